What follows belongs to an exercise in optimizing a design on an open flow for small area; a production flow would make more cautious choices. Only simulation tests tie the RTL to the original design; equivalence was not proved. The runs stand in the order in which they began. Some may have run side by side, so a run need not build on the results above it, and the first need not be the original design. The series may have gaps, and a smaller design here may also do less where the tests do not look.

--- flow/config.mk ---
export PLATFORM = sky130hd
export DESIGN_NAME = mac_nch_acc
export DESIGN_NICKNAME = mac_nch_acc
export VERILOG_FILES = /design/flow/design.v
export SDC_FILE = /design/flow/constraint.sdc
export NUM_CORES = 4
export LEC_CHECK = 0
export CAP_MARGIN = 20
export CORE_MARGIN = 2
export CORE_UTILIZATION = 40
export SLEW_MARGIN = 20
--- flow/constraint.sdc ---
create_clock -name core_clock -period 7.5 [get_ports {clk}]
set_input_delay 1.5000 -clock core_clock [delete_from_list [all_inputs] [get_ports {clk}]]
set_output_delay 1.5000 -clock core_clock [all_outputs]
set_load 0.01 [all_outputs]
--- flow/design.v ---
module mac_round_sat #(
    parameter int IW     = 48,
    parameter int OW     = 20,
    parameter int OSHIFT = 24
) (
    input  logic [IW-1:0] acc,
    output logic [OW-1:0] dout,
    output logic          ovf
);
    localparam logic [127:0]       SATP_W = (128'd1 << (OW - 1)) - 128'd1;
    localparam logic [127:0]       SATN_W = ~SATP_W + 128'd1;
    localparam logic signed [IW:0] QMAX = SATP_W[IW:0];
    localparam logic signed [IW:0] QMIN = SATN_W[IW:0] - 1'b1;
    localparam logic [OW-1:0]      SATP = SATP_W[OW-1:0];
    localparam logic [OW-1:0]      SATN = SATN_W[OW-1:0];
    localparam logic [IW:0]        HALF = (IW + 1)'(1) << (OSHIFT - 1);
    logic signed [IW:0] rnd;
    logic signed [IW:0] quo;
    logic        [IW:0] rconst;
    assign rconst = acc[IW-1] ? HALF - 1'b1 : HALF;
    assign rnd = $signed({acc[IW-1], acc}) +
                 $signed(rconst);
    assign quo = rnd >>> OSHIFT;
    assign ovf  = (quo > QMAX) || (quo < QMIN);
    assign dout = ovf ? (acc[IW-1] ? SATN : SATP) : quo[OW-1:0];
endmodule
module mac_nch_acc #(
    parameter int DW     = 18,
    parameter int CW     = 28,
    parameter int NCH    = 4,
    parameter int GUARD  = 2,
    parameter int OSHIFT = 24,
    parameter int OW     = 20
) (
    input  logic                         clk,
    input  logic                         rst,
    input  logic                         iv,
    input  logic [DW-1:0]                din,
    input  logic [CW-1:0]                cin,
    input  logic [((NCH <= 1) ? 1 : $clog2(NCH))-1:0]     ch,
    input  logic                         first,
    input  logic                         last,
    output logic [OW-1:0]                dout,
    output logic [((NCH <= 1) ? 1 : $clog2(NCH))-1:0]     och,
    output logic                         ov,
    output logic                         ovf
);
    localparam int ACC_W = DW + CW + GUARD;
    localparam int PW    = DW + CW;
    localparam int CH_W  = ((NCH <= 1) ? 1 : $clog2(NCH));
    localparam logic [CH_W:0] NCH_LIM = (CH_W + 1)'(NCH);
    logic                     accept;
    logic                     v1, f1, l1;
    logic [CH_W-1:0]          ch1;
    logic signed [DW-1:0]     d1;
    logic signed [CW-1:0]     c1;
    logic                     v2, f2, l2;
    logic [CH_W-1:0]          ch2;
    logic signed [PW-1:0]     p2;
    logic [ACC_W-1:0]         acc [NCH];
    logic                     v3;
    logic [CH_W-1:0]          ch3;
    logic                     v4;
    logic [CH_W-1:0]          ch4;
    logic [ACC_W-1:0]         sum4;
    logic [OW-1:0]            rs_dout;
    logic                     rs_ovf;
    assign accept = iv && ({1'b0, ch} < NCH_LIM);
    always_ff @(posedge clk or posedge rst) begin
        if (rst) begin
            v1  <= 1'b0;
            f1  <= 1'b0;
            l1  <= 1'b0;
            ch1 <= '0;
            d1  <= '0;
            c1  <= '0;
            v2  <= 1'b0;
            f2  <= 1'b0;
            l2  <= 1'b0;
            ch2 <= '0;
            p2  <= '0;
            v3  <= 1'b0;
            ch3 <= '0;
            v4  <= 1'b0;
            ch4 <= '0;
            sum4 <= '0;
            dout <= '0;
            och  <= '0;
            ov   <= 1'b0;
            ovf  <= 1'b0;
            for (int i = 0; i < NCH; i++) acc[i] <= '0;
        end else begin
            v1  <= accept;
            f1  <= first;
            l1  <= last;
            ch1 <= ch;
            d1  <= $signed(din);
            c1  <= $signed(cin);
            v2  <= v1;
            f2  <= f1;
            l2  <= l1;
            ch2 <= ch1;
            p2  <= PW'(d1) * PW'(c1);
            if (v2) begin
                acc[ch2] <= (f2 ? '0 : acc[ch2]) + ACC_W'(p2);
            end
            v3  <= v2 && l2;
            ch3 <= ch2;
            v4   <= v3;
            ch4  <= ch3;
            sum4 <= acc[ch3];
            ov <= v4;
            if (v4) begin
                dout <= rs_dout;
                och  <= ch4;
                ovf  <= rs_ovf;
            end
        end
    end
    mac_round_sat #(
        .IW     (ACC_W),
        .OW     (OW),
        .OSHIFT (OSHIFT)
    ) u_round_sat (
        .acc  (sum4),
        .dout (rs_dout),
        .ovf  (rs_ovf)
    );
endmodule
--- flow/run.sh ---
#!/bin/bash
# synth_recipe.tcl (not shown) runs the flow's synth.tcl, then flattens the netlist and writes it again
# the make line also repeats each setting of config.mk as NAME=value (left out here)
make -C /OpenROAD-flow-scripts/flow DESIGN_CONFIG=/design/flow/config.mk WORK_HOME=/design/flow/orfs CLKGATE_MAP_FILE= SYNTH_SCRIPT=/design/flow/synth_recipe.tcl finish
==> results.txt, run 1 <==
- Slew HR: 22.1%
- CTS root buffer: clkbuf_16
- Max Freq: 141 MHz
- Asr flop ratio synth: 100%
- Clock Latency Late Sink: 0.61 ns
- Syn avg cell area: 9.76 sq um
- Largest net degree at the start of global routing: 178
- Vias per inst: 5.18
- Die Span Y: 306 microns
- Slew Viols, Final: 0
- P&R area growth vs syn: 10.5%
- Detail Route Antenna Nets: 0
- Vias: 25591
- Sequential area share after synthesis: 25.6%
- DRC viols: 0
- Diode count: 0
- Synth area leader: fa_1
- CTS tree: done
- Critical path arrival: 7.64 ns
- CTS H-tree lvls: 2
- Kind of critical path: reg -> reg
- Synth cell types: 77
- Max Clock Skew: 0.0326 ns
- Synthesized instance count: 3727
- Die Wd: 306 microns
- Yosys reg bits: 372
- Total track usage: 20.1%
- Setup bufs post-CTS: 0
- Drt total wl: 91000 microns
- Post-CTS sizing: 0
- WL per Instance: 18.4 microns
- Crit-path max FO: 24
- Initial drt markers: 1726
- Fin crit period: 7.10 ns
- Crit-path leading delay family: adder cells
- Post-synth top area share: 27.0%
- Clock Pin Slew Worst Setup and Hold Paths: 0.06 ns
- Final Non-Filler Cells: 4941
- Setup crit end kind: flip-flop
- Die ar.: 93400 sq um
- Max Cap Violations: 0
- Post-CTS Hold Fix Bufs: 0
- CP max stage delay: 0.97 ns
- Final hold violations: 0
- # IOs: 77
- Num rows: 110
- Initial Util: 40.4%
- Synth area leaders: fa_1 (27%), dfrtp_1 (26%), ha_1 (6.3%)
- TritonCTS Buffers: 46
- Most used DFF post-synth: dfrtp_1
- Post-synth EDFFs: 0
- HP Class: reg -> reg
- Critical Path Slowest Stage Cell: dfrtp_1
- GRT overflow: 0
- Clk sinks: 372
- Clk buf depth: 3
- Setup violators final: 0
- Outcome: complete, no violations
- Crit share post-route: 94.7%
- CP required: 8.03 ns
- Most frequent cell after synthesis: inv_1
- List of most frequent post-synthesis cells: inv_1 (573), nand2_1 (568), fa_1 (490)
- Final #Nets: 4455
- First-pass iteration count of the detailed router: 7
- Least-Margin Pin Slew: 1.16 ns
- Most used cell, CP: fa_1
- PortBufs: 76
- Post-Synthesis Net Count: 4453
- First-pass GRT wire length: 149000 microns
- R2R setup slack: 0.40 ns
- Ys Warns: 2
- Fraction of layout cells with a size suffix above 1: 7.28%
- Placed Instances: 4855
- Vias in the first global route: 27137
- CP Buf/Inv Count: 2
- Setup tns final: 0 ns
- Crit-path cells: and2_1 > fa_1 > fa_1 > fa_1 > fa_1 > fa_1 > inv_1 > fa_1 > inv_1 > ha_1 > nand3_1 > or4_1 > o32ai_1 > o211ai_1 > a31oi_1 > a2111oi_1 > nor3_1 > xor2_1
- Crit start category: flip-flop
- Netlist Area Pre-Place: 36400 sq um
- Core Footprint: 90100 sq um
- Initial antenna violation count: 1
- Gpl congestion: 0.849
- Hpwl dp: 69500 microns
- Unrepaired setup endpoints after global routing: no
path summary, 6_finish.rpt:
check	cells past startpoint	endpoint	start
worst max-delay path	18	p2[43]	d1[15]
worst min-delay path	0	ch2[0]	ch1[0]
worst max register to register	18	p2[43]	d1[15]
worst min register to register	0	ch2[0]	ch1[0]
max in group asynchronous	4	p2[44]	rst
min in group asynchronous	2	ch1[1]	rst
cell families (layout without fill, tap and decap cells):
kind of cell,Yosys count,after routing,synth area share [%]
DFF,372,372,25.6
muxes,105,105,6.16
and+or+nand+nor,1131,1131,14.8
AOI/OAI and AO/OA,587,587,9.98
adders and majority gates,673,673,33.2
xor gates and xnor gates,99,99,2.38
buffers and inverters,760,798,7.87
final cells by class:
cell class	instances	area, sq um
clock inverters	27	462
inverters	573	2150
multi-input cells	2595	24200
repair buffers	141	1300
well taps	1176	1470
clock buffers	57	1240
fillers	8539	50000
flip-flops and latches	372	9330
routing by layer:
layer  track usage (%)  vias to the layer above  wire length, microns
met5                 0                        -                     0
met4              5.05                        0                  2060
met3              3.41                      104                  4930
met2              33.3                      553                 42900
met1              27.5                    12922                 41100
li1                  -                    12012                     -
sequential cells by signal, indices dropped and copies added, names as in the netlist:
register / cells
acc: 192
c1: 28
ch1: 2
ch2: 2
ch3: 2
ch4: 2
d1: 18
dout: 20
f1: 1
f2: 1
l1: 1
l2: 1
och: 2
ov: 1
ovf: 1
p2: 46
sum4: 48
v1: 1
v2: 1
v3: 1
v4: 1
cell usage in the layout (no fill, tap or decap), drive strengths merged, types with 9 or more instances in the layout:
cell type,netlist,layout
ha,183,183
o211ai,9,9
a21oi,129,129
a211o,12,12
clkbuf,162,57
clkdlybuf4s50,0,76
a31oi,11,11
o31ai,20,20
mux4,95,95
or4,15,15
buf,25,65
a22oi,13,13
bufinv,0,10
nand3,60,60
fa,490,490
o21ai,233,233
nand4,25,25
o21a,11,11
nand2b,23,23
and2,201,201
nor2b,62,62
or3,16,16
o21bai,18,18
xor2,26,26
a211oi,19,19
nand2,568,568
nor3,21,21
a21o,54,54
xnor2,73,73
and3,21,21
inv,573,575
nor2,97,97
dfrtp,372,372
through the flow:
step | area, sq um | hold WS, ns | utilization, % | setup slack, ns
2_1_floorplan | 36400 | 0.331 | - | 0.948
3_3_place_gp | 38400 | 0.334 | 42.6 | 0.440
3_5_place_dp | 38400 | 0.335 | 42.6 | 0.387
4_1_cts | 40100 | 0.348 | 44.5 | 0.357
5_1_grt | 40200 | 0.353 | 44.6 | 0.0264
6_report | 40200 | 0.345 | 44.6 | 0.397
Power of run 1 is not shown: default switching activity piles up to over one toggle a cycle in this logic, so the estimate is an artifact.
==> run 2: changes to the inputs <==
==> flow/design.v (replaced) <==
module mac_round_sat #(
    parameter int HW = 24,
    parameter int OW = 20
) (
    input  logic [HW-1:0] hi,
    input  logic          half,
    input  logic          rest,
    output logic [OW-1:0] dout,
    output logic          ovf
);
    localparam logic [OW-1:0] SATP = {1'b0, {(OW-1){1'b1}}};
    localparam logic [OW-1:0] SATN = {1'b1, {(OW-2){1'b0}}, 1'b1};
    logic          neg, up;
    logic [HW:0]   quo;
    assign neg = hi[HW-1];
    assign up  = half & (~neg | rest);
    assign quo = {neg, hi} + {{HW{1'b0}}, up};
    assign ovf = ~(&quo[HW:OW-1]) & (|quo[HW:OW-1]);
    assign dout = ovf ? (neg ? SATN : SATP) : quo[OW-1:0];
endmodule
module mac_nch_acc #(
    parameter int DW     = 18,
    parameter int CW     = 28,
    parameter int NCH    = 4,
    parameter int GUARD  = 2,
    parameter int OSHIFT = 24,
    parameter int OW     = 20
) (
    input  logic                         clk,
    input  logic                         rst,
    input  logic                         iv,
    input  logic [DW-1:0]                din,
    input  logic [CW-1:0]                cin,
    input  logic [((NCH <= 1) ? 1 : $clog2(NCH))-1:0]     ch,
    input  logic                         first,
    input  logic                         last,
    output logic [OW-1:0]                dout,
    output logic [((NCH <= 1) ? 1 : $clog2(NCH))-1:0]     och,
    output logic                         ov,
    output logic                         ovf
);
    localparam int AW = DW + CW + GUARD;    
    localparam int NR = DW / 2;             
    localparam int HW = AW - OSHIFT;        
    logic              v1, f1, l1;
    logic [1:0]        ch1;
    logic [DW-1:0]     d1;
    logic [CW-1:0]     c1;
    always_ff @(posedge clk or posedge rst) begin
        if (rst) v1 <= 1'b0;
        else     v1 <= iv;
    end
    always_ff @(posedge clk) begin
        f1  <= first;
        l1  <= last;
        ch1 <= ch;
        d1  <= din;
        c1  <= cin;
    end
    logic [AW-1:0] acc0, acc1, acc2, acc3;
    logic [3:0]    z;
    logic [AW-1:0] accsel, arow, sum;
    always_comb begin
        case (ch1)
            2'd0:    accsel = acc0;
            2'd1:    accsel = acc1;
            2'd2:    accsel = acc2;
            default: accsel = acc3;
        endcase
    end
    assign arow = (f1 | z[ch1]) ? '0 : accsel;
    logic [NR-1:0]    one, two, neg, ppt;
    logic [NR*CW-1:0] pp;
    always_comb begin
        for (int i = 0; i < NR; i++) begin
            logic dm, dc, dp;
            dm = (i == 0) ? 1'b0 : d1[2*i-1];
            dc = d1[2*i];
            dp = d1[2*i+1];
            one[i] = dc ^ dm;
            two[i] = (dp & ~dc & ~dm) | (~dp & dc & dm);
            neg[i] = dp;
            for (int j = 0; j < CW; j++)
                pp[i*CW+j] = ((one[i] & c1[j]) | (two[i] & ((j == 0) ? 1'b0 : c1[j-1]))) ^ neg[i];
            ppt[i] = ~((one[i] & c1[CW-1]) | (two[i] & c1[CW-1])) ^ neg[i];
        end
    end
    logic [AW-1:0] ta, tb;
    logic s1;
    logic c2;
    logic s3;
    logic c4;
    logic s5;
    logic c6;
    logic s7;
    logic c8;
    logic s9;
    logic c10;
    logic s11;
    logic c12;
    logic s13;
    logic c14;
    logic s15;
    logic c16;
    logic s17;
    logic c18;
    logic s19;
    logic c20;
    logic s21;
    logic c22;
    logic s23;
    logic c24;
    logic s25;
    logic c26;
    logic s27;
    logic c28;
    logic s29;
    logic c30;
    logic s31;
    logic c32;
    logic s33;
    logic c34;
    logic s35;
    logic c36;
    logic s37;
    logic c38;
    logic s39;
    logic c40;
    logic s41;
    logic c42;
    logic s43;
    logic c44;
    logic s45;
    logic c46;
    logic s47;
    logic c48;
    logic s49;
    logic c50;
    logic s51;
    logic c52;
    logic s53;
    logic c54;
    logic s55;
    logic c56;
    logic s57;
    logic c58;
    logic s59;
    logic c60;
    logic s61;
    logic c62;
    logic s63;
    logic c64;
    logic s65;
    logic c66;
    logic s67;
    logic c68;
    logic s69;
    logic c70;
    logic s71;
    logic c72;
    logic s73;
    logic c74;
    logic s75;
    logic c76;
    logic s77;
    logic c78;
    logic s79;
    logic c80;
    logic s81;
    logic c82;
    logic s83;
    logic c84;
    logic s85;
    logic c86;
    logic s87;
    logic c88;
    logic s89;
    logic c90;
    logic s91;
    logic c92;
    logic s93;
    logic c94;
    logic s95;
    logic c96;
    logic s97;
    logic c98;
    logic s99;
    logic c100;
    logic s101;
    logic c102;
    logic s103;
    logic c104;
    logic s105;
    logic c106;
    logic s107;
    logic c108;
    logic s109;
    logic c110;
    logic s111;
    logic c112;
    logic s113;
    logic c114;
    logic s115;
    logic c116;
    logic s117;
    logic c118;
    logic s119;
    logic c120;
    logic s121;
    logic c122;
    logic s123;
    logic c124;
    logic s125;
    logic c126;
    logic s127;
    logic c128;
    logic s129;
    logic c130;
    logic s131;
    logic c132;
    logic s133;
    logic c134;
    logic s135;
    logic c136;
    logic s137;
    logic c138;
    logic s139;
    logic c140;
    logic s141;
    logic c142;
    logic s143;
    logic c144;
    logic s145;
    logic c146;
    logic s147;
    logic c148;
    logic s149;
    logic c150;
    logic s151;
    logic c152;
    logic s153;
    logic c154;
    logic s155;
    logic c156;
    logic s157;
    logic c158;
    logic s159;
    logic c160;
    logic s161;
    logic c162;
    logic s163;
    logic c164;
    logic s165;
    logic c166;
    logic s167;
    logic c168;
    logic s169;
    logic c170;
    logic s171;
    logic c172;
    logic s173;
    logic c174;
    logic s175;
    logic c176;
    logic s177;
    logic c178;
    logic s179;
    logic c180;
    logic s181;
    logic c182;
    logic s183;
    logic c184;
    logic s185;
    logic c186;
    logic s187;
    logic c188;
    logic s189;
    logic c190;
    logic s191;
    logic c192;
    logic s193;
    logic c194;
    logic s195;
    logic c196;
    logic s197;
    logic c198;
    logic s199;
    logic c200;
    logic s201;
    logic c202;
    logic s203;
    logic c204;
    logic s205;
    logic c206;
    logic s207;
    logic c208;
    logic s209;
    logic c210;
    logic s211;
    logic c212;
    logic s213;
    logic c214;
    logic s215;
    logic c216;
    logic s217;
    logic c218;
    logic s219;
    logic c220;
    logic s221;
    logic c222;
    logic s223;
    logic c224;
    logic s225;
    logic c226;
    logic s227;
    logic c228;
    logic s229;
    logic c230;
    logic s231;
    logic c232;
    logic s233;
    logic c234;
    logic s235;
    logic c236;
    logic s237;
    logic c238;
    logic s239;
    logic c240;
    logic s241;
    logic c242;
    logic s243;
    logic c244;
    logic s245;
    logic c246;
    logic s247;
    logic c248;
    logic s249;
    logic c250;
    logic s251;
    logic c252;
    logic s253;
    logic c254;
    logic s255;
    logic c256;
    logic s257;
    logic c258;
    logic s259;
    logic c260;
    logic s261;
    logic c262;
    logic s263;
    logic c264;
    logic s265;
    logic c266;
    logic s267;
    logic c268;
    logic s269;
    logic c270;
    logic s271;
    logic c272;
    logic s273;
    logic c274;
    logic s275;
    logic c276;
    logic s277;
    logic c278;
    logic s279;
    logic c280;
    logic s281;
    logic c282;
    logic s283;
    logic c284;
    logic s285;
    logic c286;
    logic s287;
    logic c288;
    logic s289;
    logic c290;
    logic s291;
    logic c292;
    logic s293;
    logic c294;
    logic s295;
    logic c296;
    logic s297;
    logic c298;
    logic s299;
    logic c300;
    logic s301;
    logic c302;
    logic s303;
    logic c304;
    logic s305;
    logic c306;
    logic s307;
    logic c308;
    logic s309;
    logic c310;
    logic s311;
    logic c312;
    logic s313;
    logic c314;
    logic s315;
    logic c316;
    logic s317;
    logic c318;
    logic s319;
    logic c320;
    logic s321;
    logic c322;
    logic s323;
    logic c324;
    logic s325;
    logic c326;
    logic s327;
    logic c328;
    logic s329;
    logic c330;
    logic s331;
    logic c332;
    logic s333;
    logic c334;
    logic s335;
    logic c336;
    logic s337;
    logic c338;
    logic s339;
    logic c340;
    logic s341;
    logic c342;
    logic s343;
    logic c344;
    logic s345;
    logic c346;
    logic s347;
    logic c348;
    logic s349;
    logic c350;
    logic s351;
    logic c352;
    logic s353;
    logic c354;
    logic s355;
    logic c356;
    logic s357;
    logic c358;
    logic s359;
    logic c360;
    logic s361;
    logic c362;
    logic s363;
    logic c364;
    logic s365;
    logic c366;
    logic s367;
    logic c368;
    logic s369;
    logic c370;
    logic s371;
    logic c372;
    logic s373;
    logic c374;
    logic s375;
    logic c376;
    logic s377;
    logic c378;
    logic s379;
    logic c380;
    logic s381;
    logic c382;
    logic s383;
    logic c384;
    logic s385;
    logic c386;
    logic s387;
    logic c388;
    logic s389;
    logic c390;
    logic s391;
    logic c392;
    logic s393;
    logic c394;
    logic s395;
    logic c396;
    logic s397;
    logic c398;
    logic s399;
    logic c400;
    logic s401;
    logic c402;
    logic s403;
    logic c404;
    logic s405;
    logic c406;
    logic s407;
    logic c408;
    logic s409;
    logic c410;
    logic s411;
    logic c412;
    logic s413;
    logic c414;
    logic s415;
    logic c416;
    logic s417;
    logic c418;
    logic s419;
    logic c420;
    logic s421;
    logic c422;
    logic s423;
    logic c424;
    logic s425;
    logic c426;
    logic s427;
    logic c428;
    logic s429;
    logic c430;
    logic s431;
    logic c432;
    logic s433;
    logic c434;
    logic s435;
    logic c436;
    logic s437;
    logic c438;
    logic s439;
    logic c440;
    logic s441;
    logic c442;
    logic s443;
    logic c444;
    logic s445;
    logic c446;
    logic s447;
    logic c448;
    logic s449;
    logic c450;
    logic s451;
    logic c452;
    logic s453;
    logic c454;
    logic s455;
    logic c456;
    logic s457;
    logic c458;
    logic s459;
    logic c460;
    logic s461;
    logic c462;
    logic s463;
    logic c464;
    logic s465;
    logic c466;
    logic s467;
    logic c468;
    logic s469;
    logic c470;
    logic s471;
    logic c472;
    logic s473;
    logic c474;
    logic s475;
    logic c476;
    logic s477;
    logic c478;
    logic s479;
    logic c480;
    logic s481;
    logic c482;
    logic s483;
    logic c484;
    logic s485;
    logic c486;
    logic s487;
    logic c488;
    logic s489;
    logic c490;
    logic s491;
    logic c492;
    logic s493;
    logic c494;
    logic s495;
    logic c496;
    logic s497;
    logic c498;
    logic s499;
    logic c500;
    logic s501;
    logic c502;
    logic s503;
    logic c504;
    logic s505;
    logic c506;
    logic s507;
    logic c508;
    logic s509;
    logic c510;
    logic s511;
    logic c512;
    logic s513;
    logic c514;
    logic s515;
    logic c516;
    logic s517;
    logic c518;
    logic s519;
    logic c520;
    logic s521;
    logic c522;
    logic s523;
    logic c524;
    logic s525;
    logic c526;
    logic s527;
    logic c528;
    logic s529;
    logic c530;
    logic s531;
    logic c532;
    logic s533;
    logic c534;
    logic s535;
    logic c536;
    logic s537;
    logic c538;
    logic s539;
    logic c540;
    logic s541;
    logic c542;
    logic s543;
    logic c544;
    assign s1 = neg[7] ^ arow[14];
    assign c2 = neg[7] & arow[14];
    assign s3 = arow[15] ^ pp[15];
    assign c4 = arow[15] & pp[15];
    assign s5 = neg[8] ^ arow[16] ^ pp[16];
    assign c6 = (neg[8] & arow[16]) | (neg[8] & pp[16]) | (arow[16] & pp[16]);
    assign s7 = pp[42] ^ pp[68];
    assign c8 = pp[42] & pp[68];
    assign s9 = arow[17] ^ pp[17] ^ pp[43];
    assign c10 = (arow[17] & pp[17]) | (arow[17] & pp[43]) | (pp[17] & pp[43]);
    assign s11 = pp[69] ^ pp[95];
    assign c12 = pp[69] & pp[95];
    assign s13 = arow[18] ^ pp[18] ^ pp[44];
    assign c14 = (arow[18] & pp[18]) | (arow[18] & pp[44]) | (pp[18] & pp[44]);
    assign s15 = pp[70] ^ pp[96];
    assign c16 = pp[70] & pp[96];
    assign s17 = arow[19] ^ pp[19] ^ pp[45];
    assign c18 = (arow[19] & pp[19]) | (arow[19] & pp[45]) | (pp[19] & pp[45]);
    assign s19 = pp[71] ^ pp[97];
    assign c20 = pp[71] & pp[97];
    assign s21 = arow[20] ^ pp[20] ^ pp[46];
    assign c22 = (arow[20] & pp[20]) | (arow[20] & pp[46]) | (pp[20] & pp[46]);
    assign s23 = pp[72] ^ pp[98];
    assign c24 = pp[72] & pp[98];
    assign s25 = arow[21] ^ pp[21] ^ pp[47];
    assign c26 = (arow[21] & pp[21]) | (arow[21] & pp[47]) | (pp[21] & pp[47]);
    assign s27 = pp[73] ^ pp[99];
    assign c28 = pp[73] & pp[99];
    assign s29 = arow[22] ^ pp[22] ^ pp[48];
    assign c30 = (arow[22] & pp[22]) | (arow[22] & pp[48]) | (pp[22] & pp[48]);
    assign s31 = pp[74] ^ pp[100];
    assign c32 = pp[74] & pp[100];
    assign s33 = arow[23] ^ pp[23] ^ pp[49];
    assign c34 = (arow[23] & pp[23]) | (arow[23] & pp[49]) | (pp[23] & pp[49]);
    assign s35 = pp[75] ^ pp[101];
    assign c36 = pp[75] & pp[101];
    assign s37 = arow[24] ^ pp[24] ^ pp[50];
    assign c38 = (arow[24] & pp[24]) | (arow[24] & pp[50]) | (pp[24] & pp[50]);
    assign s39 = pp[76] ^ pp[102];
    assign c40 = pp[76] & pp[102];
    assign s41 = arow[25] ^ pp[25] ^ pp[51];
    assign c42 = (arow[25] & pp[25]) | (arow[25] & pp[51]) | (pp[25] & pp[51]);
    assign s43 = pp[77] ^ pp[103];
    assign c44 = pp[77] & pp[103];
    assign s45 = arow[26] ^ pp[26] ^ pp[52];
    assign c46 = (arow[26] & pp[26]) | (arow[26] & pp[52]) | (pp[26] & pp[52]);
    assign s47 = pp[78] ^ pp[104];
    assign c48 = pp[78] & pp[104];
    assign s49 = arow[27] ^ pp[27] ^ pp[53];
    assign c50 = (arow[27] & pp[27]) | (arow[27] & pp[53]) | (pp[27] & pp[53]);
    assign s51 = pp[79] ^ pp[105];
    assign c52 = pp[79] & pp[105];
    assign s53 = ~(arow[28] ^ ppt[0]);
    assign c54 = arow[28] | ppt[0];
    assign s55 = pp[54] ^ pp[80] ^ pp[106];
    assign c56 = (pp[54] & pp[80]) | (pp[54] & pp[106]) | (pp[80] & pp[106]);
    assign s57 = ~(arow[29] ^ pp[55]);
    assign c58 = arow[29] | pp[55];
    assign s59 = pp[81] ^ pp[107];
    assign c60 = pp[81] & pp[107];
    assign s61 = arow[30] ^ ppt[1] ^ pp[82];
    assign c62 = (arow[30] & ppt[1]) | (arow[30] & pp[82]) | (ppt[1] & pp[82]);
    assign s63 = ~arow[31];
    assign c64 = arow[31];
    assign s65 = neg[4] ^ arow[8];
    assign c66 = neg[4] & arow[8];
    assign s67 = arow[9] ^ pp[9];
    assign c68 = arow[9] & pp[9];
    assign s69 = neg[5] ^ arow[10] ^ pp[10];
    assign c70 = (neg[5] & arow[10]) | (neg[5] & pp[10]) | (arow[10] & pp[10]);
    assign s71 = pp[36] ^ pp[62];
    assign c72 = pp[36] & pp[62];
    assign s73 = arow[11] ^ pp[11] ^ pp[37];
    assign c74 = (arow[11] & pp[11]) | (arow[11] & pp[37]) | (pp[11] & pp[37]);
    assign s75 = pp[63] ^ pp[89];
    assign c76 = pp[63] & pp[89];
    assign s77 = neg[6] ^ arow[12] ^ pp[12];
    assign c78 = (neg[6] & arow[12]) | (neg[6] & pp[12]) | (arow[12] & pp[12]);
    assign s79 = pp[38] ^ pp[64] ^ pp[90];
    assign c80 = (pp[38] & pp[64]) | (pp[38] & pp[90]) | (pp[64] & pp[90]);
    assign s81 = pp[116] ^ pp[142];
    assign c82 = pp[116] & pp[142];
    assign s83 = arow[13] ^ pp[13] ^ pp[39];
    assign c84 = (arow[13] & pp[13]) | (arow[13] & pp[39]) | (pp[13] & pp[39]);
    assign s85 = pp[65] ^ pp[91] ^ pp[117];
    assign c86 = (pp[65] & pp[91]) | (pp[65] & pp[117]) | (pp[91] & pp[117]);
    assign s87 = pp[143] ^ pp[169];
    assign c88 = pp[143] & pp[169];
    assign s89 = pp[14] ^ pp[40] ^ pp[66];
    assign c90 = (pp[14] & pp[40]) | (pp[14] & pp[66]) | (pp[40] & pp[66]);
    assign s91 = pp[92] ^ pp[118] ^ pp[144];
    assign c92 = (pp[92] & pp[118]) | (pp[92] & pp[144]) | (pp[118] & pp[144]);
    assign s93 = pp[170] ^ pp[196] ^ s1;
    assign c94 = (pp[170] & pp[196]) | (pp[170] & s1) | (pp[196] & s1);
    assign s95 = pp[41] ^ pp[67] ^ pp[93];
    assign c96 = (pp[41] & pp[67]) | (pp[41] & pp[93]) | (pp[67] & pp[93]);
    assign s97 = pp[119] ^ pp[145] ^ pp[171];
    assign c98 = (pp[119] & pp[145]) | (pp[119] & pp[171]) | (pp[145] & pp[171]);
    assign s99 = pp[197] ^ c2 ^ s3;
    assign c100 = (pp[197] & c2) | (pp[197] & s3) | (c2 & s3);
    assign s101 = pp[94] ^ pp[120] ^ pp[146];
    assign c102 = (pp[94] & pp[120]) | (pp[94] & pp[146]) | (pp[120] & pp[146]);
    assign s103 = pp[172] ^ pp[198] ^ pp[224];
    assign c104 = (pp[172] & pp[198]) | (pp[172] & pp[224]) | (pp[198] & pp[224]);
    assign s105 = c4 ^ s5 ^ s7;
    assign c106 = (c4 & s5) | (c4 & s7) | (s5 & s7);
    assign s107 = pp[121] ^ pp[147] ^ pp[173];
    assign c108 = (pp[121] & pp[147]) | (pp[121] & pp[173]) | (pp[147] & pp[173]);
    assign s109 = pp[199] ^ pp[225] ^ c6;
    assign c110 = (pp[199] & pp[225]) | (pp[199] & c6) | (pp[225] & c6);
    assign s111 = c8 ^ s9 ^ s11;
    assign c112 = (c8 & s9) | (c8 & s11) | (s9 & s11);
    assign s113 = pp[122] ^ pp[148] ^ pp[174];
    assign c114 = (pp[122] & pp[148]) | (pp[122] & pp[174]) | (pp[148] & pp[174]);
    assign s115 = pp[200] ^ pp[226] ^ c10;
    assign c116 = (pp[200] & pp[226]) | (pp[200] & c10) | (pp[226] & c10);
    assign s117 = c12 ^ s13 ^ s15;
    assign c118 = (c12 & s13) | (c12 & s15) | (s13 & s15);
    assign s119 = pp[123] ^ pp[149] ^ pp[175];
    assign c120 = (pp[123] & pp[149]) | (pp[123] & pp[175]) | (pp[149] & pp[175]);
    assign s121 = pp[201] ^ pp[227] ^ c14;
    assign c122 = (pp[201] & pp[227]) | (pp[201] & c14) | (pp[227] & c14);
    assign s123 = c16 ^ s17 ^ s19;
    assign c124 = (c16 & s17) | (c16 & s19) | (s17 & s19);
    assign s125 = pp[124] ^ pp[150] ^ pp[176];
    assign c126 = (pp[124] & pp[150]) | (pp[124] & pp[176]) | (pp[150] & pp[176]);
    assign s127 = pp[202] ^ pp[228] ^ c18;
    assign c128 = (pp[202] & pp[228]) | (pp[202] & c18) | (pp[228] & c18);
    assign s129 = c20 ^ s21 ^ s23;
    assign c130 = (c20 & s21) | (c20 & s23) | (s21 & s23);
    assign s131 = pp[125] ^ pp[151] ^ pp[177];
    assign c132 = (pp[125] & pp[151]) | (pp[125] & pp[177]) | (pp[151] & pp[177]);
    assign s133 = pp[203] ^ pp[229] ^ c22;
    assign c134 = (pp[203] & pp[229]) | (pp[203] & c22) | (pp[229] & c22);
    assign s135 = c24 ^ s25 ^ s27;
    assign c136 = (c24 & s25) | (c24 & s27) | (s25 & s27);
    assign s137 = pp[126] ^ pp[152] ^ pp[178];
    assign c138 = (pp[126] & pp[152]) | (pp[126] & pp[178]) | (pp[152] & pp[178]);
    assign s139 = pp[204] ^ pp[230] ^ c26;
    assign c140 = (pp[204] & pp[230]) | (pp[204] & c26) | (pp[230] & c26);
    assign s141 = c28 ^ s29 ^ s31;
    assign c142 = (c28 & s29) | (c28 & s31) | (s29 & s31);
    assign s143 = pp[127] ^ pp[153] ^ pp[179];
    assign c144 = (pp[127] & pp[153]) | (pp[127] & pp[179]) | (pp[153] & pp[179]);
    assign s145 = pp[205] ^ pp[231] ^ c30;
    assign c146 = (pp[205] & pp[231]) | (pp[205] & c30) | (pp[231] & c30);
    assign s147 = c32 ^ s33 ^ s35;
    assign c148 = (c32 & s33) | (c32 & s35) | (s33 & s35);
    assign s149 = pp[128] ^ pp[154] ^ pp[180];
    assign c150 = (pp[128] & pp[154]) | (pp[128] & pp[180]) | (pp[154] & pp[180]);
    assign s151 = pp[206] ^ pp[232] ^ c34;
    assign c152 = (pp[206] & pp[232]) | (pp[206] & c34) | (pp[232] & c34);
    assign s153 = c36 ^ s37 ^ s39;
    assign c154 = (c36 & s37) | (c36 & s39) | (s37 & s39);
    assign s155 = pp[129] ^ pp[155] ^ pp[181];
    assign c156 = (pp[129] & pp[155]) | (pp[129] & pp[181]) | (pp[155] & pp[181]);
    assign s157 = pp[207] ^ pp[233] ^ c38;
    assign c158 = (pp[207] & pp[233]) | (pp[207] & c38) | (pp[233] & c38);
    assign s159 = c40 ^ s41 ^ s43;
    assign c160 = (c40 & s41) | (c40 & s43) | (s41 & s43);
    assign s161 = pp[130] ^ pp[156] ^ pp[182];
    assign c162 = (pp[130] & pp[156]) | (pp[130] & pp[182]) | (pp[156] & pp[182]);
    assign s163 = pp[208] ^ pp[234] ^ c42;
    assign c164 = (pp[208] & pp[234]) | (pp[208] & c42) | (pp[234] & c42);
    assign s165 = c44 ^ s45 ^ s47;
    assign c166 = (c44 & s45) | (c44 & s47) | (s45 & s47);
    assign s167 = pp[131] ^ pp[157] ^ pp[183];
    assign c168 = (pp[131] & pp[157]) | (pp[131] & pp[183]) | (pp[157] & pp[183]);
    assign s169 = pp[209] ^ pp[235] ^ c46;
    assign c170 = (pp[209] & pp[235]) | (pp[209] & c46) | (pp[235] & c46);
    assign s171 = c48 ^ s49 ^ s51;
    assign c172 = (c48 & s49) | (c48 & s51) | (s49 & s51);
    assign s173 = pp[132] ^ pp[158] ^ pp[184];
    assign c174 = (pp[132] & pp[158]) | (pp[132] & pp[184]) | (pp[158] & pp[184]);
    assign s175 = pp[210] ^ pp[236] ^ c50;
    assign c176 = (pp[210] & pp[236]) | (pp[210] & c50) | (pp[236] & c50);
    assign s177 = c52 ^ s53 ^ s55;
    assign c178 = (c52 & s53) | (c52 & s55) | (s53 & s55);
    assign s179 = pp[133] ^ pp[159] ^ pp[185];
    assign c180 = (pp[133] & pp[159]) | (pp[133] & pp[185]) | (pp[159] & pp[185]);
    assign s181 = pp[211] ^ pp[237] ^ c54;
    assign c182 = (pp[211] & pp[237]) | (pp[211] & c54) | (pp[237] & c54);
    assign s183 = c56 ^ s57 ^ s59;
    assign c184 = (c56 & s57) | (c56 & s59) | (s57 & s59);
    assign s185 = pp[108] ^ pp[134] ^ pp[160];
    assign c186 = (pp[108] & pp[134]) | (pp[108] & pp[160]) | (pp[134] & pp[160]);
    assign s187 = pp[186] ^ pp[212] ^ pp[238];
    assign c188 = (pp[186] & pp[212]) | (pp[186] & pp[238]) | (pp[212] & pp[238]);
    assign s189 = c58 ^ c60 ^ s61;
    assign c190 = (c58 & c60) | (c58 & s61) | (c60 & s61);
    assign s191 = pp[83] ^ pp[109] ^ pp[135];
    assign c192 = (pp[83] & pp[109]) | (pp[83] & pp[135]) | (pp[109] & pp[135]);
    assign s193 = pp[161] ^ pp[187] ^ pp[213];
    assign c194 = (pp[161] & pp[187]) | (pp[161] & pp[213]) | (pp[187] & pp[213]);
    assign s195 = pp[239] ^ s63 ^ c62;
    assign c196 = (pp[239] & s63) | (pp[239] & c62) | (s63 & c62);
    assign s197 = arow[32] ^ ppt[2] ^ pp[110];
    assign c198 = (arow[32] & ppt[2]) | (arow[32] & pp[110]) | (ppt[2] & pp[110]);
    assign s199 = pp[136] ^ pp[162] ^ pp[188];
    assign c200 = (pp[136] & pp[162]) | (pp[136] & pp[188]) | (pp[162] & pp[188]);
    assign s201 = pp[214] ^ pp[240] ^ c64;
    assign c202 = (pp[214] & pp[240]) | (pp[214] & c64) | (pp[240] & c64);
    assign s203 = ~(arow[33] ^ pp[111]);
    assign c204 = arow[33] | pp[111];
    assign s205 = pp[137] ^ pp[163] ^ pp[189];
    assign c206 = (pp[137] & pp[163]) | (pp[137] & pp[189]) | (pp[163] & pp[189]);
    assign s207 = pp[215] ^ pp[241];
    assign c208 = pp[215] & pp[241];
    assign s209 = arow[34] ^ ppt[3] ^ pp[138];
    assign c210 = (arow[34] & ppt[3]) | (arow[34] & pp[138]) | (ppt[3] & pp[138]);
    assign s211 = pp[164] ^ pp[190] ^ pp[216];
    assign c212 = (pp[164] & pp[190]) | (pp[164] & pp[216]) | (pp[190] & pp[216]);
    assign s213 = ~(arow[35] ^ pp[139]);
    assign c214 = arow[35] | pp[139];
    assign s215 = pp[165] ^ pp[191];
    assign c216 = pp[165] & pp[191];
    assign s217 = arow[36] ^ ppt[4] ^ pp[166];
    assign c218 = (arow[36] & ppt[4]) | (arow[36] & pp[166]) | (ppt[4] & pp[166]);
    assign s219 = ~arow[37];
    assign c220 = arow[37];
    assign s221 = neg[2] ^ arow[4];
    assign c222 = neg[2] & arow[4];
    assign s223 = arow[5] ^ pp[5];
    assign c224 = arow[5] & pp[5];
    assign s225 = neg[3] ^ arow[6] ^ pp[6];
    assign c226 = (neg[3] & arow[6]) | (neg[3] & pp[6]) | (arow[6] & pp[6]);
    assign s227 = pp[32] ^ pp[58];
    assign c228 = pp[32] & pp[58];
    assign s229 = arow[7] ^ pp[7] ^ pp[33];
    assign c230 = (arow[7] & pp[7]) | (arow[7] & pp[33]) | (pp[7] & pp[33]);
    assign s231 = pp[59] ^ pp[85];
    assign c232 = pp[59] & pp[85];
    assign s233 = pp[8] ^ pp[34] ^ pp[60];
    assign c234 = (pp[8] & pp[34]) | (pp[8] & pp[60]) | (pp[34] & pp[60]);
    assign s235 = pp[86] ^ pp[112] ^ s65;
    assign c236 = (pp[86] & pp[112]) | (pp[86] & s65) | (pp[112] & s65);
    assign s237 = pp[35] ^ pp[61] ^ pp[87];
    assign c238 = (pp[35] & pp[61]) | (pp[35] & pp[87]) | (pp[61] & pp[87]);
    assign s239 = pp[113] ^ c66 ^ s67;
    assign c240 = (pp[113] & c66) | (pp[113] & s67) | (c66 & s67);
    assign s241 = pp[88] ^ pp[114] ^ pp[140];
    assign c242 = (pp[88] & pp[114]) | (pp[88] & pp[140]) | (pp[114] & pp[140]);
    assign s243 = c68 ^ s69 ^ s71;
    assign c244 = (c68 & s69) | (c68 & s71) | (s69 & s71);
    assign s245 = pp[115] ^ pp[141] ^ c70;
    assign c246 = (pp[115] & pp[141]) | (pp[115] & c70) | (pp[141] & c70);
    assign s247 = c72 ^ s73 ^ s75;
    assign c248 = (c72 & s73) | (c72 & s75) | (s73 & s75);
    assign s249 = pp[168] ^ c74 ^ c76;
    assign c250 = (pp[168] & c74) | (pp[168] & c76) | (c74 & c76);
    assign s251 = s77 ^ s79 ^ s81;
    assign c252 = (s77 & s79) | (s77 & s81) | (s79 & s81);
    assign s253 = c78 ^ c80 ^ c82;
    assign c254 = (c78 & c80) | (c78 & c82) | (c80 & c82);
    assign s255 = s83 ^ s85 ^ s87;
    assign c256 = (s83 & s85) | (s83 & s87) | (s85 & s87);
    assign s257 = c84 ^ c86 ^ c88;
    assign c258 = (c84 & c86) | (c84 & c88) | (c86 & c88);
    assign s259 = s89 ^ s91 ^ s93;
    assign c260 = (s89 & s91) | (s89 & s93) | (s91 & s93);
    assign s261 = c90 ^ c92 ^ s95;
    assign c262 = (c90 & c92) | (c90 & s95) | (c92 & s95);
    assign s263 = s97 ^ c94 ^ s99;
    assign c264 = (s97 & c94) | (s97 & s99) | (c94 & s99);
    assign s265 = c96 ^ c98 ^ s101;
    assign c266 = (c96 & c98) | (c96 & s101) | (c98 & s101);
    assign s267 = s103 ^ c100 ^ s105;
    assign c268 = (s103 & c100) | (s103 & s105) | (c100 & s105);
    assign s269 = c102 ^ c104 ^ s107;
    assign c270 = (c102 & c104) | (c102 & s107) | (c104 & s107);
    assign s271 = s109 ^ c106 ^ s111;
    assign c272 = (s109 & c106) | (s109 & s111) | (c106 & s111);
    assign s273 = c108 ^ s113 ^ c110;
    assign c274 = (c108 & s113) | (c108 & c110) | (s113 & c110);
    assign s275 = s115 ^ c112 ^ s117;
    assign c276 = (s115 & c112) | (s115 & s117) | (c112 & s117);
    assign s277 = c114 ^ s119 ^ c116;
    assign c278 = (c114 & s119) | (c114 & c116) | (s119 & c116);
    assign s279 = s121 ^ c118 ^ s123;
    assign c280 = (s121 & c118) | (s121 & s123) | (c118 & s123);
    assign s281 = c120 ^ s125 ^ c122;
    assign c282 = (c120 & s125) | (c120 & c122) | (s125 & c122);
    assign s283 = s127 ^ c124 ^ s129;
    assign c284 = (s127 & c124) | (s127 & s129) | (c124 & s129);
    assign s285 = c126 ^ s131 ^ c128;
    assign c286 = (c126 & s131) | (c126 & c128) | (s131 & c128);
    assign s287 = s133 ^ c130 ^ s135;
    assign c288 = (s133 & c130) | (s133 & s135) | (c130 & s135);
    assign s289 = c132 ^ s137 ^ c134;
    assign c290 = (c132 & s137) | (c132 & c134) | (s137 & c134);
    assign s291 = s139 ^ c136 ^ s141;
    assign c292 = (s139 & c136) | (s139 & s141) | (c136 & s141);
    assign s293 = c138 ^ s143 ^ c140;
    assign c294 = (c138 & s143) | (c138 & c140) | (s143 & c140);
    assign s295 = s145 ^ c142 ^ s147;
    assign c296 = (s145 & c142) | (s145 & s147) | (c142 & s147);
    assign s297 = c144 ^ s149 ^ c146;
    assign c298 = (c144 & s149) | (c144 & c146) | (s149 & c146);
    assign s299 = s151 ^ c148 ^ s153;
    assign c300 = (s151 & c148) | (s151 & s153) | (c148 & s153);
    assign s301 = c150 ^ s155 ^ c152;
    assign c302 = (c150 & s155) | (c150 & c152) | (s155 & c152);
    assign s303 = s157 ^ c154 ^ s159;
    assign c304 = (s157 & c154) | (s157 & s159) | (c154 & s159);
    assign s305 = c156 ^ s161 ^ c158;
    assign c306 = (c156 & s161) | (c156 & c158) | (s161 & c158);
    assign s307 = s163 ^ c160 ^ s165;
    assign c308 = (s163 & c160) | (s163 & s165) | (c160 & s165);
    assign s309 = c162 ^ s167 ^ c164;
    assign c310 = (c162 & s167) | (c162 & c164) | (s167 & c164);
    assign s311 = s169 ^ c166 ^ s171;
    assign c312 = (s169 & c166) | (s169 & s171) | (c166 & s171);
    assign s313 = c168 ^ s173 ^ c170;
    assign c314 = (c168 & s173) | (c168 & c170) | (s173 & c170);
    assign s315 = s175 ^ c172 ^ s177;
    assign c316 = (s175 & c172) | (s175 & s177) | (c172 & s177);
    assign s317 = c174 ^ s179 ^ c176;
    assign c318 = (c174 & s179) | (c174 & c176) | (s179 & c176);
    assign s319 = s181 ^ c178 ^ s183;
    assign c320 = (s181 & c178) | (s181 & s183) | (c178 & s183);
    assign s321 = c180 ^ s185 ^ s187;
    assign c322 = (c180 & s185) | (c180 & s187) | (s185 & s187);
    assign s323 = c182 ^ c184 ^ s189;
    assign c324 = (c182 & c184) | (c182 & s189) | (c184 & s189);
    assign s325 = c186 ^ c188 ^ s191;
    assign c326 = (c186 & c188) | (c186 & s191) | (c188 & s191);
    assign s327 = s193 ^ s195 ^ c190;
    assign c328 = (s193 & s195) | (s193 & c190) | (s195 & c190);
    assign s329 = c192 ^ c194 ^ s197;
    assign c330 = (c192 & c194) | (c192 & s197) | (c194 & s197);
    assign s331 = s199 ^ s201 ^ c196;
    assign c332 = (s199 & s201) | (s199 & c196) | (s201 & c196);
    assign s333 = c198 ^ c200 ^ s203;
    assign c334 = (c198 & c200) | (c198 & s203) | (c200 & s203);
    assign s335 = s205 ^ s207 ^ c202;
    assign c336 = (s205 & s207) | (s205 & c202) | (s207 & c202);
    assign s337 = pp[242] ^ c204 ^ c206;
    assign c338 = (pp[242] & c204) | (pp[242] & c206) | (c204 & c206);
    assign s339 = c208 ^ s209 ^ s211;
    assign c340 = (c208 & s209) | (c208 & s211) | (s209 & s211);
    assign s341 = pp[217] ^ pp[243] ^ c210;
    assign c342 = (pp[217] & pp[243]) | (pp[217] & c210) | (pp[243] & c210);
    assign s343 = c212 ^ s213 ^ s215;
    assign c344 = (c212 & s213) | (c212 & s215) | (s213 & s215);
    assign s345 = pp[192] ^ pp[218] ^ pp[244];
    assign c346 = (pp[192] & pp[218]) | (pp[192] & pp[244]) | (pp[218] & pp[244]);
    assign s347 = c214 ^ c216 ^ s217;
    assign c348 = (c214 & c216) | (c214 & s217) | (c216 & s217);
    assign s349 = pp[167] ^ pp[193] ^ pp[219];
    assign c350 = (pp[167] & pp[193]) | (pp[167] & pp[219]) | (pp[193] & pp[219]);
    assign s351 = pp[245] ^ s219 ^ c218;
    assign c352 = (pp[245] & s219) | (pp[245] & c218) | (s219 & c218);
    assign s353 = arow[38] ^ ppt[5] ^ pp[194];
    assign c354 = (arow[38] & ppt[5]) | (arow[38] & pp[194]) | (ppt[5] & pp[194]);
    assign s355 = pp[220] ^ pp[246] ^ c220;
    assign c356 = (pp[220] & pp[246]) | (pp[220] & c220) | (pp[246] & c220);
    assign s357 = ~(arow[39] ^ pp[195]);
    assign c358 = arow[39] | pp[195];
    assign s359 = pp[221] ^ pp[247];
    assign c360 = pp[221] & pp[247];
    assign s361 = arow[40] ^ ppt[6] ^ pp[222];
    assign c362 = (arow[40] & ppt[6]) | (arow[40] & pp[222]) | (ppt[6] & pp[222]);
    assign s363 = ~arow[41];
    assign c364 = arow[41];
    assign s365 = neg[1] ^ arow[2];
    assign c366 = neg[1] & arow[2];
    assign s367 = arow[3] ^ pp[3];
    assign c368 = arow[3] & pp[3];
    assign s369 = pp[4] ^ pp[30] ^ pp[56];
    assign c370 = (pp[4] & pp[30]) | (pp[4] & pp[56]) | (pp[30] & pp[56]);
    assign s371 = pp[31] ^ pp[57] ^ c222;
    assign c372 = (pp[31] & pp[57]) | (pp[31] & c222) | (pp[57] & c222);
    assign s373 = pp[84] ^ c224 ^ s225;
    assign c374 = (pp[84] & c224) | (pp[84] & s225) | (c224 & s225);
    assign s375 = c226 ^ c228 ^ s229;
    assign c376 = (c226 & c228) | (c226 & s229) | (c228 & s229);
    assign s377 = c230 ^ c232 ^ s233;
    assign c378 = (c230 & c232) | (c230 & s233) | (c232 & s233);
    assign s379 = c234 ^ s237 ^ c236;
    assign c380 = (c234 & s237) | (c234 & c236) | (s237 & c236);
    assign s381 = c238 ^ s241 ^ c240;
    assign c382 = (c238 & s241) | (c238 & c240) | (s241 & c240);
    assign s383 = c242 ^ s245 ^ c244;
    assign c384 = (c242 & s245) | (c242 & c244) | (s245 & c244);
    assign s385 = c246 ^ s249 ^ c248;
    assign c386 = (c246 & s249) | (c246 & c248) | (s249 & c248);
    assign s387 = c250 ^ s253 ^ c252;
    assign c388 = (c250 & s253) | (c250 & c252) | (s253 & c252);
    assign s389 = c254 ^ s257 ^ c256;
    assign c390 = (c254 & s257) | (c254 & c256) | (s257 & c256);
    assign s391 = c258 ^ s261 ^ c260;
    assign c392 = (c258 & s261) | (c258 & c260) | (s261 & c260);
    assign s393 = c262 ^ s265 ^ c264;
    assign c394 = (c262 & s265) | (c262 & c264) | (s265 & c264);
    assign s395 = c266 ^ s269 ^ c268;
    assign c396 = (c266 & s269) | (c266 & c268) | (s269 & c268);
    assign s397 = c270 ^ s273 ^ c272;
    assign c398 = (c270 & s273) | (c270 & c272) | (s273 & c272);
    assign s399 = c274 ^ s277 ^ c276;
    assign c400 = (c274 & s277) | (c274 & c276) | (s277 & c276);
    assign s401 = c278 ^ s281 ^ c280;
    assign c402 = (c278 & s281) | (c278 & c280) | (s281 & c280);
    assign s403 = c282 ^ s285 ^ c284;
    assign c404 = (c282 & s285) | (c282 & c284) | (s285 & c284);
    assign s405 = c286 ^ s289 ^ c288;
    assign c406 = (c286 & s289) | (c286 & c288) | (s289 & c288);
    assign s407 = c290 ^ s293 ^ c292;
    assign c408 = (c290 & s293) | (c290 & c292) | (s293 & c292);
    assign s409 = c294 ^ s297 ^ c296;
    assign c410 = (c294 & s297) | (c294 & c296) | (s297 & c296);
    assign s411 = c298 ^ s301 ^ c300;
    assign c412 = (c298 & s301) | (c298 & c300) | (s301 & c300);
    assign s413 = c302 ^ s305 ^ c304;
    assign c414 = (c302 & s305) | (c302 & c304) | (s305 & c304);
    assign s415 = c306 ^ s309 ^ c308;
    assign c416 = (c306 & s309) | (c306 & c308) | (s309 & c308);
    assign s417 = c310 ^ s313 ^ c312;
    assign c418 = (c310 & s313) | (c310 & c312) | (s313 & c312);
    assign s419 = c314 ^ s317 ^ c316;
    assign c420 = (c314 & s317) | (c314 & c316) | (s317 & c316);
    assign s421 = s321 ^ c318 ^ c320;
    assign c422 = (s321 & c318) | (s321 & c320) | (c318 & c320);
    assign s423 = c322 ^ s325 ^ c324;
    assign c424 = (c322 & s325) | (c322 & c324) | (s325 & c324);
    assign s425 = c326 ^ s329 ^ c328;
    assign c426 = (c326 & s329) | (c326 & c328) | (s329 & c328);
    assign s427 = c330 ^ s333 ^ s335;
    assign c428 = (c330 & s333) | (c330 & s335) | (s333 & s335);
    assign s429 = s337 ^ c334 ^ s339;
    assign c430 = (s337 & c334) | (s337 & s339) | (c334 & s339);
    assign s431 = c338 ^ s341 ^ c340;
    assign c432 = (c338 & s341) | (c338 & c340) | (s341 & c340);
    assign s433 = s345 ^ c342 ^ c344;
    assign c434 = (s345 & c342) | (s345 & c344) | (c342 & c344);
    assign s435 = c346 ^ s349 ^ s351;
    assign c436 = (c346 & s349) | (c346 & s351) | (s349 & s351);
    assign s437 = c350 ^ s353 ^ s355;
    assign c438 = (c350 & s353) | (c350 & s355) | (s353 & s355);
    assign s439 = c354 ^ s357 ^ s359;
    assign c440 = (c354 & s357) | (c354 & s359) | (s357 & s359);
    assign s441 = pp[248] ^ c358 ^ c360;
    assign c442 = (pp[248] & c358) | (pp[248] & c360) | (c358 & c360);
    assign s443 = pp[223] ^ pp[249] ^ s363;
    assign c444 = (pp[223] & pp[249]) | (pp[223] & s363) | (pp[249] & s363);
    assign s445 = arow[42] ^ ppt[7] ^ pp[250];
    assign c446 = (arow[42] & ppt[7]) | (arow[42] & pp[250]) | (ppt[7] & pp[250]);
    assign s447 = ~arow[43];
    assign c448 = arow[43];
    assign s449 = neg[0] ^ arow[0];
    assign c450 = neg[0] & arow[0];
    assign s451 = arow[1] ^ pp[1];
    assign c452 = arow[1] & pp[1];
    assign s453 = pp[2] ^ pp[28] ^ s365;
    assign c454 = (pp[2] & pp[28]) | (pp[2] & s365) | (pp[28] & s365);
    assign s455 = pp[29] ^ c366 ^ s367;
    assign c456 = (pp[29] & c366) | (pp[29] & s367) | (c366 & s367);
    assign s457 = s221 ^ c368 ^ s369;
    assign c458 = (s221 & c368) | (s221 & s369) | (c368 & s369);
    assign s459 = c370 ^ s223 ^ s371;
    assign c460 = (c370 & s223) | (c370 & s371) | (s223 & s371);
    assign s461 = s227 ^ c372 ^ s373;
    assign c462 = (s227 & c372) | (s227 & s373) | (c372 & s373);
    assign s463 = s231 ^ c374 ^ s375;
    assign c464 = (s231 & c374) | (s231 & s375) | (c374 & s375);
    assign s465 = s235 ^ c376 ^ s377;
    assign c466 = (s235 & c376) | (s235 & s377) | (c376 & s377);
    assign s467 = c378 ^ s239 ^ s379;
    assign c468 = (c378 & s239) | (c378 & s379) | (s239 & s379);
    assign s469 = s243 ^ c380 ^ s381;
    assign c470 = (s243 & c380) | (s243 & s381) | (c380 & s381);
    assign s471 = s247 ^ c382 ^ s383;
    assign c472 = (s247 & c382) | (s247 & s383) | (c382 & s383);
    assign s473 = s251 ^ c384 ^ s385;
    assign c474 = (s251 & c384) | (s251 & s385) | (c384 & s385);
    assign s475 = s255 ^ c386 ^ s387;
    assign c476 = (s255 & c386) | (s255 & s387) | (c386 & s387);
    assign s477 = s259 ^ c388 ^ s389;
    assign c478 = (s259 & c388) | (s259 & s389) | (c388 & s389);
    assign s479 = c390 ^ s263 ^ s391;
    assign c480 = (c390 & s263) | (c390 & s391) | (s263 & s391);
    assign s481 = s267 ^ c392 ^ s393;
    assign c482 = (s267 & c392) | (s267 & s393) | (c392 & s393);
    assign s483 = s271 ^ c394 ^ s395;
    assign c484 = (s271 & c394) | (s271 & s395) | (c394 & s395);
    assign s485 = s275 ^ c396 ^ s397;
    assign c486 = (s275 & c396) | (s275 & s397) | (c396 & s397);
    assign s487 = s279 ^ c398 ^ s399;
    assign c488 = (s279 & c398) | (s279 & s399) | (c398 & s399);
    assign s489 = s283 ^ c400 ^ s401;
    assign c490 = (s283 & c400) | (s283 & s401) | (c400 & s401);
    assign s491 = s287 ^ c402 ^ s403;
    assign c492 = (s287 & c402) | (s287 & s403) | (c402 & s403);
    assign s493 = s291 ^ c404 ^ s405;
    assign c494 = (s291 & c404) | (s291 & s405) | (c404 & s405);
    assign s495 = s295 ^ c406 ^ s407;
    assign c496 = (s295 & c406) | (s295 & s407) | (c406 & s407);
    assign s497 = s299 ^ c408 ^ s409;
    assign c498 = (s299 & c408) | (s299 & s409) | (c408 & s409);
    assign s499 = s303 ^ c410 ^ s411;
    assign c500 = (s303 & c410) | (s303 & s411) | (c410 & s411);
    assign s501 = s307 ^ c412 ^ s413;
    assign c502 = (s307 & c412) | (s307 & s413) | (c412 & s413);
    assign s503 = s311 ^ c414 ^ s415;
    assign c504 = (s311 & c414) | (s311 & s415) | (c414 & s415);
    assign s505 = s315 ^ c416 ^ s417;
    assign c506 = (s315 & c416) | (s315 & s417) | (c416 & s417);
    assign s507 = s319 ^ c418 ^ s419;
    assign c508 = (s319 & c418) | (s319 & s419) | (c418 & s419);
    assign s509 = s323 ^ c420 ^ s421;
    assign c510 = (s323 & c420) | (s323 & s421) | (c420 & s421);
    assign s511 = s327 ^ c422 ^ s423;
    assign c512 = (s327 & c422) | (s327 & s423) | (c422 & s423);
    assign s513 = s331 ^ c424 ^ s425;
    assign c514 = (s331 & c424) | (s331 & s425) | (c424 & s425);
    assign s515 = c332 ^ s427 ^ c426;
    assign c516 = (c332 & s427) | (c332 & c426) | (s427 & c426);
    assign s517 = c336 ^ s429 ^ c428;
    assign c518 = (c336 & s429) | (c336 & c428) | (s429 & c428);
    assign s519 = s343 ^ c430 ^ s431;
    assign c520 = (s343 & c430) | (s343 & s431) | (c430 & s431);
    assign s521 = s347 ^ c432 ^ s433;
    assign c522 = (s347 & c432) | (s347 & s433) | (c432 & s433);
    assign s523 = c348 ^ c434 ^ s435;
    assign c524 = (c348 & c434) | (c348 & s435) | (c434 & s435);
    assign s525 = c352 ^ s437 ^ c436;
    assign c526 = (c352 & s437) | (c352 & c436) | (s437 & c436);
    assign s527 = c356 ^ s439 ^ c438;
    assign c528 = (c356 & s439) | (c356 & c438) | (s439 & c438);
    assign s529 = s361 ^ s441 ^ c440;
    assign c530 = (s361 & s441) | (s361 & c440) | (s441 & c440);
    assign s531 = c362 ^ s443 ^ c442;
    assign c532 = (c362 & s443) | (c362 & c442) | (s443 & c442);
    assign s533 = c364 ^ s445 ^ c444;
    assign c534 = (c364 & s445) | (c364 & c444) | (s445 & c444);
    assign s535 = pp[251] ^ s447 ^ c446;
    assign c536 = (pp[251] & s447) | (pp[251] & c446) | (s447 & c446);
    assign s537 = arow[44] ^ ppt[8] ^ c448;
    assign c538 = (arow[44] & ppt[8]) | (arow[44] & c448) | (ppt[8] & c448);
    assign s539 = ~arow[45];
    assign c540 = arow[45];
    assign s541 = ~arow[46];
    assign c542 = arow[46];
    assign s543 = ~arow[47];
    assign c544 = arow[47];
    assign ta = {c542, c540, c538, c536, c534, c532, c530, c528, c526, c524, c522, c520, c518, c516, c514, c512, c510, c508, c506, c504, c502, c500, c498, c496, c494, c492, c490, c488, c486, c484, c482, c480, c478, c476, c474, c472, c470, c468, c466, c464, c462, c460, c458, c456, c454, c452, c450, s449};
    assign tb = {s543, s541, s539, s537, s535, s533, s531, s529, s527, s525, s523, s521, s519, s517, s515, s513, s511, s509, s507, s505, s503, s501, s499, s497, s495, s493, s491, s489, s487, s485, s483, s481, s479, s477, s475, s473, s471, s469, s467, s465, s463, s461, s459, s457, s455, s453, s451, pp[0]};
    assign sum = ta + tb;
    always_ff @(posedge clk) begin
        if (v1 && ch1 == 2'd0) acc0 <= sum;
        if (v1 && ch1 == 2'd1) acc1 <= sum;
        if (v1 && ch1 == 2'd2) acc2 <= sum;
        if (v1 && ch1 == 2'd3) acc3 <= sum;
    end
    always_ff @(posedge clk or posedge rst) begin
        if (rst) z <= 4'hf;
        else if (v1) z[ch1] <= 1'b0;
    end
    logic          v2;
    logic [1:0]    ch2;
    logic [HW-1:0] h2;
    logic          b2, o2;
    always_ff @(posedge clk or posedge rst) begin
        if (rst) v2 <= 1'b0;
        else     v2 <= v1 & l1;
    end
    always_ff @(posedge clk) begin
        ch2 <= ch1;
        h2  <= sum[AW-1:OSHIFT];
        b2  <= sum[OSHIFT-1];
        o2  <= |sum[OSHIFT-2:0];
    end
    logic [OW-1:0] rs_dout;
    logic          rs_ovf;
    mac_round_sat #(.HW(HW), .OW(OW)) u_round_sat (
        .hi   (h2),
        .half (b2),
        .rest (o2),
        .dout (rs_dout),
        .ovf  (rs_ovf)
    );
    logic          v3, v4;
    logic [1:0]    ch3, ch4;
    logic [OW:0]   r3, r4;
    always_ff @(posedge clk or posedge rst) begin
        if (rst) begin
            v3 <= 1'b0;
            v4 <= 1'b0;
        end else begin
            v3 <= v2;
            v4 <= v3;
        end
    end
    always_ff @(posedge clk) begin
        ch3 <= ch2;
        r3  <= {rs_ovf, rs_dout};
        ch4 <= ch3;
        r4  <= r3;
    end
    always_ff @(posedge clk or posedge rst) begin
        if (rst) begin
            dout <= '0;
            och  <= '0;
            ovf  <= 1'b0;
            ov   <= 1'b0;
        end else begin
            ov <= v4;
            if (v4) begin
                dout <= r4[OW-1:0];
                ovf  <= r4[OW];
                och  <= ch4;
            end
        end
    end
endmodule
==> results.txt, run 2 <==
- Outcome: complete, no violations
- Synthesized instance count: 3118
- Initial Util: 40.4%
- Synth area leader: edfxtp_1
- Crit-path max FO: 12
- Die Span Y: 272 microns
- Setup crit end kind: flip-flop
- Vias: 23614
- Clock Latency Late Sink: 0.60 ns
- Critical path arrival: 7.39 ns
- Most frequent cell after synthesis: nand2_1
- Least-Margin Pin Slew: 1.12 ns
- Slew Viols, Final: 0
- HP Class: reg -> reg
- Setup violators final: 0
- Clk sinks: 348
- WL per Instance: 21.9 microns
- Crit share post-route: 94.2%
- Drt total wl: 87900 microns
- Fillers: 6746
- Diode count: 0
- First-pass iteration count of the detailed router: 6
- Total track usage: 23.7%
- GRT met2 Usage: 36.0%
- Clock Pin Slew Worst Setup and Hold Paths: 0.06 ns
- # IOs: 77
- DRC viols: 0
- Most frequent cells in the layout: nand2_1 (294), inv_1 (265), a21oi_1 (248)
- Fraction of layout cells with a size suffix above 1: 10.1%
- Post-synth top area share: 20.0%
- Unrepaired setup endpoints after global routing: no
- Most used DFF post-synth: edfxtp_1
- TritonCTS Buffers: 39
- Gpl congestion: 0.929
- Syn avg cell area: 9.24 sq um
- CTS H-tree lvls: 2
- Clk buf depth: 3
- Fin crit period: 7.07 ns
- Ys Warns: 1
- Busiest layer in global routing: met2
- Initial antenna violation count: 2
- First-pass GRT wire length: 138000 microns
- GRT overflow: 0
- CP required: 7.82 ns
- Detail Route Antenna Nets: 0
- Setup tns final: 0 ns
- Final #Nets: 3396
- Vias per inst: 5.89
- CTS tree: done
- Die ar.: 74200 sq um
- Final hold violations: 0
- Crit start category: flip-flop
- Synth cell types: 67
- Post-Synthesis Net Count: 3486
- Max Clock Skew: 0.0403 ns
- Core Footprint: 71400 sq um
- Die Wd: 272 microns
- Netlist Area Pre-Place: 28800 sq um
- Synth area leaders: edfxtp_1 (20%), fa_1 (16%), dfxtp_1 (8.6%)
- Commonest non-fill, non-tap cell in the layout: nand2_1
- Hpwl dp: 64900 microns
- Sequential area share after synthesis: 31.4%
- Post-synth EDFFs: 192
- Kind of critical path: reg -> reg
- Slew HR: 25.2%
- CTS root buffer: clkbuf_16
- Asr flop ratio synth: 9.20%
- Final Non-Filler Cells: 4008
- List of most frequent post-synthesis cells: nand2_1 (294), clkbuf_1 (279), inv_1 (265)
- Num rows: 98
- R2R setup slack: 0.43 ns
- Max Freq: 142 MHz
- Max Cap Violations: 0
- Post-CTS Hold Fix Bufs: 0
- Vias in the first global route: 22696
- Initial drt markers: 2735
- Placed Instances: 3935
- Grt met3 use: 4.02%
- Largest net degree at the start of global routing: 112
- Yosys reg bits: 348
- PortBufs: 76
- Met1 usage: 35.4%
- P&R area growth vs syn: 10.7%
[run 2: changes by cell type after synthesis, moves of 164 or more]
cell,delta
edfxtp_1,+192
nand2_1,-274
and2_1,-164
fa_1,-261
dfrtp_1,-344
inv_1,-308
[run 2: worst paths after layout]
kind                       startpoint  endpoint  cells past startpoint
max                             d1[2]  acc0[47]                     22
min                             r3[9]     r4[9]                      0
max reg2reg                     d1[2]  acc0[47]                     22
min reg2reg                     r3[9]     r4[9]                      0
max in group asynchronous         rst      z[2]                      3
min in group asynchronous         rst       ovf                      3
[run 2: worst max-delay path: stages (launching register included)]
cell       delay (ns)
dfxtp_1          0.38
buf_4            0.22
nor2_1           0.44
buf_4            0.28
a21oi_1          0.05
o21ai_0          0.19
buf_4            0.17
fa_1             0.43
fa_1             0.57
fa_1             0.39
inv_1            0.08
fa_1             0.43
fa_1             0.45
ha_1             0.38
nand4_1          0.15
a2111oi_0        0.39
buf_4            0.23
o21ai_0          0.15
a311oi_1         0.42
buf_4            0.19
a21oi_1          0.14
o21ai_0          0.30
xor2_1           0.39
[run 2: cell families after synthesis]
group           Yosys count  share of synthesized area (%)
flops                   348                           31.4
compound gates          932                           20.5
mux                     108                           5.90
simple gates            676                           10.2
fa+ha+maj               373                           21.7
xor+xnor                 79                           2.45
buf+inv                 602                           7.87
[run 2: final cells by class]
class	count	area, sq um	area share, %
Clock buffer	51	1050	3.30
Timing Repair Buffer	203	1760	5.53
Multi-Input combinational cell	2168	17600	55.0
Tap cell	950	1190	3.73
Sequential cell	348	9080	28.5
Inverter	268	1010	3.15
Clock inverter	20	253	0.792
[run 2: per-layer routing]
metal / routed length, microns / vias to the layer above / share of wire [%]
li1: - / 10779 / -
met3: 7340 / 139 / 8.4
met4: 1710 / 2 / 1.9
met5: 11 / - / 0.013
met1: 40000 / 11662 / 46
met2: 38800 / 1032 / 44
[run 2: through the flow]
| step | area (sq um) | hold slack, ns | utilization [%] | setup slack (ns) |
|---|---|---|---|---|
| 2_1_floorplan | 28800 | 0.310 | - | 0.560 |
| 3_3_place_gp | 30600 | 0.314 | 42.8 | 0.268 |
| 3_5_place_dp | 30600 | 0.312 | 42.8 | 0.215 |
| 4_1_cts | 31900 | 0.324 | 44.6 | 0.196 |
| 5_1_grt | 31900 | 0.331 | 44.7 | 0.0765 |
| 6_report | 31900 | 0.319 | 44.7 | 0.433 |
[run 2: timing repair]
item                       CTS  global route
gates resized for setup      0             3
setup buffers                0             2
setup endpoints to repair    0            15
Power of run 2 is left out for the same reason.
==> run 3: changes to the inputs <==
==> flow/design.v (replaced) <==
module mac_round_sat #(
    parameter int HW = 24,
    parameter int OW = 20
) (
    input  logic [HW-1:0] hi,
    input  logic          half,
    input  logic          rest,
    output logic [OW-1:0] dout,
    output logic          ovf
);
    localparam logic [OW-1:0] SATP = {1'b0, {(OW-1){1'b1}}};
    localparam logic [OW-1:0] SATN = {1'b1, {(OW-2){1'b0}}, 1'b1};
    logic          neg, up;
    logic [HW:0]   quo;
    assign neg = hi[HW-1];
    assign up  = half & (~neg | rest);
    assign quo = {neg, hi} + {{HW{1'b0}}, up};
    assign ovf = ~(&quo[HW:OW-1]) & (|quo[HW:OW-1]);
    assign dout = ovf ? (neg ? SATN : SATP) : quo[OW-1:0];
endmodule
module mac_fa (
    input  logic a, b, c,
    output logic s, co
);
    assign s  = a ^ b ^ c;
    assign co = (a & b) | (a & c) | (b & c);
endmodule
module mac_ha (
    input  logic a, b,
    output logic s, co
);
    assign s  = a ^ b;
    assign co = a & b;
endmodule
module mac_nch_acc #(
    parameter int DW     = 18,
    parameter int CW     = 28,
    parameter int NCH    = 4,
    parameter int GUARD  = 2,
    parameter int OSHIFT = 24,
    parameter int OW     = 20
) (
    input  logic                         clk,
    input  logic                         rst,
    input  logic                         iv,
    input  logic [DW-1:0]                din,
    input  logic [CW-1:0]                cin,
    input  logic [((NCH <= 1) ? 1 : $clog2(NCH))-1:0]     ch,
    input  logic                         first,
    input  logic                         last,
    output logic [OW-1:0]                dout,
    output logic [((NCH <= 1) ? 1 : $clog2(NCH))-1:0]     och,
    output logic                         ov,
    output logic                         ovf
);
    localparam int AW = DW + CW + GUARD;    
    localparam int NR = DW / 2;             
    localparam int HW = AW - OSHIFT;        
    logic              v1, f1, l1;
    logic [1:0]        ch1;
    logic [DW-1:0]     d1;
    logic [CW-1:0]     c1;
    always_ff @(posedge clk or posedge rst) begin
        if (rst) v1 <= 1'b0;
        else     v1 <= iv;
    end
    always_ff @(posedge clk) begin
        f1  <= first;
        l1  <= last;
        ch1 <= ch;
        d1  <= din;
        c1  <= cin;
    end
    logic [AW-1:0] acc0, acc1, acc2, acc3;
    logic [3:0]    z;
    logic [AW-1:0] accsel, arow, sum;
    always_comb begin
        case (ch1)
            2'd0:    accsel = acc0;
            2'd1:    accsel = acc1;
            2'd2:    accsel = acc2;
            default: accsel = acc3;
        endcase
    end
    assign arow = (f1 | z[ch1]) ? '0 : accsel;
    logic [NR-1:0]    one, two, neg, ppt;
    logic [NR*CW-1:0] pp;
    always_comb begin
        for (int i = 0; i < NR; i++) begin
            logic dm, dc, dp;
            dm = (i == 0) ? 1'b0 : d1[2*i-1];
            dc = d1[2*i];
            dp = d1[2*i+1];
            one[i] = dc ^ dm;
            two[i] = (dp & ~dc & ~dm) | (~dp & dc & dm);
            neg[i] = dp;
            for (int j = 0; j < CW; j++)
                pp[i*CW+j] = ((one[i] & c1[j]) | (two[i] & ((j == 0) ? 1'b0 : c1[j-1]))) ^ neg[i];
            ppt[i] = ~((one[i] & c1[CW-1]) | (two[i] & c1[CW-1])) ^ neg[i];
        end
    end
    logic [AW-1:0] ta, tb;
    logic s1;
    logic c2;
    logic s3;
    logic c4;
    logic s5;
    logic c6;
    logic s7;
    logic c8;
    logic s9;
    logic c10;
    logic s11;
    logic c12;
    logic s13;
    logic c14;
    logic s15;
    logic c16;
    logic s17;
    logic c18;
    logic s19;
    logic c20;
    logic s21;
    logic c22;
    logic s23;
    logic c24;
    logic s25;
    logic c26;
    logic s27;
    logic c28;
    logic s29;
    logic c30;
    logic s31;
    logic c32;
    logic s33;
    logic c34;
    logic s35;
    logic c36;
    logic s37;
    logic c38;
    logic s39;
    logic c40;
    logic s41;
    logic c42;
    logic s43;
    logic c44;
    logic s45;
    logic c46;
    logic s47;
    logic c48;
    logic s49;
    logic c50;
    logic s51;
    logic c52;
    logic s53;
    logic c54;
    logic s55;
    logic c56;
    logic s57;
    logic c58;
    logic s59;
    logic c60;
    logic s61;
    logic c62;
    logic s63;
    logic c64;
    logic s65;
    logic c66;
    logic s67;
    logic c68;
    logic s69;
    logic c70;
    logic s71;
    logic c72;
    logic s73;
    logic c74;
    logic s75;
    logic c76;
    logic s77;
    logic c78;
    logic s79;
    logic c80;
    logic s81;
    logic c82;
    logic s83;
    logic c84;
    logic s85;
    logic c86;
    logic s87;
    logic c88;
    logic s89;
    logic c90;
    logic s91;
    logic c92;
    logic s93;
    logic c94;
    logic s95;
    logic c96;
    logic s97;
    logic c98;
    logic s99;
    logic c100;
    logic s101;
    logic c102;
    logic s103;
    logic c104;
    logic s105;
    logic c106;
    logic s107;
    logic c108;
    logic s109;
    logic c110;
    logic s111;
    logic c112;
    logic s113;
    logic c114;
    logic s115;
    logic c116;
    logic s117;
    logic c118;
    logic s119;
    logic c120;
    logic s121;
    logic c122;
    logic s123;
    logic c124;
    logic s125;
    logic c126;
    logic s127;
    logic c128;
    logic s129;
    logic c130;
    logic s131;
    logic c132;
    logic s133;
    logic c134;
    logic s135;
    logic c136;
    logic s137;
    logic c138;
    logic s139;
    logic c140;
    logic s141;
    logic c142;
    logic s143;
    logic c144;
    logic s145;
    logic c146;
    logic s147;
    logic c148;
    logic s149;
    logic c150;
    logic s151;
    logic c152;
    logic s153;
    logic c154;
    logic s155;
    logic c156;
    logic s157;
    logic c158;
    logic s159;
    logic c160;
    logic s161;
    logic c162;
    logic s163;
    logic c164;
    logic s165;
    logic c166;
    logic s167;
    logic c168;
    logic s169;
    logic c170;
    logic s171;
    logic c172;
    logic s173;
    logic c174;
    logic s175;
    logic c176;
    logic s177;
    logic c178;
    logic s179;
    logic c180;
    logic s181;
    logic c182;
    logic s183;
    logic c184;
    logic s185;
    logic c186;
    logic s187;
    logic c188;
    logic s189;
    logic c190;
    logic s191;
    logic c192;
    logic s193;
    logic c194;
    logic s195;
    logic c196;
    logic s197;
    logic c198;
    logic s199;
    logic c200;
    logic s201;
    logic c202;
    logic s203;
    logic c204;
    logic s205;
    logic c206;
    logic s207;
    logic c208;
    logic s209;
    logic c210;
    logic s211;
    logic c212;
    logic s213;
    logic c214;
    logic s215;
    logic c216;
    logic s217;
    logic c218;
    logic s219;
    logic c220;
    logic s221;
    logic c222;
    logic s223;
    logic c224;
    logic s225;
    logic c226;
    logic s227;
    logic c228;
    logic s229;
    logic c230;
    logic s231;
    logic c232;
    logic s233;
    logic c234;
    logic s235;
    logic c236;
    logic s237;
    logic c238;
    logic s239;
    logic c240;
    logic s241;
    logic c242;
    logic s243;
    logic c244;
    logic s245;
    logic c246;
    logic s247;
    logic c248;
    logic s249;
    logic c250;
    logic s251;
    logic c252;
    logic s253;
    logic c254;
    logic s255;
    logic c256;
    logic s257;
    logic c258;
    logic s259;
    logic c260;
    logic s261;
    logic c262;
    logic s263;
    logic c264;
    logic s265;
    logic c266;
    logic s267;
    logic c268;
    logic s269;
    logic c270;
    logic s271;
    logic c272;
    logic s273;
    logic c274;
    logic s275;
    logic c276;
    logic s277;
    logic c278;
    logic s279;
    logic c280;
    logic s281;
    logic c282;
    logic s283;
    logic c284;
    logic s285;
    logic c286;
    logic s287;
    logic c288;
    logic s289;
    logic c290;
    logic s291;
    logic c292;
    logic s293;
    logic c294;
    logic s295;
    logic c296;
    logic s297;
    logic c298;
    logic s299;
    logic c300;
    logic s301;
    logic c302;
    logic s303;
    logic c304;
    logic s305;
    logic c306;
    logic s307;
    logic c308;
    logic s309;
    logic c310;
    logic s311;
    logic c312;
    logic s313;
    logic c314;
    logic s315;
    logic c316;
    logic s317;
    logic c318;
    logic s319;
    logic c320;
    logic s321;
    logic c322;
    logic s323;
    logic c324;
    logic s325;
    logic c326;
    logic s327;
    logic c328;
    logic s329;
    logic c330;
    logic s331;
    logic c332;
    logic s333;
    logic c334;
    logic s335;
    logic c336;
    logic s337;
    logic c338;
    logic s339;
    logic c340;
    logic s341;
    logic c342;
    logic s343;
    logic c344;
    logic s345;
    logic c346;
    logic s347;
    logic c348;
    logic s349;
    logic c350;
    logic s351;
    logic c352;
    logic s353;
    logic c354;
    logic s355;
    logic c356;
    logic s357;
    logic c358;
    logic s359;
    logic c360;
    logic s361;
    logic c362;
    logic s363;
    logic c364;
    logic s365;
    logic c366;
    logic s367;
    logic c368;
    logic s369;
    logic c370;
    logic s371;
    logic c372;
    logic s373;
    logic c374;
    logic s375;
    logic c376;
    logic s377;
    logic c378;
    logic s379;
    logic c380;
    logic s381;
    logic c382;
    logic s383;
    logic c384;
    logic s385;
    logic c386;
    logic s387;
    logic c388;
    logic s389;
    logic c390;
    logic s391;
    logic c392;
    logic s393;
    logic c394;
    logic s395;
    logic c396;
    logic s397;
    logic c398;
    logic s399;
    logic c400;
    logic s401;
    logic c402;
    logic s403;
    logic c404;
    logic s405;
    logic c406;
    logic s407;
    logic c408;
    logic s409;
    logic c410;
    logic s411;
    logic c412;
    logic s413;
    logic c414;
    logic s415;
    logic c416;
    logic s417;
    logic c418;
    logic s419;
    logic c420;
    logic s421;
    logic c422;
    logic s423;
    logic c424;
    logic s425;
    logic c426;
    logic s427;
    logic c428;
    logic s429;
    logic c430;
    logic s431;
    logic c432;
    logic s433;
    logic c434;
    logic s435;
    logic c436;
    logic s437;
    logic c438;
    logic s439;
    logic c440;
    logic s441;
    logic c442;
    logic s443;
    logic c444;
    logic s445;
    logic c446;
    logic s447;
    logic c448;
    logic s449;
    logic c450;
    logic s451;
    logic c452;
    logic s453;
    logic c454;
    logic s455;
    logic c456;
    logic s457;
    logic c458;
    logic s459;
    logic c460;
    logic s461;
    logic c462;
    logic s463;
    logic c464;
    logic s465;
    logic c466;
    logic s467;
    logic c468;
    logic s469;
    logic c470;
    logic s471;
    logic c472;
    logic s473;
    logic c474;
    logic s475;
    logic c476;
    logic s477;
    logic c478;
    logic s479;
    logic c480;
    logic s481;
    logic c482;
    logic s483;
    logic c484;
    logic s485;
    logic c486;
    logic s487;
    logic c488;
    logic s489;
    logic c490;
    logic s491;
    logic c492;
    logic s493;
    logic c494;
    logic s495;
    logic c496;
    logic s497;
    logic c498;
    logic s499;
    logic c500;
    logic s501;
    logic c502;
    logic s503;
    logic c504;
    logic s505;
    logic c506;
    logic s507;
    logic c508;
    logic s509;
    logic c510;
    logic s511;
    logic c512;
    logic s513;
    logic c514;
    logic s515;
    logic c516;
    logic s517;
    logic c518;
    logic s519;
    logic c520;
    logic s521;
    logic c522;
    logic s523;
    logic c524;
    logic s525;
    logic c526;
    logic s527;
    logic c528;
    logic s529;
    logic c530;
    logic s531;
    logic c532;
    logic s533;
    logic c534;
    logic s535;
    logic c536;
    logic s537;
    logic c538;
    logic s539;
    logic c540;
    logic s541;
    logic c542;
    logic s543;
    logic c544;
    mac_ha u_s1 (.a(neg[7]), .b(arow[14]), .s(s1), .co(c2));
    mac_ha u_s3 (.a(arow[15]), .b(pp[15]), .s(s3), .co(c4));
    mac_fa u_s5 (.a(neg[8]), .b(arow[16]), .c(pp[16]), .s(s5), .co(c6));
    mac_ha u_s7 (.a(pp[42]), .b(pp[68]), .s(s7), .co(c8));
    mac_fa u_s9 (.a(arow[17]), .b(pp[17]), .c(pp[43]), .s(s9), .co(c10));
    mac_ha u_s11 (.a(pp[69]), .b(pp[95]), .s(s11), .co(c12));
    mac_fa u_s13 (.a(arow[18]), .b(pp[18]), .c(pp[44]), .s(s13), .co(c14));
    mac_ha u_s15 (.a(pp[70]), .b(pp[96]), .s(s15), .co(c16));
    mac_fa u_s17 (.a(arow[19]), .b(pp[19]), .c(pp[45]), .s(s17), .co(c18));
    mac_ha u_s19 (.a(pp[71]), .b(pp[97]), .s(s19), .co(c20));
    mac_fa u_s21 (.a(arow[20]), .b(pp[20]), .c(pp[46]), .s(s21), .co(c22));
    mac_ha u_s23 (.a(pp[72]), .b(pp[98]), .s(s23), .co(c24));
    mac_fa u_s25 (.a(arow[21]), .b(pp[21]), .c(pp[47]), .s(s25), .co(c26));
    mac_ha u_s27 (.a(pp[73]), .b(pp[99]), .s(s27), .co(c28));
    mac_fa u_s29 (.a(arow[22]), .b(pp[22]), .c(pp[48]), .s(s29), .co(c30));
    mac_ha u_s31 (.a(pp[74]), .b(pp[100]), .s(s31), .co(c32));
    mac_fa u_s33 (.a(arow[23]), .b(pp[23]), .c(pp[49]), .s(s33), .co(c34));
    mac_ha u_s35 (.a(pp[75]), .b(pp[101]), .s(s35), .co(c36));
    mac_fa u_s37 (.a(arow[24]), .b(pp[24]), .c(pp[50]), .s(s37), .co(c38));
    mac_ha u_s39 (.a(pp[76]), .b(pp[102]), .s(s39), .co(c40));
    mac_fa u_s41 (.a(arow[25]), .b(pp[25]), .c(pp[51]), .s(s41), .co(c42));
    mac_ha u_s43 (.a(pp[77]), .b(pp[103]), .s(s43), .co(c44));
    mac_fa u_s45 (.a(arow[26]), .b(pp[26]), .c(pp[52]), .s(s45), .co(c46));
    mac_ha u_s47 (.a(pp[78]), .b(pp[104]), .s(s47), .co(c48));
    mac_fa u_s49 (.a(arow[27]), .b(pp[27]), .c(pp[53]), .s(s49), .co(c50));
    mac_ha u_s51 (.a(pp[79]), .b(pp[105]), .s(s51), .co(c52));
    assign s53 = ~(arow[28] ^ ppt[0]);
    assign c54 = arow[28] | ppt[0];
    mac_fa u_s55 (.a(pp[54]), .b(pp[80]), .c(pp[106]), .s(s55), .co(c56));
    assign s57 = ~(arow[29] ^ pp[55]);
    assign c58 = arow[29] | pp[55];
    mac_ha u_s59 (.a(pp[81]), .b(pp[107]), .s(s59), .co(c60));
    mac_fa u_s61 (.a(arow[30]), .b(ppt[1]), .c(pp[82]), .s(s61), .co(c62));
    assign s63 = ~arow[31];
    assign c64 = arow[31];
    mac_ha u_s65 (.a(neg[4]), .b(arow[8]), .s(s65), .co(c66));
    mac_ha u_s67 (.a(arow[9]), .b(pp[9]), .s(s67), .co(c68));
    mac_fa u_s69 (.a(neg[5]), .b(arow[10]), .c(pp[10]), .s(s69), .co(c70));
    mac_ha u_s71 (.a(pp[36]), .b(pp[62]), .s(s71), .co(c72));
    mac_fa u_s73 (.a(arow[11]), .b(pp[11]), .c(pp[37]), .s(s73), .co(c74));
    mac_ha u_s75 (.a(pp[63]), .b(pp[89]), .s(s75), .co(c76));
    mac_fa u_s77 (.a(neg[6]), .b(arow[12]), .c(pp[12]), .s(s77), .co(c78));
    mac_fa u_s79 (.a(pp[38]), .b(pp[64]), .c(pp[90]), .s(s79), .co(c80));
    mac_ha u_s81 (.a(pp[116]), .b(pp[142]), .s(s81), .co(c82));
    mac_fa u_s83 (.a(arow[13]), .b(pp[13]), .c(pp[39]), .s(s83), .co(c84));
    mac_fa u_s85 (.a(pp[65]), .b(pp[91]), .c(pp[117]), .s(s85), .co(c86));
    mac_ha u_s87 (.a(pp[143]), .b(pp[169]), .s(s87), .co(c88));
    mac_fa u_s89 (.a(pp[14]), .b(pp[40]), .c(pp[66]), .s(s89), .co(c90));
    mac_fa u_s91 (.a(pp[92]), .b(pp[118]), .c(pp[144]), .s(s91), .co(c92));
    mac_fa u_s93 (.a(pp[170]), .b(pp[196]), .c(s1), .s(s93), .co(c94));
    mac_fa u_s95 (.a(pp[41]), .b(pp[67]), .c(pp[93]), .s(s95), .co(c96));
    mac_fa u_s97 (.a(pp[119]), .b(pp[145]), .c(pp[171]), .s(s97), .co(c98));
    mac_fa u_s99 (.a(pp[197]), .b(c2), .c(s3), .s(s99), .co(c100));
    mac_fa u_s101 (.a(pp[94]), .b(pp[120]), .c(pp[146]), .s(s101), .co(c102));
    mac_fa u_s103 (.a(pp[172]), .b(pp[198]), .c(pp[224]), .s(s103), .co(c104));
    mac_fa u_s105 (.a(c4), .b(s5), .c(s7), .s(s105), .co(c106));
    mac_fa u_s107 (.a(pp[121]), .b(pp[147]), .c(pp[173]), .s(s107), .co(c108));
    mac_fa u_s109 (.a(pp[199]), .b(pp[225]), .c(c6), .s(s109), .co(c110));
    mac_fa u_s111 (.a(c8), .b(s9), .c(s11), .s(s111), .co(c112));
    mac_fa u_s113 (.a(pp[122]), .b(pp[148]), .c(pp[174]), .s(s113), .co(c114));
    mac_fa u_s115 (.a(pp[200]), .b(pp[226]), .c(c10), .s(s115), .co(c116));
    mac_fa u_s117 (.a(c12), .b(s13), .c(s15), .s(s117), .co(c118));
    mac_fa u_s119 (.a(pp[123]), .b(pp[149]), .c(pp[175]), .s(s119), .co(c120));
    mac_fa u_s121 (.a(pp[201]), .b(pp[227]), .c(c14), .s(s121), .co(c122));
    mac_fa u_s123 (.a(c16), .b(s17), .c(s19), .s(s123), .co(c124));
    mac_fa u_s125 (.a(pp[124]), .b(pp[150]), .c(pp[176]), .s(s125), .co(c126));
    mac_fa u_s127 (.a(pp[202]), .b(pp[228]), .c(c18), .s(s127), .co(c128));
    mac_fa u_s129 (.a(c20), .b(s21), .c(s23), .s(s129), .co(c130));
    mac_fa u_s131 (.a(pp[125]), .b(pp[151]), .c(pp[177]), .s(s131), .co(c132));
    mac_fa u_s133 (.a(pp[203]), .b(pp[229]), .c(c22), .s(s133), .co(c134));
    mac_fa u_s135 (.a(c24), .b(s25), .c(s27), .s(s135), .co(c136));
    mac_fa u_s137 (.a(pp[126]), .b(pp[152]), .c(pp[178]), .s(s137), .co(c138));
    mac_fa u_s139 (.a(pp[204]), .b(pp[230]), .c(c26), .s(s139), .co(c140));
    mac_fa u_s141 (.a(c28), .b(s29), .c(s31), .s(s141), .co(c142));
    mac_fa u_s143 (.a(pp[127]), .b(pp[153]), .c(pp[179]), .s(s143), .co(c144));
    mac_fa u_s145 (.a(pp[205]), .b(pp[231]), .c(c30), .s(s145), .co(c146));
    mac_fa u_s147 (.a(c32), .b(s33), .c(s35), .s(s147), .co(c148));
    mac_fa u_s149 (.a(pp[128]), .b(pp[154]), .c(pp[180]), .s(s149), .co(c150));
    mac_fa u_s151 (.a(pp[206]), .b(pp[232]), .c(c34), .s(s151), .co(c152));
    mac_fa u_s153 (.a(c36), .b(s37), .c(s39), .s(s153), .co(c154));
    mac_fa u_s155 (.a(pp[129]), .b(pp[155]), .c(pp[181]), .s(s155), .co(c156));
    mac_fa u_s157 (.a(pp[207]), .b(pp[233]), .c(c38), .s(s157), .co(c158));
    mac_fa u_s159 (.a(c40), .b(s41), .c(s43), .s(s159), .co(c160));
    mac_fa u_s161 (.a(pp[130]), .b(pp[156]), .c(pp[182]), .s(s161), .co(c162));
    mac_fa u_s163 (.a(pp[208]), .b(pp[234]), .c(c42), .s(s163), .co(c164));
    mac_fa u_s165 (.a(c44), .b(s45), .c(s47), .s(s165), .co(c166));
    mac_fa u_s167 (.a(pp[131]), .b(pp[157]), .c(pp[183]), .s(s167), .co(c168));
    mac_fa u_s169 (.a(pp[209]), .b(pp[235]), .c(c46), .s(s169), .co(c170));
    mac_fa u_s171 (.a(c48), .b(s49), .c(s51), .s(s171), .co(c172));
    mac_fa u_s173 (.a(pp[132]), .b(pp[158]), .c(pp[184]), .s(s173), .co(c174));
    mac_fa u_s175 (.a(pp[210]), .b(pp[236]), .c(c50), .s(s175), .co(c176));
    mac_fa u_s177 (.a(c52), .b(s53), .c(s55), .s(s177), .co(c178));
    mac_fa u_s179 (.a(pp[133]), .b(pp[159]), .c(pp[185]), .s(s179), .co(c180));
    mac_fa u_s181 (.a(pp[211]), .b(pp[237]), .c(c54), .s(s181), .co(c182));
    mac_fa u_s183 (.a(c56), .b(s57), .c(s59), .s(s183), .co(c184));
    mac_fa u_s185 (.a(pp[108]), .b(pp[134]), .c(pp[160]), .s(s185), .co(c186));
    mac_fa u_s187 (.a(pp[186]), .b(pp[212]), .c(pp[238]), .s(s187), .co(c188));
    mac_fa u_s189 (.a(c58), .b(c60), .c(s61), .s(s189), .co(c190));
    mac_fa u_s191 (.a(pp[83]), .b(pp[109]), .c(pp[135]), .s(s191), .co(c192));
    mac_fa u_s193 (.a(pp[161]), .b(pp[187]), .c(pp[213]), .s(s193), .co(c194));
    mac_fa u_s195 (.a(pp[239]), .b(s63), .c(c62), .s(s195), .co(c196));
    mac_fa u_s197 (.a(arow[32]), .b(ppt[2]), .c(pp[110]), .s(s197), .co(c198));
    mac_fa u_s199 (.a(pp[136]), .b(pp[162]), .c(pp[188]), .s(s199), .co(c200));
    mac_fa u_s201 (.a(pp[214]), .b(pp[240]), .c(c64), .s(s201), .co(c202));
    assign s203 = ~(arow[33] ^ pp[111]);
    assign c204 = arow[33] | pp[111];
    mac_fa u_s205 (.a(pp[137]), .b(pp[163]), .c(pp[189]), .s(s205), .co(c206));
    mac_ha u_s207 (.a(pp[215]), .b(pp[241]), .s(s207), .co(c208));
    mac_fa u_s209 (.a(arow[34]), .b(ppt[3]), .c(pp[138]), .s(s209), .co(c210));
    mac_fa u_s211 (.a(pp[164]), .b(pp[190]), .c(pp[216]), .s(s211), .co(c212));
    assign s213 = ~(arow[35] ^ pp[139]);
    assign c214 = arow[35] | pp[139];
    mac_ha u_s215 (.a(pp[165]), .b(pp[191]), .s(s215), .co(c216));
    mac_fa u_s217 (.a(arow[36]), .b(ppt[4]), .c(pp[166]), .s(s217), .co(c218));
    assign s219 = ~arow[37];
    assign c220 = arow[37];
    mac_ha u_s221 (.a(neg[2]), .b(arow[4]), .s(s221), .co(c222));
    mac_ha u_s223 (.a(arow[5]), .b(pp[5]), .s(s223), .co(c224));
    mac_fa u_s225 (.a(neg[3]), .b(arow[6]), .c(pp[6]), .s(s225), .co(c226));
    mac_ha u_s227 (.a(pp[32]), .b(pp[58]), .s(s227), .co(c228));
    mac_fa u_s229 (.a(arow[7]), .b(pp[7]), .c(pp[33]), .s(s229), .co(c230));
    mac_ha u_s231 (.a(pp[59]), .b(pp[85]), .s(s231), .co(c232));
    mac_fa u_s233 (.a(pp[8]), .b(pp[34]), .c(pp[60]), .s(s233), .co(c234));
    mac_fa u_s235 (.a(pp[86]), .b(pp[112]), .c(s65), .s(s235), .co(c236));
    mac_fa u_s237 (.a(pp[35]), .b(pp[61]), .c(pp[87]), .s(s237), .co(c238));
    mac_fa u_s239 (.a(pp[113]), .b(c66), .c(s67), .s(s239), .co(c240));
    mac_fa u_s241 (.a(pp[88]), .b(pp[114]), .c(pp[140]), .s(s241), .co(c242));
    mac_fa u_s243 (.a(c68), .b(s69), .c(s71), .s(s243), .co(c244));
    mac_fa u_s245 (.a(pp[115]), .b(pp[141]), .c(c70), .s(s245), .co(c246));
    mac_fa u_s247 (.a(c72), .b(s73), .c(s75), .s(s247), .co(c248));
    mac_fa u_s249 (.a(pp[168]), .b(c74), .c(c76), .s(s249), .co(c250));
    mac_fa u_s251 (.a(s77), .b(s79), .c(s81), .s(s251), .co(c252));
    mac_fa u_s253 (.a(c78), .b(c80), .c(c82), .s(s253), .co(c254));
    mac_fa u_s255 (.a(s83), .b(s85), .c(s87), .s(s255), .co(c256));
    mac_fa u_s257 (.a(c84), .b(c86), .c(c88), .s(s257), .co(c258));
    mac_fa u_s259 (.a(s89), .b(s91), .c(s93), .s(s259), .co(c260));
    mac_fa u_s261 (.a(c90), .b(c92), .c(s95), .s(s261), .co(c262));
    mac_fa u_s263 (.a(s97), .b(c94), .c(s99), .s(s263), .co(c264));
    mac_fa u_s265 (.a(c96), .b(c98), .c(s101), .s(s265), .co(c266));
    mac_fa u_s267 (.a(s103), .b(c100), .c(s105), .s(s267), .co(c268));
    mac_fa u_s269 (.a(c102), .b(c104), .c(s107), .s(s269), .co(c270));
    mac_fa u_s271 (.a(s109), .b(c106), .c(s111), .s(s271), .co(c272));
    mac_fa u_s273 (.a(c108), .b(s113), .c(c110), .s(s273), .co(c274));
    mac_fa u_s275 (.a(s115), .b(c112), .c(s117), .s(s275), .co(c276));
    mac_fa u_s277 (.a(c114), .b(s119), .c(c116), .s(s277), .co(c278));
    mac_fa u_s279 (.a(s121), .b(c118), .c(s123), .s(s279), .co(c280));
    mac_fa u_s281 (.a(c120), .b(s125), .c(c122), .s(s281), .co(c282));
    mac_fa u_s283 (.a(s127), .b(c124), .c(s129), .s(s283), .co(c284));
    mac_fa u_s285 (.a(c126), .b(s131), .c(c128), .s(s285), .co(c286));
    mac_fa u_s287 (.a(s133), .b(c130), .c(s135), .s(s287), .co(c288));
    mac_fa u_s289 (.a(c132), .b(s137), .c(c134), .s(s289), .co(c290));
    mac_fa u_s291 (.a(s139), .b(c136), .c(s141), .s(s291), .co(c292));
    mac_fa u_s293 (.a(c138), .b(s143), .c(c140), .s(s293), .co(c294));
    mac_fa u_s295 (.a(s145), .b(c142), .c(s147), .s(s295), .co(c296));
    mac_fa u_s297 (.a(c144), .b(s149), .c(c146), .s(s297), .co(c298));
    mac_fa u_s299 (.a(s151), .b(c148), .c(s153), .s(s299), .co(c300));
    mac_fa u_s301 (.a(c150), .b(s155), .c(c152), .s(s301), .co(c302));
    mac_fa u_s303 (.a(s157), .b(c154), .c(s159), .s(s303), .co(c304));
    mac_fa u_s305 (.a(c156), .b(s161), .c(c158), .s(s305), .co(c306));
    mac_fa u_s307 (.a(s163), .b(c160), .c(s165), .s(s307), .co(c308));
    mac_fa u_s309 (.a(c162), .b(s167), .c(c164), .s(s309), .co(c310));
    mac_fa u_s311 (.a(s169), .b(c166), .c(s171), .s(s311), .co(c312));
    mac_fa u_s313 (.a(c168), .b(s173), .c(c170), .s(s313), .co(c314));
    mac_fa u_s315 (.a(s175), .b(c172), .c(s177), .s(s315), .co(c316));
    mac_fa u_s317 (.a(c174), .b(s179), .c(c176), .s(s317), .co(c318));
    mac_fa u_s319 (.a(s181), .b(c178), .c(s183), .s(s319), .co(c320));
    mac_fa u_s321 (.a(c180), .b(s185), .c(s187), .s(s321), .co(c322));
    mac_fa u_s323 (.a(c182), .b(c184), .c(s189), .s(s323), .co(c324));
    mac_fa u_s325 (.a(c186), .b(c188), .c(s191), .s(s325), .co(c326));
    mac_fa u_s327 (.a(s193), .b(s195), .c(c190), .s(s327), .co(c328));
    mac_fa u_s329 (.a(c192), .b(c194), .c(s197), .s(s329), .co(c330));
    mac_fa u_s331 (.a(s199), .b(s201), .c(c196), .s(s331), .co(c332));
    mac_fa u_s333 (.a(c198), .b(c200), .c(s203), .s(s333), .co(c334));
    mac_fa u_s335 (.a(s205), .b(s207), .c(c202), .s(s335), .co(c336));
    mac_fa u_s337 (.a(pp[242]), .b(c204), .c(c206), .s(s337), .co(c338));
    mac_fa u_s339 (.a(c208), .b(s209), .c(s211), .s(s339), .co(c340));
    mac_fa u_s341 (.a(pp[217]), .b(pp[243]), .c(c210), .s(s341), .co(c342));
    mac_fa u_s343 (.a(c212), .b(s213), .c(s215), .s(s343), .co(c344));
    mac_fa u_s345 (.a(pp[192]), .b(pp[218]), .c(pp[244]), .s(s345), .co(c346));
    mac_fa u_s347 (.a(c214), .b(c216), .c(s217), .s(s347), .co(c348));
    mac_fa u_s349 (.a(pp[167]), .b(pp[193]), .c(pp[219]), .s(s349), .co(c350));
    mac_fa u_s351 (.a(pp[245]), .b(s219), .c(c218), .s(s351), .co(c352));
    mac_fa u_s353 (.a(arow[38]), .b(ppt[5]), .c(pp[194]), .s(s353), .co(c354));
    mac_fa u_s355 (.a(pp[220]), .b(pp[246]), .c(c220), .s(s355), .co(c356));
    assign s357 = ~(arow[39] ^ pp[195]);
    assign c358 = arow[39] | pp[195];
    mac_ha u_s359 (.a(pp[221]), .b(pp[247]), .s(s359), .co(c360));
    mac_fa u_s361 (.a(arow[40]), .b(ppt[6]), .c(pp[222]), .s(s361), .co(c362));
    assign s363 = ~arow[41];
    assign c364 = arow[41];
    mac_ha u_s365 (.a(neg[1]), .b(arow[2]), .s(s365), .co(c366));
    mac_ha u_s367 (.a(arow[3]), .b(pp[3]), .s(s367), .co(c368));
    mac_fa u_s369 (.a(pp[4]), .b(pp[30]), .c(pp[56]), .s(s369), .co(c370));
    mac_fa u_s371 (.a(pp[31]), .b(pp[57]), .c(c222), .s(s371), .co(c372));
    mac_fa u_s373 (.a(pp[84]), .b(c224), .c(s225), .s(s373), .co(c374));
    mac_fa u_s375 (.a(c226), .b(c228), .c(s229), .s(s375), .co(c376));
    mac_fa u_s377 (.a(c230), .b(c232), .c(s233), .s(s377), .co(c378));
    mac_fa u_s379 (.a(c234), .b(s237), .c(c236), .s(s379), .co(c380));
    mac_fa u_s381 (.a(c238), .b(s241), .c(c240), .s(s381), .co(c382));
    mac_fa u_s383 (.a(c242), .b(s245), .c(c244), .s(s383), .co(c384));
    mac_fa u_s385 (.a(c246), .b(s249), .c(c248), .s(s385), .co(c386));
    mac_fa u_s387 (.a(c250), .b(s253), .c(c252), .s(s387), .co(c388));
    mac_fa u_s389 (.a(c254), .b(s257), .c(c256), .s(s389), .co(c390));
    mac_fa u_s391 (.a(c258), .b(s261), .c(c260), .s(s391), .co(c392));
    mac_fa u_s393 (.a(c262), .b(s265), .c(c264), .s(s393), .co(c394));
    mac_fa u_s395 (.a(c266), .b(s269), .c(c268), .s(s395), .co(c396));
    mac_fa u_s397 (.a(c270), .b(s273), .c(c272), .s(s397), .co(c398));
    mac_fa u_s399 (.a(c274), .b(s277), .c(c276), .s(s399), .co(c400));
    mac_fa u_s401 (.a(c278), .b(s281), .c(c280), .s(s401), .co(c402));
    mac_fa u_s403 (.a(c282), .b(s285), .c(c284), .s(s403), .co(c404));
    mac_fa u_s405 (.a(c286), .b(s289), .c(c288), .s(s405), .co(c406));
    mac_fa u_s407 (.a(c290), .b(s293), .c(c292), .s(s407), .co(c408));
    mac_fa u_s409 (.a(c294), .b(s297), .c(c296), .s(s409), .co(c410));
    mac_fa u_s411 (.a(c298), .b(s301), .c(c300), .s(s411), .co(c412));
    mac_fa u_s413 (.a(c302), .b(s305), .c(c304), .s(s413), .co(c414));
    mac_fa u_s415 (.a(c306), .b(s309), .c(c308), .s(s415), .co(c416));
    mac_fa u_s417 (.a(c310), .b(s313), .c(c312), .s(s417), .co(c418));
    mac_fa u_s419 (.a(c314), .b(s317), .c(c316), .s(s419), .co(c420));
    mac_fa u_s421 (.a(s321), .b(c318), .c(c320), .s(s421), .co(c422));
    mac_fa u_s423 (.a(c322), .b(s325), .c(c324), .s(s423), .co(c424));
    mac_fa u_s425 (.a(c326), .b(s329), .c(c328), .s(s425), .co(c426));
    mac_fa u_s427 (.a(c330), .b(s333), .c(s335), .s(s427), .co(c428));
    mac_fa u_s429 (.a(s337), .b(c334), .c(s339), .s(s429), .co(c430));
    mac_fa u_s431 (.a(c338), .b(s341), .c(c340), .s(s431), .co(c432));
    mac_fa u_s433 (.a(s345), .b(c342), .c(c344), .s(s433), .co(c434));
    mac_fa u_s435 (.a(c346), .b(s349), .c(s351), .s(s435), .co(c436));
    mac_fa u_s437 (.a(c350), .b(s353), .c(s355), .s(s437), .co(c438));
    mac_fa u_s439 (.a(c354), .b(s357), .c(s359), .s(s439), .co(c440));
    mac_fa u_s441 (.a(pp[248]), .b(c358), .c(c360), .s(s441), .co(c442));
    mac_fa u_s443 (.a(pp[223]), .b(pp[249]), .c(s363), .s(s443), .co(c444));
    mac_fa u_s445 (.a(arow[42]), .b(ppt[7]), .c(pp[250]), .s(s445), .co(c446));
    assign s447 = ~arow[43];
    assign c448 = arow[43];
    mac_ha u_s449 (.a(neg[0]), .b(arow[0]), .s(s449), .co(c450));
    mac_ha u_s451 (.a(arow[1]), .b(pp[1]), .s(s451), .co(c452));
    mac_fa u_s453 (.a(pp[2]), .b(pp[28]), .c(s365), .s(s453), .co(c454));
    mac_fa u_s455 (.a(pp[29]), .b(c366), .c(s367), .s(s455), .co(c456));
    mac_fa u_s457 (.a(s221), .b(c368), .c(s369), .s(s457), .co(c458));
    mac_fa u_s459 (.a(c370), .b(s223), .c(s371), .s(s459), .co(c460));
    mac_fa u_s461 (.a(s227), .b(c372), .c(s373), .s(s461), .co(c462));
    mac_fa u_s463 (.a(s231), .b(c374), .c(s375), .s(s463), .co(c464));
    mac_fa u_s465 (.a(s235), .b(c376), .c(s377), .s(s465), .co(c466));
    mac_fa u_s467 (.a(c378), .b(s239), .c(s379), .s(s467), .co(c468));
    mac_fa u_s469 (.a(s243), .b(c380), .c(s381), .s(s469), .co(c470));
    mac_fa u_s471 (.a(s247), .b(c382), .c(s383), .s(s471), .co(c472));
    mac_fa u_s473 (.a(s251), .b(c384), .c(s385), .s(s473), .co(c474));
    mac_fa u_s475 (.a(s255), .b(c386), .c(s387), .s(s475), .co(c476));
    mac_fa u_s477 (.a(s259), .b(c388), .c(s389), .s(s477), .co(c478));
    mac_fa u_s479 (.a(c390), .b(s263), .c(s391), .s(s479), .co(c480));
    mac_fa u_s481 (.a(s267), .b(c392), .c(s393), .s(s481), .co(c482));
    mac_fa u_s483 (.a(s271), .b(c394), .c(s395), .s(s483), .co(c484));
    mac_fa u_s485 (.a(s275), .b(c396), .c(s397), .s(s485), .co(c486));
    mac_fa u_s487 (.a(s279), .b(c398), .c(s399), .s(s487), .co(c488));
    mac_fa u_s489 (.a(s283), .b(c400), .c(s401), .s(s489), .co(c490));
    mac_fa u_s491 (.a(s287), .b(c402), .c(s403), .s(s491), .co(c492));
    mac_fa u_s493 (.a(s291), .b(c404), .c(s405), .s(s493), .co(c494));
    mac_fa u_s495 (.a(s295), .b(c406), .c(s407), .s(s495), .co(c496));
    mac_fa u_s497 (.a(s299), .b(c408), .c(s409), .s(s497), .co(c498));
    mac_fa u_s499 (.a(s303), .b(c410), .c(s411), .s(s499), .co(c500));
    mac_fa u_s501 (.a(s307), .b(c412), .c(s413), .s(s501), .co(c502));
    mac_fa u_s503 (.a(s311), .b(c414), .c(s415), .s(s503), .co(c504));
    mac_fa u_s505 (.a(s315), .b(c416), .c(s417), .s(s505), .co(c506));
    mac_fa u_s507 (.a(s319), .b(c418), .c(s419), .s(s507), .co(c508));
    mac_fa u_s509 (.a(s323), .b(c420), .c(s421), .s(s509), .co(c510));
    mac_fa u_s511 (.a(s327), .b(c422), .c(s423), .s(s511), .co(c512));
    mac_fa u_s513 (.a(s331), .b(c424), .c(s425), .s(s513), .co(c514));
    mac_fa u_s515 (.a(c332), .b(s427), .c(c426), .s(s515), .co(c516));
    mac_fa u_s517 (.a(c336), .b(s429), .c(c428), .s(s517), .co(c518));
    mac_fa u_s519 (.a(s343), .b(c430), .c(s431), .s(s519), .co(c520));
    mac_fa u_s521 (.a(s347), .b(c432), .c(s433), .s(s521), .co(c522));
    mac_fa u_s523 (.a(c348), .b(c434), .c(s435), .s(s523), .co(c524));
    mac_fa u_s525 (.a(c352), .b(s437), .c(c436), .s(s525), .co(c526));
    mac_fa u_s527 (.a(c356), .b(s439), .c(c438), .s(s527), .co(c528));
    mac_fa u_s529 (.a(s361), .b(s441), .c(c440), .s(s529), .co(c530));
    mac_fa u_s531 (.a(c362), .b(s443), .c(c442), .s(s531), .co(c532));
    mac_fa u_s533 (.a(c364), .b(s445), .c(c444), .s(s533), .co(c534));
    mac_fa u_s535 (.a(pp[251]), .b(s447), .c(c446), .s(s535), .co(c536));
    mac_fa u_s537 (.a(arow[44]), .b(ppt[8]), .c(c448), .s(s537), .co(c538));
    assign s539 = ~arow[45];
    assign c540 = arow[45];
    assign s541 = ~arow[46];
    assign c542 = arow[46];
    assign s543 = ~arow[47];
    assign c544 = arow[47];
    assign ta = {c542, c540, c538, c536, c534, c532, c530, c528, c526, c524, c522, c520, c518, c516, c514, c512, c510, c508, c506, c504, c502, c500, c498, c496, c494, c492, c490, c488, c486, c484, c482, c480, c478, c476, c474, c472, c470, c468, c466, c464, c462, c460, c458, c456, c454, c452, c450, s449};
    assign tb = {s543, s541, s539, s537, s535, s533, s531, s529, s527, s525, s523, s521, s519, s517, s515, s513, s511, s509, s507, s505, s503, s501, s499, s497, s495, s493, s491, s489, s487, s485, s483, s481, s479, s477, s475, s473, s471, s469, s467, s465, s463, s461, s459, s457, s455, s453, s451, pp[0]};
    assign sum = ta + tb;
    always_ff @(posedge clk) begin
        if (v1 && ch1 == 2'd0) acc0 <= sum;
        if (v1 && ch1 == 2'd1) acc1 <= sum;
        if (v1 && ch1 == 2'd2) acc2 <= sum;
        if (v1 && ch1 == 2'd3) acc3 <= sum;
    end
    always_ff @(posedge clk or posedge rst) begin
        if (rst) z <= 4'hf;
        else if (v1) z[ch1] <= 1'b0;
    end
    logic          v2;
    logic [1:0]    ch2;
    logic [HW-1:0] h2;
    logic          b2, o2;
    always_ff @(posedge clk or posedge rst) begin
        if (rst) v2 <= 1'b0;
        else     v2 <= v1 & l1;
    end
    always_ff @(posedge clk) begin
        ch2 <= ch1;
        h2  <= sum[AW-1:OSHIFT];
        b2  <= sum[OSHIFT-1];
        o2  <= |sum[OSHIFT-2:0];
    end
    logic [OW-1:0] rs_dout;
    logic          rs_ovf;
    mac_round_sat #(.HW(HW), .OW(OW)) u_round_sat (
        .hi   (h2),
        .half (b2),
        .rest (o2),
        .dout (rs_dout),
        .ovf  (rs_ovf)
    );
    logic          v3, v4;
    logic [1:0]    ch3, ch4;
    logic [OW:0]   r3, r4;
    always_ff @(posedge clk or posedge rst) begin
        if (rst) begin
            v3 <= 1'b0;
            v4 <= 1'b0;
        end else begin
            v3 <= v2;
            v4 <= v3;
        end
    end
    always_ff @(posedge clk) begin
        ch3 <= ch2;
        r3  <= {rs_ovf, rs_dout};
        ch4 <= ch3;
        r4  <= r3;
    end
    always_ff @(posedge clk or posedge rst) begin
        if (rst) begin
            dout <= '0;
            och  <= '0;
            ovf  <= 1'b0;
            ov   <= 1'b0;
        end else begin
            ov <= v4;
            if (v4) begin
                dout <= r4[OW-1:0];
                ovf  <= r4[OW];
                och  <= ch4;
            end
        end
    end
endmodule
--- a/flow/config.mk
+++ b/flow/config.mk
@@ -7,5 +7,9 @@
 export LEC_CHECK = 0
+export ABC_AREA = 1
 export CAP_MARGIN = 20
 export CORE_MARGIN = 2
-export CORE_UTILIZATION = 40
+export CORE_UTILIZATION = 60
+export CTS_BUF_LIST = sky130_fd_sc_hd__clkbuf_4
 export SLEW_MARGIN = 20
+export SYNTH_HIERARCHICAL = 1
+export SYNTH_MINIMUM_KEEP_SIZE = 0
==> results.txt, run 3 <==
- Hpwl dp: 55900 microns
- CTS H-tree lvls: 3
- Detail Route Antenna Nets: 0
- # IOs: 77
- Initial Util: 61.2%
- Unrepaired setup endpoints after global routing: no
- TritonCTS Buffers: 88
- Drt total wl: 75300 microns
- Largest net degree at the start of global routing: 49
- Netlist Area Pre-Place: 25100 sq um
- Fin crit period: 6.89 ns
- Num rows: 74
- Outcome: complete, no violations
- Setup tns final: 0 ns
- Initial antenna violation count: 1
- Slew Viols, Final: 0
- Setup violators final: 0
- Synth area leader: edfxtp_1
- Gpl congestion: 1.03
- Most used DFF post-synth: edfxtp_1
- Vias per inst: 6.22
- Slew HR: 28.9%
- CP required: 7.98 ns
- Most frequent cell after synthesis: nand2_1
- First-pass GRT wire length: 116000 microns
- Post-CTS sizing: 0
- Clk sinks: 348
- Final Worst Setup Slack: 0.612 ns
- HP Class: reg -> reg
- Post-synth EDFFs: 192
- Die Wd: 209 microns
- Setup crit end kind: flip-flop
- First-pass iteration count of the detailed router: 6
- Sequential area share after synthesis: 36.0%
- Kind of critical path: reg -> reg
- Synth cell types: 50
- Crit start category: flip-flop
- Post-Synthesis Net Count: 2899
- Least-Margin Pin Slew: 1.06 ns
- Post-CTS Hold Fix Bufs: 0
- PortBufs: 76
- Core Footprint: 41100 sq um
- Worst hold slack: 0.324 ns
- Final #Nets: 2994
- Post-layout instance area: 27700 sq um
- List of most frequent post-synthesis cells: nand2_1 (415), xor2_1 (275), o22ai_1 (242)
- Max Clock Skew: 0.0858 ns
- Yosys reg bits: 348
- Total track usage: 34.8%
- Final hold violations: 0
- Die ar.: 43600 sq um
- Fraction of layout cells with a size suffix above 1: 11.6%
- DP Worst Slack: 0.771 ns
- Commonest non-fill, non-tap cell in the layout: nand2_1
- Most frequent cells in the layout: nand2_1 (415), xor2_1 (275), o22ai_1 (242)
- WL per Instance: 23.3 microns
- Critical path arrival: 7.37 ns
- Crit-path max FO: 20
- Crit share post-route: 91.8%
- Vias: 20105
- GRT overflow: 0
- Post-synth top area share: 22.9%
- Setup bufs post-CTS: 0
- Ys Warns: 7
- Clock Pin Slew Worst Setup and Hold Paths: 0.07 ns
- Synthesized instance count: 2531
- DRC viols: 0
- Initial drt markers: 2311
- CTS root buffer: clkbuf_4
- Clk buf depth: 3
- Die Span Y: 209 microns
- Synth area leaders: edfxtp_1 (23%), fa_1 (18%), dfxtp_1 (9.9%)
- Area post-placement: 26500 sq um
- Vias in the first global route: 20080
- Max Cap Violations: 0
- P&R area growth vs syn: 10.0%
- Max Freq: 145 MHz
- Asr flop ratio synth: 9.20%
- Syn avg cell area: 9.93 sq um
- CTS tree: done
- Clock Latency Late Sink: 0.85 ns
-- run 3: changes by cell type after synthesis, moves of 37 or more --
cell	before	now
xor2_1	41	275
o21ai_0	185	51
o22ai_1	135	242
a22oi_1	147	0
inv_1	265	164
buf_2	0	46
a21oi_1	248	79
clkbuf_1	279	57
nor2b_1	41	0
mux4_2	47	0
nand2_1	294	415
buf_1	54	17
maj3_1	58	0
-- run 3: per-layer routing --
| metal | global-route usage [%] | vias to the layer above | part of all wire [%] |
|---|---|---|---|
| met5 | 0 | - | 0 |
| met4 | 14.9 | 0 | 4.5 |
| met3 | 7.84 | 195 | 11 |
| met2 | 54.1 | 1257 | 45 |
| met1 | 47.4 | 9748 | 40 |
| li1 | - | 8905 | - |
-- run 3: area by class of cell --
class / instances / area [sq um]
fillers: 3400 / 13400
clock buffers: 127 / 953
flip-flops and latches: 348 / 9060
diodes: 2 / 5.00
repair buffers: 133 / 1190
well taps: 532 / 666
inverters: 204 / 768
multi-input cells: 1851 / 14800
clock inverters: 36 / 249
-- run 3: worst max-delay path: stages, from the launching register on --
cell,delay (ns)
dfxtp_1,0.69
nor2_4,0.10
nand2_1,0.08
nand2_1,0.08
nor3_4,0.45
inv_2,0.31
nor2_1,0.37
fa_1,0.52
fa_1,0.48
fa_1,0.39
fa_1,0.52
fa_1,0.43
ha_1,0.37
nand2_1,0.17
inv_1,0.06
nand2_1,0.06
nand3_1,0.11
a21oi_1,0.32
o21ai_0,0.17
nand2_1,0.09
nand3_1,0.19
xor2_1,0.61
-- run 3: path summary, 6_finish.rpt --
kind | from | cells after the start | slack (ns) | endpoint
hold / removal | r3[1] | 0 | 0.32 | r4[1]
hold reg to reg | r3[1] | 0 | 0.32 | r4[1]
max in group asynchronous | rst | 3 | 6.08 | dout[2]
setup / recovery | ch1[1] | 21 | 0.61 | acc1[34]
setup reg to reg | ch1[1] | 21 | 0.61 | acc1[34]
min in group asynchronous | rst | 3 | 1.08 | v4
-- run 3: logic make-up after synthesis --
| kind of cell | count (synthesis) | synth area share (%) |
|---|---|---|
| buffers and inverters | 332 | 5.40 |
| multiplexers | 23 | 1.03 |
| XOR/XNOR | 290 | 10.1 |
| AND/OR/NAND/NOR | 740 | 12.6 |
| adder cells (fa/ha/maj) | 315 | 22.5 |
| AO/OA/AOI/OAI | 483 | 12.3 |
| flip-flops | 348 | 36.0 |
-- run 3: per-stage QoR --
| step | std cells | utilization (%) |
|---|---|---|
| 2_1_floorplan | 2531 | - |
| 3_3_place_gp | 3068 | 64.4 |
| 3_5_place_dp | 3068 | 64.4 |
| 4_1_cts | 3231 | 67.3 |
| 5_1_grt | 3233 | 67.3 |
| 6_report | 3233 | 67.3 |
-- run 3: Yosys stat by module (local to each module, per instance), excerpt --
module,flops+latches,area [sq um],cells
mac_ha,0,12.5,1
mac_nch_acc,348,19300,2095
mac_fa,0,20.0,1
Power of run 3 is left out for the same reason.
==> run 4: changes to the inputs <==
--- a/flow/design.v
+++ b/flow/design.v
@@ -58,17 +58,2 @@
     localparam int HW = AW - OSHIFT;        
-    logic              v1, f1, l1;
-    logic [1:0]        ch1;
-    logic [DW-1:0]     d1;
-    logic [CW-1:0]     c1;
-    always_ff @(posedge clk or posedge rst) begin
-        if (rst) v1 <= 1'b0;
-        else     v1 <= iv;
-    end
-    always_ff @(posedge clk) begin
-        f1  <= first;
-        l1  <= last;
-        ch1 <= ch;
-        d1  <= din;
-        c1  <= cin;
-    end
     logic [AW-1:0] acc0, acc1, acc2, acc3;
@@ -77,3 +62,3 @@
     always_comb begin
-        case (ch1)
+        case (ch)
             2'd0:    accsel = acc0;
@@ -84,3 +69,3 @@
     end
-    assign arow = (f1 | z[ch1]) ? '0 : accsel;
+    assign arow = (first | z[ch]) ? '0 : accsel;
     logic [NR-1:0]    one, two, neg, ppt;
@@ -90,5 +75,5 @@
             logic dm, dc, dp;
-            dm = (i == 0) ? 1'b0 : d1[2*i-1];
-            dc = d1[2*i];
-            dp = d1[2*i+1];
+            dm = (i == 0) ? 1'b0 : din[2*i-1];
+            dc = din[2*i];
+            dp = din[2*i+1];
             one[i] = dc ^ dm;
@@ -97,4 +82,4 @@
             for (int j = 0; j < CW; j++)
-                pp[i*CW+j] = ((one[i] & c1[j]) | (two[i] & ((j == 0) ? 1'b0 : c1[j-1]))) ^ neg[i];
-            ppt[i] = ~((one[i] & c1[CW-1]) | (two[i] & c1[CW-1])) ^ neg[i];
+                pp[i*CW+j] = ((one[i] & cin[j]) | (two[i] & ((j == 0) ? 1'b0 : cin[j-1]))) ^ neg[i];
+            ppt[i] = ~((one[i] & cin[CW-1]) | (two[i] & cin[CW-1])) ^ neg[i];
         end
@@ -934,6 +919,6 @@
     always_ff @(posedge clk) begin
-        if (v1 && ch1 == 2'd0) acc0 <= sum;
-        if (v1 && ch1 == 2'd1) acc1 <= sum;
-        if (v1 && ch1 == 2'd2) acc2 <= sum;
-        if (v1 && ch1 == 2'd3) acc3 <= sum;
+        if (iv && ch == 2'd0) acc0 <= sum;
+        if (iv && ch == 2'd1) acc1 <= sum;
+        if (iv && ch == 2'd2) acc2 <= sum;
+        if (iv && ch == 2'd3) acc3 <= sum;
     end
@@ -941,3 +926,3 @@
         if (rst) z <= 4'hf;
-        else if (v1) z[ch1] <= 1'b0;
+        else if (iv) z[ch] <= 1'b0;
     end
@@ -949,6 +934,6 @@
         if (rst) v2 <= 1'b0;
-        else     v2 <= v1 & l1;
+        else     v2 <= iv & last;
     end
     always_ff @(posedge clk) begin
-        ch2 <= ch1;
+        ch2 <= ch;
         h2  <= sum[AW-1:OSHIFT];
@@ -966,5 +951,5 @@
     );
-    logic          v3, v4;
-    logic [1:0]    ch3, ch4;
-    logic [OW:0]   r3, r4;
+    logic          v3, v4, v5;
+    logic [1:0]    ch3, ch4, ch5;
+    logic [OW:0]   r3, r4, r5;
     always_ff @(posedge clk or posedge rst) begin
@@ -973,2 +958,3 @@
             v4 <= 1'b0;
+            v5 <= 1'b0;
         end else begin
@@ -976,2 +962,3 @@
             v4 <= v3;
+            v5 <= v4;
         end
@@ -983,2 +970,4 @@
         r4  <= r3;
+        ch5 <= ch4;
+        r5  <= r4;
     end
@@ -991,7 +980,7 @@
         end else begin
-            ov <= v4;
-            if (v4) begin
-                dout <= r4[OW-1:0];
-                ovf  <= r4[OW];
-                och  <= ch4;
+            ov <= v5;
+            if (v5) begin
+                dout <= r5[OW-1:0];
+                ovf  <= r5[OW];
+                och  <= ch5;
             end
==> results.txt, run 4 <==
- Placed Instances: 3204
- Ys Warns: 7
- Sequential area share after synthesis: 34.4%
- Synthesized instance count: 2521
- Most frequent cell after synthesis: nand2_1
- CTS root buffer: clkbuf_4
- Post-Synthesis Net Count: 2889
- DRC viols: 0
- Crit start category: primary input
- HP Class: reg -> reg
- Setup violators final: 0
- Setup bufs post-CTS: 0
- Drt total wl: 75700 microns
- Commonest non-fill, non-tap cell in the layout: nand2_1
- Critical path arrival: 7.47 ns
- Slew HR: 35.6%
- Gpl congestion: 1.06
- Initial drt markers: 1990
- CP required: 7.95 ns
- Vias in the first global route: 19785
- Final hold violations: 0
- Final #Nets: 3115
- Yosys reg bits: 321
- Initial Util: 60.7%
- Synth area leader: edfxtp_1
- Crit share post-route: 93.6%
- CTS H-tree lvls: 3
- Core Footprint: 40700 sq um
- CTS tree: done
- Unrepaired setup endpoints after global routing: no
- Total track usage: 35.9%
- Clk buf depth: 3
- Vias per inst: 6.07
- First-pass iteration count of the detailed router: 6
- Worst hold slack: 0.309 ns
- Least-Margin Pin Slew: 0.966 ns
- Detail Route Antenna Nets: 0
- Die ar.: 42800 sq um
- Post-synth EDFFs: 192
- Synth area leaders: edfxtp_1 (23%), fa_1 (19%), xor2_1 (9.6%)
- List of most frequent post-synthesis cells: nand2_1 (407), xor2_1 (272), o22ai_1 (242)
- Final Non-Filler Cells: 3339
- TritonCTS Buffers: 73
- Crit-path max FO: 16
- Post-CTS sizing: 0
- Vias: 20263
- Most frequent cells in the layout: nand2_1 (407), xor2_1 (272), o22ai_1 (242)
- Largest net degree at the start of global routing: 49
- PortBufs: 76
- Clk sinks: 321
- First-pass GRT wire length: 115000 microns
- Die Wd: 207 microns
- Die Span Y: 207 microns
- Most used DFF post-synth: edfxtp_1
- # IOs: 77
- Max Cap Violations: 0
- Fraction of layout cells with a size suffix above 1: 16.4%
- Hpwl dp: 59300 microns
- Asr flop ratio synth: 9.97%
- Initial antenna violation count: 4
- Clock Latency Late Sink: 0.74 ns
- WL per Instance: 22.7 microns
- Outcome: complete, no violations
- Max Freq: 142 MHz
- Syn avg cell area: 9.80 sq um
- Kind of critical path: in -> reg
- Num rows: 74
- Post-CTS Hold Fix Bufs: 0
- Netlist Area Pre-Place: 24700 sq um
- Synth cell types: 52
- Fin crit period: 7.02 ns
- Setup crit end kind: flip-flop
- P&R area growth vs syn: 13.8%
- Slew Viols, Final: 0
- Clock Pin Slew Worst Setup and Hold Paths: 0.07 ns
- Fillers: 3286
- Post-synth top area share: 23.3%
- Max Clock Skew: 0.0653 ns
- GRT overflow: 0
-- run 4: changes by cell type in the layout (fill, tap and decap cells not counted), sizes merged, moves of 4 or more --
cell	before	now
o21a	3	8
clkinv	56	39
buf	57	214
clkbuf	127	115
dfxtp	124	97
clkdlybuf4s50	76	67
nor3	18	14
nand3b	11	7
nor2	184	196
-- run 4: cell families after synthesis --
family	share of synthesized area [%]
AND/OR/NAND/NOR	13.1
AO/OA/AOI/OAI	12.7
buffers and inverters	5.69
flip-flops	34.4
adder cells (fa/ha/maj)	22.9
XOR/XNOR	10.1
multiplexers	1.05
-- run 4: critical path: stages --
cell             delay, ns
clkdlybuf4s50_1       0.51
buf_12                0.14
nor2_2                0.06
buf_4                 0.15
buf_4                 0.20
a22o_1                0.22
a221oi_1              0.25
nor2_1                0.07
buf_4                 0.16
fa_1                  0.57
fa_1                  0.44
fa_1                  0.40
fa_1                  0.55
fa_1                  0.43
ha_1                  0.36
nand2_1               0.13
nor2_1                0.22
a21oi_1               0.13
o21ai_0               0.25
nand2_1               0.10
nand3_1               0.12
xor2_1                0.49
-- run 4: per-stage QoR --
step                TNS [ns]  util, %  cell area [sq um]  setup slack, ns
floorplan                  0        -              24700             1.18
global placement       -3.93     66.5              27100           -0.144
detailed placement     -5.50     66.5              27100           -0.177
CTS                        0     69.0              28100            0.599
global route               0     69.0              28100            0.295
finish                     0     69.0              28100            0.478
-- run 4: worst paths after layout --
check                                 to   from  cells after the start  slack (ns)
worst max-delay path            acc2[45]  ch[0]                     22        0.48
min in group asynchronous             v2    rst                      3        1.18
max in group asynchronous           z[2]    rst                      3        5.98
worst max register to register  acc2[45]   z[0]                     20        1.64
worst min register to register     r4[8]  r3[8]                      0        0.31
worst min-delay path               r4[8]  r3[8]                      0        0.31
-- run 4: metal layers --
| metal | global-route usage [%] | up-vias | routed length, microns |
|---|---|---|---|
| met4 | 13.6 | 6 | 3160 |
| met2 | 57.1 | 1091 | 35400 |
| met3 | 7.85 | 208 | 6900 |
| met5 | 2.30 | - | 170 |
| met1 | 48.1 | 9839 | 30100 |
| li1 | - | 9119 | - |
-- run 4: final cells by class --
cell class	count	area, sq um	share of cell area [%]
clock inverter	18	149	0.529
clock buffer	115	863	3.07
inverter	207	779	2.77
antenna	2	5.00	0.0178
multi-input combinational	1863	14800	52.7
sequential	321	8510	30.3
timing repair buffer	281	2320	8.24
tap	532	666	2.37
-- run 4: per-module statistics from Yosys (local to each module, per instance), excerpt --
module / times used / flip-flops and latches
mac_fa: 228 / 0
mac_ha: 32 / 0
mac_nch_acc: 1 / 321
Power of run 4 is left out for the same reason.
==> run 5: changes to the inputs <==
==> flow/design.v: back to that of run 3 <==
==> flow/flow/run.sh (new file) <==
#!/bin/bash
# Layout flow: the standard flow (standard.sh, unchanged synthesis) with
#  - plain buf_1 port buffers instead of the default delay-cell port buffers,
#  - clock tree synthesis without dummy loads,
#  - area/power recovery (downsizing of non-critical cells) after global routing.
# Each make run's full output goes to its own log file in this folder; ORFS's
# per-step logs are under orfs/logs/.
set -euo pipefail
bash standard.sh synth > flow_synth.log 2>&1
bash standard.sh \
    "BUFFER_PORTS_ARGS=-buffer_cell sky130_fd_sc_hd__buf_1" \
    "CTS_ARGS=-sink_clustering_enable -repair_clock_nets -dont_use_dummy_load -buf_list sky130_fd_sc_hd__clkbuf_4" \
    RECOVER_POWER=100 \
    finish > flow_layout.log 2>&1
==> flow/standard.sh (new file) <==
#!/bin/bash
# synth_recipe.tcl (not shown) runs the flow's synth.tcl, then flattens the netlist and writes it again
# the make line also repeats each setting of config.mk as NAME=value (left out here)
make -C /OpenROAD-flow-scripts/flow DESIGN_CONFIG=/design/flow/config.mk WORK_HOME=/design/flow/orfs CLKGATE_MAP_FILE= SYNTH_SCRIPT=/design/flow/synth_recipe.tcl "${@:-finish}"
removed: flow/run.sh
==> results.txt, run 5 <==
- Asr flop ratio synth: 9.20%
- Final hold violations: 0
- Crit-path cells: nor2_4 > buf_4 > clkbuf_2 > a221oi_1 > nor2_1 > fa_1 > fa_1 > fa_1 > fa_1 > fa_1 > ha_1 > a21oi_1 > o21ai_0 > a21boi_0 > o21a_1 > nand3_1 > xor2_1
- Total track usage: 35.4%
- Max Clock Skew: 0.0772 ns
- Final #Nets: 3002
- Detail Route Antenna Nets: 0
- Clk buf depth: 3
- Worst reg2reg path depth: 17
- Most used cell, CP: fa_1
- Core Footprint: 41100 sq um
- CTS H-tree lvls: 3
- Drt total wl: 76300 microns
- Ys Warns: 7
- Max Freq: 141 MHz
- Commonest non-fill, non-tap cell in the layout: nand2_1
- Die Wd: 209 microns
- Vias in the first global route: 20066
- TritonCTS Buffers: 89
- Synth area leaders: edfxtp_1 (23%), fa_1 (18%), dfxtp_1 (9.9%)
- Hold depth: 0
- CP max stage delay: 0.80 ns
- Unrepaired setup endpoints after global routing: no
- Post-synth EDFFs: 192
- PortBufs: 76
- Initial Util: 61.2%
- Post-CTS sizing: 0
- Kind of critical path: reg -> reg
- Layout check failures: capacitance limit, slew limit
- First-pass iteration count of the detailed router: 6
- Largest net degree at the start of global routing: 50
- CP required: 8.00 ns
- Crit start category: flip-flop
- Initial drt markers: 2146
- Setup violators final: 0
- Critical Path Slowest Stage Cell: dfxtp_1
- GRT overflow: 0
- # IOs: 77
- Vias: 19868
- Gpl congestion: 1.02
- Slew Viols, Final: 218
- Max Cap Violations: 5
- Vias per inst: 6.28
- CTS root buffer: clkbuf_4
- Least-Margin Pin Slew: 3.52 ns
- HP Class: reg -> reg
- P&R area growth vs syn: 5.77%
- Clk sinks: 348
- CTS tree: done
- Critical path arrival: 7.60 ns
- First-pass GRT wire length: 116000 microns
- Initial antenna violation count: 4
- Post-Synthesis Net Count: 2899
- Crit share post-route: 94.6%
- DRC viols: 0
- Crit-path max FO: 30
- Synth area leader: edfxtp_1
- Syn avg cell area: 9.93 sq um
- Fraction of layout cells with a size suffix above 1: 9.00%
- Sequential area share after synthesis: 36.0%
- Fin crit period: 7.09 ns
- Setup tns final: 0 ns
- Synthesized instance count: 2531
- Outcome: failed layout checks
- Post-CTS Hold Fix Bufs: 0
- Yosys reg bits: 348
- Synth cell types: 50
- Most frequent cell after synthesis: nand2_1
- WL per Instance: 24.1 microns
- Post-synth top area share: 22.9%
- Setup crit end kind: flip-flop
- Setup bufs post-CTS: 0
- Netlist Area Pre-Place: 25100 sq um
- Num rows: 74
- Die ar.: 43600 sq um
- List of most frequent post-synthesis cells: nand2_1 (415), xor2_1 (275), o22ai_1 (242)
- Clock Latency Late Sink: 0.83 ns
- Slew HR: -135%
- Die Span Y: 209 microns
- Clock Pin Slew Worst Setup and Hold Paths: 0.06 ns
- Most frequent cells in the layout: nand2_1 (422), xor2_1 (275), o22ai_1 (242)
- Most used DFF post-synth: edfxtp_1
- Hpwl dp: 57500 microns
## run 5: kinds of logic after synthesis
family                     after synthesis  synth area share [%]
muxes                                   23                  1.03
buffers and inverters                  332                  5.40
AOI/OAI and AO/OA                      483                  12.3
and+or+nand+nor                        740                  12.6
adders and majority gates              315                  22.5
xor gates and xnor gates               290                  10.1
DFF                                    348                  36.0
## run 5: modules after synthesis, one instance, submodules excluded, excerpt
module / flip-flops and latches / times used
mac_nch_acc: 348 / 1
mac_ha: 0 / 32
mac_fa: 0 / 228
## run 5: stage by stage
step                      hold WS [ns]  worst slack, ns  instances  util [%]  area (sq um)
after floorplan                  0.310             2.41       2531         -         25100
after global placement           0.310            0.690       3075      63.3         26000
after detailed placement         0.312            0.655       3075      63.3         26000
after CTS                        0.288            0.578       3164      65.0         26700
after global routing             0.304            0.133       3166      64.7         26600
final                            0.270            0.408       3166      64.7         26600
## run 5: area by class of cell
type	instances	area, sq um
inverter	204	768
multi-input combinational	1851	14700
timing repair buffer	140	746
sequential	348	9060
antenna	2	5.00
clock buffer	89	668
fill	3431	14500
tap	532	666
## run 5: critical path, delay by kind of cell, from the launching register on
family	cells	cell delay (ns)
flops	1	0.80
fa+ha+maj	6	2.66
compound gates	5	1.74
simple gates	3	0.37
buf+inv	2	0.68
xor+xnor	1	0.48
## run 5: routing by layer
metal  wire length, microns  GRT usage (%)  up-vias
met3                   7800           7.89      240
met2                  33900           54.3     1185
met4                   3790           17.1        4
met1                  30800           48.0     9590
met5                     22              0        -
li1                       -              -     8849
## run 5: final timing paths
path / start / end / slack (ns)
max: ch1[1] / acc0[37] / 0.41
min: ch2[0] / ch3[0] / 0.27
max reg2reg: ch1[1] / acc0[37] / 0.41
min reg2reg: ch2[0] / ch3[0] / 0.27
max in group asynchronous: rst / dout[15] / 5.21
min in group asynchronous: rst / v1 / 1.25
Power of run 5 is left out for the same reason.
==> run 6: changes to the inputs <==
--- a/flow/flow/run.sh
+++ b/flow/flow/run.sh
@@ -4,3 +4,2 @@
 #  - clock tree synthesis without dummy loads,
-#  - area/power recovery (downsizing of non-critical cells) after global routing.
 # Each make run's full output goes to its own log file in this folder; ORFS's
@@ -12,3 +11,2 @@
     "CTS_ARGS=-sink_clustering_enable -repair_clock_nets -dont_use_dummy_load -buf_list sky130_fd_sc_hd__clkbuf_4" \
-    RECOVER_POWER=100 \
     finish > flow_layout.log 2>&1
==> results.txt, run 6 <==
- GRT overflow: 0
- CP required: 7.98 ns
- Most frequent cell after synthesis: nand2_1
- Initial Util: 61.2%
- Clock Pin Slew Worst Setup and Hold Paths: 0.06 ns
- Worst r2r src: ch1[1]
- Fillers: 3404
- Commonest non-fill, non-tap cell in the layout: nand2_1
- Least-Margin Pin Slew: 0.996 ns
- Asr flop ratio synth: 9.20%
- Vias per inst: 6.27
- Hpwl dp: 57500 microns
- Setup bufs post-CTS: 0
- Setup violators final: 0
- Final hold violations: 0
- Critical path arrival: 7.48 ns
- Die ar.: 43600 sq um
- Core Footprint: 41100 sq um
- Detail Route Antenna Nets: 0
- Initial drt markers: 2450
- R2r endpoint: acc2[30]
- Netlist Area Pre-Place: 25100 sq um
- Worst Hold End: ch3[0]
- First-pass GRT wire length: 116000 microns
- Vias: 19847
- Setup tns final: 0 ns
- WL per Instance: 24.1 microns
- Clk buf depth: 3
- Drt total wl: 76200 microns
- Total track usage: 35.4%
- Unrepaired setup endpoints after global routing: no
- Synthesized instance count: 2531
- DRC viols: 0
- PortBufs: 76
- Critical hold path startpoint: ch2[0]
- Slew Viols, Final: 0
- First-pass iteration count of the detailed router: 8
- Synth area leader: edfxtp_1
- HP Class: reg -> reg
- Num rows: 74
- Die Span Y: 209 microns
- Fin crit period: 7.00 ns
- Synth cell types: 50
- Crit share post-route: 93.4%
- Crit-path max FO: 27
- Most frequent cells in the layout: nand2_1 (415), xor2_1 (275), o22ai_1 (242)
- Sequential area share after synthesis: 36.0%
- Worst reg2reg path depth: 19
- Slew HR: 33.2%
- Clk sinks: 348
- Fraction of layout cells with a size suffix above 1: 10.1%
- Largest net degree at the start of global routing: 50
- Post-synth EDFFs: 192
- Gpl congestion: 1.02
- TritonCTS Buffers: 89
- Initial antenna violation count: 4
- Max Clock Skew: 0.0791 ns
- Max Freq: 143 MHz
- Final Worst Setup Slack: 0.498 ns
- Setup crit end kind: flip-flop
- Final #Nets: 3002
- Synth area leaders: edfxtp_1 (23%), fa_1 (18%), dfxtp_1 (9.9%)
- DP Worst Slack: 0.655 ns
- CTS tree: done
- Post-synth top area share: 22.9%
- Die Wd: 209 microns
- Most used DFF post-synth: edfxtp_1
- Crit path from: ch1[1]
- Clock Latency Late Sink: 0.82 ns
- Max Cap Violations: 0
- Kind of critical path: reg -> reg
- R2R setup slack: 0.50 ns
- CTS H-tree lvls: 3
- Yosys reg bits: 348
- Ys Warns: 7
- List of most frequent post-synthesis cells: nand2_1 (415), xor2_1 (275), o22ai_1 (242)
- CTS root buffer: clkbuf_4
- Post-CTS sizing: 0
- P&R area growth vs syn: 6.24%
- Worst hold slack: 0.267 ns
- # IOs: 77
- Syn avg cell area: 9.93 sq um
- Post-Synthesis Net Count: 2899
- Hold depth: 0
- Outcome: complete, no violations
- Crit start category: flip-flop
- Post-CTS Hold Fix Bufs: 0
- Vias in the first global route: 20066
-- run 6: cell counts after synthesis --
Identical to the previous run, type by type.
-- run 6: layout make-up --
class	instances	area (sq um)	share of cell area (%)
antenna	2	5.00	0.0187
timing repair buffer	140	778	2.91
clock buffer	89	668	2.50
multi-input combinational	1851	14800	55.3
tap	532	666	2.49
sequential	348	9060	33.9
inverter	204	768	2.88
-- run 6: kinds of logic (layout without fill, tap and decap cells) --
group	count (synthesis)	in the layout	synth area share, %
and+or+nand+nor	740	740	12.6
buffers and inverters	332	433	5.40
other	0	2	0
DFF	348	348	36.0
adders and majority gates	315	315	22.5
AOI/OAI and AO/OA	483	483	12.3
muxes	23	23	1.03
xor gates and xnor gates	290	290	10.1
-- run 6: stage by stage --
| stage | utilization [%] | std cells | area (sq um) |
|---|---|---|---|
| detailed placement | 63.3 | 3075 | 26000 |
| floorplan | - | 2531 | 25100 |
| CTS | 65.0 | 3164 | 26700 |
| finish | 65.0 | 3166 | 26700 |
| global route | 65.0 | 3166 | 26700 |
| global placement | 63.3 | 3075 | 26000 |
-- run 6: worst max-delay path by stage --
stage / end / cells past startpoint
after floorplan: acc0[34] / 25
after global placement: acc1[37] / 17
after detailed placement: acc2[34] / 22
after CTS: acc2[30] / 19
after global routing: acc2[30] / 19
final: acc2[30] / 19
-- run 6: per-module statistics from Yosys (local to each module, per instance), a selection --
module	times used	cell area, sq um
mac_fa	228	20.0
mac_nch_acc	1	19300
mac_ha	32	12.5
-- run 6: layer usage --
metal  track usage, %  up-vias  wire length [microns]
met1             48.0     9537                  30700
met3             7.89      228                   7910
met4             17.1        4                   3780
li1                 -     8853                      -
met2             54.3     1225                  33800
met5                0        -                     22
-- run 6: worst max-delay path, cell delays in order, from the launching register on --
cell	delay (ns)
dfxtp_1	0.79
nand2_4	0.13
inv_2	0.25
nand2_1	0.09
nand2_1	0.11
nor3_4	0.07
inv_2	0.54
nor2_1	0.18
fa_1	0.59
fa_1	0.44
fa_1	0.42
fa_1	0.55
fa_1	0.42
ha_1	0.40
nand2_1	0.13
o21ai_0	0.41
a21oi_1	0.19
o21ai_0	0.28
a21oi_1	0.14
xnor2_1	0.52
Power of run 6 is left out for the same reason.
==> run 7: changes to the inputs <==
--- a/flow/design.v
+++ b/flow/design.v
@@ -4,5 +4,5 @@
 ) (
-    input  logic [HW-1:0] hi,
-    input  logic          half,
-    input  logic          rest,
+    input  logic [HW-1:0] hin,
+    input  logic          halfn,
+    input  logic          restn,
     output logic [OW-1:0] dout,
@@ -13,5 +13,7 @@
     logic          neg, up;
+    logic [HW-1:0] hi;
     logic [HW:0]   quo;
+    assign hi  = ~hin;
     assign neg = hi[HW-1];
-    assign up  = half & (~neg | rest);
+    assign up  = ~halfn & (~neg | ~restn);
     assign quo = {neg, hi} + {{HW{1'b0}}, up};
@@ -34,2 +36,319 @@
 endmodule
+module mac_cpa (input logic [47:0] a, b, output logic [47:0] s);
+  logic [47:0] g0, p0;
+  assign g0 = a & b;
+  assign p0 = a ^ b;
+  logic gg1, pp1;
+  assign gg1 = g0[1] | (p0[1] & g0[0]);
+  assign pp1 = p0[1] & p0[0];
+  logic gg2, pp2;
+  assign gg2 = g0[3] | (p0[3] & g0[2]);
+  assign pp2 = p0[3] & p0[2];
+  logic gg3, pp3;
+  assign gg3 = g0[5] | (p0[5] & g0[4]);
+  assign pp3 = p0[5] & p0[4];
+  logic gg4, pp4;
+  assign gg4 = g0[7] | (p0[7] & g0[6]);
+  assign pp4 = p0[7] & p0[6];
+  logic gg5, pp5;
+  assign gg5 = g0[9] | (p0[9] & g0[8]);
+  assign pp5 = p0[9] & p0[8];
+  logic gg6, pp6;
+  assign gg6 = g0[11] | (p0[11] & g0[10]);
+  assign pp6 = p0[11] & p0[10];
+  logic gg7, pp7;
+  assign gg7 = g0[13] | (p0[13] & g0[12]);
+  assign pp7 = p0[13] & p0[12];
+  logic gg8, pp8;
+  assign gg8 = g0[15] | (p0[15] & g0[14]);
+  assign pp8 = p0[15] & p0[14];
+  logic gg9, pp9;
+  assign gg9 = g0[17] | (p0[17] & g0[16]);
+  assign pp9 = p0[17] & p0[16];
+  logic gg10, pp10;
+  assign gg10 = g0[19] | (p0[19] & g0[18]);
+  assign pp10 = p0[19] & p0[18];
+  logic gg11, pp11;
+  assign gg11 = g0[21] | (p0[21] & g0[20]);
+  assign pp11 = p0[21] & p0[20];
+  logic gg12, pp12;
+  assign gg12 = g0[23] | (p0[23] & g0[22]);
+  assign pp12 = p0[23] & p0[22];
+  logic gg13, pp13;
+  assign gg13 = g0[25] | (p0[25] & g0[24]);
+  assign pp13 = p0[25] & p0[24];
+  logic gg14, pp14;
+  assign gg14 = g0[27] | (p0[27] & g0[26]);
+  assign pp14 = p0[27] & p0[26];
+  logic gg15, pp15;
+  assign gg15 = g0[29] | (p0[29] & g0[28]);
+  assign pp15 = p0[29] & p0[28];
+  logic gg16, pp16;
+  assign gg16 = g0[31] | (p0[31] & g0[30]);
+  assign pp16 = p0[31] & p0[30];
+  logic gg17, pp17;
+  assign gg17 = g0[33] | (p0[33] & g0[32]);
+  assign pp17 = p0[33] & p0[32];
+  logic gg18, pp18;
+  assign gg18 = g0[35] | (p0[35] & g0[34]);
+  assign pp18 = p0[35] & p0[34];
+  logic gg19, pp19;
+  assign gg19 = g0[37] | (p0[37] & g0[36]);
+  assign pp19 = p0[37] & p0[36];
+  logic gg20, pp20;
+  assign gg20 = g0[39] | (p0[39] & g0[38]);
+  assign pp20 = p0[39] & p0[38];
+  logic gg21, pp21;
+  assign gg21 = g0[41] | (p0[41] & g0[40]);
+  assign pp21 = p0[41] & p0[40];
+  logic gg22, pp22;
+  assign gg22 = g0[43] | (p0[43] & g0[42]);
+  assign pp22 = p0[43] & p0[42];
+  logic gg23, pp23;
+  assign gg23 = g0[45] | (p0[45] & g0[44]);
+  assign pp23 = p0[45] & p0[44];
+  logic gg24, pp24;
+  assign gg24 = g0[47] | (p0[47] & g0[46]);
+  assign pp24 = p0[47] & p0[46];
+  logic gg25, pp25;
+  assign gg25 = gg2 | (pp2 & gg1);
+  assign pp25 = pp2 & pp1;
+  logic gg26, pp26;
+  assign gg26 = gg4 | (pp4 & gg3);
+  assign pp26 = pp4 & pp3;
+  logic gg27, pp27;
+  assign gg27 = gg6 | (pp6 & gg5);
+  assign pp27 = pp6 & pp5;
+  logic gg28, pp28;
+  assign gg28 = gg8 | (pp8 & gg7);
+  assign pp28 = pp8 & pp7;
+  logic gg29, pp29;
+  assign gg29 = gg10 | (pp10 & gg9);
+  assign pp29 = pp10 & pp9;
+  logic gg30, pp30;
+  assign gg30 = gg12 | (pp12 & gg11);
+  assign pp30 = pp12 & pp11;
+  logic gg31, pp31;
+  assign gg31 = gg14 | (pp14 & gg13);
+  assign pp31 = pp14 & pp13;
+  logic gg32, pp32;
+  assign gg32 = gg16 | (pp16 & gg15);
+  assign pp32 = pp16 & pp15;
+  logic gg33, pp33;
+  assign gg33 = gg18 | (pp18 & gg17);
+  assign pp33 = pp18 & pp17;
+  logic gg34, pp34;
+  assign gg34 = gg20 | (pp20 & gg19);
+  assign pp34 = pp20 & pp19;
+  logic gg35, pp35;
+  assign gg35 = gg22 | (pp22 & gg21);
+  assign pp35 = pp22 & pp21;
+  logic gg36, pp36;
+  assign gg36 = gg24 | (pp24 & gg23);
+  assign pp36 = pp24 & pp23;
+  logic gg37, pp37;
+  assign gg37 = gg26 | (pp26 & gg25);
+  assign pp37 = pp26 & pp25;
+  logic gg38, pp38;
+  assign gg38 = gg28 | (pp28 & gg27);
+  assign pp38 = pp28 & pp27;
+  logic gg39, pp39;
+  assign gg39 = gg30 | (pp30 & gg29);
+  assign pp39 = pp30 & pp29;
+  logic gg40, pp40;
+  assign gg40 = gg32 | (pp32 & gg31);
+  assign pp40 = pp32 & pp31;
+  logic gg41, pp41;
+  assign gg41 = gg34 | (pp34 & gg33);
+  assign pp41 = pp34 & pp33;
+  logic gg42, pp42;
+  assign gg42 = gg36 | (pp36 & gg35);
+  assign pp42 = pp36 & pp35;
+  logic gg43, pp43;
+  assign gg43 = gg38 | (pp38 & gg37);
+  assign pp43 = pp38 & pp37;
+  logic gg44, pp44;
+  assign gg44 = gg40 | (pp40 & gg39);
+  assign pp44 = pp40 & pp39;
+  logic gg45, pp45;
+  assign gg45 = gg42 | (pp42 & gg41);
+  assign pp45 = pp42 & pp41;
+  logic gg46, pp46;
+  assign gg46 = gg44 | (pp44 & gg43);
+  assign pp46 = pp44 & pp43;
+  logic gg47, pp47;
+  assign gg47 = gg45 | (pp45 & gg46);
+  assign pp47 = pp45 & pp46;
+  logic gg48, pp48;
+  assign gg48 = gg39 | (pp39 & gg43);
+  assign pp48 = pp39 & pp43;
+  logic gg49, pp49;
+  assign gg49 = gg41 | (pp41 & gg46);
+  assign pp49 = pp41 & pp46;
+  logic gg50, pp50;
+  assign gg50 = gg27 | (pp27 & gg37);
+  assign pp50 = pp27 & pp37;
+  logic gg51, pp51;
+  assign gg51 = gg29 | (pp29 & gg43);
+  assign pp51 = pp29 & pp43;
+  logic gg52, pp52;
+  assign gg52 = gg31 | (pp31 & gg48);
+  assign pp52 = pp31 & pp48;
+  logic gg53, pp53;
+  assign gg53 = gg33 | (pp33 & gg46);
+  assign pp53 = pp33 & pp46;
+  logic gg54, pp54;
+  assign gg54 = gg35 | (pp35 & gg49);
+  assign pp54 = pp35 & pp49;
+  logic gg55, pp55;
+  assign gg55 = gg3 | (pp3 & gg25);
+  assign pp55 = pp3 & pp25;
+  logic gg56, pp56;
+  assign gg56 = gg5 | (pp5 & gg37);
+  assign pp56 = pp5 & pp37;
+  logic gg57, pp57;
+  assign gg57 = gg7 | (pp7 & gg50);
+  assign pp57 = pp7 & pp50;
+  logic gg58, pp58;
+  assign gg58 = gg9 | (pp9 & gg43);
+  assign pp58 = pp9 & pp43;
+  logic gg59, pp59;
+  assign gg59 = gg11 | (pp11 & gg51);
+  assign pp59 = pp11 & pp51;
+  logic gg60, pp60;
+  assign gg60 = gg13 | (pp13 & gg48);
+  assign pp60 = pp13 & pp48;
+  logic gg61, pp61;
+  assign gg61 = gg15 | (pp15 & gg52);
+  assign pp61 = pp15 & pp52;
+  logic gg62, pp62;
+  assign gg62 = gg17 | (pp17 & gg46);
+  assign pp62 = pp17 & pp46;
+  logic gg63, pp63;
+  assign gg63 = gg19 | (pp19 & gg53);
+  assign pp63 = pp19 & pp53;
+  logic gg64, pp64;
+  assign gg64 = gg21 | (pp21 & gg49);
+  assign pp64 = pp21 & pp49;
+  logic gg65, pp65;
+  assign gg65 = gg23 | (pp23 & gg54);
+  assign pp65 = pp23 & pp54;
+  logic gg66, pp66;
+  assign gg66 = g0[2] | (p0[2] & gg1);
+  assign pp66 = p0[2] & pp1;
+  logic gg67, pp67;
+  assign gg67 = g0[4] | (p0[4] & gg25);
+  assign pp67 = p0[4] & pp25;
+  logic gg68, pp68;
+  assign gg68 = g0[6] | (p0[6] & gg55);
+  assign pp68 = p0[6] & pp55;
+  logic gg69, pp69;
+  assign gg69 = g0[8] | (p0[8] & gg37);
+  assign pp69 = p0[8] & pp37;
+  logic gg70, pp70;
+  assign gg70 = g0[10] | (p0[10] & gg56);
+  assign pp70 = p0[10] & pp56;
+  logic gg71, pp71;
+  assign gg71 = g0[12] | (p0[12] & gg50);
+  assign pp71 = p0[12] & pp50;
+  logic gg72, pp72;
+  assign gg72 = g0[14] | (p0[14] & gg57);
+  assign pp72 = p0[14] & pp57;
+  logic gg73, pp73;
+  assign gg73 = g0[16] | (p0[16] & gg43);
+  assign pp73 = p0[16] & pp43;
+  logic gg74, pp74;
+  assign gg74 = g0[18] | (p0[18] & gg58);
+  assign pp74 = p0[18] & pp58;
+  logic gg75, pp75;
+  assign gg75 = g0[20] | (p0[20] & gg51);
+  assign pp75 = p0[20] & pp51;
+  logic gg76, pp76;
+  assign gg76 = g0[22] | (p0[22] & gg59);
+  assign pp76 = p0[22] & pp59;
+  logic gg77, pp77;
+  assign gg77 = g0[24] | (p0[24] & gg48);
+  assign pp77 = p0[24] & pp48;
+  logic gg78, pp78;
+  assign gg78 = g0[26] | (p0[26] & gg60);
+  assign pp78 = p0[26] & pp60;
+  logic gg79, pp79;
+  assign gg79 = g0[28] | (p0[28] & gg52);
+  assign pp79 = p0[28] & pp52;
+  logic gg80, pp80;
+  assign gg80 = g0[30] | (p0[30] & gg61);
+  assign pp80 = p0[30] & pp61;
+  logic gg81, pp81;
+  assign gg81 = g0[32] | (p0[32] & gg46);
+  assign pp81 = p0[32] & pp46;
+  logic gg82, pp82;
+  assign gg82 = g0[34] | (p0[34] & gg62);
+  assign pp82 = p0[34] & pp62;
+  logic gg83, pp83;
+  assign gg83 = g0[36] | (p0[36] & gg53);
+  assign pp83 = p0[36] & pp53;
+  logic gg84, pp84;
+  assign gg84 = g0[38] | (p0[38] & gg63);
+  assign pp84 = p0[38] & pp63;
+  logic gg85, pp85;
+  assign gg85 = g0[40] | (p0[40] & gg49);
+  assign pp85 = p0[40] & pp49;
+  logic gg86, pp86;
+  assign gg86 = g0[42] | (p0[42] & gg64);
+  assign pp86 = p0[42] & pp64;
+  logic gg87, pp87;
+  assign gg87 = g0[44] | (p0[44] & gg54);
+  assign pp87 = p0[44] & pp54;
+  logic gg88, pp88;
+  assign gg88 = g0[46] | (p0[46] & gg65);
+  assign pp88 = p0[46] & pp65;
+  assign s[0] = p0[0];
+  assign s[1] = p0[1] ^ g0[0];
+  assign s[2] = p0[2] ^ gg1;
+  assign s[3] = p0[3] ^ gg66;
+  assign s[4] = p0[4] ^ gg25;
+  assign s[5] = p0[5] ^ gg67;
+  assign s[6] = p0[6] ^ gg55;
+  assign s[7] = p0[7] ^ gg68;
+  assign s[8] = p0[8] ^ gg37;
+  assign s[9] = p0[9] ^ gg69;
+  assign s[10] = p0[10] ^ gg56;
+  assign s[11] = p0[11] ^ gg70;
+  assign s[12] = p0[12] ^ gg50;
+  assign s[13] = p0[13] ^ gg71;
+  assign s[14] = p0[14] ^ gg57;
+  assign s[15] = p0[15] ^ gg72;
+  assign s[16] = p0[16] ^ gg43;
+  assign s[17] = p0[17] ^ gg73;
+  assign s[18] = p0[18] ^ gg58;
+  assign s[19] = p0[19] ^ gg74;
+  assign s[20] = p0[20] ^ gg51;
+  assign s[21] = p0[21] ^ gg75;
+  assign s[22] = p0[22] ^ gg59;
+  assign s[23] = p0[23] ^ gg76;
+  assign s[24] = p0[24] ^ gg48;
+  assign s[25] = p0[25] ^ gg77;
+  assign s[26] = p0[26] ^ gg60;
+  assign s[27] = p0[27] ^ gg78;
+  assign s[28] = p0[28] ^ gg52;
+  assign s[29] = p0[29] ^ gg79;
+  assign s[30] = p0[30] ^ gg61;
+  assign s[31] = p0[31] ^ gg80;
+  assign s[32] = p0[32] ^ gg46;
+  assign s[33] = p0[33] ^ gg81;
+  assign s[34] = p0[34] ^ gg62;
+  assign s[35] = p0[35] ^ gg82;
+  assign s[36] = p0[36] ^ gg53;
+  assign s[37] = p0[37] ^ gg83;
+  assign s[38] = p0[38] ^ gg63;
+  assign s[39] = p0[39] ^ gg84;
+  assign s[40] = p0[40] ^ gg49;
+  assign s[41] = p0[41] ^ gg85;
+  assign s[42] = p0[42] ^ gg64;
+  assign s[43] = p0[43] ^ gg86;
+  assign s[44] = p0[44] ^ gg54;
+  assign s[45] = p0[45] ^ gg87;
+  assign s[46] = p0[46] ^ gg65;
+  assign s[47] = p0[47] ^ gg88;
+endmodule
 module mac_nch_acc #(
@@ -60,4 +379,17 @@
     logic [1:0]        ch1;
-    logic [DW-1:0]     d1;
+    logic [NR-2:0]     q0, q1;           
+    logic [2:0]        qt;               
     logic [CW-1:0]     c1;
+    logic [NR-2:0]     rs0, rs1;
+    logic              rc;
+    always_comb begin
+        logic cy;
+        cy = 1'b0;
+        for (int i = 0; i < NR - 1; i++) begin
+            rs0[i] = din[2*i] ^ cy;
+            rs1[i] = din[2*i+1] ^ (din[2*i] & cy);
+            cy     = din[2*i+1] & (din[2*i] | cy);
+        end
+        rc = cy;
+    end
     always_ff @(posedge clk or posedge rst) begin
@@ -70,3 +402,5 @@
         ch1 <= ch;
-        d1  <= din;
+        q0  <= rs0;
+        q1  <= rs1;
+        qt  <= {din[DW-1], din[DW-2], rc};
         c1  <= cin;
@@ -84,17 +418,23 @@
     end
-    assign arow = (f1 | z[ch1]) ? '0 : accsel;
-    logic [NR-1:0]    one, two, neg, ppt;
+    assign arow = (f1 | z[ch1]) ? '1 : accsel;
+    logic [NR-1:0]    one, two, m1, m2, ppt, neg;
     logic [NR*CW-1:0] pp;
     always_comb begin
+        for (int i = 0; i < NR - 1; i++) begin
+            one[i] = ~q1[i] & q0[i];
+            two[i] = q1[i] & ~q0[i];
+            m1[i]  = q1[i] & q0[i];
+            m2[i]  = 1'b0;
+        end
+        one[NR-1] = ~qt[2] & (qt[1] ^ qt[0]);
+        two[NR-1] = ~qt[2] & qt[1] & qt[0];
+        m1[NR-1]  = qt[2] & (qt[1] ^ qt[0]);
+        m2[NR-1]  = qt[2] & ~qt[1] & ~qt[0];
         for (int i = 0; i < NR; i++) begin
-            logic dm, dc, dp;
-            dm = (i == 0) ? 1'b0 : d1[2*i-1];
-            dc = d1[2*i];
-            dp = d1[2*i+1];
-            one[i] = dc ^ dm;
-            two[i] = (dp & ~dc & ~dm) | (~dp & dc & dm);
-            neg[i] = dp;
             for (int j = 0; j < CW; j++)
-                pp[i*CW+j] = ((one[i] & c1[j]) | (two[i] & ((j == 0) ? 1'b0 : c1[j-1]))) ^ neg[i];
-            ppt[i] = ~((one[i] & c1[CW-1]) | (two[i] & c1[CW-1])) ^ neg[i];
+                pp[i*CW+j] = ~((one[i] & c1[j]) | (m1[i] & ~c1[j]) |
+                               (two[i] & ((j == 0) ? 1'b0 : c1[j-1])) |
+                               (m2[i] & ((j == 0) ? 1'b1 : ~c1[j-1])));
+            ppt[i] = ((one[i] | two[i]) & c1[CW-1]) | ((m1[i] | m2[i]) & ~c1[CW-1]);
+            neg[i] = ~(m1[i] | m2[i]);
         end
@@ -932,3 +1272,3 @@
     assign tb = {s543, s541, s539, s537, s535, s533, s531, s529, s527, s525, s523, s521, s519, s517, s515, s513, s511, s509, s507, s505, s503, s501, s499, s497, s495, s493, s491, s489, s487, s485, s483, s481, s479, s477, s475, s473, s471, s469, s467, s465, s463, s461, s459, s457, s455, s453, s451, pp[0]};
-    assign sum = ta + tb;
+    mac_cpa u_cpa (.a(ta), .b(tb), .s(sum));
     always_ff @(posedge clk) begin
@@ -955,3 +1295,3 @@
         b2  <= sum[OSHIFT-1];
-        o2  <= |sum[OSHIFT-2:0];
+        o2  <= &sum[OSHIFT-2:0];
     end
@@ -960,5 +1300,5 @@
     mac_round_sat #(.HW(HW), .OW(OW)) u_round_sat (
-        .hi   (h2),
-        .half (b2),
-        .rest (o2),
+        .hin   (h2),
+        .halfn (b2),
+        .restn (o2),
         .dout (rs_dout),
==> flow/run.sh (new file) <==
#!/bin/bash
# synth_recipe.tcl (not shown) runs the flow's synth.tcl, then flattens the netlist and writes it again
# the make line also repeats each setting of config.mk as NAME=value (left out here)
make -C /OpenROAD-flow-scripts/flow DESIGN_CONFIG=/design/flow/config.mk WORK_HOME=/design/flow/orfs CLKGATE_MAP_FILE= SYNTH_SCRIPT=/design/flow/synth_recipe.tcl finish
removed: flow/flow/run.sh
removed: flow/standard.sh
==> results.txt, run 7 <==
- Outcome: complete, no violations
- Slew HR: 23.1%
- CP Buf/Inv Count: 3
- HP Class: reg -> reg
- Die Span Y: 206 microns
- Detail Route Antenna Nets: 0
- First-pass GRT wire length: 106000 microns
- Clk sinks: 349
- CP required: 8.06 ns
- Worst reg2reg path depth: 29
- Commonest non-fill, non-tap cell in the layout: nor2_1
- First-pass iteration count of the detailed router: 6
- Initial drt markers: 1870
- CTS H-tree lvls: 3
- GRT overflow: 0
- Die Wd: 206 microns
- Setup tns final: 0 ns
- P&R area growth vs syn: 9.12%
- Number of cells on the critical path: 29
- Worst Hold End: v4
- Gpl congestion: 0.940
- Most used DFF post-synth: edfxtp_1
- Synth area leader: edfxtp_1
- WL per Instance: 22.3 microns
- Unrepaired setup endpoints after global routing: no
- Syn avg cell area: 10.0 sq um
- List of most frequent post-synthesis cells: nor2_1 (380), nand2_1 (318), fa_1 (252)
- Hpwl dp: 49600 microns
- Fin crit period: 6.69 ns
- Synth area leaders: edfxtp_1 (24%), fa_1 (21%), dfxtp_1 (10%)
- Post-CTS Hold Fix Bufs: 0
- Crit start category: flip-flop
- Most frequent cell after synthesis: nor2_1
- Max Clock Skew: 0.0734 ns
- Clock Pin Slew Worst Setup and Hold Paths: 0.07 ns
- Sequential area share after synthesis: 37.2%
- # IOs: 77
- Asr flop ratio synth: 9.17%
- Max Freq: 149 MHz
- Crit share post-route: 89.2%
- Post-layout util: 66.7%
- Netlist Area Pre-Place: 24400 sq um
- Ys Warns: 7
- CTS tree: done
- Vias per inst: 6.10
- Fillers: 3179
- Largest net degree at the start of global routing: 50
- Setup bufs post-CTS: 0
- CP max stage delay: 0.68 ns
- Most frequent cells in the layout: nor2_1 (377), nand2_1 (318), fa_1 (252)
- Multi-input combinational cell area: 13700 sq um
- Initial antenna violation count: 3
- PortBufs: 76
- CTS root buffer: clkbuf_4
- Synth cell types: 47
- Synthesized instance count: 2428
- Post-synth top area share: 23.6%
- Post-CTS sizing: 0
- Crit-path max FO: 31
- Most used cell, CP: nand2_2
- Slew Viols, Final: 0
- R2R setup slack: 0.81 ns
- Post-synth EDFFs: 192
- Final hold violations: 0
- Worst r2r src: ch1[1]
- Die ar.: 42300 sq um
- Initial Util: 61.1%
- Final #Nets: 2890
- Critical hold path startpoint: v3
- Post-Synthesis Net Count: 2856
- Hold depth: 0
- Total track usage: 33.4%
- Vias: 18718
- Least-Margin Pin Slew: 1.15 ns
- Drt total wl: 68300 microns
- Max Cap Violations: 0
- Crit-path leading delay family: adder cells
- Reg area: 9080 sq um
- Setup violators final: 0
- R2r endpoint: acc1[47]
- Clock Latency Late Sink: 0.85 ns
- Kind of critical path: reg -> reg
- Critical path arrival: 7.26 ns
- Critical Path Slowest Stage Cell: dfxtp_1
- Core Footprint: 39900 sq um
- Yosys reg bits: 349
- Setup crit end kind: flip-flop
- Fraction of layout cells with a size suffix above 1: 11.7%
- Clk buf depth: 3
- Vias in the first global route: 18822
- Num rows: 73
- DRC viols: 0
- TritonCTS Buffers: 89
run 7: logic make-up after synthesis:
group	count (synthesis)	share of synthesized area, %
buffers and inverters	390	6.81
and+or+nand+nor	921	16.0
DFF	349	37.2
adders and majority gates	375	27.0
AOI/OAI and AO/OA	322	10.2
xor gates and xnor gates	48	1.72
muxes	23	1.06
run 7: worst max-delay path by stage:
stage	start	endpoint	slack, ns
3_5_place_dp	ch1[1]	acc1[47]	0.88
4_1_cts	ch1[1]	acc1[47]	0.80
2_1_floorplan	q1[0]	acc0[47]	1.96
5_1_grt	ch1[1]	acc1[47]	0.34
6_report	ch1[1]	acc1[47]	0.81
3_3_place_gp	ch1[1]	acc1[47]	1.07
run 7: Yosys stat by module, one instance, submodules excluded, a selection:
module / copies in the design / cells inside / flops+latches
mac_cpa: 1 / 264 / 0
mac_fa: 228 / 1 / 0
mac_nch_acc: 1 / 1723 / 349
mac_ha: 32 / 1 / 0
run 7: stage by stage:
step,instance area [sq um],setup slack [ns],cells,hold slack [ns]
finish,26600,0.808,3069,0.303
global route,26600,0.341,3069,0.306
CTS,26600,0.801,3064,0.306
detailed placement,25400,0.879,2896,0.312
global placement,25400,1.07,2896,0.310
floorplan,24400,1.96,2428,0.310
run 7: layer usage:
| metal | up-vias | GRT usage, % | routed length [microns] |
|---|---|---|---|
| met5 | - | 0 | 0 |
| met1 | 9060 | 45.1 | 27800 |
| met2 | 1061 | 51.3 | 30800 |
| met4 | 0 | 11.8 | 1840 |
| li1 | 8446 | - | - |
| met3 | 151 | 10.3 | 7860 |
run 7: worst reg2reg max path: cells and delay by family, from the launching register on:
kind	cells	cell delay, ns
compound gates	1	0.14
xor+xnor	1	0.34
fa+ha+maj	7	2.78
buf+inv	3	0.90
simple gates	17	1.60
flops	1	0.68
run 7: cell type report:
type | count | area share, %
Clock buffer | 136 | 3.84
Tap cell | 525 | 2.47
Sequential cell | 349 | 34.1
Timing Repair Buffer | 144 | 4.78
Multi-Input combinational cell | 1689 | 51.4
Antenna cell | 5 | 0.0470
Clock inverter | 32 | 0.654
Inverter | 189 | 2.68
Power of run 7 is left out for the same reason.
==> run 8: changes to the inputs <==
==> flow/flow/run.sh (new file) <==
#!/bin/bash
# Layout flow: the standard flow (standard.sh, with the standard synthesis
# unchanged) with
#  - plain buf_1 port buffers instead of the default delay-cell port buffers,
#  - clock tree synthesis without dummy loads, with clkbuf_4 buffers and
#    clusters of at most 10 sinks within 40 um.
# Each make run's full output goes to its own log file in this folder; ORFS's
# per-step logs are under orfs/logs/.
set -euo pipefail
bash standard.sh synth > flow_synth.log 2>&1
bash standard.sh \
    "BUFFER_PORTS_ARGS=-buffer_cell sky130_fd_sc_hd__buf_1" \
    "CTS_ARGS=-sink_clustering_enable -repair_clock_nets -dont_use_dummy_load -buf_list sky130_fd_sc_hd__clkbuf_4 -sink_clustering_size 10 -sink_clustering_max_diameter 40" \
    finish > flow_layout.log 2>&1
==> flow/standard.sh (new file) <==
#!/bin/bash
# synth_recipe.tcl (not shown) runs the flow's synth.tcl, then flattens the netlist and writes it again
# the make line also repeats each setting of config.mk as NAME=value (left out here)
make -C /OpenROAD-flow-scripts/flow DESIGN_CONFIG=/design/flow/config.mk WORK_HOME=/design/flow/orfs CLKGATE_MAP_FILE= SYNTH_SCRIPT=/design/flow/synth_recipe.tcl "${@:-finish}"
removed: flow/run.sh
==> results.txt, run 8 <==
- Setup crit end kind: flip-flop
- Asr flop ratio synth: 9.17%
- Netlist Area Pre-Place: 24400 sq um
- Commonest non-fill, non-tap cell in the layout: nor2_1
- HP Class: reg -> reg
- Setup violators final: 0
- Setup bufs post-CTS: 0
- Simple-gate share of the synthesized area: 16.0%
- Initial drt markers: 2346
- Hpwl dp: 48700 microns
- Clk sinks: 349
- Clk buf depth: 3
- Crit-path max FO: 25
- CTS tree: done
- Critical Path Slowest Stage Cell: dfxtp_1
- Vias: 18342
- Max Freq: 146 MHz
- DRC viols: 0
- # IOs: 77
- Core Footprint: 39900 sq um
- Post-Synthesis Net Count: 2856
- Vias in the first global route: 18006
- TritonCTS Buffers: 49
- CTS H-tree lvls: 2
- XOR/XNOR Fraction of Synth Area: 1.72%
- Crit-path leading delay family: adder cells
- Most frequent cells in the layout: nor2_1 (377), nand2_1 (318), fa_1 (252)
- GRT overflow: 0
- Setup tns final: 0 ns
- Max Cap Violations: 0
- Critical path arrival: 7.41 ns
- List of most frequent post-synthesis cells: nor2_1 (380), nand2_1 (318), fa_1 (252)
- Largest net degree at the start of global routing: 49
- Final hold violations: 0
- Die ar.: 42300 sq um
- First-pass GRT wire length: 104000 microns
- Largest family of logic cells by synthesized area: adder cells
- WL per Instance: 23.0 microns
- Most used cell, CP: nand2_2
- Clock Latency Late Sink: 0.80 ns
- Crit share post-route: 91.3%
- Synth area leaders: edfxtp_1 (24%), fa_1 (21%), dfxtp_1 (10%)
- Vias per inst: 6.23
- Yosys reg bits: 349
- Clock Pin Slew Worst Setup and Hold Paths: 0.10 ns
- Sequential area share after synthesis: 37.2%
- Most used DFF post-synth: edfxtp_1
- Post-CTS sizing: 0
- Syn avg cell area: 10.0 sq um
- Kind of critical path: reg -> reg
- Crit start category: flip-flop
- Drt total wl: 67600 microns
- Detail Route Antenna Nets: 0
- Compound-gate portion of the synthesized area: 10.2%
- Post-CTS Hold Fix Bufs: 0
- Die Wd: 206 microns
- Mux contribution to synthesized area: 1.06%
- CTS root buffer: clkbuf_4
- First-pass iteration count of the detailed router: 6
- Gpl congestion: 0.966
- P&R area growth vs syn: 3.66%
- Slew Viols, Final: 0
- Outcome: complete, no violations
- Max Clock Skew: 0.0987 ns
- Post-synth EDFFs: 192
- R2R setup slack: 0.65 ns
- Num rows: 73
- Slew HR: 23.2%
- Synth cell types: 47
- Synth area leader: edfxtp_1
- Fin crit period: 6.85 ns
- Share of synthesized cell area in full adder, half adder and majority cells: 27.0%
- Final #Nets: 2846
- CP max stage delay: 0.78 ns
- Synthesized instance count: 2428
- CP Buf/Inv Count: 2
- Unrepaired setup endpoints after global routing: no
- Least-Margin Pin Slew: 1.15 ns
- Fraction of layout cells with a size suffix above 1: 8.07%
- Initial Util: 61.1%
- Most frequent cell after synthesis: nor2_1
- Post-synth top area share: 23.6%
- PortBufs: 76
- Die Span Y: 206 microns
- Total track usage: 32.9%
- Initial antenna violation count: 3
- Ys Warns: 7
- CP required: 8.06 ns
## run 8: cell counts after synthesis
No cell type changed its count.
## run 8: worst paths after layout
check	to	depth (start not counted)	from
worst max register to register	acc3[47]	27	ch1[1]
worst max-delay path	acc3[47]	27	ch1[1]
min in group asynchronous	ovf	3	rst
max in group asynchronous	z[2]	3	rst
worst min-delay path	r4[16]	0	r3[16]
worst min register to register	r4[16]	0	r3[16]
## run 8: area by class of cell
type,count,area [sq um]
Multi-Input combinational cell,1689,13700
Timing Repair Buffer,140,773
Sequential cell,349,9080
Tap cell,525,657
Clock buffer,49,368
Inverter,189,712
Fill cell,3292,14600
Antenna cell,3,7.51
## run 8: cell families (layout without fill, tap and decap cells)
kind of cell	count (synthesis)	after routing
xor gates and xnor gates	48	48
and+or+nand+nor	921	921
buffers and inverters	390	378
other	0	3
adders and majority gates	375	375
AOI/OAI and AO/OA	322	322
DFF	349	349
muxes	23	23
## run 8: metrics by stage
stage | hold WS, ns | worst slack [ns] | cells | cell area [sq um] | utilization [%]
5_1_grt | 0.254 | 0.166 | 2944 | 25300 | 63.3
3_3_place_gp | 0.310 | 0.834 | 2891 | 24900 | 62.3
4_1_cts | 0.263 | 0.624 | 2940 | 25300 | 63.3
6_report | 0.265 | 0.652 | 2944 | 25300 | 63.3
2_1_floorplan | 0.310 | 1.96 | 2428 | 24400 | -
3_5_place_dp | 0.312 | 0.682 | 2891 | 24900 | 62.3
## run 8: routing by layer
layer / global-route usage (%) / share of wire (%) / wire (microns)
met2: 48.6 / 43 / 29100
met5: 0 / 0.019 / 13
met4: 12.4 / 3.7 / 2480
met1: 46.6 / 42 / 28100
met3: 8.77 / 12 / 7930
## run 8: per-module statistics from Yosys (local to each module, per instance), a selection
module | copies in the design | flops+latches | cells inside
mac_nch_acc | 1 | 349 | 1723
mac_ha | 32 | 0 | 1
mac_cpa | 1 | 0 | 264
mac_fa | 228 | 0 | 1
Power of run 8 is left out for the same reason.
==> run 9: changes to the inputs <==
--- a/flow/design.v
+++ b/flow/design.v
@@ -10,7 +10,7 @@
 );
-    localparam logic [OW-1:0] SATP = {1'b0, {(OW-1){1'b1}}};
-    localparam logic [OW-1:0] SATN = {1'b1, {(OW-2){1'b0}}, 1'b1};
     logic          neg, up;
     logic [HW-1:0] hi;
-    logic [HW:0]   quo;
+    logic [OW-1:0] quo;
+    logic [OW:0]   cy;
+    logic [4:0]    t;
     assign hi  = ~hin;
@@ -18,5 +18,11 @@
     assign up  = ~halfn & (~neg | ~restn);
-    assign quo = {neg, hi} + {{HW{1'b0}}, up};
-    assign ovf = ~(&quo[HW:OW-1]) & (|quo[HW:OW-1]);
-    assign dout = ovf ? (neg ? SATN : SATP) : quo[OW-1:0];
+    assign cy[0] = up;
+    for (genvar j = 0; j < OW; j++) begin : g_inc
+        mac_ha u_inc (.a(hi[j]), .b(cy[j]), .s(quo[j]), .co(cy[j+1]));
+    end
+    assign t   = hi[HW-1:OW-1];
+    assign ovf = cy[OW-1] ? ~(&t[4:1]) : ~((&t) | ~(|t));
+    assign dout[0]      = ovf | quo[0];
+    assign dout[OW-2:1] = ovf ? {(OW-2){~neg}} : quo[OW-2:1];
+    assign dout[OW-1]   = ovf ? neg : quo[OW-1];
 endmodule
@@ -986,133 +992,133 @@
     logic c544;
-    mac_ha u_s1 (.a(neg[7]), .b(arow[14]), .s(s1), .co(c2));
-    mac_ha u_s3 (.a(arow[15]), .b(pp[15]), .s(s3), .co(c4));
-    mac_fa u_s5 (.a(neg[8]), .b(arow[16]), .c(pp[16]), .s(s5), .co(c6));
-    mac_ha u_s7 (.a(pp[42]), .b(pp[68]), .s(s7), .co(c8));
-    mac_fa u_s9 (.a(arow[17]), .b(pp[17]), .c(pp[43]), .s(s9), .co(c10));
-    mac_ha u_s11 (.a(pp[69]), .b(pp[95]), .s(s11), .co(c12));
-    mac_fa u_s13 (.a(arow[18]), .b(pp[18]), .c(pp[44]), .s(s13), .co(c14));
-    mac_ha u_s15 (.a(pp[70]), .b(pp[96]), .s(s15), .co(c16));
-    mac_fa u_s17 (.a(arow[19]), .b(pp[19]), .c(pp[45]), .s(s17), .co(c18));
-    mac_ha u_s19 (.a(pp[71]), .b(pp[97]), .s(s19), .co(c20));
-    mac_fa u_s21 (.a(arow[20]), .b(pp[20]), .c(pp[46]), .s(s21), .co(c22));
-    mac_ha u_s23 (.a(pp[72]), .b(pp[98]), .s(s23), .co(c24));
-    mac_fa u_s25 (.a(arow[21]), .b(pp[21]), .c(pp[47]), .s(s25), .co(c26));
-    mac_ha u_s27 (.a(pp[73]), .b(pp[99]), .s(s27), .co(c28));
-    mac_fa u_s29 (.a(arow[22]), .b(pp[22]), .c(pp[48]), .s(s29), .co(c30));
-    mac_ha u_s31 (.a(pp[74]), .b(pp[100]), .s(s31), .co(c32));
-    mac_fa u_s33 (.a(arow[23]), .b(pp[23]), .c(pp[49]), .s(s33), .co(c34));
-    mac_ha u_s35 (.a(pp[75]), .b(pp[101]), .s(s35), .co(c36));
-    mac_fa u_s37 (.a(arow[24]), .b(pp[24]), .c(pp[50]), .s(s37), .co(c38));
-    mac_ha u_s39 (.a(pp[76]), .b(pp[102]), .s(s39), .co(c40));
-    mac_fa u_s41 (.a(arow[25]), .b(pp[25]), .c(pp[51]), .s(s41), .co(c42));
-    mac_ha u_s43 (.a(pp[77]), .b(pp[103]), .s(s43), .co(c44));
-    mac_fa u_s45 (.a(arow[26]), .b(pp[26]), .c(pp[52]), .s(s45), .co(c46));
-    mac_ha u_s47 (.a(pp[78]), .b(pp[104]), .s(s47), .co(c48));
-    mac_fa u_s49 (.a(arow[27]), .b(pp[27]), .c(pp[53]), .s(s49), .co(c50));
-    mac_ha u_s51 (.a(pp[79]), .b(pp[105]), .s(s51), .co(c52));
-    assign s53 = ~(arow[28] ^ ppt[0]);
-    assign c54 = arow[28] | ppt[0];
-    mac_fa u_s55 (.a(pp[54]), .b(pp[80]), .c(pp[106]), .s(s55), .co(c56));
-    assign s57 = ~(arow[29] ^ pp[55]);
-    assign c58 = arow[29] | pp[55];
-    mac_ha u_s59 (.a(pp[81]), .b(pp[107]), .s(s59), .co(c60));
-    mac_fa u_s61 (.a(arow[30]), .b(ppt[1]), .c(pp[82]), .s(s61), .co(c62));
-    assign s63 = ~arow[31];
-    assign c64 = arow[31];
-    mac_ha u_s65 (.a(neg[4]), .b(arow[8]), .s(s65), .co(c66));
-    mac_ha u_s67 (.a(arow[9]), .b(pp[9]), .s(s67), .co(c68));
-    mac_fa u_s69 (.a(neg[5]), .b(arow[10]), .c(pp[10]), .s(s69), .co(c70));
-    mac_ha u_s71 (.a(pp[36]), .b(pp[62]), .s(s71), .co(c72));
-    mac_fa u_s73 (.a(arow[11]), .b(pp[11]), .c(pp[37]), .s(s73), .co(c74));
-    mac_ha u_s75 (.a(pp[63]), .b(pp[89]), .s(s75), .co(c76));
-    mac_fa u_s77 (.a(neg[6]), .b(arow[12]), .c(pp[12]), .s(s77), .co(c78));
-    mac_fa u_s79 (.a(pp[38]), .b(pp[64]), .c(pp[90]), .s(s79), .co(c80));
-    mac_ha u_s81 (.a(pp[116]), .b(pp[142]), .s(s81), .co(c82));
-    mac_fa u_s83 (.a(arow[13]), .b(pp[13]), .c(pp[39]), .s(s83), .co(c84));
-    mac_fa u_s85 (.a(pp[65]), .b(pp[91]), .c(pp[117]), .s(s85), .co(c86));
-    mac_ha u_s87 (.a(pp[143]), .b(pp[169]), .s(s87), .co(c88));
-    mac_fa u_s89 (.a(pp[14]), .b(pp[40]), .c(pp[66]), .s(s89), .co(c90));
-    mac_fa u_s91 (.a(pp[92]), .b(pp[118]), .c(pp[144]), .s(s91), .co(c92));
-    mac_fa u_s93 (.a(pp[170]), .b(pp[196]), .c(s1), .s(s93), .co(c94));
-    mac_fa u_s95 (.a(pp[41]), .b(pp[67]), .c(pp[93]), .s(s95), .co(c96));
-    mac_fa u_s97 (.a(pp[119]), .b(pp[145]), .c(pp[171]), .s(s97), .co(c98));
-    mac_fa u_s99 (.a(pp[197]), .b(c2), .c(s3), .s(s99), .co(c100));
-    mac_fa u_s101 (.a(pp[94]), .b(pp[120]), .c(pp[146]), .s(s101), .co(c102));
-    mac_fa u_s103 (.a(pp[172]), .b(pp[198]), .c(pp[224]), .s(s103), .co(c104));
+    mac_ha u_s1 (.a(neg[7]), .b(pp[14]), .s(s1), .co(c2));
+    mac_ha u_s3 (.a(pp[15]), .b(pp[41]), .s(s3), .co(c4));
+    mac_fa u_s5 (.a(neg[8]), .b(pp[16]), .c(pp[42]), .s(s5), .co(c6));
+    mac_ha u_s7 (.a(pp[68]), .b(pp[94]), .s(s7), .co(c8));
+    mac_fa u_s9 (.a(pp[17]), .b(pp[43]), .c(pp[69]), .s(s9), .co(c10));
+    mac_ha u_s11 (.a(pp[95]), .b(pp[121]), .s(s11), .co(c12));
+    mac_fa u_s13 (.a(pp[18]), .b(pp[44]), .c(pp[70]), .s(s13), .co(c14));
+    mac_ha u_s15 (.a(pp[96]), .b(pp[122]), .s(s15), .co(c16));
+    mac_fa u_s17 (.a(pp[19]), .b(pp[45]), .c(pp[71]), .s(s17), .co(c18));
+    mac_ha u_s19 (.a(pp[97]), .b(pp[123]), .s(s19), .co(c20));
+    mac_fa u_s21 (.a(pp[20]), .b(pp[46]), .c(pp[72]), .s(s21), .co(c22));
+    mac_ha u_s23 (.a(pp[98]), .b(pp[124]), .s(s23), .co(c24));
+    mac_fa u_s25 (.a(pp[21]), .b(pp[47]), .c(pp[73]), .s(s25), .co(c26));
+    mac_ha u_s27 (.a(pp[99]), .b(pp[125]), .s(s27), .co(c28));
+    mac_fa u_s29 (.a(pp[22]), .b(pp[48]), .c(pp[74]), .s(s29), .co(c30));
+    mac_ha u_s31 (.a(pp[100]), .b(pp[126]), .s(s31), .co(c32));
+    mac_fa u_s33 (.a(pp[23]), .b(pp[49]), .c(pp[75]), .s(s33), .co(c34));
+    mac_ha u_s35 (.a(pp[101]), .b(pp[127]), .s(s35), .co(c36));
+    mac_fa u_s37 (.a(pp[24]), .b(pp[50]), .c(pp[76]), .s(s37), .co(c38));
+    mac_ha u_s39 (.a(pp[102]), .b(pp[128]), .s(s39), .co(c40));
+    mac_fa u_s41 (.a(pp[25]), .b(pp[51]), .c(pp[77]), .s(s41), .co(c42));
+    mac_ha u_s43 (.a(pp[103]), .b(pp[129]), .s(s43), .co(c44));
+    mac_fa u_s45 (.a(pp[26]), .b(pp[52]), .c(pp[78]), .s(s45), .co(c46));
+    mac_ha u_s47 (.a(pp[104]), .b(pp[130]), .s(s47), .co(c48));
+    mac_fa u_s49 (.a(pp[27]), .b(pp[53]), .c(pp[79]), .s(s49), .co(c50));
+    mac_ha u_s51 (.a(pp[105]), .b(pp[131]), .s(s51), .co(c52));
+    assign s53 = ~(ppt[0] ^ pp[54]);
+    assign c54 = ppt[0] | pp[54];
+    mac_fa u_s55 (.a(pp[80]), .b(pp[106]), .c(pp[132]), .s(s55), .co(c56));
+    assign s57 = ~(pp[55] ^ pp[81]);
+    assign c58 = pp[55] | pp[81];
+    mac_ha u_s59 (.a(pp[107]), .b(pp[133]), .s(s59), .co(c60));
+    mac_fa u_s61 (.a(ppt[1]), .b(pp[82]), .c(pp[108]), .s(s61), .co(c62));
+    assign s63 = ~pp[83];
+    assign c64 = pp[83];
+    mac_ha u_s65 (.a(neg[4]), .b(pp[8]), .s(s65), .co(c66));
+    mac_ha u_s67 (.a(pp[9]), .b(pp[35]), .s(s67), .co(c68));
+    mac_fa u_s69 (.a(neg[5]), .b(pp[10]), .c(pp[36]), .s(s69), .co(c70));
+    mac_ha u_s71 (.a(pp[62]), .b(pp[88]), .s(s71), .co(c72));
+    mac_fa u_s73 (.a(pp[11]), .b(pp[37]), .c(pp[63]), .s(s73), .co(c74));
+    mac_ha u_s75 (.a(pp[89]), .b(pp[115]), .s(s75), .co(c76));
+    mac_fa u_s77 (.a(neg[6]), .b(pp[12]), .c(pp[38]), .s(s77), .co(c78));
+    mac_fa u_s79 (.a(pp[64]), .b(pp[90]), .c(pp[116]), .s(s79), .co(c80));
+    mac_ha u_s81 (.a(pp[142]), .b(pp[168]), .s(s81), .co(c82));
+    mac_fa u_s83 (.a(pp[13]), .b(pp[39]), .c(pp[65]), .s(s83), .co(c84));
+    mac_fa u_s85 (.a(pp[91]), .b(pp[117]), .c(pp[143]), .s(s85), .co(c86));
+    mac_ha u_s87 (.a(pp[169]), .b(arow[13]), .s(s87), .co(c88));
+    mac_fa u_s89 (.a(pp[40]), .b(pp[66]), .c(pp[92]), .s(s89), .co(c90));
+    mac_fa u_s91 (.a(pp[118]), .b(pp[144]), .c(pp[170]), .s(s91), .co(c92));
+    mac_fa u_s93 (.a(pp[196]), .b(arow[14]), .c(s1), .s(s93), .co(c94));
+    mac_fa u_s95 (.a(pp[67]), .b(pp[93]), .c(pp[119]), .s(s95), .co(c96));
+    mac_fa u_s97 (.a(pp[145]), .b(pp[171]), .c(pp[197]), .s(s97), .co(c98));
+    mac_fa u_s99 (.a(arow[15]), .b(c2), .c(s3), .s(s99), .co(c100));
+    mac_fa u_s101 (.a(pp[120]), .b(pp[146]), .c(pp[172]), .s(s101), .co(c102));
+    mac_fa u_s103 (.a(pp[198]), .b(pp[224]), .c(arow[16]), .s(s103), .co(c104));
     mac_fa u_s105 (.a(c4), .b(s5), .c(s7), .s(s105), .co(c106));
-    mac_fa u_s107 (.a(pp[121]), .b(pp[147]), .c(pp[173]), .s(s107), .co(c108));
-    mac_fa u_s109 (.a(pp[199]), .b(pp[225]), .c(c6), .s(s109), .co(c110));
+    mac_fa u_s107 (.a(pp[147]), .b(pp[173]), .c(pp[199]), .s(s107), .co(c108));
+    mac_fa u_s109 (.a(pp[225]), .b(arow[17]), .c(c6), .s(s109), .co(c110));
     mac_fa u_s111 (.a(c8), .b(s9), .c(s11), .s(s111), .co(c112));
-    mac_fa u_s113 (.a(pp[122]), .b(pp[148]), .c(pp[174]), .s(s113), .co(c114));
-    mac_fa u_s115 (.a(pp[200]), .b(pp[226]), .c(c10), .s(s115), .co(c116));
+    mac_fa u_s113 (.a(pp[148]), .b(pp[174]), .c(pp[200]), .s(s113), .co(c114));
+    mac_fa u_s115 (.a(pp[226]), .b(arow[18]), .c(c10), .s(s115), .co(c116));
     mac_fa u_s117 (.a(c12), .b(s13), .c(s15), .s(s117), .co(c118));
-    mac_fa u_s119 (.a(pp[123]), .b(pp[149]), .c(pp[175]), .s(s119), .co(c120));
-    mac_fa u_s121 (.a(pp[201]), .b(pp[227]), .c(c14), .s(s121), .co(c122));
+    mac_fa u_s119 (.a(pp[149]), .b(pp[175]), .c(pp[201]), .s(s119), .co(c120));
+    mac_fa u_s121 (.a(pp[227]), .b(arow[19]), .c(c14), .s(s121), .co(c122));
     mac_fa u_s123 (.a(c16), .b(s17), .c(s19), .s(s123), .co(c124));
-    mac_fa u_s125 (.a(pp[124]), .b(pp[150]), .c(pp[176]), .s(s125), .co(c126));
-    mac_fa u_s127 (.a(pp[202]), .b(pp[228]), .c(c18), .s(s127), .co(c128));
+    mac_fa u_s125 (.a(pp[150]), .b(pp[176]), .c(pp[202]), .s(s125), .co(c126));
+    mac_fa u_s127 (.a(pp[228]), .b(arow[20]), .c(c18), .s(s127), .co(c128));
     mac_fa u_s129 (.a(c20), .b(s21), .c(s23), .s(s129), .co(c130));
-    mac_fa u_s131 (.a(pp[125]), .b(pp[151]), .c(pp[177]), .s(s131), .co(c132));
-    mac_fa u_s133 (.a(pp[203]), .b(pp[229]), .c(c22), .s(s133), .co(c134));
+    mac_fa u_s131 (.a(pp[151]), .b(pp[177]), .c(pp[203]), .s(s131), .co(c132));
+    mac_fa u_s133 (.a(pp[229]), .b(arow[21]), .c(c22), .s(s133), .co(c134));
     mac_fa u_s135 (.a(c24), .b(s25), .c(s27), .s(s135), .co(c136));
-    mac_fa u_s137 (.a(pp[126]), .b(pp[152]), .c(pp[178]), .s(s137), .co(c138));
-    mac_fa u_s139 (.a(pp[204]), .b(pp[230]), .c(c26), .s(s139), .co(c140));
+    mac_fa u_s137 (.a(pp[152]), .b(pp[178]), .c(pp[204]), .s(s137), .co(c138));
+    mac_fa u_s139 (.a(pp[230]), .b(arow[22]), .c(c26), .s(s139), .co(c140));
     mac_fa u_s141 (.a(c28), .b(s29), .c(s31), .s(s141), .co(c142));
-    mac_fa u_s143 (.a(pp[127]), .b(pp[153]), .c(pp[179]), .s(s143), .co(c144));
-    mac_fa u_s145 (.a(pp[205]), .b(pp[231]), .c(c30), .s(s145), .co(c146));
+    mac_fa u_s143 (.a(pp[153]), .b(pp[179]), .c(pp[205]), .s(s143), .co(c144));
+    mac_fa u_s145 (.a(pp[231]), .b(arow[23]), .c(c30), .s(s145), .co(c146));
     mac_fa u_s147 (.a(c32), .b(s33), .c(s35), .s(s147), .co(c148));
-    mac_fa u_s149 (.a(pp[128]), .b(pp[154]), .c(pp[180]), .s(s149), .co(c150));
-    mac_fa u_s151 (.a(pp[206]), .b(pp[232]), .c(c34), .s(s151), .co(c152));
+    mac_fa u_s149 (.a(pp[154]), .b(pp[180]), .c(pp[206]), .s(s149), .co(c150));
+    mac_fa u_s151 (.a(pp[232]), .b(arow[24]), .c(c34), .s(s151), .co(c152));
     mac_fa u_s153 (.a(c36), .b(s37), .c(s39), .s(s153), .co(c154));
-    mac_fa u_s155 (.a(pp[129]), .b(pp[155]), .c(pp[181]), .s(s155), .co(c156));
-    mac_fa u_s157 (.a(pp[207]), .b(pp[233]), .c(c38), .s(s157), .co(c158));
+    mac_fa u_s155 (.a(pp[155]), .b(pp[181]), .c(pp[207]), .s(s155), .co(c156));
+    mac_fa u_s157 (.a(pp[233]), .b(arow[25]), .c(c38), .s(s157), .co(c158));
     mac_fa u_s159 (.a(c40), .b(s41), .c(s43), .s(s159), .co(c160));
-    mac_fa u_s161 (.a(pp[130]), .b(pp[156]), .c(pp[182]), .s(s161), .co(c162));
-    mac_fa u_s163 (.a(pp[208]), .b(pp[234]), .c(c42), .s(s163), .co(c164));
+    mac_fa u_s161 (.a(pp[156]), .b(pp[182]), .c(pp[208]), .s(s161), .co(c162));
+    mac_fa u_s163 (.a(pp[234]), .b(arow[26]), .c(c42), .s(s163), .co(c164));
     mac_fa u_s165 (.a(c44), .b(s45), .c(s47), .s(s165), .co(c166));
-    mac_fa u_s167 (.a(pp[131]), .b(pp[157]), .c(pp[183]), .s(s167), .co(c168));
-    mac_fa u_s169 (.a(pp[209]), .b(pp[235]), .c(c46), .s(s169), .co(c170));
+    mac_fa u_s167 (.a(pp[157]), .b(pp[183]), .c(pp[209]), .s(s167), .co(c168));
+    mac_fa u_s169 (.a(pp[235]), .b(arow[27]), .c(c46), .s(s169), .co(c170));
     mac_fa u_s171 (.a(c48), .b(s49), .c(s51), .s(s171), .co(c172));
-    mac_fa u_s173 (.a(pp[132]), .b(pp[158]), .c(pp[184]), .s(s173), .co(c174));
-    mac_fa u_s175 (.a(pp[210]), .b(pp[236]), .c(c50), .s(s175), .co(c176));
+    mac_fa u_s173 (.a(pp[158]), .b(pp[184]), .c(pp[210]), .s(s173), .co(c174));
+    mac_fa u_s175 (.a(pp[236]), .b(arow[28]), .c(c50), .s(s175), .co(c176));
     mac_fa u_s177 (.a(c52), .b(s53), .c(s55), .s(s177), .co(c178));
-    mac_fa u_s179 (.a(pp[133]), .b(pp[159]), .c(pp[185]), .s(s179), .co(c180));
-    mac_fa u_s181 (.a(pp[211]), .b(pp[237]), .c(c54), .s(s181), .co(c182));
+    mac_fa u_s179 (.a(pp[159]), .b(pp[185]), .c(pp[211]), .s(s179), .co(c180));
+    mac_fa u_s181 (.a(pp[237]), .b(arow[29]), .c(c54), .s(s181), .co(c182));
     mac_fa u_s183 (.a(c56), .b(s57), .c(s59), .s(s183), .co(c184));
-    mac_fa u_s185 (.a(pp[108]), .b(pp[134]), .c(pp[160]), .s(s185), .co(c186));
-    mac_fa u_s187 (.a(pp[186]), .b(pp[212]), .c(pp[238]), .s(s187), .co(c188));
+    mac_fa u_s185 (.a(pp[134]), .b(pp[160]), .c(pp[186]), .s(s185), .co(c186));
+    mac_fa u_s187 (.a(pp[212]), .b(pp[238]), .c(arow[30]), .s(s187), .co(c188));
     mac_fa u_s189 (.a(c58), .b(c60), .c(s61), .s(s189), .co(c190));
-    mac_fa u_s191 (.a(pp[83]), .b(pp[109]), .c(pp[135]), .s(s191), .co(c192));
-    mac_fa u_s193 (.a(pp[161]), .b(pp[187]), .c(pp[213]), .s(s193), .co(c194));
-    mac_fa u_s195 (.a(pp[239]), .b(s63), .c(c62), .s(s195), .co(c196));
-    mac_fa u_s197 (.a(arow[32]), .b(ppt[2]), .c(pp[110]), .s(s197), .co(c198));
-    mac_fa u_s199 (.a(pp[136]), .b(pp[162]), .c(pp[188]), .s(s199), .co(c200));
-    mac_fa u_s201 (.a(pp[214]), .b(pp[240]), .c(c64), .s(s201), .co(c202));
-    assign s203 = ~(arow[33] ^ pp[111]);
-    assign c204 = arow[33] | pp[111];
-    mac_fa u_s205 (.a(pp[137]), .b(pp[163]), .c(pp[189]), .s(s205), .co(c206));
-    mac_ha u_s207 (.a(pp[215]), .b(pp[241]), .s(s207), .co(c208));
-    mac_fa u_s209 (.a(arow[34]), .b(ppt[3]), .c(pp[138]), .s(s209), .co(c210));
-    mac_fa u_s211 (.a(pp[164]), .b(pp[190]), .c(pp[216]), .s(s211), .co(c212));
-    assign s213 = ~(arow[35] ^ pp[139]);
-    assign c214 = arow[35] | pp[139];
-    mac_ha u_s215 (.a(pp[165]), .b(pp[191]), .s(s215), .co(c216));
-    mac_fa u_s217 (.a(arow[36]), .b(ppt[4]), .c(pp[166]), .s(s217), .co(c218));
-    assign s219 = ~arow[37];
-    assign c220 = arow[37];
-    mac_ha u_s221 (.a(neg[2]), .b(arow[4]), .s(s221), .co(c222));
-    mac_ha u_s223 (.a(arow[5]), .b(pp[5]), .s(s223), .co(c224));
-    mac_fa u_s225 (.a(neg[3]), .b(arow[6]), .c(pp[6]), .s(s225), .co(c226));
-    mac_ha u_s227 (.a(pp[32]), .b(pp[58]), .s(s227), .co(c228));
-    mac_fa u_s229 (.a(arow[7]), .b(pp[7]), .c(pp[33]), .s(s229), .co(c230));
-    mac_ha u_s231 (.a(pp[59]), .b(pp[85]), .s(s231), .co(c232));
-    mac_fa u_s233 (.a(pp[8]), .b(pp[34]), .c(pp[60]), .s(s233), .co(c234));
-    mac_fa u_s235 (.a(pp[86]), .b(pp[112]), .c(s65), .s(s235), .co(c236));
-    mac_fa u_s237 (.a(pp[35]), .b(pp[61]), .c(pp[87]), .s(s237), .co(c238));
-    mac_fa u_s239 (.a(pp[113]), .b(c66), .c(s67), .s(s239), .co(c240));
-    mac_fa u_s241 (.a(pp[88]), .b(pp[114]), .c(pp[140]), .s(s241), .co(c242));
+    mac_fa u_s191 (.a(pp[109]), .b(pp[135]), .c(pp[161]), .s(s191), .co(c192));
+    mac_fa u_s193 (.a(pp[187]), .b(pp[213]), .c(pp[239]), .s(s193), .co(c194));
+    mac_fa u_s195 (.a(arow[31]), .b(c62), .c(s63), .s(s195), .co(c196));
+    mac_fa u_s197 (.a(ppt[2]), .b(pp[110]), .c(pp[136]), .s(s197), .co(c198));
+    mac_fa u_s199 (.a(pp[162]), .b(pp[188]), .c(pp[214]), .s(s199), .co(c200));
+    mac_fa u_s201 (.a(pp[240]), .b(arow[32]), .c(c64), .s(s201), .co(c202));
+    assign s203 = ~(pp[111] ^ pp[137]);
+    assign c204 = pp[111] | pp[137];
+    mac_fa u_s205 (.a(pp[163]), .b(pp[189]), .c(pp[215]), .s(s205), .co(c206));
+    mac_ha u_s207 (.a(pp[241]), .b(arow[33]), .s(s207), .co(c208));
+    mac_fa u_s209 (.a(ppt[3]), .b(pp[138]), .c(pp[164]), .s(s209), .co(c210));
+    mac_fa u_s211 (.a(pp[190]), .b(pp[216]), .c(pp[242]), .s(s211), .co(c212));
+    assign s213 = ~(pp[139] ^ pp[165]);
+    assign c214 = pp[139] | pp[165];
+    mac_ha u_s215 (.a(pp[191]), .b(pp[217]), .s(s215), .co(c216));
+    mac_fa u_s217 (.a(ppt[4]), .b(pp[166]), .c(pp[192]), .s(s217), .co(c218));
+    assign s219 = ~pp[167];
+    assign c220 = pp[167];
+    mac_ha u_s221 (.a(neg[2]), .b(pp[4]), .s(s221), .co(c222));
+    mac_ha u_s223 (.a(pp[5]), .b(pp[31]), .s(s223), .co(c224));
+    mac_fa u_s225 (.a(neg[3]), .b(pp[6]), .c(pp[32]), .s(s225), .co(c226));
+    mac_ha u_s227 (.a(pp[58]), .b(pp[84]), .s(s227), .co(c228));
+    mac_fa u_s229 (.a(pp[7]), .b(pp[33]), .c(pp[59]), .s(s229), .co(c230));
+    mac_ha u_s231 (.a(pp[85]), .b(arow[7]), .s(s231), .co(c232));
+    mac_fa u_s233 (.a(pp[34]), .b(pp[60]), .c(pp[86]), .s(s233), .co(c234));
+    mac_fa u_s235 (.a(pp[112]), .b(arow[8]), .c(s65), .s(s235), .co(c236));
+    mac_fa u_s237 (.a(pp[61]), .b(pp[87]), .c(pp[113]), .s(s237), .co(c238));
+    mac_fa u_s239 (.a(arow[9]), .b(c66), .c(s67), .s(s239), .co(c240));
+    mac_fa u_s241 (.a(pp[114]), .b(pp[140]), .c(arow[10]), .s(s241), .co(c242));
     mac_fa u_s243 (.a(c68), .b(s69), .c(s71), .s(s243), .co(c244));
-    mac_fa u_s245 (.a(pp[115]), .b(pp[141]), .c(c70), .s(s245), .co(c246));
+    mac_fa u_s245 (.a(pp[141]), .b(arow[11]), .c(c70), .s(s245), .co(c246));
     mac_fa u_s247 (.a(c72), .b(s73), .c(s75), .s(s247), .co(c248));
-    mac_fa u_s249 (.a(pp[168]), .b(c74), .c(c76), .s(s249), .co(c250));
+    mac_fa u_s249 (.a(arow[12]), .b(c74), .c(c76), .s(s249), .co(c250));
     mac_fa u_s251 (.a(s77), .b(s79), .c(s81), .s(s251), .co(c252));
@@ -1120,4 +1126,4 @@
     mac_fa u_s255 (.a(s83), .b(s85), .c(s87), .s(s255), .co(c256));
-    mac_fa u_s257 (.a(c84), .b(c86), .c(c88), .s(s257), .co(c258));
-    mac_fa u_s259 (.a(s89), .b(s91), .c(s93), .s(s259), .co(c260));
+    mac_fa u_s257 (.a(c84), .b(c86), .c(s89), .s(s257), .co(c258));
+    mac_fa u_s259 (.a(s91), .b(c88), .c(s93), .s(s259), .co(c260));
     mac_fa u_s261 (.a(c90), .b(c92), .c(s95), .s(s261), .co(c262));
@@ -1126,3 +1132,3 @@
     mac_fa u_s267 (.a(s103), .b(c100), .c(s105), .s(s267), .co(c268));
-    mac_fa u_s269 (.a(c102), .b(c104), .c(s107), .s(s269), .co(c270));
+    mac_fa u_s269 (.a(c102), .b(s107), .c(c104), .s(s269), .co(c270));
     mac_fa u_s271 (.a(s109), .b(c106), .c(s111), .s(s271), .co(c272));
@@ -1154,4 +1160,4 @@
     mac_fa u_s323 (.a(c182), .b(c184), .c(s189), .s(s323), .co(c324));
-    mac_fa u_s325 (.a(c186), .b(c188), .c(s191), .s(s325), .co(c326));
-    mac_fa u_s327 (.a(s193), .b(s195), .c(c190), .s(s327), .co(c328));
+    mac_fa u_s325 (.a(c186), .b(s191), .c(s193), .s(s325), .co(c326));
+    mac_fa u_s327 (.a(c188), .b(c190), .c(s195), .s(s327), .co(c328));
     mac_fa u_s329 (.a(c192), .b(c194), .c(s197), .s(s329), .co(c330));
@@ -1160,25 +1166,25 @@
     mac_fa u_s335 (.a(s205), .b(s207), .c(c202), .s(s335), .co(c336));
-    mac_fa u_s337 (.a(pp[242]), .b(c204), .c(c206), .s(s337), .co(c338));
-    mac_fa u_s339 (.a(c208), .b(s209), .c(s211), .s(s339), .co(c340));
-    mac_fa u_s341 (.a(pp[217]), .b(pp[243]), .c(c210), .s(s341), .co(c342));
+    mac_fa u_s337 (.a(arow[34]), .b(c204), .c(c206), .s(s337), .co(c338));
+    mac_fa u_s339 (.a(s209), .b(s211), .c(c208), .s(s339), .co(c340));
+    mac_fa u_s341 (.a(pp[243]), .b(arow[35]), .c(c210), .s(s341), .co(c342));
     mac_fa u_s343 (.a(c212), .b(s213), .c(s215), .s(s343), .co(c344));
-    mac_fa u_s345 (.a(pp[192]), .b(pp[218]), .c(pp[244]), .s(s345), .co(c346));
+    mac_fa u_s345 (.a(pp[218]), .b(pp[244]), .c(arow[36]), .s(s345), .co(c346));
     mac_fa u_s347 (.a(c214), .b(c216), .c(s217), .s(s347), .co(c348));
-    mac_fa u_s349 (.a(pp[167]), .b(pp[193]), .c(pp[219]), .s(s349), .co(c350));
-    mac_fa u_s351 (.a(pp[245]), .b(s219), .c(c218), .s(s351), .co(c352));
-    mac_fa u_s353 (.a(arow[38]), .b(ppt[5]), .c(pp[194]), .s(s353), .co(c354));
-    mac_fa u_s355 (.a(pp[220]), .b(pp[246]), .c(c220), .s(s355), .co(c356));
-    assign s357 = ~(arow[39] ^ pp[195]);
-    assign c358 = arow[39] | pp[195];
-    mac_ha u_s359 (.a(pp[221]), .b(pp[247]), .s(s359), .co(c360));
-    mac_fa u_s361 (.a(arow[40]), .b(ppt[6]), .c(pp[222]), .s(s361), .co(c362));
-    assign s363 = ~arow[41];
-    assign c364 = arow[41];
-    mac_ha u_s365 (.a(neg[1]), .b(arow[2]), .s(s365), .co(c366));
-    mac_ha u_s367 (.a(arow[3]), .b(pp[3]), .s(s367), .co(c368));
-    mac_fa u_s369 (.a(pp[4]), .b(pp[30]), .c(pp[56]), .s(s369), .co(c370));
-    mac_fa u_s371 (.a(pp[31]), .b(pp[57]), .c(c222), .s(s371), .co(c372));
-    mac_fa u_s373 (.a(pp[84]), .b(c224), .c(s225), .s(s373), .co(c374));
+    mac_fa u_s349 (.a(pp[193]), .b(pp[219]), .c(pp[245]), .s(s349), .co(c350));
+    mac_fa u_s351 (.a(arow[37]), .b(c218), .c(s219), .s(s351), .co(c352));
+    mac_fa u_s353 (.a(ppt[5]), .b(pp[194]), .c(pp[220]), .s(s353), .co(c354));
+    mac_fa u_s355 (.a(pp[246]), .b(arow[38]), .c(c220), .s(s355), .co(c356));
+    assign s357 = ~(pp[195] ^ pp[221]);
+    assign c358 = pp[195] | pp[221];
+    mac_ha u_s359 (.a(pp[247]), .b(arow[39]), .s(s359), .co(c360));
+    mac_fa u_s361 (.a(ppt[6]), .b(pp[222]), .c(pp[248]), .s(s361), .co(c362));
+    assign s363 = ~pp[223];
+    assign c364 = pp[223];
+    mac_ha u_s365 (.a(neg[1]), .b(pp[2]), .s(s365), .co(c366));
+    mac_ha u_s367 (.a(pp[3]), .b(pp[29]), .s(s367), .co(c368));
+    mac_fa u_s369 (.a(pp[30]), .b(pp[56]), .c(arow[4]), .s(s369), .co(c370));
+    mac_fa u_s371 (.a(pp[57]), .b(arow[5]), .c(c222), .s(s371), .co(c372));
+    mac_fa u_s373 (.a(arow[6]), .b(c224), .c(s225), .s(s373), .co(c374));
     mac_fa u_s375 (.a(c226), .b(c228), .c(s229), .s(s375), .co(c376));
-    mac_fa u_s377 (.a(c230), .b(c232), .c(s233), .s(s377), .co(c378));
+    mac_fa u_s377 (.a(c230), .b(s233), .c(c232), .s(s377), .co(c378));
     mac_fa u_s379 (.a(c234), .b(s237), .c(c236), .s(s379), .co(c380));
@@ -1204,27 +1210,27 @@
     mac_fa u_s419 (.a(c314), .b(s317), .c(c316), .s(s419), .co(c420));
-    mac_fa u_s421 (.a(s321), .b(c318), .c(c320), .s(s421), .co(c422));
-    mac_fa u_s423 (.a(c322), .b(s325), .c(c324), .s(s423), .co(c424));
+    mac_fa u_s421 (.a(c318), .b(s321), .c(c320), .s(s421), .co(c422));
+    mac_fa u_s423 (.a(s325), .b(c322), .c(c324), .s(s423), .co(c424));
     mac_fa u_s425 (.a(c326), .b(s329), .c(c328), .s(s425), .co(c426));
-    mac_fa u_s427 (.a(c330), .b(s333), .c(s335), .s(s427), .co(c428));
+    mac_fa u_s427 (.a(c330), .b(s333), .c(c332), .s(s427), .co(c428));
     mac_fa u_s429 (.a(s337), .b(c334), .c(s339), .s(s429), .co(c430));
-    mac_fa u_s431 (.a(c338), .b(s341), .c(c340), .s(s431), .co(c432));
+    mac_fa u_s431 (.a(c338), .b(s341), .c(s343), .s(s431), .co(c432));
     mac_fa u_s433 (.a(s345), .b(c342), .c(c344), .s(s433), .co(c434));
-    mac_fa u_s435 (.a(c346), .b(s349), .c(s351), .s(s435), .co(c436));
+    mac_fa u_s435 (.a(s349), .b(c346), .c(c348), .s(s435), .co(c436));
     mac_fa u_s437 (.a(c350), .b(s353), .c(s355), .s(s437), .co(c438));
     mac_fa u_s439 (.a(c354), .b(s357), .c(s359), .s(s439), .co(c440));
-    mac_fa u_s441 (.a(pp[248]), .b(c358), .c(c360), .s(s441), .co(c442));
-    mac_fa u_s443 (.a(pp[223]), .b(pp[249]), .c(s363), .s(s443), .co(c444));
-    mac_fa u_s445 (.a(arow[42]), .b(ppt[7]), .c(pp[250]), .s(s445), .co(c446));
-    assign s447 = ~arow[43];
-    assign c448 = arow[43];
-    mac_ha u_s449 (.a(neg[0]), .b(arow[0]), .s(s449), .co(c450));
-    mac_ha u_s451 (.a(arow[1]), .b(pp[1]), .s(s451), .co(c452));
-    mac_fa u_s453 (.a(pp[2]), .b(pp[28]), .c(s365), .s(s453), .co(c454));
-    mac_fa u_s455 (.a(pp[29]), .b(c366), .c(s367), .s(s455), .co(c456));
-    mac_fa u_s457 (.a(s221), .b(c368), .c(s369), .s(s457), .co(c458));
-    mac_fa u_s459 (.a(c370), .b(s223), .c(s371), .s(s459), .co(c460));
+    mac_fa u_s441 (.a(arow[40]), .b(c358), .c(s361), .s(s441), .co(c442));
+    mac_fa u_s443 (.a(pp[249]), .b(arow[41]), .c(c362), .s(s443), .co(c444));
+    mac_fa u_s445 (.a(ppt[7]), .b(pp[250]), .c(arow[42]), .s(s445), .co(c446));
+    assign s447 = ~pp[251];
+    assign c448 = pp[251];
+    mac_ha u_s449 (.a(neg[0]), .b(pp[0]), .s(s449), .co(c450));
+    mac_ha u_s451 (.a(pp[1]), .b(arow[1]), .s(s451), .co(c452));
+    mac_fa u_s453 (.a(pp[28]), .b(arow[2]), .c(s365), .s(s453), .co(c454));
+    mac_fa u_s455 (.a(arow[3]), .b(c366), .c(s367), .s(s455), .co(c456));
+    mac_fa u_s457 (.a(c368), .b(s221), .c(s369), .s(s457), .co(c458));
+    mac_fa u_s459 (.a(s223), .b(c370), .c(s371), .s(s459), .co(c460));
     mac_fa u_s461 (.a(s227), .b(c372), .c(s373), .s(s461), .co(c462));
     mac_fa u_s463 (.a(s231), .b(c374), .c(s375), .s(s463), .co(c464));
-    mac_fa u_s465 (.a(s235), .b(c376), .c(s377), .s(s465), .co(c466));
-    mac_fa u_s467 (.a(c378), .b(s239), .c(s379), .s(s467), .co(c468));
+    mac_fa u_s465 (.a(c376), .b(s235), .c(s377), .s(s465), .co(c466));
+    mac_fa u_s467 (.a(s239), .b(c378), .c(s379), .s(s467), .co(c468));
     mac_fa u_s469 (.a(s243), .b(c380), .c(s381), .s(s469), .co(c470));
@@ -1233,4 +1239,4 @@
     mac_fa u_s475 (.a(s255), .b(c386), .c(s387), .s(s475), .co(c476));
-    mac_fa u_s477 (.a(s259), .b(c388), .c(s389), .s(s477), .co(c478));
-    mac_fa u_s479 (.a(c390), .b(s263), .c(s391), .s(s479), .co(c480));
+    mac_fa u_s477 (.a(c388), .b(s259), .c(s389), .s(s477), .co(c478));
+    mac_fa u_s479 (.a(s263), .b(c390), .c(s391), .s(s479), .co(c480));
     mac_fa u_s481 (.a(s267), .b(c392), .c(s393), .s(s481), .co(c482));
@@ -1252,14 +1258,14 @@
     mac_fa u_s513 (.a(s331), .b(c424), .c(s425), .s(s513), .co(c514));
-    mac_fa u_s515 (.a(c332), .b(s427), .c(c426), .s(s515), .co(c516));
+    mac_fa u_s515 (.a(s335), .b(c426), .c(s427), .s(s515), .co(c516));
     mac_fa u_s517 (.a(c336), .b(s429), .c(c428), .s(s517), .co(c518));
-    mac_fa u_s519 (.a(s343), .b(c430), .c(s431), .s(s519), .co(c520));
+    mac_fa u_s519 (.a(c340), .b(s431), .c(c430), .s(s519), .co(c520));
     mac_fa u_s521 (.a(s347), .b(c432), .c(s433), .s(s521), .co(c522));
-    mac_fa u_s523 (.a(c348), .b(c434), .c(s435), .s(s523), .co(c524));
-    mac_fa u_s525 (.a(c352), .b(s437), .c(c436), .s(s525), .co(c526));
+    mac_fa u_s523 (.a(s351), .b(c434), .c(s435), .s(s523), .co(c524));
+    mac_fa u_s525 (.a(c352), .b(c436), .c(s437), .s(s525), .co(c526));
     mac_fa u_s527 (.a(c356), .b(s439), .c(c438), .s(s527), .co(c528));
-    mac_fa u_s529 (.a(s361), .b(s441), .c(c440), .s(s529), .co(c530));
-    mac_fa u_s531 (.a(c362), .b(s443), .c(c442), .s(s531), .co(c532));
+    mac_fa u_s529 (.a(c360), .b(s441), .c(c440), .s(s529), .co(c530));
+    mac_fa u_s531 (.a(s363), .b(s443), .c(c442), .s(s531), .co(c532));
     mac_fa u_s533 (.a(c364), .b(s445), .c(c444), .s(s533), .co(c534));
-    mac_fa u_s535 (.a(pp[251]), .b(s447), .c(c446), .s(s535), .co(c536));
-    mac_fa u_s537 (.a(arow[44]), .b(ppt[8]), .c(c448), .s(s537), .co(c538));
+    mac_fa u_s535 (.a(arow[43]), .b(s447), .c(c446), .s(s535), .co(c536));
+    mac_fa u_s537 (.a(ppt[8]), .b(arow[44]), .c(c448), .s(s537), .co(c538));
     assign s539 = ~arow[45];
@@ -1271,3 +1277,3 @@
     assign ta = {c542, c540, c538, c536, c534, c532, c530, c528, c526, c524, c522, c520, c518, c516, c514, c512, c510, c508, c506, c504, c502, c500, c498, c496, c494, c492, c490, c488, c486, c484, c482, c480, c478, c476, c474, c472, c470, c468, c466, c464, c462, c460, c458, c456, c454, c452, c450, s449};
-    assign tb = {s543, s541, s539, s537, s535, s533, s531, s529, s527, s525, s523, s521, s519, s517, s515, s513, s511, s509, s507, s505, s503, s501, s499, s497, s495, s493, s491, s489, s487, s485, s483, s481, s479, s477, s475, s473, s471, s469, s467, s465, s463, s461, s459, s457, s455, s453, s451, pp[0]};
+    assign tb = {s543, s541, s539, s537, s535, s533, s531, s529, s527, s525, s523, s521, s519, s517, s515, s513, s511, s509, s507, s505, s503, s501, s499, s497, s495, s493, s491, s489, s487, s485, s483, s481, s479, s477, s475, s473, s471, s469, s467, s465, s463, s461, s459, s457, s455, s453, s451, arow[0]};
     mac_cpa u_cpa (.a(ta), .b(tb), .s(sum));
==> results.txt, run 9 <==
- CP max stage delay: 0.83 ns
- TritonCTS Buffers: 47
- Slew Viols, Final: 0
- Post-layout instance area: 25100 sq um
- Core Footprint: 39600 sq um
- Max Clock Skew: 0.0926 ns
- Drt total wl: 62300 microns
- Clk sinks: 349
- Clock Latency Late Sink: 0.78 ns
- # IOs: 77
- First-pass GRT wire length: 98500 microns
- Die ar.: 41800 sq um
- Initial drt markers: 1730
- Clock Pin Slew Worst Setup and Hold Paths: 0.10 ns
- Asr flop ratio synth: 9.17%
- Compound-gate portion of the synthesized area: 10.1%
- HP Class: reg -> reg
- Max Freq: 154 MHz
- Synth area leaders: edfxtp_1 (24%), fa_1 (21%), dfxtp_1 (10%)
- Setup tns final: 0 ns
- Vias per inst: 5.99
- DRC viols: 0
- Post-synth top area share: 23.9%
- Setup crit end kind: flip-flop
- Max Cap Violations: 0
- Sequential area share after synthesis: 37.7%
- CP Buf/Inv Count: 0
- Unrepaired setup endpoints after global routing: no
- Final hold violations: 0
- Vias in the first global route: 17262
- First-pass iteration count of the detailed router: 8
- Detail Route Antenna Nets: 0
- Gpl congestion: 0.922
- Crit start category: flip-flop
- Initial antenna violation count: 1
- Die Wd: 204 microns
- Crit share post-route: 86.6%
- Area post-placement: 24700 sq um
- Met1 usage: 44.8%
- Most frequent cells in the layout: nor2_1 (352), nand2_1 (322), fa_1 (252)
- Crit-path max FO: 23
- Fraction of layout cells with a size suffix above 1: 7.22%
- Clk buf depth: 3
- CTS H-tree lvls: 2
- Vias: 17493
- Most used DFF post-synth: edfxtp_1
- Setup violators final: 0
- Syn avg cell area: 10.0 sq um
- Kind of critical path: reg -> reg
- PortBufs: 76
- Post-synth EDFFs: 192
- DP Worst Slack: 1.09 ns
- Die Span Y: 204 microns
- Grt met3 use: 6.30%
- CP required: 8.02 ns
- WL per Instance: 21.3 microns
- Netlist Area Pre-Place: 24100 sq um
- Share of synthesized cell area in full adder, half adder and majority cells: 28.2%
- Most used cell, CP: nand2_1
- Post-CTS sizing: 0
- Initial Util: 60.8%
- Final Worst Setup Slack: 1.01 ns
- Multi-input combinational cell area: 13300 sq um
- Commonest non-fill, non-tap cell in the layout: nor2_1
- GRT met2 Usage: 46.5%
- Busiest layer in global routing: met2
- Final #Nets: 2842
- Mux contribution to synthesized area: 1.08%
- Num rows: 73
- Total track usage: 30.7%
- CTS tree: done
- Hpwl dp: 45800 microns
- Critical Path Slowest Stage Cell: dfxtp_1
- Crit-path cells: nor2_2 > nand2_1 > nand2_1 > nor2_4 > nand2_1 > fa_1 > fa_1 > fa_1 > fa_1 > ha_1 > nand2_1 > nand2_1 > a21oi_1 > nand2_1 > a21oi_1 > nand2_2 > nand2_1 > nand2_1 > nand2_1 > nand2_2 > nand2_1 > nand2_1 > fa_1 > xnor2_1
- Least-Margin Pin Slew: 1.13 ns
- Synth area leader: edfxtp_1
- Largest family of logic cells by synthesized area: adder cells
- GRT overflow: 0
- Synth cell types: 40
- Post-CTS Hold Fix Bufs: 0
- Simple-gate share of the synthesized area: 14.4%
- List of most frequent post-synthesis cells: nor2_1 (356), nand2_1 (323), fa_1 (252)
- Largest net degree at the start of global routing: 49
- Setup bufs post-CTS: 0
- XOR/XNOR Fraction of Synth Area: 1.13%
- CTS root buffer: clkbuf_4
- Synthesized instance count: 2406
- Most frequent cell after synthesis: nor2_1
- Crit-path leading delay family: adder cells
- Reg area: 9070 sq um
- Critical path arrival: 7.02 ns
- Post-Synthesis Net Count: 2851
- Fin crit period: 6.49 ns
- P&R area growth vs syn: 4.08%
- Ys Warns: 7
- Fillers: 3270
- Slew HR: 24.2%
- Yosys reg bits: 349
- Outcome: complete, no violations
==> run 9: Yosys stat by module (local to each module, per instance), excerpt <==
module | copies in the design | cells | cell area, sq um | flops+latches
mac_fa | 228 | 1 | 20.0 | 0
mac_ha | 52 | 1 | 12.5 | 0
mac_nch_acc | 1 | 1752 | 16400 | 349
mac_cpa | 1 | 264 | 2000 | 0
==> run 9: through the flow <==
| step | hold slack (ns) | std cells | utilization (%) |
|---|---|---|---|
| floorplan | 0.310 | 2406 | - |
| detailed placement | 0.312 | 2873 | 62.4 |
| global route | 0.323 | 2921 | 63.3 |
| finish | 0.329 | 2921 | 63.3 |
| global placement | 0.310 | 2873 | 62.4 |
| CTS | 0.327 | 2920 | 63.3 |
==> run 9: logic make-up (layout without fill, tap and decap cells) <==
| logic type | count (synthesis) | in the layout |
|---|---|---|
| AO/OA/AOI/OAI | 318 | 318 |
| XOR/XNOR | 31 | 31 |
| adder cells (fa/ha/maj) | 392 | 392 |
| buffers and inverters | 442 | 431 |
| flip-flops | 349 | 349 |
| multiplexers | 23 | 23 |
| other | 0 | 1 |
| AND/OR/NAND/NOR | 851 | 851 |
==> run 9: cell type report <==
type,count,area share (%)
Antenna cell,1,0.00998
Multi-Input combinational cell,1615,53.0
Inverter,241,3.61
Sequential cell,349,36.2
Clock buffer,47,1.41
Timing Repair Buffer,143,3.19
Tap cell,525,2.62
==> run 9: final timing paths <==
check | endpoint | start | slack, ns | depth (start not counted)
setup reg to reg | acc1[47] | ch1[1] | 1.01 | 24
min in group asynchronous | v1 | rst | 0.66 | 2
setup / recovery | acc1[47] | ch1[1] | 1.01 | 24
max in group asynchronous | z[2] | rst | 6.17 | 3
hold reg to reg | ch4[1] | ch3[1] | 0.33 | 0
hold / removal | ch4[1] | ch3[1] | 0.33 | 0
==> run 9: routing by layer <==
layer / wire (microns) / vias up
met5: 0 / -
met4: 1530 / 0
met3: 5750 / 84
met2: 27300 / 833
met1: 27800 / 8505
li1: - / 8071
Power of run 9 is left out for the same reason.
==> run 10: changes to the inputs <==
--- a/flow/design.v
+++ b/flow/design.v
@@ -388,27 +388,33 @@
     logic [CW-1:0]     c1;
-    logic [NR-2:0]     rs0, rs1;
-    logic              rc;
+    logic [NR-1:0]     cy;               
+    logic [NR-2:0]     pg, pp0;
+    logic [NR-2:0]     g1, p1, g2, p2, g3;
     always_comb begin
-        logic cy;
-        cy = 1'b0;
         for (int i = 0; i < NR - 1; i++) begin
-            rs0[i] = din[2*i] ^ cy;
-            rs1[i] = din[2*i+1] ^ (din[2*i] & cy);
-            cy     = din[2*i+1] & (din[2*i] | cy);
+            pg[i]  = din[2*i+1] & din[2*i];    
+            pp0[i] = din[2*i+1];               
+        end
+        for (int i = 0; i < NR - 1; i++) begin
+            g1[i] = (i >= 1) ? pg[i] | (pp0[i] & pg[i-1]) : pg[i];
+            p1[i] = (i >= 1) ? pp0[i] & pp0[i-1] : pp0[i];
+        end
+        for (int i = 0; i < NR - 1; i++) begin
+            g2[i] = (i >= 2) ? g1[i] | (p1[i] & g1[i-2]) : g1[i];
+            p2[i] = (i >= 2) ? p1[i] & p1[i-2] : p1[i];
+        end
+        for (int i = 0; i < NR - 1; i++)
+            g3[i] = (i >= 4) ? g2[i] | (p2[i] & g2[i-4]) : g2[i];
+        cy[0] = 1'b0;
+        for (int i = 1; i < NR; i++) cy[i] = g3[i-1];
+        for (int i = 0; i < NR - 1; i++) begin
+            q0[i] = din[2*i] ^ cy[i];
+            q1[i] = din[2*i+1] ^ (din[2*i] & cy[i]);
         end
-        rc = cy;
-    end
-    always_ff @(posedge clk or posedge rst) begin
-        if (rst) v1 <= 1'b0;
-        else     v1 <= iv;
-    end
-    always_ff @(posedge clk) begin
-        f1  <= first;
-        l1  <= last;
-        ch1 <= ch;
-        q0  <= rs0;
-        q1  <= rs1;
-        qt  <= {din[DW-1], din[DW-2], rc};
-        c1  <= cin;
     end
+    assign qt  = {din[DW-1], din[DW-2], cy[NR-1]};
+    assign c1  = cin;
+    assign v1  = iv;
+    assign f1  = first;
+    assign l1  = last;
+    assign ch1 = ch;
     logic [AW-1:0] acc0, acc1, acc2, acc3;
@@ -1312,5 +1318,5 @@
     );
-    logic          v3, v4;
-    logic [1:0]    ch3, ch4;
-    logic [OW:0]   r3, r4;
+    logic          v3, v4, v5;
+    logic [1:0]    ch3, ch4, ch5;
+    logic [OW:0]   r3, r4, r5;
     always_ff @(posedge clk or posedge rst) begin
@@ -1319,2 +1325,3 @@
             v4 <= 1'b0;
+            v5 <= 1'b0;
         end else begin
@@ -1322,2 +1329,3 @@
             v4 <= v3;
+            v5 <= v4;
         end
@@ -1329,2 +1337,4 @@
         r4  <= r3;
+        ch5 <= ch4;
+        r5  <= r4;
     end
@@ -1337,7 +1347,7 @@
         end else begin
-            ov <= v4;
-            if (v4) begin
-                dout <= r4[OW-1:0];
-                ovf  <= r4[OW];
-                och  <= ch4;
+            ov <= v5;
+            if (v5) begin
+                dout <= r5[OW-1:0];
+                ovf  <= r5[OW];
+                och  <= ch5;
             end
==> results.txt, run 10 <==
- Setup violators final: 0
- Post-layout instance area: 27100 sq um
- CTS tree: done
- Largest net degree at the start of global routing: 50
- CP max stage delay: 0.55 ns
- Vias per inst: 6.02
- Worst hold slack: 0.306 ns
- PortBufs: 76
- Clk sinks: 321
- GRT overflow: 0
- Fillers: 2890
- Max Cap Violations: 0
- Clock Latency Late Sink: 0.76 ns
- Post-Synthesis Net Count: 2696
- Ys Warns: 7
- HP Class: reg -> reg
- First-pass iteration count of the detailed router: 6
- Post-CTS Hold Fix Bufs: 0
- Slew HR: 33.2%
- Final #Nets: 2940
- Fin crit period: 7.34 ns
- Initial Util: 60.4%
- Post-synth EDFFs: 192
- Clock Pin Slew Worst Setup and Hold Paths: 0.10 ns
- Final hold violations: 0
- DP Worst Slack: -0.857 ns
- Vias in the first global route: 18497
- Fraction of layout cells with a size suffix above 1: 22.5%
- Final Worst Setup Slack: 0.162 ns
- Outcome: complete, no violations
- Synth cell types: 43
- Gpl congestion: 0.976
- Asr flop ratio synth: 9.97%
- Commonest non-fill, non-tap cell in the layout: nand2_1
- CP required: 8.01 ns
- Max Clock Skew: 0.101 ns
- P&R area growth vs syn: 16.8%
- Least-Margin Pin Slew: 1.00 ns
- Clk buf depth: 3
- Core Footprint: 38500 sq um
- # IOs: 77
- Vias: 18175
- Hpwl dp: 51300 microns
- Crit start category: primary input
- Synthesized instance count: 2258
- Most frequent cells in the layout: nand2_1 (374), buf_4 (278), fa_1 (238)
- Initial drt markers: 1707
- Initial antenna violation count: 5
- Critical path arrival: 7.84 ns
- Total track usage: 34.2%
- Post-synth top area share: 24.8%
- Num rows: 72
- Most frequent cell after synthesis: nand2_1
- CTS root buffer: clkbuf_4
- Kind of critical path: in -> reg
- CTS H-tree lvls: 2
- Slew Viols, Final: 0
- Crit share post-route: 97.8%
- Detail Route Antenna Nets: 0
- Setup tns final: 0 ns
- Critical Path Slowest Stage Cell: fa_1
- DRC viols: 0
- Synth area leader: edfxtp_1
- Netlist Area Pre-Place: 23300 sq um
- Die ar.: 40300 sq um
- Crit-path max FO: 12
- Synth area leaders: edfxtp_1 (25%), fa_1 (22%), dfxtp_1 (8.4%)
- Area post-placement: 25900 sq um
- List of most frequent post-synthesis cells: nand2_1 (379), fa_1 (252), nor2_1 (235)
- First-pass GRT wire length: 105000 microns
- Yosys reg bits: 321
- Most used DFF post-synth: edfxtp_1
- Max Freq: 136 MHz
- Sequential area share after synthesis: 36.6%
- Die Wd: 201 microns
- Drt total wl: 67700 microns
- Syn avg cell area: 10.3 sq um
- Setup crit end kind: flip-flop
- TritonCTS Buffers: 44
- Die Span Y: 201 microns
- WL per Instance: 22.4 microns
run 10: area by class of cell:
class | instances | area (sq um) | share of cell area, %
Multi-Input combinational cell | 1540 | 13900 | 51.1
Sequential cell | 321 | 8510 | 31.4
Timing Repair Buffer | 390 | 3000 | 11.0
Inverter | 205 | 777 | 2.86
Tap cell | 518 | 648 | 2.39
Clock buffer | 44 | 330 | 1.22
Antenna cell | 3 | 7.51 | 0.0277
run 10: cells by family after synthesis:
logic type / count (synthesis) / share of synthesized area, %
AOI/OAI and AO/OA: 364 / 11.8
xor gates and xnor gates: 31 / 1.17
adders and majority gates: 385 / 28.9
buffers and inverters: 397 / 7.38
DFF: 321 / 36.6
muxes: 23 / 1.11
and+or+nand+nor: 737 / 13.1
run 10: metrics by stage:
| step | utilization, % | cells |
|---|---|---|
| 6_report | 70.6 | 3021 |
| 3_3_place_gp | 67.2 | 2967 |
| 3_5_place_dp | 67.2 | 2967 |
| 5_1_grt | 70.6 | 3020 |
| 4_1_cts | 68.2 | 3011 |
| 2_1_floorplan | - | 2258 |
run 10: critical path: cells and delay by family:
family	cells	cell delay, ns
adders and majority gates	9	3.38
AOI/OAI and AO/OA	4	0.91
xor gates and xnor gates	2	0.53
buffers and inverters	6	0.67
and+or+nand+nor	11	0.84
run 10: worst paths after layout:
check / start / end / slack, ns / cells after the start
max reg2reg: z[3] / acc0[31] / 1.52 / 25
max: din[0] / acc0[31] / 0.16 / 32
min in group asynchronous: rst / dout[18] / 0.81 / 3
min: r4[11] / r5[11] / 0.31 / 0
max in group asynchronous: rst / z[0] / 6.31 / 3
min reg2reg: r4[11] / r5[11] / 0.31 / 0
run 10: timing repair:
item,in CTS,in global routing
pin swaps,2,58
setup endpoints to repair,11,150
gates resized for setup,5,166
setup buffers,0,7
run 10: metal layers:
| metal | GRT usage [%] | part of all wire, % | vias to the layer above |
|---|---|---|---|
| met5 | 0 | 0.038 | - |
| met1 | 48.8 | 42 | 8945 |
| li1 | - | - | 8211 |
| met2 | 53.1 | 46 | 863 |
| met4 | 11.5 | 3.1 | 4 |
| met3 | 6.72 | 8.7 | 152 |
run 10: Yosys stat by module, one instance, submodules excluded, excerpt:
module | times used | cells inside | cell area [sq um] | flip-flops and latches
mac_cpa | 1 | 264 | 2000 | 0
mac_fa | 228 | 1 | 20.0 | 0
mac_ha | 52 | 1 | 12.5 | 0
mac_nch_acc | 1 | 1604 | 15600 | 321
Power of run 10 is left out for the same reason.
==> run 11: changes to the inputs <==
==> flow/design.v: back to that of run 9 <==
--- a/flow/config.mk
+++ b/flow/config.mk
@@ -11,3 +11,3 @@
 export CORE_UTILIZATION = 60
-export CTS_BUF_LIST = sky130_fd_sc_hd__clkbuf_4
+export GPL_TIMING_DRIVEN = 0
 export SLEW_MARGIN = 20
==> results.txt, run 11 <==
- Outcome: complete, no violations
- First-pass GRT wire length: 116000 microns
- Least-Margin Pin Slew: 0.980 ns
- Max Cap Violations: 0
- Critical path arrival: 7.77 ns
- CTS H-tree lvls: 2
- Most frequent cell after synthesis: nor2_1
- Initial Util: 60.8%
- P&R area growth vs syn: 6.40%
- Setup crit end kind: flip-flop
- Clock Latency Late Sink: 0.80 ns
- Crit share post-route: 96.6%
- Vias: 19201
- Most used DFF post-synth: edfxtp_1
- HP Class: reg -> reg
- Post-CTS sizing: 0
- Critical hold path startpoint: r3[17]
- Clock Pin Slew Worst Setup and Hold Paths: 0.09 ns
- TritonCTS Buffers: 46
- Detail Route Antenna Nets: 0
- Slew HR: 34.0%
- Initial drt markers: 2182
- Max Freq: 138 MHz
- Post-synth EDFFs: 192
- Die Wd: 204 microns
- Final #Nets: 2988
- Vias in the first global route: 19532
- Final hold violations: 0
- Die ar.: 41800 sq um
- Fin crit period: 7.24 ns
- Initial antenna violation count: 2
- Most frequent cells in the layout: nor2_1 (353), nand2_1 (323), fa_1 (252)
- DRC viols: 0
- List of most frequent post-synthesis cells: nor2_1 (356), nand2_1 (323), fa_1 (252)
- GRT overflow: 0
- Num rows: 73
- Synth area leaders: edfxtp_1 (24%), fa_1 (21%), dfxtp_1 (10%)
- Crit-path max FO: 10
- XOR/XNOR Fraction of Synth Area: 1.13%
- First-pass iteration count of the detailed router: 8
- Crit start category: flip-flop
- Setup tns final: 0 ns
- Fillers: 3147
- Netlist Area Pre-Place: 24100 sq um
- Synth cell types: 40
- Post-CTS Hold Fix Bufs: 0
- Commonest non-fill, non-tap cell in the layout: nor2_1
- CP required: 8.03 ns
- Clk buf depth: 3
- Hpwl dp: 59900 microns
- Share of synthesized cell area in full adder, half adder and majority cells: 28.2%
- Asr flop ratio synth: 9.17%
- CP max stage delay: 0.62 ns
- Largest net degree at the start of global routing: 24
- Setup bufs post-CTS: 0
- Unrepaired setup endpoints after global routing: no
- Most used cell, CP: nand2_1
- Largest family of logic cells by synthesized area: adder cells
- Compound-gate portion of the synthesized area: 10.1%
- Kind of critical path: reg -> reg
- Die Span Y: 204 microns
- Gpl congestion: 0.983
- Clk sinks: 349
- Yosys reg bits: 349
- Slew Viols, Final: 0
- Worst Hold End: r4[17]
- Fraction of layout cells with a size suffix above 1: 6.81%
- Hold depth: 0
- Syn avg cell area: 10.0 sq um
- Ys Warns: 7
- CTS root buffer: clkbuf_4
- Synthesized instance count: 2406
- Drt total wl: 77000 microns
- Mux contribution to synthesized area: 1.08%
- Sequential area share after synthesis: 37.7%
- R2R setup slack: 0.26 ns
- Max Clock Skew: 0.0747 ns
- Worst reg2reg path depth: 25
- Vias per inst: 6.25
- Core Footprint: 39600 sq um
- Post-synth top area share: 23.9%
- WL per Instance: 25.1 microns
- CTS tree: done
- Critical Path Slowest Stage Cell: clkbuf_1
- Synth area leader: edfxtp_1
- # IOs: 77
- Post-Synthesis Net Count: 2851
- R2r endpoint: acc0[47]
- PortBufs: 76
- Total track usage: 37.7%
- Simple-gate share of the synthesized area: 14.4%
- Setup violators final: 0
- Worst r2r src: q0[1]
-- run 11: per-module statistics from Yosys (local to each module, per instance), excerpt --
module       cell area [sq um]  flops+latches  copies in the design  cells
mac_fa                    20.0              0                   228      1
mac_cpa                   2000              0                     1    264
mac_nch_acc              16400            349                     1   1752
mac_ha                    12.5              0                    52      1
-- run 11: worst max-delay path by stage --
stage / from / end / depth (start not counted)
global placement: ch1[0] / acc0[18] / 4
global route: q0[1] / acc0[47] / 25
finish: q0[1] / acc0[47] / 25
detailed placement: q0[1] / acc3[47] / 25
floorplan: q0[2] / acc0[47] / 26
CTS: q0[1] / acc0[47] / 25
-- run 11: stage by stage --
step | instance area [sq um] | setup WS [ns] | utilization [%] | cells | hold slack, ns
after floorplan | 24100 | 1.92 | - | 2406 | 0.310
after detailed placement | 25300 | 0.483 | 63.8 | 3020 | 0.312
final | 25600 | 0.256 | 64.7 | 3070 | 0.303
after global placement | 25000 | 0.0863 | 63.2 | 3007 | 0.312
after CTS | 25600 | 0.449 | 64.6 | 3066 | 0.300
after global routing | 25600 | 0.148 | 64.7 | 3070 | 0.301
-- run 11: area by class of cell --
| cell class | count | area, sq um | share of cell area, % |
|---|---|---|---|
| multi-input combinational | 1615 | 13300 | 51.7 |
| sequential | 349 | 9070 | 35.4 |
| inverter | 241 | 905 | 3.53 |
| buffer | 201 | 878 | 3.43 |
| tap | 525 | 657 | 2.56 |
| timing repair buffer | 89 | 503 | 1.96 |
| clock buffer | 46 | 345 | 1.35 |
| antenna | 4 | 10.0 | 0.0390 |
-- run 11: critical path: cells and delay by family (launching register included) --
family                     cells  cell delay, ns
AOI/OAI and AO/OA              3            0.99
xor gates and xnor gates       1            0.36
adders and majority gates      8            3.41
buffers and inverters          2            0.90
DFF                            1            0.36
and+or+nand+nor               11            0.96
-- run 11: kinds of logic (layout without fill, tap and decap cells) --
group           Yosys count  after routing
mux                      23             23
other cells               0              4
flops                   349            349
buf+inv                 442            577
compound gates          318            318
fa+ha+maj               392            392
xor+xnor                 31             31
simple gates            851            851
-- run 11: per-layer routing --
layer / part of all wire, % / track usage (%) / up-vias
met1: 39 / 50.4 / 9371
met3: 10 / 7.49 / 226
li1: - / - / 8375
met4: 4.6 / 16.2 / 0
met2: 46 / 60.2 / 1229
met5: 0 / 0 / -
Power of run 11 is left out for the same reason.
==> run 12: changes to the inputs <==
--- a/flow/design.v
+++ b/flow/design.v
@@ -43,5 +43,19 @@
 module mac_cpa (input logic [47:0] a, b, output logic [47:0] s);
-  logic [47:0] g0, p0;
-  assign g0 = a & b;
-  assign p0 = a ^ b;
+  logic [10:0] rc;
+  assign rc[0] = 1'b0;
+  mac_fa u_r0 (.a(a[0]), .b(b[0]), .c(rc[0]), .s(s[0]), .co(rc[1]));
+  mac_fa u_r1 (.a(a[1]), .b(b[1]), .c(rc[1]), .s(s[1]), .co(rc[2]));
+  mac_fa u_r2 (.a(a[2]), .b(b[2]), .c(rc[2]), .s(s[2]), .co(rc[3]));
+  mac_fa u_r3 (.a(a[3]), .b(b[3]), .c(rc[3]), .s(s[3]), .co(rc[4]));
+  mac_fa u_r4 (.a(a[4]), .b(b[4]), .c(rc[4]), .s(s[4]), .co(rc[5]));
+  mac_fa u_r5 (.a(a[5]), .b(b[5]), .c(rc[5]), .s(s[5]), .co(rc[6]));
+  mac_fa u_r6 (.a(a[6]), .b(b[6]), .c(rc[6]), .s(s[6]), .co(rc[7]));
+  mac_fa u_r7 (.a(a[7]), .b(b[7]), .c(rc[7]), .s(s[7]), .co(rc[8]));
+  mac_fa u_r8 (.a(a[8]), .b(b[8]), .c(rc[8]), .s(s[8]), .co(rc[9]));
+  mac_fa u_r9 (.a(a[9]), .b(b[9]), .c(rc[9]), .s(s[9]), .co(rc[10]));
+  logic [38:0] g0, p0;
+  assign g0[0] = rc[10];
+  assign p0[0] = 1'b0;
+  assign g0[38:1] = a[47:10] & b[47:10];
+  assign p0[38:1] = a[47:10] ^ b[47:10];
   logic gg1, pp1;
@@ -104,256 +118,186 @@
   logic gg20, pp20;
-  assign gg20 = g0[39] | (p0[39] & g0[38]);
-  assign pp20 = p0[39] & p0[38];
+  assign gg20 = gg2 | (pp2 & gg1);
+  assign pp20 = pp2 & pp1;
   logic gg21, pp21;
-  assign gg21 = g0[41] | (p0[41] & g0[40]);
-  assign pp21 = p0[41] & p0[40];
+  assign gg21 = gg4 | (pp4 & gg3);
+  assign pp21 = pp4 & pp3;
   logic gg22, pp22;
-  assign gg22 = g0[43] | (p0[43] & g0[42]);
-  assign pp22 = p0[43] & p0[42];
+  assign gg22 = gg6 | (pp6 & gg5);
+  assign pp22 = pp6 & pp5;
   logic gg23, pp23;
-  assign gg23 = g0[45] | (p0[45] & g0[44]);
-  assign pp23 = p0[45] & p0[44];
+  assign gg23 = gg8 | (pp8 & gg7);
+  assign pp23 = pp8 & pp7;
   logic gg24, pp24;
-  assign gg24 = g0[47] | (p0[47] & g0[46]);
-  assign pp24 = p0[47] & p0[46];
+  assign gg24 = gg10 | (pp10 & gg9);
+  assign pp24 = pp10 & pp9;
   logic gg25, pp25;
-  assign gg25 = gg2 | (pp2 & gg1);
-  assign pp25 = pp2 & pp1;
+  assign gg25 = gg12 | (pp12 & gg11);
+  assign pp25 = pp12 & pp11;
   logic gg26, pp26;
-  assign gg26 = gg4 | (pp4 & gg3);
-  assign pp26 = pp4 & pp3;
+  assign gg26 = gg14 | (pp14 & gg13);
+  assign pp26 = pp14 & pp13;
   logic gg27, pp27;
-  assign gg27 = gg6 | (pp6 & gg5);
-  assign pp27 = pp6 & pp5;
+  assign gg27 = gg16 | (pp16 & gg15);
+  assign pp27 = pp16 & pp15;
   logic gg28, pp28;
-  assign gg28 = gg8 | (pp8 & gg7);
-  assign pp28 = pp8 & pp7;
+  assign gg28 = gg18 | (pp18 & gg17);
+  assign pp28 = pp18 & pp17;
   logic gg29, pp29;
-  assign gg29 = gg10 | (pp10 & gg9);
-  assign pp29 = pp10 & pp9;
+  assign gg29 = gg21 | (pp21 & gg20);
+  assign pp29 = pp21 & pp20;
   logic gg30, pp30;
-  assign gg30 = gg12 | (pp12 & gg11);
-  assign pp30 = pp12 & pp11;
+  assign gg30 = gg23 | (pp23 & gg22);
+  assign pp30 = pp23 & pp22;
   logic gg31, pp31;
-  assign gg31 = gg14 | (pp14 & gg13);
-  assign pp31 = pp14 & pp13;
+  assign gg31 = gg25 | (pp25 & gg24);
+  assign pp31 = pp25 & pp24;
   logic gg32, pp32;
-  assign gg32 = gg16 | (pp16 & gg15);
-  assign pp32 = pp16 & pp15;
+  assign gg32 = gg27 | (pp27 & gg26);
+  assign pp32 = pp27 & pp26;
   logic gg33, pp33;
-  assign gg33 = gg18 | (pp18 & gg17);
-  assign pp33 = pp18 & pp17;
+  assign gg33 = gg30 | (pp30 & gg29);
+  assign pp33 = pp30 & pp29;
   logic gg34, pp34;
-  assign gg34 = gg20 | (pp20 & gg19);
-  assign pp34 = pp20 & pp19;
+  assign gg34 = gg32 | (pp32 & gg31);
+  assign pp34 = pp32 & pp31;
   logic gg35, pp35;
-  assign gg35 = gg22 | (pp22 & gg21);
-  assign pp35 = pp22 & pp21;
+  assign gg35 = gg34 | (pp34 & gg33);
+  assign pp35 = pp34 & pp33;
   logic gg36, pp36;
-  assign gg36 = gg24 | (pp24 & gg23);
-  assign pp36 = pp24 & pp23;
+  assign gg36 = gg31 | (pp31 & gg33);
+  assign pp36 = pp31 & pp33;
   logic gg37, pp37;
-  assign gg37 = gg26 | (pp26 & gg25);
-  assign pp37 = pp26 & pp25;
+  assign gg37 = gg22 | (pp22 & gg29);
+  assign pp37 = pp22 & pp29;
   logic gg38, pp38;
-  assign gg38 = gg28 | (pp28 & gg27);
-  assign pp38 = pp28 & pp27;
+  assign gg38 = gg24 | (pp24 & gg33);
+  assign pp38 = pp24 & pp33;
   logic gg39, pp39;
-  assign gg39 = gg30 | (pp30 & gg29);
-  assign pp39 = pp30 & pp29;
+  assign gg39 = gg26 | (pp26 & gg36);
+  assign pp39 = pp26 & pp36;
   logic gg40, pp40;
-  assign gg40 = gg32 | (pp32 & gg31);
-  assign pp40 = pp32 & pp31;
+  assign gg40 = gg28 | (pp28 & gg35);
+  assign pp40 = pp28 & pp35;
   logic gg41, pp41;
-  assign gg41 = gg34 | (pp34 & gg33);
-  assign pp41 = pp34 & pp33;
+  assign gg41 = gg3 | (pp3 & gg20);
+  assign pp41 = pp3 & pp20;
   logic gg42, pp42;
-  assign gg42 = gg36 | (pp36 & gg35);
-  assign pp42 = pp36 & pp35;
+  assign gg42 = gg5 | (pp5 & gg29);
+  assign pp42 = pp5 & pp29;
   logic gg43, pp43;
-  assign gg43 = gg38 | (pp38 & gg37);
-  assign pp43 = pp38 & pp37;
+  assign gg43 = gg7 | (pp7 & gg37);
+  assign pp43 = pp7 & pp37;
   logic gg44, pp44;
-  assign gg44 = gg40 | (pp40 & gg39);
-  assign pp44 = pp40 & pp39;
+  assign gg44 = gg9 | (pp9 & gg33);
+  assign pp44 = pp9 & pp33;
   logic gg45, pp45;
-  assign gg45 = gg42 | (pp42 & gg41);
-  assign pp45 = pp42 & pp41;
+  assign gg45 = gg11 | (pp11 & gg38);
+  assign pp45 = pp11 & pp38;
   logic gg46, pp46;
-  assign gg46 = gg44 | (pp44 & gg43);
-  assign pp46 = pp44 & pp43;
+  assign gg46 = gg13 | (pp13 & gg36);
+  assign pp46 = pp13 & pp36;
   logic gg47, pp47;
-  assign gg47 = gg45 | (pp45 & gg46);
-  assign pp47 = pp45 & pp46;
+  assign gg47 = gg15 | (pp15 & gg39);
+  assign pp47 = pp15 & pp39;
   logic gg48, pp48;
-  assign gg48 = gg39 | (pp39 & gg43);
-  assign pp48 = pp39 & pp43;
+  assign gg48 = gg17 | (pp17 & gg35);
+  assign pp48 = pp17 & pp35;
   logic gg49, pp49;
-  assign gg49 = gg41 | (pp41 & gg46);
-  assign pp49 = pp41 & pp46;
+  assign gg49 = gg19 | (pp19 & gg40);
+  assign pp49 = pp19 & pp40;
   logic gg50, pp50;
-  assign gg50 = gg27 | (pp27 & gg37);
-  assign pp50 = pp27 & pp37;
+  assign gg50 = g0[2] | (p0[2] & gg1);
+  assign pp50 = p0[2] & pp1;
   logic gg51, pp51;
-  assign gg51 = gg29 | (pp29 & gg43);
-  assign pp51 = pp29 & pp43;
+  assign gg51 = g0[4] | (p0[4] & gg20);
+  assign pp51 = p0[4] & pp20;
   logic gg52, pp52;
-  assign gg52 = gg31 | (pp31 & gg48);
-  assign pp52 = pp31 & pp48;
+  assign gg52 = g0[6] | (p0[6] & gg41);
+  assign pp52 = p0[6] & pp41;
   logic gg53, pp53;
-  assign gg53 = gg33 | (pp33 & gg46);
-  assign pp53 = pp33 & pp46;
+  assign gg53 = g0[8] | (p0[8] & gg29);
+  assign pp53 = p0[8] & pp29;
   logic gg54, pp54;
-  assign gg54 = gg35 | (pp35 & gg49);
-  assign pp54 = pp35 & pp49;
+  assign gg54 = g0[10] | (p0[10] & gg42);
+  assign pp54 = p0[10] & pp42;
   logic gg55, pp55;
-  assign gg55 = gg3 | (pp3 & gg25);
-  assign pp55 = pp3 & pp25;
+  assign gg55 = g0[12] | (p0[12] & gg37);
+  assign pp55 = p0[12] & pp37;
   logic gg56, pp56;
-  assign gg56 = gg5 | (pp5 & gg37);
-  assign pp56 = pp5 & pp37;
+  assign gg56 = g0[14] | (p0[14] & gg43);
+  assign pp56 = p0[14] & pp43;
   logic gg57, pp57;
-  assign gg57 = gg7 | (pp7 & gg50);
-  assign pp57 = pp7 & pp50;
+  assign gg57 = g0[16] | (p0[16] & gg33);
+  assign pp57 = p0[16] & pp33;
   logic gg58, pp58;
-  assign gg58 = gg9 | (pp9 & gg43);
-  assign pp58 = pp9 & pp43;
+  assign gg58 = g0[18] | (p0[18] & gg44);
+  assign pp58 = p0[18] & pp44;
   logic gg59, pp59;
-  assign gg59 = gg11 | (pp11 & gg51);
-  assign pp59 = pp11 & pp51;
+  assign gg59 = g0[20] | (p0[20] & gg38);
+  assign pp59 = p0[20] & pp38;
   logic gg60, pp60;
-  assign gg60 = gg13 | (pp13 & gg48);
-  assign pp60 = pp13 & pp48;
+  assign gg60 = g0[22] | (p0[22] & gg45);
+  assign pp60 = p0[22] & pp45;
   logic gg61, pp61;
-  assign gg61 = gg15 | (pp15 & gg52);
-  assign pp61 = pp15 & pp52;
+  assign gg61 = g0[24] | (p0[24] & gg36);
+  assign pp61 = p0[24] & pp36;
   logic gg62, pp62;
-  assign gg62 = gg17 | (pp17 & gg46);
-  assign pp62 = pp17 & pp46;
+  assign gg62 = g0[26] | (p0[26] & gg46);
+  assign pp62 = p0[26] & pp46;
   logic gg63, pp63;
-  assign gg63 = gg19 | (pp19 & gg53);
-  assign pp63 = pp19 & pp53;
+  assign gg63 = g0[28] | (p0[28] & gg39);
+  assign pp63 = p0[28] & pp39;
   logic gg64, pp64;
-  assign gg64 = gg21 | (pp21 & gg49);
-  assign pp64 = pp21 & pp49;
+  assign gg64 = g0[30] | (p0[30] & gg47);
+  assign pp64 = p0[30] & pp47;
   logic gg65, pp65;
-  assign gg65 = gg23 | (pp23 & gg54);
-  assign pp65 = pp23 & pp54;
+  assign gg65 = g0[32] | (p0[32] & gg35);
+  assign pp65 = p0[32] & pp35;
   logic gg66, pp66;
-  assign gg66 = g0[2] | (p0[2] & gg1);
-  assign pp66 = p0[2] & pp1;
+  assign gg66 = g0[34] | (p0[34] & gg48);
+  assign pp66 = p0[34] & pp48;
   logic gg67, pp67;
-  assign gg67 = g0[4] | (p0[4] & gg25);
-  assign pp67 = p0[4] & pp25;
+  assign gg67 = g0[36] | (p0[36] & gg40);
+  assign pp67 = p0[36] & pp40;
   logic gg68, pp68;
-  assign gg68 = g0[6] | (p0[6] & gg55);
-  assign pp68 = p0[6] & pp55;
-  logic gg69, pp69;
-  assign gg69 = g0[8] | (p0[8] & gg37);
-  assign pp69 = p0[8] & pp37;
-  logic gg70, pp70;
-  assign gg70 = g0[10] | (p0[10] & gg56);
-  assign pp70 = p0[10] & pp56;
-  logic gg71, pp71;
-  assign gg71 = g0[12] | (p0[12] & gg50);
-  assign pp71 = p0[12] & pp50;
-  logic gg72, pp72;
-  assign gg72 = g0[14] | (p0[14] & gg57);
-  assign pp72 = p0[14] & pp57;
-  logic gg73, pp73;
-  assign gg73 = g0[16] | (p0[16] & gg43);
-  assign pp73 = p0[16] & pp43;
-  logic gg74, pp74;
-  assign gg74 = g0[18] | (p0[18] & gg58);
-  assign pp74 = p0[18] & pp58;
-  logic gg75, pp75;
-  assign gg75 = g0[20] | (p0[20] & gg51);
-  assign pp75 = p0[20] & pp51;
-  logic gg76, pp76;
-  assign gg76 = g0[22] | (p0[22] & gg59);
-  assign pp76 = p0[22] & pp59;
-  logic gg77, pp77;
-  assign gg77 = g0[24] | (p0[24] & gg48);
-  assign pp77 = p0[24] & pp48;
-  logic gg78, pp78;
-  assign gg78 = g0[26] | (p0[26] & gg60);
-  assign pp78 = p0[26] & pp60;
-  logic gg79, pp79;
-  assign gg79 = g0[28] | (p0[28] & gg52);
-  assign pp79 = p0[28] & pp52;
-  logic gg80, pp80;
-  assign gg80 = g0[30] | (p0[30] & gg61);
-  assign pp80 = p0[30] & pp61;
-  logic gg81, pp81;
-  assign gg81 = g0[32] | (p0[32] & gg46);
-  assign pp81 = p0[32] & pp46;
-  logic gg82, pp82;
-  assign gg82 = g0[34] | (p0[34] & gg62);
-  assign pp82 = p0[34] & pp62;
-  logic gg83, pp83;
-  assign gg83 = g0[36] | (p0[36] & gg53);
-  assign pp83 = p0[36] & pp53;
-  logic gg84, pp84;
-  assign gg84 = g0[38] | (p0[38] & gg63);
-  assign pp84 = p0[38] & pp63;
-  logic gg85, pp85;
-  assign gg85 = g0[40] | (p0[40] & gg49);
-  assign pp85 = p0[40] & pp49;
-  logic gg86, pp86;
-  assign gg86 = g0[42] | (p0[42] & gg64);
-  assign pp86 = p0[42] & pp64;
-  logic gg87, pp87;
-  assign gg87 = g0[44] | (p0[44] & gg54);
-  assign pp87 = p0[44] & pp54;
-  logic gg88, pp88;
-  assign gg88 = g0[46] | (p0[46] & gg65);
-  assign pp88 = p0[46] & pp65;
-  assign s[0] = p0[0];
-  assign s[1] = p0[1] ^ g0[0];
-  assign s[2] = p0[2] ^ gg1;
-  assign s[3] = p0[3] ^ gg66;
-  assign s[4] = p0[4] ^ gg25;
-  assign s[5] = p0[5] ^ gg67;
-  assign s[6] = p0[6] ^ gg55;
-  assign s[7] = p0[7] ^ gg68;
-  assign s[8] = p0[8] ^ gg37;
-  assign s[9] = p0[9] ^ gg69;
-  assign s[10] = p0[10] ^ gg56;
-  assign s[11] = p0[11] ^ gg70;
-  assign s[12] = p0[12] ^ gg50;
-  assign s[13] = p0[13] ^ gg71;
-  assign s[14] = p0[14] ^ gg57;
-  assign s[15] = p0[15] ^ gg72;
-  assign s[16] = p0[16] ^ gg43;
-  assign s[17] = p0[17] ^ gg73;
-  assign s[18] = p0[18] ^ gg58;
-  assign s[19] = p0[19] ^ gg74;
-  assign s[20] = p0[20] ^ gg51;
-  assign s[21] = p0[21] ^ gg75;
-  assign s[22] = p0[22] ^ gg59;
-  assign s[23] = p0[23] ^ gg76;
-  assign s[24] = p0[24] ^ gg48;
-  assign s[25] = p0[25] ^ gg77;
-  assign s[26] = p0[26] ^ gg60;
-  assign s[27] = p0[27] ^ gg78;
-  assign s[28] = p0[28] ^ gg52;
-  assign s[29] = p0[29] ^ gg79;
-  assign s[30] = p0[30] ^ gg61;
-  assign s[31] = p0[31] ^ gg80;
-  assign s[32] = p0[32] ^ gg46;
-  assign s[33] = p0[33] ^ gg81;
-  assign s[34] = p0[34] ^ gg62;
-  assign s[35] = p0[35] ^ gg82;
-  assign s[36] = p0[36] ^ gg53;
-  assign s[37] = p0[37] ^ gg83;
-  assign s[38] = p0[38] ^ gg63;
-  assign s[39] = p0[39] ^ gg84;
-  assign s[40] = p0[40] ^ gg49;
-  assign s[41] = p0[41] ^ gg85;
-  assign s[42] = p0[42] ^ gg64;
-  assign s[43] = p0[43] ^ gg86;
-  assign s[44] = p0[44] ^ gg54;
-  assign s[45] = p0[45] ^ gg87;
-  assign s[46] = p0[46] ^ gg65;
-  assign s[47] = p0[47] ^ gg88;
+  assign gg68 = g0[38] | (p0[38] & gg49);
+  assign pp68 = p0[38] & pp49;
+  assign s[10] = p0[1] ^ g0[0];
+  assign s[11] = p0[2] ^ gg1;
+  assign s[12] = p0[3] ^ gg50;
+  assign s[13] = p0[4] ^ gg20;
+  assign s[14] = p0[5] ^ gg51;
+  assign s[15] = p0[6] ^ gg41;
+  assign s[16] = p0[7] ^ gg52;
+  assign s[17] = p0[8] ^ gg29;
+  assign s[18] = p0[9] ^ gg53;
+  assign s[19] = p0[10] ^ gg42;
+  assign s[20] = p0[11] ^ gg54;
+  assign s[21] = p0[12] ^ gg37;
+  assign s[22] = p0[13] ^ gg55;
+  assign s[23] = p0[14] ^ gg43;
+  assign s[24] = p0[15] ^ gg56;
+  assign s[25] = p0[16] ^ gg33;
+  assign s[26] = p0[17] ^ gg57;
+  assign s[27] = p0[18] ^ gg44;
+  assign s[28] = p0[19] ^ gg58;
+  assign s[29] = p0[20] ^ gg38;
+  assign s[30] = p0[21] ^ gg59;
+  assign s[31] = p0[22] ^ gg45;
+  assign s[32] = p0[23] ^ gg60;
+  assign s[33] = p0[24] ^ gg36;
+  assign s[34] = p0[25] ^ gg61;
+  assign s[35] = p0[26] ^ gg46;
+  assign s[36] = p0[27] ^ gg62;
+  assign s[37] = p0[28] ^ gg39;
+  assign s[38] = p0[29] ^ gg63;
+  assign s[39] = p0[30] ^ gg47;
+  assign s[40] = p0[31] ^ gg64;
+  assign s[41] = p0[32] ^ gg35;
+  assign s[42] = p0[33] ^ gg65;
+  assign s[43] = p0[34] ^ gg48;
+  assign s[44] = p0[35] ^ gg66;
+  assign s[45] = p0[36] ^ gg40;
+  assign s[46] = p0[37] ^ gg67;
+  assign s[47] = p0[38] ^ gg49;
 endmodule
@@ -385,16 +329,22 @@
     logic [1:0]        ch1;
-    logic [NR-2:0]     q0, q1;           
-    logic [2:0]        qt;               
+    logic [NR-1:0]     one, two, m1;
+    logic              m2t;              
     logic [CW-1:0]     c1;
-    logic [NR-2:0]     rs0, rs1;
-    logic              rc;
+    logic [NR-1:0]     rone, rtwo, rm1;
+    logic              rm2t;
     always_comb begin
-        logic cy;
+        logic cy, s0, s1;
         cy = 1'b0;
         for (int i = 0; i < NR - 1; i++) begin
-            rs0[i] = din[2*i] ^ cy;
-            rs1[i] = din[2*i+1] ^ (din[2*i] & cy);
-            cy     = din[2*i+1] & (din[2*i] | cy);
+            s0 = din[2*i] ^ cy;
+            s1 = din[2*i+1] ^ (din[2*i] & cy);
+            cy = din[2*i+1] & (din[2*i] | cy);
+            rone[i] = ~s1 & s0;
+            rtwo[i] = s1 & ~s0;
+            rm1[i]  = s1 & s0;
         end
-        rc = cy;
+        rone[NR-1] = ~din[DW-1] & (din[DW-2] ^ cy);
+        rtwo[NR-1] = ~din[DW-1] & din[DW-2] & cy;
+        rm1[NR-1]  = din[DW-1] & (din[DW-2] ^ cy);
+        rm2t       = din[DW-1] & ~din[DW-2] & ~cy;
     end
@@ -408,5 +358,6 @@
         ch1 <= ch;
-        q0  <= rs0;
-        q1  <= rs1;
-        qt  <= {din[DW-1], din[DW-2], rc};
+        one <= rone;
+        two <= rtwo;
+        m1  <= rm1;
+        m2t <= rm2t;
         c1  <= cin;
@@ -425,15 +376,6 @@
     assign arow = (f1 | z[ch1]) ? '1 : accsel;
-    logic [NR-1:0]    one, two, m1, m2, ppt, neg;
+    logic [NR-1:0]    m2, ppt, neg;
     logic [NR*CW-1:0] pp;
+    assign m2 = {m2t, {(NR-1){1'b0}}};
     always_comb begin
-        for (int i = 0; i < NR - 1; i++) begin
-            one[i] = ~q1[i] & q0[i];
-            two[i] = q1[i] & ~q0[i];
-            m1[i]  = q1[i] & q0[i];
-            m2[i]  = 1'b0;
-        end
-        one[NR-1] = ~qt[2] & (qt[1] ^ qt[0]);
-        two[NR-1] = ~qt[2] & qt[1] & qt[0];
-        m1[NR-1]  = qt[2] & (qt[1] ^ qt[0]);
-        m2[NR-1]  = qt[2] & ~qt[1] & ~qt[0];
         for (int i = 0; i < NR; i++) begin
--- a/flow/config.mk
+++ b/flow/config.mk
@@ -10,4 +10,3 @@
 export CORE_MARGIN = 2
-export CORE_UTILIZATION = 60
-export GPL_TIMING_DRIVEN = 0
+export CORE_UTILIZATION = 70
 export SLEW_MARGIN = 20
==> results.txt, run 12 <==
- Outcome: complete, no violations
- Largest net degree at the start of global routing: 49
- Worst r2r src: ch1[0]
- Most used DFF post-synth: edfxtp_1
- Most used cell, CP: fa_1
- Synth cell types: 40
- R2r endpoint: acc0[40]
- Netlist Area Pre-Place: 23800 sq um
- Worst Hold End: ch4[1]
- Die Wd: 188 microns
- Max Clock Skew: 0.0752 ns
- Detail Route Antenna Nets: 0
- Asr flop ratio synth: 8.94%
- Syn avg cell area: 9.85 sq um
- Reg area: 9260 sq um
- Kind of critical path: reg -> reg
- First-pass iteration count of the detailed router: 6
- Fillers: 2318
- Final #Nets: 2870
- Setup violators final: 0
- DP Worst Slack: 0.117 ns
- Synth area leaders: edfxtp_1 (24%), fa_1 (22%), dfxtp_1 (11%)
- First-pass GRT wire length: 109000 microns
- Clk sinks: 358
- Synthesized instance count: 2417
- Num rows: 67
- Slew HR: 21.6%
- Critical path arrival: 7.66 ns
- Post-synth top area share: 24.2%
- Max Freq: 138 MHz
- Fraction of layout cells with a size suffix above 1: 8.28%
- Commonest non-fill, non-tap cell in the layout: nand2_1
- Crit start category: flip-flop
- Clock Latency Late Sink: 0.77 ns
- Slew Viols, Final: 0
- Crit share post-route: 96.3%
- WL per Instance: 24.6 microns
- Crit-path max FO: 14
- Most frequent cell after synthesis: nand2_1
- P&R area growth vs syn: 4.79%
- Post-layout util: 74.4%
- Die ar.: 35500 sq um
- HP Class: reg -> reg
- Vias in the first global route: 18860
- Initial Util: 71.0%
- Die Span Y: 188 microns
- TritonCTS Buffers: 46
- Hold depth: 0
- CTS H-tree lvls: 2
- Initial drt markers: 2586
- Critical Path Slowest Stage Cell: fa_1
- Hpwl dp: 51700 microns
- Initial antenna violation count: 4
- Ys Warns: 7
- Worst reg2reg path depth: 30
- # IOs: 77
- Vias per inst: 6.52
- Post-Synthesis Net Count: 2834
- Clk buf depth: 3
- Most frequent cells in the layout: nand2_1 (326), fa_1 (253), inv_1 (234)
- Yosys reg bits: 358
- Top routing layer in use: met4
- Fin crit period: 7.22 ns
- Post-CTS Hold Fix Bufs: 0
- CTS root buffer: clkbuf_4
- Final Non-Filler Cells: 2903
- Final hold violations: 0
- Post-synth EDFFs: 192
- DRC viols: 0
- Setup crit end kind: flip-flop
- CP required: 7.93 ns
- Vias: 18924
- CTS tree: done
- Max Cap Violations: 0
- Multi-input combinational cell area: 12800 sq um
- CP max stage delay: 0.52 ns
- Sequential area share after synthesis: 38.9%
- PortBufs: 76
- R2R setup slack: 0.28 ns
- Final Worst Setup Slack: 0.276 ns
- GRT overflow: 0
- Gpl congestion: 1.04
- Critical hold path startpoint: ch3[1]
- WL met2: 31000 microns
- Core Footprint: 33500 sq um
- Met1 wire length: 26900 microns
- Met3 wire length: 9730 microns
- Total track usage: 41.0%
- Clock Pin Slew Worst Setup and Hold Paths: 0.10 ns
- Synth area leader: edfxtp_1
- Least-Margin Pin Slew: 1.18 ns
- List of most frequent post-synthesis cells: nand2_1 (327), fa_1 (257), inv_1 (235)
- Placed Instances: 2847
- Drt total wl: 71500 microns
-- run 12: through the flow --
stage | setup TNS, ns | hold WS [ns] | area [sq um]
4_1_cts | 0 | 0.322 | 24900
5_1_grt | -0.0204 | 0.320 | 24900
6_report | 0 | 0.321 | 24900
3_5_place_dp | 0 | 0.312 | 24500
3_3_place_gp | 0 | 0.310 | 24500
2_1_floorplan | 0 | 0.310 | 23800
-- run 12: layer usage --
layer	up-vias	GRT usage (%)
met2	1520	62.5
met3	298	11.0
met1	8960	56.0
met4	0	17.8
li1	8146	-
met5	-	0
-- run 12: worst max-delay path by stage --
stage,from,to,slack (ns),cells after the start
after floorplan,c1[0],acc0[40],0.56,29
after global placement,ch1[0],acc0[40],0.33,31
after detailed placement,ch1[0],acc2[40],0.12,31
after CTS,ch1[0],acc0[40],0.04,31
after global routing,ch1[0],acc0[40],-0.01,30
final,ch1[0],acc0[40],0.28,30
-- run 12: critical path: cells and delay by family (launching register included) --
| family | cells | cell delay (ns) |
|---|---|---|
| and+or+nand+nor | 16 | 1.51 |
| adders and majority gates | 11 | 4.40 |
| xor gates and xnor gates | 1 | 0.18 |
| DFF | 1 | 0.39 |
| buffers and inverters | 2 | 0.40 |
-- run 12: area by class of cell --
type / count / area share [%]
multi-input cells: 1625 / 51.5
flip-flops and latches: 358 / 37.1
repair buffers: 167 / 3.90
inverters: 255 / 3.84
well taps: 448 / 2.25
clock buffers: 46 / 1.38
diodes: 4 / 0.0401
-- run 12: per-module statistics from Yosys, one instance, submodules excluded, excerpt --
module       cells  area [sq um]
mac_fa           1          20.0
mac_cpa        222          1650
mac_nch_acc   1795         16300
mac_ha           1          12.5
-- run 12: cell families (layout without fill, tap and decap cells) --
family	Yosys count	in the layout	synth area share [%]
XOR/XNOR	27	27	0.993
adder cells (fa/ha/maj)	364	364	27.2
buffers and inverters	434	468	7.49
AND/OR/NAND/NOR	686	686	12.0
flip-flops	358	358	38.9
other	1	5	0.0158
AO/OA/AOI/OAI	524	524	12.3
multiplexers	23	23	1.09
-- run 12: what timing repair did --
action | CTS | global route
setup endpoints to repair | 0 | 49
resized for setup | 0 | 9
setup buffers | 0 | 6
Power of run 12 is left out for the same reason.
==> run 13: changes to the inputs <==
--- a/flow/design.v
+++ b/flow/design.v
@@ -329,2 +329,3 @@
     logic [1:0]        ch1;
+    logic [3:0]        rd1;              
     logic [NR-1:0]     one, two, m1;
@@ -355,2 +356,3 @@
     always_ff @(posedge clk) begin
+        rd1 <= rdsel;
         f1  <= first;
@@ -365,13 +367,12 @@
     logic [AW-1:0] acc0, acc1, acc2, acc3;
-    logic [3:0]    z;
-    logic [AW-1:0] accsel, arow, sum;
+    logic [3:0]    z, znext, rdsel;
+    logic [AW-1:0] arow, sum;
     always_comb begin
-        case (ch1)
-            2'd0:    accsel = acc0;
-            2'd1:    accsel = acc1;
-            2'd2:    accsel = acc2;
-            default: accsel = acc3;
-        endcase
+        znext = z;
+        if (v1) znext[ch1] = 1'b0;
+        for (int c = 0; c < 4; c++)
+            rdsel[c] = (ch == 2'(c)) & ~first & ~znext[c];
     end
-    assign arow = (f1 | z[ch1]) ? '1 : accsel;
+    assign arow = ~(({AW{rd1[0]}} & ~acc0) | ({AW{rd1[1]}} & ~acc1) |
+                    ({AW{rd1[2]}} & ~acc2) | ({AW{rd1[3]}} & ~acc3));
     logic [NR-1:0]    m2, ppt, neg;
@@ -1229,3 +1230,3 @@
         if (rst) z <= 4'hf;
-        else if (v1) z[ch1] <= 1'b0;
+        else     z <= znext;
     end
--- a/flow/config.mk
+++ b/flow/config.mk
@@ -10,3 +10,3 @@
 export CORE_MARGIN = 2
-export CORE_UTILIZATION = 70
+export CORE_UTILIZATION = 60
 export SLEW_MARGIN = 20
==> results.txt, run 13 <==
- Initial drt markers: 1661
- Most frequent cell after synthesis: nand2_1
- Kind of critical path: reg -> reg
- Most used cell, CP: fa_1
- Unrepaired setup endpoints after global routing: no
- Yosys reg bits: 361
- Initial Util: 60.4%
- Crit path from: m1[0]
- Setup violators final: 0
- Clock Latency Late Sink: 0.82 ns
- CTS root buffer: clkbuf_4
- Hpwl dp: 45200 microns
- Least-Margin Pin Slew: 1.05 ns
- Final #Nets: 2756
- Slew Viols, Final: 0
- Placed Instances: 2809
- Post-Synthesis Net Count: 2743
- PortBufs: 76
- Clk sinks: 361
- Post-synth top area share: 24.2%
- Setup tns final: 0 ns
- Max Clock Skew: 0.0851 ns
- List of most frequent post-synthesis cells: nand2_1 (388), fa_1 (257), a21oi_1 (226)
- Crit share post-route: 96.1%
- Synth area leader: edfxtp_1
- Syn avg cell area: 10.2 sq um
- Fin crit period: 7.21 ns
- First-pass GRT wire length: 95800 microns
- Largest net degree at the start of global routing: 49
- Synthesized instance count: 2326
- Outcome: complete, no violations
- Fraction of layout cells with a size suffix above 1: 8.22%
- Most used DFF post-synth: edfxtp_1
- Die ar.: 41300 sq um
- Slew HR: 29.8%
- Most frequent cells in the layout: nand2_1 (388), fa_1 (257), a21oi_1 (226)
- Gpl congestion: 1.00
- Core Footprint: 39500 sq um
- Initial antenna violation count: 5
- Crit-path max FO: 12
- Critical path arrival: 7.72 ns
- Final Non-Filler Cells: 2866
- Drt total wl: 61800 microns
- Synth cell types: 43
- CTS H-tree lvls: 2
- Die Wd: 203 microns
- P&R area growth vs syn: 2.42%
- CP required: 8.01 ns
- Post-layout instance area: 24400 sq um
- Max Cap Violations: 0
- Num rows: 73
- DRC viols: 0
- WL per Instance: 21.6 microns
- Fillers: 3355
- CTS tree: done
- Post-synth EDFFs: 192
- Critical Path Slowest Stage Cell: fa_1
- GRT overflow: 0
- Setup crit end kind: flip-flop
- Netlist Area Pre-Place: 23800 sq um
- Vias in the first global route: 16490
- Die Span Y: 203 microns
- Crit-path leading delay family: adder cells
- Max Freq: 139 MHz
- Post-CTS Hold Fix Bufs: 0
- Critical hold path startpoint: r3[11]
- Commonest non-fill, non-tap cell in the layout: nand2_1
- # IOs: 77
- Ys Warns: 7
- CP Buf/Inv Count: 1
- Sequential area share after synthesis: 39.1%
- CP max stage delay: 0.45 ns
- Total track usage: 30.8%
- Worst hold slack: 0.299 ns
- Detail Route Antenna Nets: 0
- Crit start category: flip-flop
- Clk buf depth: 3
- First-pass iteration count of the detailed router: 6
- TritonCTS Buffers: 53
- Clock Pin Slew Worst Setup and Hold Paths: 0.10 ns
- Synth area leaders: edfxtp_1 (24%), fa_1 (22%), dfxtp_1 (12%)
- Final hold violations: 0
- Vias: 16649
- Area post-placement: 24000 sq um
- Vias per inst: 5.81
- Asr flop ratio synth: 8.86%
- HP Class: reg -> reg
- Worst r2r src: m1[0]
-- run 13: cell types whose count changed in the layout (fill, tap and decap cells not counted), moves of 5 or more --
cell,before,now
a211oi_1,18,1
o21ai_1,3,13
inv_2,8,21
o21ai_0,100,211
o211ai_1,16,27
o22ai_1,142,104
nand3_1,159,8
inv_1,234,171
clkbuf_4,46,53
clkinv_1,13,0
buf_4,89,63
nor2_1,164,154
nand2_1,326,388
nand4_1,6,1
-- run 13: cells by family (layout without fill, tap and decap cells) --
logic type | after synthesis | in the layout | synth area share [%]
fa+ha+maj | 364 | 364 | 27.2
xor+xnor | 27 | 27 | 0.992
compound gates | 595 | 595 | 13.6
simple gates | 582 | 582 | 9.57
buf+inv | 373 | 384 | 8.41
flops | 361 | 361 | 39.1
other cells | 1 | 5 | 0.0157
mux | 23 | 23 | 1.09
-- run 13: path summary, 6_finish.rpt --
path,endpoint,slack [ns],depth (start not counted)
worst max-delay path,acc2[40],0.29,27
worst min-delay path,r4[11],0.30,0
worst max register to register,acc2[40],0.29,27
worst min register to register,r4[11],0.30,0
max in group asynchronous,z[2],6.36,3
min in group asynchronous,dout[15],0.75,3
-- run 13: final cells by class --
type / instances / area, sq um / share of cell area, %
Inverter: 192 / 721 / 2.95
Antenna cell: 4 / 10.0 / 0.0410
Timing Repair Buffer: 139 / 758 / 3.11
Clock buffer: 53 / 398 / 1.63
Tap cell: 525 / 657 / 2.69
Sequential cell: 361 / 9320 / 38.2
Multi-Input combinational cell: 1592 / 12500 / 51.4
-- run 13: repair_timing --
action / CTS / global route
endpoints found under the hold margin: 0 / 0
resized for setup: 0 / 1
setup buffers: 0 / 0
endpoints found under the setup margin: 0 / 4
-- run 13: per-module statistics from Yosys, one instance, submodules excluded, excerpt --
module       copies in the design  cells  area, sq um
mac_nch_acc                     1   1705        16300
mac_ha                         52      1         12.5
mac_fa                        238      1         20.0
mac_cpa                         1    221         1650
-- run 13: metal layers --
metal	up-vias	track usage (%)	part of all wire (%)
li1	7749	-	-
met3	119	9.91	11
met2	731	45.0	43
met5	-	0	0.042
met1	8046	44.2	44
met4	4	9.31	2.8
-- run 13: metrics by stage --
| step | utilization, % | setup slack [ns] |
|---|---|---|
| 6_report | 61.8 | 0.291 |
| 5_1_grt | 61.8 | 0.0251 |
| 4_1_cts | 61.8 | 0.280 |
| 3_5_place_dp | 60.8 | 0.276 |
| 3_3_place_gp | 60.8 | 0.391 |
| 2_1_floorplan | - | 0.631 |
Power of run 13 is left out for the same reason.
==> run 14: changes to the inputs <==
--- a/flow/config.mk
+++ b/flow/config.mk
@@ -7,3 +7,2 @@
 export LEC_CHECK = 0
-export ABC_AREA = 1
 export CAP_MARGIN = 20
==> results.txt, run 14 <==
- Most frequent cell after synthesis: nor2_1
- Share of synthesized cell area in full adder, half adder and majority cells: 28.2%
- Initial drt markers: 1501
- Die Span Y: 200 microns
- Netlist Area Pre-Place: 23000 sq um
- Crit path from: c1[0]
- Drt total wl: 60500 microns
- Synth area leader: edfxtp_1
- Crit-path leading delay family: adder cells
- TritonCTS Buffers: 49
- Post-synth EDFFs: 192
- XOR/XNOR Fraction of Synth Area: 1.07%
- Fillers: 3028
- Max Freq: 137 MHz
- Setup bufs post-CTS: 0
- Number of cells on the critical path: 24
- Worst r2r src: c1[0]
- Post-Synthesis Net Count: 2325
- Sequential area share after synthesis: 40.5%
- Crit-path cells: mux2i_1 > ha_1 > fa_2 > fa_1 > fa_2 > fa_2 > fa_2 > fa_2 > fa_2 > fa_2 > fa_2 > fa_2 > fa_2 > a21o_1 > nand4_1 > and3b_2 > o31ai_2 > a211o_1 > a21bo_1 > a21o_1 > a21o_1 > a221oi_2 > fa_1 > inv_2
- Final hold violations: 0
- Worst reg2reg path depth: 24
- Clk buf depth: 3
- Most used DFF post-synth: edfxtp_1
- First-pass iteration count of the detailed router: 6
- PortBufs: 76
- R2r endpoint: acc0[41]
- Setup tns final: 0 ns
- Slew HR: 29.8%
- Syn avg cell area: 12.0 sq um
- Critical Path Slowest Stage Cell: fa_1
- Core Footprint: 37700 sq um
- Initial Util: 61.0%
- Capture point of the worst path: acc0[41]
- Setup crit end kind: flip-flop
- Max Cap Violations: 0
- Slew Viols, Final: 0
- Hpwl dp: 43200 microns
- Crit start category: flip-flop
- CP Buf/Inv Count: 1
- R2R setup slack: 0.21 ns
- Final #Nets: 2346
- Mux contribution to synthesized area: 2.65%
- Gpl congestion: 0.928
- CP required: 8.10 ns
- # IOs: 77
- GRT overflow: 0
- WL per Instance: 24.8 microns
- Max Clock Skew: 0.113 ns
- Vias in the first global route: 15191
- Vias: 15833
- DRC viols: 0
- HP Class: reg -> reg
- Simple-gate share of the synthesized area: 7.29%
- Least-Margin Pin Slew: 1.05 ns
- Post-synth top area share: 25.1%
- Synth cell types: 64
- Outcome: complete, no violations
- Asr flop ratio synth: 8.86%
- Num rows: 71
- Clock Latency Late Sink: 0.81 ns
- CTS H-tree lvls: 2
- Die ar.: 39900 sq um
- P&R area growth vs syn: 4.98%
- Synth area leaders: edfxtp_1 (25%), fa_1 (22%), dfxtp_1 (12%)
- CP max stage delay: 0.47 ns
- Fin crit period: 7.29 ns
- Largest net degree at the start of global routing: 50
- Vias per inst: 6.49
- Ys Warns: 7
- Kind of critical path: reg -> reg
- List of most frequent post-synthesis cells: nor2_1 (262), fa_1 (257), a221oi_1 (199)
- First-pass GRT wire length: 92600 microns
- Most used cell, CP: fa_2
- Reg area: 9310 sq um
- CTS tree: done
- Most frequent cells in the layout: nor2_1 (261), fa_1 (247), a221oi_1 (199)
- Compound-gate portion of the synthesized area: 15.1%
- Critical path arrival: 7.89 ns
- Clock Pin Slew Worst Setup and Hold Paths: 0.10 ns
- Detail Route Antenna Nets: 0
- Multi-input combinational cell area: 12600 sq um
- Post-CTS Hold Fix Bufs: 0
- Clk sinks: 361
- Synthesized instance count: 1908
- Commonest non-fill, non-tap cell in the layout: nor2_1
- Fraction of layout cells with a size suffix above 1: 11.9%
- Die Wd: 200 microns
- Total track usage: 31.4%
- Setup violators final: 0
- Initial antenna violation count: 1
- Yosys reg bits: 361
- Largest family of logic cells by synthesized area: adder cells
- CTS root buffer: clkbuf_4
- Crit share post-route: 97.2%
- Crit-path max FO: 5
[run 14: cell count changes after synthesis, moves of 43 or more]
cell,delta
buf_4,-45
a221oi_1,+199
inv_1,-92
o21ai_0,-187
nand2_1,-368
a21oi_1,-210
nor2_1,+106
nor2b_1,+43
clkbuf_1,+58
[run 14: worst min path at each step]
stage,from,depth (start not counted),slack [ns],end
3_5_place_dp,r3[16],0,0.31,r4[16]
2_1_floorplan,ch2[0],0,0.31,ch3[0]
4_1_cts,r3[20],0,0.32,r4[20]
3_3_place_gp,r3[18],0,0.31,r4[18]
6_report,r3[20],0,0.32,r4[20]
5_1_grt,r3[20],0,0.31,r4[20]
[run 14: through the flow]
step	cells	area [sq um]	hold slack, ns	utilization [%]	setup slack, ns
6_report	2440	24100	0.316	64.1	0.208
5_1_grt	2440	24100	0.312	64.1	-0.00719
4_1_cts	2438	24100	0.318	64.0	0.0278
3_5_place_dp	2389	23700	0.312	63.0	-0.138
3_3_place_gp	2389	23700	0.312	63.0	-0.0575
2_1_floorplan	1908	23000	0.310	-	0.0118
[run 14: layout make-up]
class	instances	share of cell area, %
antenna	2	0.0207
clock buffer	49	1.52
inverter	82	1.28
multi-input combinational	1273	52.1
sequential	361	38.6
tap	511	2.65
timing repair buffer	162	3.86
[run 14: repair_timing]
action / 4_1_cts / 5_1_grt
resized for setup: 6 / 6
endpoints found under the setup margin: 29 / 61
pin swaps: 3 / 5
[run 14: per-layer routing]
layer | track usage (%) | vias to the layer above | wire length [microns]
li1 | - | 6958 | -
met1 | 48.5 | 7843 | 26800
met2 | 44.3 | 928 | 25300
met3 | 7.92 | 104 | 7120
met4 | 7.74 | 0 | 1240
met5 | 0 | - | 0
[run 14: cells by family after synthesis]
group                    Yosys count
flip-flops                       361
buffers and inverters            274
AND/OR/NAND/NOR                  378
multiplexers                      55
XOR/XNOR                          28
adder cells (fa/ha/maj)          364
AO/OA/AOI/OAI                    447
other                              1
[run 14: modules after synthesis (local to each module, per instance), a selection]
module / flops+latches / cells inside / times used / area (sq um)
mac_nch_acc: 361 / 1396 / 1 / 15700
mac_fa: 0 / 1 / 238 / 20.0
mac_ha: 0 / 1 / 52 / 12.5
mac_cpa: 0 / 168 / 1 / 1560
Power of run 14 is left out for the same reason.
==> run 15: changes to the inputs <==
--- a/flow/config.mk
+++ b/flow/config.mk
@@ -7,6 +7,6 @@
 export LEC_CHECK = 0
-export CAP_MARGIN = 20
+export CAP_MARGIN = 5
 export CORE_MARGIN = 2
 export CORE_UTILIZATION = 60
-export SLEW_MARGIN = 20
+export SLEW_MARGIN = 5
 export SYNTH_HIERARCHICAL = 1
==> results.txt, run 15 <==
- Initial antenna violation count: 1
- Core Footprint: 37700 sq um
- Placed Instances: 2389
- Yosys reg bits: 361
- CTS root buffer: clkbuf_4
- Num rows: 71
- Sequential area share after synthesis: 40.5%
- Final #Nets: 2346
- Clk buf depth: 3
- HP Class: reg -> reg
- Fin crit period: 7.29 ns
- Detail Route Antenna Nets: 0
- Setup bufs post-CTS: 0
- Post-Synthesis Net Count: 2325
- Ys Warns: 7
- Hpwl dp: 43200 microns
- Die ar.: 39900 sq um
- Slew Viols, Final: 0
- Die Span Y: 200 microns
- Gpl congestion: 0.928
- Vias: 15833
- Share of synthesized cell area in full adder, half adder and majority cells: 28.2%
- XOR/XNOR Fraction of Synth Area: 1.07%
- GRT overflow: 0
- Commonest non-fill, non-tap cell in the layout: nor2_1
- Mux contribution to synthesized area: 2.65%
- Synth area leader: edfxtp_1
- Outcome: complete, no violations
- Setup crit end kind: flip-flop
- Critical Path Slowest Stage Cell: fa_1
- Initial drt markers: 1501
- Synthesized instance count: 1908
- Most used cell, CP: fa_2
- Fraction of layout cells with a size suffix above 1: 11.9%
- Clock Pin Slew Worst Setup and Hold Paths: 0.10 ns
- CTS H-tree lvls: 2
- Netlist Area Pre-Place: 23000 sq um
- Most used DFF post-synth: edfxtp_1
- Clock Latency Late Sink: 0.81 ns
- Drt total wl: 60500 microns
- Crit-path max FO: 5
- Setup violators final: 0
- List of most frequent post-synthesis cells: nor2_1 (262), fa_1 (257), a221oi_1 (199)
- CP Buf/Inv Count: 1
- Critical path arrival: 7.89 ns
- Asr flop ratio synth: 8.86%
- TritonCTS Buffers: 49
- Total track usage: 31.4%
- Final Non-Filler Cells: 2440
- PortBufs: 76
- Max Clock Skew: 0.113 ns
- CP required: 8.10 ns
- Crit-path cells: mux2i_1 > ha_1 > fa_2 > fa_1 > fa_2 > fa_2 > fa_2 > fa_2 > fa_2 > fa_2 > fa_2 > fa_2 > fa_2 > a21o_1 > nand4_1 > and3b_2 > o31ai_2 > a211o_1 > a21bo_1 > a21o_1 > a21o_1 > a221oi_2 > fa_1 > inv_2
- Final hold violations: 0
- Clk sinks: 361
- Post-synth top area share: 25.1%
- First-pass iteration count of the detailed router: 6
- DRC viols: 0
- First-pass GRT wire length: 92600 microns
- CP max stage delay: 0.47 ns
- Crit share post-route: 97.2%
- Kind of critical path: reg -> reg
- Least-Margin Pin Slew: 1.05 ns
- Max Cap Violations: 0
- Die Wd: 200 microns
- Crit-path leading delay family: adder cells
- Largest family of logic cells by synthesized area: adder cells
- CTS tree: done
- Largest net degree at the start of global routing: 50
- Vias in the first global route: 15191
- WL per Instance: 24.8 microns
- Initial Util: 61.0%
- Synth cell types: 64
- Syn avg cell area: 12.0 sq um
- P&R area growth vs syn: 4.98%
- Simple-gate share of the synthesized area: 7.29%
- Slew HR: 29.8%
- Crit start category: flip-flop
- Most frequent cells in the layout: nor2_1 (261), fa_1 (247), a221oi_1 (199)
- Vias per inst: 6.49
- Max Freq: 137 MHz
- # IOs: 77
- Synth area leaders: edfxtp_1 (25%), fa_1 (22%), dfxtp_1 (12%)
- Compound-gate portion of the synthesized area: 15.1%
- Post-synth EDFFs: 192
- Most frequent cell after synthesis: nor2_1
-- run 15: cell counts in the layout (fill, tap and decap cells not counted) --
No cell type changed its count.
-- run 15: per-layer routing --
metal  global-route usage (%)  routed length [microns]
met1                     48.5                    26800
met2                     44.3                    25300
met3                     7.92                     7120
met4                     7.74                     1240
met5                        0                        0
-- run 15: path summary, 6_finish.rpt --
path | start | to | slack [ns] | cells past startpoint
max in group asynchronous | rst | dout[9] | 6.12 | 3
hold / removal | r3[20] | r4[20] | 0.32 | 0
min in group asynchronous | rst | dout[1] | 0.73 | 2
setup reg to reg | c1[0] | acc0[41] | 0.21 | 24
setup / recovery | c1[0] | acc0[41] | 0.21 | 24
hold reg to reg | r3[20] | r4[20] | 0.32 | 0
-- run 15: stage by stage --
| step | hold slack (ns) | setup TNS [ns] | util, % | instance area, sq um | worst slack (ns) |
|---|---|---|---|---|---|
| 2_1_floorplan | 0.310 | 0 | - | 23000 | 0.0118 |
| 3_3_place_gp | 0.312 | -0.230 | 63.0 | 23700 | -0.0575 |
| 3_5_place_dp | 0.312 | -1.07 | 63.0 | 23700 | -0.138 |
| 4_1_cts | 0.318 | 0 | 64.0 | 24100 | 0.0278 |
| 5_1_grt | 0.312 | -0.0208 | 64.1 | 24100 | -0.00719 |
| 6_report | 0.316 | 0 | 64.1 | 24100 | 0.208 |
-- run 15: per-module statistics from Yosys (local to each module, per instance), excerpt --
module	cells	flops+latches	area, sq um	copies in the design
mac_nch_acc	1396	361	15700	1
mac_cpa	168	0	1560	1
mac_ha	1	0	12.5	52
mac_fa	1	0	20.0	238
-- run 15: what timing repair did --
item | 4_1_cts | 5_1_grt
gates resized for setup | 6 | 6
hold endpoints to repair | 0 | 0
pin swaps | 3 | 5
hold buffers | 0 | 0
setup endpoints to repair | 29 | 61
-- run 15: logic make-up (layout without fill, tap and decap cells) --
kind of cell	Yosys count	in the layout
AOI/OAI and AO/OA	447	447
and+or+nand+nor	378	378
adders and majority gates	364	364
DFF	361	361
buffers and inverters	274	293
muxes	55	55
xor gates and xnor gates	28	28
other	1	3
-- run 15: area by class of cell --
class / instances / area, sq um
Fill cell: 3028 / 13500
Inverter: 82 / 308
Tap cell: 511 / 639
Clock buffer: 49 / 368
Antenna cell: 2 / 5.00
Sequential cell: 361 / 9310
Multi-Input combinational cell: 1273 / 12600
Timing Repair Buffer: 162 / 931
Power of run 15 is left out for the same reason.
==> run 16: changes to the inputs <==
--- a/flow/design.v
+++ b/flow/design.v
@@ -43,3 +43,3 @@
 module mac_cpa (input logic [47:0] a, b, output logic [47:0] s);
-  logic [10:0] rc;
+  logic [8:0] rc;
   assign rc[0] = 1'b0;
@@ -53,9 +53,7 @@
   mac_fa u_r7 (.a(a[7]), .b(b[7]), .c(rc[7]), .s(s[7]), .co(rc[8]));
-  mac_fa u_r8 (.a(a[8]), .b(b[8]), .c(rc[8]), .s(s[8]), .co(rc[9]));
-  mac_fa u_r9 (.a(a[9]), .b(b[9]), .c(rc[9]), .s(s[9]), .co(rc[10]));
-  logic [38:0] g0, p0;
-  assign g0[0] = rc[10];
+  logic [40:0] g0, p0;
+  assign g0[0] = rc[8];
   assign p0[0] = 1'b0;
-  assign g0[38:1] = a[47:10] & b[47:10];
-  assign p0[38:1] = a[47:10] ^ b[47:10];
+  assign g0[40:1] = a[47:8] & b[47:8];
+  assign p0[40:1] = a[47:8] ^ b[47:8];
   logic gg1, pp1;
@@ -118,186 +116,203 @@
   logic gg20, pp20;
-  assign gg20 = gg2 | (pp2 & gg1);
-  assign pp20 = pp2 & pp1;
+  assign gg20 = g0[39] | (p0[39] & g0[38]);
+  assign pp20 = p0[39] & p0[38];
   logic gg21, pp21;
-  assign gg21 = gg4 | (pp4 & gg3);
-  assign pp21 = pp4 & pp3;
+  assign gg21 = gg2 | (pp2 & gg1);
+  assign pp21 = pp2 & pp1;
   logic gg22, pp22;
-  assign gg22 = gg6 | (pp6 & gg5);
-  assign pp22 = pp6 & pp5;
+  assign gg22 = gg4 | (pp4 & gg3);
+  assign pp22 = pp4 & pp3;
   logic gg23, pp23;
-  assign gg23 = gg8 | (pp8 & gg7);
-  assign pp23 = pp8 & pp7;
+  assign gg23 = gg6 | (pp6 & gg5);
+  assign pp23 = pp6 & pp5;
   logic gg24, pp24;
-  assign gg24 = gg10 | (pp10 & gg9);
-  assign pp24 = pp10 & pp9;
+  assign gg24 = gg8 | (pp8 & gg7);
+  assign pp24 = pp8 & pp7;
   logic gg25, pp25;
-  assign gg25 = gg12 | (pp12 & gg11);
-  assign pp25 = pp12 & pp11;
+  assign gg25 = gg10 | (pp10 & gg9);
+  assign pp25 = pp10 & pp9;
   logic gg26, pp26;
-  assign gg26 = gg14 | (pp14 & gg13);
-  assign pp26 = pp14 & pp13;
+  assign gg26 = gg12 | (pp12 & gg11);
+  assign pp26 = pp12 & pp11;
   logic gg27, pp27;
-  assign gg27 = gg16 | (pp16 & gg15);
-  assign pp27 = pp16 & pp15;
+  assign gg27 = gg14 | (pp14 & gg13);
+  assign pp27 = pp14 & pp13;
   logic gg28, pp28;
-  assign gg28 = gg18 | (pp18 & gg17);
-  assign pp28 = pp18 & pp17;
+  assign gg28 = gg16 | (pp16 & gg15);
+  assign pp28 = pp16 & pp15;
   logic gg29, pp29;
-  assign gg29 = gg21 | (pp21 & gg20);
-  assign pp29 = pp21 & pp20;
+  assign gg29 = gg18 | (pp18 & gg17);
+  assign pp29 = pp18 & pp17;
   logic gg30, pp30;
-  assign gg30 = gg23 | (pp23 & gg22);
-  assign pp30 = pp23 & pp22;
+  assign gg30 = gg20 | (pp20 & gg19);
+  assign pp30 = pp20 & pp19;
   logic gg31, pp31;
-  assign gg31 = gg25 | (pp25 & gg24);
-  assign pp31 = pp25 & pp24;
+  assign gg31 = gg22 | (pp22 & gg21);
+  assign pp31 = pp22 & pp21;
   logic gg32, pp32;
-  assign gg32 = gg27 | (pp27 & gg26);
-  assign pp32 = pp27 & pp26;
+  assign gg32 = gg24 | (pp24 & gg23);
+  assign pp32 = pp24 & pp23;
   logic gg33, pp33;
-  assign gg33 = gg30 | (pp30 & gg29);
-  assign pp33 = pp30 & pp29;
+  assign gg33 = gg26 | (pp26 & gg25);
+  assign pp33 = pp26 & pp25;
   logic gg34, pp34;
-  assign gg34 = gg32 | (pp32 & gg31);
-  assign pp34 = pp32 & pp31;
+  assign gg34 = gg28 | (pp28 & gg27);
+  assign pp34 = pp28 & pp27;
   logic gg35, pp35;
-  assign gg35 = gg34 | (pp34 & gg33);
-  assign pp35 = pp34 & pp33;
+  assign gg35 = gg30 | (pp30 & gg29);
+  assign pp35 = pp30 & pp29;
   logic gg36, pp36;
-  assign gg36 = gg31 | (pp31 & gg33);
-  assign pp36 = pp31 & pp33;
+  assign gg36 = gg32 | (pp32 & gg31);
+  assign pp36 = pp32 & pp31;
   logic gg37, pp37;
-  assign gg37 = gg22 | (pp22 & gg29);
-  assign pp37 = pp22 & pp29;
+  assign gg37 = gg34 | (pp34 & gg33);
+  assign pp37 = pp34 & pp33;
   logic gg38, pp38;
-  assign gg38 = gg24 | (pp24 & gg33);
-  assign pp38 = pp24 & pp33;
+  assign gg38 = gg37 | (pp37 & gg36);
+  assign pp38 = pp37 & pp36;
   logic gg39, pp39;
-  assign gg39 = gg26 | (pp26 & gg36);
-  assign pp39 = pp26 & pp36;
+  assign gg39 = gg33 | (pp33 & gg36);
+  assign pp39 = pp33 & pp36;
   logic gg40, pp40;
-  assign gg40 = gg28 | (pp28 & gg35);
-  assign pp40 = pp28 & pp35;
+  assign gg40 = gg35 | (pp35 & gg38);
+  assign pp40 = pp35 & pp38;
   logic gg41, pp41;
-  assign gg41 = gg3 | (pp3 & gg20);
-  assign pp41 = pp3 & pp20;
+  assign gg41 = gg23 | (pp23 & gg31);
+  assign pp41 = pp23 & pp31;
   logic gg42, pp42;
-  assign gg42 = gg5 | (pp5 & gg29);
-  assign pp42 = pp5 & pp29;
+  assign gg42 = gg25 | (pp25 & gg36);
+  assign pp42 = pp25 & pp36;
   logic gg43, pp43;
-  assign gg43 = gg7 | (pp7 & gg37);
-  assign pp43 = pp7 & pp37;
+  assign gg43 = gg27 | (pp27 & gg39);
+  assign pp43 = pp27 & pp39;
   logic gg44, pp44;
-  assign gg44 = gg9 | (pp9 & gg33);
-  assign pp44 = pp9 & pp33;
+  assign gg44 = gg29 | (pp29 & gg38);
+  assign pp44 = pp29 & pp38;
   logic gg45, pp45;
-  assign gg45 = gg11 | (pp11 & gg38);
-  assign pp45 = pp11 & pp38;
+  assign gg45 = gg3 | (pp3 & gg21);
+  assign pp45 = pp3 & pp21;
   logic gg46, pp46;
-  assign gg46 = gg13 | (pp13 & gg36);
-  assign pp46 = pp13 & pp36;
+  assign gg46 = gg5 | (pp5 & gg31);
+  assign pp46 = pp5 & pp31;
   logic gg47, pp47;
-  assign gg47 = gg15 | (pp15 & gg39);
-  assign pp47 = pp15 & pp39;
+  assign gg47 = gg7 | (pp7 & gg41);
+  assign pp47 = pp7 & pp41;
   logic gg48, pp48;
-  assign gg48 = gg17 | (pp17 & gg35);
-  assign pp48 = pp17 & pp35;
+  assign gg48 = gg9 | (pp9 & gg36);
+  assign pp48 = pp9 & pp36;
   logic gg49, pp49;
-  assign gg49 = gg19 | (pp19 & gg40);
-  assign pp49 = pp19 & pp40;
+  assign gg49 = gg11 | (pp11 & gg42);
+  assign pp49 = pp11 & pp42;
   logic gg50, pp50;
-  assign gg50 = g0[2] | (p0[2] & gg1);
-  assign pp50 = p0[2] & pp1;
+  assign gg50 = gg13 | (pp13 & gg39);
+  assign pp50 = pp13 & pp39;
   logic gg51, pp51;
-  assign gg51 = g0[4] | (p0[4] & gg20);
-  assign pp51 = p0[4] & pp20;
+  assign gg51 = gg15 | (pp15 & gg43);
+  assign pp51 = pp15 & pp43;
   logic gg52, pp52;
-  assign gg52 = g0[6] | (p0[6] & gg41);
-  assign pp52 = p0[6] & pp41;
+  assign gg52 = gg17 | (pp17 & gg38);
+  assign pp52 = pp17 & pp38;
   logic gg53, pp53;
-  assign gg53 = g0[8] | (p0[8] & gg29);
-  assign pp53 = p0[8] & pp29;
+  assign gg53 = gg19 | (pp19 & gg44);
+  assign pp53 = pp19 & pp44;
   logic gg54, pp54;
-  assign gg54 = g0[10] | (p0[10] & gg42);
-  assign pp54 = p0[10] & pp42;
+  assign gg54 = g0[2] | (p0[2] & gg1);
+  assign pp54 = p0[2] & pp1;
   logic gg55, pp55;
-  assign gg55 = g0[12] | (p0[12] & gg37);
-  assign pp55 = p0[12] & pp37;
+  assign gg55 = g0[4] | (p0[4] & gg21);
+  assign pp55 = p0[4] & pp21;
   logic gg56, pp56;
-  assign gg56 = g0[14] | (p0[14] & gg43);
-  assign pp56 = p0[14] & pp43;
+  assign gg56 = g0[6] | (p0[6] & gg45);
+  assign pp56 = p0[6] & pp45;
   logic gg57, pp57;
-  assign gg57 = g0[16] | (p0[16] & gg33);
-  assign pp57 = p0[16] & pp33;
+  assign gg57 = g0[8] | (p0[8] & gg31);
+  assign pp57 = p0[8] & pp31;
   logic gg58, pp58;
-  assign gg58 = g0[18] | (p0[18] & gg44);
-  assign pp58 = p0[18] & pp44;
+  assign gg58 = g0[10] | (p0[10] & gg46);
+  assign pp58 = p0[10] & pp46;
   logic gg59, pp59;
-  assign gg59 = g0[20] | (p0[20] & gg38);
-  assign pp59 = p0[20] & pp38;
+  assign gg59 = g0[12] | (p0[12] & gg41);
+  assign pp59 = p0[12] & pp41;
   logic gg60, pp60;
-  assign gg60 = g0[22] | (p0[22] & gg45);
-  assign pp60 = p0[22] & pp45;
+  assign gg60 = g0[14] | (p0[14] & gg47);
+  assign pp60 = p0[14] & pp47;
   logic gg61, pp61;
-  assign gg61 = g0[24] | (p0[24] & gg36);
-  assign pp61 = p0[24] & pp36;
+  assign gg61 = g0[16] | (p0[16] & gg36);
+  assign pp61 = p0[16] & pp36;
   logic gg62, pp62;
-  assign gg62 = g0[26] | (p0[26] & gg46);
-  assign pp62 = p0[26] & pp46;
+  assign gg62 = g0[18] | (p0[18] & gg48);
+  assign pp62 = p0[18] & pp48;
   logic gg63, pp63;
-  assign gg63 = g0[28] | (p0[28] & gg39);
-  assign pp63 = p0[28] & pp39;
+  assign gg63 = g0[20] | (p0[20] & gg42);
+  assign pp63 = p0[20] & pp42;
   logic gg64, pp64;
-  assign gg64 = g0[30] | (p0[30] & gg47);
-  assign pp64 = p0[30] & pp47;
+  assign gg64 = g0[22] | (p0[22] & gg49);
+  assign pp64 = p0[22] & pp49;
   logic gg65, pp65;
-  assign gg65 = g0[32] | (p0[32] & gg35);
-  assign pp65 = p0[32] & pp35;
+  assign gg65 = g0[24] | (p0[24] & gg39);
+  assign pp65 = p0[24] & pp39;
   logic gg66, pp66;
-  assign gg66 = g0[34] | (p0[34] & gg48);
-  assign pp66 = p0[34] & pp48;
+  assign gg66 = g0[26] | (p0[26] & gg50);
+  assign pp66 = p0[26] & pp50;
   logic gg67, pp67;
-  assign gg67 = g0[36] | (p0[36] & gg40);
-  assign pp67 = p0[36] & pp40;
+  assign gg67 = g0[28] | (p0[28] & gg43);
+  assign pp67 = p0[28] & pp43;
   logic gg68, pp68;
-  assign gg68 = g0[38] | (p0[38] & gg49);
-  assign pp68 = p0[38] & pp49;
-  assign s[10] = p0[1] ^ g0[0];
-  assign s[11] = p0[2] ^ gg1;
-  assign s[12] = p0[3] ^ gg50;
-  assign s[13] = p0[4] ^ gg20;
-  assign s[14] = p0[5] ^ gg51;
-  assign s[15] = p0[6] ^ gg41;
-  assign s[16] = p0[7] ^ gg52;
-  assign s[17] = p0[8] ^ gg29;
-  assign s[18] = p0[9] ^ gg53;
-  assign s[19] = p0[10] ^ gg42;
-  assign s[20] = p0[11] ^ gg54;
-  assign s[21] = p0[12] ^ gg37;
-  assign s[22] = p0[13] ^ gg55;
-  assign s[23] = p0[14] ^ gg43;
-  assign s[24] = p0[15] ^ gg56;
-  assign s[25] = p0[16] ^ gg33;
-  assign s[26] = p0[17] ^ gg57;
-  assign s[27] = p0[18] ^ gg44;
-  assign s[28] = p0[19] ^ gg58;
-  assign s[29] = p0[20] ^ gg38;
-  assign s[30] = p0[21] ^ gg59;
-  assign s[31] = p0[22] ^ gg45;
-  assign s[32] = p0[23] ^ gg60;
-  assign s[33] = p0[24] ^ gg36;
-  assign s[34] = p0[25] ^ gg61;
-  assign s[35] = p0[26] ^ gg46;
-  assign s[36] = p0[27] ^ gg62;
-  assign s[37] = p0[28] ^ gg39;
-  assign s[38] = p0[29] ^ gg63;
-  assign s[39] = p0[30] ^ gg47;
-  assign s[40] = p0[31] ^ gg64;
-  assign s[41] = p0[32] ^ gg35;
-  assign s[42] = p0[33] ^ gg65;
-  assign s[43] = p0[34] ^ gg48;
-  assign s[44] = p0[35] ^ gg66;
-  assign s[45] = p0[36] ^ gg40;
-  assign s[46] = p0[37] ^ gg67;
-  assign s[47] = p0[38] ^ gg49;
+  assign gg68 = g0[30] | (p0[30] & gg51);
+  assign pp68 = p0[30] & pp51;
+  logic gg69, pp69;
+  assign gg69 = g0[32] | (p0[32] & gg38);
+  assign pp69 = p0[32] & pp38;
+  logic gg70, pp70;
+  assign gg70 = g0[34] | (p0[34] & gg52);
+  assign pp70 = p0[34] & pp52;
+  logic gg71, pp71;
+  assign gg71 = g0[36] | (p0[36] & gg44);
+  assign pp71 = p0[36] & pp44;
+  logic gg72, pp72;
+  assign gg72 = g0[38] | (p0[38] & gg53);
+  assign pp72 = p0[38] & pp53;
+  logic gg73, pp73;
+  assign gg73 = g0[40] | (p0[40] & gg40);
+  assign pp73 = p0[40] & pp40;
+  assign s[8] = p0[1] ^ g0[0];
+  assign s[9] = p0[2] ^ gg1;
+  assign s[10] = p0[3] ^ gg54;
+  assign s[11] = p0[4] ^ gg21;
+  assign s[12] = p0[5] ^ gg55;
+  assign s[13] = p0[6] ^ gg45;
+  assign s[14] = p0[7] ^ gg56;
+  assign s[15] = p0[8] ^ gg31;
+  assign s[16] = p0[9] ^ gg57;
+  assign s[17] = p0[10] ^ gg46;
+  assign s[18] = p0[11] ^ gg58;
+  assign s[19] = p0[12] ^ gg41;
+  assign s[20] = p0[13] ^ gg59;
+  assign s[21] = p0[14] ^ gg47;
+  assign s[22] = p0[15] ^ gg60;
+  assign s[23] = p0[16] ^ gg36;
+  assign s[24] = p0[17] ^ gg61;
+  assign s[25] = p0[18] ^ gg48;
+  assign s[26] = p0[19] ^ gg62;
+  assign s[27] = p0[20] ^ gg42;
+  assign s[28] = p0[21] ^ gg63;
+  assign s[29] = p0[22] ^ gg49;
+  assign s[30] = p0[23] ^ gg64;
+  assign s[31] = p0[24] ^ gg39;
+  assign s[32] = p0[25] ^ gg65;
+  assign s[33] = p0[26] ^ gg50;
+  assign s[34] = p0[27] ^ gg66;
+  assign s[35] = p0[28] ^ gg43;
+  assign s[36] = p0[29] ^ gg67;
+  assign s[37] = p0[30] ^ gg51;
+  assign s[38] = p0[31] ^ gg68;
+  assign s[39] = p0[32] ^ gg38;
+  assign s[40] = p0[33] ^ gg69;
+  assign s[41] = p0[34] ^ gg52;
+  assign s[42] = p0[35] ^ gg70;
+  assign s[43] = p0[36] ^ gg44;
+  assign s[44] = p0[37] ^ gg71;
+  assign s[45] = p0[38] ^ gg53;
+  assign s[46] = p0[39] ^ gg72;
+  assign s[47] = p0[40] ^ gg40;
 endmodule
--- a/flow/config.mk
+++ b/flow/config.mk
@@ -7,6 +7,6 @@
 export LEC_CHECK = 0
-export CAP_MARGIN = 5
+export CAP_MARGIN = 20
 export CORE_MARGIN = 2
 export CORE_UTILIZATION = 60
-export SLEW_MARGIN = 5
+export SLEW_MARGIN = 20
 export SYNTH_HIERARCHICAL = 1
==> results.txt, run 16 <==
- Outcome: complete, no violations
- Crit-path max FO: 4
- # IOs: 77
- Vias in the first global route: 15406
- Setup tns final: 0 ns
- Synthesized instance count: 1923
- Die Span Y: 200 microns
- HP Class: reg -> reg
- Slew Viols, Final: 0
- Crit start category: flip-flop
- DP Worst Slack: 0.133 ns
- Post-Synthesis Net Count: 2341
- PortBufs: 76
- Die Wd: 200 microns
- Final hold violations: 0
- Max Freq: 139 MHz
- CP required: 8.19 ns
- Drt total wl: 59700 microns
- First-pass GRT wire length: 92400 microns
- Reg area: 9320 sq um
- Max Cap Violations: 0
- Clk buf depth: 3
- Netlist Area Pre-Place: 23100 sq um
- Post-synth top area share: 25.0%
- Post-synth EDFFs: 192
- Unrepaired setup endpoints after global routing: no
- WL per Instance: 24.4 microns
- Kind of critical path: reg -> reg
- Post-layout instance area: 24200 sq um
- Synth area leaders: edfxtp_1 (25%), fa_1 (22%), dfxtp_1 (12%)
- Area post-placement: 23800 sq um
- Most used DFF post-synth: edfxtp_1
- Most frequent cells in the layout: nor2_1 (264), fa_1 (256), a221oi_1 (199)
- Core Footprint: 37800 sq um
- Sequential area share after synthesis: 40.4%
- R2r endpoint: o2
- Syn avg cell area: 12.0 sq um
- Worst r2r src: one[0]
- Asr flop ratio synth: 8.86%
- Multi-input combinational cell area: 12600 sq um
- Setup crit end kind: flip-flop
- Gpl congestion: 0.920
- Least-Margin Pin Slew: 0.952 ns
- Initial antenna violation count: 2
- P&R area growth vs syn: 4.80%
- TritonCTS Buffers: 49
- Ys Warns: 7
- Vias per inst: 6.44
- Capture point of the worst path: o2
- Clock Pin Slew Worst Setup and Hold Paths: 0.10 ns
- Commonest non-fill, non-tap cell in the layout: nor2_1
- Num rows: 71
- CTS root buffer: clkbuf_4
- CTS H-tree lvls: 2
- Crit path from: one[0]
- Fillers: 3003
- Post-CTS Hold Fix Bufs: 0
- Slew HR: 36.5%
- Total track usage: 31.1%
- Final Worst Setup Slack: 0.283 ns
- Initial Util: 61.1%
- Fraction of layout cells with a size suffix above 1: 11.5%
- Yosys reg bits: 361
- First-pass iteration count of the detailed router: 6
- Most frequent cell after synthesis: nor2_1
- Fin crit period: 7.22 ns
- Final #Nets: 2358
- Detail Route Antenna Nets: 0
- List of most frequent post-synthesis cells: nor2_1 (265), fa_1 (256), a221oi_1 (200)
- Max Clock Skew: 0.128 ns
- Clock Latency Late Sink: 0.80 ns
- Clk sinks: 361
- Synth area leader: edfxtp_1
- Vias: 15794
- DRC viols: 0
- Hpwl dp: 43200 microns
- Worst reg2reg path depth: 23
- Setup violators final: 0
- GRT overflow: 0
- Die ar.: 40000 sq um
- CTS tree: done
- Initial drt markers: 2073
- Critical path arrival: 7.90 ns
- Synth cell types: 61
- Crit share post-route: 96.2%
- Largest net degree at the start of global routing: 50
- R2R setup slack: 0.28 ns
==> run 16: changes by cell type in the layout (fill, tap and decap cells not counted), moves of 3 or more <==
cell     before  now
nand2_1      20   24
a21oi_1      16   23
and2_1       12    9
a21o_1       25   19
buf_4        86   81
nor2_1      261  264
nand3_1       5    2
fa_1        247  256
inv_1        77   83
fa_2         10    0
==> run 16: worst min-delay path by stage <==
stage	startpoint	to	slack, ns	cells after the start
after floorplan	ch2[0]	ch3[0]	0.31	0
after global placement	r3[20]	r4[20]	0.31	0
after detailed placement	r3[0]	r4[0]	0.31	0
after CTS	r3[20]	r4[20]	0.33	0
after global routing	r3[15]	r4[15]	0.34	0
final	r3[20]	r4[20]	0.33	0
==> run 16: per-module statistics from Yosys, one instance, submodules excluded, a selection <==
module / times used / cells / cell area (sq um) / flops+latches
mac_fa: 236 / 1 / 20.0 / 0
mac_nch_acc: 1 / 1396 / 15700 / 361
mac_ha: 52 / 1 / 12.5 / 0
mac_cpa: 1 / 185 / 1680 / 0
==> run 16: critical path, stage by stage (launching register included) <==
cell and delay, ns:
dfxtp_1 0.43, mux2i_1 0.11, ha_1 0.33, fa_1 0.45, fa_1 0.39, fa_1 0.38, fa_1 0.40, fa_1 0.41
fa_1 0.40, fa_1 0.39, fa_1 0.39, fa_1 0.43, a211oi_2 0.22, o21ai_2 0.12, o2111ai_4 0.25, a21o_2 0.17
nand2_1 0.08, a21o_1 0.20, a21o_1 0.18, fa_1 0.40, xor2_2 0.16, nand4_1 0.11, or4_1 0.54, nor3_2 0.18
==> run 16: kinds of logic after synthesis <==
group / Yosys count / share of synthesized area (%)
buf+inv: 279 / 5.17
simple gates: 380 / 7.23
fa+ha+maj: 365 / 28.1
compound gates: 453 / 15.3
xor+xnor: 29 / 1.10
flops: 361 / 40.4
mux: 55 / 2.64
other cells: 1 / 0.0163
==> run 16: timing repair <==
action                                  CTS  global route
setup buffers                             0             1
endpoints found under the setup margin    0             1
resized for setup                         0             4
==> run 16: final cells by class <==
| type | count | share of cell area, % |
|---|---|---|
| clock buffers | 49 | 1.52 |
| flip-flops and latches | 361 | 38.5 |
| diodes | 3 | 0.0311 |
| inverters | 87 | 1.35 |
| well taps | 511 | 2.64 |
| repair buffers | 158 | 3.78 |
| multi-input cells | 1283 | 52.1 |
==> run 16: layer usage <==
| metal | vias to the layer above | track usage (%) | part of all wire, % |
|---|---|---|---|
| met5 | - | 0 | 0 |
| li1 | 6982 | - | - |
| met4 | 0 | 7.35 | 2.4 |
| met3 | 103 | 7.53 | 11 |
| met2 | 831 | 44.8 | 42 |
| met1 | 7878 | 47.6 | 44 |
==> run 16: stage by stage <==
| step | instances | utilization, % | hold slack [ns] |
|---|---|---|---|
| after floorplan | 1923 | - | 0.310 |
| after global placement | 2398 | 62.9 | 0.311 |
| after detailed placement | 2398 | 62.9 | 0.312 |
| after CTS | 2447 | 63.9 | 0.332 |
| after global routing | 2452 | 64.0 | 0.342 |
| final | 2452 | 64.0 | 0.330 |
Power of run 16 is left out for the same reason.
==> run 17: changes to the inputs <==
--- a/flow/design.v
+++ b/flow/design.v
@@ -43,17 +43,5 @@
 module mac_cpa (input logic [47:0] a, b, output logic [47:0] s);
-  logic [8:0] rc;
-  assign rc[0] = 1'b0;
-  mac_fa u_r0 (.a(a[0]), .b(b[0]), .c(rc[0]), .s(s[0]), .co(rc[1]));
-  mac_fa u_r1 (.a(a[1]), .b(b[1]), .c(rc[1]), .s(s[1]), .co(rc[2]));
-  mac_fa u_r2 (.a(a[2]), .b(b[2]), .c(rc[2]), .s(s[2]), .co(rc[3]));
-  mac_fa u_r3 (.a(a[3]), .b(b[3]), .c(rc[3]), .s(s[3]), .co(rc[4]));
-  mac_fa u_r4 (.a(a[4]), .b(b[4]), .c(rc[4]), .s(s[4]), .co(rc[5]));
-  mac_fa u_r5 (.a(a[5]), .b(b[5]), .c(rc[5]), .s(s[5]), .co(rc[6]));
-  mac_fa u_r6 (.a(a[6]), .b(b[6]), .c(rc[6]), .s(s[6]), .co(rc[7]));
-  mac_fa u_r7 (.a(a[7]), .b(b[7]), .c(rc[7]), .s(s[7]), .co(rc[8]));
-  logic [40:0] g0, p0;
-  assign g0[0] = rc[8];
-  assign p0[0] = 1'b0;
-  assign g0[40:1] = a[47:8] & b[47:8];
-  assign p0[40:1] = a[47:8] ^ b[47:8];
+  logic [47:0] g0, p0;
+  assign g0 = a & b;
+  assign p0 = a ^ b;
   logic gg1, pp1;
@@ -119,200 +107,253 @@
   logic gg21, pp21;
-  assign gg21 = gg2 | (pp2 & gg1);
-  assign pp21 = pp2 & pp1;
+  assign gg21 = g0[41] | (p0[41] & g0[40]);
+  assign pp21 = p0[41] & p0[40];
   logic gg22, pp22;
-  assign gg22 = gg4 | (pp4 & gg3);
-  assign pp22 = pp4 & pp3;
+  assign gg22 = g0[43] | (p0[43] & g0[42]);
+  assign pp22 = p0[43] & p0[42];
   logic gg23, pp23;
-  assign gg23 = gg6 | (pp6 & gg5);
-  assign pp23 = pp6 & pp5;
+  assign gg23 = g0[45] | (p0[45] & g0[44]);
+  assign pp23 = p0[45] & p0[44];
   logic gg24, pp24;
-  assign gg24 = gg8 | (pp8 & gg7);
-  assign pp24 = pp8 & pp7;
+  assign gg24 = g0[47] | (p0[47] & g0[46]);
+  assign pp24 = p0[47] & p0[46];
   logic gg25, pp25;
-  assign gg25 = gg10 | (pp10 & gg9);
-  assign pp25 = pp10 & pp9;
+  assign gg25 = gg2 | (pp2 & gg1);
+  assign pp25 = pp2 & pp1;
   logic gg26, pp26;
-  assign gg26 = gg12 | (pp12 & gg11);
-  assign pp26 = pp12 & pp11;
+  assign gg26 = gg4 | (pp4 & gg3);
+  assign pp26 = pp4 & pp3;
   logic gg27, pp27;
-  assign gg27 = gg14 | (pp14 & gg13);
-  assign pp27 = pp14 & pp13;
+  assign gg27 = gg6 | (pp6 & gg5);
+  assign pp27 = pp6 & pp5;
   logic gg28, pp28;
-  assign gg28 = gg16 | (pp16 & gg15);
-  assign pp28 = pp16 & pp15;
+  assign gg28 = gg8 | (pp8 & gg7);
+  assign pp28 = pp8 & pp7;
   logic gg29, pp29;
-  assign gg29 = gg18 | (pp18 & gg17);
-  assign pp29 = pp18 & pp17;
+  assign gg29 = gg10 | (pp10 & gg9);
+  assign pp29 = pp10 & pp9;
   logic gg30, pp30;
-  assign gg30 = gg20 | (pp20 & gg19);
-  assign pp30 = pp20 & pp19;
+  assign gg30 = gg12 | (pp12 & gg11);
+  assign pp30 = pp12 & pp11;
   logic gg31, pp31;
-  assign gg31 = gg22 | (pp22 & gg21);
-  assign pp31 = pp22 & pp21;
+  assign gg31 = gg14 | (pp14 & gg13);
+  assign pp31 = pp14 & pp13;
   logic gg32, pp32;
-  assign gg32 = gg24 | (pp24 & gg23);
-  assign pp32 = pp24 & pp23;
+  assign gg32 = gg16 | (pp16 & gg15);
+  assign pp32 = pp16 & pp15;
   logic gg33, pp33;
-  assign gg33 = gg26 | (pp26 & gg25);
-  assign pp33 = pp26 & pp25;
+  assign gg33 = gg18 | (pp18 & gg17);
+  assign pp33 = pp18 & pp17;
   logic gg34, pp34;
-  assign gg34 = gg28 | (pp28 & gg27);
-  assign pp34 = pp28 & pp27;
+  assign gg34 = gg20 | (pp20 & gg19);
+  assign pp34 = pp20 & pp19;
   logic gg35, pp35;
-  assign gg35 = gg30 | (pp30 & gg29);
-  assign pp35 = pp30 & pp29;
+  assign gg35 = gg22 | (pp22 & gg21);
+  assign pp35 = pp22 & pp21;
   logic gg36, pp36;
-  assign gg36 = gg32 | (pp32 & gg31);
-  assign pp36 = pp32 & pp31;
+  assign gg36 = gg24 | (pp24 & gg23);
+  assign pp36 = pp24 & pp23;
   logic gg37, pp37;
-  assign gg37 = gg34 | (pp34 & gg33);
-  assign pp37 = pp34 & pp33;
+  assign gg37 = gg26 | (pp26 & gg25);
+  assign pp37 = pp26 & pp25;
   logic gg38, pp38;
-  assign gg38 = gg37 | (pp37 & gg36);
-  assign pp38 = pp37 & pp36;
+  assign gg38 = gg28 | (pp28 & gg27);
+  assign pp38 = pp28 & pp27;
   logic gg39, pp39;
-  assign gg39 = gg33 | (pp33 & gg36);
-  assign pp39 = pp33 & pp36;
+  assign gg39 = gg30 | (pp30 & gg29);
+  assign pp39 = pp30 & pp29;
   logic gg40, pp40;
-  assign gg40 = gg35 | (pp35 & gg38);
-  assign pp40 = pp35 & pp38;
+  assign gg40 = gg32 | (pp32 & gg31);
+  assign pp40 = pp32 & pp31;
   logic gg41, pp41;
-  assign gg41 = gg23 | (pp23 & gg31);
-  assign pp41 = pp23 & pp31;
+  assign gg41 = gg34 | (pp34 & gg33);
+  assign pp41 = pp34 & pp33;
   logic gg42, pp42;
-  assign gg42 = gg25 | (pp25 & gg36);
-  assign pp42 = pp25 & pp36;
+  assign gg42 = gg36 | (pp36 & gg35);
+  assign pp42 = pp36 & pp35;
   logic gg43, pp43;
-  assign gg43 = gg27 | (pp27 & gg39);
-  assign pp43 = pp27 & pp39;
+  assign gg43 = gg38 | (pp38 & gg37);
+  assign pp43 = pp38 & pp37;
   logic gg44, pp44;
-  assign gg44 = gg29 | (pp29 & gg38);
-  assign pp44 = pp29 & pp38;
+  assign gg44 = gg40 | (pp40 & gg39);
+  assign pp44 = pp40 & pp39;
   logic gg45, pp45;
-  assign gg45 = gg3 | (pp3 & gg21);
-  assign pp45 = pp3 & pp21;
+  assign gg45 = gg42 | (pp42 & gg41);
+  assign pp45 = pp42 & pp41;
   logic gg46, pp46;
-  assign gg46 = gg5 | (pp5 & gg31);
-  assign pp46 = pp5 & pp31;
+  assign gg46 = gg44 | (pp44 & gg43);
+  assign pp46 = pp44 & pp43;
   logic gg47, pp47;
-  assign gg47 = gg7 | (pp7 & gg41);
-  assign pp47 = pp7 & pp41;
+  assign gg47 = gg45 | (pp45 & gg46);
+  assign pp47 = pp45 & pp46;
   logic gg48, pp48;
-  assign gg48 = gg9 | (pp9 & gg36);
-  assign pp48 = pp9 & pp36;
+  assign gg48 = gg39 | (pp39 & gg43);
+  assign pp48 = pp39 & pp43;
   logic gg49, pp49;
-  assign gg49 = gg11 | (pp11 & gg42);
-  assign pp49 = pp11 & pp42;
+  assign gg49 = gg41 | (pp41 & gg46);
+  assign pp49 = pp41 & pp46;
   logic gg50, pp50;
-  assign gg50 = gg13 | (pp13 & gg39);
-  assign pp50 = pp13 & pp39;
+  assign gg50 = gg27 | (pp27 & gg37);
+  assign pp50 = pp27 & pp37;
   logic gg51, pp51;
-  assign gg51 = gg15 | (pp15 & gg43);
-  assign pp51 = pp15 & pp43;
+  assign gg51 = gg29 | (pp29 & gg43);
+  assign pp51 = pp29 & pp43;
   logic gg52, pp52;
-  assign gg52 = gg17 | (pp17 & gg38);
-  assign pp52 = pp17 & pp38;
+  assign gg52 = gg31 | (pp31 & gg48);
+  assign pp52 = pp31 & pp48;
   logic gg53, pp53;
-  assign gg53 = gg19 | (pp19 & gg44);
-  assign pp53 = pp19 & pp44;
+  assign gg53 = gg33 | (pp33 & gg46);
+  assign pp53 = pp33 & pp46;
   logic gg54, pp54;
-  assign gg54 = g0[2] | (p0[2] & gg1);
-  assign pp54 = p0[2] & pp1;
+  assign gg54 = gg35 | (pp35 & gg49);
+  assign pp54 = pp35 & pp49;
   logic gg55, pp55;
-  assign gg55 = g0[4] | (p0[4] & gg21);
-  assign pp55 = p0[4] & pp21;
+  assign gg55 = gg3 | (pp3 & gg25);
+  assign pp55 = pp3 & pp25;
   logic gg56, pp56;
-  assign gg56 = g0[6] | (p0[6] & gg45);
-  assign pp56 = p0[6] & pp45;
+  assign gg56 = gg5 | (pp5 & gg37);
+  assign pp56 = pp5 & pp37;
   logic gg57, pp57;
-  assign gg57 = g0[8] | (p0[8] & gg31);
-  assign pp57 = p0[8] & pp31;
+  assign gg57 = gg7 | (pp7 & gg50);
+  assign pp57 = pp7 & pp50;
   logic gg58, pp58;
-  assign gg58 = g0[10] | (p0[10] & gg46);
-  assign pp58 = p0[10] & pp46;
+  assign gg58 = gg9 | (pp9 & gg43);
+  assign pp58 = pp9 & pp43;
   logic gg59, pp59;
-  assign gg59 = g0[12] | (p0[12] & gg41);
-  assign pp59 = p0[12] & pp41;
+  assign gg59 = gg11 | (pp11 & gg51);
+  assign pp59 = pp11 & pp51;
   logic gg60, pp60;
-  assign gg60 = g0[14] | (p0[14] & gg47);
-  assign pp60 = p0[14] & pp47;
+  assign gg60 = gg13 | (pp13 & gg48);
+  assign pp60 = pp13 & pp48;
   logic gg61, pp61;
-  assign gg61 = g0[16] | (p0[16] & gg36);
-  assign pp61 = p0[16] & pp36;
+  assign gg61 = gg15 | (pp15 & gg52);
+  assign pp61 = pp15 & pp52;
   logic gg62, pp62;
-  assign gg62 = g0[18] | (p0[18] & gg48);
-  assign pp62 = p0[18] & pp48;
+  assign gg62 = gg17 | (pp17 & gg46);
+  assign pp62 = pp17 & pp46;
   logic gg63, pp63;
-  assign gg63 = g0[20] | (p0[20] & gg42);
-  assign pp63 = p0[20] & pp42;
+  assign gg63 = gg19 | (pp19 & gg53);
+  assign pp63 = pp19 & pp53;
   logic gg64, pp64;
-  assign gg64 = g0[22] | (p0[22] & gg49);
-  assign pp64 = p0[22] & pp49;
+  assign gg64 = gg21 | (pp21 & gg49);
+  assign pp64 = pp21 & pp49;
   logic gg65, pp65;
-  assign gg65 = g0[24] | (p0[24] & gg39);
-  assign pp65 = p0[24] & pp39;
+  assign gg65 = gg23 | (pp23 & gg54);
+  assign pp65 = pp23 & pp54;
   logic gg66, pp66;
-  assign gg66 = g0[26] | (p0[26] & gg50);
-  assign pp66 = p0[26] & pp50;
+  assign gg66 = g0[2] | (p0[2] & gg1);
+  assign pp66 = p0[2] & pp1;
   logic gg67, pp67;
-  assign gg67 = g0[28] | (p0[28] & gg43);
-  assign pp67 = p0[28] & pp43;
+  assign gg67 = g0[4] | (p0[4] & gg25);
+  assign pp67 = p0[4] & pp25;
   logic gg68, pp68;
-  assign gg68 = g0[30] | (p0[30] & gg51);
-  assign pp68 = p0[30] & pp51;
+  assign gg68 = g0[6] | (p0[6] & gg55);
+  assign pp68 = p0[6] & pp55;
   logic gg69, pp69;
-  assign gg69 = g0[32] | (p0[32] & gg38);
-  assign pp69 = p0[32] & pp38;
+  assign gg69 = g0[8] | (p0[8] & gg37);
+  assign pp69 = p0[8] & pp37;
   logic gg70, pp70;
-  assign gg70 = g0[34] | (p0[34] & gg52);
-  assign pp70 = p0[34] & pp52;
+  assign gg70 = g0[10] | (p0[10] & gg56);
+  assign pp70 = p0[10] & pp56;
   logic gg71, pp71;
-  assign gg71 = g0[36] | (p0[36] & gg44);
-  assign pp71 = p0[36] & pp44;
+  assign gg71 = g0[12] | (p0[12] & gg50);
+  assign pp71 = p0[12] & pp50;
   logic gg72, pp72;
-  assign gg72 = g0[38] | (p0[38] & gg53);
-  assign pp72 = p0[38] & pp53;
+  assign gg72 = g0[14] | (p0[14] & gg57);
+  assign pp72 = p0[14] & pp57;
   logic gg73, pp73;
-  assign gg73 = g0[40] | (p0[40] & gg40);
-  assign pp73 = p0[40] & pp40;
-  assign s[8] = p0[1] ^ g0[0];
-  assign s[9] = p0[2] ^ gg1;
-  assign s[10] = p0[3] ^ gg54;
-  assign s[11] = p0[4] ^ gg21;
-  assign s[12] = p0[5] ^ gg55;
-  assign s[13] = p0[6] ^ gg45;
-  assign s[14] = p0[7] ^ gg56;
-  assign s[15] = p0[8] ^ gg31;
-  assign s[16] = p0[9] ^ gg57;
-  assign s[17] = p0[10] ^ gg46;
-  assign s[18] = p0[11] ^ gg58;
-  assign s[19] = p0[12] ^ gg41;
-  assign s[20] = p0[13] ^ gg59;
-  assign s[21] = p0[14] ^ gg47;
-  assign s[22] = p0[15] ^ gg60;
-  assign s[23] = p0[16] ^ gg36;
-  assign s[24] = p0[17] ^ gg61;
-  assign s[25] = p0[18] ^ gg48;
-  assign s[26] = p0[19] ^ gg62;
-  assign s[27] = p0[20] ^ gg42;
-  assign s[28] = p0[21] ^ gg63;
-  assign s[29] = p0[22] ^ gg49;
-  assign s[30] = p0[23] ^ gg64;
-  assign s[31] = p0[24] ^ gg39;
-  assign s[32] = p0[25] ^ gg65;
-  assign s[33] = p0[26] ^ gg50;
-  assign s[34] = p0[27] ^ gg66;
-  assign s[35] = p0[28] ^ gg43;
-  assign s[36] = p0[29] ^ gg67;
-  assign s[37] = p0[30] ^ gg51;
-  assign s[38] = p0[31] ^ gg68;
-  assign s[39] = p0[32] ^ gg38;
-  assign s[40] = p0[33] ^ gg69;
-  assign s[41] = p0[34] ^ gg52;
-  assign s[42] = p0[35] ^ gg70;
-  assign s[43] = p0[36] ^ gg44;
-  assign s[44] = p0[37] ^ gg71;
-  assign s[45] = p0[38] ^ gg53;
-  assign s[46] = p0[39] ^ gg72;
-  assign s[47] = p0[40] ^ gg40;
+  assign gg73 = g0[16] | (p0[16] & gg43);
+  assign pp73 = p0[16] & pp43;
+  logic gg74, pp74;
+  assign gg74 = g0[18] | (p0[18] & gg58);
+  assign pp74 = p0[18] & pp58;
+  logic gg75, pp75;
+  assign gg75 = g0[20] | (p0[20] & gg51);
+  assign pp75 = p0[20] & pp51;
+  logic gg76, pp76;
+  assign gg76 = g0[22] | (p0[22] & gg59);
+  assign pp76 = p0[22] & pp59;
+  logic gg77, pp77;
+  assign gg77 = g0[24] | (p0[24] & gg48);
+  assign pp77 = p0[24] & pp48;
+  logic gg78, pp78;
+  assign gg78 = g0[26] | (p0[26] & gg60);
+  assign pp78 = p0[26] & pp60;
+  logic gg79, pp79;
+  assign gg79 = g0[28] | (p0[28] & gg52);
+  assign pp79 = p0[28] & pp52;
+  logic gg80, pp80;
+  assign gg80 = g0[30] | (p0[30] & gg61);
+  assign pp80 = p0[30] & pp61;
+  logic gg81, pp81;
+  assign gg81 = g0[32] | (p0[32] & gg46);
+  assign pp81 = p0[32] & pp46;
+  logic gg82, pp82;
+  assign gg82 = g0[34] | (p0[34] & gg62);
+  assign pp82 = p0[34] & pp62;
+  logic gg83, pp83;
+  assign gg83 = g0[36] | (p0[36] & gg53);
+  assign pp83 = p0[36] & pp53;
+  logic gg84, pp84;
+  assign gg84 = g0[38] | (p0[38] & gg63);
+  assign pp84 = p0[38] & pp63;
+  logic gg85, pp85;
+  assign gg85 = g0[40] | (p0[40] & gg49);
+  assign pp85 = p0[40] & pp49;
+  logic gg86, pp86;
+  assign gg86 = g0[42] | (p0[42] & gg64);
+  assign pp86 = p0[42] & pp64;
+  logic gg87, pp87;
+  assign gg87 = g0[44] | (p0[44] & gg54);
+  assign pp87 = p0[44] & pp54;
+  logic gg88, pp88;
+  assign gg88 = g0[46] | (p0[46] & gg65);
+  assign pp88 = p0[46] & pp65;
+  assign s[0] = p0[0];
+  assign s[1] = p0[1] ^ g0[0];
+  assign s[2] = p0[2] ^ gg1;
+  assign s[3] = p0[3] ^ gg66;
+  assign s[4] = p0[4] ^ gg25;
+  assign s[5] = p0[5] ^ gg67;
+  assign s[6] = p0[6] ^ gg55;
+  assign s[7] = p0[7] ^ gg68;
+  assign s[8] = p0[8] ^ gg37;
+  assign s[9] = p0[9] ^ gg69;
+  assign s[10] = p0[10] ^ gg56;
+  assign s[11] = p0[11] ^ gg70;
+  assign s[12] = p0[12] ^ gg50;
+  assign s[13] = p0[13] ^ gg71;
+  assign s[14] = p0[14] ^ gg57;
+  assign s[15] = p0[15] ^ gg72;
+  assign s[16] = p0[16] ^ gg43;
+  assign s[17] = p0[17] ^ gg73;
+  assign s[18] = p0[18] ^ gg58;
+  assign s[19] = p0[19] ^ gg74;
+  assign s[20] = p0[20] ^ gg51;
+  assign s[21] = p0[21] ^ gg75;
+  assign s[22] = p0[22] ^ gg59;
+  assign s[23] = p0[23] ^ gg76;
+  assign s[24] = p0[24] ^ gg48;
+  assign s[25] = p0[25] ^ gg77;
+  assign s[26] = p0[26] ^ gg60;
+  assign s[27] = p0[27] ^ gg78;
+  assign s[28] = p0[28] ^ gg52;
+  assign s[29] = p0[29] ^ gg79;
+  assign s[30] = p0[30] ^ gg61;
+  assign s[31] = p0[31] ^ gg80;
+  assign s[32] = p0[32] ^ gg46;
+  assign s[33] = p0[33] ^ gg81;
+  assign s[34] = p0[34] ^ gg62;
+  assign s[35] = p0[35] ^ gg82;
+  assign s[36] = p0[36] ^ gg53;
+  assign s[37] = p0[37] ^ gg83;
+  assign s[38] = p0[38] ^ gg63;
+  assign s[39] = p0[39] ^ gg84;
+  assign s[40] = p0[40] ^ gg49;
+  assign s[41] = p0[41] ^ gg85;
+  assign s[42] = p0[42] ^ gg64;
+  assign s[43] = p0[43] ^ gg86;
+  assign s[44] = p0[44] ^ gg54;
+  assign s[45] = p0[45] ^ gg87;
+  assign s[46] = p0[46] ^ gg65;
+  assign s[47] = p0[47] ^ gg88;
 endmodule
==> results.txt, run 17 <==
- Outcome: complete, no violations
- DRC viols: 0
- Crit path from: m1[2]
- Post-CTS Hold Fix Bufs: 0
- Initial drt markers: 1622
- Synth cell types: 65
- First-pass iteration count of the detailed router: 8
- Sequential area share after synthesis: 40.1%
- Max Freq: 144 MHz
- Setup bufs post-CTS: 0
- Setup crit end kind: flip-flop
- Crit share post-route: 92.3%
- Gpl congestion: 0.953
- Die Wd: 201 microns
- Vias: 15899
- Hold depth: 0
- Max Clock Skew: 0.109 ns
- PortBufs: 76
- Setup violators final: 0
- Final hold violations: 0
- CTS tree: done
- Netlist Area Pre-Place: 23200 sq um
- Initial Util: 60.5%
- Most used DFF post-synth: edfxtp_1
- Fraction of layout cells with a size suffix above 1: 10.9%
- Slew Viols, Final: 0
- Post-Synthesis Net Count: 2370
- Vias in the first global route: 16017
- Asr flop ratio synth: 8.86%
- Critical path arrival: 7.46 ns
- TritonCTS Buffers: 52
- Synthesized instance count: 1949
- Post-synth EDFFs: 192
- GRT overflow: 0
- CP max stage delay: 0.53 ns
- P&R area growth vs syn: 4.57%
- CP required: 8.04 ns
- Most used cell, CP: fa_1
- Fin crit period: 6.93 ns
- Least-Margin Pin Slew: 1.08 ns
- Post-CTS sizing: 0
- WL per Instance: 23.8 microns
- Unrepaired setup endpoints after global routing: no
- Commonest non-fill, non-tap cell in the layout: nor2_1
- Initial antenna violation count: 2
- Synth area leader: edfxtp_1
- Post-synth top area share: 24.8%
- Largest net degree at the start of global routing: 49
- Setup tns final: 0 ns
- Core Footprint: 38400 sq um
- Most frequent cell after synthesis: nor2_1
- Worst r2r src: m1[2]
- CTS H-tree lvls: 2
- Crit start category: flip-flop
- Vias per inst: 6.40
- Detail Route Antenna Nets: 0
- Max Cap Violations: 0
- R2R setup slack: 0.57 ns
- # IOs: 77
- Num rows: 72
- First-pass GRT wire length: 93900 microns
- Ys Warns: 7
- Crit-path cells: inv_1 > buf_4 > nor2_1 > a221oi_1 > fa_1 > fa_1 > fa_1 > fa_1 > fa_1 > ha_1 > a21o_1 > a21o_1 > a21oi_1 > o31ai_1 > a21oi_2 > o41ai_2 > a41oi_1 > a21oi_1 > fa_1 > xnor2_1
- Placed Instances: 2428
- Die ar.: 40300 sq um
- CTS root buffer: clkbuf_4
- Hpwl dp: 42700 microns
- Yosys reg bits: 361
- Final #Nets: 2385
- Critical Path Slowest Stage Cell: fa_1
- Clk sinks: 361
- Worst hold slack: 0.292 ns
- HP Class: reg -> reg
- Clock Latency Late Sink: 0.80 ns
- Syn avg cell area: 11.9 sq um
- Crit-path max FO: 20
- Capture point of the worst path: acc1[47]
- Kind of critical path: reg -> reg
- Synth area leaders: edfxtp_1 (25%), fa_1 (22%), dfxtp_1 (12%)
- Final Non-Filler Cells: 2484
- Most frequent cells in the layout: nor2_1 (259), fa_1 (252), a221oi_1 (194)
- Drt total wl: 59200 microns
- Die Span Y: 201 microns
- List of most frequent post-synthesis cells: nor2_1 (260), fa_1 (252), a221oi_1 (194)
- Clock Pin Slew Worst Setup and Hold Paths: 0.09 ns
- R2r endpoint: acc1[47]
- Slew HR: 27.7%
- Total track usage: 30.3%
- Worst reg2reg path depth: 20
- Clk buf depth: 3
[run 17: cell count changes after synthesis, sizes merged, moves of 6 or more]
cell    delta
o21a       +6
a221oi     -6
ha         +7
buf        +9
a22oi      +9
clkbuf     -9
[run 17: critical path: cells and delay by family, from the launching register on]
kind	cells	cell delay, ns
buffers and inverters	2	0.81
adder cells (fa/ha/maj)	7	3.11
AO/OA/AOI/OAI	9	2.04
XOR/XNOR	1	0.36
flip-flops	1	0.32
AND/OR/NAND/NOR	1	0.06
[run 17: worst min path at each step]
| stage | startpoint | to |
|---|---|---|
| 2_1_floorplan | ch2[0] | ch3[0] |
| 3_3_place_gp | ch3[0] | ch4[0] |
| 3_5_place_dp | r3[1] | r4[1] |
| 4_1_cts | r3[10] | r4[10] |
| 5_1_grt | r3[10] | r4[10] |
| 6_report | r3[10] | r4[10] |
[run 17: cell families after synthesis]
kind of cell    share of synthesized area [%]
compound gates                           15.5
xor+xnor                                 1.21
mux                                      2.62
buf+inv                                  5.22
simple gates                             7.34
flops                                    40.1
fa+ha+maj                                28.0
[run 17: layer usage]
layer | up-vias | global-route usage (%) | wire (microns)
met4 | 0 | 7.78 | 1350
met3 | 111 | 7.39 | 6130
met2 | 898 | 44.2 | 25400
li1 | 7082 | - | -
met1 | 7808 | 45.6 | 26300
met5 | - | 0 | 0
[run 17: final cells by class]
class | instances | area (sq um)
diodes | 4 | 10.0
clock buffers | 52 | 390
fillers | 3111 | 14100
inverters | 92 | 345
multi-input cells | 1304 | 12700
flip-flops and latches | 361 | 9320
well taps | 518 | 648
repair buffers | 153 | 863
[run 17: per-stage QoR]
step / setup WS, ns / cell area, sq um / utilization (%)
2_1_floorplan: 1.64 / 23200 / -
3_3_place_gp: 0.762 / 23900 / 62.2
3_5_place_dp: 0.744 / 23900 / 62.2
4_1_cts: 0.705 / 24300 / 63.2
5_1_grt: 0.259 / 24300 / 63.3
6_report: 0.575 / 24300 / 63.3
[run 17: Yosys stat by module (local to each module, per instance), excerpt]
| module | cells inside | flops+latches | copies in the design |
|---|---|---|---|
| mac_cpa | 223 | 0 | 1 |
| mac_fa | 1 | 0 | 228 |
| mac_ha | 1 | 0 | 52 |
| mac_nch_acc | 1392 | 361 | 1 |
Power of run 17 is left out for the same reason.
==> run 18: changes to the inputs <==
==> flow/design.v: back to that of run 13 <==
--- a/flow/flow/run.sh
+++ b/flow/flow/run.sh
@@ -5,3 +5,5 @@
 #  - clock tree synthesis without dummy loads, with clkbuf_4 buffers and
-#    clusters of at most 10 sinks within 40 um.
+#    clusters of at most 10 sinks within 40 um,
+#  - timing-driven global placement that does not keep its resizer changes
+#    (repair_design and repair_timing after placement and CTS still run).
 # Each make run's full output goes to its own log file in this folder; ORFS's
@@ -13,2 +15,3 @@
     "CTS_ARGS=-sink_clustering_enable -repair_clock_nets -dont_use_dummy_load -buf_list sky130_fd_sc_hd__clkbuf_4 -sink_clustering_size 10 -sink_clustering_max_diameter 40" \
+    GPL_KEEP_OVERFLOW=0 \
     finish > flow_layout.log 2>&1
==> results.txt, run 18 <==
- Outcome: complete, no violations
- Ys Warns: 7
- Final #Nets: 2298
- Vias: 15621
- Worst reg2reg path depth: 22
- Yosys reg bits: 361
- Asr flop ratio synth: 8.86%
- Crit-path cells: mux2i_1 > fa_1 > fa_2 > fa_2 > fa_2 > fa_2 > fa_2 > fa_2 > fa_2 > fa_2 > fa_2 > a21o_1 > nand4_1 > and3b_2 > o31ai_4 > a211o_1 > a21bo_4 > a21o_1 > a21o_1 > a221oi_2 > fa_1 > inv_2
- Slew HR: 24.3%
- Max Freq: 137 MHz
- CP Buf/Inv Count: 1
- CTS root buffer: clkbuf_4
- Max Cap Violations: 0
- Clk buf depth: 3
- Synth area leaders: edfxtp_1 (25%), fa_1 (22%), dfxtp_1 (12%)
- Initial antenna violation count: 1
- Post-synth top area share: 25.1%
- CTS H-tree lvls: 2
- Largest net degree at the start of global routing: 51
- Vias in the first global route: 15497
- Synth cell types: 64
- Die ar.: 39900 sq um
- Num rows: 71
- Most used cell, CP: fa_2
- Initial Util: 61.0%
- First-pass GRT wire length: 92300 microns
- Netlist Area Pre-Place: 23000 sq um
- R2R setup slack: 0.18 ns
- Gpl congestion: 0.874
- Max Clock Skew: 0.117 ns
- Crit start category: flip-flop
- Most frequent cells in the layout: nor2_1 (260), fa_1 (246), a221oi_1 (197)
- List of most frequent post-synthesis cells: nor2_1 (262), fa_1 (257), a221oi_1 (199)
- Syn avg cell area: 12.0 sq um
- DRC viols: 0
- Hpwl dp: 40500 microns
- Fraction of layout cells with a size suffix above 1: 12.5%
- Fin crit period: 7.32 ns
- Crit share post-route: 97.6%
- Slew Viols, Final: 0
- Total track usage: 31.3%
- First-pass iteration count of the detailed router: 6
- Core Footprint: 37700 sq um
- Least-Margin Pin Slew: 1.13 ns
- Crit-path leading delay family: adder cells
- Crit-path max FO: 29
- Clock Pin Slew Worst Setup and Hold Paths: 0.11 ns
- Die Span Y: 200 microns
- Hold depth: 0
- PortBufs: 76
- Setup crit end kind: flip-flop
- Critical path arrival: 7.98 ns
- Setup tns final: 0 ns
- Drt total wl: 61400 microns
- Clock Latency Late Sink: 0.80 ns
- Clk sinks: 361
- Post-CTS Hold Fix Bufs: 0
- Number of cells on the critical path: 22
- Most frequent cell after synthesis: nor2_1
- Post-Synthesis Net Count: 2325
- Critical Path Slowest Stage Cell: dfxtp_2
- Vias per inst: 6.53
- Kind of critical path: reg -> reg
- Commonest non-fill, non-tap cell in the layout: nor2_1
- Setup violators final: 0
- Synth area leader: edfxtp_1
- GRT overflow: 0
- WL per Instance: 25.7 microns
- CP max stage delay: 0.78 ns
- Detail Route Antenna Nets: 0
- Sequential area share after synthesis: 40.5%
- Initial drt markers: 1802
- Most used DFF post-synth: edfxtp_1
- Post-synth EDFFs: 192
- CP required: 8.16 ns
- Die Wd: 200 microns
- HP Class: reg -> reg
- Final hold violations: 0
- P&R area growth vs syn: 5.20%
- TritonCTS Buffers: 50
- CTS tree: done
- # IOs: 77
- Synthesized instance count: 1908
run 18: changes by cell type after synthesis, moves of 4 or more:
cell / before / now
a21oi_1: 26 / 16
ha_1: 116 / 107
a22oi_1: 21 / 12
fa_1: 252 / 257
inv_1: 90 / 79
a21o_1: 17 / 25
a221oi_1: 194 / 199
o21ai_1: 6 / 1
buf_1: 41 / 33
o21ai_0: 28 / 24
clkbuf_1: 49 / 58
o211ai_1: 1 / 6
o21a_1: 17 / 12
run 18: timing repair:
action | 4_1_cts | 5_1_grt
pin swaps | 4 | 5
setup buffers | 7 | 9
resized for setup | 42 | 26
gates cloned | 3 | 2
setup endpoints to repair | 133 | 49
run 18: final timing paths:
check / start / to
min: ch2[0] / ch3[0]
max in group asynchronous: rst / dout[8]
max reg2reg: one[1] / acc3[41]
min reg2reg: ch2[0] / ch3[0]
min in group asynchronous: rst / dout[1]
max: one[1] / acc3[41]
run 18: area by class of cell:
cell class	count	area, sq um
Antenna cell	1	2.50
Clock buffer	50	375
Fill cell	2965	13500
Inverter	82	373
Multi-Input combinational cell	1273	12600
Sequential cell	361	9380
Tap cell	511	639
Timing Repair Buffer	110	762
Timing Repair inverter	3	22.5
run 18: logic make-up after synthesis:
group / after synthesis / synth area share, %
flip-flops: 361 / 40.5
AND/OR/NAND/NOR: 378 / 7.29
XOR/XNOR: 28 / 1.07
adder cells (fa/ha/maj): 364 / 28.2
other: 1 / 0.0163
multiplexers: 55 / 2.65
buffers and inverters: 274 / 5.11
AO/OA/AOI/OAI: 447 / 15.1
run 18: per-module statistics from Yosys, one instance, submodules excluded, excerpt:
module	area [sq um]	copies in the design
mac_nch_acc	15700	1
mac_cpa	1560	1
mac_fa	20.0	238
mac_ha	12.5	52
run 18: per-layer routing:
| layer | share of wire [%] | GRT usage (%) |
|---|---|---|
| met1 | 43 | 45.7 |
| met2 | 43 | 45.3 |
| met3 | 12 | 10.5 |
| met4 | 2.3 | 7.79 |
| met5 | 0 | 0 |
run 18: worst reg2reg max path, delay by kind of cell (launching register included):
family                   cells  cell delay (ns)
AO/OA/AOI/OAI                7             1.53
adder cells (fa/ha/maj)     11             4.24
buffers and inverters        1             0.10
flip-flops                   1             0.78
multiplexers                 1             0.24
AND/OR/NAND/NOR              2             0.34
run 18: metrics by stage:
stage	instances	setup slack, ns	util [%]	instance area (sq um)	hold WS (ns)
6_report	2391	0.181	64.2	24200	0.281
5_1_grt	2391	-0.0183	64.2	24200	0.292
4_1_cts	2377	0.00493	63.5	23900	0.278
3_5_place_dp	2317	-1.22	61.9	23300	0.312
3_3_place_gp	2303	-1.45	61.2	23100	0.310
2_1_floorplan	1908	0.0118	-	23000	0.310
Power of run 18 is left out for the same reason.
==> run 19: changes to the inputs <==
--- a/flow/design.v
+++ b/flow/design.v
@@ -42,2 +42,8 @@
 endmodule
+module mac_pps (
+    input  logic a1, a2, b1, b2, c1, c2,
+    output logic y
+);
+    assign y = ~((a1 & a2) | (b1 & b2) | (c1 & c2));
+endmodule
 module mac_cpa (input logic [47:0] a, b, output logic [47:0] s);
@@ -379,10 +385,22 @@
     logic [NR*CW-1:0] pp;
-    assign m2 = {m2t, {(NR-1){1'b0}}};
+    logic [CW-1:0]    c1n;
+    assign m2  = {m2t, {(NR-1){1'b0}}};
+    assign c1n = ~c1;
+    for (genvar i = 0; i < NR - 1; i++) begin : g_row
+        for (genvar j = 1; j < CW; j++) begin : g_bit
+            mac_pps u_pps (.a1(one[i]), .a2(c1[j]), .b1(two[i]), .b2(c1[j-1]),
+                           .c1(m1[i]), .c2(c1n[j]), .y(pp[i*CW+j]));
+        end
+    end
     always_comb begin
         for (int i = 0; i < NR; i++) begin
-            for (int j = 0; j < CW; j++)
-                pp[i*CW+j] = ~((one[i] & c1[j]) | (m1[i] & ~c1[j]) |
-                               (two[i] & ((j == 0) ? 1'b0 : c1[j-1])) |
-                               (m2[i] & ((j == 0) ? 1'b1 : ~c1[j-1])));
-            ppt[i] = ((one[i] | two[i]) & c1[CW-1]) | ((m1[i] | m2[i]) & ~c1[CW-1]);
+            if (i == NR - 1) begin
+                for (int j = 0; j < CW; j++)
+                    pp[i*CW+j] = ~((one[i] & c1[j]) | (m1[i] & c1n[j]) |
+                                   (two[i] & ((j == 0) ? 1'b0 : c1[j-1])) |
+                                   (m2[i] & ((j == 0) ? 1'b1 : c1n[j-1])));
+            end else begin
+                pp[i*CW] = ~((one[i] & c1[0]) | (m1[i] & c1n[0]));
+            end
+            ppt[i] = ((one[i] | two[i]) & c1[CW-1]) | ((m1[i] | m2[i]) & c1n[CW-1]);
             neg[i] = ~(m1[i] | m2[i]);
--- a/flow/flow/run.sh
+++ b/flow/flow/run.sh
@@ -5,5 +5,3 @@
 #  - clock tree synthesis without dummy loads, with clkbuf_4 buffers and
-#    clusters of at most 10 sinks within 40 um,
-#  - timing-driven global placement that does not keep its resizer changes
-#    (repair_design and repair_timing after placement and CTS still run).
+#    clusters of at most 10 sinks within 40 um.
 # Each make run's full output goes to its own log file in this folder; ORFS's
@@ -15,3 +13,2 @@
     "CTS_ARGS=-sink_clustering_enable -repair_clock_nets -dont_use_dummy_load -buf_list sky130_fd_sc_hd__clkbuf_4 -sink_clustering_size 10 -sink_clustering_max_diameter 40" \
-    GPL_KEEP_OVERFLOW=0 \
     finish > flow_layout.log 2>&1
==> results.txt, run 19 <==
- Max Clock Skew: 0.135 ns
- Netlist Area Pre-Place: 21800 sq um
- # IOs: 77
- Post-synth EDFFs: 192
- Crit start category: flip-flop
- P&R area growth vs syn: 9.17%
- Crit share post-route: 98.2%
- CP max stage delay: 0.40 ns
- CP required: 7.99 ns
- Clock Latency Late Sink: 0.83 ns
- Num rows: 69
- Crit-path max FO: 5
- Syn avg cell area: 13.7 sq um
- CP Buf/Inv Count: 1
- First-pass iteration count of the detailed router: 17
- Met1 wire length: 25900 microns
- Synthesized instance count: 1593
- PortBufs: 76
- Post-layout util: 66.7%
- Setup bufs post-CTS: 0
- Asr flop ratio synth: 8.86%
- Gpl congestion: 0.959
- Most frequent cell after synthesis: fa_1
- Most frequent cells in the layout: fa_1 (243), a222oi_1 (216), edfxtp_1 (192)
- Worst hold slack: 0.301 ns
- Hpwl dp: 43900 microns
- Die ar.: 37800 sq um
- Most used cell, CP: fa_2
- Synth area leader: edfxtp_1
- Post-CTS Hold Fix Bufs: 0
- Ys Warns: 7
- Setup crit end kind: flip-flop
- Vias in the first global route: 15613
- Sequential area share after synthesis: 42.8%
- Kind of critical path: reg -> reg
- DRC viols: 0
- CTS H-tree lvls: 2
- CTS tree: done
- Largest net degree at the start of global routing: 50
- Initial antenna violation count: 4
- Clk sinks: 361
- Post-Synthesis Net Count: 2010
- Final #Nets: 2205
- Synth area leaders: edfxtp_1 (26%), fa_1 (24%), dfxtp_1 (13%)
- Yosys reg bits: 361
- Drt total wl: 60800 microns
- Critical path arrival: 7.85 ns
- Final hold violations: 0
- First-pass GRT wire length: 94900 microns
- Unrepaired setup endpoints after global routing: yes
- Setup violators final: 0
- Clk buf depth: 3
- Max Cap Violations: 0
- CTS root buffer: clkbuf_4
- Die Wd: 195 microns
- Outcome: complete, no violations
- Fin crit period: 7.36 ns
- Fraction of layout cells with a size suffix above 1: 13.4%
- TritonCTS Buffers: 49
- Vias: 15773
- Die Span Y: 195 microns
- Crit-path leading delay family: adder cells
- Final Non-Filler Cells: 2249
- Initial Util: 61.1%
- Detail Route Antenna Nets: 0
- Placed Instances: 2198
- Top routing layer in use: met5
- Slew Viols, Final: 0
- Initial drt markers: 3856
- GRT overflow: 0
- HP Class: reg -> reg
- Post-synth top area share: 26.5%
- Most used DFF post-synth: edfxtp_1
- Synth cell types: 68
- Total track usage: 33.2%
- Met3 wire length: 7710 microns
- Max Freq: 136 MHz
- WL per Instance: 27.0 microns
- Core Footprint: 35700 sq um
- Crit-path cells: mux2i_1 > ha_1 > fa_2 > fa_2 > fa_2 > fa_2 > fa_2 > fa_2 > fa_2 > fa_2 > fa_2 > fa_2 > fa_2 > a21oi_2 > nand4b_1 > a31oi_2 > a2111o_1 > a31o_4 > a21bo_4 > buf_6 > a211o_1 > fa_2 > xor2_4
- Clock Pin Slew Worst Setup and Hold Paths: 0.10 ns
- Critical Path Slowest Stage Cell: fa_2
- Vias per inst: 7.01
- Slew HR: 30.3%
- Commonest non-fill, non-tap cell in the layout: fa_1
- WL met2: 25200 microns
- Least-Margin Pin Slew: 1.04 ns
- List of most frequent post-synthesis cells: fa_1 (257), a222oi_1 (216), edfxtp_1 (192)
[run 19: cell types whose count changed after synthesis, moves of 10 or more]
cell	delta
a222oi_1	+216
mux2_2	-23
buf_2	-80
a22oi_1	-11
clkbuf_1	-41
inv_1	+36
a21oi_1	+22
a221oi_1	-199
nand2_1	-10
buf_1	-32
nor2_1	-170
[run 19: metrics by stage]
stage	area [sq um]	TNS, ns	worst slack [ns]
final	23800	0	0.136
after detailed placement	23300	-12.60	-0.400
after floorplan	21800	0	0.00926
after global routing	23800	-0.373	-0.0497
after global placement	23300	-4.33	-0.227
after CTS	23700	0	0.0115
[run 19: what timing repair did]
item | CTS | global route
endpoints found under the hold margin | 0 | 0
endpoints found under the setup margin | 79 | 53
resized for setup | 15 | 9
pin swaps | 4 | 3
[run 19: per-layer routing]
layer  GRT usage (%)  vias to the layer above
met5               0                        -
met4            10.3                        2
met3            8.52                      159
met2            47.0                     1132
met1            50.4                     7798
li1                -                     6682
[run 19: cell type report]
| cell class | instances | area [sq um] |
|---|---|---|
| timing repair buffer | 182 | 1100 |
| clock buffer | 49 | 368 |
| tap | 461 | 577 |
| antenna | 2 | 5.00 |
| multi-input combinational | 1076 | 12000 |
| inverter | 118 | 443 |
| fill | 2701 | 11900 |
| sequential | 361 | 9330 |
[run 19: Yosys stat by module, one instance, submodules excluded, a selection]
module / flip-flops and latches / cells inside / copies in the design / area [sq um]
mac_ha: 0 / 1 / 52 / 12.5
mac_fa: 0 / 1 / 238 / 20.0
mac_cpa: 0 / 170 / 1 / 1570
mac_pps: 0 / 1 / 216 / 10.0
mac_nch_acc: 361 / 863 / 1 / 12300
[run 19: cell families after synthesis]
kind of cell,share of synthesized area (%)
mux,1.60
other cells,0.0172
xor+xnor,1.13
compound gates,17.3
simple gates,4.57
buf+inv,2.86
fa+ha+maj,29.8
flops,42.8
[run 19: final timing paths]
check,startpoint,end,slack (ns),cells after the start
max,c1[0],acc2[44],0.14,23
min,r3[6],r4[6],0.30,0
max reg2reg,c1[0],acc2[44],0.14,23
min reg2reg,r3[6],r4[6],0.30,0
max in group asynchronous,rst,z[1],6.38,3
min in group asynchronous,rst,dout[1],0.77,3
Power of run 19 is left out for the same reason.
==> run 20: changes to the inputs <==
--- a/flow/config.mk
+++ b/flow/config.mk
@@ -9,3 +9,3 @@
 export CORE_MARGIN = 2
-export CORE_UTILIZATION = 60
+export CORE_UTILIZATION = 50
 export SLEW_MARGIN = 20
==> results.txt, run 20 <==
- Outcome: complete, no violations
- Gpl congestion: 0.945
- Post-synth EDFFs: 192
- Critical Path Slowest Stage Cell: a2111o_2
- Die ar.: 45200 sq um
- Worst reg2reg path depth: 23
- Ys Warns: 7
- Initial drt markers: 3014
- CP Buf/Inv Count: 1
- CTS root buffer: clkbuf_4
- Clock Pin Slew Worst Setup and Hold Paths: 0.10 ns
- Vias in the first global route: 15930
- Unrepaired setup endpoints after global routing: yes
- Max Cap Violations: 0
- Final #Nets: 2216
- Post-layout instance area: 24000 sq um
- Commonest non-fill, non-tap cell in the layout: fa_1
- DRC viols: 0
- Worst hold slack: 0.302 ns
- Most used cell, CP: fa_2
- TritonCTS Buffers: 51
- Slew Viols, Final: 0
- Post-layout util: 55.7%
- First-pass GRT wire length: 96400 microns
- Hpwl dp: 46500 microns
- Vias per inst: 6.62
- Worst Hold End: r4[7]
- R2r endpoint: acc2[44]
- Vias: 15799
- Setup violators final: 0
- Fin crit period: 7.38 ns
- Slew HR: 25.9%
- Hold depth: 0
- Crit-path cells: mux2i_2 > ha_1 > fa_2 > fa_2 > fa_2 > fa_2 > fa_2 > fa_2 > fa_2 > fa_2 > fa_2 > fa_2 > fa_2 > a21oi_2 > nand4b_1 > a31oi_1 > a2111o_2 > a31o_4 > a21bo_2 > buf_4 > a211o_1 > fa_2 > xor2_2
- Clk sinks: 361
- XOR/XNOR Fraction of Synth Area: 1.13%
- Initial antenna violation count: 2
- CTS tree: done
- Max Freq: 136 MHz
- Synth area leader: edfxtp_1
- First-pass iteration count of the detailed router: 13
- Fraction of layout cells with a size suffix above 1: 14.2%
- GRT overflow: 0
- Worst r2r src: c1[0]
- Critical hold path startpoint: r3[7]
- Synthesized instance count: 1593
- Area post-placement: 23500 sq um
- Final hold violations: 0
- Clock Latency Late Sink: 0.80 ns
- Die Wd: 213 microns
- Crit share post-route: 98.4%
- Least-Margin Pin Slew: 1.11 ns
- Largest family of logic cells by synthesized area: adder cells
- PortBufs: 76
- Post-synth top area share: 26.5%
- Post-CTS Hold Fix Bufs: 0
- Crit-path max FO: 5
- Largest net degree at the start of global routing: 50
- Share of synthesized cell area in full adder, half adder and majority cells: 29.8%
- Fillers: 3603
- Initial Util: 50.6%
- R2R setup slack: 0.12 ns
- Die Span Y: 213 microns
- Crit-path leading delay family: adder cells
- Critical path arrival: 7.86 ns
- Total track usage: 28.7%
- Post-Synthesis Net Count: 2010
- Drt total wl: 63500 microns
- P&R area growth vs syn: 10.2%
- Final Non-Filler Cells: 2385
- Placed Instances: 2328
- Most used DFF post-synth: edfxtp_1
- Yosys reg bits: 361
- Synth cell types: 68
- CP max stage delay: 0.46 ns
- Netlist Area Pre-Place: 21800 sq um
- Asr flop ratio synth: 8.86%
- Crit start category: flip-flop
- Syn avg cell area: 13.7 sq um
- Core Footprint: 43100 sq um
- WL per Instance: 26.6 microns
- # IOs: 77
- Sequential area share after synthesis: 42.8%
- Compound-gate portion of the synthesized area: 17.3%
- Simple-gate share of the synthesized area: 4.57%
- CP required: 7.98 ns
- Most frequent cell after synthesis: fa_1
- List of most frequent post-synthesis cells: fa_1 (257), a222oi_1 (216), edfxtp_1 (192)
- Num rows: 76
- CTS H-tree lvls: 2
- Clk buf depth: 3
- Mux contribution to synthesized area: 1.60%
- HP Class: reg -> reg
- Detail Route Antenna Nets: 0
- Most frequent cells in the layout: fa_1 (243), a222oi_1 (216), edfxtp_1 (192)
- Setup crit end kind: flip-flop
- Kind of critical path: reg -> reg
- Max Clock Skew: 0.111 ns
- Synth area leaders: edfxtp_1 (26%), fa_1 (24%), dfxtp_1 (13%)
[run 20: cell counts after synthesis]
Identical to the previous run, type by type.
[run 20: kinds of logic (layout without fill, tap and decap cells)]
group	count (synthesis)	after routing
AO/OA/AOI/OAI	454	454
adder cells (fa/ha/maj)	364	364
flip-flops	361	361
AND/OR/NAND/NOR	197	197
buffers and inverters	156	360
multiplexers	32	32
XOR/XNOR	28	28
other	1	4
[run 20: metrics by stage]
| stage | TNS, ns | setup slack [ns] |
|---|---|---|
| finish | 0 | 0.123 |
| global route | -0.113 | -0.0377 |
| CTS | 0 | 0.0452 |
| detailed placement | -16.89 | -0.420 |
| global placement | -8.72 | -0.256 |
| floorplan | 0 | 0.00926 |
[run 20: area by class of cell]
type / instances / area, sq um / share of cell area (%)
Timing Repair Buffer: 191 / 1160 / 4.82
Clock buffer: 51 / 383 / 1.60
Multi-Input combinational cell: 1076 / 12000 / 49.8
Tap cell: 585 / 732 / 3.05
Sequential cell: 361 / 9330 / 38.9
Inverter: 118 / 443 / 1.85
Antenna cell: 3 / 7.51 / 0.0313
[run 20: repair_timing]
action / 4_1_cts / 5_1_grt
endpoints found under the hold margin: 0 / 0
resized for setup: 15 / 11
pin swaps: 4 / 5
setup buffers: 1 / 1
endpoints found under the setup margin: 76 / 63
[run 20: how the worst max path moves through the flow]
| stage | cells past startpoint | slack [ns] | start | end |
|---|---|---|---|---|
| 6_report | 23 | 0.12 | c1[0] | acc2[44] |
| 5_1_grt | 23 | -0.04 | c1[0] | acc3[44] |
| 4_1_cts | 23 | 0.05 | c1[0] | acc2[44] |
| 3_5_place_dp | 23 | -0.42 | c1[0] | acc0[46] |
| 3_3_place_gp | 24 | -0.26 | c1[0] | acc0[41] |
| 2_1_floorplan | 25 | 0.009 | c1[0] | acc0[41] |
[run 20: per-layer routing]
metal	wire length (microns)	share of wire (%)	track usage, %
met4	2110	3.3	9.45
met2	27800	44	43.2
met1	27000	43	41.2
met3	6530	10	6.74
met5	0	0	0
[run 20: modules after synthesis (local to each module, per instance), a selection]
module | copies in the design | cells inside
mac_fa | 238 | 1
mac_cpa | 1 | 170
mac_ha | 52 | 1
mac_pps | 216 | 1
mac_nch_acc | 1 | 863
Power of run 20 is left out for the same reason.
==> run 21: changes to the inputs <==
--- a/flow/design.v
+++ b/flow/design.v
@@ -49,3 +49,3 @@
 module mac_cpa (input logic [47:0] a, b, output logic [47:0] s);
-  logic [10:0] rc;
+  logic [8:0] rc;
   assign rc[0] = 1'b0;
@@ -59,9 +59,7 @@
   mac_fa u_r7 (.a(a[7]), .b(b[7]), .c(rc[7]), .s(s[7]), .co(rc[8]));
-  mac_fa u_r8 (.a(a[8]), .b(b[8]), .c(rc[8]), .s(s[8]), .co(rc[9]));
-  mac_fa u_r9 (.a(a[9]), .b(b[9]), .c(rc[9]), .s(s[9]), .co(rc[10]));
-  logic [38:0] g0, p0;
-  assign g0[0] = rc[10];
+  logic [40:0] g0, p0;
+  assign g0[0] = rc[8];
   assign p0[0] = 1'b0;
-  assign g0[38:1] = a[47:10] & b[47:10];
-  assign p0[38:1] = a[47:10] ^ b[47:10];
+  assign g0[40:1] = a[47:8] & b[47:8];
+  assign p0[40:1] = a[47:8] ^ b[47:8];
   logic gg1, pp1;
@@ -124,186 +122,203 @@
   logic gg20, pp20;
-  assign gg20 = gg2 | (pp2 & gg1);
-  assign pp20 = pp2 & pp1;
+  assign gg20 = g0[39] | (p0[39] & g0[38]);
+  assign pp20 = p0[39] & p0[38];
   logic gg21, pp21;
-  assign gg21 = gg4 | (pp4 & gg3);
-  assign pp21 = pp4 & pp3;
+  assign gg21 = gg2 | (pp2 & gg1);
+  assign pp21 = pp2 & pp1;
   logic gg22, pp22;
-  assign gg22 = gg6 | (pp6 & gg5);
-  assign pp22 = pp6 & pp5;
+  assign gg22 = gg4 | (pp4 & gg3);
+  assign pp22 = pp4 & pp3;
   logic gg23, pp23;
-  assign gg23 = gg8 | (pp8 & gg7);
-  assign pp23 = pp8 & pp7;
+  assign gg23 = gg6 | (pp6 & gg5);
+  assign pp23 = pp6 & pp5;
   logic gg24, pp24;
-  assign gg24 = gg10 | (pp10 & gg9);
-  assign pp24 = pp10 & pp9;
+  assign gg24 = gg8 | (pp8 & gg7);
+  assign pp24 = pp8 & pp7;
   logic gg25, pp25;
-  assign gg25 = gg12 | (pp12 & gg11);
-  assign pp25 = pp12 & pp11;
+  assign gg25 = gg10 | (pp10 & gg9);
+  assign pp25 = pp10 & pp9;
   logic gg26, pp26;
-  assign gg26 = gg14 | (pp14 & gg13);
-  assign pp26 = pp14 & pp13;
+  assign gg26 = gg12 | (pp12 & gg11);
+  assign pp26 = pp12 & pp11;
   logic gg27, pp27;
-  assign gg27 = gg16 | (pp16 & gg15);
-  assign pp27 = pp16 & pp15;
+  assign gg27 = gg14 | (pp14 & gg13);
+  assign pp27 = pp14 & pp13;
   logic gg28, pp28;
-  assign gg28 = gg18 | (pp18 & gg17);
-  assign pp28 = pp18 & pp17;
+  assign gg28 = gg16 | (pp16 & gg15);
+  assign pp28 = pp16 & pp15;
   logic gg29, pp29;
-  assign gg29 = gg21 | (pp21 & gg20);
-  assign pp29 = pp21 & pp20;
+  assign gg29 = gg18 | (pp18 & gg17);
+  assign pp29 = pp18 & pp17;
   logic gg30, pp30;
-  assign gg30 = gg23 | (pp23 & gg22);
-  assign pp30 = pp23 & pp22;
+  assign gg30 = gg20 | (pp20 & gg19);
+  assign pp30 = pp20 & pp19;
   logic gg31, pp31;
-  assign gg31 = gg25 | (pp25 & gg24);
-  assign pp31 = pp25 & pp24;
+  assign gg31 = gg22 | (pp22 & gg21);
+  assign pp31 = pp22 & pp21;
   logic gg32, pp32;
-  assign gg32 = gg27 | (pp27 & gg26);
-  assign pp32 = pp27 & pp26;
+  assign gg32 = gg24 | (pp24 & gg23);
+  assign pp32 = pp24 & pp23;
   logic gg33, pp33;
-  assign gg33 = gg30 | (pp30 & gg29);
-  assign pp33 = pp30 & pp29;
+  assign gg33 = gg26 | (pp26 & gg25);
+  assign pp33 = pp26 & pp25;
   logic gg34, pp34;
-  assign gg34 = gg32 | (pp32 & gg31);
-  assign pp34 = pp32 & pp31;
+  assign gg34 = gg28 | (pp28 & gg27);
+  assign pp34 = pp28 & pp27;
   logic gg35, pp35;
-  assign gg35 = gg34 | (pp34 & gg33);
-  assign pp35 = pp34 & pp33;
+  assign gg35 = gg30 | (pp30 & gg29);
+  assign pp35 = pp30 & pp29;
   logic gg36, pp36;
-  assign gg36 = gg31 | (pp31 & gg33);
-  assign pp36 = pp31 & pp33;
+  assign gg36 = gg32 | (pp32 & gg31);
+  assign pp36 = pp32 & pp31;
   logic gg37, pp37;
-  assign gg37 = gg22 | (pp22 & gg29);
-  assign pp37 = pp22 & pp29;
+  assign gg37 = gg34 | (pp34 & gg33);
+  assign pp37 = pp34 & pp33;
   logic gg38, pp38;
-  assign gg38 = gg24 | (pp24 & gg33);
-  assign pp38 = pp24 & pp33;
+  assign gg38 = gg37 | (pp37 & gg36);
+  assign pp38 = pp37 & pp36;
   logic gg39, pp39;
-  assign gg39 = gg26 | (pp26 & gg36);
-  assign pp39 = pp26 & pp36;
+  assign gg39 = gg33 | (pp33 & gg36);
+  assign pp39 = pp33 & pp36;
   logic gg40, pp40;
-  assign gg40 = gg28 | (pp28 & gg35);
-  assign pp40 = pp28 & pp35;
+  assign gg40 = gg35 | (pp35 & gg38);
+  assign pp40 = pp35 & pp38;
   logic gg41, pp41;
-  assign gg41 = gg3 | (pp3 & gg20);
-  assign pp41 = pp3 & pp20;
+  assign gg41 = gg23 | (pp23 & gg31);
+  assign pp41 = pp23 & pp31;
   logic gg42, pp42;
-  assign gg42 = gg5 | (pp5 & gg29);
-  assign pp42 = pp5 & pp29;
+  assign gg42 = gg25 | (pp25 & gg36);
+  assign pp42 = pp25 & pp36;
   logic gg43, pp43;
-  assign gg43 = gg7 | (pp7 & gg37);
-  assign pp43 = pp7 & pp37;
+  assign gg43 = gg27 | (pp27 & gg39);
+  assign pp43 = pp27 & pp39;
   logic gg44, pp44;
-  assign gg44 = gg9 | (pp9 & gg33);
-  assign pp44 = pp9 & pp33;
+  assign gg44 = gg29 | (pp29 & gg38);
+  assign pp44 = pp29 & pp38;
   logic gg45, pp45;
-  assign gg45 = gg11 | (pp11 & gg38);
-  assign pp45 = pp11 & pp38;
+  assign gg45 = gg3 | (pp3 & gg21);
+  assign pp45 = pp3 & pp21;
   logic gg46, pp46;
-  assign gg46 = gg13 | (pp13 & gg36);
-  assign pp46 = pp13 & pp36;
+  assign gg46 = gg5 | (pp5 & gg31);
+  assign pp46 = pp5 & pp31;
   logic gg47, pp47;
-  assign gg47 = gg15 | (pp15 & gg39);
-  assign pp47 = pp15 & pp39;
+  assign gg47 = gg7 | (pp7 & gg41);
+  assign pp47 = pp7 & pp41;
   logic gg48, pp48;
-  assign gg48 = gg17 | (pp17 & gg35);
-  assign pp48 = pp17 & pp35;
+  assign gg48 = gg9 | (pp9 & gg36);
+  assign pp48 = pp9 & pp36;
   logic gg49, pp49;
-  assign gg49 = gg19 | (pp19 & gg40);
-  assign pp49 = pp19 & pp40;
+  assign gg49 = gg11 | (pp11 & gg42);
+  assign pp49 = pp11 & pp42;
   logic gg50, pp50;
-  assign gg50 = g0[2] | (p0[2] & gg1);
-  assign pp50 = p0[2] & pp1;
+  assign gg50 = gg13 | (pp13 & gg39);
+  assign pp50 = pp13 & pp39;
   logic gg51, pp51;
-  assign gg51 = g0[4] | (p0[4] & gg20);
-  assign pp51 = p0[4] & pp20;
+  assign gg51 = gg15 | (pp15 & gg43);
+  assign pp51 = pp15 & pp43;
   logic gg52, pp52;
-  assign gg52 = g0[6] | (p0[6] & gg41);
-  assign pp52 = p0[6] & pp41;
+  assign gg52 = gg17 | (pp17 & gg38);
+  assign pp52 = pp17 & pp38;
   logic gg53, pp53;
-  assign gg53 = g0[8] | (p0[8] & gg29);
-  assign pp53 = p0[8] & pp29;
+  assign gg53 = gg19 | (pp19 & gg44);
+  assign pp53 = pp19 & pp44;
   logic gg54, pp54;
-  assign gg54 = g0[10] | (p0[10] & gg42);
-  assign pp54 = p0[10] & pp42;
+  assign gg54 = g0[2] | (p0[2] & gg1);
+  assign pp54 = p0[2] & pp1;
   logic gg55, pp55;
-  assign gg55 = g0[12] | (p0[12] & gg37);
-  assign pp55 = p0[12] & pp37;
+  assign gg55 = g0[4] | (p0[4] & gg21);
+  assign pp55 = p0[4] & pp21;
   logic gg56, pp56;
-  assign gg56 = g0[14] | (p0[14] & gg43);
-  assign pp56 = p0[14] & pp43;
+  assign gg56 = g0[6] | (p0[6] & gg45);
+  assign pp56 = p0[6] & pp45;
   logic gg57, pp57;
-  assign gg57 = g0[16] | (p0[16] & gg33);
-  assign pp57 = p0[16] & pp33;
+  assign gg57 = g0[8] | (p0[8] & gg31);
+  assign pp57 = p0[8] & pp31;
   logic gg58, pp58;
-  assign gg58 = g0[18] | (p0[18] & gg44);
-  assign pp58 = p0[18] & pp44;
+  assign gg58 = g0[10] | (p0[10] & gg46);
+  assign pp58 = p0[10] & pp46;
   logic gg59, pp59;
-  assign gg59 = g0[20] | (p0[20] & gg38);
-  assign pp59 = p0[20] & pp38;
+  assign gg59 = g0[12] | (p0[12] & gg41);
+  assign pp59 = p0[12] & pp41;
   logic gg60, pp60;
-  assign gg60 = g0[22] | (p0[22] & gg45);
-  assign pp60 = p0[22] & pp45;
+  assign gg60 = g0[14] | (p0[14] & gg47);
+  assign pp60 = p0[14] & pp47;
   logic gg61, pp61;
-  assign gg61 = g0[24] | (p0[24] & gg36);
-  assign pp61 = p0[24] & pp36;
+  assign gg61 = g0[16] | (p0[16] & gg36);
+  assign pp61 = p0[16] & pp36;
   logic gg62, pp62;
-  assign gg62 = g0[26] | (p0[26] & gg46);
-  assign pp62 = p0[26] & pp46;
+  assign gg62 = g0[18] | (p0[18] & gg48);
+  assign pp62 = p0[18] & pp48;
   logic gg63, pp63;
-  assign gg63 = g0[28] | (p0[28] & gg39);
-  assign pp63 = p0[28] & pp39;
+  assign gg63 = g0[20] | (p0[20] & gg42);
+  assign pp63 = p0[20] & pp42;
   logic gg64, pp64;
-  assign gg64 = g0[30] | (p0[30] & gg47);
-  assign pp64 = p0[30] & pp47;
+  assign gg64 = g0[22] | (p0[22] & gg49);
+  assign pp64 = p0[22] & pp49;
   logic gg65, pp65;
-  assign gg65 = g0[32] | (p0[32] & gg35);
-  assign pp65 = p0[32] & pp35;
+  assign gg65 = g0[24] | (p0[24] & gg39);
+  assign pp65 = p0[24] & pp39;
   logic gg66, pp66;
-  assign gg66 = g0[34] | (p0[34] & gg48);
-  assign pp66 = p0[34] & pp48;
+  assign gg66 = g0[26] | (p0[26] & gg50);
+  assign pp66 = p0[26] & pp50;
   logic gg67, pp67;
-  assign gg67 = g0[36] | (p0[36] & gg40);
-  assign pp67 = p0[36] & pp40;
+  assign gg67 = g0[28] | (p0[28] & gg43);
+  assign pp67 = p0[28] & pp43;
   logic gg68, pp68;
-  assign gg68 = g0[38] | (p0[38] & gg49);
-  assign pp68 = p0[38] & pp49;
-  assign s[10] = p0[1] ^ g0[0];
-  assign s[11] = p0[2] ^ gg1;
-  assign s[12] = p0[3] ^ gg50;
-  assign s[13] = p0[4] ^ gg20;
-  assign s[14] = p0[5] ^ gg51;
-  assign s[15] = p0[6] ^ gg41;
-  assign s[16] = p0[7] ^ gg52;
-  assign s[17] = p0[8] ^ gg29;
-  assign s[18] = p0[9] ^ gg53;
-  assign s[19] = p0[10] ^ gg42;
-  assign s[20] = p0[11] ^ gg54;
-  assign s[21] = p0[12] ^ gg37;
-  assign s[22] = p0[13] ^ gg55;
-  assign s[23] = p0[14] ^ gg43;
-  assign s[24] = p0[15] ^ gg56;
-  assign s[25] = p0[16] ^ gg33;
-  assign s[26] = p0[17] ^ gg57;
-  assign s[27] = p0[18] ^ gg44;
-  assign s[28] = p0[19] ^ gg58;
-  assign s[29] = p0[20] ^ gg38;
-  assign s[30] = p0[21] ^ gg59;
-  assign s[31] = p0[22] ^ gg45;
-  assign s[32] = p0[23] ^ gg60;
-  assign s[33] = p0[24] ^ gg36;
-  assign s[34] = p0[25] ^ gg61;
-  assign s[35] = p0[26] ^ gg46;
-  assign s[36] = p0[27] ^ gg62;
-  assign s[37] = p0[28] ^ gg39;
-  assign s[38] = p0[29] ^ gg63;
-  assign s[39] = p0[30] ^ gg47;
-  assign s[40] = p0[31] ^ gg64;
-  assign s[41] = p0[32] ^ gg35;
-  assign s[42] = p0[33] ^ gg65;
-  assign s[43] = p0[34] ^ gg48;
-  assign s[44] = p0[35] ^ gg66;
-  assign s[45] = p0[36] ^ gg40;
-  assign s[46] = p0[37] ^ gg67;
-  assign s[47] = p0[38] ^ gg49;
+  assign gg68 = g0[30] | (p0[30] & gg51);
+  assign pp68 = p0[30] & pp51;
+  logic gg69, pp69;
+  assign gg69 = g0[32] | (p0[32] & gg38);
+  assign pp69 = p0[32] & pp38;
+  logic gg70, pp70;
+  assign gg70 = g0[34] | (p0[34] & gg52);
+  assign pp70 = p0[34] & pp52;
+  logic gg71, pp71;
+  assign gg71 = g0[36] | (p0[36] & gg44);
+  assign pp71 = p0[36] & pp44;
+  logic gg72, pp72;
+  assign gg72 = g0[38] | (p0[38] & gg53);
+  assign pp72 = p0[38] & pp53;
+  logic gg73, pp73;
+  assign gg73 = g0[40] | (p0[40] & gg40);
+  assign pp73 = p0[40] & pp40;
+  assign s[8] = p0[1] ^ g0[0];
+  assign s[9] = p0[2] ^ gg1;
+  assign s[10] = p0[3] ^ gg54;
+  assign s[11] = p0[4] ^ gg21;
+  assign s[12] = p0[5] ^ gg55;
+  assign s[13] = p0[6] ^ gg45;
+  assign s[14] = p0[7] ^ gg56;
+  assign s[15] = p0[8] ^ gg31;
+  assign s[16] = p0[9] ^ gg57;
+  assign s[17] = p0[10] ^ gg46;
+  assign s[18] = p0[11] ^ gg58;
+  assign s[19] = p0[12] ^ gg41;
+  assign s[20] = p0[13] ^ gg59;
+  assign s[21] = p0[14] ^ gg47;
+  assign s[22] = p0[15] ^ gg60;
+  assign s[23] = p0[16] ^ gg36;
+  assign s[24] = p0[17] ^ gg61;
+  assign s[25] = p0[18] ^ gg48;
+  assign s[26] = p0[19] ^ gg62;
+  assign s[27] = p0[20] ^ gg42;
+  assign s[28] = p0[21] ^ gg63;
+  assign s[29] = p0[22] ^ gg49;
+  assign s[30] = p0[23] ^ gg64;
+  assign s[31] = p0[24] ^ gg39;
+  assign s[32] = p0[25] ^ gg65;
+  assign s[33] = p0[26] ^ gg50;
+  assign s[34] = p0[27] ^ gg66;
+  assign s[35] = p0[28] ^ gg43;
+  assign s[36] = p0[29] ^ gg67;
+  assign s[37] = p0[30] ^ gg51;
+  assign s[38] = p0[31] ^ gg68;
+  assign s[39] = p0[32] ^ gg38;
+  assign s[40] = p0[33] ^ gg69;
+  assign s[41] = p0[34] ^ gg52;
+  assign s[42] = p0[35] ^ gg70;
+  assign s[43] = p0[36] ^ gg44;
+  assign s[44] = p0[37] ^ gg71;
+  assign s[45] = p0[38] ^ gg53;
+  assign s[46] = p0[39] ^ gg72;
+  assign s[47] = p0[40] ^ gg40;
 endmodule
--- a/flow/config.mk
+++ b/flow/config.mk
@@ -9,3 +9,3 @@
 export CORE_MARGIN = 2
-export CORE_UTILIZATION = 50
+export CORE_UTILIZATION = 60
 export SLEW_MARGIN = 20
==> results.txt, run 21 <==
- Crit-path leading delay family: adder cells
- Post-CTS Hold Fix Bufs: 0
- Detail Route Antenna Nets: 0
- Sequential area share after synthesis: 42.6%
- Clock Latency Late Sink: 0.82 ns
- CP Buf/Inv Count: 0
- Yosys reg bits: 361
- Netlist Area Pre-Place: 21900 sq um
- Crit start category: flip-flop
- Die ar.: 38000 sq um
- CTS root buffer: clkbuf_4
- WL per Instance: 27.5 microns
- Crit share post-route: 97.2%
- Vias: 15732
- PortBufs: 76
- Final hold violations: 0
- Setup crit end kind: flip-flop
- Critical Path Slowest Stage Cell: fa_2
- Post-synth top area share: 26.4%
- List of most frequent post-synthesis cells: fa_1 (256), a222oi_1 (216), edfxtp_1 (192)
- Synth area leader: edfxtp_1
- Final #Nets: 2198
- Gpl congestion: 1.01
- Commonest non-fill, non-tap cell in the layout: fa_1
- Initial antenna violation count: 2
- Clk sinks: 361
- Final Worst Setup Slack: 0.208 ns
- # IOs: 77
- Worst hold slack: 0.282 ns
- Die Span Y: 195 microns
- Largest net degree at the start of global routing: 50
- Ys Warns: 7
- Core Footprint: 35700 sq um
- DRC viols: 0
- TritonCTS Buffers: 49
- Crit-path max FO: 5
- Most used DFF post-synth: edfxtp_1
- Synth cell types: 63
- Asr flop ratio synth: 8.86%
- Slew HR: 22.6%
- Most used cell, CP: fa_1
- Least-Margin Pin Slew: 1.16 ns
- Post-layout util: 66.0%
- Die Wd: 195 microns
- Outcome: complete, no violations
- Syn avg cell area: 13.6 sq um
- Initial drt markers: 3332
- Clock Pin Slew Worst Setup and Hold Paths: 0.10 ns
- Most frequent cells in the layout: fa_1 (255), a222oi_1 (216), edfxtp_1 (192)
- Post-Synthesis Net Count: 2022
- Hpwl dp: 44700 microns
- Vias per inst: 7.02
- P&R area growth vs syn: 8.02%
- Max Freq: 137 MHz
- Final Non-Filler Cells: 2242
- First-pass GRT wire length: 95200 microns
- CP required: 8.19 ns
- HP Class: reg -> reg
- Placed Instances: 2188
- Most frequent cell after synthesis: fa_1
- GRT overflow: 0
- Clk buf depth: 3
- Total track usage: 33.3%
- Fraction of layout cells with a size suffix above 1: 11.4%
- CTS H-tree lvls: 2
- Vias in the first global route: 15564
- Num rows: 69
- Synth area leaders: edfxtp_1 (26%), fa_1 (23%), dfxtp_1 (13%)
- Max Clock Skew: 0.153 ns
- Slew Viols, Final: 0
- Fin crit period: 7.29 ns
- DP Worst Slack: 0.0537 ns
- CTS tree: done
- Setup violators final: 0
- CP max stage delay: 0.57 ns
- Critical path arrival: 7.98 ns
- Initial Util: 61.1%
- Synthesized instance count: 1604
- Post-synth EDFFs: 192
- Kind of critical path: reg -> reg
- Drt total wl: 61600 microns
- Max Cap Violations: 0
- Crit-path cells: mux2i_1 > ha_1 > fa_1 > fa_1 > fa_1 > fa_1 > fa_1 > fa_1 > fa_1 > fa_1 > fa_1 > a211oi_2 > o21ai_2 > o2111ai_4 > a21o_2 > nand2_1 > a21o_1 > a21o_1 > fa_2 > nand4_1 > or4_1 > nor3_2
- First-pass iteration count of the detailed router: 22
[run 21: cell types whose count changed after synthesis, moves of 2 or more]
cell / change
o21ai_0: +7
a21oi_1: +6
a21o_1: -5
nand2_1: +5
inv_1: +3
nand2b_1: +3
nor2_1: -3
a21oi_2: -2
a221oi_1: +2
a31oi_1: -2
ha_1: +2
nor3_1: -2
o21ai_2: +2
xnor2_1: +2
[run 21: path summary, 6_finish.rpt]
check	from	endpoint	slack (ns)	cells after the start
max	c1[0]	o2	0.21	22
min	r3[8]	r4[8]	0.28	0
max reg2reg	c1[0]	o2	0.21	22
min reg2reg	r3[8]	r4[8]	0.28	0
max in group asynchronous	rst	dout[13]	6.38	3
min in group asynchronous	rst	v1	0.74	3
[run 21: cells by family (layout without fill, tap and decap cells)]
kind of cell	count (synthesis)	count (layout)	synth area share, %
xor+xnor	29	29	1.16
mux	32	32	1.60
compound gates	461	461	17.5
fa+ha+maj	365	365	29.7
simple gates	196	196	4.50
flops	361	361	42.6
other cells	1	4	0.0172
buf+inv	159	333	2.90
[run 21: final cells by class]
cell class,count,area [sq um]
diodes,3,7.51
clock buffers,49,368
fillers,2709,12100
inverters,121,454
multi-input cells,1084,11900
flip-flops and latches,361,9320
well taps,461,577
repair buffers,163,938
[run 21: layer usage]
| layer | up-vias | track usage, % | wire, microns |
|---|---|---|---|
| li1 | 6676 | - | - |
| met4 | 0 | 9.84 | 2330 |
| met2 | 1115 | 47.3 | 25300 |
| met3 | 183 | 11.4 | 8350 |
| met5 | - | 0 | 0 |
| met1 | 7758 | 48.9 | 25600 |
[run 21: repair_timing]
action,CTS,global route
setup buffers,0,2
setup endpoints to repair,1,2
pin swaps,0,3
gates resized for setup,1,6
[run 21: stage by stage]
stage | TNS, ns | cell area [sq um]
after floorplan | 0 | 21900
after global placement | 0 | 23200
after detailed placement | 0 | 23200
after CTS | 0 | 23600
after global routing | -0.00116 | 23600
final | 0 | 23600
[run 21: Yosys stat by module (local to each module, per instance), a selection]
module / flip-flops and latches / cells
mac_cpa: 0 / 183
mac_nch_acc: 361 / 863
mac_pps: 0 / 1
mac_ha: 0 / 1
mac_fa: 0 / 1
Power of run 21 is left out for the same reason.
==> run 22: changes to the inputs <==
--- a/flow/design.v
+++ b/flow/design.v
@@ -348,3 +348,3 @@
     localparam int HW = AW - OSHIFT;        
-    logic              v1, f1, l1;
+    logic              v1, l1;
     logic [1:0]        ch1;
@@ -378,3 +378,2 @@
         rd1 <= rdsel;
-        f1  <= first;
         l1  <= last;
@@ -404,2 +403,3 @@
     for (genvar i = 0; i < NR - 1; i++) begin : g_row
+        assign pp[i*CW] = ~((one[i] & c1[0]) | (m1[i] & c1n[0]));
         for (genvar j = 1; j < CW; j++) begin : g_bit
@@ -409,15 +409,10 @@
     end
-    always_comb begin
-        for (int i = 0; i < NR; i++) begin
-            if (i == NR - 1) begin
-                for (int j = 0; j < CW; j++)
-                    pp[i*CW+j] = ~((one[i] & c1[j]) | (m1[i] & c1n[j]) |
-                                   (two[i] & ((j == 0) ? 1'b0 : c1[j-1])) |
-                                   (m2[i] & ((j == 0) ? 1'b1 : c1n[j-1])));
-            end else begin
-                pp[i*CW] = ~((one[i] & c1[0]) | (m1[i] & c1n[0]));
-            end
-            ppt[i] = ((one[i] | two[i]) & c1[CW-1]) | ((m1[i] | m2[i]) & c1n[CW-1]);
-            neg[i] = ~(m1[i] | m2[i]);
-        end
+    assign pp[(NR-1)*CW] = ~((one[NR-1] & c1[0]) | (m1[NR-1] & c1n[0]) | m2t);
+    for (genvar j = 1; j < CW; j++) begin : g_top
+        assign pp[(NR-1)*CW+j] = ~((one[NR-1] & c1[j]) | (m1[NR-1] & c1n[j]) |
+                                   (two[NR-1] & c1[j-1]) | (m2t & c1n[j-1]));
+    end
+    for (genvar i = 0; i < NR; i++) begin : g_sign
+        assign ppt[i] = ((one[i] | two[i]) & c1[CW-1]) | ((m1[i] | m2[i]) & c1n[CW-1]);
+        assign neg[i] = ~(m1[i] | m2[i]);
     end
==> results.txt, run 22 <==
- Outcome: complete, no violations
- Synth cell types: 63
- Fin crit period: 7.17 ns
- Crit-path leading delay family: adder cells
- Die Span Y: 195 microns
- Most frequent cell after synthesis: fa_1
- Critical Path Slowest Stage Cell: fa_2
- Crit path from: c1[0]
- Commonest non-fill, non-tap cell in the layout: fa_1
- Most frequent cells in the layout: fa_1 (255), a222oi_1 (216), edfxtp_1 (192)
- Syn avg cell area: 13.6 sq um
- Slew Viols, Final: 0
- Final hold violations: 0
- Crit-path cells: mux2i_1 > ha_1 > fa_1 > fa_1 > fa_1 > fa_1 > fa_1 > fa_1 > fa_1 > fa_1 > fa_1 > a211oi_2 > o21ai_2 > o2111ai_4 > a21o_2 > nand2_1 > a21o_1 > a21o_1 > fa_2 > nand4_1 > or4_1 > nor3_2
- List of most frequent post-synthesis cells: fa_1 (256), a222oi_1 (216), edfxtp_1 (192)
- PortBufs: 76
- Most used cell, CP: fa_1
- Asr flop ratio synth: 8.86%
- GRT overflow: 0
- Unrepaired setup endpoints after global routing: no
- Num rows: 69
- DRC viols: 0
- Ys Warns: 7
- Synth area leader: edfxtp_1
- Initial Util: 61.1%
- WL per Instance: 27.7 microns
- Fraction of layout cells with a size suffix above 1: 11.6%
- Simple-gate share of the synthesized area: 4.50%
- Gpl congestion: 1.01
- Total track usage: 33.4%
- Clock Pin Slew Worst Setup and Hold Paths: 0.11 ns
- CTS root buffer: clkbuf_4
- TritonCTS Buffers: 52
- Setup violators final: 0
- Detail Route Antenna Nets: 0
- P&R area growth vs syn: 8.16%
- Synthesized instance count: 1604
- Die ar.: 38000 sq um
- Clk buf depth: 3
- Vias: 15772
- Die Wd: 195 microns
- Most used DFF post-synth: edfxtp_1
- Largest net degree at the start of global routing: 50
- Final #Nets: 2200
- Sequential area share after synthesis: 42.6%
- Crit start category: flip-flop
- Clk sinks: 361
- Initial drt markers: 3492
- CTS H-tree lvls: 2
- Clock Latency Late Sink: 0.82 ns
- Area post-placement: 23200 sq um
- Crit-path max FO: 5
- HP Class: reg -> reg
- Kind of critical path: reg -> reg
- CP required: 8.19 ns
- Setup crit end kind: flip-flop
- CP Buf/Inv Count: 0
- Slew HR: 26.9%
- Vias in the first global route: 15989
- Max Clock Skew: 0.139 ns
- Share of synthesized cell area in full adder, half adder and majority cells: 29.7%
- Worst hold slack: 0.285 ns
- Post-synth top area share: 26.4%
- # IOs: 77
- Initial antenna violation count: 2
- Post-synth EDFFs: 192
- First-pass GRT wire length: 95700 microns
- Worst r2r src: c1[0]
- First-pass iteration count of the detailed router: 19
- Mux contribution to synthesized area: 1.60%
- Least-Margin Pin Slew: 1.10 ns
- Drt total wl: 62100 microns
- Largest family of logic cells by synthesized area: adder cells
- Max Cap Violations: 0
- Vias per inst: 7.03
- Critical path arrival: 7.86 ns
- Max Freq: 140 MHz
- Post-layout instance area: 23600 sq um
- Core Footprint: 35700 sq um
- Critical hold path startpoint: r3[5]
- XOR/XNOR Fraction of Synth Area: 1.16%
- Netlist Area Pre-Place: 21900 sq um
- Synth area leaders: edfxtp_1 (26%), fa_1 (23%), dfxtp_1 (13%)
- CTS tree: done
- Compound-gate portion of the synthesized area: 17.5%
- Setup tns final: 0 ns
- Crit share post-route: 95.6%
- Post-Synthesis Net Count: 2022
- CP max stage delay: 0.58 ns
- Yosys reg bits: 361
- Hpwl dp: 45200 microns
## run 22: cell counts after synthesis
Identical to the previous run, type by type.
## run 22: metal layers
metal | up-vias | wire length [microns] | global-route usage, %
met1 | 7835 | 25900 | 49.2
met4 | 0 | 2410 | 12.0
met5 | - | 0 | 0
met2 | 1074 | 25900 | 47.2
li1 | 6678 | - | -
met3 | 185 | 7830 | 9.96
## run 22: Yosys stat by module, one instance, submodules excluded, a selection
module / cells / area, sq um / flops+latches
mac_nch_acc: 863 / 12300 / 361
mac_cpa: 183 / 1680 / 0
mac_fa: 1 / 20.0 / 0
mac_ha: 1 / 12.5 / 0
mac_pps: 1 / 10.0 / 0
## run 22: path summary, 6_finish.rpt
kind,to,slack (ns),cells after the start
worst max-delay path,o2,0.33,22
worst min-delay path,r4[5],0.29,0
worst max register to register,o2,0.33,22
worst min register to register,r4[5],0.29,0
max in group asynchronous,dout[12],6.42,3
min in group asynchronous,dout[5],0.72,3
## run 22: per-stage QoR
| stage | utilization [%] | worst slack, ns | instances |
|---|---|---|---|
| after global routing | 66.1 | 0.0203 | 2242 |
| after detailed placement | 64.9 | 0.0174 | 2187 |
| after global placement | 64.9 | 0.221 | 2187 |
| after CTS | 66.0 | 0.0443 | 2239 |
| after floorplan | - | 0.117 | 1604 |
| final | 66.1 | 0.333 | 2243 |
## run 22: what timing repair did
item / in CTS / in global routing
endpoints found under the hold margin: 0 / 0
hold buffers: 0 / 0
setup buffers: 0 / 1
gates resized for setup: 0 / 9
endpoints found under the setup margin: 0 / 1
## run 22: worst reg2reg max path, delay by kind of cell (launching register included)
kind                       cells  cell delay, ns
AOI/OAI and AO/OA              6            1.15
adders and majority gates     11            4.57
DFF                            1            0.34
muxes                          1            0.21
and+or+nand+nor                4            0.89
## run 22: final cells by class
type | instances | area (sq um)
Tap cell | 461 | 577
Clock buffer | 52 | 390
Timing Repair Buffer | 162 | 947
Multi-Input combinational cell | 1084 | 11900
Antenna cell | 2 | 5.00
Inverter | 121 | 454
Sequential cell | 361 | 9320
Fill cell | 2732 | 12100
## run 22: kinds of logic after synthesis
logic type | after synthesis
AOI/OAI and AO/OA | 461
adders and majority gates | 365
DFF | 361
and+or+nand+nor | 196
buffers and inverters | 159
muxes | 32
xor gates and xnor gates | 29
other | 1
Power of run 22 is left out for the same reason.
==> run 23: changes to the inputs <==
--- a/flow/config.mk
+++ b/flow/config.mk
@@ -9,3 +9,3 @@
 export CORE_MARGIN = 2
-export CORE_UTILIZATION = 60
+export CORE_UTILIZATION = 50
 export SLEW_MARGIN = 20
==> results.txt, run 23 <==
- Outcome: complete, no violations
- Reg area: 9320 sq um
- Critical path arrival: 7.89 ns
- Setup crit end kind: flip-flop
- First-pass GRT wire length: 95800 microns
- Post-CTS Hold Fix Bufs: 0
- Syn avg cell area: 13.6 sq um
- Most used DFF post-synth: edfxtp_1
- TritonCTS Buffers: 53
- Clk buf depth: 3
- List of most frequent post-synthesis cells: fa_1 (256), a222oi_1 (216), edfxtp_1 (192)
- Crit share post-route: 96.5%
- Gpl congestion: 0.951
- Initial antenna violation count: 3
- Die Span Y: 213 microns
- P&R area growth vs syn: 8.65%
- Die Wd: 213 microns
- Kind of critical path: reg -> reg
- Sequential area share after synthesis: 42.6%
- Netlist Area Pre-Place: 21900 sq um
- Crit-path max FO: 3
- Core Footprint: 43100 sq um
- HP Class: reg -> reg
- Total track usage: 28.2%
- Die ar.: 45400 sq um
- Post-synth top area share: 26.4%
- Detail Route Antenna Nets: 0
- Post-Synthesis Net Count: 2022
- CTS root buffer: clkbuf_4
- Most frequent cells in the layout: fa_1 (255), a222oi_1 (216), edfxtp_1 (192)
- Setup violators final: 0
- Most frequent cell after synthesis: fa_1
- Least-Margin Pin Slew: 1.01 ns
- Clock Latency Late Sink: 0.80 ns
- Post-synth EDFFs: 192
- Slew HR: 32.5%
- Max Cap Violations: 0
- Ys Warns: 7
- Yosys reg bits: 361
- Clock Pin Slew Worst Setup and Hold Paths: 0.10 ns
- Commonest non-fill, non-tap cell in the layout: fa_1
- # IOs: 77
- Fillers: 3617
- First-pass iteration count of the detailed router: 21
- Vias per inst: 6.62
- Clk sinks: 361
- Fraction of layout cells with a size suffix above 1: 11.4%
- Largest net degree at the start of global routing: 50
- Synth cell types: 63
- CTS H-tree lvls: 2
- Max Freq: 138 MHz
- CTS tree: done
- Drt total wl: 62200 microns
- Initial drt markers: 3322
- PortBufs: 76
- Vias in the first global route: 15668
- Vias: 15632
- Fin crit period: 7.24 ns
- Final hold violations: 0
- GRT overflow: 0
- Setup tns final: 0 ns
- Max Clock Skew: 0.141 ns
- Initial Util: 50.7%
- Synth area leaders: edfxtp_1 (26%), fa_1 (23%), dfxtp_1 (13%)
- Multi-input combinational cell area: 11900 sq um
- Unrepaired setup endpoints after global routing: no
- Crit start category: flip-flop
- DRC viols: 0
- Final #Nets: 2196
- Slew Viols, Final: 0
- Asr flop ratio synth: 8.86%
- Hpwl dp: 44600 microns
- CP required: 8.15 ns
- WL per Instance: 26.3 microns
- Synthesized instance count: 1604
- Num rows: 76
- Synth area leader: edfxtp_1
run 23: worst paths after layout:
path | from | endpoint | slack, ns | depth (start not counted)
setup / recovery | c1[0] | o2 | 0.26 | 23
hold / removal | r3[6] | r4[6] | 0.27 | 0
setup reg to reg | c1[0] | o2 | 0.26 | 23
hold reg to reg | r3[6] | r4[6] | 0.27 | 0
max in group asynchronous | rst | z[0] | 6.31 | 3
min in group asynchronous | rst | dout[14] | 0.76 | 3
run 23: per-module statistics from Yosys (local to each module, per instance), excerpt:
module / times used / flops+latches / cells
mac_ha: 52 / 0 / 1
mac_nch_acc: 1 / 361 / 863
mac_cpa: 1 / 0 / 183
mac_pps: 216 / 0 / 1
mac_fa: 236 / 0 / 1
run 23: area by class of cell:
cell class	count	area share, %
Sequential cell	361	39.2
Multi-Input combinational cell	1084	50.3
Clock buffer	53	1.68
Tap cell	585	3.08
Timing Repair Buffer	157	3.76
Inverter	121	1.91
Antenna cell	2	0.0211
run 23: stage by stage:
stage | setup slack, ns | util [%] | area, sq um | hold WS (ns) | std cells
finish | 0.264 | 55.1 | 23700 | 0.270 | 2363
global route | 0.0101 | 55.1 | 23700 | 0.279 | 2362
CTS | 0.0430 | 55.0 | 23700 | 0.268 | 2360
detailed placement | 0.0540 | 54.1 | 23300 | 0.312 | 2307
global placement | 0.203 | 54.1 | 23300 | 0.311 | 2307
floorplan | 0.117 | - | 21900 | 0.310 | 1604
run 23: kinds of logic (layout without fill, tap and decap cells):
kind of cell             after synthesis  in the layout  synth area share, %
AND/OR/NAND/NOR                      196            196                 4.50
other                                  1              3               0.0172
multiplexers                          32             32                 1.60
buffers and inverters                159            331                 2.90
AO/OA/AOI/OAI                        461            461                 17.5
adder cells (fa/ha/maj)              365            365                 29.7
XOR/XNOR                              29             29                 1.16
flip-flops                           361            361                 42.6
run 23: critical path: stages, from the launching register on:
cell and delay, ns:
dfxtp_1 0.37, mux2i_1 0.20, ha_1 0.28, fa_1 0.45, fa_1 0.41, fa_1 0.39, fa_1 0.39, fa_1 0.41
fa_1 0.40, fa_1 0.39, fa_1 0.40, fa_2 0.39, a211oi_2 0.24, o21ai_2 0.15, o2111ai_4 0.26, a21o_2 0.16
nand2_1 0.08, a21o_1 0.19, a21o_1 0.18, fa_1 0.40, xor2_2 0.20, nand4_1 0.11, or4_1 0.55, nor3_2 0.18
run 23: layer usage:
layer	up-vias	share of wire (%)	track usage (%)
met3	164	12	7.28
met4	4	3.6	9.07
met5	-	0.043	0
met2	1094	42	41.1
li1	6680	-	-
met1	7690	42	41.2
run 23: what timing repair did:
| item | 4_1_cts | 5_1_grt |
|---|---|---|
| setup buffers | 0 | 1 |
| gates resized for setup | 0 | 8 |
| endpoints found under the setup margin | 0 | 1 |
Power of run 23 is left out for the same reason.
==> run 24: changes to the inputs <==
--- a/flow/design.v
+++ b/flow/design.v
@@ -49,3 +49,3 @@
 module mac_cpa (input logic [47:0] a, b, output logic [47:0] s);
-  logic [8:0] rc;
+  logic [6:0] rc;
   assign rc[0] = 1'b0;
@@ -57,9 +57,7 @@
   mac_fa u_r5 (.a(a[5]), .b(b[5]), .c(rc[5]), .s(s[5]), .co(rc[6]));
-  mac_fa u_r6 (.a(a[6]), .b(b[6]), .c(rc[6]), .s(s[6]), .co(rc[7]));
-  mac_fa u_r7 (.a(a[7]), .b(b[7]), .c(rc[7]), .s(s[7]), .co(rc[8]));
-  logic [40:0] g0, p0;
-  assign g0[0] = rc[8];
+  logic [42:0] g0, p0;
+  assign g0[0] = rc[6];
   assign p0[0] = 1'b0;
-  assign g0[40:1] = a[47:8] & b[47:8];
-  assign p0[40:1] = a[47:8] ^ b[47:8];
+  assign g0[42:1] = a[47:6] & b[47:6];
+  assign p0[42:1] = a[47:6] ^ b[47:6];
   logic gg1, pp1;
@@ -125,200 +123,211 @@
   logic gg21, pp21;
-  assign gg21 = gg2 | (pp2 & gg1);
-  assign pp21 = pp2 & pp1;
+  assign gg21 = g0[41] | (p0[41] & g0[40]);
+  assign pp21 = p0[41] & p0[40];
   logic gg22, pp22;
-  assign gg22 = gg4 | (pp4 & gg3);
-  assign pp22 = pp4 & pp3;
+  assign gg22 = gg2 | (pp2 & gg1);
+  assign pp22 = pp2 & pp1;
   logic gg23, pp23;
-  assign gg23 = gg6 | (pp6 & gg5);
-  assign pp23 = pp6 & pp5;
+  assign gg23 = gg4 | (pp4 & gg3);
+  assign pp23 = pp4 & pp3;
   logic gg24, pp24;
-  assign gg24 = gg8 | (pp8 & gg7);
-  assign pp24 = pp8 & pp7;
+  assign gg24 = gg6 | (pp6 & gg5);
+  assign pp24 = pp6 & pp5;
   logic gg25, pp25;
-  assign gg25 = gg10 | (pp10 & gg9);
-  assign pp25 = pp10 & pp9;
+  assign gg25 = gg8 | (pp8 & gg7);
+  assign pp25 = pp8 & pp7;
   logic gg26, pp26;
-  assign gg26 = gg12 | (pp12 & gg11);
-  assign pp26 = pp12 & pp11;
+  assign gg26 = gg10 | (pp10 & gg9);
+  assign pp26 = pp10 & pp9;
   logic gg27, pp27;
-  assign gg27 = gg14 | (pp14 & gg13);
-  assign pp27 = pp14 & pp13;
+  assign gg27 = gg12 | (pp12 & gg11);
+  assign pp27 = pp12 & pp11;
   logic gg28, pp28;
-  assign gg28 = gg16 | (pp16 & gg15);
-  assign pp28 = pp16 & pp15;
+  assign gg28 = gg14 | (pp14 & gg13);
+  assign pp28 = pp14 & pp13;
   logic gg29, pp29;
-  assign gg29 = gg18 | (pp18 & gg17);
-  assign pp29 = pp18 & pp17;
+  assign gg29 = gg16 | (pp16 & gg15);
+  assign pp29 = pp16 & pp15;
   logic gg30, pp30;
-  assign gg30 = gg20 | (pp20 & gg19);
-  assign pp30 = pp20 & pp19;
+  assign gg30 = gg18 | (pp18 & gg17);
+  assign pp30 = pp18 & pp17;
   logic gg31, pp31;
-  assign gg31 = gg22 | (pp22 & gg21);
-  assign pp31 = pp22 & pp21;
+  assign gg31 = gg20 | (pp20 & gg19);
+  assign pp31 = pp20 & pp19;
   logic gg32, pp32;
-  assign gg32 = gg24 | (pp24 & gg23);
-  assign pp32 = pp24 & pp23;
+  assign gg32 = gg23 | (pp23 & gg22);
+  assign pp32 = pp23 & pp22;
   logic gg33, pp33;
-  assign gg33 = gg26 | (pp26 & gg25);
-  assign pp33 = pp26 & pp25;
+  assign gg33 = gg25 | (pp25 & gg24);
+  assign pp33 = pp25 & pp24;
   logic gg34, pp34;
-  assign gg34 = gg28 | (pp28 & gg27);
-  assign pp34 = pp28 & pp27;
+  assign gg34 = gg27 | (pp27 & gg26);
+  assign pp34 = pp27 & pp26;
   logic gg35, pp35;
-  assign gg35 = gg30 | (pp30 & gg29);
-  assign pp35 = pp30 & pp29;
+  assign gg35 = gg29 | (pp29 & gg28);
+  assign pp35 = pp29 & pp28;
   logic gg36, pp36;
-  assign gg36 = gg32 | (pp32 & gg31);
-  assign pp36 = pp32 & pp31;
+  assign gg36 = gg31 | (pp31 & gg30);
+  assign pp36 = pp31 & pp30;
   logic gg37, pp37;
-  assign gg37 = gg34 | (pp34 & gg33);
-  assign pp37 = pp34 & pp33;
+  assign gg37 = gg33 | (pp33 & gg32);
+  assign pp37 = pp33 & pp32;
   logic gg38, pp38;
-  assign gg38 = gg37 | (pp37 & gg36);
-  assign pp38 = pp37 & pp36;
+  assign gg38 = gg35 | (pp35 & gg34);
+  assign pp38 = pp35 & pp34;
   logic gg39, pp39;
-  assign gg39 = gg33 | (pp33 & gg36);
-  assign pp39 = pp33 & pp36;
+  assign gg39 = gg38 | (pp38 & gg37);
+  assign pp39 = pp38 & pp37;
   logic gg40, pp40;
-  assign gg40 = gg35 | (pp35 & gg38);
-  assign pp40 = pp35 & pp38;
+  assign gg40 = gg34 | (pp34 & gg37);
+  assign pp40 = pp34 & pp37;
   logic gg41, pp41;
-  assign gg41 = gg23 | (pp23 & gg31);
-  assign pp41 = pp23 & pp31;
+  assign gg41 = gg36 | (pp36 & gg39);
+  assign pp41 = pp36 & pp39;
   logic gg42, pp42;
-  assign gg42 = gg25 | (pp25 & gg36);
-  assign pp42 = pp25 & pp36;
+  assign gg42 = gg24 | (pp24 & gg32);
+  assign pp42 = pp24 & pp32;
   logic gg43, pp43;
-  assign gg43 = gg27 | (pp27 & gg39);
-  assign pp43 = pp27 & pp39;
+  assign gg43 = gg26 | (pp26 & gg37);
+  assign pp43 = pp26 & pp37;
   logic gg44, pp44;
-  assign gg44 = gg29 | (pp29 & gg38);
-  assign pp44 = pp29 & pp38;
+  assign gg44 = gg28 | (pp28 & gg40);
+  assign pp44 = pp28 & pp40;
   logic gg45, pp45;
-  assign gg45 = gg3 | (pp3 & gg21);
-  assign pp45 = pp3 & pp21;
+  assign gg45 = gg30 | (pp30 & gg39);
+  assign pp45 = pp30 & pp39;
   logic gg46, pp46;
-  assign gg46 = gg5 | (pp5 & gg31);
-  assign pp46 = pp5 & pp31;
+  assign gg46 = gg3 | (pp3 & gg22);
+  assign pp46 = pp3 & pp22;
   logic gg47, pp47;
-  assign gg47 = gg7 | (pp7 & gg41);
-  assign pp47 = pp7 & pp41;
+  assign gg47 = gg5 | (pp5 & gg32);
+  assign pp47 = pp5 & pp32;
   logic gg48, pp48;
-  assign gg48 = gg9 | (pp9 & gg36);
-  assign pp48 = pp9 & pp36;
+  assign gg48 = gg7 | (pp7 & gg42);
+  assign pp48 = pp7 & pp42;
   logic gg49, pp49;
-  assign gg49 = gg11 | (pp11 & gg42);
-  assign pp49 = pp11 & pp42;
+  assign gg49 = gg9 | (pp9 & gg37);
+  assign pp49 = pp9 & pp37;
   logic gg50, pp50;
-  assign gg50 = gg13 | (pp13 & gg39);
-  assign pp50 = pp13 & pp39;
+  assign gg50 = gg11 | (pp11 & gg43);
+  assign pp50 = pp11 & pp43;
   logic gg51, pp51;
-  assign gg51 = gg15 | (pp15 & gg43);
-  assign pp51 = pp15 & pp43;
+  assign gg51 = gg13 | (pp13 & gg40);
+  assign pp51 = pp13 & pp40;
   logic gg52, pp52;
-  assign gg52 = gg17 | (pp17 & gg38);
-  assign pp52 = pp17 & pp38;
+  assign gg52 = gg15 | (pp15 & gg44);
+  assign pp52 = pp15 & pp44;
   logic gg53, pp53;
-  assign gg53 = gg19 | (pp19 & gg44);
-  assign pp53 = pp19 & pp44;
+  assign gg53 = gg17 | (pp17 & gg39);
+  assign pp53 = pp17 & pp39;
   logic gg54, pp54;
-  assign gg54 = g0[2] | (p0[2] & gg1);
-  assign pp54 = p0[2] & pp1;
+  assign gg54 = gg19 | (pp19 & gg45);
+  assign pp54 = pp19 & pp45;
   logic gg55, pp55;
-  assign gg55 = g0[4] | (p0[4] & gg21);
-  assign pp55 = p0[4] & pp21;
+  assign gg55 = gg21 | (pp21 & gg41);
+  assign pp55 = pp21 & pp41;
   logic gg56, pp56;
-  assign gg56 = g0[6] | (p0[6] & gg45);
-  assign pp56 = p0[6] & pp45;
+  assign gg56 = g0[2] | (p0[2] & gg1);
+  assign pp56 = p0[2] & pp1;
   logic gg57, pp57;
-  assign gg57 = g0[8] | (p0[8] & gg31);
-  assign pp57 = p0[8] & pp31;
+  assign gg57 = g0[4] | (p0[4] & gg22);
+  assign pp57 = p0[4] & pp22;
   logic gg58, pp58;
-  assign gg58 = g0[10] | (p0[10] & gg46);
-  assign pp58 = p0[10] & pp46;
+  assign gg58 = g0[6] | (p0[6] & gg46);
+  assign pp58 = p0[6] & pp46;
   logic gg59, pp59;
-  assign gg59 = g0[12] | (p0[12] & gg41);
-  assign pp59 = p0[12] & pp41;
+  assign gg59 = g0[8] | (p0[8] & gg32);
+  assign pp59 = p0[8] & pp32;
   logic gg60, pp60;
-  assign gg60 = g0[14] | (p0[14] & gg47);
-  assign pp60 = p0[14] & pp47;
+  assign gg60 = g0[10] | (p0[10] & gg47);
+  assign pp60 = p0[10] & pp47;
   logic gg61, pp61;
-  assign gg61 = g0[16] | (p0[16] & gg36);
-  assign pp61 = p0[16] & pp36;
+  assign gg61 = g0[12] | (p0[12] & gg42);
+  assign pp61 = p0[12] & pp42;
   logic gg62, pp62;
-  assign gg62 = g0[18] | (p0[18] & gg48);
-  assign pp62 = p0[18] & pp48;
+  assign gg62 = g0[14] | (p0[14] & gg48);
+  assign pp62 = p0[14] & pp48;
   logic gg63, pp63;
-  assign gg63 = g0[20] | (p0[20] & gg42);
-  assign pp63 = p0[20] & pp42;
+  assign gg63 = g0[16] | (p0[16] & gg37);
+  assign pp63 = p0[16] & pp37;
   logic gg64, pp64;
-  assign gg64 = g0[22] | (p0[22] & gg49);
-  assign pp64 = p0[22] & pp49;
+  assign gg64 = g0[18] | (p0[18] & gg49);
+  assign pp64 = p0[18] & pp49;
   logic gg65, pp65;
-  assign gg65 = g0[24] | (p0[24] & gg39);
-  assign pp65 = p0[24] & pp39;
+  assign gg65 = g0[20] | (p0[20] & gg43);
+  assign pp65 = p0[20] & pp43;
   logic gg66, pp66;
-  assign gg66 = g0[26] | (p0[26] & gg50);
-  assign pp66 = p0[26] & pp50;
+  assign gg66 = g0[22] | (p0[22] & gg50);
+  assign pp66 = p0[22] & pp50;
   logic gg67, pp67;
-  assign gg67 = g0[28] | (p0[28] & gg43);
-  assign pp67 = p0[28] & pp43;
+  assign gg67 = g0[24] | (p0[24] & gg40);
+  assign pp67 = p0[24] & pp40;
   logic gg68, pp68;
-  assign gg68 = g0[30] | (p0[30] & gg51);
-  assign pp68 = p0[30] & pp51;
+  assign gg68 = g0[26] | (p0[26] & gg51);
+  assign pp68 = p0[26] & pp51;
   logic gg69, pp69;
-  assign gg69 = g0[32] | (p0[32] & gg38);
-  assign pp69 = p0[32] & pp38;
+  assign gg69 = g0[28] | (p0[28] & gg44);
+  assign pp69 = p0[28] & pp44;
   logic gg70, pp70;
-  assign gg70 = g0[34] | (p0[34] & gg52);
-  assign pp70 = p0[34] & pp52;
+  assign gg70 = g0[30] | (p0[30] & gg52);
+  assign pp70 = p0[30] & pp52;
   logic gg71, pp71;
-  assign gg71 = g0[36] | (p0[36] & gg44);
-  assign pp71 = p0[36] & pp44;
+  assign gg71 = g0[32] | (p0[32] & gg39);
+  assign pp71 = p0[32] & pp39;
   logic gg72, pp72;
-  assign gg72 = g0[38] | (p0[38] & gg53);
-  assign pp72 = p0[38] & pp53;
+  assign gg72 = g0[34] | (p0[34] & gg53);
+  assign pp72 = p0[34] & pp53;
   logic gg73, pp73;
-  assign gg73 = g0[40] | (p0[40] & gg40);
-  assign pp73 = p0[40] & pp40;
-  assign s[8] = p0[1] ^ g0[0];
-  assign s[9] = p0[2] ^ gg1;
-  assign s[10] = p0[3] ^ gg54;
-  assign s[11] = p0[4] ^ gg21;
-  assign s[12] = p0[5] ^ gg55;
-  assign s[13] = p0[6] ^ gg45;
-  assign s[14] = p0[7] ^ gg56;
-  assign s[15] = p0[8] ^ gg31;
-  assign s[16] = p0[9] ^ gg57;
-  assign s[17] = p0[10] ^ gg46;
-  assign s[18] = p0[11] ^ gg58;
-  assign s[19] = p0[12] ^ gg41;
-  assign s[20] = p0[13] ^ gg59;
-  assign s[21] = p0[14] ^ gg47;
-  assign s[22] = p0[15] ^ gg60;
-  assign s[23] = p0[16] ^ gg36;
-  assign s[24] = p0[17] ^ gg61;
-  assign s[25] = p0[18] ^ gg48;
-  assign s[26] = p0[19] ^ gg62;
-  assign s[27] = p0[20] ^ gg42;
-  assign s[28] = p0[21] ^ gg63;
-  assign s[29] = p0[22] ^ gg49;
-  assign s[30] = p0[23] ^ gg64;
-  assign s[31] = p0[24] ^ gg39;
-  assign s[32] = p0[25] ^ gg65;
-  assign s[33] = p0[26] ^ gg50;
-  assign s[34] = p0[27] ^ gg66;
-  assign s[35] = p0[28] ^ gg43;
-  assign s[36] = p0[29] ^ gg67;
-  assign s[37] = p0[30] ^ gg51;
-  assign s[38] = p0[31] ^ gg68;
-  assign s[39] = p0[32] ^ gg38;
-  assign s[40] = p0[33] ^ gg69;
-  assign s[41] = p0[34] ^ gg52;
-  assign s[42] = p0[35] ^ gg70;
-  assign s[43] = p0[36] ^ gg44;
-  assign s[44] = p0[37] ^ gg71;
-  assign s[45] = p0[38] ^ gg53;
-  assign s[46] = p0[39] ^ gg72;
-  assign s[47] = p0[40] ^ gg40;
+  assign gg73 = g0[36] | (p0[36] & gg45);
+  assign pp73 = p0[36] & pp45;
+  logic gg74, pp74;
+  assign gg74 = g0[38] | (p0[38] & gg54);
+  assign pp74 = p0[38] & pp54;
+  logic gg75, pp75;
+  assign gg75 = g0[40] | (p0[40] & gg41);
+  assign pp75 = p0[40] & pp41;
+  logic gg76, pp76;
+  assign gg76 = g0[42] | (p0[42] & gg55);
+  assign pp76 = p0[42] & pp55;
+  assign s[6] = p0[1] ^ g0[0];
+  assign s[7] = p0[2] ^ gg1;
+  assign s[8] = p0[3] ^ gg56;
+  assign s[9] = p0[4] ^ gg22;
+  assign s[10] = p0[5] ^ gg57;
+  assign s[11] = p0[6] ^ gg46;
+  assign s[12] = p0[7] ^ gg58;
+  assign s[13] = p0[8] ^ gg32;
+  assign s[14] = p0[9] ^ gg59;
+  assign s[15] = p0[10] ^ gg47;
+  assign s[16] = p0[11] ^ gg60;
+  assign s[17] = p0[12] ^ gg42;
+  assign s[18] = p0[13] ^ gg61;
+  assign s[19] = p0[14] ^ gg48;
+  assign s[20] = p0[15] ^ gg62;
+  assign s[21] = p0[16] ^ gg37;
+  assign s[22] = p0[17] ^ gg63;
+  assign s[23] = p0[18] ^ gg49;
+  assign s[24] = p0[19] ^ gg64;
+  assign s[25] = p0[20] ^ gg43;
+  assign s[26] = p0[21] ^ gg65;
+  assign s[27] = p0[22] ^ gg50;
+  assign s[28] = p0[23] ^ gg66;
+  assign s[29] = p0[24] ^ gg40;
+  assign s[30] = p0[25] ^ gg67;
+  assign s[31] = p0[26] ^ gg51;
+  assign s[32] = p0[27] ^ gg68;
+  assign s[33] = p0[28] ^ gg44;
+  assign s[34] = p0[29] ^ gg69;
+  assign s[35] = p0[30] ^ gg52;
+  assign s[36] = p0[31] ^ gg70;
+  assign s[37] = p0[32] ^ gg39;
+  assign s[38] = p0[33] ^ gg71;
+  assign s[39] = p0[34] ^ gg53;
+  assign s[40] = p0[35] ^ gg72;
+  assign s[41] = p0[36] ^ gg45;
+  assign s[42] = p0[37] ^ gg73;
+  assign s[43] = p0[38] ^ gg54;
+  assign s[44] = p0[39] ^ gg74;
+  assign s[45] = p0[40] ^ gg41;
+  assign s[46] = p0[41] ^ gg75;
+  assign s[47] = p0[42] ^ gg55;
 endmodule
==> results.txt, run 24 <==
- Num rows: 76
- First-pass iteration count of the detailed router: 19
- Vias per inst: 6.61
- Crit start category: flip-flop
- Most used DFF post-synth: edfxtp_1
- Vias: 15576
- Least-Margin Pin Slew: 1.15 ns
- HP Class: reg -> reg
- Asr flop ratio synth: 8.86%
- List of most frequent post-synthesis cells: fa_1 (255), a222oi_1 (216), edfxtp_1 (192)
- Yosys reg bits: 361
- Final hold violations: 0
- CP max stage delay: 0.78 ns
- Initial Util: 50.8%
- Max Cap Violations: 0
- Hpwl dp: 43200 microns
- CTS H-tree lvls: 2
- Critical Path Slowest Stage Cell: dfxtp_1
- Crit-path cells: inv_1 > a222oi_1 > fa_1 > fa_1 > fa_1 > fa_1 > fa_1 > ha_1 > a21oi_2 > o22ai_2 > a311oi_1 > a21o_1 > o21ai_4 > a211oi_4 > o21ai_1 > nand3_1 > nand2_1 > fa_1 > xor2_1
- GRT met2 Usage: 39.5%
- Synth cell types: 70
- # IOs: 77
- Most frequent cell after synthesis: fa_1
- Die Span Y: 214 microns
- Setup tns final: 0 ns
- Fraction of layout cells with a size suffix above 1: 10.5%
- Slew Viols, Final: 0
- Slew HR: 23.1%
- Vias in the first global route: 15337
- Detail Route Antenna Nets: 0
- Commonest non-fill, non-tap cell in the layout: fa_1
- Final #Nets: 2191
- Post-CTS Hold Fix Bufs: 0
- Post-synth EDFFs: 192
- CTS tree: done
- Max Clock Skew: 0.0759 ns
- Total track usage: 27.1%
- Synth area leaders: edfxtp_1 (26%), fa_1 (23%), dfxtp_1 (12%)
- Grt met3 use: 6.99%
- Die Wd: 214 microns
- WL per Instance: 25.6 microns
- CTS root buffer: clkbuf_4
- R2R setup slack: 0.57 ns
- Worst reg2reg path depth: 19
- Setup bufs post-CTS: 0
- GRT overflow: 0
- P&R area growth vs syn: 7.98%
- Worst hold slack: 0.309 ns
- Most frequent cells in the layout: fa_1 (255), a222oi_1 (216), edfxtp_1 (192)
- Setup violators final: 0
- Syn avg cell area: 13.6 sq um
- Synthesized instance count: 1616
- TritonCTS Buffers: 49
- Max Freq: 144 MHz
- Clk buf depth: 3
- Largest net degree at the start of global routing: 50
- Area post-placement: 23300 sq um
- Post-Synthesis Net Count: 2035
- Sequential area share after synthesis: 42.4%
- Ys Warns: 7
- PortBufs: 76
- Core Footprint: 43300 sq um
- Post-CTS sizing: 0
- Fin crit period: 6.93 ns
- Busiest layer in global routing: met1
- First-pass GRT wire length: 93100 microns
- Kind of critical path: reg -> reg
- Outcome: complete, no violations
- Met1 usage: 40.1%
- Crit share post-route: 92.4%
- Crit-path max FO: 25
- Clk sinks: 361
- Critical path arrival: 7.47 ns
- CP required: 8.04 ns
- Gpl congestion: 0.967
- Most used cell, CP: fa_1
- Die ar.: 45600 sq um
- Synth area leader: edfxtp_1
- Hold depth: 0
- Post-synth top area share: 26.2%
- Clock Latency Late Sink: 0.76 ns
- Post-layout instance area: 23700 sq um
- Initial antenna violation count: 2
- Netlist Area Pre-Place: 22000 sq um
- Initial drt markers: 3139
- Setup crit end kind: flip-flop
- Drt total wl: 60300 microns
- DRC viols: 0
- Clock Pin Slew Worst Setup and Hold Paths: 0.09 ns
- Unrepaired setup endpoints after global routing: no
## run 24: cell count changes in the layout (fill, tap and decap cells not counted), sizes merged, moves of 3 or more
cell / delta
buf: -14
clkbuf: -4
nand3: +3
o21ai: -3
## run 24: worst max-delay path, delay by kind of cell (launching register included)
kind,cells,cell delay [ns]
AO/OA/AOI/OAI,8,1.99
XOR/XNOR,1,0.31
adder cells (fa/ha/maj),7,3.07
buffers and inverters,1,0.41
flip-flops,1,0.78
AND/OR/NAND/NOR,2,0.20
## run 24: final cells by class
| class | instances | area, sq um |
|---|---|---|
| Fill cell | 3704 | 19500 |
| Clock buffer | 49 | 368 |
| Antenna cell | 1 | 2.50 |
| Timing Repair Buffer | 143 | 813 |
| Tap cell | 585 | 732 |
| Multi-Input combinational cell | 1095 | 12000 |
| Inverter | 122 | 458 |
| Sequential cell | 361 | 9320 |
## run 24: path summary, 6_finish.rpt
check,start,endpoint
setup / recovery,c1[27],acc2[44]
hold / removal,r3[16],r4[16]
setup reg to reg,c1[27],acc2[44]
hold reg to reg,r3[16],r4[16]
max in group asynchronous,rst,z[3]
min in group asynchronous,rst,dout[3]
## run 24: kinds of logic after synthesis
group / count (synthesis) / share of synthesized area, %
adders and majority gates: 366 / 29.6
other: 1 / 0.0171
and+or+nand+nor: 205 / 4.76
AOI/OAI and AO/OA: 461 / 17.6
muxes: 32 / 1.59
DFF: 361 / 42.4
xor gates and xnor gates: 30 / 1.20
buffers and inverters: 160 / 2.90
## run 24: routing by layer
layer | up-vias | routed length (microns)
met5 | - | 13
met4 | 2 | 1790
met3 | 148 | 7030
met2 | 1041 | 25700
met1 | 7700 | 25800
li1 | 6685 | -
## run 24: stage by stage
step,instances,util (%),worst slack [ns]
floorplan,1616,-,0.896
global route,2356,54.8,0.175
global placement,2306,54.0,0.714
detailed placement,2306,54.0,0.578
CTS,2355,54.8,0.620
finish,2356,54.8,0.572
## run 24: modules after synthesis, one instance, submodules excluded, excerpt
module       cells inside  flops+latches  area, sq um  copies in the design
mac_fa                  1              0         20.0                   234
mac_cpa               197              0         1840                     1
mac_ha                  1              0         12.5                    52
mac_nch_acc           863            361        12300                     1
mac_pps                 1              0         10.0                   216
Power of run 24 is left out for the same reason.

==> static timing again, ports no longer ideal <==
Ports are ideal in the flow. The routed layouts listed here were re-timed in OpenROAD.
Step 1 sets driving cells, clkbuf_16 on the clock port and buf_2 on the other inputs (assumed; they add their load-dependent delay and slew).
Step 2 times the ports against the registers' clock, not the clock port: input delays grow and output delays shrink by t, the midpoint of the rising clock arrivals with the driver on.
Slacks: no drivers / after step 1 / after step 2; pairs: no drivers / after step 1.
run | t (ns) | slack for setup (ns) | slew at the worst register clock pin (ns)
run 1 | 0.664 | 0.397 / 0.397 / 0.397 | 0.07 / 0.07
run 2 | 0.643 | 0.433 / 0.433 / 0.433 | 0.07 / 0.07
run 3 | 0.860 | 0.612 / 0.612 / 0.612 | 0.08 / 0.08
run 4 | 0.754 | 0.478 / 0.460 / -0.294 | 0.08 / 0.08
run 5 | 0.842 | 0.408 / 0.408 / 0.408 | 0.08 / 0.08
run 6 | 0.837 | 0.498 / 0.498 / 0.498 | 0.07 / 0.07
run 7 | 0.861 | 0.808 / 0.808 / 0.808 | 0.07 / 0.07
run 8 | 0.802 | 0.652 / 0.652 / 0.652 | 0.11 / 0.11
run 9 | 0.784 | 1.006 / 1.006 / 1.006 | 0.11 / 0.11
run 10 | 0.764 | 0.162 / 0.178 / -0.586 | 0.11 / 0.11
run 11 | 0.821 | 0.256 / 0.256 / 0.256 | 0.11 / 0.11
run 12 | 0.785 | 0.276 / 0.276 / 0.276 | 0.11 / 0.11
run 13 | 0.828 | 0.291 / 0.291 / 0.291 | 0.10 / 0.10
run 14 | 0.800 | 0.208 / 0.208 / 0.208 | 0.11 / 0.11
run 15 | 0.800 | 0.208 / 0.208 / 0.208 | 0.11 / 0.11
run 16 | 0.788 | 0.283 / 0.283 / 0.283 | 0.10 / 0.10
run 17 | 0.796 | 0.575 / 0.575 / 0.575 | 0.11 / 0.11
run 18 | 0.794 | 0.181 / 0.181 / 0.181 | 0.11 / 0.11
run 19 | 0.806 | 0.136 / 0.136 / 0.136 | 0.11 / 0.11
run 20 | 0.798 | 0.123 / 0.123 / 0.123 | 0.11 / 0.11
run 21 | 0.791 | 0.208 / 0.208 / 0.208 | 0.11 / 0.11
run 22 | 0.807 | 0.333 / 0.333 / 0.333 | 0.11 / 0.11
run 23 | 0.774 | 0.264 / 0.264 / 0.264 | 0.10 / 0.10
run 24 | 0.776 | 0.572 / 0.572 / 0.572 | 0.11 / 0.11
Met with ideal ports but missed after step 2: setup timing in run 4 and run 10. For run 4, which loses most, drivers alone change the setup slack by -0.018 ns; drivers and shift together by -0.772 ns.
